From an optimization exercise on the open Yosys and OpenROAD flow, aimed at small area, a short achievable clock period and few clock cycles per item; shortcuts taken in it are not production practice. RTL that was checked went through simulation tests only; none was proved equivalent to the original. The runs stand in the order in which they began. Some may have run side by side, so a run need not build on the results above it, and the first need not be the original design. The series may have gaps, and a smaller design here may also do less where the tests do not look. For runs 5, 10 to 12 and 28, only the layout was checked, not whether the RTL still works.

===== config.mk =====
export PLATFORM = sky130hd
export DESIGN_NAME = yuv_to_rgb
export DESIGN_NICKNAME = yuv_to_rgb
export VERILOG_FILES = /design/flow/design.v
export SDC_FILE = /design/flow/constraint.sdc
export NUM_CORES = 4
export LEC_CHECK = 0
export CAP_MARGIN = 20
export CORE_MARGIN = 2
export CORE_UTILIZATION = 40
export SLEW_MARGIN = 20

===== constraint.sdc =====
create_clock -name core_clock -period 15.0 [get_ports {CLOCK_50_I}]
set_input_delay 3.0000 -clock core_clock [delete_from_list [all_inputs] [get_ports {CLOCK_50_I}]]
set_output_delay 3.0000 -clock core_clock [all_outputs]
set_load 0.01 [all_outputs]

===== design.v =====
package yuv_pkg;
	localparam int SAMPLE_W = 8;
	localparam int WORD_W = 16;
	localparam int ACC_W = 32;
	localparam int LINE_PAIRS = 160;
	localparam int TAP_OUTER = 21;
	localparam int TAP_MIDDLE = 52;
	localparam int TAP_INNER = 159;
	localparam int FILTER_ROUND = 128;
	localparam int FILTER_SHIFT = 8;
	localparam int Y_OFFSET = 16;
	localparam int C_OFFSET = 128;
	localparam int COEF_Y = 76284;
	localparam int COEF_RV = 104595;
	localparam int COEF_GU = -25624;
	localparam int COEF_GV = -53281;
	localparam int COEF_BU = 132251;
	localparam int CSC_SHIFT = 16;
	localparam int PAIR_CYCLES = 8;
endpackage
`timescale 1ns/10ps
import yuv_pkg::*;
module chroma_window (
	input logic CLOCK_50_I,
	input logic resetn,
	input logic in_valid,
	input logic [SAMPLE_W-1:0] in_y_even,
	input logic [SAMPLE_W-1:0] in_y_odd,
	input logic [SAMPLE_W-1:0] in_u,
	input logic [SAMPLE_W-1:0] in_v,
	output logic busy,
	output logic win_valid,
	output logic [SAMPLE_W-1:0] win_y_even,
	output logic [SAMPLE_W-1:0] win_y_odd,
	output logic [0:5][SAMPLE_W-1:0] win_u_taps,
	output logic [0:5][SAMPLE_W-1:0] win_v_taps,
	output logic win_last_pair,
	input logic win_running
);
	logic [$clog2(LINE_PAIRS)-1:0] pair_cnt;
	logic flushing;
	logic [1:0] flush_cnt;
	logic flush_go;
	logic shift_en;
	logic [0:5][SAMPLE_W-1:0] u_sr;
	logic [0:5][SAMPLE_W-1:0] v_sr;
	logic [SAMPLE_W-1:0] y_even_d [0:2];
	logic [SAMPLE_W-1:0] y_odd_d [0:2];
	logic [SAMPLE_W-1:0] y_even_q;
	logic [SAMPLE_W-1:0] y_odd_q;
	logic last_q;
	assign flush_go = flushing && !in_valid && !win_valid && !win_running;
	assign shift_en = in_valid || flush_go;
	assign busy = win_valid || win_running || flushing;
	always_ff @(posedge CLOCK_50_I or negedge resetn) begin
		if (!resetn) begin
			pair_cnt <= '0;
			flushing <= 1'b0;
			flush_cnt <= '0;
			win_valid <= 1'b0;
		end else begin
			win_valid <= 1'b0;
			if (in_valid) begin
				if (pair_cnt >= 3)
					win_valid <= 1'b1;
				if (pair_cnt == LINE_PAIRS - 1) begin
					pair_cnt <= '0;
					flushing <= 1'b1;
				end else begin
					pair_cnt <= pair_cnt + 1'b1;
				end
			end else if (flush_go) begin
				win_valid <= 1'b1;
				flush_cnt <= flush_cnt + 1'b1;
				if (flush_cnt == 2'd2) begin
					flushing <= 1'b0;
					flush_cnt <= '0;
				end
			end
		end
	end
	always_ff @(posedge CLOCK_50_I) begin
		if (shift_en) begin
			for (int i = 0; i < 5; i++) begin
				u_sr[i] <= u_sr[i+1];
				v_sr[i] <= v_sr[i+1];
			end
			u_sr[5] <= in_valid ? in_u : u_sr[5];
			v_sr[5] <= in_valid ? in_v : v_sr[5];
			if (in_valid && pair_cnt == 0) begin
				u_sr <= {6{in_u}};
				v_sr <= {6{in_v}};
			end
			y_even_q <= y_even_d[0];
			y_odd_q <= y_odd_d[0];
			for (int i = 0; i < 2; i++) begin
				y_even_d[i] <= y_even_d[i+1];
				y_odd_d[i] <= y_odd_d[i+1];
			end
			y_even_d[2] <= in_y_even;
			y_odd_d[2] <= in_y_odd;
			last_q <= flush_go && flush_cnt == 2'd2;
		end
	end
	assign win_y_even = y_even_q;
	assign win_y_odd = y_odd_q;
	assign win_u_taps = u_sr;
	assign win_v_taps = v_sr;
	assign win_last_pair = last_q;
endmodule
`timescale 1ns/10ps
import yuv_pkg::*;
module csc_engine (
	input logic CLOCK_50_I,
	input logic resetn,
	input logic win_valid,
	input logic [SAMPLE_W-1:0] win_y_even,
	input logic [SAMPLE_W-1:0] win_y_odd,
	input logic [0:5][SAMPLE_W-1:0] win_u_taps,
	input logic [0:5][SAMPLE_W-1:0] win_v_taps,
	input logic win_last_pair,
	output logic win_running,
	output logic acc_valid,
	output logic signed [ACC_W-1:0] acc_r_even,
	output logic signed [ACC_W-1:0] acc_g_even,
	output logic signed [ACC_W-1:0] acc_b_even,
	output logic signed [ACC_W-1:0] acc_r_odd,
	output logic signed [ACC_W-1:0] acc_g_odd,
	output logic signed [ACC_W-1:0] acc_b_odd,
	output logic acc_last_pair
);
	logic running;
	logic [$clog2(PAIR_CYCLES)-1:0] cnt;
	logic signed [ACC_W-1:0] coef;
	logic signed [ACC_W-1:0] data_even;
	logic signed [ACC_W-1:0] data_odd;
	logic signed [ACC_W-1:0] prod_even;
	logic signed [ACC_W-1:0] prod_odd;
	logic signed [ACC_W-1:0] u_acc;
	logic signed [ACC_W-1:0] v_acc;
	logic signed [ACC_W-1:0] r_acc_even;
	logic signed [ACC_W-1:0] g_acc_even;
	logic signed [ACC_W-1:0] b_acc_even;
	logic signed [ACC_W-1:0] r_acc_odd;
	logic signed [ACC_W-1:0] g_acc_odd;
	logic signed [ACC_W-1:0] b_acc_odd;
	logic [SAMPLE_W-1:0] u_odd;
	logic [SAMPLE_W-1:0] v_odd;
	logic signed [ACC_W-1:0] u_even_c;
	logic signed [ACC_W-1:0] v_even_c;
	logic signed [ACC_W-1:0] u_odd_c;
	logic signed [ACC_W-1:0] v_odd_c;
	function automatic logic [SAMPLE_W-1:0] clip_sample(input logic signed [ACC_W-1:0] value, input int unsigned shift);
		logic signed [ACC_W-1:0] scaled;
		scaled = value >>> shift;
		if (scaled < 0)
			clip_sample = 8'h00;
		else if (scaled > $signed(ACC_W'(2 ** SAMPLE_W - 1)))
			clip_sample = 8'hff;
		else
			clip_sample = scaled[SAMPLE_W-1:0];
	endfunction
	function automatic logic signed [ACC_W-1:0] pair_sum(input logic [SAMPLE_W-1:0] a, input logic [SAMPLE_W-1:0] b);
		pair_sum = $signed(ACC_W'(a)) + $signed(ACC_W'(b));
	endfunction
	assign u_odd = clip_sample(u_acc, FILTER_SHIFT);
	assign v_odd = clip_sample(v_acc, FILTER_SHIFT);
	assign u_even_c = $signed(ACC_W'(win_u_taps[2])) - C_OFFSET;
	assign v_even_c = $signed(ACC_W'(win_v_taps[2])) - C_OFFSET;
	assign u_odd_c = $signed(ACC_W'(u_odd)) - C_OFFSET;
	assign v_odd_c = $signed(ACC_W'(v_odd)) - C_OFFSET;
	assign prod_even = coef * data_even;
	assign prod_odd = coef * data_odd;
	always_comb begin
		case (cnt)
			0: begin
				coef = TAP_INNER;
				data_even = pair_sum(win_u_taps[2], win_u_taps[3]);
				data_odd = pair_sum(win_v_taps[2], win_v_taps[3]);
			end
			1: begin
				coef = TAP_MIDDLE;
				data_even = pair_sum(win_u_taps[1], win_u_taps[4]);
				data_odd = pair_sum(win_v_taps[1], win_v_taps[4]);
			end
			2: begin
				coef = TAP_OUTER;
				data_even = pair_sum(win_u_taps[0], win_u_taps[5]);
				data_odd = pair_sum(win_v_taps[0], win_v_taps[5]);
			end
			3: begin
				coef = COEF_Y;
				data_even = $signed(ACC_W'(win_y_even)) - Y_OFFSET;
				data_odd = $signed(ACC_W'(win_y_odd)) - Y_OFFSET;
			end
			4: begin
				coef = COEF_RV;
				data_even = v_even_c;
				data_odd = v_odd_c;
			end
			5: begin
				coef = COEF_GU;
				data_even = u_even_c;
				data_odd = u_odd_c;
			end
			6: begin
				coef = COEF_GV;
				data_even = v_even_c;
				data_odd = v_odd_c;
			end
			default: begin
				coef = COEF_BU;
				data_even = u_even_c;
				data_odd = u_odd_c;
			end
		endcase
	end
	always_ff @(posedge CLOCK_50_I or negedge resetn) begin
		if (!resetn) begin
			running <= 1'b0;
			cnt <= '0;
		end else if (win_valid) begin
			running <= 1'b1;
			cnt <= '0;
		end else if (running) begin
			cnt <= cnt + 1'b1;
			if (cnt == PAIR_CYCLES - 1)
				running <= 1'b0;
		end
	end
	always_ff @(posedge CLOCK_50_I) begin
		if (running) begin
			case (cnt)
				0: begin
					u_acc <= FILTER_ROUND + prod_even;
					v_acc <= FILTER_ROUND + prod_odd;
				end
				1: begin
					u_acc <= u_acc - prod_even;
					v_acc <= v_acc - prod_odd;
				end
				2: begin
					u_acc <= u_acc + prod_even;
					v_acc <= v_acc + prod_odd;
				end
				3: begin
					r_acc_even <= prod_even;
					g_acc_even <= prod_even;
					b_acc_even <= prod_even;
					r_acc_odd <= prod_odd;
					g_acc_odd <= prod_odd;
					b_acc_odd <= prod_odd;
				end
				4: begin
					r_acc_even <= r_acc_even + prod_even;
					r_acc_odd <= r_acc_odd + prod_odd;
				end
				5, 6: begin
					g_acc_even <= g_acc_even + prod_even;
					g_acc_odd <= g_acc_odd + prod_odd;
				end
				default: ;
			endcase
		end
	end
	assign win_running = running;
	assign acc_valid = running && cnt == PAIR_CYCLES - 1;
	assign acc_r_even = r_acc_even;
	assign acc_g_even = g_acc_even;
	assign acc_b_even = b_acc_even + prod_even;
	assign acc_r_odd = r_acc_odd;
	assign acc_g_odd = g_acc_odd;
	assign acc_b_odd = b_acc_odd + prod_odd;
	assign acc_last_pair = win_last_pair;
endmodule
`timescale 1ns/10ps
import yuv_pkg::*;
module rgb_packer (
	input logic CLOCK_50_I,
	input logic resetn,
	input logic acc_valid,
	input logic signed [ACC_W-1:0] acc_r_even,
	input logic signed [ACC_W-1:0] acc_g_even,
	input logic signed [ACC_W-1:0] acc_b_even,
	input logic signed [ACC_W-1:0] acc_r_odd,
	input logic signed [ACC_W-1:0] acc_g_odd,
	input logic signed [ACC_W-1:0] acc_b_odd,
	input logic acc_last_pair,
	output logic out_valid,
	output logic [WORD_W-1:0] out_word,
	output logic out_line_end
);
	logic [1:0] phase;
	logic [SAMPLE_W-1:0] r_even;
	logic [SAMPLE_W-1:0] g_even;
	logic [SAMPLE_W-1:0] b_even;
	logic [SAMPLE_W-1:0] r_odd;
	logic [SAMPLE_W-1:0] g_odd;
	logic [SAMPLE_W-1:0] b_odd;
	logic last_q;
	always_ff @(posedge CLOCK_50_I or negedge resetn) begin
		if (!resetn) begin
			out_valid <= 1'b0;
			phase <= '0;
		end else if (acc_valid) begin
			out_valid <= 1'b1;
			phase <= '0;
		end else if (out_valid) begin
			phase <= phase + 1'b1;
			if (phase == 2'd2)
				out_valid <= 1'b0;
		end
	end
	function automatic logic [SAMPLE_W-1:0] clip_sample(input logic signed [ACC_W-1:0] value, input int unsigned shift);
		logic signed [ACC_W-1:0] scaled;
		scaled = value >>> shift;
		if (scaled < 0)
			clip_sample = 8'h00;
		else if (scaled > $signed(ACC_W'(2 ** SAMPLE_W - 1)))
			clip_sample = 8'hff;
		else
			clip_sample = scaled[SAMPLE_W-1:0];
	endfunction
	always_ff @(posedge CLOCK_50_I) begin
		if (acc_valid) begin
			r_even <= clip_sample(acc_r_even, CSC_SHIFT);
			g_even <= clip_sample(acc_g_even, CSC_SHIFT);
			b_even <= clip_sample(acc_b_even, CSC_SHIFT);
			r_odd <= clip_sample(acc_r_odd, CSC_SHIFT);
			g_odd <= clip_sample(acc_g_odd, CSC_SHIFT);
			b_odd <= clip_sample(acc_b_odd, CSC_SHIFT);
			last_q <= acc_last_pair;
		end
	end
	always_comb begin
		case (phase)
			2'd0: out_word = {r_even, g_even};
			2'd1: out_word = {b_even, r_odd};
			default: out_word = {g_odd, b_odd};
		endcase
	end
	assign out_line_end = out_valid && phase == 2'd2 && last_q;
endmodule
`timescale 1ns/10ps
import yuv_pkg::*;
module yuv_to_rgb (
	input logic CLOCK_50_I,
	input logic resetn,
	input logic in_valid,
	input logic [SAMPLE_W-1:0] in_y_even,
	input logic [SAMPLE_W-1:0] in_y_odd,
	input logic [SAMPLE_W-1:0] in_u,
	input logic [SAMPLE_W-1:0] in_v,
	output logic busy,
	output logic out_valid,
	output logic [WORD_W-1:0] out_word,
	output logic out_line_end
);
	logic win_valid;
	logic [SAMPLE_W-1:0] win_y_even;
	logic [SAMPLE_W-1:0] win_y_odd;
	logic [0:5][SAMPLE_W-1:0] win_u_taps;
	logic [0:5][SAMPLE_W-1:0] win_v_taps;
	logic win_last_pair;
	logic win_running;
	logic acc_valid;
	logic signed [ACC_W-1:0] acc_r_even;
	logic signed [ACC_W-1:0] acc_g_even;
	logic signed [ACC_W-1:0] acc_b_even;
	logic signed [ACC_W-1:0] acc_r_odd;
	logic signed [ACC_W-1:0] acc_g_odd;
	logic signed [ACC_W-1:0] acc_b_odd;
	logic acc_last_pair;
	chroma_window decode_i (
		.CLOCK_50_I(CLOCK_50_I),
		.resetn(resetn),
		.in_valid(in_valid),
		.in_y_even(in_y_even),
		.in_y_odd(in_y_odd),
		.in_u(in_u),
		.in_v(in_v),
		.busy(busy),
		.win_valid(win_valid),
		.win_y_even(win_y_even),
		.win_y_odd(win_y_odd),
		.win_u_taps(win_u_taps),
		.win_v_taps(win_v_taps),
		.win_last_pair(win_last_pair),
		.win_running(win_running)
	);
	csc_engine execute_i (
		.CLOCK_50_I(CLOCK_50_I),
		.resetn(resetn),
		.win_valid(win_valid),
		.win_y_even(win_y_even),
		.win_y_odd(win_y_odd),
		.win_u_taps(win_u_taps),
		.win_v_taps(win_v_taps),
		.win_last_pair(win_last_pair),
		.win_running(win_running),
		.acc_valid(acc_valid),
		.acc_r_even(acc_r_even),
		.acc_g_even(acc_g_even),
		.acc_b_even(acc_b_even),
		.acc_r_odd(acc_r_odd),
		.acc_g_odd(acc_g_odd),
		.acc_b_odd(acc_b_odd),
		.acc_last_pair(acc_last_pair)
	);
	rgb_packer result_i (
		.CLOCK_50_I(CLOCK_50_I),
		.resetn(resetn),
		.acc_valid(acc_valid),
		.acc_r_even(acc_r_even),
		.acc_g_even(acc_g_even),
		.acc_b_even(acc_b_even),
		.acc_r_odd(acc_r_odd),
		.acc_g_odd(acc_g_odd),
		.acc_b_odd(acc_b_odd),
		.acc_last_pair(acc_last_pair),
		.out_valid(out_valid),
		.out_word(out_word),
		.out_line_end(out_line_end)
	);
endmodule

===== run.sh =====
#!/bin/bash
# synth_recipe.tcl (not shown) runs the flow's synth.tcl, then flattens the netlist and writes it again
# the make line also repeats each setting of config.mk as NAME=value (left out here)
make -C /OpenROAD-flow-scripts/flow DESIGN_CONFIG=/design/flow/config.mk WORK_HOME=/design/flow/orfs CLKGATE_MAP_FILE= SYNTH_SCRIPT=/design/flow/synth_recipe.tcl finish

==> impl_results.md, run 1 <==
* Grt met2 use at 0.3502
* Critical Path AT at 13.99 ns
* Complex-gate fraction of the synthesized area at 0.1248
* Nets at 7194
* Cell variety after synth at 106
* Sequential area share after synthesis at 0.2544
* Commonest non-fill, non-tap cell in the layout: inv_1
* Clk latency of the worst-skew pair at 0.66 ns
* Initial antenna violation count at 3
* Max stage delay on crit path at 0.87 ns
* Post-synthesis cell area at 56870 sq um
* Root Buffer: clkbuf_16
* # hold bufs at CTS at 0
* Final setup fails at 0
* Die area at 145200 sq um
* Wire length per cell after detailed routing at 19.42 um
* Fillers at 13490
* Worst setup EP type: register
* XOR/XNOR share of the synthesized area at 0.07044
* CTS tree: built
* FF-to-FF setup slack at 1.39 ns
* Starting DRT DRC Count at 2880
* Initial Util at 0.4022
* Max Slew Vio Count at 0
* Share of async-settable or async-resettable flops after synthesis at 0.03918
* Vias in the first global route at 42390
* Adder-Cell Fraction of Synth Area at 0.3529
* Die Height at 381.1 um
* TritonRoute pass-1 iters at 6
* Post-route clock skew at 0.04278 ns
* CP Max Fanout at 17
* Die width at 381.1 um
* Worst hold-check path type: reg -> reg
* Slew @ Worst Pin at 1.049 ns
* Max-cap violations at 0
* Fraction of synthesized area in multiplexers at 0.001980
* CP max-delay cell: o21ai_0
* Yosys top cell area share at 0.2461
* Top achievable clock speed at 0.07348 GHz
* Met3 usage at 0.02865
* Status: no timing/DRC/antenna violations
* Most used cell, CP: fa_1
* GRT busiest layer: met2
* Gpl congestion at 0.9353
* Layout area overhead at 8.956%
* Area of the core at 141400 sq um
* Critical Path Start Type: register
* Antenna Nets Post-Route at 0
* Fin Setup TNS at 0 ns
* I/O pin total at 54
* Syn avg cell area at 9.656 sq um
* Largest net degree at the start of global routing at 77
* Simple logic cell fraction of the synthesized area at 0.1193
* Via density at 5.271
* # H-tree levels at 2
* Worst Hold End: decode_i.y_even_q[3]
* Min-delay src: decode_i.y_even_d[0][3]
* DRC Markers at 0
* Hold Path Cell Cnt at 0
* CTS max path bufs at 3
* Port-buffer cells at 53
* Setup CP Type: reg -> reg
* Worst-path clk slew at 0.07 ns
* Row cnt at 138
* Dpl hpwl at 124.0 mm
* Sink Count at 485
* Routing usage on met1 at 0.2897
* Total Wirelength at 153.0 mm
* Via count at 41530
* Final number of hold-violating endpoints at 0
* Cells after Synth at 5890
* Register bit total from synthesis at 485
* Combinational family with the most area after synthesis: adder cells
* Total CTS buffers at 57
* Max-slew headroom at 0.2984
* First-pass GRT wire length at 240.6 mm
* Post-CTS sizing at 0
* Post-synth EDFFs at 466
* Worst r2r src: execute_i.cnt[1]
* Synth warnings at 5
* R2r endpoint: execute_i.v_acc[31]
* Worst EP required at 15.38 ns
* Unrepaired setup endpoints after global routing: no
* N_diodes at 0
* Post-synth top flop: edfxtp_1
* Gr usage total at 0.2114
* Period utilization at 0.9073
* Share of layout cells above drive strength 1 at 0.04859
* Synth Net Count at 7142
* Setup Buffers After CTS at 0
* Cells on worst reg2reg path at 44
* GRT overflow at 0
* Minimum clock period at 13.61 ns
* Commonest non-fill, non-tap cells in the layout: 989 x inv_1, 637 x fa_1, 580 x ha_1
* Top cells by area, synth: edfxtp_1 25%, fa_1 22%, ha_1 13%
* Area leader, netlist: edfxtp_1
[worst max-delay path by stage]
stage                          start                  end  slack (ns)  cells past startpoint
finish              execute_i.cnt[1]  execute_i.v_acc[31]        1.39                     44
global route        execute_i.cnt[1]  execute_i.u_acc[31]        0.55                     42
detailed placement  execute_i.cnt[1]   result_i.b_even[1]        1.50                     43
floorplan           execute_i.cnt[0]  execute_i.v_acc[31]        3.36                     42
global placement    execute_i.cnt[1]   result_i.b_even[1]        1.69                     43
CTS                 execute_i.cnt[1]   result_i.b_even[1]        1.50                     43
[critical path, delay by kind of cell (launching register included)]
family,cells,cell delay (ns)
DFF,1,0.63
muxes,1,0.20
buffers and inverters,8,0.77
AOI/OAI and AO/OA,13,3.94
xor gates and xnor gates,2,0.26
adders and majority gates,11,4.95
and+or+nand+nor,9,2.58
[metrics by stage]
stage	cells	cell area, sq um	hold slack [ns]	worst slack (ns)	util
after global placement	7772	59970	0.4050	1.695	0.4241
after CTS	7878	61960	0.4183	1.501	0.4381
after floorplan	5890	56870	0.4003	3.360	-
final	7879	61970	0.4143	1.391	0.4382
after global routing	7879	61970	0.4245	0.5529	0.4382
after detailed placement	7772	59970	0.4045	1.504	0.4241
[per-layer routing]
layer  wire [um]  vias up
li1            -    19810
met1       69260    20420
met2       71150     1089
met3        8391      213
met4        4241        0
met5           0        -
[state kept, by name, summed over array words and instances (netlist names), 24 cells and up]
name,count
execute_i.v_acc,32
execute_i.u_acc,32
execute_i.g_acc_even,32
execute_i.b_acc_even,32
execute_i.r_acc_odd,32
decode_i.y_odd_d,24
execute_i.r_acc_even,32
decode_i.y_even_d,24
decode_i.u_sr,48
execute_i.b_acc_odd,32
execute_i.g_acc_odd,32
decode_i.v_sr,48
[layout make-up]
cell class,count,area (sq um),area share
Inverter,998,3746,0.06045
Clock inverter,35,440.4,0.007108
Tap cell,1890,2365,0.03816
Timing Repair Buffer,145,1214,0.01959
Multi-Input combinational cell,4255,38180,0.6162
Clock buffer,71,1551,0.02504
Sequential cell,485,14470,0.2335
[kinds of logic (layout without fill, tap and decap cells)]
kind of cell | count (synthesis) | after routing
AO/OA/AOI/OAI | 1092 | 1092
XOR/XNOR | 450 | 450
adder cells (fa/ha/maj) | 1223 | 1223
buffers and inverters | 1150 | 1249
flip-flops | 485 | 485
multiplexers | 11 | 11
AND/OR/NAND/NOR | 1479 | 1479
[Yosys cell counts (29+ instances only)]
library cell	n
nor3_1	83
clkbuf_1	121
a22oi_1	33
nor2_1	405
inv_1	989
ha_1	580
and2_1	31
nor2b_1	33
o21a_1	53
nand3_1	71
o21bai_1	45
nand4_1	32
or3_1	34
a21o_1	116
xnor2_1	306
a21oi_1	290
nand2b_1	72
nand2_1	564
a31oi_1	29
xor2_1	137
and3_1	32
fa_1	637
edfxtp_1	466
o21ai_0	263
Testbench counts, summed over its fixed seeds: cycles 51,312, items 5,120.
Power of run 1 is left out: the tool's default activity adds up to more than one toggle a clock period on the data nets, which glitch-free logic cannot reach.
==> run 2, diff against run 1 <==
==> design.v (replaced) <==
package yuv_pkg;
	localparam int SAMPLE_W = 8;
	localparam int WORD_W = 16;
	localparam int LINE_PAIRS = 160;
endpackage
`timescale 1ns/10ps
import yuv_pkg::*;
module chroma_window (
	input logic CLOCK_50_I,
	input logic resetn,
	input logic in_valid,
	input logic [SAMPLE_W-1:0] in_y_even,
	input logic [SAMPLE_W-1:0] in_y_odd,
	input logic [SAMPLE_W-1:0] in_u,
	input logic [SAMPLE_W-1:0] in_v,
	output logic busy,
	output logic launch,
	output logic last_launch,
	output logic [SAMPLE_W-1:0] win_y_even,
	output logic [SAMPLE_W-1:0] win_y_odd,
	output logic [0:5][SAMPLE_W-1:0] win_u_taps,
	output logic [0:5][SAMPLE_W-1:0] win_v_taps
);
	logic [7:0] pair_cnt;
	logic flushing;
	logic [1:0] flush_cnt;
	logic [1:0] cool;
	logic busy_q;
	logic first;
	logic filled;
	logic flush_step;
	logic shift_en;
	logic [0:5][SAMPLE_W-1:0] u_sr;
	logic [0:5][SAMPLE_W-1:0] v_sr;
	logic [SAMPLE_W-1:0] y_even_d [0:2];
	logic [SAMPLE_W-1:0] y_odd_d [0:2];
	logic [SAMPLE_W-1:0] y_even_q;
	logic [SAMPLE_W-1:0] y_odd_q;
	logic flushing_n;
	logic [1:0] cool_n;
	assign first = pair_cnt == 8'd0 && !flushing;
	assign filled = pair_cnt >= 8'd3;
	assign flush_step = flushing && cool == 2'd0;
	assign shift_en = in_valid || flush_step;
	assign launch = (in_valid && filled) || flush_step;
	assign last_launch = flush_step && flush_cnt == 2'd2;
	always_comb begin
		flushing_n = flushing;
		if (in_valid && pair_cnt == LINE_PAIRS - 1)
			flushing_n = 1'b1;
		else if (last_launch)
			flushing_n = 1'b0;
		cool_n = launch ? 2'd2 : (cool != 2'd0 ? cool - 2'd1 : 2'd0);
	end
	always_ff @(posedge CLOCK_50_I or negedge resetn) begin
		if (!resetn) begin
			pair_cnt <= '0;
			flushing <= 1'b0;
			flush_cnt <= '0;
			cool <= '0;
			busy_q <= 1'b0;
		end else begin
			flushing <= flushing_n;
			cool <= cool_n;
			busy_q <= flushing_n || cool_n != 2'd0;
			if (in_valid)
				pair_cnt <= (pair_cnt == LINE_PAIRS - 1) ? 8'd0 : pair_cnt + 8'd1;
			if (flush_step)
				flush_cnt <= (flush_cnt == 2'd2) ? 2'd0 : flush_cnt + 2'd1;
		end
	end
	assign busy = busy_q;
	always_ff @(posedge CLOCK_50_I) begin
		if (shift_en) begin
			for (int i = 0; i < 5; i++) begin
				u_sr[i] <= first ? in_u : u_sr[i+1];
				v_sr[i] <= first ? in_v : v_sr[i+1];
			end
			u_sr[5] <= flushing ? u_sr[5] : in_u;
			v_sr[5] <= flushing ? v_sr[5] : in_v;
			y_even_q <= y_even_d[0];
			y_odd_q <= y_odd_d[0];
			for (int i = 0; i < 2; i++) begin
				y_even_d[i] <= y_even_d[i+1];
				y_odd_d[i] <= y_odd_d[i+1];
			end
			y_even_d[2] <= in_y_even;
			y_odd_d[2] <= in_y_odd;
		end
	end
	assign win_y_even = y_even_q;
	assign win_y_odd = y_odd_q;
	assign win_u_taps = u_sr;
	assign win_v_taps = v_sr;
endmodule
module csc_sum (
	input logic [7:0] y,
	input logic [7:0] u,
	input logic [7:0] v,
	output logic [10:0] r_a,
	output logic [10:0] r_b,
	output logic r_c,
	output logic [10:0] g_a,
	output logic [10:0] g_b,
	output logic g_c,
	output logic [10:0] b_a,
	output logic [10:0] b_b,
	output logic b_c
);
	wire rt_1 = y[6] ^ y[4];
	wire rt_2 = y[6] & y[4];
	wire rt_3 = y[7] ^ y[5] ^ y[3];
	wire rt_4 = (y[7] & y[5]) | (y[7] & y[3]) | (y[5] & y[3]);
	wire rt_5 = y[0] ^ ~v[5];
	wire rt_6 = y[0] & ~v[5];
	wire rt_7 = y[6] ^ y[4] ^ y[1];
	wire rt_8 = (y[6] & y[4]) | (y[6] & y[1]) | (y[4] & y[1]);
	wire rt_9 = ~v[6] ^ v[4];
	wire rt_10 = ~v[6] & v[4];
	wire rt_11 = y[7] ^ y[5] ^ y[2];
	wire rt_12 = (y[7] & y[5]) | (y[7] & y[2]) | (y[5] & y[2]);
	wire rt_13 = ~v[7] ^ v[5];
	wire rt_14 = ~v[7] & v[5];
	wire rt_15 = y[6] ^ y[3] ^ v[6];
	wire rt_16 = (y[6] & y[3]) | (y[6] & v[6]) | (y[3] & v[6]);
	wire rt_17 = y[7] ^ y[4];
	wire rt_18 = y[7] & y[4];
	wire rt_19 = ~y[4] ^ ~v[6];
	wire rt_20 = ~y[4] & ~v[6];
	wire rt_21 = ~y[5] ^ ~v[7] ^ v[5];
	wire rt_22 = (~y[5] & ~v[7]) | (~y[5] & v[5]) | (~v[7] & v[5]);
	wire rt_23 = v[3] ^ v[0];
	wire rt_24 = v[3] & v[0];
	wire rt_25 = ~y[6] ^ v[6] ^ v[4];
	wire rt_26 = (~y[6] & v[6]) | (~y[6] & v[4]) | (v[6] & v[4]);
	wire rt_27 = v[1] ^ 1'b1;
	wire rt_28 = v[1] & 1'b1;
	wire rt_29 = ~y[7] ^ y[0] ^ v[7];
	wire rt_30 = (~y[7] & y[0]) | (~y[7] & v[7]) | (y[0] & v[7]);
	wire rt_31 = v[5] ^ v[2];
	wire rt_32 = v[5] & v[2];
	wire rt_33 = y[1] ^ v[6];
	wire rt_34 = y[1] & v[6];
	wire rt_35 = y[2] ^ y[0] ^ v[7];
	wire rt_36 = (y[2] & y[0]) | (y[2] & v[7]) | (y[0] & v[7]);
	wire rt_37 = v[4] ^ ~v[0];
	wire rt_38 = v[4] & ~v[0];
	wire rt_39 = y[3] ^ y[1] ^ v[5];
	wire rt_40 = (y[3] & y[1]) | (y[3] & v[5]) | (y[1] & v[5]);
	wire rt_41 = ~v[1] ^ 1'b1;
	wire rt_42 = ~v[1] & 1'b1;
	wire rt_43 = y[4] ^ y[2] ^ y[0];
	wire rt_44 = (y[4] & y[2]) | (y[4] & y[0]) | (y[2] & y[0]);
	wire rt_45 = v[6] ^ ~v[2] ^ v[0];
	wire rt_46 = (v[6] & ~v[2]) | (v[6] & v[0]) | (~v[2] & v[0]);
	wire rt_47 = y[5] ^ y[3] ^ y[1];
	wire rt_48 = (y[5] & y[3]) | (y[5] & y[1]) | (y[3] & y[1]);
	wire rt_49 = v[7] ^ ~v[3] ^ v[1];
	wire rt_50 = (v[7] & ~v[3]) | (v[7] & v[1]) | (~v[3] & v[1]);
	wire rt_51 = rt_1 ^ y[2] ^ ~v[4];
	wire rt_52 = (rt_1 & y[2]) | (rt_1 & ~v[4]) | (y[2] & ~v[4]);
	wire rt_53 = v[2] ^ ~v[0] ^ 1'b1;
	wire rt_54 = (v[2] & ~v[0]) | (v[2] & 1'b1) | (~v[0] & 1'b1);
	wire rt_55 = rt_2 ^ rt_3 ^ rt_5;
	wire rt_56 = (rt_2 & rt_3) | (rt_2 & rt_5) | (rt_3 & rt_5);
	wire rt_57 = v[3] ^ ~v[1] ^ 1'b1;
	wire rt_58 = (v[3] & ~v[1]) | (v[3] & 1'b1) | (~v[1] & 1'b1);
	wire rt_59 = rt_4 ^ rt_6 ^ rt_7;
	wire rt_60 = (rt_4 & rt_6) | (rt_4 & rt_7) | (rt_6 & rt_7);
	wire rt_61 = rt_9 ^ ~v[2] ^ v[0];
	wire rt_62 = (rt_9 & ~v[2]) | (rt_9 & v[0]) | (~v[2] & v[0]);
	wire rt_63 = rt_8 ^ rt_10 ^ rt_11;
	wire rt_64 = (rt_8 & rt_10) | (rt_8 & rt_11) | (rt_10 & rt_11);
	wire rt_65 = rt_13 ^ ~v[3] ^ v[1];
	wire rt_66 = (rt_13 & ~v[3]) | (rt_13 & v[1]) | (~v[3] & v[1]);
	wire rt_67 = rt_12 ^ rt_14 ^ rt_15;
	wire rt_68 = (rt_12 & rt_14) | (rt_12 & rt_15) | (rt_14 & rt_15);
	wire rt_69 = ~v[4] ^ v[2] ^ 1'b1;
	wire rt_70 = (~v[4] & v[2]) | (~v[4] & 1'b1) | (v[2] & 1'b1);
	wire rt_71 = rt_16 ^ rt_17 ^ v[7];
	wire rt_72 = (rt_16 & rt_17) | (rt_16 & v[7]) | (rt_17 & v[7]);
	wire rt_73 = ~v[5] ^ v[3] ^ 1'b1;
	wire rt_74 = (~v[5] & v[3]) | (~v[5] & 1'b1) | (v[3] & 1'b1);
	wire rt_75 = rt_18 ^ y[5] ^ ~v[6];
	wire rt_76 = (rt_18 & y[5]) | (rt_18 & ~v[6]) | (y[5] & ~v[6]);
	wire rt_77 = ~y[0] ^ ~v[2];
	wire rt_78 = ~y[0] & ~v[2];
	wire rt_79 = ~y[1] ^ ~v[3];
	wire rt_80 = ~y[1] & ~v[3];
	wire rt_81 = ~y[2] ^ ~v[4] ^ v[2];
	wire rt_82 = (~y[2] & ~v[4]) | (~y[2] & v[2]) | (~v[4] & v[2]);
	wire rt_83 = ~y[3] ^ ~v[5] ^ v[3];
	wire rt_84 = (~y[3] & ~v[5]) | (~y[3] & v[3]) | (~v[5] & v[3]);
	wire rt_85 = rt_19 ^ v[4] ^ v[2];
	wire rt_86 = (rt_19 & v[4]) | (rt_19 & v[2]) | (v[4] & v[2]);
	wire rt_87 = rt_20 ^ rt_21 ^ rt_23;
	wire rt_88 = (rt_20 & rt_21) | (rt_20 & rt_23) | (rt_21 & rt_23);
	wire rt_89 = rt_22 ^ rt_24 ^ rt_25;
	wire rt_90 = (rt_22 & rt_24) | (rt_22 & rt_25) | (rt_24 & rt_25);
	wire rt_91 = rt_26 ^ rt_28 ^ rt_29;
	wire rt_92 = (rt_26 & rt_28) | (rt_26 & rt_29) | (rt_28 & rt_29);
	wire rt_93 = rt_30 ^ rt_32 ^ rt_33;
	wire rt_94 = (rt_30 & rt_32) | (rt_30 & rt_33) | (rt_32 & rt_33);
	wire rt_95 = rt_34 ^ rt_35 ^ rt_37;
	wire rt_96 = (rt_34 & rt_35) | (rt_34 & rt_37) | (rt_35 & rt_37);
	wire rt_97 = rt_36 ^ rt_38 ^ rt_39;
	wire rt_98 = (rt_36 & rt_38) | (rt_36 & rt_39) | (rt_38 & rt_39);
	wire rt_99 = rt_40 ^ rt_42 ^ rt_43;
	wire rt_100 = (rt_40 & rt_42) | (rt_40 & rt_43) | (rt_42 & rt_43);
	wire rt_101 = rt_44 ^ rt_46 ^ rt_47;
	wire rt_102 = (rt_44 & rt_46) | (rt_44 & rt_47) | (rt_46 & rt_47);
	wire rt_103 = rt_48 ^ rt_50 ^ rt_51;
	wire rt_104 = (rt_48 & rt_50) | (rt_48 & rt_51) | (rt_50 & rt_51);
	wire rt_105 = rt_52 ^ rt_54 ^ rt_55;
	wire rt_106 = (rt_52 & rt_54) | (rt_52 & rt_55) | (rt_54 & rt_55);
	wire rt_107 = rt_56 ^ rt_58 ^ rt_59;
	wire rt_108 = (rt_56 & rt_58) | (rt_56 & rt_59) | (rt_58 & rt_59);
	wire rt_109 = rt_60 ^ rt_62 ^ rt_63;
	wire rt_110 = (rt_60 & rt_62) | (rt_60 & rt_63) | (rt_62 & rt_63);
	wire rt_111 = rt_64 ^ rt_66 ^ rt_67;
	wire rt_112 = (rt_64 & rt_66) | (rt_64 & rt_67) | (rt_66 & rt_67);
	wire rt_113 = rt_68 ^ rt_70 ^ rt_71;
	wire rt_114 = (rt_68 & rt_70) | (rt_68 & rt_71) | (rt_70 & rt_71);
	wire rt_115 = rt_72 ^ rt_74 ^ rt_75;
	wire rt_116 = (rt_72 & rt_74) | (rt_72 & rt_75) | (rt_74 & rt_75);
	wire rt_117 = rt_76 ^ y[6] ^ ~v[7];
	wire rt_118 = (rt_76 & y[6]) | (rt_76 & ~v[7]) | (y[6] & ~v[7]);
	wire rt_119 = y[7] ^ v[6];
	wire rt_120 = y[7] & v[6];
	wire rt_121 = rt_77 ^ v[0];
	wire rt_122 = rt_77 & v[0];
	wire rt_123 = rt_78 ^ rt_79 ^ v[1];
	wire rt_124 = (rt_78 & rt_79) | (rt_78 & v[1]) | (rt_79 & v[1]);
	wire rt_125 = rt_80 ^ rt_81 ^ v[0];
	wire rt_126 = (rt_80 & rt_81) | (rt_80 & v[0]) | (rt_81 & v[0]);
	wire rt_127 = rt_82 ^ rt_83 ^ v[1];
	wire rt_128 = (rt_82 & rt_83) | (rt_82 & v[1]) | (rt_83 & v[1]);
	wire rt_129 = rt_84 ^ rt_85 ^ 1'b1;
	wire rt_130 = (rt_84 & rt_85) | (rt_84 & 1'b1) | (rt_85 & 1'b1);
	wire rt_131 = rt_86 ^ rt_87 ^ 1'b1;
	wire rt_132 = (rt_86 & rt_87) | (rt_86 & 1'b1) | (rt_87 & 1'b1);
	wire rt_133 = rt_88 ^ rt_89 ^ rt_27;
	wire rt_134 = (rt_88 & rt_89) | (rt_88 & rt_27) | (rt_89 & rt_27);
	wire rt_135 = rt_90 ^ rt_91 ^ rt_31;
	wire rt_136 = (rt_90 & rt_91) | (rt_90 & rt_31) | (rt_91 & rt_31);
	wire rt_137 = rt_92 ^ rt_93 ^ v[3];
	wire rt_138 = (rt_92 & rt_93) | (rt_92 & v[3]) | (rt_93 & v[3]);
	wire rt_139 = rt_94 ^ rt_95 ^ 1'b1;
	wire rt_140 = (rt_94 & rt_95) | (rt_94 & 1'b1) | (rt_95 & 1'b1);
	wire rt_141 = rt_96 ^ rt_97 ^ rt_41;
	wire rt_142 = (rt_96 & rt_97) | (rt_96 & rt_41) | (rt_97 & rt_41);
	wire rt_143 = rt_98 ^ rt_99 ^ rt_45;
	wire rt_144 = (rt_98 & rt_99) | (rt_98 & rt_45) | (rt_99 & rt_45);
	wire rt_145 = rt_100 ^ rt_101 ^ rt_49;
	wire rt_146 = (rt_100 & rt_101) | (rt_100 & rt_49) | (rt_101 & rt_49);
	wire rt_147 = rt_102 ^ rt_103 ^ rt_53;
	wire rt_148 = (rt_102 & rt_103) | (rt_102 & rt_53) | (rt_103 & rt_53);
	wire rt_149 = rt_104 ^ rt_105 ^ rt_57;
	wire rt_150 = (rt_104 & rt_105) | (rt_104 & rt_57) | (rt_105 & rt_57);
	wire rt_151 = rt_106 ^ rt_107 ^ rt_61;
	wire rt_152 = (rt_106 & rt_107) | (rt_106 & rt_61) | (rt_107 & rt_61);
	wire rt_153 = rt_108 ^ rt_109 ^ rt_65;
	wire rt_154 = (rt_108 & rt_109) | (rt_108 & rt_65) | (rt_109 & rt_65);
	wire rt_155 = rt_110 ^ rt_111 ^ rt_69;
	wire rt_156 = (rt_110 & rt_111) | (rt_110 & rt_69) | (rt_111 & rt_69);
	wire rt_157 = rt_112 ^ rt_113 ^ rt_73;
	wire rt_158 = (rt_112 & rt_113) | (rt_112 & rt_73) | (rt_113 & rt_73);
	wire rt_159 = rt_114 ^ rt_115 ^ v[4];
	wire rt_160 = (rt_114 & rt_115) | (rt_114 & v[4]) | (rt_115 & v[4]);
	wire rt_161 = rt_116 ^ rt_117 ^ v[5];
	wire rt_162 = (rt_116 & rt_117) | (rt_116 & v[5]) | (rt_117 & v[5]);
	wire rt_163 = rt_118 ^ rt_119 ^ 1'b1;
	wire rt_164 = (rt_118 & rt_119) | (rt_118 & 1'b1) | (rt_119 & 1'b1);
	wire rt_165 = rt_120 ^ v[7];
	wire rt_166 = rt_120 & v[7];
	wire [26:0] rt_a = {1'b1, rt_166, rt_164, rt_162, rt_160, rt_158, rt_156, rt_154, rt_152, rt_150, rt_148, rt_146, rt_144, rt_142, rt_140, rt_138, rt_136, rt_134, rt_132, rt_130, rt_128, rt_126, rt_124, rt_122, rt_121, ~v[1], ~v[0]};
	wire [26:0] rt_b = {1'b0, 1'b1, rt_165, rt_163, rt_161, rt_159, rt_157, rt_155, rt_153, rt_151, rt_149, rt_147, rt_145, rt_143, rt_141, rt_139, rt_137, rt_135, rt_133, rt_131, rt_129, rt_127, rt_125, rt_123, 1'b1, 1'b0, 1'b1};
	wire [16:0] r_lo = {1'b0, rt_a[15:0]} + {1'b0, rt_b[15:0]};
	assign r_a = rt_a[26:16];
	assign r_b = rt_b[26:16];
	assign r_c = r_lo[16];
	wire gt_1 = y[7] ^ y[5];
	wire gt_2 = y[7] & y[5];
	wire gt_3 = y[6] ^ y[4];
	wire gt_4 = y[6] & y[4];
	wire gt_5 = y[7] ^ y[5];
	wire gt_6 = y[7] & y[5];
	wire gt_7 = y[5] ^ y[3] ^ y[1];
	wire gt_8 = (y[5] & y[3]) | (y[5] & y[1]) | (y[3] & y[1]);
	wire gt_9 = y[6] ^ y[4] ^ y[2];
	wire gt_10 = (y[6] & y[4]) | (y[6] & y[2]) | (y[4] & y[2]);
	wire gt_11 = ~u[5] ^ u[2] ^ ~u[0];
	wire gt_12 = (~u[5] & u[2]) | (~u[5] & ~u[0]) | (u[2] & ~u[0]);
	wire gt_13 = gt_1 ^ y[3] ^ y[0];
	wire gt_14 = (gt_1 & y[3]) | (gt_1 & y[0]) | (y[3] & y[0]);
	wire gt_15 = ~u[6] ^ u[3] ^ ~u[1];
	wire gt_16 = (~u[6] & u[3]) | (~u[6] & ~u[1]) | (u[3] & ~u[1]);
	wire gt_17 = ~v[4] ^ v[2];
	wire gt_18 = ~v[4] & v[2];
	wire gt_19 = gt_2 ^ gt_3 ^ y[1];
	wire gt_20 = (gt_2 & gt_3) | (gt_2 & y[1]) | (gt_3 & y[1]);
	wire gt_21 = ~u[7] ^ u[4] ^ ~u[2];
	wire gt_22 = (~u[7] & u[4]) | (~u[7] & ~u[2]) | (u[4] & ~u[2]);
	wire gt_23 = ~v[5] ^ v[3] ^ ~v[1];
	wire gt_24 = (~v[5] & v[3]) | (~v[5] & ~v[1]) | (v[3] & ~v[1]);
	wire gt_25 = gt_4 ^ gt_5 ^ y[2];
	wire gt_26 = (gt_4 & gt_5) | (gt_4 & y[2]) | (gt_5 & y[2]);
	wire gt_27 = u[5] ^ ~u[3] ^ ~v[6];
	wire gt_28 = (u[5] & ~u[3]) | (u[5] & ~v[6]) | (~u[3] & ~v[6]);
	wire gt_29 = v[4] ^ ~v[2] ^ 1'b1;
	wire gt_30 = (v[4] & ~v[2]) | (v[4] & 1'b1) | (~v[2] & 1'b1);
	wire gt_31 = gt_6 ^ y[6] ^ y[3];
	wire gt_32 = (gt_6 & y[6]) | (gt_6 & y[3]) | (y[6] & y[3]);
	wire gt_33 = u[6] ^ ~u[4] ^ ~v[7];
	wire gt_34 = (u[6] & ~u[4]) | (u[6] & ~v[7]) | (~u[4] & ~v[7]);
	wire gt_35 = v[5] ^ ~v[3];
	wire gt_36 = v[5] & ~v[3];
	wire gt_37 = y[7] ^ y[4] ^ u[7];
	wire gt_38 = (y[7] & y[4]) | (y[7] & u[7]) | (y[4] & u[7]);
	wire gt_39 = ~u[5] ^ v[6] ^ ~v[4];
	wire gt_40 = (~u[5] & v[6]) | (~u[5] & ~v[4]) | (v[6] & ~v[4]);
	wire gt_41 = y[5] ^ ~u[6];
	wire gt_42 = y[5] & ~u[6];
	wire gt_43 = ~y[3] ^ u[2];
	wire gt_44 = ~y[3] & u[2];
	wire gt_45 = ~y[4] ^ u[3] ^ ~u[1];
	wire gt_46 = (~y[4] & u[3]) | (~y[4] & ~u[1]) | (u[3] & ~u[1]);
	wire gt_47 = ~y[5] ^ u[4] ^ ~u[2];
	wire gt_48 = (~y[5] & u[4]) | (~y[5] & ~u[2]) | (u[4] & ~u[2]);
	wire gt_49 = ~y[6] ^ u[5];
	wire gt_50 = ~y[6] & u[5];
	wire gt_51 = ~y[7] ^ y[0] ^ u[6];
	wire gt_52 = (~y[7] & y[0]) | (~y[7] & u[6]) | (y[0] & u[6]);
	wire gt_53 = y[1] ^ u[7] ^ ~u[5];
	wire gt_54 = (y[1] & u[7]) | (y[1] & ~u[5]) | (u[7] & ~u[5]);
	wire gt_55 = ~u[0] ^ ~v[5];
	wire gt_56 = ~u[0] & ~v[5];
	wire gt_57 = y[2] ^ y[0] ^ ~u[6];
	wire gt_58 = (y[2] & y[0]) | (y[2] & ~u[6]) | (y[0] & ~u[6]);
	wire gt_59 = ~u[1] ^ ~v[6] ^ 1'b1;
	wire gt_60 = (~u[1] & ~v[6]) | (~u[1] & 1'b1) | (~v[6] & 1'b1);
	wire gt_61 = y[3] ^ y[1] ^ ~u[7];
	wire gt_62 = (y[3] & y[1]) | (y[3] & ~u[7]) | (y[1] & ~u[7]);
	wire gt_63 = ~u[2] ^ ~v[7] ^ ~v[0];
	wire gt_64 = (~u[2] & ~v[7]) | (~u[2] & ~v[0]) | (~v[7] & ~v[0]);
	wire gt_65 = y[4] ^ y[2] ^ y[0];
	wire gt_66 = (y[4] & y[2]) | (y[4] & y[0]) | (y[2] & y[0]);
	wire gt_67 = ~u[3] ^ u[0] ^ ~v[1];
	wire gt_68 = (~u[3] & u[0]) | (~u[3] & ~v[1]) | (u[0] & ~v[1]);
	wire gt_69 = gt_7 ^ ~u[4] ^ u[1];
	wire gt_70 = (gt_7 & ~u[4]) | (gt_7 & u[1]) | (~u[4] & u[1]);
	wire gt_71 = ~v[2] ^ v[0] ^ 1'b1;
	wire gt_72 = (~v[2] & v[0]) | (~v[2] & 1'b1) | (v[0] & 1'b1);
	wire gt_73 = gt_8 ^ gt_9 ^ gt_11;
	wire gt_74 = (gt_8 & gt_9) | (gt_8 & gt_11) | (gt_9 & gt_11);
	wire gt_75 = ~v[3] ^ v[1] ^ 1'b1;
	wire gt_76 = (~v[3] & v[1]) | (~v[3] & 1'b1) | (v[1] & 1'b1);
	wire gt_77 = gt_10 ^ gt_12 ^ gt_13;
	wire gt_78 = (gt_10 & gt_12) | (gt_10 & gt_13) | (gt_12 & gt_13);
	wire gt_79 = gt_15 ^ gt_17 ^ ~v[0];
	wire gt_80 = (gt_15 & gt_17) | (gt_15 & ~v[0]) | (gt_17 & ~v[0]);
	wire gt_81 = gt_14 ^ gt_16 ^ gt_18;
	wire gt_82 = (gt_14 & gt_16) | (gt_14 & gt_18) | (gt_16 & gt_18);
	wire gt_83 = gt_19 ^ gt_21 ^ gt_23;
	wire gt_84 = (gt_19 & gt_21) | (gt_19 & gt_23) | (gt_21 & gt_23);
	wire gt_85 = gt_20 ^ gt_22 ^ gt_24;
	wire gt_86 = (gt_20 & gt_22) | (gt_20 & gt_24) | (gt_22 & gt_24);
	wire gt_87 = gt_25 ^ gt_27 ^ gt_29;
	wire gt_88 = (gt_25 & gt_27) | (gt_25 & gt_29) | (gt_27 & gt_29);
	wire gt_89 = gt_26 ^ gt_28 ^ gt_30;
	wire gt_90 = (gt_26 & gt_28) | (gt_26 & gt_30) | (gt_28 & gt_30);
	wire gt_91 = gt_31 ^ gt_33 ^ gt_35;
	wire gt_92 = (gt_31 & gt_33) | (gt_31 & gt_35) | (gt_33 & gt_35);
	wire gt_93 = gt_32 ^ gt_34 ^ gt_36;
	wire gt_94 = (gt_32 & gt_34) | (gt_32 & gt_36) | (gt_34 & gt_36);
	wire gt_95 = gt_37 ^ gt_39 ^ 1'b1;
	wire gt_96 = (gt_37 & gt_39) | (gt_37 & 1'b1) | (gt_39 & 1'b1);
	wire gt_97 = gt_38 ^ gt_40 ^ gt_41;
	wire gt_98 = (gt_38 & gt_40) | (gt_38 & gt_41) | (gt_40 & gt_41);
	wire gt_99 = v[7] ^ ~v[5] ^ 1'b1;
	wire gt_100 = (v[7] & ~v[5]) | (v[7] & 1'b1) | (~v[5] & 1'b1);
	wire gt_101 = gt_42 ^ y[6] ^ ~u[7];
	wire gt_102 = (gt_42 & y[6]) | (gt_42 & ~u[7]) | (y[6] & ~u[7]);
	wire gt_103 = ~v[6] ^ 1'b1;
	wire gt_104 = ~v[6] & 1'b1;
	wire gt_105 = y[7] ^ ~v[7];
	wire gt_106 = y[7] & ~v[7];
	wire gt_107 = gt_43 ^ ~u[0];
	wire gt_108 = gt_43 & ~u[0];
	wire gt_109 = gt_44 ^ gt_45 ^ ~v[6];
	wire gt_110 = (gt_44 & gt_45) | (gt_44 & ~v[6]) | (gt_45 & ~v[6]);
	wire gt_111 = gt_46 ^ gt_47 ^ ~v[7];
	wire gt_112 = (gt_46 & gt_47) | (gt_46 & ~v[7]) | (gt_47 & ~v[7]);
	wire gt_113 = gt_48 ^ gt_49 ^ ~u[3];
	wire gt_114 = (gt_48 & gt_49) | (gt_48 & ~u[3]) | (gt_49 & ~u[3]);
	wire gt_115 = gt_50 ^ gt_51 ^ ~u[4];
	wire gt_116 = (gt_50 & gt_51) | (gt_50 & ~u[4]) | (gt_51 & ~u[4]);
	wire gt_117 = gt_52 ^ gt_53 ^ gt_55;
	wire gt_118 = (gt_52 & gt_53) | (gt_52 & gt_55) | (gt_53 & gt_55);
	wire gt_119 = gt_54 ^ gt_56 ^ gt_57;
	wire gt_120 = (gt_54 & gt_56) | (gt_54 & gt_57) | (gt_56 & gt_57);
	wire gt_121 = gt_58 ^ gt_60 ^ gt_61;
	wire gt_122 = (gt_58 & gt_60) | (gt_58 & gt_61) | (gt_60 & gt_61);
	wire gt_123 = gt_62 ^ gt_64 ^ gt_65;
	wire gt_124 = (gt_62 & gt_64) | (gt_62 & gt_65) | (gt_64 & gt_65);
	wire gt_125 = gt_66 ^ gt_68 ^ gt_69;
	wire gt_126 = (gt_66 & gt_68) | (gt_66 & gt_69) | (gt_68 & gt_69);
	wire gt_127 = gt_70 ^ gt_72 ^ gt_73;
	wire gt_128 = (gt_70 & gt_72) | (gt_70 & gt_73) | (gt_72 & gt_73);
	wire gt_129 = gt_74 ^ gt_76 ^ gt_77;
	wire gt_130 = (gt_74 & gt_76) | (gt_74 & gt_77) | (gt_76 & gt_77);
	wire gt_131 = gt_78 ^ gt_80 ^ gt_81;
	wire gt_132 = (gt_78 & gt_80) | (gt_78 & gt_81) | (gt_80 & gt_81);
	wire gt_133 = gt_82 ^ gt_84 ^ gt_85;
	wire gt_134 = (gt_82 & gt_84) | (gt_82 & gt_85) | (gt_84 & gt_85);
	wire gt_135 = gt_86 ^ gt_88 ^ gt_89;
	wire gt_136 = (gt_86 & gt_88) | (gt_86 & gt_89) | (gt_88 & gt_89);
	wire gt_137 = gt_90 ^ gt_92 ^ gt_93;
	wire gt_138 = (gt_90 & gt_92) | (gt_90 & gt_93) | (gt_92 & gt_93);
	wire gt_139 = gt_94 ^ gt_96 ^ gt_97;
	wire gt_140 = (gt_94 & gt_96) | (gt_94 & gt_97) | (gt_96 & gt_97);
	wire gt_141 = gt_98 ^ gt_100 ^ gt_101;
	wire gt_142 = (gt_98 & gt_100) | (gt_98 & gt_101) | (gt_100 & gt_101);
	wire gt_143 = gt_102 ^ gt_104 ^ gt_105;
	wire gt_144 = (gt_102 & gt_104) | (gt_102 & gt_105) | (gt_104 & gt_105);
	wire gt_145 = ~y[0] ^ ~v[2];
	wire gt_146 = ~y[0] & ~v[2];
	wire gt_147 = ~y[1] ^ u[0] ^ ~v[3];
	wire gt_148 = (~y[1] & u[0]) | (~y[1] & ~v[3]) | (u[0] & ~v[3]);
	wire gt_149 = ~y[2] ^ u[1] ^ ~v[4];
	wire gt_150 = (~y[2] & u[1]) | (~y[2] & ~v[4]) | (u[1] & ~v[4]);
	wire gt_151 = gt_107 ^ ~v[5] ^ ~v[0];
	wire gt_152 = (gt_107 & ~v[5]) | (gt_107 & ~v[0]) | (~v[5] & ~v[0]);
	wire gt_153 = gt_108 ^ gt_109 ^ ~v[1];
	wire gt_154 = (gt_108 & gt_109) | (gt_108 & ~v[1]) | (gt_109 & ~v[1]);
	wire gt_155 = gt_110 ^ gt_111 ^ ~v[2];
	wire gt_156 = (gt_110 & gt_111) | (gt_110 & ~v[2]) | (gt_111 & ~v[2]);
	wire gt_157 = gt_112 ^ gt_113 ^ ~v[3];
	wire gt_158 = (gt_112 & gt_113) | (gt_112 & ~v[3]) | (gt_113 & ~v[3]);
	wire gt_159 = gt_114 ^ gt_115 ^ ~v[4];
	wire gt_160 = (gt_114 & gt_115) | (gt_114 & ~v[4]) | (gt_115 & ~v[4]);
	wire gt_161 = gt_116 ^ gt_117 ^ 1'b1;
	wire gt_162 = (gt_116 & gt_117) | (gt_116 & 1'b1) | (gt_117 & 1'b1);
	wire gt_163 = gt_118 ^ gt_119 ^ gt_59;
	wire gt_164 = (gt_118 & gt_119) | (gt_118 & gt_59) | (gt_119 & gt_59);
	wire gt_165 = gt_120 ^ gt_121 ^ gt_63;
	wire gt_166 = (gt_120 & gt_121) | (gt_120 & gt_63) | (gt_121 & gt_63);
	wire gt_167 = gt_122 ^ gt_123 ^ gt_67;
	wire gt_168 = (gt_122 & gt_123) | (gt_122 & gt_67) | (gt_123 & gt_67);
	wire gt_169 = gt_124 ^ gt_125 ^ gt_71;
	wire gt_170 = (gt_124 & gt_125) | (gt_124 & gt_71) | (gt_125 & gt_71);
	wire gt_171 = gt_126 ^ gt_127 ^ gt_75;
	wire gt_172 = (gt_126 & gt_127) | (gt_126 & gt_75) | (gt_127 & gt_75);
	wire gt_173 = gt_128 ^ gt_129 ^ gt_79;
	wire gt_174 = (gt_128 & gt_129) | (gt_128 & gt_79) | (gt_129 & gt_79);
	wire gt_175 = gt_130 ^ gt_131 ^ gt_83;
	wire gt_176 = (gt_130 & gt_131) | (gt_130 & gt_83) | (gt_131 & gt_83);
	wire gt_177 = gt_132 ^ gt_133 ^ gt_87;
	wire gt_178 = (gt_132 & gt_133) | (gt_132 & gt_87) | (gt_133 & gt_87);
	wire gt_179 = gt_134 ^ gt_135 ^ gt_91;
	wire gt_180 = (gt_134 & gt_135) | (gt_134 & gt_91) | (gt_135 & gt_91);
	wire gt_181 = gt_136 ^ gt_137 ^ gt_95;
	wire gt_182 = (gt_136 & gt_137) | (gt_136 & gt_95) | (gt_137 & gt_95);
	wire gt_183 = gt_138 ^ gt_139 ^ gt_99;
	wire gt_184 = (gt_138 & gt_139) | (gt_138 & gt_99) | (gt_139 & gt_99);
	wire gt_185 = gt_140 ^ gt_141 ^ gt_103;
	wire gt_186 = (gt_140 & gt_141) | (gt_140 & gt_103) | (gt_141 & gt_103);
	wire gt_187 = gt_142 ^ gt_143 ^ 1'b1;
	wire gt_188 = (gt_142 & gt_143) | (gt_142 & 1'b1) | (gt_143 & 1'b1);
	wire gt_189 = gt_144 ^ gt_106;
	wire gt_190 = gt_144 & gt_106;
	wire [26:0] gt_a = {1'b1, gt_190, gt_188, gt_186, gt_184, gt_182, gt_180, gt_178, gt_176, gt_174, gt_172, gt_170, gt_168, gt_166, gt_164, gt_162, gt_160, gt_158, gt_156, gt_154, gt_152, gt_150, gt_148, gt_146, gt_145, ~v[1], ~v[0]};
	wire [26:0] gt_b = {1'b0, 1'b1, gt_189, gt_187, gt_185, gt_183, gt_181, gt_179, gt_177, gt_175, gt_173, gt_171, gt_169, gt_167, gt_165, gt_163, gt_161, gt_159, gt_157, gt_155, gt_153, gt_151, gt_149, gt_147, 1'b1, 1'b0, 1'b1};
	wire [16:0] g_lo = {1'b0, gt_a[15:0]} + {1'b0, gt_b[15:0]};
	assign g_a = gt_a[26:16];
	assign g_b = gt_b[26:16];
	assign g_c = g_lo[16];
	wire bt_1 = ~y[4] ^ ~u[6];
	wire bt_2 = ~y[4] & ~u[6];
	wire bt_3 = ~y[5] ^ ~u[7] ^ ~u[5];
	wire bt_4 = (~y[5] & ~u[7]) | (~y[5] & ~u[5]) | (~u[7] & ~u[5]);
	wire bt_5 = u[2] ^ u[0];
	wire bt_6 = u[2] & u[0];
	wire bt_7 = ~y[6] ^ ~u[6] ^ u[3];
	wire bt_8 = (~y[6] & ~u[6]) | (~y[6] & u[3]) | (~u[6] & u[3]);
	wire bt_9 = u[1] ^ 1'b1;
	wire bt_10 = u[1] & 1'b1;
	wire bt_11 = ~y[7] ^ y[0] ^ ~u[7];
	wire bt_12 = (~y[7] & y[0]) | (~y[7] & ~u[7]) | (y[0] & ~u[7]);
	wire bt_13 = u[4] ^ u[2];
	wire bt_14 = u[4] & u[2];
	wire bt_15 = y[1] ^ u[5] ^ u[3];
	wire bt_16 = (y[1] & u[5]) | (y[1] & u[3]) | (u[5] & u[3]);
	wire bt_17 = y[2] ^ y[0] ^ u[6];
	wire bt_18 = (y[2] & y[0]) | (y[2] & u[6]) | (y[0] & u[6]);
	wire bt_19 = u[4] ^ u[1];
	wire bt_20 = u[4] & u[1];
	wire bt_21 = y[3] ^ y[1] ^ u[7];
	wire bt_22 = (y[3] & y[1]) | (y[3] & u[7]) | (y[1] & u[7]);
	wire bt_23 = u[5] ^ u[2];
	wire bt_24 = u[5] & u[2];
	wire bt_25 = y[4] ^ y[2] ^ y[0];
	wire bt_26 = (y[4] & y[2]) | (y[4] & y[0]) | (y[2] & y[0]);
	wire bt_27 = u[6] ^ u[3];
	wire bt_28 = u[6] & u[3];
	wire bt_29 = y[5] ^ y[3] ^ y[1];
	wire bt_30 = (y[5] & y[3]) | (y[5] & y[1]) | (y[3] & y[1]);
	wire bt_31 = u[7] ^ u[4];
	wire bt_32 = u[7] & u[4];
	wire bt_33 = y[6] ^ y[4] ^ y[2];
	wire bt_34 = (y[6] & y[4]) | (y[6] & y[2]) | (y[4] & y[2]);
	wire bt_35 = y[7] ^ y[5] ^ y[3];
	wire bt_36 = (y[7] & y[5]) | (y[7] & y[3]) | (y[5] & y[3]);
	wire bt_37 = y[0] ^ u[6];
	wire bt_38 = y[0] & u[6];
	wire bt_39 = y[6] ^ y[4] ^ y[1];
	wire bt_40 = (y[6] & y[4]) | (y[6] & y[1]) | (y[4] & y[1]);
	wire bt_41 = u[7] ^ u[0] ^ 1'b1;
	wire bt_42 = (u[7] & u[0]) | (u[7] & 1'b1) | (u[0] & 1'b1);
	wire bt_43 = y[7] ^ y[5] ^ y[2];
	wire bt_44 = (y[7] & y[5]) | (y[7] & y[2]) | (y[5] & y[2]);
	wire bt_45 = y[6] ^ y[3];
	wire bt_46 = y[6] & y[3];
	wire bt_47 = ~y[1] ^ ~u[3];
	wire bt_48 = ~y[1] & ~u[3];
	wire bt_49 = ~y[2] ^ ~u[4];
	wire bt_50 = ~y[2] & ~u[4];
	wire bt_51 = ~y[3] ^ ~u[5] ^ ~u[3];
	wire bt_52 = (~y[3] & ~u[5]) | (~y[3] & ~u[3]) | (~u[5] & ~u[3]);
	wire bt_53 = bt_1 ^ ~u[4] ^ u[1];
	wire bt_54 = (bt_1 & ~u[4]) | (bt_1 & u[1]) | (~u[4] & u[1]);
	wire bt_55 = bt_2 ^ bt_3 ^ bt_5;
	wire bt_56 = (bt_2 & bt_3) | (bt_2 & bt_5) | (bt_3 & bt_5);
	wire bt_57 = bt_4 ^ bt_6 ^ bt_7;
	wire bt_58 = (bt_4 & bt_6) | (bt_4 & bt_7) | (bt_6 & bt_7);
	wire bt_59 = bt_8 ^ bt_10 ^ bt_11;
	wire bt_60 = (bt_8 & bt_10) | (bt_8 & bt_11) | (bt_10 & bt_11);
	wire bt_61 = bt_12 ^ bt_14 ^ bt_15;
	wire bt_62 = (bt_12 & bt_14) | (bt_12 & bt_15) | (bt_14 & bt_15);
	wire bt_63 = bt_16 ^ bt_17 ^ bt_19;
	wire bt_64 = (bt_16 & bt_17) | (bt_16 & bt_19) | (bt_17 & bt_19);
	wire bt_65 = bt_18 ^ bt_20 ^ bt_21;
	wire bt_66 = (bt_18 & bt_20) | (bt_18 & bt_21) | (bt_20 & bt_21);
	wire bt_67 = bt_22 ^ bt_24 ^ bt_25;
	wire bt_68 = (bt_22 & bt_24) | (bt_22 & bt_25) | (bt_24 & bt_25);
	wire bt_69 = bt_26 ^ bt_28 ^ bt_29;
	wire bt_70 = (bt_26 & bt_28) | (bt_26 & bt_29) | (bt_28 & bt_29);
	wire bt_71 = bt_30 ^ bt_32 ^ bt_33;
	wire bt_72 = (bt_30 & bt_32) | (bt_30 & bt_33) | (bt_32 & bt_33);
	wire bt_73 = bt_34 ^ bt_35 ^ bt_37;
	wire bt_74 = (bt_34 & bt_35) | (bt_34 & bt_37) | (bt_35 & bt_37);
	wire bt_75 = bt_36 ^ bt_38 ^ bt_39;
	wire bt_76 = (bt_36 & bt_38) | (bt_36 & bt_39) | (bt_38 & bt_39);
	wire bt_77 = bt_40 ^ bt_42 ^ bt_43;
	wire bt_78 = (bt_40 & bt_42) | (bt_40 & bt_43) | (bt_42 & bt_43);
	wire bt_79 = bt_44 ^ bt_45 ^ u[2];
	wire bt_80 = (bt_44 & bt_45) | (bt_44 & u[2]) | (bt_45 & u[2]);
	wire bt_81 = bt_46 ^ y[7] ^ y[4];
	wire bt_82 = (bt_46 & y[7]) | (bt_46 & y[4]) | (y[7] & y[4]);
	wire bt_83 = y[5] ^ u[4];
	wire bt_84 = y[5] & u[4];
	wire bt_85 = y[6] ^ u[5];
	wire bt_86 = y[6] & u[5];
	wire bt_87 = y[7] ^ u[6];
	wire bt_88 = y[7] & u[6];
	wire bt_89 = ~y[0] ^ ~u[2];
	wire bt_90 = ~y[0] & ~u[2];
	wire bt_91 = bt_47 ^ ~u[1] ^ 1'b1;
	wire bt_92 = (bt_47 & ~u[1]) | (bt_47 & 1'b1) | (~u[1] & 1'b1);
	wire bt_93 = bt_48 ^ bt_49 ^ ~u[2];
	wire bt_94 = (bt_48 & bt_49) | (bt_48 & ~u[2]) | (bt_49 & ~u[2]);
	wire bt_95 = bt_50 ^ bt_51 ^ u[0];
	wire bt_96 = (bt_50 & bt_51) | (bt_50 & u[0]) | (bt_51 & u[0]);
	wire bt_97 = bt_52 ^ bt_53 ^ 1'b1;
	wire bt_98 = (bt_52 & bt_53) | (bt_52 & 1'b1) | (bt_53 & 1'b1);
	wire bt_99 = bt_54 ^ bt_55 ^ 1'b1;
	wire bt_100 = (bt_54 & bt_55) | (bt_54 & 1'b1) | (bt_55 & 1'b1);
	wire bt_101 = bt_56 ^ bt_57 ^ bt_9;
	wire bt_102 = (bt_56 & bt_57) | (bt_56 & bt_9) | (bt_57 & bt_9);
	wire bt_103 = bt_58 ^ bt_59 ^ bt_13;
	wire bt_104 = (bt_58 & bt_59) | (bt_58 & bt_13) | (bt_59 & bt_13);
	wire bt_105 = bt_60 ^ bt_61 ^ u[0];
	wire bt_106 = (bt_60 & bt_61) | (bt_60 & u[0]) | (bt_61 & u[0]);
	wire bt_107 = bt_62 ^ bt_63 ^ 1'b1;
	wire bt_108 = (bt_62 & bt_63) | (bt_62 & 1'b1) | (bt_63 & 1'b1);
	wire bt_109 = bt_64 ^ bt_65 ^ bt_23;
	wire bt_110 = (bt_64 & bt_65) | (bt_64 & bt_23) | (bt_65 & bt_23);
	wire bt_111 = bt_66 ^ bt_67 ^ bt_27;
	wire bt_112 = (bt_66 & bt_67) | (bt_66 & bt_27) | (bt_67 & bt_27);
	wire bt_113 = bt_68 ^ bt_69 ^ bt_31;
	wire bt_114 = (bt_68 & bt_69) | (bt_68 & bt_31) | (bt_69 & bt_31);
	wire bt_115 = bt_70 ^ bt_71 ^ u[5];
	wire bt_116 = (bt_70 & bt_71) | (bt_70 & u[5]) | (bt_71 & u[5]);
	wire bt_117 = bt_72 ^ bt_73 ^ 1'b1;
	wire bt_118 = (bt_72 & bt_73) | (bt_72 & 1'b1) | (bt_73 & 1'b1);
	wire bt_119 = bt_74 ^ bt_75 ^ bt_41;
	wire bt_120 = (bt_74 & bt_75) | (bt_74 & bt_41) | (bt_75 & bt_41);
	wire bt_121 = bt_76 ^ bt_77 ^ u[1];
	wire bt_122 = (bt_76 & bt_77) | (bt_76 & u[1]) | (bt_77 & u[1]);
	wire bt_123 = bt_78 ^ bt_79 ^ 1'b1;
	wire bt_124 = (bt_78 & bt_79) | (bt_78 & 1'b1) | (bt_79 & 1'b1);
	wire bt_125 = bt_80 ^ bt_81 ^ u[3];
	wire bt_126 = (bt_80 & bt_81) | (bt_80 & u[3]) | (bt_81 & u[3]);
	wire bt_127 = bt_82 ^ bt_83 ^ 1'b1;
	wire bt_128 = (bt_82 & bt_83) | (bt_82 & 1'b1) | (bt_83 & 1'b1);
	wire bt_129 = bt_84 ^ bt_85 ^ 1'b1;
	wire bt_130 = (bt_84 & bt_85) | (bt_84 & 1'b1) | (bt_85 & 1'b1);
	wire bt_131 = bt_86 ^ bt_87 ^ 1'b1;
	wire bt_132 = (bt_86 & bt_87) | (bt_86 & 1'b1) | (bt_87 & 1'b1);
	wire bt_133 = bt_88 ^ u[7];
	wire bt_134 = bt_88 & u[7];
	wire [26:0] bt_a = {1'b1, bt_134, bt_132, bt_130, bt_128, bt_126, bt_124, bt_122, bt_120, bt_118, bt_116, bt_114, bt_112, bt_110, bt_108, bt_106, bt_104, bt_102, bt_100, bt_98, bt_96, bt_94, bt_92, bt_90, bt_89, ~u[1], ~u[0]};
	wire [26:0] bt_b = {1'b0, 1'b1, bt_133, bt_131, bt_129, bt_127, bt_125, bt_123, bt_121, bt_119, bt_117, bt_115, bt_113, bt_111, bt_109, bt_107, bt_105, bt_103, bt_101, bt_99, bt_97, bt_95, bt_93, bt_91, ~u[0], 1'b0, 1'b1};
	wire [16:0] b_lo = {1'b0, bt_a[15:0]} + {1'b0, bt_b[15:0]};
	assign b_a = bt_a[26:16];
	assign b_b = bt_b[26:16];
	assign b_c = b_lo[16];
endmodule
module filt_sum (
	input logic [7:0] c0,
	input logic [7:0] c1,
	input logic [7:0] c2,
	input logic [7:0] c3,
	input logic [7:0] c4,
	input logic [7:0] c5,
	output logic [9:0] f_a,
	output logic [9:0] f_b,
	output logic f_c
);
	wire ft_1 = c0[5] ^ c0[3];
	wire ft_2 = c0[5] & c0[3];
	wire ft_3 = c0[6] ^ c0[4] ^ c0[2];
	wire ft_4 = (c0[6] & c0[4]) | (c0[6] & c0[2]) | (c0[4] & c0[2]);
	wire ft_5 = ~c1[4] ^ c1[2] ^ ~c1[0];
	wire ft_6 = (~c1[4] & c1[2]) | (~c1[4] & ~c1[0]) | (c1[2] & ~c1[0]);
	wire ft_7 = c0[7] ^ c0[5] ^ c0[3];
	wire ft_8 = (c0[7] & c0[5]) | (c0[7] & c0[3]) | (c0[5] & c0[3]);
	wire ft_9 = ~c1[5] ^ c1[3] ^ ~c1[1];
	wire ft_10 = (~c1[5] & c1[3]) | (~c1[5] & ~c1[1]) | (c1[3] & ~c1[1]);
	wire ft_11 = ~c2[7] ^ c2[2] ^ c2[0];
	wire ft_12 = (~c2[7] & c2[2]) | (~c2[7] & c2[0]) | (c2[2] & c2[0]);
	wire ft_13 = ~c3[7] ^ c3[2];
	wire ft_14 = ~c3[7] & c3[2];
	wire ft_15 = c0[6] ^ c0[4] ^ ~c1[6];
	wire ft_16 = (c0[6] & c0[4]) | (c0[6] & ~c1[6]) | (c0[4] & ~c1[6]);
	wire ft_17 = c1[4] ^ ~c1[2] ^ c2[3];
	wire ft_18 = (c1[4] & ~c1[2]) | (c1[4] & c2[3]) | (~c1[2] & c2[3]);
	wire ft_19 = c2[1] ^ c3[3] ^ c3[1];
	wire ft_20 = (c2[1] & c3[3]) | (c2[1] & c3[1]) | (c3[3] & c3[1]);
	wire ft_21 = c0[7] ^ c0[5] ^ ~c1[7];
	wire ft_22 = (c0[7] & c0[5]) | (c0[7] & ~c1[7]) | (c0[5] & ~c1[7]);
	wire ft_23 = c1[5] ^ ~c1[3] ^ c2[4];
	wire ft_24 = (c1[5] & ~c1[3]) | (c1[5] & c2[4]) | (~c1[3] & c2[4]);
	wire ft_25 = c2[2] ^ c3[4];
	wire ft_26 = c2[2] & c3[4];
	wire ft_27 = c0[6] ^ c1[6];
	wire ft_28 = c0[6] & c1[6];
	wire ft_29 = c0[4] ^ c0[2] ^ c0[0];
	wire ft_30 = (c0[4] & c0[2]) | (c0[4] & c0[0]) | (c0[2] & c0[0]);
	wire ft_31 = ~c1[2] ^ c1[0];
	wire ft_32 = ~c1[2] & c1[0];
	wire ft_33 = ft_1 ^ c0[1] ^ ~c1[3];
	wire ft_34 = (ft_1 & c0[1]) | (ft_1 & ~c1[3]) | (c0[1] & ~c1[3]);
	wire ft_35 = c1[1] ^ ~c2[5] ^ c2[0];
	wire ft_36 = (c1[1] & ~c2[5]) | (c1[1] & c2[0]) | (~c2[5] & c2[0]);
	wire ft_37 = ~c3[5] ^ c3[0] ^ ~c4[3];
	wire ft_38 = (~c3[5] & c3[0]) | (~c3[5] & ~c4[3]) | (c3[0] & ~c4[3]);
	wire ft_39 = ft_2 ^ ft_3 ^ ft_5;
	wire ft_40 = (ft_2 & ft_3) | (ft_2 & ft_5) | (ft_3 & ft_5);
	wire ft_41 = ~c2[6] ^ c2[1] ^ ~c3[6];
	wire ft_42 = (~c2[6] & c2[1]) | (~c2[6] & ~c3[6]) | (c2[1] & ~c3[6]);
	wire ft_43 = c3[1] ^ ~c4[4] ^ c4[2];
	wire ft_44 = (c3[1] & ~c4[4]) | (c3[1] & c4[2]) | (~c4[4] & c4[2]);
	wire ft_45 = ~c4[0] ^ c5[6];
	wire ft_46 = ~c4[0] & c5[6];
	wire ft_47 = ft_4 ^ ft_6 ^ ft_7;
	wire ft_48 = (ft_4 & ft_6) | (ft_4 & ft_7) | (ft_6 & ft_7);
	wire ft_49 = ft_9 ^ ft_11 ^ ft_13;
	wire ft_50 = (ft_9 & ft_11) | (ft_9 & ft_13) | (ft_11 & ft_13);
	wire ft_51 = c3[0] ^ ~c4[5] ^ c4[3];
	wire ft_52 = (c3[0] & ~c4[5]) | (c3[0] & c4[3]) | (~c4[5] & c4[3]);
	wire ft_53 = ~c4[1] ^ c5[7] ^ c5[5];
	wire ft_54 = (~c4[1] & c5[7]) | (~c4[1] & c5[5]) | (c5[7] & c5[5]);
	wire ft_55 = ft_8 ^ ft_10 ^ ft_12;
	wire ft_56 = (ft_8 & ft_10) | (ft_8 & ft_12) | (ft_10 & ft_12);
	wire ft_57 = ft_14 ^ ft_15 ^ ft_17;
	wire ft_58 = (ft_14 & ft_15) | (ft_14 & ft_17) | (ft_15 & ft_17);
	wire ft_59 = ft_19 ^ ~c4[6] ^ c4[4];
	wire ft_60 = (ft_19 & ~c4[6]) | (ft_19 & c4[4]) | (~c4[6] & c4[4]);
	wire ft_61 = ~c4[2] ^ c5[6] ^ c5[4];
	wire ft_62 = (~c4[2] & c5[6]) | (~c4[2] & c5[4]) | (c5[6] & c5[4]);
	wire ft_63 = ft_16 ^ ft_18 ^ ft_20;
	wire ft_64 = (ft_16 & ft_18) | (ft_16 & ft_20) | (ft_18 & ft_20);
	wire ft_65 = ft_21 ^ ft_23 ^ ft_25;
	wire ft_66 = (ft_21 & ft_23) | (ft_21 & ft_25) | (ft_23 & ft_25);
	wire ft_67 = c3[2] ^ ~c4[7] ^ c4[5];
	wire ft_68 = (c3[2] & ~c4[7]) | (c3[2] & c4[5]) | (~c4[7] & c4[5]);
	wire ft_69 = ~c4[3] ^ c5[7] ^ c5[5];
	wire ft_70 = (~c4[3] & c5[7]) | (~c4[3] & c5[5]) | (c5[7] & c5[5]);
	wire ft_71 = ft_22 ^ ft_24 ^ ft_26;
	wire ft_72 = (ft_22 & ft_24) | (ft_22 & ft_26) | (ft_24 & ft_26);
	wire ft_73 = ft_27 ^ ~c1[4] ^ c2[5];
	wire ft_74 = (ft_27 & ~c1[4]) | (ft_27 & c2[5]) | (~c1[4] & c2[5]);
	wire ft_75 = c2[3] ^ c3[5] ^ c3[3];
	wire ft_76 = (c2[3] & c3[5]) | (c2[3] & c3[3]) | (c3[5] & c3[3]);
	wire ft_77 = c4[6] ^ ~c4[4] ^ c5[6];
	wire ft_78 = (c4[6] & ~c4[4]) | (c4[6] & c5[6]) | (~c4[4] & c5[6]);
	wire ft_79 = ft_28 ^ c0[7] ^ c1[7];
	wire ft_80 = (ft_28 & c0[7]) | (ft_28 & c1[7]) | (c0[7] & c1[7]);
	wire ft_81 = ~c1[5] ^ c2[6] ^ c2[4];
	wire ft_82 = (~c1[5] & c2[6]) | (~c1[5] & c2[4]) | (c2[6] & c2[4]);
	wire ft_83 = c3[6] ^ c3[4] ^ c4[7];
	wire ft_84 = (c3[6] & c3[4]) | (c3[6] & c4[7]) | (c3[4] & c4[7]);
	wire ft_85 = ~c1[6] ^ c2[7];
	wire ft_86 = ~c1[6] & c2[7];
	wire ft_87 = c0[2] ^ c0[0] ^ ~c1[0];
	wire ft_88 = (c0[2] & c0[0]) | (c0[2] & ~c1[0]) | (c0[0] & ~c1[0]);
	wire ft_89 = c0[3] ^ c0[1] ^ ~c1[1];
	wire ft_90 = (c0[3] & c0[1]) | (c0[3] & ~c1[1]) | (c0[1] & ~c1[1]);
	wire ft_91 = ~c2[3] ^ ~c3[3] ^ ~c4[1];
	wire ft_92 = (~c2[3] & ~c3[3]) | (~c2[3] & ~c4[1]) | (~c3[3] & ~c4[1]);
	wire ft_93 = ft_29 ^ ft_31 ^ ~c2[4];
	wire ft_94 = (ft_29 & ft_31) | (ft_29 & ~c2[4]) | (ft_31 & ~c2[4]);
	wire ft_95 = ~c3[4] ^ ~c4[2] ^ c4[0];
	wire ft_96 = (~c3[4] & ~c4[2]) | (~c3[4] & c4[0]) | (~c4[2] & c4[0]);
	wire ft_97 = c5[4] ^ c5[2];
	wire ft_98 = c5[4] & c5[2];
	wire ft_99 = ft_30 ^ ft_32 ^ ft_33;
	wire ft_100 = (ft_30 & ft_32) | (ft_30 & ft_33) | (ft_32 & ft_33);
	wire ft_101 = ft_35 ^ ft_37 ^ c4[1];
	wire ft_102 = (ft_35 & ft_37) | (ft_35 & c4[1]) | (ft_37 & c4[1]);
	wire ft_103 = c5[5] ^ c5[3] ^ c5[1];
	wire ft_104 = (c5[5] & c5[3]) | (c5[5] & c5[1]) | (c5[3] & c5[1]);
	wire ft_105 = ft_34 ^ ft_36 ^ ft_38;
	wire ft_106 = (ft_34 & ft_36) | (ft_34 & ft_38) | (ft_36 & ft_38);
	wire ft_107 = ft_39 ^ ft_41 ^ ft_43;
	wire ft_108 = (ft_39 & ft_41) | (ft_39 & ft_43) | (ft_41 & ft_43);
	wire ft_109 = ft_45 ^ c5[4] ^ c5[2];
	wire ft_110 = (ft_45 & c5[4]) | (ft_45 & c5[2]) | (c5[4] & c5[2]);
	wire ft_111 = ft_40 ^ ft_42 ^ ft_44;
	wire ft_112 = (ft_40 & ft_42) | (ft_40 & ft_44) | (ft_42 & ft_44);
	wire ft_113 = ft_46 ^ ft_47 ^ ft_49;
	wire ft_114 = (ft_46 & ft_47) | (ft_46 & ft_49) | (ft_47 & ft_49);
	wire ft_115 = ft_51 ^ ft_53 ^ c5[3];
	wire ft_116 = (ft_51 & ft_53) | (ft_51 & c5[3]) | (ft_53 & c5[3]);
	wire ft_117 = ft_48 ^ ft_50 ^ ft_52;
	wire ft_118 = (ft_48 & ft_50) | (ft_48 & ft_52) | (ft_50 & ft_52);
	wire ft_119 = ft_54 ^ ft_55 ^ ft_57;
	wire ft_120 = (ft_54 & ft_55) | (ft_54 & ft_57) | (ft_55 & ft_57);
	wire ft_121 = ft_59 ^ ft_61 ^ 1'b1;
	wire ft_122 = (ft_59 & ft_61) | (ft_59 & 1'b1) | (ft_61 & 1'b1);
	wire ft_123 = ft_56 ^ ft_58 ^ ft_60;
	wire ft_124 = (ft_56 & ft_58) | (ft_56 & ft_60) | (ft_58 & ft_60);
	wire ft_125 = ft_62 ^ ft_63 ^ ft_65;
	wire ft_126 = (ft_62 & ft_63) | (ft_62 & ft_65) | (ft_63 & ft_65);
	wire ft_127 = ft_67 ^ ft_69 ^ 1'b1;
	wire ft_128 = (ft_67 & ft_69) | (ft_67 & 1'b1) | (ft_69 & 1'b1);
	wire ft_129 = ft_64 ^ ft_66 ^ ft_68;
	wire ft_130 = (ft_64 & ft_66) | (ft_64 & ft_68) | (ft_66 & ft_68);
	wire ft_131 = ft_70 ^ ft_71 ^ ft_73;
	wire ft_132 = (ft_70 & ft_71) | (ft_70 & ft_73) | (ft_71 & ft_73);
	wire ft_133 = ft_75 ^ ft_77 ^ 1'b1;
	wire ft_134 = (ft_75 & ft_77) | (ft_75 & 1'b1) | (ft_77 & 1'b1);
	wire ft_135 = ft_72 ^ ft_74 ^ ft_76;
	wire ft_136 = (ft_72 & ft_74) | (ft_72 & ft_76) | (ft_74 & ft_76);
	wire ft_137 = ft_78 ^ ft_79 ^ ft_81;
	wire ft_138 = (ft_78 & ft_79) | (ft_78 & ft_81) | (ft_79 & ft_81);
	wire ft_139 = ft_83 ^ ~c4[5] ^ c5[7];
	wire ft_140 = (ft_83 & ~c4[5]) | (ft_83 & c5[7]) | (~c4[5] & c5[7]);
	wire ft_141 = ft_80 ^ ft_82 ^ ft_84;
	wire ft_142 = (ft_80 & ft_82) | (ft_80 & ft_84) | (ft_82 & ft_84);
	wire ft_143 = ft_85 ^ c2[5] ^ c3[7];
	wire ft_144 = (ft_85 & c2[5]) | (ft_85 & c3[7]) | (c2[5] & c3[7]);
	wire ft_145 = c3[5] ^ ~c4[6] ^ 1'b1;
	wire ft_146 = (c3[5] & ~c4[6]) | (c3[5] & 1'b1) | (~c4[6] & 1'b1);
	wire ft_147 = ft_86 ^ ~c1[7] ^ c2[6];
	wire ft_148 = (ft_86 & ~c1[7]) | (ft_86 & c2[6]) | (~c1[7] & c2[6]);
	wire ft_149 = c3[6] ^ ~c4[7];
	wire ft_150 = c3[6] & ~c4[7];
	wire ft_151 = c0[1] ^ ~c2[1];
	wire ft_152 = c0[1] & ~c2[1];
	wire ft_153 = ft_87 ^ ~c2[2] ^ ~c3[2];
	wire ft_154 = (ft_87 & ~c2[2]) | (ft_87 & ~c3[2]) | (~c2[2] & ~c3[2]);
	wire ft_155 = ~c4[0] ^ c5[2];
	wire ft_156 = ~c4[0] & c5[2];
	wire ft_157 = ft_88 ^ ft_89 ^ ft_91;
	wire ft_158 = (ft_88 & ft_89) | (ft_88 & ft_91) | (ft_89 & ft_91);
	wire ft_159 = c5[3] ^ c5[1] ^ 1'b1;
	wire ft_160 = (c5[3] & c5[1]) | (c5[3] & 1'b1) | (c5[1] & 1'b1);
	wire ft_161 = ft_90 ^ ft_92 ^ ft_93;
	wire ft_162 = (ft_90 & ft_92) | (ft_90 & ft_93) | (ft_92 & ft_93);
	wire ft_163 = ft_95 ^ ft_97 ^ c5[0];
	wire ft_164 = (ft_95 & ft_97) | (ft_95 & c5[0]) | (ft_97 & c5[0]);
	wire ft_165 = ft_94 ^ ft_96 ^ ft_98;
	wire ft_166 = (ft_94 & ft_96) | (ft_94 & ft_98) | (ft_96 & ft_98);
	wire ft_167 = ft_99 ^ ft_101 ^ ft_103;
	wire ft_168 = (ft_99 & ft_101) | (ft_99 & ft_103) | (ft_101 & ft_103);
	wire ft_169 = ft_100 ^ ft_102 ^ ft_104;
	wire ft_170 = (ft_100 & ft_102) | (ft_100 & ft_104) | (ft_102 & ft_104);
	wire ft_171 = ft_105 ^ ft_107 ^ ft_109;
	wire ft_172 = (ft_105 & ft_107) | (ft_105 & ft_109) | (ft_107 & ft_109);
	wire ft_173 = ft_106 ^ ft_108 ^ ft_110;
	wire ft_174 = (ft_106 & ft_108) | (ft_106 & ft_110) | (ft_108 & ft_110);
	wire ft_175 = ft_111 ^ ft_113 ^ ft_115;
	wire ft_176 = (ft_111 & ft_113) | (ft_111 & ft_115) | (ft_113 & ft_115);
	wire ft_177 = ft_112 ^ ft_114 ^ ft_116;
	wire ft_178 = (ft_112 & ft_114) | (ft_112 & ft_116) | (ft_114 & ft_116);
	wire ft_179 = ft_117 ^ ft_119 ^ ft_121;
	wire ft_180 = (ft_117 & ft_119) | (ft_117 & ft_121) | (ft_119 & ft_121);
	wire ft_181 = ft_118 ^ ft_120 ^ ft_122;
	wire ft_182 = (ft_118 & ft_120) | (ft_118 & ft_122) | (ft_120 & ft_122);
	wire ft_183 = ft_123 ^ ft_125 ^ ft_127;
	wire ft_184 = (ft_123 & ft_125) | (ft_123 & ft_127) | (ft_125 & ft_127);
	wire ft_185 = ft_124 ^ ft_126 ^ ft_128;
	wire ft_186 = (ft_124 & ft_126) | (ft_124 & ft_128) | (ft_126 & ft_128);
	wire ft_187 = ft_129 ^ ft_131 ^ ft_133;
	wire ft_188 = (ft_129 & ft_131) | (ft_129 & ft_133) | (ft_131 & ft_133);
	wire ft_189 = ft_130 ^ ft_132 ^ ft_134;
	wire ft_190 = (ft_130 & ft_132) | (ft_130 & ft_134) | (ft_132 & ft_134);
	wire ft_191 = ft_135 ^ ft_137 ^ ft_139;
	wire ft_192 = (ft_135 & ft_137) | (ft_135 & ft_139) | (ft_137 & ft_139);
	wire ft_193 = ft_136 ^ ft_138 ^ ft_140;
	wire ft_194 = (ft_136 & ft_138) | (ft_136 & ft_140) | (ft_138 & ft_140);
	wire ft_195 = ft_141 ^ ft_143 ^ ft_145;
	wire ft_196 = (ft_141 & ft_143) | (ft_141 & ft_145) | (ft_143 & ft_145);
	wire ft_197 = ft_142 ^ ft_144 ^ ft_146;
	wire ft_198 = (ft_142 & ft_144) | (ft_142 & ft_146) | (ft_144 & ft_146);
	wire ft_199 = ft_147 ^ ft_149 ^ 1'b1;
	wire ft_200 = (ft_147 & ft_149) | (ft_147 & 1'b1) | (ft_149 & 1'b1);
	wire ft_201 = ft_148 ^ ft_150 ^ c2[7];
	wire ft_202 = (ft_148 & ft_150) | (ft_148 & c2[7]) | (ft_150 & c2[7]);
	wire ft_203 = c3[7] ^ 1'b1;
	wire ft_204 = c3[7] & 1'b1;
	wire ft_205 = c0[0] ^ ~c2[0];
	wire ft_206 = c0[0] & ~c2[0];
	wire ft_207 = ft_151 ^ ~c3[1] ^ c5[1];
	wire ft_208 = (ft_151 & ~c3[1]) | (ft_151 & c5[1]) | (~c3[1] & c5[1]);
	wire ft_209 = ft_152 ^ ft_153 ^ ft_155;
	wire ft_210 = (ft_152 & ft_153) | (ft_152 & ft_155) | (ft_153 & ft_155);
	wire ft_211 = ft_154 ^ ft_156 ^ ft_157;
	wire ft_212 = (ft_154 & ft_156) | (ft_154 & ft_157) | (ft_156 & ft_157);
	wire ft_213 = ft_158 ^ ft_160 ^ ft_161;
	wire ft_214 = (ft_158 & ft_160) | (ft_158 & ft_161) | (ft_160 & ft_161);
	wire ft_215 = ft_162 ^ ft_164 ^ ft_165;
	wire ft_216 = (ft_162 & ft_164) | (ft_162 & ft_165) | (ft_164 & ft_165);
	wire ft_217 = ft_166 ^ ft_168 ^ ft_169;
	wire ft_218 = (ft_166 & ft_168) | (ft_166 & ft_169) | (ft_168 & ft_169);
	wire ft_219 = ft_170 ^ ft_172 ^ ft_173;
	wire ft_220 = (ft_170 & ft_172) | (ft_170 & ft_173) | (ft_172 & ft_173);
	wire ft_221 = ft_174 ^ ft_176 ^ ft_177;
	wire ft_222 = (ft_174 & ft_176) | (ft_174 & ft_177) | (ft_176 & ft_177);
	wire ft_223 = ft_178 ^ ft_180 ^ ft_181;
	wire ft_224 = (ft_178 & ft_180) | (ft_178 & ft_181) | (ft_180 & ft_181);
	wire ft_225 = ft_182 ^ ft_184 ^ ft_185;
	wire ft_226 = (ft_182 & ft_184) | (ft_182 & ft_185) | (ft_184 & ft_185);
	wire ft_227 = ft_186 ^ ft_188 ^ ft_189;
	wire ft_228 = (ft_186 & ft_188) | (ft_186 & ft_189) | (ft_188 & ft_189);
	wire ft_229 = ft_190 ^ ft_192 ^ ft_193;
	wire ft_230 = (ft_190 & ft_192) | (ft_190 & ft_193) | (ft_192 & ft_193);
	wire ft_231 = ft_194 ^ ft_196 ^ ft_197;
	wire ft_232 = (ft_194 & ft_196) | (ft_194 & ft_197) | (ft_196 & ft_197);
	wire ft_233 = ft_198 ^ ft_200 ^ ft_201;
	wire ft_234 = (ft_198 & ft_200) | (ft_198 & ft_201) | (ft_200 & ft_201);
	wire ft_235 = ft_205 ^ ~c3[0];
	wire ft_236 = ft_205 & ~c3[0];
	wire ft_237 = ft_206 ^ ft_207 ^ 1'b1;
	wire ft_238 = (ft_206 & ft_207) | (ft_206 & 1'b1) | (ft_207 & 1'b1);
	wire ft_239 = ft_208 ^ ft_209 ^ c5[0];
	wire ft_240 = (ft_208 & ft_209) | (ft_208 & c5[0]) | (ft_209 & c5[0]);
	wire ft_241 = ft_210 ^ ft_211 ^ ft_159;
	wire ft_242 = (ft_210 & ft_211) | (ft_210 & ft_159) | (ft_211 & ft_159);
	wire ft_243 = ft_212 ^ ft_213 ^ ft_163;
	wire ft_244 = (ft_212 & ft_213) | (ft_212 & ft_163) | (ft_213 & ft_163);
	wire ft_245 = ft_214 ^ ft_215 ^ ft_167;
	wire ft_246 = (ft_214 & ft_215) | (ft_214 & ft_167) | (ft_215 & ft_167);
	wire ft_247 = ft_216 ^ ft_217 ^ ft_171;
	wire ft_248 = (ft_216 & ft_217) | (ft_216 & ft_171) | (ft_217 & ft_171);
	wire ft_249 = ft_218 ^ ft_219 ^ ft_175;
	wire ft_250 = (ft_218 & ft_219) | (ft_218 & ft_175) | (ft_219 & ft_175);
	wire ft_251 = ft_220 ^ ft_221 ^ ft_179;
	wire ft_252 = (ft_220 & ft_221) | (ft_220 & ft_179) | (ft_221 & ft_179);
	wire ft_253 = ft_222 ^ ft_223 ^ ft_183;
	wire ft_254 = (ft_222 & ft_223) | (ft_222 & ft_183) | (ft_223 & ft_183);
	wire ft_255 = ft_224 ^ ft_225 ^ ft_187;
	wire ft_256 = (ft_224 & ft_225) | (ft_224 & ft_187) | (ft_225 & ft_187);
	wire ft_257 = ft_226 ^ ft_227 ^ ft_191;
	wire ft_258 = (ft_226 & ft_227) | (ft_226 & ft_191) | (ft_227 & ft_191);
	wire ft_259 = ft_228 ^ ft_229 ^ ft_195;
	wire ft_260 = (ft_228 & ft_229) | (ft_228 & ft_195) | (ft_229 & ft_195);
	wire ft_261 = ft_230 ^ ft_231 ^ ft_199;
	wire ft_262 = (ft_230 & ft_231) | (ft_230 & ft_199) | (ft_231 & ft_199);
	wire ft_263 = ft_232 ^ ft_233 ^ ft_203;
	wire ft_264 = (ft_232 & ft_233) | (ft_232 & ft_203) | (ft_233 & ft_203);
	wire ft_265 = ft_234 ^ ft_202 ^ ft_204;
	wire ft_266 = (ft_234 & ft_202) | (ft_234 & ft_204) | (ft_202 & ft_204);
	wire [17:0] ft_a = {1'b1, ft_266, ft_264, ft_262, ft_260, ft_258, ft_256, ft_254, ft_252, ft_250, ft_248, ft_246, ft_244, ft_242, ft_240, ft_238, ft_236, ft_235};
	wire [17:0] ft_b = {1'b0, 1'b1, ft_265, ft_263, ft_261, ft_259, ft_257, ft_255, ft_253, ft_251, ft_249, ft_247, ft_245, ft_243, ft_241, ft_239, ft_237, c5[0]};
	wire [8:0] f_lo = {1'b0, ft_a[7:0]} + {1'b0, ft_b[7:0]};
	assign f_a = ft_a[17:8];
	assign f_b = ft_b[17:8];
	assign f_c = f_lo[8];
endmodule
`timescale 1ns/10ps
import yuv_pkg::*;
module rgb_packer (
	input logic CLOCK_50_I,
	input logic resetn,
	input logic launch,
	input logic last_launch,
	input logic [SAMPLE_W-1:0] win_y_even,
	input logic [SAMPLE_W-1:0] win_y_odd,
	input logic [0:5][SAMPLE_W-1:0] win_u_taps,
	input logic [0:5][SAMPLE_W-1:0] win_v_taps,
	output logic out_valid,
	output logic [WORD_W-1:0] out_word,
	output logic out_line_end
);
	logic [0:5] a;
	logic last_q;
	always_ff @(posedge CLOCK_50_I or negedge resetn) begin
		if (!resetn) begin
			a <= '0;
			last_q <= 1'b0;
			out_valid <= 1'b0;
			out_line_end <= 1'b0;
		end else begin
			a <= {launch, a[0:4]};
			if (launch)
				last_q <= last_launch;
			out_valid <= a[3] || a[4] || a[5];
			out_line_end <= a[5] && last_q && !(a[0] || a[1] || a[2]);
		end
	end
	logic [0:5][SAMPLE_W-1:0] taps;
	logic [9:0] f_a, f_b, f_a_q, f_b_q;
	logic f_c, f_c_q;
	logic [9:0] f_s;
	logic [SAMPLE_W-1:0] f_q;       
	logic [SAMPLE_W-1:0] u_odd_q;   
	assign taps = a[1] ? win_v_taps : win_u_taps;
	filt_sum filt_i (
		.c0(taps[0]), .c1(taps[1]), .c2(taps[2]),
		.c3(taps[3]), .c4(taps[4]), .c5(taps[5]),
		.f_a(f_a), .f_b(f_b), .f_c(f_c)
	);
	assign f_s = f_a_q + f_b_q + {9'd0, f_c_q};
	always_ff @(posedge CLOCK_50_I) begin
		f_a_q <= f_a;
		f_b_q <= f_b;
		f_c_q <= f_c;
		f_q <= f_s[9] ? 8'h00 : (f_s[8] ? 8'hff : f_s[7:0]);
		u_odd_q <= f_q;
	end
	logic [SAMPLE_W-1:0] y_odd_q;
	logic [SAMPLE_W-1:0] py, pu, pv;
	logic [10:0] r_a, r_b, g_a, g_b, b_a, b_b;
	logic r_c, g_c, b_c;
	logic [10:0] r_a_q, r_b_q, g_a_q, g_b_q, b_a_q, b_b_q;
	logic r_c_q, g_c_q, b_c_q;
	logic [SAMPLE_W-1:0] r_px, g_px, b_px;
	logic [SAMPLE_W-1:0] g_hold, b_hold;
	always_ff @(posedge CLOCK_50_I)
		y_odd_q <= win_y_odd;
	assign py = a[3] ? y_odd_q : win_y_even;
	assign pu = a[3] ? u_odd_q : win_u_taps[2];
	assign pv = a[3] ? f_q : win_v_taps[2];
	csc_sum csc_i (
		.y(py), .u(pu), .v(pv),
		.r_a(r_a), .r_b(r_b), .r_c(r_c),
		.g_a(g_a), .g_b(g_b), .g_c(g_c),
		.b_a(b_a), .b_b(b_b), .b_c(b_c)
	);
	function automatic logic [SAMPLE_W-1:0] sat_hi(input logic [10:0] x, input logic [10:0] y, input logic c);
		logic [10:0] s;
		s = x + y + {10'd0, c};
		sat_hi = s[10] ? 8'h00 : (s[9] || s[8]) ? 8'hff : s[7:0];
	endfunction
	assign r_px = sat_hi(r_a_q, r_b_q, r_c_q);
	assign g_px = sat_hi(g_a_q, g_b_q, g_c_q);
	assign b_px = sat_hi(b_a_q, b_b_q, b_c_q);
	always_ff @(posedge CLOCK_50_I) begin
		r_a_q <= r_a; r_b_q <= r_b; r_c_q <= r_c;
		g_a_q <= g_a; g_b_q <= g_b; g_c_q <= g_c;
		b_a_q <= b_a; b_b_q <= b_b; b_c_q <= b_c;
		g_hold <= g_px;
		b_hold <= b_px;
		if (a[3])
			out_word <= {r_px, g_px};
		else if (a[4])
			out_word <= {b_hold, r_px};
		else
			out_word <= {g_hold, b_hold};
	end
endmodule
`timescale 1ns/10ps
import yuv_pkg::*;
module yuv_to_rgb (
	input logic CLOCK_50_I,
	input logic resetn,
	input logic in_valid,
	input logic [SAMPLE_W-1:0] in_y_even,
	input logic [SAMPLE_W-1:0] in_y_odd,
	input logic [SAMPLE_W-1:0] in_u,
	input logic [SAMPLE_W-1:0] in_v,
	output logic busy,
	output logic out_valid,
	output logic [WORD_W-1:0] out_word,
	output logic out_line_end
);
	logic launch;
	logic last_launch;
	logic [SAMPLE_W-1:0] win_y_even;
	logic [SAMPLE_W-1:0] win_y_odd;
	logic [0:5][SAMPLE_W-1:0] win_u_taps;
	logic [0:5][SAMPLE_W-1:0] win_v_taps;
	chroma_window decode_i (
		.CLOCK_50_I(CLOCK_50_I),
		.resetn(resetn),
		.in_valid(in_valid),
		.in_y_even(in_y_even),
		.in_y_odd(in_y_odd),
		.in_u(in_u),
		.in_v(in_v),
		.busy(busy),
		.launch(launch),
		.last_launch(last_launch),
		.win_y_even(win_y_even),
		.win_y_odd(win_y_odd),
		.win_u_taps(win_u_taps),
		.win_v_taps(win_v_taps)
	);
	rgb_packer result_i (
		.CLOCK_50_I(CLOCK_50_I),
		.resetn(resetn),
		.launch(launch),
		.last_launch(last_launch),
		.win_y_even(win_y_even),
		.win_y_odd(win_y_odd),
		.win_u_taps(win_u_taps),
		.win_v_taps(win_v_taps),
		.out_valid(out_valid),
		.out_word(out_word),
		.out_line_end(out_line_end)
	);
endmodule
==> run 2 against run 1 <==
Effect of this change: final area decreased by 61%; fmax grew 150%; critical path type unchanged; clock-buffer cell count shrank 23; sequential share of layout area rose by 10 points; global-route usage is 3.5 points lower; core utilization up 2.0 points; first-iteration DRC count is 75% lower; final cell count down 66%; die area shrank 62%.
==> impl_results.md, run 2 <==
* Status: no timing/DRC/antenna violations
* Fin Setup TNS at 0 ns (unchanged)
* TritonRoute pass-1 iters at 8 (+2)
* Critical Path Start Type: register
* Dpl hpwl at 35.68 mm (-71%)
* Slew @ Worst Pin at 1.036 ns (-0.01323 ns)
* Root Buffer: clkbuf_16
* Gr usage total at 0.1763 (-0.03506)
* # hold bufs at CTS at 0 (unchanged)
* Setup crit start: result_i.a[3]
* Cells after Synth at 1828 (-69%)
* Minimum clock period at 5.492 ns (-8.117 ns)
* Synth Net Count at 2320 (-68%)
* First-pass GRT wire length at 74.33 mm (-69%)
* Post-synth EDFFs at 160 (-66%)
* Max-cap violations at 0 (unchanged)
* CTS max path bufs at 3 (unchanged)
* Share of async-settable or async-resettable flops after synthesis at 0.07256 (+0.03338)
* Share of layout cells above drive strength 1 at 0.06144 (+0.01285)
* Gpl congestion at 0.8978 (-4.0%)
* Clk latency of the worst-skew pair at 0.56 ns (-0.10 ns)
* Post-route clock skew at 0.02450 ns (-0.01828 ns)
* Period utilization at 0.3661 (-0.5411)
* CP Max Fanout at 47 (+30)
* Antenna Nets Post-Route at 0 (unchanged)
* Total CTS buffers at 39 (-32%)
* Die area at 54980 sq um (-62%)
* Sink Count at 317 (-35%)
* Worst-path clk slew at 0.06 ns (about the same)
* Layout area overhead at 13.42%
* Top achievable clock speed at 0.1821 GHz (+150%)
* Sequential area share after synthesis at 0.3794 (+0.1250)
* Top cells by area, synth: fa_1 27%, edfxtp_1 23%, dfxtp_1 13%
* I/O pin total at 54 (unchanged)
* Commonest non-fill, non-tap cells in the layout: 434 x inv_1, 282 x fa_1, 207 x nand2_1
* Post-synthesis cell area at 21250 sq um (-63%)
* Setup Buffers After CTS at 0 (unchanged)
* Crit path capture: result_i.g_c_q
* Final number of hold-violating endpoints at 0 (unchanged)
* Setup CP Type: reg -> reg
* N_diodes at 0 (unchanged)
* Syn avg cell area at 11.62 sq um (+20%)
* Cell variety after synth at 64 (-40%)
* Post-synth top flop: edfxtp_1
* Fillers at 4831 (-64%)
* Largest net degree at the start of global routing at 81 (+5.2%)
* Critical Path AT at 5.96 ns (-8.03 ns)
* Port-buffer cells at 53 (unchanged)
* Final setup fails at 0 (unchanged)
* Initial Util at 0.4044 (+0.002188)
* Die width at 234.5 um (-38%)
* Worst setup EP type: register
* Synth warnings at 4 (-1)
* Vias in the first global route at 13880 (-67%)
* Register bit total from synthesis at 317 (-35%)
* Post-layout util at 0.4586 (+0.02043)
* Worst EP required at 15.47 ns (+0.09 ns)
* Cells on worst reg2reg path at 13 (-70%)
* Nets at 2417 (-66%)
* R2r endpoint: result_i.g_c_q
* Max Slew Vio Count at 0 (unchanged)
* GRT overflow at 0 (unchanged)
* Count leader, synth: inv_1
* Worst r2r src: result_i.a[3]
* Initial antenna violation count at 0 (-3)
* FF-to-FF setup slack at 9.51 ns (+8.12 ns)
* Total Wirelength at 45.14 mm (-71%)
* DRC Markers at 0 (unchanged)
* Starting DRT DRC Count at 724 (-75%)
* Area of the core at 52550 sq um (-63%)
* Area leader, netlist: fa_1
* Most frequent cells after synthesis: 434 x inv_1, 282 x fa_1, 207 x nand2_1, 175 x ha_1, 160 x edfxtp_1
* Post-CTS sizing at 0 (unchanged)
* Die Height at 234.5 um (-38%)
* Unrepaired setup endpoints after global routing: no
* Via density at 4.825 (-8.5%)
* Wire length per cell after detailed routing at 17.09 um (-12%)
* # H-tree levels at 2 (unchanged)
* Yosys top cell area share at 0.2657 (+0.01963)
* Max-slew headroom at 0.3096 (+0.01119)
* Commonest non-fill, non-tap cell in the layout: inv_1
* Worst hold-check path type: reg -> reg
* Row cnt at 84 (-39%)
* Via count at 12740 (-69%)
* CTS tree: built
* Top flop regs: decode_i.u_sr (48), decode_i.v_sr (48)
run 2: routing by layer:
| metal | routed length [um] | part of all wire | global-route usage | up-vias |
|---|---|---|---|---|
| met5 | 0 | 0 | 0 | - |
| met4 | 1434 | 0.032 | 0.06427 | 0 |
| met1 | 19780 | 0.44 | 0.2283 | 6388 |
| met3 | 1753 | 0.039 | 0.02677 | 79 |
| met2 | 22170 | 0.49 | 0.3001 | 257 |
| li1 | - | - | - | 6018 |
run 2: layout make-up:
type                            count  area, sq um  share of cell area
Multi-Input combinational cell   1053        11470              0.4761
Clock inverter                     21        281.5             0.01168
Inverter                          434         1629             0.06759
Sequential cell                   317         8065              0.3346
Timing Repair Buffer               80        728.2             0.03021
Clock buffer                       48         1062             0.04408
Tap cell                          688        860.8             0.03572
run 2: cells by family after synthesis:
| family | count (synthesis) | share of synthesized area |
|---|---|---|
| muxes | 73 | 0.03504 |
| AOI/OAI and AO/OA | 171 | 0.05588 |
| DFF | 317 | 0.3794 |
| and+or+nand+nor | 325 | 0.06883 |
| buffers and inverters | 458 | 0.08096 |
| adders and majority gates | 457 | 0.3687 |
| xor gates and xnor gates | 27 | 0.01113 |
run 2: metrics by stage:
step / setup WS [ns] / instance area (sq um) / cells / hold slack, ns
6_report: 9.508 / 24100 / 2641 / 0.3383
2_1_floorplan: 7.722 / 21250 / 1828 / 0.3233
5_1_grt: 9.225 / 24100 / 2641 / 0.3503
3_3_place_gp: 9.110 / 22760 / 2572 / 0.3303
4_1_cts: 9.508 / 24110 / 2641 / 0.3392
3_5_place_dp: 9.008 / 22760 / 2572 / 0.3269
run 2: worst min path at each step:
stage	cells after the start	startpoint	slack [ns]	to
after global routing	0	decode_i.y_odd_q[0]	0.35	result_i.y_odd_q[0]
after CTS	0	decode_i.y_odd_q[1]	0.34	result_i.y_odd_q[1]
final	0	decode_i.y_odd_q[3]	0.34	result_i.y_odd_q[3]
after global placement	0	decode_i.y_odd_q[6]	0.33	result_i.y_odd_q[6]
after floorplan	0	decode_i.y_odd_q[0]	0.32	result_i.y_odd_q[0]
after detailed placement	0	decode_i.y_odd_q[0]	0.33	result_i.y_odd_q[0]
run 2: worst max-delay path, stage by stage, from the launching register on:
cell and delay, ns:
dfrtp_2 0.33, buf_4 0.54, mux2i_1 0.79, inv_1 0.46, fa_1 0.59, fa_1 0.50
inv_1 0.05, fa_1 0.47, inv_1 0.05, fa_1 0.47, ha_1 0.33, nand4_1 0.09
or4_1 0.52, o211ai_1 0.17
Testbench counts for the RTL of run 2, summed over its fixed seeds: cycles 15,488, items 5,120.
Power of run 2 is left out for the same reason.
==> run 3, diff against run 2 <==
==> flow/run.sh (new file) <==
#!/bin/bash
# Standard layout, with repair_timing aiming for setup slack beyond the default.
set -euo pipefail
bash standard.sh SETUP_SLACK_MARGIN=10.5 finish > make_finish.log 2>&1
==> standard.sh (new file) <==
#!/bin/bash
# synth_recipe.tcl (not shown) runs the flow's synth.tcl, then flattens the netlist and writes it again
# the make line also repeats each setting of config.mk as NAME=value (left out here)
make -C /OpenROAD-flow-scripts/flow DESIGN_CONFIG=/design/flow/config.mk WORK_HOME=/design/flow/orfs CLKGATE_MAP_FILE= SYNTH_SCRIPT=/design/flow/synth_recipe.tcl "${@:-finish}"
removed: run.sh
==> run 3 against run 2 <==
Effect of this change: first-iteration DRC count increased by 5.9%; non-clock buffer count increased by 70; sequential share of layout area decreased by 1.3 points; worst setup slack improved by 0.86 ns; final area increased by 4.0%; global-route usage increased by 0.68 points; fmax increased by 18%; critical path depth unchanged; final cell count increased by 2.7%; worst hold slack improved by 0.0056 ns; critical path type unchanged.
==> impl_results.md, run 3 <==
* Status: no timing/DRC/antenna violations
* Worst setup EP type: register
* Port-buffer cells at 53 (unchanged)
* Register bit total from synthesis at 317 (unchanged)
* Max Slew Vio Count at 0 (unchanged)
* Unrepaired setup endpoints after global routing: yes
* N_diodes at 0 (unchanged)
* Vias in the first global route at 13900 (+0.14%)
* R2r endpoint: result_i.f_c_q
* Share of async-settable or async-resettable flops after synthesis at 0.07256 (unchanged)
* Commonest non-fill, non-tap cell in the layout: inv_1
* Sink Count at 317 (unchanged)
* DRC Markers at 0 (unchanged)
* Post-synthesis cell area at 21250 sq um (unchanged)
* CP max-delay cell: fa_2
* CTS max path bufs at 3 (unchanged)
* Post-synth top flop: edfxtp_1
* Gr usage total at 0.1831 (+0.006790)
* First-pass GRT wire length at 75.96 mm (+2.2%)
* Area leader, netlist: fa_1
* Period utilization at 0.3090 (-0.05710)
* GRT overflow at 0 (unchanged)
* Layout area overhead at 17.98%
* Initial antenna violation count at 0 (unchanged)
* Post-route cell area at 25070 sq um (+4.0%)
* Antenna Nets Post-Route at 0 (unchanged)
* Wire length per cell after detailed routing at 17.82 um (+4.3%)
* Top achievable clock speed at 0.2157 GHz (+18%)
* Dpl hpwl at 36.31 mm (+1.8%)
* Crit. path cell count at 13 (unchanged)
* Total CTS buffers at 37 (-5.1%)
* Clk latency of the worst-skew pair at 0.57 ns (about the same)
* Row cnt at 84 (unchanged)
* Setup CP Type: reg -> reg
* Worst r2r src: result_i.a[1]
* Cell variety after synth at 64 (unchanged)
* Cells on worst reg2reg path at 13 (unchanged)
* Via count at 13120 (+2.9%)
* Dpl cell area at 22840 sq um (+0.33%)
* CP Max Fanout at 6 (-87%)
* Die area at 54980 sq um (unchanged)
* Top cells by area, synth: fa_1 27%, edfxtp_1 23%, dfxtp_1 13%
* Minimum clock period at 4.635 ns (-0.8566 ns)
* Max stage delay on crit path at 0.58 ns (-0.21 ns)
* Area of the core at 52550 sq um (unchanged)
* Worst hold-check path type: reg -> reg
* Sequential cell area at 8065 sq um (unchanged)
* Via density at 4.838 (+0.27%)
* Synth warnings at 4 (unchanged)
* Total Wirelength at 48.31 mm (+7.0%)
* Synth Net Count at 2320 (unchanged)
* Critical Path AT at 5.06 ns (-0.90 ns)
* TritonRoute pass-1 iters at 5 (-3)
* Post-layout util at 0.4770 (+0.01843)
* Crit path capture: result_i.f_c_q
* Worst path top cell family by delay: adder cells
* Yosys top cell area share at 0.2657 (unchanged)
* Worst EP required at 15.43 ns (-0.04 ns)
* Cells after Synth at 1828 (unchanged)
* Worst-path clk slew at 0.06 ns (about the same)
* CTS tree: built
* Most used cell, CP: fa_1
* I/O pin total at 54 (unchanged)
* Fin Setup TNS at 0 ns (unchanged)
* Die width at 234.5 um (unchanged)
* Max-cap violations at 0 (unchanged)
* Largest net degree at the start of global routing at 81 (unchanged)
* Post-synth EDFFs at 160 (unchanged)
* Max-slew headroom at 0.4377 (+0.1282)
* Slew @ Worst Pin at 0.8434 ns (-0.1922 ns)
* Fillers at 4838 (+0.14%)
* Commonest non-fill, non-tap cells in the layout: 418 x inv_1, 278 x fa_1, 207 x nand2_1
* Syn avg cell area at 11.62 sq um (unchanged)
* Cell chain of the critical path: buf_12, mux2_4, fa_1, fa_1, fa_2, inv_2, fa_2, fa_1, fa_1, inv_2, ha_4, a2111oi_4, a21oi_1
* Post-route clock skew at 0.03879 ns (+0.01429 ns)
* Setup crit start: result_i.a[1]
* Area taken by multi-input logic gates at 11830 sq um (+3.1%)
* Starting DRT DRC Count at 767 (+5.9%)
* Die Height at 234.5 um (unchanged)
* # hold bufs at CTS at 0 (unchanged)
* Count leader, synth: inv_1
* Final number of hold-violating endpoints at 0 (unchanged)
* CP bufs+invs at 3 (-1)
* Sequential area share after synthesis at 0.3794 (unchanged)
* Root Buffer: clkbuf_16
* Final setup fails at 0 (unchanged)
* Initial Util at 0.4044 (unchanged)
* # H-tree levels at 2 (unchanged)
* Critical Path Start Type: register
* FF-to-FF setup slack at 10.36 ns (+0.86 ns)
* Nets at 2487 (+2.9%)
* Gpl congestion at 0.8796 (-2.0%)
* Top flop regs: decode_i.u_sr (48), decode_i.v_sr (48)
* Share of layout cells above drive strength 1 at 0.1152 (+0.05373)
* Most frequent cells after synthesis: 434 x inv_1, 282 x fa_1, 207 x nand2_1, 175 x ha_1, 160 x edfxtp_1
run 3: worst register-to-register path, delay by kind of cell, from the launching register on:
family	cells	cell delay (ns)
AO/OA/AOI/OAI	2	0.30
buffers and inverters	3	0.28
flip-flops	1	0.48
adder cells (fa/ha/maj)	7	3.13
multiplexers	1	0.33
run 3: worst min path at each step:
stage	from	end	depth (start not counted)
floorplan	decode_i.y_odd_q[0]	result_i.y_odd_q[0]	0
global placement	decode_i.y_odd_q[1]	result_i.y_odd_q[1]	0
detailed placement	decode_i.y_odd_q[2]	result_i.y_odd_q[2]	0
CTS	decode_i.y_odd_q[1]	result_i.y_odd_q[1]	0
global route	decode_i.y_odd_q[2]	result_i.y_odd_q[2]	0
finish	decode_i.y_odd_q[3]	result_i.y_odd_q[3]	0
run 3: cells by family after synthesis:
logic type	synth area share
buf+inv	0.08096
compound gates	0.05588
simple gates	0.06883
mux	0.03504
xor+xnor	0.01113
fa+ha+maj	0.3687
flops	0.3794
run 3: per-layer routing:
layer	track usage	share of wire
met5	0	0
met4	0.06643	0.032
met3	0.02871	0.041
met2	0.3199	0.50
met1	0.2297	0.42
run 3: repair_timing:
| action | in CTS | in global routing |
|---|---|---|
| setup buffers | 12 | 55 |
| resized for setup | 35 | 39 |
| setup endpoints to repair | 116 | 9 |
| cloned | 7 | 2 |
| pin swaps | 1 | 18 |
run 3: area by class of cell:
cell class	count	share of cell area
timing repair buffer	150	0.05924
multi-input combinational	1055	0.4720
clock inverter	16	0.005440
inverter	434	0.06658
tap	688	0.03434
clock buffer	51	0.04068
sequential	317	0.3217
run 3: through the flow:
step	hold slack [ns]	std cells	setup WS (ns)
after CTS	0.3459	2654	10.37
after detailed placement	0.3302	2568	9.033
final	0.3439	2711	10.36
after global placement	0.3246	2568	9.123
after global routing	0.3495	2711	10.25
after floorplan	0.3233	1828	10.42
Power of run 3 is left out for the same reason.
==> run 4, diff against run 3 <==
==> flow/run.sh (replaced) <==
#!/bin/bash
# Standard layout, with repair_timing aiming for setup slack beyond the default.
set -euo pipefail
bash standard.sh SETUP_SLACK_MARGIN=11.0 finish > make_finish.log 2>&1
==> run 4 against run 3 <==
Effect of this change: clock skew decreased by 0.0050 ns; wire length about the same; flip-flop and latch count is the same; final area grew 0.61%; first-iteration DRC count down 8.6%; non-clock buffer count decreased by 30; synthesized cell count unchanged; area after synthesis is the same; final cell count down 1.1%; highest routed layer unchanged; sequential share of layout area shrank 0.15 points; worst hold slack worse by 0.0026 ns.
==> impl_results.md, run 4 <==
* Status: no timing/DRC/antenna violations
* Share of async-settable or async-resettable flops after synthesis at 0.07256 (unchanged)
* Area taken by multi-input logic gates at 12100 sq um (+2.2%)
* Cells on worst reg2reg path at 13 (unchanged)
* Top achievable clock speed at 0.2200 GHz (+2.0%)
* CTS max path bufs at 3 (unchanged)
* Area of the core at 52550 sq um (unchanged)
* GRT busiest layer: met2
* Sink Count at 317 (unchanged)
* Total CTS buffers at 37 (unchanged)
* Worst path top cell family by delay: adder cells
* Minimum clock period at 4.545 ns (-0.09060 ns)
* # hold bufs at CTS at 0 (unchanged)
* Initial Util at 0.4044 (unchanged)
* Placed Cells at 2558 (-0.39%)
* Fin Setup TNS at 0 ns (unchanged)
* Critical Path Start Type: register
* Gr usage total at 0.1855 (+0.002398)
* Vias in the first global route at 14190 (+2.1%)
* Post-synth top flop: edfxtp_1
* Via density at 4.834 (about the same)
* TritonRoute pass-1 iters at 5 (unchanged)
* Commonest non-fill, non-tap cells in the layout: 414 x inv_1, 264 x fa_1, 207 x nand2_1
* Met3 usage at 0.02665 (-0.002059)
* Largest net degree at the start of global routing at 82 (+1.2%)
* Sequential cell area at 8077 sq um (+0.14%)
* Top cells by area, synth: fa_1 27%, edfxtp_1 23%, dfxtp_1 13%
* Wire length per cell after detailed routing at 18.00 um (+1.0%)
* Most used cell, CP: fa_1
* DP Worst Slack at 9.064 ns (+0.03097 ns)
* Routing usage on met1 at 0.2258 (-0.003851)
* Port-buffer cells at 53 (unchanged)
* Finished Layout Cells at 2682 (-1.1%)
* Via count at 12960 (-1.2%)
* Post-route clock skew at 0.03379 ns (-0.004997 ns)
* Die Height at 234.5 um (unchanged)
* Max-slew headroom at 0.3449 (-0.09287)
* Post-synthesis cell area at 21250 sq um (unchanged)
* Antenna Nets Post-Route at 0 (unchanged)
* Fillers at 4712 (-2.6%)
* Cell variety after synth at 64 (unchanged)
* Commonest non-fill, non-tap cell in the layout: inv_1
* Period utilization at 0.3030 (-0.006040)
* Worst setup EP type: register
* Final setup fails at 0 (unchanged)
* Syn avg cell area at 11.62 sq um (unchanged)
* GRT overflow at 0 (unchanged)
* CTS tree: built
* Clk latency of the worst-skew pair at 0.57 ns (about the same)
* Worst hold-check path type: reg -> reg
* Gpl congestion at 0.9378 (+6.6%)
* Share of layout cells above drive strength 1 at 0.1419 (+0.02675)
* CP bufs+invs at 4 (+1)
* First-pass GRT wire length at 77.26 mm (+1.7%)
* Worst r2r src: result_i.a[1]
* Most frequent cells after synthesis: 434 x inv_1, 282 x fa_1, 207 x nand2_1, 175 x ha_1, 160 x edfxtp_1
* Final number of hold-violating endpoints at 0 (unchanged)
* Synth warnings at 4 (unchanged)
* Max stage delay on crit path at 0.52 ns (-0.06 ns)
* Register bit total from synthesis at 317 (unchanged)
* Count leader, synth: inv_1
* CP max-delay cell: dfrtp_4
* Layout area overhead at 18.70%
* Dpl hpwl at 36.24 mm (-0.20%)
* Area leader, netlist: fa_1
* DRC Markers at 0 (unchanged)
* Slew @ Worst Pin at 0.9827 ns (+0.1393 ns)
* Max Slew Vio Count at 0 (unchanged)
* Crit. path cell count at 13 (unchanged)
* # H-tree levels at 2 (unchanged)
* Max-cap violations at 0 (unchanged)
* Root Buffer: clkbuf_16
* Worst-path clk slew at 0.06 ns (about the same)
* Grt met2 use at 0.3291 (+0.009283)
* Cell chain of the critical path: buf_16, mux2_4, buf_4, fa_1, fa_1, inv_1, fa_1, fa_1, fa_1, inv_1, ha_1, a2111oi_4, a21oi_1
* Setup crit start: result_i.a[1]
* Cells after Synth at 1828 (unchanged)
* Die area at 54980 sq um (unchanged)
* Synth Net Count at 2320 (unchanged)
* Nets at 2457 (-1.2%)
* Sequential area share after synthesis at 0.3794 (unchanged)
* Setup CP Type: reg -> reg
* Critical Path AT at 4.98 ns (-0.08 ns)
* Initial antenna violation count at 0 (unchanged)
* Worst EP required at 15.44 ns (about the same)
* Post-layout util at 0.4800 (+0.002928)
* Total Wirelength at 48.29 mm (about the same)
* Yosys top cell area share at 0.2657 (unchanged)
* Top flop regs: decode_i.u_sr (48), decode_i.v_sr (48)
* Unrepaired setup endpoints after global routing: yes
* Hold Path Cell Cnt at 0 (unchanged)
* Row cnt at 84 (unchanged)
* Die width at 234.5 um (unchanged)
* I/O pin total at 54 (unchanged)
* N_diodes at 0 (unchanged)
* CP Max Fanout at 10 (+4)
* Post-synth EDFFs at 160 (unchanged)
* Starting DRT DRC Count at 701 (-8.6%)
* Worst setup margin at 10.46 ns (+0.09060 ns)
* Min-delay src: decode_i.y_odd_q[3]
run 4: cell counts after synthesis:
Identical to the previous run, type by type.
run 4: cell families (layout without fill, tap and decap cells):
| family | count (synthesis) | in the layout | share of synthesized area |
|---|---|---|---|
| adder cells (fa/ha/maj) | 457 | 457 | 0.3687 |
| flip-flops | 317 | 317 | 0.3794 |
| AND/OR/NAND/NOR | 325 | 327 | 0.06883 |
| XOR/XNOR | 27 | 27 | 0.01113 |
| multiplexers | 73 | 73 | 0.03504 |
| AO/OA/AOI/OAI | 171 | 171 | 0.05588 |
| buffers and inverters | 458 | 622 | 0.08096 |
run 4: path summary, 6_finish.rpt:
check	endpoint	slack [ns]
setup / recovery	result_i.f_c_q	10.46
hold / removal	result_i.y_odd_q[3]	0.34
setup reg to reg	result_i.f_c_q	10.46
hold reg to reg	result_i.y_odd_q[3]	0.34
max in group asynchronous	result_i.a[3]	12.17
min in group asynchronous	decode_i.pair_cnt[5]	2.41
run 4: layout make-up:
type | count | share of cell area
Multi-Input combinational cell | 1055 | 0.4796
Clock buffer | 53 | 0.04410
Timing Repair Buffer | 120 | 0.04832
Inverter | 434 | 0.06563
Sequential cell | 317 | 0.3202
Clock inverter | 15 | 0.007987
Tap cell | 688 | 0.03413
run 4: metal layers:
layer | up-vias | share of wire
met4 | 0 | 0.039
met3 | 105 | 0.033
li1 | 6106 | -
met2 | 243 | 0.51
met5 | - | 0
met1 | 6510 | 0.42
run 4: what timing repair did:
item,CTS,global route
setup buffers,46,3
gates cloned,6,1
endpoints found under the setup margin,239,147
pin swaps,17,3
gates resized for setup,144,26
run 4: stage by stage:
step / hold WS (ns) / cell area, sq um
finish: 0.3413 / 25220
global route: 0.3523 / 25220
CTS: 0.3456 / 25070
detailed placement: 0.3329 / 23030
global placement: 0.3245 / 23030
floorplan: 0.3233 / 21800
Power of run 4 is left out for the same reason.
==> run 5, diff against run 4 <==
==> design.v (replaced) <==
package yuv_pkg;
	localparam int SAMPLE_W = 8;
	localparam int WORD_W = 16;
	localparam int LINE_PAIRS = 160;
endpackage
`timescale 1ns/10ps
import yuv_pkg::*;
module chroma_window (
	input logic CLOCK_50_I,
	input logic resetn,
	input logic in_valid,
	input logic [SAMPLE_W-1:0] in_y_even,
	input logic [SAMPLE_W-1:0] in_y_odd,
	input logic [SAMPLE_W-1:0] in_u,
	input logic [SAMPLE_W-1:0] in_v,
	output logic busy,
	output logic launch,
	output logic last_launch,
	output logic [SAMPLE_W-1:0] win_y_even,
	output logic [SAMPLE_W-1:0] win_y_odd,
	output logic [0:5][SAMPLE_W-1:0] win_u_taps,
	output logic [0:5][SAMPLE_W-1:0] win_v_taps
);
	logic [7:0] pair_cnt;
	logic flushing;
	logic [1:0] flush_cnt;
	logic [1:0] cool;
	logic busy_q;
	logic first;
	logic filled;
	logic flush_step;
	logic shift_en;
	logic [0:5][SAMPLE_W-1:0] u_sr;
	logic [0:5][SAMPLE_W-1:0] v_sr;
	logic [SAMPLE_W-1:0] y_even_d [0:2];
	logic [SAMPLE_W-1:0] y_odd_d [0:2];
	logic [SAMPLE_W-1:0] y_even_q;
	logic [SAMPLE_W-1:0] y_odd_q;
	logic flushing_n;
	logic [1:0] cool_n;
	assign first = pair_cnt == 8'd0 && !flushing;
	assign filled = pair_cnt >= 8'd3;
	assign flush_step = flushing && cool == 2'd0;
	assign shift_en = in_valid || flush_step;
	assign launch = (in_valid && filled) || flush_step;
	assign last_launch = flush_step && flush_cnt == 2'd2;
	always_comb begin
		flushing_n = flushing;
		if (in_valid && pair_cnt == LINE_PAIRS - 1)
			flushing_n = 1'b1;
		else if (last_launch)
			flushing_n = 1'b0;
		cool_n = launch ? 2'd2 : (cool != 2'd0 ? cool - 2'd1 : 2'd0);
	end
	always_ff @(posedge CLOCK_50_I or negedge resetn) begin
		if (!resetn) begin
			pair_cnt <= '0;
			flushing <= 1'b0;
			flush_cnt <= '0;
			cool <= '0;
			busy_q <= 1'b0;
		end else begin
			flushing <= flushing_n;
			cool <= cool_n;
			busy_q <= flushing_n || cool_n != 2'd0;
			if (in_valid)
				pair_cnt <= (pair_cnt == LINE_PAIRS - 1) ? 8'd0 : pair_cnt + 8'd1;
			if (flush_step)
				flush_cnt <= (flush_cnt == 2'd2) ? 2'd0 : flush_cnt + 2'd1;
		end
	end
	assign busy = busy_q;
	always_ff @(posedge CLOCK_50_I) begin
		if (shift_en) begin
			for (int i = 0; i < 3; i++) begin
				u_sr[i] <= u_sr[i+1];
				v_sr[i] <= v_sr[i+1];
			end
			for (int i = 3; i < 5; i++) begin
				u_sr[i] <= first ? in_u : u_sr[i+1];
				v_sr[i] <= first ? in_v : v_sr[i+1];
			end
			y_even_q <= y_even_d[0];
			y_odd_q <= y_odd_d[0];
			for (int i = 0; i < 2; i++) begin
				y_even_d[i] <= y_even_d[i+1];
				y_odd_d[i] <= y_odd_d[i+1];
			end
			y_even_d[2] <= in_y_even;
			y_odd_d[2] <= in_y_odd;
		end
		if (in_valid) begin
			u_sr[5] <= in_u;
			v_sr[5] <= in_v;
		end
	end
	assign win_y_even = y_even_q;
	assign win_y_odd = y_odd_q;
	assign win_u_taps = u_sr;
	assign win_v_taps = v_sr;
endmodule
module csc_sum (
	input logic [7:0] y,
	input logic [7:0] u,
	input logic [7:0] v,
	output logic [9:0] r_a,
	output logic [9:0] r_b,
	output logic r_c,
	output logic [9:0] g_a,
	output logic [9:0] g_b,
	output logic g_c,
	output logic [10:0] b_a,
	output logic [10:0] b_b,
	output logic b_c
);
	wire rt_1 = y[6] ^ y[4];
	wire rt_2 = y[6] & y[4];
	wire rt_3 = y[7] ^ y[5] ^ y[3];
	wire rt_4 = (y[7] & y[5]) | (y[7] & y[3]) | (y[5] & y[3]);
	wire rt_5 = y[0] ^ v[3];
	wire rt_6 = y[0] & v[3];
	wire rt_7 = y[6] ^ y[4] ^ y[1];
	wire rt_8 = (y[6] & y[4]) | (y[6] & y[1]) | (y[4] & y[1]);
	wire rt_9 = v[4] ^ v[0];
	wire rt_10 = v[4] & v[0];
	wire rt_11 = y[7] ^ y[5] ^ y[2];
	wire rt_12 = (y[7] & y[5]) | (y[7] & y[2]) | (y[5] & y[2]);
	wire rt_13 = v[5] ^ v[1];
	wire rt_14 = v[5] & v[1];
	wire rt_15 = y[6] ^ y[3] ^ v[6];
	wire rt_16 = (y[6] & y[3]) | (y[6] & v[6]) | (y[3] & v[6]);
	wire rt_17 = y[7] ^ y[4];
	wire rt_18 = y[7] & y[4];
	wire rt_19 = v[4] ^ v[2];
	wire rt_20 = v[4] & v[2];
	wire rt_21 = v[5] ^ v[3] ^ v[0];
	wire rt_22 = (v[5] & v[3]) | (v[5] & v[0]) | (v[3] & v[0]);
	wire rt_23 = y[5] ^ v[7];
	wire rt_24 = y[5] | v[7];
	wire rt_25 = v[6] ^ v[4] ^ v[1];
	wire rt_26 = (v[6] & v[4]) | (v[6] & v[1]) | (v[4] & v[1]);
	wire rt_27 = y[0] ^ v[7] ^ v[5];
	wire rt_28 = (y[0] & v[7]) | (y[0] & v[5]) | (v[7] & v[5]);
	wire rt_29 = v[2] ^ ~y[7];
	wire rt_30 = v[2] & ~y[7];
	wire rt_31 = y[1] ^ v[6];
	wire rt_32 = y[1] & v[6];
	wire rt_33 = y[2] ^ y[0] ^ v[7];
	wire rt_34 = (y[2] & y[0]) | (y[2] & v[7]) | (y[0] & v[7]);
	wire rt_35 = v[4] ^ ~v[0];
	wire rt_36 = v[4] & ~v[0];
	wire rt_37 = y[3] ^ y[1] ^ v[5];
	wire rt_38 = (y[3] & y[1]) | (y[3] & v[5]) | (y[1] & v[5]);
	wire rt_39 = y[4] ^ y[2] ^ y[0];
	wire rt_40 = (y[4] & y[2]) | (y[4] & y[0]) | (y[2] & y[0]);
	wire rt_41 = v[6] ^ v[0] ^ ~v[2];
	wire rt_42 = (v[6] & v[0]) | (v[6] & ~v[2]) | (v[0] & ~v[2]);
	wire rt_43 = y[5] ^ y[3] ^ y[1];
	wire rt_44 = (y[5] & y[3]) | (y[5] & y[1]) | (y[3] & y[1]);
	wire rt_45 = v[7] ^ v[1] ^ ~v[3];
	wire rt_46 = (v[7] & v[1]) | (v[7] & ~v[3]) | (v[1] & ~v[3]);
	wire rt_47 = rt_1 ^ y[2] ^ v[2];
	wire rt_48 = (rt_1 & y[2]) | (rt_1 & v[2]) | (y[2] & v[2]);
	wire rt_49 = v[4] ^ v[0];
	wire rt_50 = v[4] & v[0];
	wire rt_51 = rt_2 ^ rt_3 ^ rt_5;
	wire rt_52 = (rt_2 & rt_3) | (rt_2 & rt_5) | (rt_3 & rt_5);
	wire rt_53 = v[5] ^ v[1];
	wire rt_54 = v[5] & v[1];
	wire rt_55 = rt_4 ^ rt_6 ^ rt_7;
	wire rt_56 = (rt_4 & rt_6) | (rt_4 & rt_7) | (rt_6 & rt_7);
	wire rt_57 = ~rt_9 ^ v[6] ^ v[2];
	wire rt_58 = (~rt_9 & v[6]) | (~rt_9 & v[2]) | (v[6] & v[2]);
	wire rt_59 = rt_8 ^ rt_10 ^ rt_11;
	wire rt_60 = (rt_8 & rt_10) | (rt_8 & rt_11) | (rt_10 & rt_11);
	wire rt_61 = ~rt_13 ^ v[7] ^ v[3];
	wire rt_62 = (~rt_13 & v[7]) | (~rt_13 & v[3]) | (v[7] & v[3]);
	wire rt_63 = rt_12 ^ rt_14 ^ rt_15;
	wire rt_64 = (rt_12 & rt_14) | (rt_12 & rt_15) | (rt_14 & rt_15);
	wire rt_65 = v[2] ^ ~v[4];
	wire rt_66 = v[2] | ~v[4];
	wire rt_67 = rt_16 ^ rt_17 ^ v[7];
	wire rt_68 = (rt_16 & rt_17) | (rt_16 & v[7]) | (rt_17 & v[7]);
	wire rt_69 = v[3] ^ ~v[5];
	wire rt_70 = v[3] | ~v[5];
	wire rt_71 = rt_18 ^ y[5] ^ v[4];
	wire rt_72 = (rt_18 & y[5]) | (rt_18 & v[4]) | (y[5] & v[4]);
	wire rt_73 = v[0] ^ ~y[0];
	wire rt_74 = v[0] & ~y[0];
	wire rt_75 = v[1] ^ ~y[1];
	wire rt_76 = v[1] & ~y[1];
	wire rt_77 = v[2] ^ v[0] ^ ~y[2];
	wire rt_78 = (v[2] & v[0]) | (v[2] & ~y[2]) | (v[0] & ~y[2]);
	wire rt_79 = v[3] ^ v[1] ^ ~y[3];
	wire rt_80 = (v[3] & v[1]) | (v[3] & ~y[3]) | (v[1] & ~y[3]);
	wire rt_81 = ~rt_19 ^ y[4] ^ v[6];
	wire rt_82 = (~rt_19 & y[4]) | (~rt_19 & v[6]) | (y[4] & v[6]);
	wire rt_83 = rt_20 ^ rt_21 ^ rt_23;
	wire rt_84 = (rt_20 & rt_21) | (rt_20 & rt_23) | (rt_21 & rt_23);
	wire rt_85 = rt_22 ^ rt_25 ^ y[6];
	wire rt_86 = (rt_22 & rt_25) | (rt_22 & y[6]) | (rt_25 & y[6]);
	wire rt_87 = rt_26 ^ rt_27 ^ rt_29;
	wire rt_88 = (rt_26 & rt_27) | (rt_26 & rt_29) | (rt_27 & rt_29);
	wire rt_89 = rt_28 ^ rt_30 ^ rt_31;
	wire rt_90 = (rt_28 & rt_30) | (rt_28 & rt_31) | (rt_30 & rt_31);
	wire rt_91 = rt_32 ^ rt_33 ^ rt_35;
	wire rt_92 = (rt_32 & rt_33) | (rt_32 & rt_35) | (rt_33 & rt_35);
	wire rt_93 = rt_34 ^ rt_36 ^ rt_37;
	wire rt_94 = (rt_34 & rt_36) | (rt_34 & rt_37) | (rt_36 & rt_37);
	wire rt_95 = rt_38 ^ rt_39 ^ rt_41;
	wire rt_96 = (rt_38 & rt_39) | (rt_38 & rt_41) | (rt_39 & rt_41);
	wire rt_97 = rt_40 ^ rt_42 ^ rt_43;
	wire rt_98 = (rt_40 & rt_42) | (rt_40 & rt_43) | (rt_42 & rt_43);
	wire rt_99 = rt_44 ^ rt_46 ^ rt_47;
	wire rt_100 = (rt_44 & rt_46) | (rt_44 & rt_47) | (rt_46 & rt_47);
	wire rt_101 = rt_48 ^ rt_51 ^ ~rt_50;
	wire rt_102 = (rt_48 & rt_51) | (rt_48 & ~rt_50) | (rt_51 & ~rt_50);
	wire rt_103 = rt_52 ^ rt_55 ^ ~rt_54;
	wire rt_104 = (rt_52 & rt_55) | (rt_52 & ~rt_54) | (rt_55 & ~rt_54);
	wire rt_105 = rt_56 ^ rt_59 ^ ~rt_58;
	wire rt_106 = (rt_56 & rt_59) | (rt_56 & ~rt_58) | (rt_59 & ~rt_58);
	wire rt_107 = rt_60 ^ rt_63 ^ ~rt_62;
	wire rt_108 = (rt_60 & rt_63) | (rt_60 & ~rt_62) | (rt_63 & ~rt_62);
	wire rt_109 = rt_64 ^ rt_66 ^ rt_67;
	wire rt_110 = (rt_64 & rt_66) | (rt_64 & rt_67) | (rt_66 & rt_67);
	wire rt_111 = rt_68 ^ rt_70 ^ rt_71;
	wire rt_112 = (rt_68 & rt_70) | (rt_68 & rt_71) | (rt_70 & rt_71);
	wire rt_113 = rt_72 ^ y[6] ^ v[5];
	wire rt_114 = (rt_72 & y[6]) | (rt_72 & v[5]) | (y[6] & v[5]);
	wire rt_115 = y[7] ^ v[6];
	wire rt_116 = y[7] & v[6];
	wire rt_117 = rt_73 ^ ~v[2];
	wire rt_118 = rt_73 & ~v[2];
	wire rt_119 = rt_74 ^ rt_75 ^ ~v[3];
	wire rt_120 = (rt_74 & rt_75) | (rt_74 & ~v[3]) | (rt_75 & ~v[3]);
	wire rt_121 = rt_76 ^ rt_77 ^ ~v[4];
	wire rt_122 = (rt_76 & rt_77) | (rt_76 & ~v[4]) | (rt_77 & ~v[4]);
	wire rt_123 = rt_78 ^ rt_79 ^ ~v[5];
	wire rt_124 = (rt_78 & rt_79) | (rt_78 & ~v[5]) | (rt_79 & ~v[5]);
	wire rt_125 = rt_80 ^ ~rt_81;
	wire rt_126 = rt_80 | ~rt_81;
	wire rt_127 = rt_83 ^ ~rt_82;
	wire rt_128 = rt_83 | ~rt_82;
	wire rt_129 = rt_84 ^ rt_85 ^ ~rt_24;
	wire rt_130 = (rt_84 & rt_85) | (rt_84 & ~rt_24) | (rt_85 & ~rt_24);
	wire rt_131 = rt_86 ^ rt_87 ^ ~y[6];
	wire rt_132 = (rt_86 & rt_87) | (rt_86 & ~y[6]) | (rt_87 & ~y[6]);
	wire rt_133 = rt_88 ^ rt_89 ^ v[3];
	wire rt_134 = (rt_88 & rt_89) | (rt_88 & v[3]) | (rt_89 & v[3]);
	wire rt_135 = rt_90 ^ rt_91;
	wire rt_136 = rt_90 | rt_91;
	wire rt_137 = rt_92 ^ rt_93 ^ v[1];
	wire rt_138 = (rt_92 & rt_93) | (rt_92 & v[1]) | (rt_93 & v[1]);
	wire rt_139 = rt_94 ^ rt_95 ^ ~v[1];
	wire rt_140 = (rt_94 & rt_95) | (rt_94 & ~v[1]) | (rt_95 & ~v[1]);
	wire rt_141 = rt_96 ^ rt_97 ^ rt_45;
	wire rt_142 = (rt_96 & rt_97) | (rt_96 & rt_45) | (rt_97 & rt_45);
	wire rt_143 = rt_98 ^ rt_99 ^ ~rt_49;
	wire rt_144 = (rt_98 & rt_99) | (rt_98 & ~rt_49) | (rt_99 & ~rt_49);
	wire rt_145 = rt_100 ^ rt_101 ^ ~rt_53;
	wire rt_146 = (rt_100 & rt_101) | (rt_100 & ~rt_53) | (rt_101 & ~rt_53);
	wire rt_147 = rt_102 ^ rt_103 ^ ~rt_57;
	wire rt_148 = (rt_102 & rt_103) | (rt_102 & ~rt_57) | (rt_103 & ~rt_57);
	wire rt_149 = rt_104 ^ rt_105 ^ ~rt_61;
	wire rt_150 = (rt_104 & rt_105) | (rt_104 & ~rt_61) | (rt_105 & ~rt_61);
	wire rt_151 = rt_106 ^ rt_107 ^ ~rt_65;
	wire rt_152 = (rt_106 & rt_107) | (rt_106 & ~rt_65) | (rt_107 & ~rt_65);
	wire rt_153 = rt_108 ^ rt_109 ^ ~rt_69;
	wire rt_154 = (rt_108 & rt_109) | (rt_108 & ~rt_69) | (rt_109 & ~rt_69);
	wire rt_155 = rt_110 ^ rt_111 ^ ~v[6];
	wire rt_156 = (rt_110 & rt_111) | (rt_110 & ~v[6]) | (rt_111 & ~v[6]);
	wire rt_157 = rt_112 ^ rt_113 ^ ~v[7];
	wire rt_158 = (rt_112 & rt_113) | (rt_112 & ~v[7]) | (rt_113 & ~v[7]);
	wire rt_159 = rt_114 ^ rt_115;
	wire rt_160 = rt_114 | rt_115;
	wire rt_161 = rt_116 ^ v[7];
	wire rt_162 = rt_116 & v[7];
	wire [25:0] rt_a = {rt_162, rt_160, rt_158, rt_156, rt_154, rt_152, rt_150, rt_148, rt_146, rt_144, rt_142, rt_140, rt_138, rt_136, rt_134, rt_132, rt_130, rt_128, rt_126, rt_124, rt_122, rt_120, rt_118, rt_117, ~v[1], ~v[0]};
	wire [25:0] rt_b = {1'b1, rt_161, ~rt_159, rt_157, rt_155, rt_153, rt_151, rt_149, rt_147, rt_145, rt_143, rt_141, rt_139, rt_137, ~rt_135, rt_133, rt_131, rt_129, ~rt_127, ~rt_125, rt_123, rt_121, rt_119, 1'b1, 1'b0, 1'b1};
	wire [16:0] r_lo = {1'b0, rt_a[15:0]} + {1'b0, rt_b[15:0]};
	assign r_a = rt_a[25:16];
	assign r_b = rt_b[25:16];
	assign r_c = r_lo[16];
	wire gt_1 = y[7] ^ y[5];
	wire gt_2 = y[7] & y[5];
	wire gt_3 = y[6] ^ y[4];
	wire gt_4 = y[6] & y[4];
	wire gt_5 = y[7] ^ y[5];
	wire gt_6 = y[7] & y[5];
	wire gt_7 = y[5] ^ y[3] ^ y[1];
	wire gt_8 = (y[5] & y[3]) | (y[5] & y[1]) | (y[3] & y[1]);
	wire gt_9 = y[6] ^ y[4] ^ y[2];
	wire gt_10 = (y[6] & y[4]) | (y[6] & y[2]) | (y[4] & y[2]);
	wire gt_11 = u[2] ^ v[1] ^ ~u[5];
	wire gt_12 = (u[2] & v[1]) | (u[2] & ~u[5]) | (v[1] & ~u[5]);
	wire gt_13 = gt_1 ^ y[3] ^ y[0];
	wire gt_14 = (gt_1 & y[3]) | (gt_1 & y[0]) | (y[3] & y[0]);
	wire gt_15 = u[3] ^ v[2] ^ ~u[6];
	wire gt_16 = (u[3] & v[2]) | (u[3] & ~u[6]) | (v[2] & ~u[6]);
	wire gt_17 = u[1] ^ v[4];
	wire gt_18 = u[1] | v[4];
	wire gt_19 = gt_2 ^ gt_3 ^ y[1];
	wire gt_20 = (gt_2 & gt_3) | (gt_2 & y[1]) | (gt_3 & y[1]);
	wire gt_21 = u[4] ^ v[3] ^ ~u[7];
	wire gt_22 = (u[4] & v[3]) | (u[4] & ~u[7]) | (v[3] & ~u[7]);
	wire gt_23 = u[2] ^ v[5] ^ v[1];
	wire gt_24 = (u[2] & v[5]) | (u[2] & v[1]) | (v[5] & v[1]);
	wire gt_25 = gt_4 ^ gt_5 ^ y[2];
	wire gt_26 = (gt_4 & gt_5) | (gt_4 & y[2]) | (gt_5 & y[2]);
	wire gt_27 = u[5] ^ v[4] ^ ~u[3];
	wire gt_28 = (u[5] & v[4]) | (u[5] & ~u[3]) | (v[4] & ~u[3]);
	wire gt_29 = v[6] ^ v[2];
	wire gt_30 = v[6] & v[2];
	wire gt_31 = gt_6 ^ y[6] ^ y[3];
	wire gt_32 = (gt_6 & y[6]) | (gt_6 & y[3]) | (y[6] & y[3]);
	wire gt_33 = u[6] ^ v[5] ^ ~u[4];
	wire gt_34 = (u[6] & v[5]) | (u[6] & ~u[4]) | (v[5] & ~u[4]);
	wire gt_35 = v[7] ^ v[3];
	wire gt_36 = v[7] | v[3];
	wire gt_37 = y[7] ^ y[4] ^ u[7];
	wire gt_38 = (y[7] & y[4]) | (y[7] & u[7]) | (y[4] & u[7]);
	wire gt_39 = ~v[6] ^ u[5] ^ v[4];
	wire gt_40 = (~v[6] & u[5]) | (~v[6] & v[4]) | (u[5] & v[4]);
	wire gt_41 = y[5] ^ v[7];
	wire gt_42 = y[5] & v[7];
	wire gt_43 = u[2] ^ ~y[3];
	wire gt_44 = u[2] & ~y[3];
	wire gt_45 = ~u[3] ^ y[4] ^ u[1];
	wire gt_46 = (~u[3] & y[4]) | (~u[3] & u[1]) | (y[4] & u[1]);
	wire gt_47 = ~u[4] ^ y[5] ^ u[2];
	wire gt_48 = (~u[4] & y[5]) | (~u[4] & u[2]) | (y[5] & u[2]);
	wire gt_49 = u[5] ^ ~y[6];
	wire gt_50 = u[5] & ~y[6];
	wire gt_51 = y[0] ^ u[6] ^ ~y[7];
	wire gt_52 = (y[0] & u[6]) | (y[0] & ~y[7]) | (u[6] & ~y[7]);
	wire gt_53 = y[1] ^ u[7] ^ ~u[5];
	wire gt_54 = (y[1] & u[7]) | (y[1] & ~u[5]) | (u[7] & ~u[5]);
	wire gt_55 = u[0] ^ v[5];
	wire gt_56 = u[0] | v[5];
	wire gt_57 = y[2] ^ y[0] ^ ~u[6];
	wire gt_58 = (y[2] & y[0]) | (y[2] & ~u[6]) | (y[0] & ~u[6]);
	wire gt_59 = u[1] ^ v[6];
	wire gt_60 = u[1] & v[6];
	wire gt_61 = y[3] ^ y[1] ^ ~u[7];
	wire gt_62 = (y[3] & y[1]) | (y[3] & ~u[7]) | (y[1] & ~u[7]);
	wire gt_63 = u[2] ^ v[7] ^ v[0];
	wire gt_64 = (u[2] & v[7]) | (u[2] & v[0]) | (v[7] & v[0]);
	wire gt_65 = y[4] ^ y[2] ^ y[0];
	wire gt_66 = (y[4] & y[2]) | (y[4] & y[0]) | (y[2] & y[0]);
	wire gt_67 = ~u[0] ^ u[3] ^ v[1];
	wire gt_68 = (~u[0] & u[3]) | (~u[0] & v[1]) | (u[3] & v[1]);
	wire gt_69 = gt_7 ^ u[1] ^ v[0];
	wire gt_70 = (gt_7 & u[1]) | (gt_7 & v[0]) | (u[1] & v[0]);
	wire gt_71 = u[4] ^ v[2];
	wire gt_72 = u[4] & v[2];
	wire gt_73 = gt_8 ^ gt_9 ^ gt_11;
	wire gt_74 = (gt_8 & gt_9) | (gt_8 & gt_11) | (gt_9 & gt_11);
	wire gt_75 = u[0] ^ v[3];
	wire gt_76 = u[0] & v[3];
	wire gt_77 = gt_10 ^ gt_12 ^ gt_13;
	wire gt_78 = (gt_10 & gt_12) | (gt_10 & gt_13) | (gt_12 & gt_13);
	wire gt_79 = gt_15 ^ gt_17 ^ ~v[0];
	wire gt_80 = (gt_15 & gt_17) | (gt_15 & ~v[0]) | (gt_17 & ~v[0]);
	wire gt_81 = gt_14 ^ gt_16 ^ gt_19;
	wire gt_82 = (gt_14 & gt_16) | (gt_14 & gt_19) | (gt_16 & gt_19);
	wire gt_83 = ~gt_21 ^ gt_18 ^ gt_23;
	wire gt_84 = (~gt_21 & gt_18) | (~gt_21 & gt_23) | (gt_18 & gt_23);
	wire gt_85 = gt_20 ^ gt_22 ^ gt_25;
	wire gt_86 = (gt_20 & gt_22) | (gt_20 & gt_25) | (gt_22 & gt_25);
	wire gt_87 = ~gt_27 ^ gt_24 ^ gt_29;
	wire gt_88 = (~gt_27 & gt_24) | (~gt_27 & gt_29) | (gt_24 & gt_29);
	wire gt_89 = gt_26 ^ gt_28 ^ gt_31;
	wire gt_90 = (gt_26 & gt_28) | (gt_26 & gt_31) | (gt_28 & gt_31);
	wire gt_91 = gt_33 ^ gt_35 ^ ~gt_30;
	wire gt_92 = (gt_33 & gt_35) | (gt_33 & ~gt_30) | (gt_35 & ~gt_30);
	wire gt_93 = gt_32 ^ gt_34 ^ gt_37;
	wire gt_94 = (gt_32 & gt_34) | (gt_32 & gt_37) | (gt_34 & gt_37);
	wire gt_95 = gt_36 ^ gt_39;
	wire gt_96 = gt_36 & gt_39;
	wire gt_97 = gt_38 ^ gt_41 ^ ~gt_40;
	wire gt_98 = (gt_38 & gt_41) | (gt_38 & ~gt_40) | (gt_41 & ~gt_40);
	wire gt_99 = u[6] ^ v[5];
	wire gt_100 = u[6] & v[5];
	wire gt_101 = gt_42 ^ y[6] ^ ~u[7];
	wire gt_102 = (gt_42 & y[6]) | (gt_42 & ~u[7]) | (y[6] & ~u[7]);
	wire gt_103 = y[7] ^ ~v[7];
	wire gt_104 = y[7] & ~v[7];
	wire gt_105 = gt_43 ^ ~u[0];
	wire gt_106 = gt_43 & ~u[0];
	wire gt_107 = ~gt_44 ^ gt_45 ^ v[6];
	wire gt_108 = (~gt_44 & gt_45) | (~gt_44 & v[6]) | (gt_45 & v[6]);
	wire gt_109 = gt_46 ^ gt_47 ^ v[7];
	wire gt_110 = (gt_46 & gt_47) | (gt_46 & v[7]) | (gt_47 & v[7]);
	wire gt_111 = ~gt_49 ^ gt_48 ^ u[3];
	wire gt_112 = (~gt_49 & gt_48) | (~gt_49 & u[3]) | (gt_48 & u[3]);
	wire gt_113 = gt_50 ^ gt_51 ^ ~u[4];
	wire gt_114 = (gt_50 & gt_51) | (gt_50 & ~u[4]) | (gt_51 & ~u[4]);
	wire gt_115 = gt_52 ^ gt_53 ^ gt_55;
	wire gt_116 = (gt_52 & gt_53) | (gt_52 & gt_55) | (gt_53 & gt_55);
	wire gt_117 = gt_54 ^ gt_57 ^ ~gt_56;
	wire gt_118 = (gt_54 & gt_57) | (gt_54 & ~gt_56) | (gt_57 & ~gt_56);
	wire gt_119 = gt_58 ^ gt_61 ^ ~gt_60;
	wire gt_120 = (gt_58 & gt_61) | (gt_58 & ~gt_60) | (gt_61 & ~gt_60);
	wire gt_121 = gt_62 ^ gt_65 ^ ~gt_64;
	wire gt_122 = (gt_62 & gt_65) | (gt_62 & ~gt_64) | (gt_65 & ~gt_64);
	wire gt_123 = gt_66 ^ gt_69 ^ ~gt_68;
	wire gt_124 = (gt_66 & gt_69) | (gt_66 & ~gt_68) | (gt_69 & ~gt_68);
	wire gt_125 = gt_70 ^ gt_73 ^ ~gt_72;
	wire gt_126 = (gt_70 & gt_73) | (gt_70 & ~gt_72) | (gt_73 & ~gt_72);
	wire gt_127 = gt_74 ^ gt_77 ^ gt_79;
	wire gt_128 = (gt_74 & gt_77) | (gt_74 & gt_79) | (gt_77 & gt_79);
	wire gt_129 = gt_78 ^ gt_80 ^ gt_81;
	wire gt_130 = (gt_78 & gt_80) | (gt_78 & gt_81) | (gt_80 & gt_81);
	wire gt_131 = gt_82 ^ gt_85 ^ ~gt_84;
	wire gt_132 = (gt_82 & gt_85) | (gt_82 & ~gt_84) | (gt_85 & ~gt_84);
	wire gt_133 = gt_86 ^ gt_89 ^ gt_91;
	wire gt_134 = (gt_86 & gt_89) | (gt_86 & gt_91) | (gt_89 & gt_91);
	wire gt_135 = gt_90 ^ gt_92 ^ gt_93;
	wire gt_136 = (gt_90 & gt_92) | (gt_90 & gt_93) | (gt_92 & gt_93);
	wire gt_137 = gt_94 ^ gt_97 ^ ~gt_96;
	wire gt_138 = (gt_94 & gt_97) | (gt_94 & ~gt_96) | (gt_97 & ~gt_96);
	wire gt_139 = gt_98 ^ gt_101 ^ v[6];
	wire gt_140 = (gt_98 & gt_101) | (gt_98 & v[6]) | (gt_101 & v[6]);
	wire gt_141 = gt_102 ^ gt_103 ^ ~v[6];
	wire gt_142 = (gt_102 & gt_103) | (gt_102 & ~v[6]) | (gt_103 & ~v[6]);
	wire gt_143 = y[0] ^ v[2];
	wire gt_144 = y[0] | v[2];
	wire gt_145 = ~u[0] ^ y[1] ^ v[3];
	wire gt_146 = (~u[0] & y[1]) | (~u[0] & v[3]) | (y[1] & v[3]);
	wire gt_147 = ~u[1] ^ y[2] ^ v[4];
	wire gt_148 = (~u[1] & y[2]) | (~u[1] & v[4]) | (y[2] & v[4]);
	wire gt_149 = ~gt_105 ^ v[5] ^ v[0];
	wire gt_150 = (~gt_105 & v[5]) | (~gt_105 & v[0]) | (v[5] & v[0]);
	wire gt_151 = ~gt_106 ^ gt_107 ^ v[1];
	wire gt_152 = (~gt_106 & gt_107) | (~gt_106 & v[1]) | (gt_107 & v[1]);
	wire gt_153 = gt_108 ^ gt_109 ^ v[2];
	wire gt_154 = (gt_108 & gt_109) | (gt_108 & v[2]) | (gt_109 & v[2]);
	wire gt_155 = gt_110 ^ gt_111 ^ v[3];
	wire gt_156 = (gt_110 & gt_111) | (gt_110 & v[3]) | (gt_111 & v[3]);
	wire gt_157 = ~gt_113 ^ gt_112 ^ v[4];
	wire gt_158 = (~gt_113 & gt_112) | (~gt_113 & v[4]) | (gt_112 & v[4]);
	wire gt_159 = gt_114 ^ gt_115;
	wire gt_160 = gt_114 | gt_115;
	wire gt_161 = gt_116 ^ gt_117 ^ ~gt_59;
	wire gt_162 = (gt_116 & gt_117) | (gt_116 & ~gt_59) | (gt_117 & ~gt_59);
	wire gt_163 = gt_118 ^ gt_119 ^ ~gt_63;
	wire gt_164 = (gt_118 & gt_119) | (gt_118 & ~gt_63) | (gt_119 & ~gt_63);
	wire gt_165 = gt_120 ^ gt_121 ^ ~gt_67;
	wire gt_166 = (gt_120 & gt_121) | (gt_120 & ~gt_67) | (gt_121 & ~gt_67);
	wire gt_167 = gt_122 ^ gt_123 ^ ~gt_71;
	wire gt_168 = (gt_122 & gt_123) | (gt_122 & ~gt_71) | (gt_123 & ~gt_71);
	wire gt_169 = gt_124 ^ gt_125 ^ ~gt_75;
	wire gt_170 = (gt_124 & gt_125) | (gt_124 & ~gt_75) | (gt_125 & ~gt_75);
	wire gt_171 = gt_126 ^ gt_127 ^ ~gt_76;
	wire gt_172 = (gt_126 & gt_127) | (gt_126 & ~gt_76) | (gt_127 & ~gt_76);
	wire gt_173 = gt_128 ^ gt_129 ^ ~gt_83;
	wire gt_174 = (gt_128 & gt_129) | (gt_128 & ~gt_83) | (gt_129 & ~gt_83);
	wire gt_175 = gt_130 ^ gt_131 ^ ~gt_87;
	wire gt_176 = (gt_130 & gt_131) | (gt_130 & ~gt_87) | (gt_131 & ~gt_87);
	wire gt_177 = gt_132 ^ gt_133 ^ ~gt_88;
	wire gt_178 = (gt_132 & gt_133) | (gt_132 & ~gt_88) | (gt_133 & ~gt_88);
	wire gt_179 = gt_134 ^ gt_135 ^ ~gt_95;
	wire gt_180 = (gt_134 & gt_135) | (gt_134 & ~gt_95) | (gt_135 & ~gt_95);
	wire gt_181 = gt_136 ^ gt_137 ^ ~gt_99;
	wire gt_182 = (gt_136 & gt_137) | (gt_136 & ~gt_99) | (gt_137 & ~gt_99);
	wire gt_183 = gt_138 ^ gt_139 ^ ~gt_100;
	wire gt_184 = (gt_138 & gt_139) | (gt_138 & ~gt_100) | (gt_139 & ~gt_100);
	wire gt_185 = gt_140 ^ gt_141;
	wire gt_186 = gt_140 | gt_141;
	wire gt_187 = gt_142 ^ gt_104;
	wire gt_188 = gt_142 & gt_104;
	wire [25:0] gt_a = {gt_188, gt_186, gt_184, gt_182, gt_180, gt_178, gt_176, gt_174, gt_172, gt_170, gt_168, gt_166, gt_164, gt_162, gt_160, ~gt_158, ~gt_156, ~gt_154, ~gt_152, ~gt_150, ~gt_148, ~gt_146, ~gt_144, gt_143, ~v[1], ~v[0]};
	wire [25:0] gt_b = {1'b1, gt_187, ~gt_185, gt_183, gt_181, gt_179, gt_177, gt_175, gt_173, gt_171, gt_169, gt_167, gt_165, gt_163, gt_161, ~gt_159, ~gt_157, ~gt_155, ~gt_153, ~gt_151, ~gt_149, ~gt_147, ~gt_145, 1'b1, 1'b0, 1'b1};
	wire [16:0] g_lo = {1'b0, gt_a[15:0]} + {1'b0, gt_b[15:0]};
	assign g_a = gt_a[25:16];
	assign g_b = gt_b[25:16];
	assign g_c = g_lo[16];
	wire bt_1 = u[1] ^ ~y[4];
	wire bt_2 = u[1] & ~y[4];
	wire bt_3 = u[2] ^ u[0] ^ ~y[5];
	wire bt_4 = (u[2] & u[0]) | (u[2] & ~y[5]) | (u[0] & ~y[5]);
	wire bt_5 = u[7] ^ u[5];
	wire bt_6 = u[7] | u[5];
	wire bt_7 = u[3] ^ u[1] ^ ~y[6];
	wire bt_8 = (u[3] & u[1]) | (u[3] & ~y[6]) | (u[1] & ~y[6]);
	wire bt_9 = y[0] ^ u[4] ^ u[2];
	wire bt_10 = (y[0] & u[4]) | (y[0] & u[2]) | (u[4] & u[2]);
	wire bt_11 = y[7] ^ u[7];
	wire bt_12 = y[7] | u[7];
	wire bt_13 = y[1] ^ u[5] ^ u[3];
	wire bt_14 = (y[1] & u[5]) | (y[1] & u[3]) | (u[5] & u[3]);
	wire bt_15 = y[2] ^ y[0] ^ u[6];
	wire bt_16 = (y[2] & y[0]) | (y[2] & u[6]) | (y[0] & u[6]);
	wire bt_17 = u[4] ^ u[1];
	wire bt_18 = u[4] & u[1];
	wire bt_19 = y[3] ^ y[1] ^ u[7];
	wire bt_20 = (y[3] & y[1]) | (y[3] & u[7]) | (y[1] & u[7]);
	wire bt_21 = u[5] ^ u[2];
	wire bt_22 = u[5] & u[2];
	wire bt_23 = y[4] ^ y[2] ^ y[0];
	wire bt_24 = (y[4] & y[2]) | (y[4] & y[0]) | (y[2] & y[0]);
	wire bt_25 = u[6] ^ u[3];
	wire bt_26 = u[6] & u[3];
	wire bt_27 = y[5] ^ y[3] ^ y[1];
	wire bt_28 = (y[5] & y[3]) | (y[5] & y[1]) | (y[3] & y[1]);
	wire bt_29 = u[7] ^ u[4];
	wire bt_30 = u[7] & u[4];
	wire bt_31 = y[6] ^ y[4] ^ y[2];
	wire bt_32 = (y[6] & y[4]) | (y[6] & y[2]) | (y[4] & y[2]);
	wire bt_33 = y[7] ^ y[5] ^ y[3];
	wire bt_34 = (y[7] & y[5]) | (y[7] & y[3]) | (y[5] & y[3]);
	wire bt_35 = y[0] ^ u[6];
	wire bt_36 = y[0] & u[6];
	wire bt_37 = y[6] ^ y[4] ^ y[1];
	wire bt_38 = (y[6] & y[4]) | (y[6] & y[1]) | (y[4] & y[1]);
	wire bt_39 = u[7] ^ u[0];
	wire bt_40 = u[7] | u[0];
	wire bt_41 = y[7] ^ y[5] ^ y[2];
	wire bt_42 = (y[7] & y[5]) | (y[7] & y[2]) | (y[5] & y[2]);
	wire bt_43 = y[6] ^ y[3];
	wire bt_44 = y[6] & y[3];
	wire bt_45 = y[1] ^ u[3];
	wire bt_46 = y[1] | u[3];
	wire bt_47 = y[2] ^ u[4];
	wire bt_48 = y[2] | u[4];
	wire bt_49 = ~u[0] ^ y[3] ^ u[5];
	wire bt_50 = (~u[0] & y[3]) | (~u[0] & u[5]) | (y[3] & u[5]);
	wire bt_51 = ~bt_1 ^ u[6] ^ u[4];
	wire bt_52 = (~bt_1 & u[6]) | (~bt_1 & u[4]) | (u[6] & u[4]);
	wire bt_53 = bt_2 ^ bt_3 ^ bt_5;
	wire bt_54 = (bt_2 & bt_3) | (bt_2 & bt_5) | (bt_3 & bt_5);
	wire bt_55 = bt_4 ^ bt_7 ^ u[6];
	wire bt_56 = (bt_4 & bt_7) | (bt_4 & u[6]) | (bt_7 & u[6]);
	wire bt_57 = bt_8 ^ bt_9 ^ bt_11;
	wire bt_58 = (bt_8 & bt_9) | (bt_8 & bt_11) | (bt_9 & bt_11);
	wire bt_59 = bt_10 ^ bt_13 ^ u[0];
	wire bt_60 = (bt_10 & bt_13) | (bt_10 & u[0]) | (bt_13 & u[0]);
	wire bt_61 = bt_14 ^ bt_15 ^ bt_17;
	wire bt_62 = (bt_14 & bt_15) | (bt_14 & bt_17) | (bt_15 & bt_17);
	wire bt_63 = bt_16 ^ bt_18 ^ bt_19;
	wire bt_64 = (bt_16 & bt_18) | (bt_16 & bt_19) | (bt_18 & bt_19);
	wire bt_65 = bt_20 ^ bt_22 ^ bt_23;
	wire bt_66 = (bt_20 & bt_22) | (bt_20 & bt_23) | (bt_22 & bt_23);
	wire bt_67 = bt_24 ^ bt_26 ^ bt_27;
	wire bt_68 = (bt_24 & bt_26) | (bt_24 & bt_27) | (bt_26 & bt_27);
	wire bt_69 = bt_28 ^ bt_30 ^ bt_31;
	wire bt_70 = (bt_28 & bt_30) | (bt_28 & bt_31) | (bt_30 & bt_31);
	wire bt_71 = bt_32 ^ bt_33 ^ bt_35;
	wire bt_72 = (bt_32 & bt_33) | (bt_32 & bt_35) | (bt_33 & bt_35);
	wire bt_73 = bt_34 ^ bt_36 ^ bt_37;
	wire bt_74 = (bt_34 & bt_36) | (bt_34 & bt_37) | (bt_36 & bt_37);
	wire bt_75 = bt_38 ^ bt_40 ^ bt_41;
	wire bt_76 = (bt_38 & bt_40) | (bt_38 & bt_41) | (bt_40 & bt_41);
	wire bt_77 = bt_42 ^ bt_43 ^ u[2];
	wire bt_78 = (bt_42 & bt_43) | (bt_42 & u[2]) | (bt_43 & u[2]);
	wire bt_79 = bt_44 ^ y[7] ^ y[4];
	wire bt_80 = (bt_44 & y[7]) | (bt_44 & y[4]) | (y[7] & y[4]);
	wire bt_81 = y[5] ^ u[4];
	wire bt_82 = y[5] & u[4];
	wire bt_83 = y[6] ^ u[5];
	wire bt_84 = y[6] & u[5];
	wire bt_85 = y[7] ^ u[6];
	wire bt_86 = y[7] & u[6];
	wire bt_87 = y[0] ^ u[2];
	wire bt_88 = y[0] | u[2];
	wire bt_89 = bt_45 ^ ~u[1];
	wire bt_90 = bt_45 | ~u[1];
	wire bt_91 = ~bt_47 ^ bt_46 ^ u[2];
	wire bt_92 = (~bt_47 & bt_46) | (~bt_47 & u[2]) | (bt_46 & u[2]);
	wire bt_93 = bt_48 ^ bt_49 ^ u[3];
	wire bt_94 = (bt_48 & bt_49) | (bt_48 & u[3]) | (bt_49 & u[3]);
	wire bt_95 = bt_50 ^ bt_51;
	wire bt_96 = bt_50 & bt_51;
	wire bt_97 = bt_53 ^ ~bt_52;
	wire bt_98 = bt_53 | ~bt_52;
	wire bt_99 = bt_54 ^ bt_55 ^ ~bt_6;
	wire bt_100 = (bt_54 & bt_55) | (bt_54 & ~bt_6) | (bt_55 & ~bt_6);
	wire bt_101 = bt_56 ^ bt_57 ^ ~u[6];
	wire bt_102 = (bt_56 & bt_57) | (bt_56 & ~u[6]) | (bt_57 & ~u[6]);
	wire bt_103 = bt_58 ^ bt_59 ^ ~bt_12;
	wire bt_104 = (bt_58 & bt_59) | (bt_58 & ~bt_12) | (bt_59 & ~bt_12);
	wire bt_105 = bt_60 ^ bt_61;
	wire bt_106 = bt_60 | bt_61;
	wire bt_107 = bt_62 ^ bt_63 ^ bt_21;
	wire bt_108 = (bt_62 & bt_63) | (bt_62 & bt_21) | (bt_63 & bt_21);
	wire bt_109 = bt_64 ^ bt_65 ^ bt_25;
	wire bt_110 = (bt_64 & bt_65) | (bt_64 & bt_25) | (bt_65 & bt_25);
	wire bt_111 = bt_66 ^ bt_67 ^ bt_29;
	wire bt_112 = (bt_66 & bt_67) | (bt_66 & bt_29) | (bt_67 & bt_29);
	wire bt_113 = bt_68 ^ bt_69 ^ u[5];
	wire bt_114 = (bt_68 & bt_69) | (bt_68 & u[5]) | (bt_69 & u[5]);
	wire bt_115 = bt_70 ^ bt_71;
	wire bt_116 = bt_70 | bt_71;
	wire bt_117 = bt_72 ^ bt_73 ^ ~bt_39;
	wire bt_118 = (bt_72 & bt_73) | (bt_72 & ~bt_39) | (bt_73 & ~bt_39);
	wire bt_119 = bt_74 ^ bt_75 ^ u[1];
	wire bt_120 = (bt_74 & bt_75) | (bt_74 & u[1]) | (bt_75 & u[1]);
	wire bt_121 = bt_76 ^ bt_77;
	wire bt_122 = bt_76 | bt_77;
	wire bt_123 = bt_78 ^ bt_79 ^ u[3];
	wire bt_124 = (bt_78 & bt_79) | (bt_78 & u[3]) | (bt_79 & u[3]);
	wire bt_125 = bt_80 ^ bt_81;
	wire bt_126 = bt_80 | bt_81;
	wire bt_127 = bt_82 ^ bt_83;
	wire bt_128 = bt_82 | bt_83;
	wire bt_129 = bt_84 ^ bt_85;
	wire bt_130 = bt_84 | bt_85;
	wire bt_131 = bt_86 ^ u[7];
	wire bt_132 = bt_86 & u[7];
	wire [26:0] bt_a = {1'b1, bt_132, bt_130, bt_128, bt_126, bt_124, bt_122, bt_120, bt_118, bt_116, bt_114, bt_112, bt_110, bt_108, bt_106, bt_104, bt_102, bt_100, bt_98, ~bt_96, ~bt_94, ~bt_92, bt_90, ~bt_88, bt_87, ~u[1], ~u[0]};
	wire [26:0] bt_b = {1'b0, 1'b1, bt_131, ~bt_129, ~bt_127, ~bt_125, bt_123, ~bt_121, bt_119, bt_117, ~bt_115, bt_113, bt_111, bt_109, bt_107, ~bt_105, bt_103, bt_101, bt_99, ~bt_97, ~bt_95, ~bt_93, ~bt_91, ~bt_89, ~u[0], 1'b0, 1'b1};
	wire [16:0] b_lo = {1'b0, bt_a[15:0]} + {1'b0, bt_b[15:0]};
	assign b_a = bt_a[26:16];
	assign b_b = bt_b[26:16];
	assign b_c = b_lo[16];
endmodule
module filt_sum (
	input logic [8:0] p0,
	input logic [8:0] p1,
	input logic [8:0] p2,
	output logic [9:0] f_a,
	output logic [9:0] f_b,
	output logic f_c
);
	wire ft_1 = p0[2] ^ p0[0];
	wire ft_2 = p0[2] & p0[0];
	wire ft_3 = p0[3] ^ p0[1];
	wire ft_4 = p0[3] & p0[1];
	wire ft_5 = p0[0] ^ p1[1];
	wire ft_6 = p0[0] & p1[1];
	wire ft_7 = p0[1] ^ p1[2] ^ p2[6];
	wire ft_8 = (p0[1] & p1[2]) | (p0[1] & p2[6]) | (p1[2] & p2[6]);
	wire ft_9 = p2[4] ^ p2[2] ^ ~p0[6];
	wire ft_10 = (p2[4] & p2[2]) | (p2[4] & ~p0[6]) | (p2[2] & ~p0[6]);
	wire ft_11 = ft_1 ^ p1[3] ^ p2[7];
	wire ft_12 = (ft_1 & p1[3]) | (ft_1 & p2[7]) | (p1[3] & p2[7]);
	wire ft_13 = p2[5] ^ p2[3] ^ ~p0[7];
	wire ft_14 = (p2[5] & p2[3]) | (p2[5] & ~p0[7]) | (p2[3] & ~p0[7]);
	wire ft_15 = p1[5] ^ p1[1];
	wire ft_16 = p1[5] | p1[1];
	wire ft_17 = ft_2 ^ ft_3 ^ p1[4];
	wire ft_18 = (ft_2 & ft_3) | (ft_2 & p1[4]) | (ft_3 & p1[4]);
	wire ft_19 = p2[8] ^ p2[6] ^ p2[4];
	wire ft_20 = (p2[8] & p2[6]) | (p2[8] & p2[4]) | (p2[6] & p2[4]);
	wire ft_21 = p0[8] ^ p1[6] ^ p1[2];
	wire ft_22 = (p0[8] & p1[6]) | (p0[8] & p1[2]) | (p1[6] & p1[2]);
	wire ft_23 = ft_4 ^ p0[4] ^ p0[2];
	wire ft_24 = (ft_4 & p0[4]) | (ft_4 & p0[2]) | (p0[4] & p0[2]);
	wire ft_25 = p1[5] ^ p2[7] ^ p2[5];
	wire ft_26 = (p1[5] & p2[7]) | (p1[5] & p2[5]) | (p2[7] & p2[5]);
	wire ft_27 = p1[7] ^ p1[3];
	wire ft_28 = p1[7] & p1[3];
	wire ft_29 = p0[5] ^ p0[3] ^ p1[6];
	wire ft_30 = (p0[5] & p0[3]) | (p0[5] & p1[6]) | (p0[3] & p1[6]);
	wire ft_31 = p2[8] ^ p2[6] ^ ~p1[8];
	wire ft_32 = (p2[8] & p2[6]) | (p2[8] & ~p1[8]) | (p2[6] & ~p1[8]);
	wire ft_33 = p0[6] ^ p0[4] ^ p1[7];
	wire ft_34 = (p0[6] & p0[4]) | (p0[6] & p1[7]) | (p0[4] & p1[7]);
	wire ft_35 = p0[7] ^ p0[5];
	wire ft_36 = p0[7] & p0[5];
	wire ft_37 = p2[2] ^ p2[0];
	wire ft_38 = p2[2] & p2[0];
	wire ft_39 = p2[3] ^ p2[1];
	wire ft_40 = p2[3] & p2[1];
	wire ft_41 = p1[0] ^ p2[4] ^ p2[2];
	wire ft_42 = (p1[0] & p2[4]) | (p1[0] & p2[2]) | (p2[4] & p2[2]);
	wire ft_43 = p2[0] ^ ~p0[4];
	wire ft_44 = p2[0] & ~p0[4];
	wire ft_45 = ft_5 ^ p2[5] ^ p2[3];
	wire ft_46 = (ft_5 & p2[5]) | (ft_5 & p2[3]) | (p2[5] & p2[3]);
	wire ft_47 = ~p2[1] ^ p0[5] ^ p1[3];
	wire ft_48 = (~p2[1] & p0[5]) | (~p2[1] & p1[3]) | (p0[5] & p1[3]);
	wire ft_49 = ft_6 ^ ft_7 ^ ft_9;
	wire ft_50 = (ft_6 & ft_7) | (ft_6 & ft_9) | (ft_7 & ft_9);
	wire ft_51 = p1[4] ^ p1[0];
	wire ft_52 = p1[4] & p1[0];
	wire ft_53 = ft_8 ^ ft_10 ^ ft_11;
	wire ft_54 = (ft_8 & ft_10) | (ft_8 & ft_11) | (ft_10 & ft_11);
	wire ft_55 = ft_13 ^ ft_15;
	wire ft_56 = ft_13 | ft_15;
	wire ft_57 = ft_12 ^ ft_14 ^ ft_17;
	wire ft_58 = (ft_12 & ft_14) | (ft_12 & ft_17) | (ft_14 & ft_17);
	wire ft_59 = ~ft_19 ^ ft_16 ^ ft_21;
	wire ft_60 = (~ft_19 & ft_16) | (~ft_19 & ft_21) | (ft_16 & ft_21);
	wire ft_61 = ft_18 ^ ft_20 ^ ft_23;
	wire ft_62 = (ft_18 & ft_20) | (ft_18 & ft_23) | (ft_20 & ft_23);
	wire ft_63 = ~ft_25 ^ ft_22 ^ ft_27;
	wire ft_64 = (~ft_25 & ft_22) | (~ft_25 & ft_27) | (ft_22 & ft_27);
	wire ft_65 = ft_24 ^ ft_26 ^ ft_29;
	wire ft_66 = (ft_24 & ft_26) | (ft_24 & ft_29) | (ft_26 & ft_29);
	wire ft_67 = ft_31 ^ p1[4] ^ ~ft_28;
	wire ft_68 = (ft_31 & p1[4]) | (ft_31 & ~ft_28) | (p1[4] & ~ft_28);
	wire ft_69 = ft_30 ^ ft_32 ^ ft_33;
	wire ft_70 = (ft_30 & ft_32) | (ft_30 & ft_33) | (ft_32 & ft_33);
	wire ft_71 = ~p2[7] ^ p1[4] ^ p1[5];
	wire ft_72 = (~p2[7] & p1[4]) | (~p2[7] & p1[5]) | (p1[4] & p1[5]);
	wire ft_73 = ft_34 ^ ft_35 ^ p1[8];
	wire ft_74 = (ft_34 & ft_35) | (ft_34 & p1[8]) | (ft_35 & p1[8]);
	wire ft_75 = p2[8] ^ ~p1[6];
	wire ft_76 = p2[8] | ~p1[6];
	wire ft_77 = ft_36 ^ p0[8] ^ p0[6];
	wire ft_78 = (ft_36 & p0[8]) | (ft_36 & p0[6]) | (p0[8] & p0[6]);
	wire ft_79 = p0[7] ^ ~p1[8];
	wire ft_80 = p0[7] & ~p1[8];
	wire ft_81 = ft_37 ^ ~p0[2];
	wire ft_82 = ft_37 & ~p0[2];
	wire ft_83 = ft_38 ^ ft_39 ^ ~p0[3];
	wire ft_84 = (ft_38 & ft_39) | (ft_38 & ~p0[3]) | (ft_39 & ~p0[3]);
	wire ft_85 = ft_40 ^ ft_41 ^ ft_43;
	wire ft_86 = (ft_40 & ft_41) | (ft_40 & ft_43) | (ft_41 & ft_43);
	wire ft_87 = ft_42 ^ ft_44 ^ ft_45;
	wire ft_88 = (ft_42 & ft_44) | (ft_42 & ft_45) | (ft_44 & ft_45);
	wire ft_89 = ft_46 ^ ft_49 ^ ~ft_48;
	wire ft_90 = (ft_46 & ft_49) | (ft_46 & ~ft_48) | (ft_49 & ~ft_48);
	wire ft_91 = ft_50 ^ ft_53 ^ ~ft_52;
	wire ft_92 = (ft_50 & ft_53) | (ft_50 & ~ft_52) | (ft_53 & ~ft_52);
	wire ft_93 = ft_54 ^ ft_56 ^ ft_57;
	wire ft_94 = (ft_54 & ft_56) | (ft_54 & ft_57) | (ft_56 & ft_57);
	wire ft_95 = ft_58 ^ ft_61 ^ ~ft_60;
	wire ft_96 = (ft_58 & ft_61) | (ft_58 & ~ft_60) | (ft_61 & ~ft_60);
	wire ft_97 = ft_62 ^ ft_65 ^ ft_67;
	wire ft_98 = (ft_62 & ft_65) | (ft_62 & ft_67) | (ft_65 & ft_67);
	wire ft_99 = ft_66 ^ ft_68 ^ ft_69;
	wire ft_100 = (ft_66 & ft_68) | (ft_66 & ft_69) | (ft_68 & ft_69);
	wire ft_101 = ft_70 ^ ft_73 ^ ~ft_72;
	wire ft_102 = (ft_70 & ft_73) | (ft_70 & ~ft_72) | (ft_73 & ~ft_72);
	wire ft_103 = ft_74 ^ ft_76 ^ ft_77;
	wire ft_104 = (ft_74 & ft_76) | (ft_74 & ft_77) | (ft_76 & ft_77);
	wire ft_105 = ft_78 ^ ft_79 ^ ~p1[7];
	wire ft_106 = (ft_78 & ft_79) | (ft_78 & ~p1[7]) | (ft_79 & ~p1[7]);
	wire ft_107 = p2[0] ^ ~p0[0];
	wire ft_108 = p2[0] & ~p0[0];
	wire ft_109 = p2[1] ^ ~p0[1];
	wire ft_110 = p2[1] & ~p0[1];
	wire ft_111 = ft_81 ^ ~p1[0];
	wire ft_112 = ft_81 | ~p1[0];
	wire ft_113 = ft_82 ^ ft_83 ^ ~p1[1];
	wire ft_114 = (ft_82 & ft_83) | (ft_82 & ~p1[1]) | (ft_83 & ~p1[1]);
	wire ft_115 = ft_84 ^ ft_85 ^ ~p1[2];
	wire ft_116 = (ft_84 & ft_85) | (ft_84 & ~p1[2]) | (ft_85 & ~p1[2]);
	wire ft_117 = ft_86 ^ ft_87 ^ ~ft_47;
	wire ft_118 = (ft_86 & ft_87) | (ft_86 & ~ft_47) | (ft_87 & ~ft_47);
	wire ft_119 = ft_88 ^ ft_89 ^ ~ft_51;
	wire ft_120 = (ft_88 & ft_89) | (ft_88 & ~ft_51) | (ft_89 & ~ft_51);
	wire ft_121 = ft_90 ^ ft_91 ^ ~ft_55;
	wire ft_122 = (ft_90 & ft_91) | (ft_90 & ~ft_55) | (ft_91 & ~ft_55);
	wire ft_123 = ft_92 ^ ft_93 ^ ~ft_59;
	wire ft_124 = (ft_92 & ft_93) | (ft_92 & ~ft_59) | (ft_93 & ~ft_59);
	wire ft_125 = ft_94 ^ ft_95 ^ ~ft_63;
	wire ft_126 = (ft_94 & ft_95) | (ft_94 & ~ft_63) | (ft_95 & ~ft_63);
	wire ft_127 = ft_96 ^ ft_97 ^ ~ft_64;
	wire ft_128 = (ft_96 & ft_97) | (ft_96 & ~ft_64) | (ft_97 & ~ft_64);
	wire ft_129 = ft_98 ^ ft_99 ^ ~ft_71;
	wire ft_130 = (ft_98 & ft_99) | (ft_98 & ~ft_71) | (ft_99 & ~ft_71);
	wire ft_131 = ft_100 ^ ft_101 ^ ~ft_75;
	wire ft_132 = (ft_100 & ft_101) | (ft_100 & ~ft_75) | (ft_101 & ~ft_75);
	wire ft_133 = ft_102 ^ ft_103 ^ p1[7];
	wire ft_134 = (ft_102 & ft_103) | (ft_102 & p1[7]) | (ft_103 & p1[7]);
	wire ft_135 = ft_104 ^ ft_105;
	wire ft_136 = ft_104 | ft_105;
	wire ft_137 = ft_106 ^ ft_80 ^ p0[8];
	wire ft_138 = (ft_106 & ft_80) | (ft_106 & p0[8]) | (ft_80 & p0[8]);
	wire [17:0] ft_a = {1'b1, ft_138, ft_136, ft_134, ft_132, ft_130, ft_128, ft_126, ft_124, ft_122, ft_120, ft_118, ft_116, ft_114, ft_112, ft_110, ft_108, ft_107};
	wire [17:0] ft_b = {1'b0, 1'b1, ft_137, ~ft_135, ft_133, ft_131, ft_129, ft_127, ft_125, ft_123, ft_121, ft_119, ft_117, ft_115, ft_113, ~ft_111, ft_109, 1'b1};
	wire [8:0] f_lo = {1'b0, ft_a[7:0]} + {1'b0, ft_b[7:0]};
	assign f_a = ft_a[17:8];
	assign f_b = ft_b[17:8];
	assign f_c = f_lo[8];
endmodule
`timescale 1ns/10ps
import yuv_pkg::*;
module rgb_packer (
	input logic CLOCK_50_I,
	input logic resetn,
	input logic launch,
	input logic last_launch,
	input logic [SAMPLE_W-1:0] win_y_even,
	input logic [SAMPLE_W-1:0] win_y_odd,
	input logic [0:5][SAMPLE_W-1:0] win_u_taps,
	input logic [0:5][SAMPLE_W-1:0] win_v_taps,
	output logic out_valid,
	output logic [WORD_W-1:0] out_word,
	output logic out_line_end
);
	logic [0:6] a;
	logic last_q;
	logic end_q;
	always_ff @(posedge CLOCK_50_I or negedge resetn) begin
		if (!resetn) begin
			a <= '0;
			last_q <= 1'b0;
			end_q <= 1'b0;
			out_valid <= 1'b0;
			out_line_end <= 1'b0;
		end else begin
			a <= {launch, a[0:5]};
			if (launch)
				last_q <= last_launch;
			end_q <= a[5] && last_q && !(a[0] || a[1] || a[2]);
			out_valid <= a[4] || a[5] || a[6];
			out_line_end <= a[6] && end_q;
		end
	end
	logic [0:5][SAMPLE_W-1:0] taps;
	logic [8:0] p0_q, p1_q, p2_q;
	logic [9:0] f_a, f_b, f_a_q, f_b_q;
	logic f_c, f_c_q;
	logic [9:0] f_s;
	logic [SAMPLE_W-1:0] f_odd;     
	logic [SAMPLE_W-1:0] u_odd_q;   
	assign taps = a[1] ? win_v_taps : win_u_taps;
	always_ff @(posedge CLOCK_50_I) begin
		p0_q <= {1'b0, taps[2]} + {1'b0, taps[3]};
		p1_q <= {1'b0, taps[1]} + {1'b0, taps[4]};
		p2_q <= {1'b0, taps[0]} + {1'b0, taps[5]};
	end
	filt_sum filt_i (
		.p0(p0_q), .p1(p1_q), .p2(p2_q),
		.f_a(f_a), .f_b(f_b), .f_c(f_c)
	);
	assign f_s = f_a_q + f_b_q + {9'd0, f_c_q};
	assign f_odd = f_s[9] ? 8'h00 : (f_s[8] ? 8'hff : f_s[7:0]);
	always_ff @(posedge CLOCK_50_I) begin
		f_a_q <= f_a;
		f_b_q <= f_b;
		f_c_q <= f_c;
		u_odd_q <= f_odd;
	end
	logic [SAMPLE_W-1:0] y_odd_q;
	logic [SAMPLE_W-1:0] py, pu, pv;
	logic [9:0] r_a, r_b, g_a, g_b, r_a_q, r_b_q, g_a_q, g_b_q;
	logic [10:0] b_a, b_b, b_a_q, b_b_q;
	logic r_c, g_c, b_c;
	logic r_c_q, g_c_q, b_c_q;
	logic [SAMPLE_W-1:0] r_px, g_px, b_px;
	logic [SAMPLE_W-1:0] g_hold, b_hold;
	always_ff @(posedge CLOCK_50_I) begin
		y_odd_q <= win_y_odd;
		py <= a[3] ? y_odd_q : win_y_even;
		pu <= a[3] ? u_odd_q : win_u_taps[2];
		pv <= a[3] ? f_odd : win_v_taps[2];
	end
	csc_sum csc_i (
		.y(py), .u(pu), .v(pv),
		.r_a(r_a), .r_b(r_b), .r_c(r_c),
		.g_a(g_a), .g_b(g_b), .g_c(g_c),
		.b_a(b_a), .b_b(b_b), .b_c(b_c)
	);
	function automatic logic [SAMPLE_W-1:0] sat10(input logic [9:0] x, input logic [9:0] y, input logic c);
		logic [9:0] s;
		s = x + y + {9'd0, c};
		sat10 = s[9] ? 8'h00 : s[8] ? 8'hff : s[7:0];
	endfunction
	function automatic logic [SAMPLE_W-1:0] sat11(input logic [10:0] x, input logic [10:0] y, input logic c);
		logic [10:0] s;
		s = x + y + {10'd0, c};
		sat11 = s[10] ? 8'h00 : (s[9] || s[8]) ? 8'hff : s[7:0];
	endfunction
	assign r_px = sat10(r_a_q, r_b_q, r_c_q);
	assign g_px = sat10(g_a_q, g_b_q, g_c_q);
	assign b_px = sat11(b_a_q, b_b_q, b_c_q);
	always_ff @(posedge CLOCK_50_I) begin
		r_a_q <= r_a; r_b_q <= r_b; r_c_q <= r_c;
		g_a_q <= g_a; g_b_q <= g_b; g_c_q <= g_c;
		b_a_q <= b_a; b_b_q <= b_b; b_c_q <= b_c;
		g_hold <= g_px;
		b_hold <= b_px;
		if (a[4])
			out_word <= {r_px, g_px};
		else if (a[5])
			out_word <= {b_hold, r_px};
		else
			out_word <= {g_hold, b_hold};
	end
endmodule
`timescale 1ns/10ps
import yuv_pkg::*;
module yuv_to_rgb (
	input logic CLOCK_50_I,
	input logic resetn,
	input logic in_valid,
	input logic [SAMPLE_W-1:0] in_y_even,
	input logic [SAMPLE_W-1:0] in_y_odd,
	input logic [SAMPLE_W-1:0] in_u,
	input logic [SAMPLE_W-1:0] in_v,
	output logic busy,
	output logic out_valid,
	output logic [WORD_W-1:0] out_word,
	output logic out_line_end
);
	logic launch;
	logic last_launch;
	logic [SAMPLE_W-1:0] win_y_even;
	logic [SAMPLE_W-1:0] win_y_odd;
	logic [0:5][SAMPLE_W-1:0] win_u_taps;
	logic [0:5][SAMPLE_W-1:0] win_v_taps;
	chroma_window decode_i (
		.CLOCK_50_I(CLOCK_50_I),
		.resetn(resetn),
		.in_valid(in_valid),
		.in_y_even(in_y_even),
		.in_y_odd(in_y_odd),
		.in_u(in_u),
		.in_v(in_v),
		.busy(busy),
		.launch(launch),
		.last_launch(last_launch),
		.win_y_even(win_y_even),
		.win_y_odd(win_y_odd),
		.win_u_taps(win_u_taps),
		.win_v_taps(win_v_taps)
	);
	rgb_packer result_i (
		.CLOCK_50_I(CLOCK_50_I),
		.resetn(resetn),
		.launch(launch),
		.last_launch(last_launch),
		.win_y_even(win_y_even),
		.win_y_odd(win_y_odd),
		.win_u_taps(win_u_taps),
		.win_v_taps(win_v_taps),
		.out_valid(out_valid),
		.out_word(out_word),
		.out_line_end(out_line_end)
	);
endmodule
==> flow/run.sh (replaced) <==
#!/bin/bash
set -euo pipefail
bash standard.sh SETUP_SLACK_MARGIN=11 finish > make_finish.log 2>&1
==> run 5 against run 4 <==
Effect of this change: still clean on timing, DRC and antenna; flip-flop and latch count grew 45; via count shrank 5.0%; non-clock buffer count shrank 34; final cell count shrank 3.5%; final area shrank 4.3%; worst hold slack gained 0.00051 ns; sequential share of layout area grew 5.3 points.
==> impl_results.md, run 5 <==
* Status: no timing/DRC/antenna violations
* Slew @ Worst Pin at 0.9367 ns (-0.04601 ns)
* Worst path top cell family by delay: flip-flops
* Top cells by area, synth: edfxtp_1 23%, fa_1 21%, dfxtp_1 17%
* # H-tree levels at 2 (unchanged)
* Unrepaired setup endpoints after global routing: yes
* Yosys top cell area share at 0.2262 (-0.03949)
* Commonest non-fill, non-tap cell in the layout: inv_1
* Largest net degree at the start of global routing at 50 (-39%)
* Root Buffer: clkbuf_16
* Sink Count at 362 (+14%)
* Worst EP required at 12.00 ns (-3.44 ns)
* Row cnt at 84 (unchanged)
* Most frequent cells after synthesis: 377 x inv_1, 225 x fa_1, 196 x ha_1, 177 x dfxtp_1, 160 x edfxtp_1
* GRT overflow at 0 (unchanged)
* Cells after Synth at 1766 (-3.4%)
* Area taken by multi-input logic gates at 10790 sq um (-11%)
* CTS max path bufs at 3 (unchanged)
* Period utilization at 0.2715 (-0.03147)
* Max stage delay on crit path at 0.40 ns (-0.12 ns)
* Dpl cell area at 22610 sq um (-1.8%)
* Antenna Nets Post-Route at 0 (unchanged)
* Gpl congestion at 0.8642 (-7.8%)
* Wire length per cell after detailed routing at 16.59 um (-7.8%)
* Cell chain of the critical path: buf_6
* Synth warnings at 4 (unchanged)
* Top flop regs: decode_i.u_sr (48), decode_i.v_sr (48)
* Total Wirelength at 42.95 mm (-11%)
* Die width at 234.4 um (about the same)
* Crit. path cell count at 1 (-12)
* Final setup fails at 0 (unchanged)
* Die area at 54960 sq um (about the same)
* DP Worst Slack at 9.140 ns (+0.07641 ns)
* Area of the core at 52550 sq um (unchanged)
* Synth Net Count at 2222 (-4.2%)
* Total CTS buffers at 40 (+8.1%)
* Layout area overhead at 13.69%
* Area leader, netlist: edfxtp_1
* Die Height at 234.4 um (about the same)
* CP max-delay cell: dfrtp_1
* Syn avg cell area at 12.03 sq um (+3.5%)
* DRC Markers at 0 (unchanged)
* Post-synth top flop: dfxtp_1
* Cell variety after synth at 70 (+9.4%)
* Worst-path clk slew at 0.06 ns (about the same)
* Fillers at 4812 (+2.1%)
* Initial antenna violation count at 0 (unchanged)
* CP bufs+invs at 1 (-3)
* Nets at 2330 (-5.2%)
* Share of async-settable or async-resettable flops after synthesis at 0.06906 (-0.003494)
* # hold bufs at CTS at 0 (unchanged)
* Max Slew Vio Count at 0 (unchanged)
* Minimum clock period at 4.073 ns (-0.4721 ns)
* Setup CP Type: reg -> out
* Clk latency of the worst-skew pair at 0.55 ns (-0.02 ns)
* Commonest non-fill, non-tap cells in the layout: 371 x inv_1, 225 x fa_1, 196 x ha_1
* Sequential area share after synthesis at 0.4225 (+0.04302)
* Max-cap violations at 0 (unchanged)
* N_diodes at 0 (unchanged)
* Initial Util at 0.4042 (about the same)
* First-pass GRT wire length at 70.08 mm (-9.3%)
* TritonRoute pass-1 iters at 5 (unchanged)
* Worst setup margin at 10.93 ns (+0.4721 ns)
* Port-buffer cells at 53 (unchanged)
* CP Max Fanout at 1 (-9)
* Gr usage total at 0.1656 (-0.01989)
* Post-route cell area at 24150 sq um (-4.3%)
* Starting DRT DRC Count at 665 (-5.1%)
* Post-synth EDFFs at 160 (unchanged)
* Final number of hold-violating endpoints at 0 (unchanged)
* Via density at 4.757 (-1.6%)
* Worst hold-check path type: reg -> reg
* Register bit total from synthesis at 362 (+14%)
* Top achievable clock speed at 0.2455 GHz (+12%)
* Cells on worst reg2reg path at 10 (-3)
* Sequential cell area at 9001 sq um (+11%)
* Count leader, synth: inv_1
* I/O pin total at 54 (unchanged)
* Vias in the first global route at 13030 (-8.1%)
* Dpl hpwl at 33.06 mm (-8.8%)
* Fin Setup TNS at 0 ns (unchanged)
* Critical Path AT at 1.07 ns (-3.91 ns)
* Post-route clock skew at 0.01390 ns (-0.01989 ns)
* Post-synthesis cell area at 21240 sq um (about the same)
* Share of layout cells above drive strength 1 at 0.1168 (-0.02515)
* Max-slew headroom at 0.3728 (+0.02793)
* Critical Path Start Type: register
* Hold Path Cell Cnt at 0 (unchanged)
* Worst setup EP type: output pin
* CTS tree: built
* Via count at 12320 (-5.0%)
-- run 5: cell types whose count changed in the layout (fill, tap and decap cells not counted), sizes merged, moves of 35 or more --
cell	change
buf	-35
dfxtp	+43
fa	-57
inv	-65
mux2	+49
mux2i	-46
nand2	-85
nor2	+37
-- run 5: repair_timing --
item / in CTS / in global routing
setup buffers: 3 / 20
setup endpoints to repair: 168 / 16
cloned: 4 / 0
endpoints found under the hold margin: 0 / 0
gates resized for setup: 95 / 29
-- run 5: cell type report --
| class | instances | share of cell area |
|---|---|---|
| multi-input combinational | 1007 | 0.4469 |
| inverter | 377 | 0.05953 |
| tap | 688 | 0.03565 |
| clock buffer | 50 | 0.04425 |
| sequential | 362 | 0.3727 |
| clock inverter | 19 | 0.006839 |
| timing repair buffer | 86 | 0.03409 |
-- run 5: cell families (layout without fill, tap and decap cells) --
group                      after synthesis  after routing  share of synthesized area
AOI/OAI and AO/OA                      196            196                    0.06315
adders and majority gates              421            421                     0.3275
buffers and inverters                  399            532                    0.07133
muxes                                   76             76                    0.03935
and+or+nand+nor                        265            267                    0.05649
xor gates and xnor gates                47             47                    0.01973
DFF                                    362            362                     0.4225
-- run 5: worst paths after layout --
check                                         start                   to  slack (ns)
max in group asynchronous                    resetn        result_i.a[1]       11.90
worst max-delay path                decode_i.busy_q                 busy       10.93
worst min-delay path            decode_i.y_odd_q[7]  result_i.y_odd_q[7]        0.34
worst min register to register  decode_i.y_odd_q[7]  result_i.y_odd_q[7]        0.34
min in group asynchronous                    resetn       result_i.end_q        2.83
worst max register to register       result_i.pu[2]       result_i.g_c_q       11.14
-- run 5: metal layers --
layer	share of wire	up-vias	wire length, um	GRT usage
met5	0	-	0	0
li1	-	5935	-	-
met2	0.47	224	20090	0.2668
met4	0.020	0	862	0.04304
met3	0.049	60	2089	0.03355
met1	0.46	6097	19910	0.2288
-- run 5: through the flow --
stage | cells | hold WS (ns) | util
finish | 2589 | 0.3418 | 0.4595
global route | 2589 | 0.3455 | 0.4595
CTS | 2569 | 0.3426 | 0.4551
detailed placement | 2493 | 0.3294 | 0.4303
global placement | 2493 | 0.3250 | 0.4303
floorplan | 1766 | 0.3233 | -
Power of run 5 is left out for the same reason.
==> run 6, diff against run 5 <==
--- a/design.v
+++ b/design.v
@@ -99,6 +99,27 @@
 	assign win_u_taps = u_sr;
 	assign win_v_taps = v_sr;
 endmodule
+function automatic logic carry16(input logic [15:0] a, input logic [15:0] b);
+	logic [15:0] g, p;
+	logic [7:0] cg1, cp1;
+	logic [3:0] cg2, cp2;
+	logic [1:0] cg3, cp3;
+	g = a & b;
+	p = a | b;
+	for (int i = 0; i < 8; i++) begin
+		cg1[i] = g[2*i+1] | (p[2*i+1] & g[2*i]);
+		cp1[i] = p[2*i+1] & p[2*i];
+	end
+	for (int i = 0; i < 4; i++) begin
+		cg2[i] = cg1[2*i+1] | (cp1[2*i+1] & cg1[2*i]);
+		cp2[i] = cp1[2*i+1] & cp1[2*i];
+	end
+	for (int i = 0; i < 2; i++) begin
+		cg3[i] = cg2[2*i+1] | (cp2[2*i+1] & cg2[2*i]);
+		cp3[i] = cp2[2*i+1] & cp2[2*i];
+	end
+	carry16 = cg3[1] | (cp3[1] & cg3[0]);
+endfunction
 module csc_sum (
 	input logic [7:0] y,
 	input logic [7:0] u,
@@ -277,10 +298,9 @@
 	wire rt_162 = rt_116 & v[7];
 	wire [25:0] rt_a = {rt_162, rt_160, rt_158, rt_156, rt_154, rt_152, rt_150, rt_148, rt_146, rt_144, rt_142, rt_140, rt_138, rt_136, rt_134, rt_132, rt_130, rt_128, rt_126, rt_124, rt_122, rt_120, rt_118, rt_117, ~v[1], ~v[0]};
 	wire [25:0] rt_b = {1'b1, rt_161, ~rt_159, rt_157, rt_155, rt_153, rt_151, rt_149, rt_147, rt_145, rt_143, rt_141, rt_139, rt_137, ~rt_135, rt_133, rt_131, rt_129, ~rt_127, ~rt_125, rt_123, rt_121, rt_119, 1'b1, 1'b0, 1'b1};
-	wire [16:0] r_lo = {1'b0, rt_a[15:0]} + {1'b0, rt_b[15:0]};
 	assign r_a = rt_a[25:16];
 	assign r_b = rt_b[25:16];
-	assign r_c = r_lo[16];
+	assign r_c = carry16(rt_a[15:0], rt_b[15:0]);
 	wire gt_1 = y[7] ^ y[5];
 	wire gt_2 = y[7] & y[5];
 	wire gt_3 = y[6] ^ y[4];
@@ -471,10 +491,9 @@
 	wire gt_188 = gt_142 & gt_104;
 	wire [25:0] gt_a = {gt_188, gt_186, gt_184, gt_182, gt_180, gt_178, gt_176, gt_174, gt_172, gt_170, gt_168, gt_166, gt_164, gt_162, gt_160, ~gt_158, ~gt_156, ~gt_154, ~gt_152, ~gt_150, ~gt_148, ~gt_146, ~gt_144, gt_143, ~v[1], ~v[0]};
 	wire [25:0] gt_b = {1'b1, gt_187, ~gt_185, gt_183, gt_181, gt_179, gt_177, gt_175, gt_173, gt_171, gt_169, gt_167, gt_165, gt_163, gt_161, ~gt_159, ~gt_157, ~gt_155, ~gt_153, ~gt_151, ~gt_149, ~gt_147, ~gt_145, 1'b1, 1'b0, 1'b1};
-	wire [16:0] g_lo = {1'b0, gt_a[15:0]} + {1'b0, gt_b[15:0]};
 	assign g_a = gt_a[25:16];
 	assign g_b = gt_b[25:16];
-	assign g_c = g_lo[16];
+	assign g_c = carry16(gt_a[15:0], gt_b[15:0]);
 	wire bt_1 = u[1] ^ ~y[4];
 	wire bt_2 = u[1] & ~y[4];
 	wire bt_3 = u[2] ^ u[0] ^ ~y[5];
@@ -609,10 +628,9 @@
 	wire bt_132 = bt_86 & u[7];
 	wire [26:0] bt_a = {1'b1, bt_132, bt_130, bt_128, bt_126, bt_124, bt_122, bt_120, bt_118, bt_116, bt_114, bt_112, bt_110, bt_108, bt_106, bt_104, bt_102, bt_100, bt_98, ~bt_96, ~bt_94, ~bt_92, bt_90, ~bt_88, bt_87, ~u[1], ~u[0]};
 	wire [26:0] bt_b = {1'b0, 1'b1, bt_131, ~bt_129, ~bt_127, ~bt_125, bt_123, ~bt_121, bt_119, bt_117, ~bt_115, bt_113, bt_111, bt_109, bt_107, ~bt_105, bt_103, bt_101, bt_99, ~bt_97, ~bt_95, ~bt_93, ~bt_91, ~bt_89, ~u[0], 1'b0, 1'b1};
-	wire [16:0] b_lo = {1'b0, bt_a[15:0]} + {1'b0, bt_b[15:0]};
 	assign b_a = bt_a[26:16];
 	assign b_b = bt_b[26:16];
-	assign b_c = b_lo[16];
+	assign b_c = carry16(bt_a[15:0], bt_b[15:0]);
 endmodule
 module filt_sum (
 	input logic [8:0] p0,
@@ -762,10 +780,11 @@
 	wire ft_138 = (ft_106 & ft_80) | (ft_106 & p0[8]) | (ft_80 & p0[8]);
 	wire [17:0] ft_a = {1'b1, ft_138, ft_136, ft_134, ft_132, ft_130, ft_128, ft_126, ft_124, ft_122, ft_120, ft_118, ft_116, ft_114, ft_112, ft_110, ft_108, ft_107};
 	wire [17:0] ft_b = {1'b0, 1'b1, ft_137, ~ft_135, ft_133, ft_131, ft_129, ft_127, ft_125, ft_123, ft_121, ft_119, ft_117, ft_115, ft_113, ~ft_111, ft_109, 1'b1};
-	wire [8:0] f_lo = {1'b0, ft_a[7:0]} + {1'b0, ft_b[7:0]};
+	wire [15:0] f_lo_a = {ft_a[7:0], 8'd0};
+	wire [15:0] f_lo_b = {ft_b[7:0], 8'd0};
 	assign f_a = ft_a[17:8];
 	assign f_b = ft_b[17:8];
-	assign f_c = f_lo[8];
+	assign f_c = carry16(f_lo_a, f_lo_b);
 endmodule
 `timescale 1ns/10ps
 import yuv_pkg::*;
==> run 6 against run 5 <==
Effect of this change: still clean; non-clock buffer count increased by 3; synthesized cell count fell by 3.3%; final area fell by 1.1%; fmax fell by 0.38%; clock skew up 0.0083 ns; critical path depth stayed put; worst hold slack is essentially flat; global-route usage fell by 0.35 points; die area shrank 2.1%; clock-buffer cell count shrank 3; core utilization increased by 0.60 points; wire length decreased by 0.93%; highest routed layer unchanged.
==> impl_results.md, run 6 <==
* Status: no timing/DRC/antenna violations
* Register bit total from synthesis at 362 (unchanged)
* Share of layout cells above drive strength 1 at 0.1354 (+0.01860)
* Initial antenna violation count at 0 (unchanged)
* Slew @ Worst Pin at 1.072 ns (+0.1353 ns)
* Top achievable clock speed at 0.2446 GHz (-0.38%)
* Root Buffer: clkbuf_16
* Most frequent cells after synthesis: 361 x inv_1, 225 x fa_1, 177 x dfxtp_1, 160 x edfxtp_1, 149 x ha_1
* Critical Path AT at 1.09 ns (+0.02 ns)
* CP Max Fanout at 1 (unchanged)
* Via count at 12170 (-1.2%)
* Die area at 53820 sq um (-2.1%)
* Cell chain of the critical path: buf_2
* GRT overflow at 0 (unchanged)
* Crit. path cell count at 1 (unchanged)
* Post-synthesis cell area at 20790 sq um (-2.1%)
* Worst EP required at 12.00 ns (about the same)
* Nets at 2232 (-4.2%)
* Gr usage total at 0.1621 (-0.003543)
* Die Height at 232.0 um (-1.0%)
* Setup CP Type: reg -> out
* I/O pin total at 54 (unchanged)
* N_diodes at 0 (unchanged)
* Top cells by area, synth: edfxtp_1 23%, fa_1 22%, dfxtp_1 17%
* CTS tree: built
* Cell variety after synth at 73 (+4.3%)
* Die width at 232.0 um (-1.0%)
* Worst hold-check path type: reg -> reg
* Syn avg cell area at 12.18 sq um (+1.3%)
* Combinational family with the most area after synthesis: adder cells
* Worst r2r src: result_i.pv[5]
* Hold Path Cell Cnt at 0 (unchanged)
* Fin Setup TNS at 0 ns (unchanged)
* Worst-path clk slew at 0.06 ns (about the same)
* Clk latency of the worst-skew pair at 0.55 ns (about the same)
* CTS max path bufs at 3 (unchanged)
* Post-synth EDFFs at 160 (unchanged)
* Total Wirelength at 42.56 mm (-0.93%)
* Complex-gate fraction of the synthesized area at 0.06649 (+0.003350)
* Synth Net Count at 2116 (-4.8%)
* CP bufs+invs at 1 (unchanged)
* Max-cap violations at 0 (unchanged)
* Commonest non-fill, non-tap cells in the layout: 348 x inv_1, 225 x fa_1, 160 x edfxtp_1
* Vias in the first global route at 12460 (-4.4%)
* FF-to-FF setup slack at 11.12 ns (-0.02 ns)
* Final setup fails at 0 (unchanged)
* Final number of hold-violating endpoints at 0 (unchanged)
* Fillers at 4601 (-4.4%)
* Starting DRT DRC Count at 732 (+10%)
* Via density at 4.804 (+0.98%)
* Simple logic cell fraction of the synthesized area at 0.05434 (-0.002150)
* Gpl congestion at 0.8888 (+2.8%)
* Yosys top cell area share at 0.2311 (+0.004886)
* # hold bufs at CTS at 0 (unchanged)
* Initial Util at 0.4053 (+0.001083)
* Sequential area share after synthesis at 0.4316 (+0.009126)
* CP max-delay cell: dfrtp_1
* Fraction of synthesized area in multiplexers at 0.04417 (+0.004822)
* Max-slew headroom at 0.2853 (-0.08746)
* Area leader, netlist: edfxtp_1
* Commonest non-fill, non-tap cell in the layout: inv_1
* Total CTS buffers at 40 (unchanged)
* Unrepaired setup endpoints after global routing: yes
* First-pass GRT wire length at 67.28 mm (-4.0%)
* Antenna Nets Post-Route at 0 (unchanged)
* Port-buffer cells at 53 (unchanged)
* Layout area overhead at 14.88%
* # H-tree levels at 2 (unchanged)
* Post-route clock skew at 0.02218 ns (+0.008276 ns)
* Worst setup EP type: output pin
* Max stage delay on crit path at 0.39 ns (about the same)
* Row cnt at 83 (-1.2%)
* Minimum clock period at 4.088 ns (+0.01550 ns)
* TritonRoute pass-1 iters at 7 (+2)
* Critical Path Start Type: register
* Wire length per cell after detailed routing at 16.79 um (+1.2%)
* Setup crit start: decode_i.busy_q
* Share of async-settable or async-resettable flops after synthesis at 0.06906 (unchanged)
* Cells on worst reg2reg path at 12 (+2)
* Top flop regs: decode_i.u_sr (48), decode_i.v_sr (48)
* Post-synth top flop: dfxtp_1
* Adder-Cell Fraction of Synth Area at 0.3168 (-0.01068)
* R2r endpoint: result_i.r_c_q
* DRC Markers at 0 (unchanged)
* Count leader, synth: inv_1
* Cells after Synth at 1707 (-3.3%)
* Worst path top cell family by delay: flip-flops
* Synth warnings at 6 (+2)
* Dpl hpwl at 32.13 mm (-2.8%)
* Period utilization at 0.2725 (+0.001033)
* XOR/XNOR share of the synthesized area at 0.01811 (-0.001620)
* Area of the core at 51300 sq um (-2.4%)
* Largest net degree at the start of global routing at 51 (+2.0%)
* Crit path capture: busy
* Max Slew Vio Count at 0 (unchanged)
* Sink Count at 362 (unchanged)
[run 6: repair_timing]
action,4_1_cts,5_1_grt
pin swaps,0,1
gates cloned,3,1
endpoints found under the hold margin,0,0
endpoints found under the setup margin,167,151
resized for setup,114,28
setup buffers,13,13
[run 6: cell families after synthesis]
group / after synthesis
AOI/OAI and AO/OA: 209
xor gates and xnor gates: 43
adders and majority gates: 395
buffers and inverters: 379
DFF: 362
muxes: 83
and+or+nand+nor: 236
[run 6: layout make-up]
| class | instances | area [sq um] | area share |
|---|---|---|---|
| sequential | 362 | 9019 | 0.3776 |
| inverter | 362 | 1408 | 0.05893 |
| multi-input combinational | 968 | 10430 | 0.4367 |
| clock inverter | 26 | 309.0 | 0.01294 |
| clock buffer | 47 | 1027 | 0.04301 |
| tap | 680 | 850.8 | 0.03562 |
| timing repair buffer | 89 | 842.1 | 0.03525 |
[run 6: metal layers]
layer  vias up  global-route usage  share of wire
li1       5789                   -              -
met1      6060              0.2187           0.45
met2       248              0.2631           0.47
met3        76             0.03021          0.046
met4         0             0.05389          0.027
met5         -                   0              0
[run 6: worst min path at each step]
stage / from / end / slack [ns]
floorplan: decode_i.y_odd_q[0] / result_i.y_odd_q[0] / 0.32
global placement: decode_i.y_odd_q[7] / result_i.y_odd_q[7] / 0.32
detailed placement: decode_i.y_odd_q[2] / result_i.y_odd_q[2] / 0.33
CTS: decode_i.y_odd_q[3] / result_i.y_odd_q[3] / 0.35
global route: decode_i.y_odd_q[3] / result_i.y_odd_q[3] / 0.35
finish: decode_i.y_odd_q[3] / result_i.y_odd_q[3] / 0.34
[run 6: through the flow]
stage	hold slack, ns	utilization	std cells	worst slack, ns	instance area, sq um
floorplan	0.3233	-	1707	10.42	20820
global placement	0.3246	0.4323	2431	9.182	22180
detailed placement	0.3320	0.4323	2431	9.126	22180
CTS	0.3453	0.4614	2520	10.87	23670
global route	0.3474	0.4656	2534	10.86	23890
finish	0.3423	0.4656	2534	10.91	23890
Testbench counts for the RTL of run 6, summed over its fixed seeds: cycles 15,496, items 5,120.
Power of run 6 is left out for the same reason.
==> run 7, diff against run 6 <==
--- a/design.v
+++ b/design.v
@@ -58,17 +58,17 @@
 			flushing <= 1'b0;
 			flush_cnt <= '0;
 			cool <= '0;
-			busy_q <= 1'b0;
 		end else begin
 			flushing <= flushing_n;
 			cool <= cool_n;
-			busy_q <= flushing_n || cool_n != 2'd0;
 			if (in_valid)
 				pair_cnt <= (pair_cnt == LINE_PAIRS - 1) ? 8'd0 : pair_cnt + 8'd1;
 			if (flush_step)
 				flush_cnt <= (flush_cnt == 2'd2) ? 2'd0 : flush_cnt + 2'd1;
 		end
 	end
+	always_ff @(posedge CLOCK_50_I)
+		busy_q <= flushing_n || cool_n != 2'd0;
 	assign busy = busy_q;
 	always_ff @(posedge CLOCK_50_I) begin
 		if (shift_en) begin
@@ -809,17 +809,17 @@
 			a <= '0;
 			last_q <= 1'b0;
 			end_q <= 1'b0;
-			out_valid <= 1'b0;
-			out_line_end <= 1'b0;
 		end else begin
 			a <= {launch, a[0:5]};
 			if (launch)
 				last_q <= last_launch;
 			end_q <= a[5] && last_q && !(a[0] || a[1] || a[2]);
-			out_valid <= a[4] || a[5] || a[6];
-			out_line_end <= a[6] && end_q;
 		end
 	end
+	always_ff @(posedge CLOCK_50_I) begin
+		out_valid <= a[4] || a[5] || a[6];
+		out_line_end <= a[6] && end_q;
+	end
 	logic [0:5][SAMPLE_W-1:0] taps;
 	logic [8:0] p0_q, p1_q, p2_q;
 	logic [9:0] f_a, f_b, f_a_q, f_b_q;
--- a/config.mk
+++ b/config.mk
@@ -8,4 +8,6 @@
 export CAP_MARGIN = 20
 export CORE_MARGIN = 2
 export CORE_UTILIZATION = 40
+export CTS_CLUSTER_DIAMETER = 80
+export CTS_CLUSTER_SIZE = 24
 export SLEW_MARGIN = 20
==> run 7 against run 6 <==
Effect of this change: still clean; non-clock buffer count down 4; worst hold slack better by 0.0045 ns; worst setup slack improved by 0.066 ns; sequential share of layout area up 0.70 points; critical endpoint is now out_valid.
==> impl_results.md, run 7 <==
* Sequential area share after synthesis at 0.4277 (-0.003888)
* Worst setup EP type: output pin
* # hold bufs at CTS at 0 (unchanged)
* CTS max path bufs at 3 (unchanged)
* Max Slew Vio Count at 0 (unchanged)
* Die Height at 232.8 um (+0.36%)
* Starting DRT DRC Count at 592 (-19%)
* Fillers at 4778 (+3.8%)
* CP Max Fanout at 1 (unchanged)
* Period utilization at 0.2681 (-0.004420)
* Post-route clock skew at 0.03537 ns (+0.01320 ns)
* GRT overflow at 0 (unchanged)
* Max-slew headroom at 0.3227 (+0.03740)
* Worst path top cell family by delay: flip-flops
* Commonest non-fill, non-tap cells in the layout: 343 x inv_1, 225 x fa_1, 160 x edfxtp_1, 160 x dfxtp_1, 149 x ha_1
* Area of the core at 51510 sq um (+0.40%)
* First-pass GRT wire length at 67.32 mm (about the same)
* Fraction of synthesized area in multiplexers at 0.04110 (-0.003072)
* Simple logic cell fraction of the synthesized area at 0.07066 (+0.01633)
* Minimum clock period at 4.022 ns (-0.06630 ns)
* Synth Net Count at 2163 (+2.2%)
* Syn avg cell area at 11.94 sq um (-2.0%)
* Share of async-settable or async-resettable flops after synthesis at 0.06077 (-0.008287)
* Commonest non-fill, non-tap cell in the layout: inv_1
* Adder-Cell Fraction of Synth Area at 0.3088 (-0.008002)
* Share of layout cells above drive strength 1 at 0.1063 (-0.02910)
* Top flop regs: decode_i.u_sr (48), decode_i.v_sr (48)
* Root Buffer: clkbuf_16
* Worst-path clk slew at 0.09 ns (+0.03 ns)
* CP max-delay cell: dfxtp_1
* Worst EP required at 12.00 ns (about the same)
* Register bit total from synthesis at 362 (unchanged)
* Row cnt at 83 (unchanged)
* TritonRoute pass-1 iters at 5 (-2)
* Top routing layer used: met4
* Wire length per cell after detailed routing at 16.58 um (-1.3%)
* Critical Path Start Type: register
* Fin Setup TNS at 0 ns (unchanged)
* Setup CP Type: reg -> out
* Cells after Synth at 1754 (+2.8%)
* Final setup fails at 0 (unchanged)
* Count leader, synth: inv_1
* XOR/XNOR share of the synthesized area at 0.01714 (-0.0009693)
* Synth warnings at 6 (unchanged)
* CTS tree: built
* Layout area overhead at 11.59%
* Complex-gate fraction of the synthesized area at 0.06804 (+0.001542)
* # H-tree levels at 1 (-1)
* Unrepaired setup endpoints after global routing: yes
* Area leader, netlist: edfxtp_1
* Worst hold-check path type: reg -> reg
* Combinational family with the most area after synthesis: adder cells
* Max-cap violations at 0 (unchanged)
* Largest net degree at the start of global routing at 49 (-3.9%)
* DR WL met3 at 2.042 mm (+4.9%)
* Met1 wire length at 19.34 mm (+0.33%)
* Most frequent cells after synthesis: 352 x inv_1, 225 x fa_1, 180 x dfxtp_1, 160 x edfxtp_1, 149 x ha_1
* DP Worst Slack at 9.100 ns (-0.02591 ns)
* Gpl congestion at 0.8799 (-1.0%)
* Post-synthesis cell area at 20950 sq um (+0.74%)
* Die area at 54210 sq um (+0.73%)
* Gr usage total at 0.1585 (-0.003595)
* Die width at 232.8 um (+0.36%)
* Post-synth EDFFs at 160 (unchanged)
* Total Wirelength at 42.16 mm (-0.94%)
* Nets at 2256 (+1.1%)
* Post-synth top flop: dfxtp_1
* Initial antenna violation count at 0 (unchanged)
* Sink Count at 362 (unchanged)
* DRC Markers at 0 (unchanged)
* Post-layout util at 0.4538 (-0.01181)
* Final number of hold-violating endpoints at 0 (unchanged)
* Total CTS buffers at 22 (-45%)
* Via count at 12340 (+1.4%)
* Via density at 4.853 (+1.0%)
* Met2 routed WL at 19.64 mm (-2.7%)
* Yosys top cell area share at 0.2294 (-0.001698)
* Worst setup margin at 10.98 ns (+0.06630 ns)
* N_diodes at 0 (unchanged)
* Antenna Nets Post-Route at 0 (unchanged)
* Slew @ Worst Pin at 1.011 ns (-0.06053 ns)
* Cell variety after synth at 68 (-6.8%)
* Clk latency of the worst-skew pair at 0.58 ns (+0.03 ns)
* Status: no timing/DRC/antenna violations
* Vias in the first global route at 12720 (+2.1%)
* Port-buffer cells at 53 (unchanged)
* Max stage delay on crit path at 0.32 ns (-0.07 ns)
* Critical Path AT at 1.02 ns (-0.07 ns)
* Dpl hpwl at 32.30 mm (+0.55%)
* Cell chain of the critical path: buf_2
* Initial Util at 0.4067 (+0.001353)
* I/O pin total at 54 (unchanged)
* CP bufs+invs at 1 (unchanged)
* Top cells by area, synth: edfxtp_1 23%, fa_1 22%, dfxtp_1 17%
* Top achievable clock speed at 0.2486 GHz (+1.6%)
==> run 7: metrics by stage <==
step / instances / hold slack [ns] / cell area (sq um)
3_5_place_dp: 2475 / 0.3269 / 22320
3_3_place_gp: 2475 / 0.3247 / 22320
5_1_grt: 2543 / 0.3598 / 23370
2_1_floorplan: 1754 / 0.3233 / 20980
4_1_cts: 2524 / 0.3492 / 23180
6_report: 2543 / 0.3468 / 23370
==> run 7: layout make-up <==
cell class / instances / area (sq um) / area share
clock buffer: 30 / 633.1 / 0.02709
timing repair buffer: 85 / 747.0 / 0.03196
inverter: 352 / 1355 / 0.05797
tap: 680 / 850.8 / 0.03640
clock inverter: 10 / 165.2 / 0.007066
sequential: 362 / 8990 / 0.3846
multi-input combinational: 1024 / 10630 / 0.4549
==> run 7: routing by layer <==
| layer | up-vias | GRT usage |
|---|---|---|
| met5 | - | 0 |
| met1 | 6097 | 0.2186 |
| met2 | 273 | 0.2590 |
| met3 | 63 | 0.02610 |
| met4 | 0 | 0.04260 |
| li1 | 5907 | - |
==> run 7: timing repair <==
action | CTS | global route
gates cloned | 3 | 1
endpoints found under the setup margin | 166 | 74
setup buffers | 6 | 18
pin swaps | 0 | 0
resized for setup | 100 | 20
==> run 7: worst paths after layout <==
path / from / slack [ns] / endpoint / cells after the start
setup reg to reg: result_i.pv[7] / 11.10 / result_i.r_c_q / 10
setup / recovery: result_i.out_valid / 10.98 / out_valid / 1
hold / removal: decode_i.y_odd_q[4] / 0.35 / result_i.y_odd_q[4] / 0
min in group asynchronous: resetn / 2.37 / decode_i.pair_cnt[7] / 1
hold reg to reg: decode_i.y_odd_q[4] / 0.35 / result_i.y_odd_q[4] / 0
max in group asynchronous: resetn / 12.27 / result_i.a[1] / 1
==> run 7: cells by family after synthesis <==
kind of cell	count (synthesis)
adders and majority gates	384
DFF	362
muxes	78
and+or+nand+nor	312
xor gates and xnor gates	41
buffers and inverters	371
AOI/OAI and AO/OA	206
Testbench counts for the RTL of run 7, summed over its fixed seeds: cycles 15,496, items 5,120.
Power of run 7 is left out for the same reason.
==> run 8, diff against run 7 <==
--- a/config.mk
+++ b/config.mk
@@ -8,6 +8,6 @@
 export CAP_MARGIN = 20
 export CORE_MARGIN = 2
 export CORE_UTILIZATION = 40
-export CTS_CLUSTER_DIAMETER = 80
-export CTS_CLUSTER_SIZE = 24
+export CTS_CLUSTER_DIAMETER = 100
+export CTS_CLUSTER_SIZE = 30
 export SLEW_MARGIN = 20
==> run 8 against run 7 <==
Effect of this change: global-route usage barely moved; critical path type is now in -> reg; final area shrank 0.65%; critical path depth increased by 4; worst setup slack improved by 0.033 ns; via count down 0.24%.
==> impl_results.md, run 8 <==
* Top flop regs: decode_i.u_sr (48), decode_i.v_sr (48)
* Via density at 4.851 (about the same)
* Commonest non-fill, non-tap cell in the layout: inv_1
* Total Wirelength at 42.19 mm (about the same)
* Sequential area share after synthesis at 0.4277 (unchanged)
* Final setup fails at 0 (unchanged)
* DRC Markers at 0 (unchanged)
* Post-synth EDFFs at 160 (unchanged)
* Setup CP Type: in -> reg
* Nets at 2257 (+0.044%)
* Dpl hpwl at 32.30 mm (unchanged)
* Initial Util at 0.4067 (unchanged)
* Sink Count at 362 (unchanged)
* TritonRoute pass-1 iters at 6 (+1)
* Status: no timing/DRC/antenna violations
* Post-layout util at 0.4508 (-0.002939)
* Die Height at 232.8 um (unchanged)
* Post-synth top flop: dfxtp_1
* Post-route cell area at 23220 sq um (-0.65%)
* Synth warnings at 6 (unchanged)
* Total CTS buffers at 16 (-27%)
* Area leader, netlist: edfxtp_1
* Hold Path Cell Cnt at 0 (unchanged)
* Fin Setup TNS at 0 ns (unchanged)
* Max Slew Vio Count at 0 (unchanged)
* Cell variety after synth at 68 (unchanged)
* GRT overflow at 0 (unchanged)
* CP Max Fanout at 32 (+31)
* # H-tree levels at 1 (unchanged)
* Starting DRT DRC Count at 682 (+15%)
* Worst EP required at 15.24 ns (+3.24 ns)
* Share of layout cells above drive strength 1 at 0.1028 (-0.003481)
* Row cnt at 83 (unchanged)
* Wire length per cell after detailed routing at 16.62 um (+0.28%)
* Max-slew headroom at 0.3250 (+0.002277)
* First-pass GRT wire length at 67.06 mm (-0.39%)
* Area taken by multi-input logic gates at 10640 sq um (about the same)
* Most frequent cells after synthesis: 352 x inv_1, 225 x fa_1, 180 x dfxtp_1, 160 x edfxtp_1, 149 x ha_1
* Die area at 54210 sq um (unchanged)
* Cells after Synth at 1754 (unchanged)
* Largest net degree at the start of global routing at 49 (unchanged)
* N_diodes at 0 (unchanged)
* Cells on worst reg2reg path at 10 (unchanged)
* Period utilization at 0.2659 (-0.002193)
* Critical Path Start Type: input port
* Critical Path AT at 4.23 ns (+3.21 ns)
* Post-route clock skew at 0.02018 ns (-0.01520 ns)
* Initial antenna violation count at 0 (unchanged)
* Gr usage total at 0.1581 (-0.0003545)
* Final number of hold-violating endpoints at 0 (unchanged)
* Register bit total from synthesis at 362 (unchanged)
* Worst setup EP type: register
* Die width at 232.8 um (unchanged)
* CTS tree: built
* Port-buffer cells at 53 (unchanged)
* Via count at 12310 (-0.24%)
* Worst-path clk slew at 0.10 ns (about the same)
* Top cells by area, synth: edfxtp_1 23%, fa_1 22%, dfxtp_1 17%
* Syn avg cell area at 11.94 sq um (unchanged)
* CTS max path bufs at 3 (unchanged)
* Share of async-settable or async-resettable flops after synthesis at 0.06077 (unchanged)
* Sequential cell area at 8986 sq um (about the same)
* Commonest non-fill, non-tap cells in the layout: 343 x inv_1, 225 x fa_1, 161 x dfxtp_1
* Area of the core at 51510 sq um (unchanged)
* I/O pin total at 54 (unchanged)
* Layout area overhead at 10.87%
* Count leader, synth: inv_1
* Clk latency of the worst-skew pair at 0.53 ns (-0.05 ns)
* Gpl congestion at 0.8799 (unchanged)
* Post-synthesis cell area at 20950 sq um (unchanged)
* Unrepaired setup endpoints after global routing: yes
* Top achievable clock speed at 0.2507 GHz (+0.82%)
* Fillers at 4791 (+0.27%)
* Minimum clock period at 3.989 ns (-0.03290 ns)
* Max-cap violations at 0 (unchanged)
* Antenna Nets Post-Route at 0 (unchanged)
* Vias in the first global route at 12710 (-0.094%)
* Slew @ Worst Pin at 1.008 ns (-0.003402 ns)
* Yosys top cell area share at 0.2294 (unchanged)
* Worst hold-check path type: reg -> reg
* Root Buffer: clkbuf_16
* Synth Net Count at 2163 (unchanged)
* Dpl cell area at 22320 sq um (unchanged)
## run 8: logic make-up (layout without fill, tap and decap cells)
kind of cell / after synthesis / in the layout / share of synthesized area
buf+inv: 371 / 472 / 0.06654
mux: 78 / 78 / 0.04110
fa+ha+maj: 384 / 384 / 0.3088
flops: 362 / 362 / 0.4277
xor+xnor: 41 / 41 / 0.01714
compound gates: 206 / 206 / 0.06804
simple gates: 312 / 315 / 0.07067
## run 8: repair_timing
action                     in CTS  in global routing
resized for setup              99                 24
setup endpoints to repair     166                145
hold buffers                    0                  0
setup buffers                   6                 21
gates cloned                    4                  4
## run 8: stage by stage
stage / worst slack (ns) / std cells / hold slack, ns
after floorplan: 10.42 / 1754 / 0.3233
after global placement: 9.164 / 2475 / 0.3247
after detailed placement: 9.100 / 2475 / 0.3269
after CTS: 10.98 / 2513 / 0.3532
after global routing: 10.95 / 2538 / 0.3632
final: 11.01 / 2538 / 0.3503
## run 8: critical path, cell delays in order
cell and delay, ns:
clkdlybuf4s50_1 0.50, buf_12 0.20, nand2b_4 0.18, buf_12 0.15
clkbuf_16 0.18
## run 8: layout make-up
type / count / area share
Sequential cell: 362 / 0.3870
Tap cell: 680 / 0.03664
Multi-Input combinational cell: 1024 / 0.4583
Clock inverter: 5 / 0.001562
Clock buffer: 23 / 0.02020
Inverter: 352 / 0.05835
Timing Repair Buffer: 92 / 0.03798
## run 8: routing by layer
metal	GRT usage	up-vias	part of all wire
met5	0	-	0
met4	0.03523	0	0.020
met3	0.02279	49	0.045
met2	0.2641	243	0.48
met1	0.2182	6109	0.46
li1	-	5910	-
## run 8: path summary, 6_finish.rpt
kind | start | to | slack [ns]
min | decode_i.y_odd_q[3] | result_i.y_odd_q[3] | 0.35
min in group asynchronous | resetn | decode_i.pair_cnt[3] | 2.42
max | in_valid | decode_i.y_even_d[2][7] | 11.01
min reg2reg | decode_i.y_odd_q[3] | result_i.y_odd_q[3] | 0.35
max reg2reg | result_i.pu[0] | result_i.b_c_q | 11.13
max in group asynchronous | resetn | result_i.a[1] | 12.22
Power of run 8 is left out for the same reason.
==> run 9, diff against run 8 <==
--- a/config.mk
+++ b/config.mk
@@ -7,7 +7,8 @@
 export LEC_CHECK = 0
 export CAP_MARGIN = 20
 export CORE_MARGIN = 2
-export CORE_UTILIZATION = 40
+export CORE_UTILIZATION = 60
 export CTS_CLUSTER_DIAMETER = 100
 export CTS_CLUSTER_SIZE = 30
+export PLACE_DENSITY = 0.7
 export SLEW_MARGIN = 20
==> run 9 against run 8 <==
Effect of this change: clock skew increased by 0.0038 ns; worst hold slack got worse by 0.0033 ns; first-iteration DRC count shrank 9.8%.
==> impl_results.md, run 9 <==
* Worst path top cell family by delay: flip-flops
* Worst setup EP type: output pin
* Die Height at 190.8 um (-18%)
* Dpl cell area at 22040 sq um (-1.2%)
* Final number of hold-violating endpoints at 0 (unchanged)
* Minimum clock period at 3.973 ns (-0.01630 ns)
* Status: no timing/DRC/antenna violations
* Largest net degree at the start of global routing at 51 (+4.1%)
* Row cnt at 68 (-18%)
* GRT overflow at 0 (unchanged)
* Fillers at 2627 (-45%)
* Max stage delay on crit path at 0.32 ns (-0.18 ns)
* Post-route cell area at 22880 sq um (-1.5%)
* Worst EP required at 12.00 ns (-3.24 ns)
* Total CTS buffers at 17 (+1)
* Post-synth EDFFs at 160 (unchanged)
* Max-slew headroom at 0.2935 (-0.03149)
* Worst hold-check path type: reg -> reg
* Worst r2r src: result_i.pv[0]
* Clk latency of the worst-skew pair at 0.53 ns (about the same)
* Min-delay src: decode_i.y_odd_q[5]
* Finished Layout Cells at 2309 (-9.0%)
* Most frequent cells after synthesis: 352 x inv_1, 225 x fa_1, 180 x dfxtp_1, 160 x edfxtp_1, 149 x ha_1
* Commonest non-fill, non-tap cells in the layout: 345 x inv_1, 225 x fa_1, 161 x dfxtp_1
* Final setup fails at 0 (unchanged)
* DP Worst Slack at 9.139 ns (+0.03922 ns)
* N_diodes at 0 (unchanged)
* CTS tree: built
* Max Slew Vio Count at 0 (unchanged)
* Worst Hold End: result_i.y_odd_q[5]
* Sink Count at 362 (unchanged)
* I/O pin total at 54 (unchanged)
* CP Max Fanout at 1 (-97%)
* FF-to-FF setup slack at 11.11 ns (-0.02 ns)
* Cell chain of the critical path: buf_2
* # H-tree levels at 1 (unchanged)
* Initial Util at 0.6079 (+0.2012)
* Setup CP Type: reg -> out
* Critical Path Start Type: register
* Post-route clock skew at 0.02401 ns (+0.003835 ns)
* Via density at 5.317 (+9.6%)
* Register bit total from synthesis at 362 (unchanged)
* Gpl congestion at 0.9059 (+3.0%)
* Unrepaired setup endpoints after global routing: yes
* Total Wirelength at 40.93 mm (-3.0%)
* First-pass GRT wire length at 65.29 mm (-2.6%)
* Hold Path Cell Cnt at 0 (unchanged)
* Yosys top cell area share at 0.2294 (unchanged)
* CTS max path bufs at 3 (unchanged)
* Placed Cells at 2251 (-9.1%)
* Dpl hpwl at 31.17 mm (-3.5%)
* Wire length per cell after detailed routing at 17.72 um (+6.6%)
* Die width at 190.8 um (-18%)
* Critical Path AT at 0.97 ns (-3.26 ns)
* Worst-path clk slew at 0.11 ns (about the same)
* Cells on worst reg2reg path at 11 (+1)
* Root Buffer: clkbuf_16
* DRC Markers at 0 (unchanged)
* Area taken by multi-input logic gates at 10630 sq um (-0.16%)
* Syn avg cell area at 11.94 sq um (unchanged)
* Sequential cell area at 8987 sq um (about the same)
* Die area at 36420 sq um (-33%)
* Synth warnings at 6 (unchanged)
* Top achievable clock speed at 0.2517 GHz (+0.41%)
* R2r endpoint: result_i.r_c_q
* Via count at 12280 (-0.27%)
* Top cells by area, synth: edfxtp_1 23%, fa_1 22%, dfxtp_1 17%
* Port-buffer cells at 53 (unchanged)
* Fin Setup TNS at 0 ns (unchanged)
* Starting DRT DRC Count at 615 (-9.8%)
* Setup crit start: result_i.out_word[5]
* Period utilization at 0.2648 (-0.001087)
* CP max-delay cell: dfxtp_1
* Cell variety after synth at 68 (unchanged)
* Sequential area share after synthesis at 0.4277 (unchanged)
* Worst setup margin at 11.03 ns (+0.01630 ns)
* Max-cap violations at 0 (unchanged)
* Post-synth top flop: dfxtp_1
* Vias in the first global route at 12580 (-0.99%)
* CP bufs+invs at 1 (-3)
* Antenna Nets Post-Route at 0 (unchanged)
* Slew @ Worst Pin at 1.055 ns (+0.04702 ns)
* Post-synthesis cell area at 20950 sq um (unchanged)
* Layout area overhead at 9.241%
* Share of layout cells above drive strength 1 at 0.09924 (-0.003554)
* Synth Net Count at 2163 (unchanged)
* Gr usage total at 0.2342 (+0.07614)
* Area of the core at 34460 sq um (-33%)
* Top flop regs: decode_i.u_sr (48), decode_i.v_sr (48)
* TritonRoute pass-1 iters at 5 (-1)
* Commonest non-fill, non-tap cell in the layout: inv_1
* Cells after Synth at 1754 (unchanged)
* Crit. path cell count at 1 (-4)
* Share of async-settable or async-resettable flops after synthesis at 0.06077 (unchanged)
* Initial antenna violation count at 0 (unchanged)
* Area leader, netlist: edfxtp_1
* Count leader, synth: inv_1
* Nets at 2252 (-0.22%)
==> run 9: worst max path at each step <==
| stage | endpoint |
|---|---|
| after global placement | decode_i.u_sr[40] |
| after CTS | out_word[11] |
| final | out_word[5] |
| after floorplan | decode_i.u_sr[10] |
| after detailed placement | decode_i.u_sr[40] |
| after global routing | out_word[5] |
==> run 9: stage by stage <==
step,util,hold slack [ns]
detailed placement,0.6397,0.3310
finish,0.6641,0.3470
floorplan,-,0.3233
global placement,0.6397,0.3262
global route,0.6641,0.3607
CTS,0.6593,0.3575
==> run 9: final cells by class <==
cell class | instances | share of cell area
multi-input combinational | 1023 | 0.4643
sequential | 362 | 0.3928
inverter | 352 | 0.05889
timing repair buffer | 87 | 0.03571
tap | 455 | 0.02488
clock buffer | 24 | 0.01974
clock inverter | 6 | 0.003664
==> run 9: cell families after synthesis <==
| family | synth area share |
|---|---|
| DFF | 0.4277 |
| buffers and inverters | 0.06654 |
| muxes | 0.04110 |
| adders and majority gates | 0.3088 |
| and+or+nand+nor | 0.07067 |
| xor gates and xnor gates | 0.01714 |
| AOI/OAI and AO/OA | 0.06804 |
==> run 9: metal layers <==
layer / track usage / part of all wire
met5: 0 / 0
met4: 0.06768 / 0.030
met3: 0.03331 / 0.042
met2: 0.4130 / 0.50
met1: 0.3016 / 0.42
==> run 9: repair_timing <==
item | in CTS | in global routing
cloned | 5 | 0
endpoints found under the setup margin | 166 | 20
hold buffers | 0 | 0
resized for setup | 101 | 16
setup buffers | 7 | 16
hold endpoints to repair | 0 | 0
Power of run 9 is left out for the same reason.
==> run 10, diff against run 9 <==
--- a/design.v
+++ b/design.v
@@ -828,10 +828,19 @@
 	logic [SAMPLE_W-1:0] f_odd;     
 	logic [SAMPLE_W-1:0] u_odd_q;   
 	assign taps = a[1] ? win_v_taps : win_u_taps;
+	function automatic logic [8:0] add8(input logic [7:0] x, input logic [7:0] y);
+		logic c;
+		c = 1'b0;
+		for (int i = 0; i < 8; i++) begin
+			add8[i] = x[i] ^ y[i] ^ c;
+			c = (x[i] & y[i]) | (x[i] & c) | (y[i] & c);
+		end
+		add8[8] = c;
+	endfunction
 	always_ff @(posedge CLOCK_50_I) begin
-		p0_q <= {1'b0, taps[2]} + {1'b0, taps[3]};
-		p1_q <= {1'b0, taps[1]} + {1'b0, taps[4]};
-		p2_q <= {1'b0, taps[0]} + {1'b0, taps[5]};
+		p0_q <= add8(taps[2], taps[3]);
+		p1_q <= add8(taps[1], taps[4]);
+		p2_q <= add8(taps[0], taps[5]);
 	end
 	filt_sum filt_i (
 		.p0(p0_q), .p1(p1_q), .p2(p2_q),
==> run 10 against run 9 <==
Effect of this change: first-iteration DRC count up 32%; area after synthesis down 2.1%; critical path depth up 3; via count down 6.5%; clock skew down 0.00081 ns; non-clock buffer count down 22; still clean; critical path type is now in -> reg.
==> impl_results.md, run 10 <==
* Status: no timing/DRC/antenna violations
* Initial Util at 0.6100 (+0.002088)
* Routing usage on met1 at 0.3452 (+0.04354)
* Syn avg cell area at 12.57 sq um (+5.3%)
* Yosys top cell area share at 0.2372 (+0.007870)
* TritonRoute pass-1 iters at 7 (+2)
* Critical Path AT at 4.22 ns (+3.25 ns)
* Unrepaired setup endpoints after global routing: yes
* Synth Net Count at 2037 (-5.8%)
* # H-tree levels at 1 (unchanged)
* GRT overflow at 0 (unchanged)
* Worst r2r src: result_i.a[1]
* Total CTS buffers at 17 (unchanged)
* Cell variety after synth at 79 (+16%)
* I/O pin total at 54 (unchanged)
* Period utilization at 0.2662 (+0.001353)
* Max-cap violations at 0 (unchanged)
* Gr usage total at 0.2324 (-0.001888)
* Worst setup margin at 11.01 ns (-0.02030 ns)
* Post-synthesis cell area at 20500 sq um (-2.1%)
* Worst-path clk slew at 0.11 ns (about the same)
* Fin Setup TNS at 0 ns (unchanged)
* Via density at 5.308 (-0.19%)
* Minimum clock period at 3.993 ns (+0.02030 ns)
* Area of the core at 33620 sq um (-2.4%)
* Wire length per cell after detailed routing at 18.22 um (+2.8%)
* Cells after Synth at 1631 (-7.0%)
* Hold Path Cell Cnt at 0 (unchanged)
* Worst hold-check path type: reg -> reg
* Share of async-settable or async-resettable flops after synthesis at 0.06077 (unchanged)
* Setup crit start: in_valid
* DP Worst Slack at 9.128 ns (-0.01114 ns)
* Area leader, netlist: fa_1
* Finished Layout Cells at 2162 (-6.4%)
* Register bit total from synthesis at 362 (unchanged)
* Antenna Nets Post-Route at 0 (unchanged)
* Final setup fails at 0 (unchanged)
* Post-synth EDFFs at 160 (unchanged)
* Largest net degree at the start of global routing at 41 (-20%)
* Critical Path Start Type: input port
* Worst Hold End: result_i.y_odd_q[2]
* Cells on worst reg2reg path at 12 (+1)
* Nets at 2105 (-6.5%)
* Worst EP required at 15.22 ns (+3.22 ns)
* Total Wirelength at 39.40 mm (-3.7%)
* Gpl congestion at 0.9335 (+3.0%)
* Post-layout util at 0.6624 (-0.001678)
* Die area at 35670 sq um (-2.1%)
* Row cnt at 67 (-1.5%)
* Clk latency of the worst-skew pair at 0.54 ns (about the same)
* FF-to-FF setup slack at 11.14 ns (+0.03 ns)
* Initial antenna violation count at 0 (unchanged)
* Max Slew Vio Count at 0 (unchanged)
* Port-buffer cells at 53 (unchanged)
* Root Buffer: clkbuf_16
* Commonest non-fill, non-tap cells in the layout: 342 x inv_1, 230 x fa_1, 167 x dfxtp_1
* CTS max path bufs at 3 (unchanged)
* Die Height at 188.9 um (-1.0%)
* Area taken by multi-input logic gates at 10240 sq um (-3.6%)
* Share of layout cells above drive strength 1 at 0.1146 (+0.01538)
* Synth warnings at 6 (unchanged)
* CP Max Fanout at 40 (+39)
* GRT busiest layer: met2
* Dpl hpwl at 30.01 mm (-3.7%)
* Commonest non-fill, non-tap cell in the layout: inv_1
* Vias in the first global route at 11840 (-5.9%)
* Post-route clock skew at 0.02321 ns (-0.0008066 ns)
* Fillers at 2439 (-7.2%)
* Post-synth top flop: dfxtp_1
* Met3 usage at 0.04337 (+0.01006)
* First-pass GRT wire length at 63.64 mm (-2.5%)
* Placed Cells at 2120 (-5.8%)
* Min-delay src: decode_i.y_odd_q[2]
* Via count at 11480 (-6.5%)
* Count leader, synth: inv_1
* Sequential area share after synthesis at 0.4369 (+0.009213)
* Grt met2 use at 0.3553 (-0.05770)
* Layout area overhead at 8.592%
* Setup CP Type: in -> reg
* Top flop regs: decode_i.u_sr (48), decode_i.v_sr (48)
* Most frequent cells after synthesis: 342 x inv_1, 243 x fa_1, 180 x dfxtp_1, 160 x edfxtp_1, 128 x ha_1
* DRC Markers at 0 (unchanged)
* Starting DRT DRC Count at 810 (+32%)
* Die width at 188.9 um (-1.0%)
* Top achievable clock speed at 0.2504 GHz (-0.51%)
* Slew @ Worst Pin at 0.9561 ns (-0.09899 ns)
* CTS tree: built
* Worst setup EP type: register
* Sink Count at 362 (unchanged)
* Final number of hold-violating endpoints at 0 (unchanged)
* Max-slew headroom at 0.3598 (+0.06628)
* Sequential cell area at 8977 sq um (-0.11%)
* R2r endpoint: result_i.p0_q[7]
* Top cells by area, synth: fa_1 24%, edfxtp_1 23%, dfxtp_1 18%
## run 10: cell count changes after synthesis, moves of 13 or more
cell | previous run | this run
nor2b_1 | 26 | 9
nor2_1 | 69 | 49
fa_1 | 225 | 243
a21o_1 | 22 | 7
xnor2_1 | 29 | 13
a21oi_1 | 39 | 23
nand2b_1 | 27 | 14
ha_1 | 149 | 128
## run 10: worst max-delay path by stage
stage | to | slack (ns)
2_1_floorplan | decode_i.u_sr[10] | 10.42
3_3_place_gp | decode_i.u_sr[32] | 9.18
3_5_place_dp | decode_i.v_sr[40] | 9.13
4_1_cts | busy | 11.00
5_1_grt | decode_i.v_sr[40] | 10.97
6_report | decode_i.v_sr[40] | 11.01
## run 10: routing by layer
layer  part of all wire  wire length, um
met5                  0                0
met4              0.028             1094
met3              0.072             2852
met2               0.44            17380
met1               0.46            18070
## run 10: logic make-up (layout without fill, tap and decap cells)
logic type	Yosys count	after routing	synth area share
XOR/XNOR	26	26	0.01202
buffers and inverters	360	437	0.06682
AO/OA/AOI/OAI	178	178	0.06523
multiplexers	81	81	0.04473
AND/OR/NAND/NOR	244	246	0.05443
other	0	4	0
adder cells (fa/ha/maj)	380	380	0.3199
flip-flops	362	362	0.4369
## run 10: stage by stage
step                instance area (sq um)  hold slack (ns)
finish                              22270           0.3394
global route                        22260           0.3476
CTS                                 22210           0.3433
detailed placement                  21560           0.3269
global placement                    21560           0.3239
floorplan                           20540           0.3233
## run 10: final cells by class
| type | instances | area share |
|---|---|---|
| repair buffers | 65 | 0.03012 |
| inverters | 342 | 0.05765 |
| clock inverters | 6 | 0.003203 |
| diodes | 4 | 0.0004495 |
| multi-input cells | 911 | 0.4599 |
| flip-flops and latches | 362 | 0.4032 |
| well taps | 448 | 0.02517 |
| clock buffers | 24 | 0.02029 |
## run 10: critical path, stage by stage
cell,delay (ns)
clkdlybuf4s50_1,0.50
buf_12,0.20
nand2b_4,0.23
buf_16,0.25
## run 10: what timing repair did
item / in CTS / in global routing
setup buffers: 3 / 0
hold buffers: 0 / 0
setup endpoints to repair: 173 / 83
cloned: 5 / 0
resized for setup: 101 / 20
endpoints found under the hold margin: 0 / 0
Power of run 10 is left out for the same reason.
==> run 11, diff against run 10 <==
==> flow/run.sh (replaced) <==
#!/bin/bash
set -euo pipefail
bash standard.sh SETUP_SLACK_MARGIN=11 "BUFFER_PORTS_ARGS=-buffer_cell sky130_fd_sc_hd__buf_1" finish > make_finish.log 2>&1
==> run 11 against run 10 <==
Effect of this change: still clean; flip-flop and latch count unchanged; clock skew is 0.0039 ns higher; die area unchanged; worst setup slack better by 0.025 ns; global-route usage up 0.40 points; area after synthesis unchanged; first-iteration DRC count up 0.12%; wire length increased by 2.2%; critical path type is now reg -> out; critical endpoint is now out_word[12].
==> impl_results.md, run 11 <==
* # hold bufs at CTS at 0 (unchanged)
* Max-slew headroom at 0.3619 (+0.002112)
* I/O pin total at 54 (unchanged)
* # H-tree levels at 1 (unchanged)
* Area leader, netlist: fa_1
* Minimum clock period at 3.968 ns (-0.02480 ns)
* Dpl hpwl at 30.39 mm (+1.3%)
* Slew @ Worst Pin at 0.9530 ns (-0.003155 ns)
* Max Slew Vio Count at 0 (unchanged)
* Die area at 35670 sq um (unchanged)
* Count leader, synth: inv_1
* Worst EP required at 12.00 ns (-3.22 ns)
* Sequential area share after synthesis at 0.4369 (unchanged)
* Worst setup EP type: output pin
* Syn avg cell area at 12.57 sq um (unchanged)
* Post-route clock skew at 0.02712 ns (+0.003915 ns)
* Register bit total from synthesis at 362 (unchanged)
* Via count at 11620 (+1.2%)
* Root Buffer: clkbuf_16
* CTS max path bufs at 3 (unchanged)
* Total Wirelength at 40.26 mm (+2.2%)
* Worst hold-check path type: reg -> reg
* Wire length per cell after detailed routing at 18.67 um (+2.5%)
* Unrepaired setup endpoints after global routing: yes
* CP Max Fanout at 1 (-98%)
* Synth warnings at 6 (unchanged)
* Starting DRT DRC Count at 811 (+0.12%)
* Area of the core at 33620 sq um (unchanged)
* Nets at 2105 (unchanged)
* Synth Net Count at 2037 (unchanged)
* Most frequent cells after synthesis: 342 x inv_1, 243 x fa_1, 180 x dfxtp_1, 160 x edfxtp_1, 128 x ha_1
* Initial Util at 0.6100 (unchanged)
* Die Height at 188.9 um (unchanged)
* Met2 routed WL at 17.98 mm (+3.4%)
* Die width at 188.9 um (unchanged)
* Vias in the first global route at 12210 (+3.1%)
* First-pass GRT wire length at 65.34 mm (+2.7%)
* Initial antenna violation count at 0 (unchanged)
* Top flop regs: decode_i.u_sr (48), decode_i.v_sr (48)
* Largest net degree at the start of global routing at 41 (unchanged)
* CP bufs+invs at 1 (-2)
* Top routing layer used: met4
* Critical Path Start Type: register
* Antenna Nets Post-Route at 0 (unchanged)
* Total CTS buffers at 16 (-1)
* Final number of hold-violating endpoints at 0 (unchanged)
* Max stage delay on crit path at 0.33 ns (-0.17 ns)
* Via density at 5.388 (+1.5%)
* Max-cap violations at 0 (unchanged)
* Worst-path clk slew at 0.11 ns (about the same)
* TritonRoute pass-1 iters at 7 (unchanged)
* Row cnt at 67 (unchanged)
* Share of layout cells above drive strength 1 at 0.1077 (-0.006892)
* Gr usage total at 0.2364 (+0.003999)
* Layout area overhead at 7.200%
* Met1 wire length at 18.11 mm (+0.19%)
* CTS tree: built
* Share of async-settable or async-resettable flops after synthesis at 0.06077 (unchanged)
* Cell variety after synth at 79 (unchanged)
* N_diodes at 0 (-4)
* Status: no timing/DRC/antenna violations
* DR WL met3 at 2.598 mm (-8.9%)
* Fin Setup TNS at 0 ns (unchanged)
* Critical Path AT at 0.97 ns (-3.25 ns)
* Cells after Synth at 1631 (unchanged)
* Worst path top cell family by delay: flip-flops
* Period utilization at 0.2645 (-0.001653)
* Port-buffer cells at 53 (unchanged)
* Yosys top cell area share at 0.2372 (unchanged)
* GRT overflow at 0 (unchanged)
* Sink Count at 362 (unchanged)
* Commonest non-fill, non-tap cells in the layout: 342 x inv_1, 231 x fa_1, 174 x dfxtp_1
* DRC Markers at 0 (unchanged)
* Final setup fails at 0 (unchanged)
* Post-synth top flop: dfxtp_1
* CP max-delay cell: dfxtp_2
* Setup CP Type: reg -> out
* Cell chain of the critical path: buf_6
* Top achievable clock speed at 0.2520 GHz (+0.63%)
* Post-synth EDFFs at 160 (unchanged)
* Commonest non-fill, non-tap cell in the layout: inv_1
* Clk latency of the worst-skew pair at 0.53 ns (about the same)
* Fillers at 2479 (+1.6%)
* Post-synthesis cell area at 20500 sq um (unchanged)
* Gpl congestion at 0.9441 (+1.1%)
* Top cells by area, synth: fa_1 24%, edfxtp_1 23%, dfxtp_1 18%
==> run 11: cell families (layout without fill, tap and decap cells) <==
group,Yosys count,count (layout),share of synthesized area
xor+xnor,26,26,0.01202
mux,81,81,0.04473
compound gates,178,178,0.06523
flops,362,362,0.4369
buf+inv,360,435,0.06682
simple gates,244,246,0.05443
fa+ha+maj,380,380,0.3199
==> run 11: worst register-to-register path: stages (launching register included) <==
cell     delay (ns)
dfrtp_2        0.40
buf_12         0.14
mux2_2         0.35
ha_1           0.22
fa_2           0.36
fa_2           0.35
fa_2           0.35
fa_2           0.36
fa_1           0.38
fa_1           0.36
inv_1          0.07
fa_1           0.40
inv_1          0.07
==> run 11: worst paths after layout <==
path | startpoint | cells after the start | endpoint | slack (ns)
setup / recovery | result_i.out_word[12] | 1 | out_word[12] | 11.03
hold / removal | decode_i.y_odd_q[4] | 0 | result_i.y_odd_q[4] | 0.35
setup reg to reg | result_i.a[1] | 12 | result_i.p0_q[7] | 11.09
hold reg to reg | decode_i.y_odd_q[4] | 0 | result_i.y_odd_q[4] | 0.35
max in group asynchronous | resetn | 2 | result_i.a[3] | 12.31
min in group asynchronous | resetn | 2 | decode_i.pair_cnt[4] | 2.43
==> run 11: routing by layer <==
layer | track usage | vias up
li1 | - | 5410
met1 | 0.3429 | 5763
met2 | 0.3645 | 360
met3 | 0.03892 | 84
met4 | 0.08624 | 0
met5 | 0 | -
==> run 11: final cells by class <==
type                    instances  area, sq um  area share
clock inverters                 3        46.29    0.002106
repair buffers                 66        434.2     0.01975
flip-flops and latches        362         8969      0.4080
inverters                     342         1284     0.05840
multi-input cells             911        10240      0.4657
well taps                     448        560.5     0.02550
clock buffers                  24        451.7     0.02055
==> run 11: stage by stage <==
step	cells	setup WS, ns	hold WS [ns]	cell area, sq um	util
3_5_place_dp	2121	9.529	0.3288	21240	0.6318
5_1_grt	2156	10.97	0.3630	21980	0.6539
2_1_floorplan	1631	10.42	0.3233	20540	-
4_1_cts	2156	11.00	0.3544	21940	0.6527
3_3_place_gp	2121	9.587	0.3239	21240	0.6318
6_report	2156	11.03	0.3492	21980	0.6539
==> run 11: repair_timing <==
item                       CTS  global route
resized for setup           30            16
cloned                       5             0
setup endpoints to repair  108            41
setup buffers                3             0
Power of run 11 is left out for the same reason.
==> run 12, diff against run 11 <==
==> flow/run.sh (replaced) <==
#!/bin/bash
set -euo pipefail
bash standard.sh SETUP_SLACK_MARGIN=11 finish > make_finish.log 2>&1
--- a/config.mk
+++ b/config.mk
@@ -7,8 +7,8 @@
 export LEC_CHECK = 0
 export CAP_MARGIN = 20
 export CORE_MARGIN = 2
-export CORE_UTILIZATION = 60
+export CORE_UTILIZATION = 70
 export CTS_CLUSTER_DIAMETER = 100
 export CTS_CLUSTER_SIZE = 30
-export PLACE_DENSITY = 0.7
+export PLACE_DENSITY = 0.8
 export SLEW_MARGIN = 20
==> run 12 against run 11 <==
Effect of this change: area after synthesis did not move; final cell count fell by 2.8%; wire length rose by 3.6%; critical path depth did not move; worst hold slack improved by 0.0020 ns; via count rose by 3.2%; critical endpoint is now out_line_end; largest cell class unchanged.
==> impl_results.md, run 12 <==
* Layout area overhead at 8.195%
* Worst EP required at 12.00 ns (about the same)
* Sink Count at 362 (unchanged)
* Final setup fails at 0 (unchanged)
* Post-synth EDFFs at 160 (unchanged)
* Synth warnings at 6 (unchanged)
* Total Wirelength at 41.73 mm (+3.6%)
* Max Slew Vio Count at 0 (unchanged)
* Cells after Synth at 1631 (unchanged)
* Post-synth top flop: dfxtp_1
* Cell variety after synth at 79 (unchanged)
* Slew @ Worst Pin at 0.9533 ns (+0.0003600 ns)
* Max stage delay on crit path at 0.33 ns (about the same)
* Max-slew headroom at 0.3617 (about the same)
* Met2 routed WL at 19.59 mm (+9.0%)
* Share of async-settable or async-resettable flops after synthesis at 0.06077 (unchanged)
* I/O pin total at 54 (unchanged)
* Final number of hold-violating endpoints at 0 (unchanged)
* Gpl congestion at 0.9497 (+0.59%)
* Top routing layer used: met5
* Setup CP Type: reg -> out
* Sequential cell area at 8971 sq um (about the same)
* Port-buffer cells at 53 (unchanged)
* Root Buffer: clkbuf_16
* Die area at 30680 sq um (-14%)
* CTS max path bufs at 3 (unchanged)
* Minimum clock period at 3.973 ns (+0.004400 ns)
* Via density at 5.721 (+6.2%)
* Fin Setup TNS at 0 ns (unchanged)
* Clk latency of the worst-skew pair at 0.53 ns (about the same)
* Syn avg cell area at 12.57 sq um (unchanged)
* Commonest non-fill, non-tap cells in the layout: 342 x inv_1, 232 x fa_1, 172 x dfxtp_1
* Max-cap violations at 0 (unchanged)
* Yosys top cell area share at 0.2372 (unchanged)
* Antenna Nets Post-Route at 0 (unchanged)
* Area taken by multi-input logic gates at 10250 sq um (+0.11%)
* Fraction of synthesized area in multiplexers at 0.04473 (unchanged)
* Unrepaired setup endpoints after global routing: yes
* Count leader, synth: inv_1
* Nets at 2108 (+0.14%)
* Worst r2r src: result_i.a[1]
* FF-to-FF setup slack at 11.08 ns (about the same)
* Status: no timing/DRC/antenna violations
* # H-tree levels at 1 (unchanged)
* Setup crit start: result_i.out_line_end
* Die Height at 175.2 um (-7.3%)
* Area leader, netlist: fa_1
* Synth Net Count at 2037 (unchanged)
* Post-route clock skew at 0.02322 ns (-0.003899 ns)
* Starting DRT DRC Count at 1057 (+30%)
* Most frequent cells after synthesis: 342 x inv_1, 243 x fa_1, 180 x dfxtp_1, 160 x edfxtp_1, 128 x ha_1
* DR WL met3 at 2.991 mm (+15%)
* Gr usage total at 0.2802 (+0.04387)
* Initial Util at 0.7125 (+0.1025)
* Complex-gate fraction of the synthesized area at 0.06523 (unchanged)
* Fillers at 1745 (-30%)
* Cell chain of the critical path: buf_2
* Critical Path AT at 0.97 ns (about the same)
* Worst setup EP type: output pin
* CP bufs+invs at 1 (unchanged)
* Worst-path clk slew at 0.11 ns (about the same)
* GRT overflow at 0 (unchanged)
* Largest net degree at the start of global routing at 40 (-2.4%)
* Post-synthesis cell area at 20500 sq um (unchanged)
* Share of layout cells above drive strength 1 at 0.1099 (+0.002149)
* Via count at 11990 (+3.2%)
* Worst hold-check path type: reg -> reg
* DRC Markers at 0 (unchanged)
* First-pass GRT wire length at 65.80 mm (+0.70%)
* Combinational family with the most area after synthesis: adder cells
* N_diodes at 0 (unchanged)
* Top cells by area, synth: fa_1 24%, edfxtp_1 23%, dfxtp_1 18%
* CP max-delay cell: dfxtp_2
* CP Max Fanout at 1 (unchanged)
* Adder-Cell Fraction of Synth Area at 0.3199 (unchanged)
* Min-delay src: decode_i.y_odd_q[4]
* # hold bufs at CTS at 0 (unchanged)
* Register bit total from synthesis at 362 (unchanged)
* Worst path top cell family by delay: flip-flops
* Simple logic cell fraction of the synthesized area at 0.05443 (unchanged)
* Wire length per cell after detailed routing at 19.92 um (+6.7%)
* Vias in the first global route at 12610 (+3.3%)
* Sequential area share after synthesis at 0.4369 (unchanged)
* Total CTS buffers at 16 (unchanged)
* Top achievable clock speed at 0.2517 GHz (-0.11%)
* Initial antenna violation count at 1 (+1)
* Top flop regs: decode_i.u_sr (48), decode_i.v_sr (48)
* XOR/XNOR share of the synthesized area at 0.01202 (unchanged)
* Met1 wire length at 17.53 mm (-3.2%)
* TritonRoute pass-1 iters at 5 (-2)
* Area of the core at 28780 sq um (-14%)
* Period utilization at 0.2648 (+0.0002933)
* CTS tree: built
* Row cnt at 62 (-7.5%)
* Critical Path Start Type: register
* Die width at 175.2 um (-7.3%)
* Dpl hpwl at 31.09 mm (+2.3%)
* Commonest non-fill, non-tap cell in the layout: inv_1
==> run 12: cell families (layout without fill, tap and decap cells) <==
kind of cell	after synthesis	in the layout
fa+ha+maj	380	380
flops	362	362
compound gates	178	178
simple gates	244	247
buf+inv	360	437
mux	81	81
xor+xnor	26	26
==> run 12: worst paths after layout <==
path | cells after the start | endpoint
worst max-delay path | 1 | out_line_end
worst min-delay path | 0 | result_i.y_odd_q[4]
worst max register to register | 12 | result_i.p0_q[7]
worst min register to register | 0 | result_i.y_odd_q[4]
max in group asynchronous | 2 | result_i.a[1]
min in group asynchronous | 2 | result_i.end_q
==> run 12: timing repair <==
item	CTS	global route
pin swaps	0	0
gates cloned	5	3
endpoints found under the setup margin	172	85
resized for setup	95	17
setup buffers	2	1
==> run 12: area by class of cell <==
type                       count  area share
tap                          384     0.02166
clock inverter                 2    0.001297
sequential                   362      0.4044
clock buffer                  25     0.02059
inverter                     342     0.05786
multi-input combinational    912      0.4619
timing repair buffer          68     0.03232
==> run 12: routing by layer <==
| metal | GRT usage | up-vias |
|---|---|---|
| li1 | - | 5420 |
| met1 | 0.3960 | 5986 |
| met2 | 0.4485 | 478 |
| met3 | 0.04613 | 100 |
| met4 | 0.09653 | 2 |
| met5 | 0 | - |
==> run 12: per-stage QoR <==
step / utilization / area [sq um] / hold slack, ns / setup slack [ns] / cells
detailed placement: 0.7467 / 21490 / 0.3283 / 9.154 / 2057
CTS: 0.7669 / 22070 / 0.3534 / 11.01 / 2091
global route: 0.7708 / 22190 / 0.3656 / 10.95 / 2095
global placement: 0.7467 / 21490 / 0.3258 / 9.212 / 2057
finish: 0.7708 / 22190 / 0.3512 / 11.03 / 2095
floorplan: - / 20540 / 0.3233 / 10.42 / 1631
Power of run 12 is left out for the same reason.
==> run 13: too many edits to list; what changed since run 12 <==
design.v: 954 -> 981 lines; modules unchanged: 2
  csc_sum: edited, 512 -> 500 lines, shown in part
  filt_sum: edited, 154 -> 146 lines
  rgb_packer: edited, 113 -> 113 lines
  code outside the modules changed too, not shown
==> module csc_sum as of run 13, first 47 of 500 lines <==
module csc_sum (
	input logic [7:0] y,
	input logic [7:0] u,
	input logic [7:0] v,
	output logic [9:0] r_a,
	output logic [9:0] r_b,
	output logic r_c,
	output logic [9:0] g_a,
	output logic [9:0] g_b,
	output logic g_c,
	output logic [10:0] b_a,
	output logic [10:0] b_b,
	output logic b_c
);
	wire rt_1 = ~v[0] ^ y[0] ^ v[2];
	wire rt_2 = (~v[0] & y[0]) | (~v[0] & v[2]) | (y[0] & v[2]);
	wire rt_3 = ~v[1] ^ y[1] ^ v[3];
	wire rt_4 = (~v[1] & y[1]) | (~v[1] & v[3]) | (y[1] & v[3]);
	wire rt_5 = v[2] ^ v[0] ^ ~y[2];
	wire rt_6 = (v[2] & v[0]) | (v[2] & ~y[2]) | (v[0] & ~y[2]);
	wire rt_7 = v[3] ^ v[1] ^ ~y[3];
	wire rt_8 = (v[3] & v[1]) | (v[3] & ~y[3]) | (v[1] & ~y[3]);
	wire rt_9 = v[4] ^ v[2] ^ ~y[4];
	wire rt_10 = (v[4] & v[2]) | (v[4] & ~y[4]) | (v[2] & ~y[4]);
	wire rt_11 = v[5] ^ v[3] ^ v[0];
	wire rt_12 = (v[5] & v[3]) | (v[5] & v[0]) | (v[3] & v[0]);
	wire rt_13 = y[5] ^ v[7];
	wire rt_14 = y[5] & v[7];
	wire rt_15 = v[6] ^ v[4] ^ v[1];
	wire rt_16 = (v[6] & v[4]) | (v[6] & v[1]) | (v[4] & v[1]);
	wire rt_17 = y[0] ^ v[7] ^ v[5];
	wire rt_18 = (y[0] & v[7]) | (y[0] & v[5]) | (v[7] & v[5]);
	wire rt_19 = y[1] ^ v[6] ^ v[3];
	wire rt_20 = (y[1] & v[6]) | (y[1] & v[3]) | (v[6] & v[3]);
	wire rt_21 = y[2] ^ y[0] ^ v[7];
	wire rt_22 = (y[2] & y[0]) | (y[2] & v[7]) | (y[0] & v[7]);
	wire rt_23 = v[4] ^ ~v[0];
	wire rt_24 = v[4] | ~v[0];
	wire rt_25 = y[3] ^ y[1] ^ v[5];
	wire rt_26 = (y[3] & y[1]) | (y[3] & v[5]) | (y[1] & v[5]);
	wire rt_27 = y[4] ^ y[2] ^ y[0];
	wire rt_28 = (y[4] & y[2]) | (y[4] & y[0]) | (y[2] & y[0]);
	wire rt_29 = v[6] ^ v[0] ^ ~v[2];
	wire rt_30 = (v[6] & v[0]) | (v[6] & ~v[2]) | (v[0] & ~v[2]);
	wire rt_31 = y[5] ^ y[3] ^ y[1];
	wire rt_32 = (y[5] & y[3]) | (y[5] & y[1]) | (y[3] & y[1]);
	wire rt_33 = v[7] ^ v[1] ^ ~v[3];
==> module filt_sum as of run 13 <==
module filt_sum (
	input logic [8:0] p0,
	input logic [8:0] p1,
	input logic [8:0] p2,
	output logic [9:0] f_a,
	output logic [9:0] f_b,
	output logic f_c
);
	wire ft_1 = p2[0] ^ ~p0[0];
	wire ft_2 = p2[0] | ~p0[0];
	wire ft_3 = p2[2] ^ p2[0] ^ ~p0[2];
	wire ft_4 = (p2[2] & p2[0]) | (p2[2] & ~p0[2]) | (p2[0] & ~p0[2]);
	wire ft_5 = p2[3] ^ p2[1] ^ ~p0[3];
	wire ft_6 = (p2[3] & p2[1]) | (p2[3] & ~p0[3]) | (p2[1] & ~p0[3]);
	wire ft_7 = p1[0] ^ p2[4] ^ p2[2];
	wire ft_8 = (p1[0] & p2[4]) | (p1[0] & p2[2]) | (p2[4] & p2[2]);
	wire ft_9 = ~p2[0] ^ p0[4] ^ p1[2];
	wire ft_10 = (~p2[0] & p0[4]) | (~p2[0] & p1[2]) | (p0[4] & p1[2]);
	wire ft_11 = p0[0] ^ p1[1] ^ p2[5];
	wire ft_12 = (p0[0] & p1[1]) | (p0[0] & p2[5]) | (p1[1] & p2[5]);
	wire ft_13 = p2[3] ^ p2[1] ^ ~p0[5];
	wire ft_14 = (p2[3] & p2[1]) | (p2[3] & ~p0[5]) | (p2[1] & ~p0[5]);
	wire ft_15 = p0[1] ^ p1[2] ^ p2[6];
	wire ft_16 = (p0[1] & p1[2]) | (p0[1] & p2[6]) | (p1[2] & p2[6]);
	wire ft_17 = p2[4] ^ p2[2] ^ ~p0[6];
	wire ft_18 = (p2[4] & p2[2]) | (p2[4] & ~p0[6]) | (p2[2] & ~p0[6]);
	wire ft_19 = p1[4] ^ p1[0];
	wire ft_20 = p1[4] & p1[0];
	wire ft_21 = p0[2] ^ p0[0] ^ p1[3];
	wire ft_22 = (p0[2] & p0[0]) | (p0[2] & p1[3]) | (p0[0] & p1[3]);
	wire ft_23 = p2[7] ^ p2[5] ^ p2[3];
	wire ft_24 = (p2[7] & p2[5]) | (p2[7] & p2[3]) | (p2[5] & p2[3]);
	wire ft_25 = p0[7] ^ p1[5] ^ p1[1];
	wire ft_26 = (p0[7] & p1[5]) | (p0[7] & p1[1]) | (p1[5] & p1[1]);
	wire ft_27 = p0[3] ^ p0[1] ^ p1[4];
	wire ft_28 = (p0[3] & p0[1]) | (p0[3] & p1[4]) | (p0[1] & p1[4]);
	wire ft_29 = p2[8] ^ p2[6] ^ p2[4];
	wire ft_30 = (p2[8] & p2[6]) | (p2[8] & p2[4]) | (p2[6] & p2[4]);
	wire ft_31 = p0[8] ^ p1[6] ^ p1[2];
	wire ft_32 = (p0[8] & p1[6]) | (p0[8] & p1[2]) | (p1[6] & p1[2]);
	wire ft_33 = p0[4] ^ p0[2] ^ p1[5];
	wire ft_34 = (p0[4] & p0[2]) | (p0[4] & p1[5]) | (p0[2] & p1[5]);
	wire ft_35 = p2[7] ^ p2[5] ^ ~p1[7];
	wire ft_36 = (p2[7] & p2[5]) | (p2[7] & ~p1[7]) | (p2[5] & ~p1[7]);
	wire ft_37 = p0[5] ^ p0[3] ^ p1[6];
	wire ft_38 = (p0[5] & p0[3]) | (p0[5] & p1[6]) | (p0[3] & p1[6]);
	wire ft_39 = p2[8] ^ p2[6] ^ ~p1[8];
	wire ft_40 = (p2[8] & p2[6]) | (p2[8] & ~p1[8]) | (p2[6] & ~p1[8]);
	wire ft_41 = p0[6] ^ p0[4] ^ p1[7];
	wire ft_42 = (p0[6] & p0[4]) | (p0[6] & p1[7]) | (p0[4] & p1[7]);
	wire ft_43 = p0[7] ^ p0[5] ^ p1[8];
	wire ft_44 = (p0[7] & p0[5]) | (p0[7] & p1[8]) | (p0[5] & p1[8]);
	wire ft_45 = p2[8] ^ ~p1[6];
	wire ft_46 = p2[8] | ~p1[6];
	wire ft_47 = p0[8] ^ p0[6] ^ ~p1[7];
	wire ft_48 = (p0[8] & p0[6]) | (p0[8] & ~p1[7]) | (p0[6] & ~p1[7]);
	wire ft_49 = p0[7] ^ ~p1[8];
	wire ft_50 = p0[7] | ~p1[8];
	wire ft_51 = ft_2 ^ p2[1] ^ ~p0[1];
	wire ft_52 = (ft_2 & p2[1]) | (ft_2 & ~p0[1]) | (p2[1] & ~p0[1]);
	wire ft_53 = ft_3 ^ ~p1[0];
	wire ft_54 = ft_3 | ~p1[0];
	wire ft_55 = ft_4 ^ ft_5 ^ ~p1[1];
	wire ft_56 = (ft_4 & ft_5) | (ft_4 & ~p1[1]) | (ft_5 & ~p1[1]);
	wire ft_57 = ft_6 ^ ft_7 ^ ~ft_9;
	wire ft_58 = (ft_6 & ft_7) | (ft_6 & ~ft_9) | (ft_7 & ~ft_9);
	wire ft_59 = ft_8 ^ ft_11 ^ ft_13;
	wire ft_60 = (ft_8 & ft_11) | (ft_8 & ft_13) | (ft_11 & ft_13);
	wire ft_61 = ft_12 ^ ft_14 ^ ft_15;
	wire ft_62 = (ft_12 & ft_14) | (ft_12 & ft_15) | (ft_14 & ft_15);
	wire ft_63 = ft_16 ^ ft_18 ^ ft_21;
	wire ft_64 = (ft_16 & ft_18) | (ft_16 & ft_21) | (ft_18 & ft_21);
	wire ft_65 = ~ft_23 ^ ft_20 ^ ft_25;
	wire ft_66 = (~ft_23 & ft_20) | (~ft_23 & ft_25) | (ft_20 & ft_25);
	wire ft_67 = ft_22 ^ ft_24 ^ ft_27;
	wire ft_68 = (ft_22 & ft_24) | (ft_22 & ft_27) | (ft_24 & ft_27);
	wire ft_69 = ~ft_29 ^ ft_26 ^ ft_31;
	wire ft_70 = (~ft_29 & ft_26) | (~ft_29 & ft_31) | (ft_26 & ft_31);
	wire ft_71 = ft_28 ^ ft_30 ^ ft_33;
	wire ft_72 = (ft_28 & ft_30) | (ft_28 & ft_33) | (ft_30 & ft_33);
	wire ft_73 = ~ft_35 ^ ft_32 ^ p1[3];
	wire ft_74 = (~ft_35 & ft_32) | (~ft_35 & p1[3]) | (ft_32 & p1[3]);
	wire ft_75 = ft_34 ^ ft_36 ^ ft_37;
	wire ft_76 = (ft_34 & ft_36) | (ft_34 & ft_37) | (ft_36 & ft_37);
	wire ft_77 = ft_39 ^ ~p1[4];
	wire ft_78 = ft_39 | ~p1[4];
	wire ft_79 = ft_38 ^ ft_40 ^ ft_41;
	wire ft_80 = (ft_38 & ft_40) | (ft_38 & ft_41) | (ft_40 & ft_41);
	wire ft_81 = ft_42 ^ ft_43 ^ ~ft_45;
	wire ft_82 = (ft_42 & ft_43) | (ft_42 & ~ft_45) | (ft_43 & ~ft_45);
	wire ft_83 = ft_44 ^ ft_46 ^ ft_47;
	wire ft_84 = (ft_44 & ft_46) | (ft_44 & ft_47) | (ft_46 & ft_47);
	wire ft_85 = ft_58 ^ ft_59 ^ ~ft_10;
	wire ft_86 = (ft_58 & ft_59) | (ft_58 & ~ft_10) | (ft_59 & ~ft_10);
	wire ft_87 = ft_60 ^ ft_61 ^ ft_17;
	wire ft_88 = (ft_60 & ft_61) | (ft_60 & ft_17) | (ft_61 & ft_17);
	wire ft_89 = ft_62 ^ ft_63 ^ ~ft_65;
	wire ft_90 = (ft_62 & ft_63) | (ft_62 & ~ft_65) | (ft_63 & ~ft_65);
	wire ft_91 = ft_64 ^ ft_67 ^ ~ft_66;
	wire ft_92 = (ft_64 & ft_67) | (ft_64 & ~ft_66) | (ft_67 & ~ft_66);
	wire ft_93 = ft_68 ^ ft_71 ^ ~ft_70;
	wire ft_94 = (ft_68 & ft_71) | (ft_68 & ~ft_70) | (ft_71 & ~ft_70);
	wire ft_95 = ft_72 ^ ft_75 ^ ~ft_74;
	wire ft_96 = (ft_72 & ft_75) | (ft_72 & ~ft_74) | (ft_75 & ~ft_74);
	wire ft_97 = ft_76 ^ ft_78 ^ ft_79;
	wire ft_98 = (ft_76 & ft_78) | (ft_76 & ft_79) | (ft_78 & ft_79);
	wire ft_99 = ft_82 ^ ft_83;
	wire ft_100 = ft_82 | ft_83;
	wire ft_101 = ft_84 ^ ft_48 ^ ~ft_49;
	wire ft_102 = (ft_84 & ft_48) | (ft_84 & ~ft_49) | (ft_48 & ~ft_49);
	wire ft_103 = ft_86 ^ ft_87 ^ ~ft_19;
	wire ft_104 = (ft_86 & ft_87) | (ft_86 & ~ft_19) | (ft_87 & ~ft_19);
	wire ft_105 = ft_88 ^ ft_89;
	wire ft_106 = ft_88 | ft_89;
	wire ft_107 = ft_90 ^ ft_91 ^ ~ft_69;
	wire ft_108 = (ft_90 & ft_91) | (ft_90 & ~ft_69) | (ft_91 & ~ft_69);
	wire ft_109 = ft_92 ^ ft_93 ^ ~ft_73;
	wire ft_110 = (ft_92 & ft_93) | (ft_92 & ~ft_73) | (ft_93 & ~ft_73);
	wire ft_111 = ft_94 ^ ft_95 ^ ~ft_77;
	wire ft_112 = (ft_94 & ft_95) | (ft_94 & ~ft_77) | (ft_95 & ~ft_77);
	wire ft_113 = ft_96 ^ ft_97 ^ p2[7];
	wire ft_114 = (ft_96 & ft_97) | (ft_96 & p2[7]) | (ft_97 & p2[7]);
	wire ft_115 = ft_98 ^ ft_80 ^ ft_81;
	wire ft_116 = (ft_98 & ft_80) | (ft_98 & ft_81) | (ft_80 & ft_81);
	wire ft_117 = ft_102 ^ ft_50 ^ p0[8];
	wire ft_118 = (ft_102 & ft_50) | (ft_102 & p0[8]) | (ft_50 & p0[8]);
	wire ft_119 = ft_108 ^ ft_109;
	wire ft_120 = ft_108 | ft_109;
	wire ft_121 = ft_110 ^ ft_111;
	wire ft_122 = ft_110 & ft_111;
	wire ft_123 = ft_112 ^ ft_113 ^ ~p1[5];
	wire ft_124 = (ft_112 & ft_113) | (ft_112 & ~p1[5]) | (ft_113 & ~p1[5]);
	wire ft_125 = ft_114 ^ ft_115;
	wire ft_126 = ft_114 & ft_115;
	wire ft_127 = ft_116 ^ ~ft_99;
	wire ft_128 = ft_116 & ~ft_99;
	wire ft_129 = ft_100 ^ ft_101;
	wire ft_130 = ft_100 & ft_101;
	wire [17:0] ft_a = {1'b1, ft_118, ft_130, ft_128, ft_126, ft_124, ft_122, ft_120, ~ft_119, ft_106, ft_104, ft_103, ft_85, ft_56, ft_54, ft_52, ft_51, ~ft_1};
	wire [17:0] ft_b = {1'b0, 1'b1, ft_117, ft_129, ft_127, ft_125, ft_123, ft_121, 1'b0, ft_107, ~ft_105, 1'b0, ~p1[3], ft_57, ft_55, ~ft_53, 1'b0, 1'b0};
	wire [15:0] f_lo_a = {ft_a[7:0], 8'd0};
	wire [15:0] f_lo_b = {ft_b[7:0], 8'd0};
	assign f_a = ft_a[17:8];
	assign f_b = ft_b[17:8];
	assign f_c = carry16(f_lo_a, f_lo_b);
endmodule
==> module rgb_packer, changes in run 13 <==
@@ -56,7 +56,7 @@
 		.p0(p0_q), .p1(p1_q), .p2(p2_q),
 		.f_a(f_a), .f_b(f_b), .f_c(f_c)
 	);
-	assign f_s = f_a_q + f_b_q + {9'd0, f_c_q};
+	assign f_s = add10(f_a_q, f_b_q, f_c_q);
 	assign f_odd = f_s[9] ? 8'h00 : (f_s[8] ? 8'hff : f_s[7:0]);
 	always_ff @(posedge CLOCK_50_I) begin
 		f_a_q <= f_a;
@@ -86,12 +86,12 @@
 	);
 	function automatic logic [SAMPLE_W-1:0] sat10(input logic [9:0] x, input logic [9:0] y, input logic c);
 		logic [9:0] s;
-		s = x + y + {9'd0, c};
+		s = add10(x, y, c);
 		sat10 = s[9] ? 8'h00 : s[8] ? 8'hff : s[7:0];
 	endfunction
 	function automatic logic [SAMPLE_W-1:0] sat11(input logic [10:0] x, input logic [10:0] y, input logic c);
 		logic [10:0] s;
-		s = x + y + {10'd0, c};
+		s = add11(x, y, c);
 		sat11 = s[10] ? 8'h00 : (s[9] || s[8]) ? 8'hff : s[7:0];
 	endfunction
 	assign r_px = sat10(r_a_q, r_b_q, r_c_q);
==> flow/run.sh (replaced) <==
#!/bin/bash
set -euo pipefail
bash standard.sh SETUP_SLACK_MARGIN=11 "BUFFER_PORTS_ARGS=-buffer_cell sky130_fd_sc_hd__buf_1" finish > make_finish.log 2>&1
--- a/config.mk
+++ b/config.mk
@@ -7,8 +7,8 @@
 export LEC_CHECK = 0
 export CAP_MARGIN = 20
 export CORE_MARGIN = 2
-export CORE_UTILIZATION = 70
+export CORE_UTILIZATION = 60
 export CTS_CLUSTER_DIAMETER = 100
 export CTS_CLUSTER_SIZE = 30
-export PLACE_DENSITY = 0.8
+export PLACE_DENSITY = 0.7
 export SLEW_MARGIN = 20
==> run 13 against run 12 <==
Effect of this change: still clean on timing, DRC and antenna; sequential share of layout area grew 1.8 points; flip-flop and latch count shrank 3; wire length shrank 14%; final area shrank 4.8%; synthesized cell count shrank 8.5%; worst setup slack lost 0.033 ns; via count shrank 14%; clock-buffer cell count shrank 2; first-iteration DRC count shrank 25%; largest cell class unchanged.
==> impl_results.md, run 13 <==
* Nets at 1963 (-6.9%)
* Period utilization at 0.2670 (+0.002200)
* Wire length per cell after detailed routing at 17.84 um (-10%)
* Port-buffer cells at 53 (unchanged)
* Register bit total from synthesis at 359 (-0.83%)
* Total Wirelength at 35.96 mm (-14%)
* Cells after Synth at 1493 (-8.5%)
* Worst r2r src: result_i.a[1]
* Hold Path Cell Cnt at 0 (unchanged)
* Count leader, synth: inv_1
* Area leader, netlist: fa_1
* DRC Markers at 0 (unchanged)
* Fin Setup TNS at 0 ns (unchanged)
* Antenna Nets Post-Route at 0 (unchanged)
* Gr usage total at 0.2217 (-0.05849)
* Commonest non-fill, non-tap cells in the layout: 340 x inv_1, 251 x fa_1, 164 x dfxtp_1
* CTS max path bufs at 3 (unchanged)
* Post-synth EDFFs at 160 (unchanged)
* Die area at 34100 sq um (+11%)
* Critical Path Start Type: register
* Starting DRT DRC Count at 794 (-25%)
* Simple logic cell fraction of the synthesized area at 0.03814 (-0.01629)
* Most frequent cells after synthesis: 344 x inv_1, 264 x fa_1, 177 x dfxtp_1, 160 x edfxtp_1, 104 x nand2_1
* Setup crit start: result_i.out_valid
* CP max-delay cell: dfxtp_2
* Status: no timing/DRC/antenna violations
* Worst hold-check path type: reg -> reg
* Top cells by area, synth: fa_1 27%, edfxtp_1 25%, dfxtp_1 18%
* Crit path capture: out_valid
* FF-to-FF setup slack at 11.12 ns (+0.04 ns)
* Critical Path AT at 1.01 ns (+0.04 ns)
* # H-tree levels at 1 (unchanged)
* Complex-gate fraction of the synthesized area at 0.03808 (-0.02715)
* Final setup fails at 0 (unchanged)
* Sequential area share after synthesis at 0.4544 (+0.01751)
* Worst path top cell family by delay: flip-flops
* Slew @ Worst Pin at 0.7979 ns (-0.1554 ns)
* Max-cap violations at 0 (unchanged)
* Minimum clock period at 4.006 ns (+0.03300 ns)
* Vias in the first global route at 10740 (-15%)
* Gpl congestion at 0.9262 (-2.5%)
* R2r endpoint: result_i.p2_q[7]
* Area taken by multi-input logic gates at 9338 sq um (-8.9%)
* Row cnt at 66 (+6.5%)
* Initial antenna violation count at 0 (-1)
* Post-layout util at 0.6523 (-0.1186)
* Cell variety after synth at 57 (-28%)
* Die Height at 184.7 um (+5.4%)
* Max Slew Vio Count at 0 (unchanged)
* Synth Net Count at 1892 (-7.1%)
* Root Buffer: clkbuf_16
* Worst-path clk slew at 0.11 ns (about the same)
* Post-synthesis cell area at 19580 sq um (-4.5%)
* TritonRoute pass-1 iters at 5 (unchanged)
* XOR/XNOR share of the synthesized area at 0.009392 (-0.002629)
* Synth warnings at 6 (unchanged)
* Share of layout cells above drive strength 1 at 0.1125 (+0.002575)
* Adder-Cell Fraction of Synth Area at 0.3374 (+0.01749)
* Sequential cell area at 8924 sq um (-0.53%)
* Area of the core at 32370 sq um (+12%)
* CTS tree: built
* Worst EP required at 12.00 ns (about the same)
* Final number of hold-violating endpoints at 0 (unchanged)
* Clk latency of the worst-skew pair at 0.54 ns (about the same)
* First-pass GRT wire length at 57.17 mm (-13%)
* Worst setup EP type: output pin
* Share of async-settable or async-resettable flops after synthesis at 0.06128 (+0.0005079)
* Cell chain of the critical path: buf_6
* Combinational family with the most area after synthesis: adder cells
* Top achievable clock speed at 0.2497 GHz (-0.82%)
* Total CTS buffers at 16 (unchanged)
* CP bufs+invs at 1 (unchanged)
* Largest net degree at the start of global routing at 81 (+100%)
* Dpl hpwl at 27.39 mm (-12%)
* Setup CP Type: reg -> out
* I/O pin total at 54 (unchanged)
* Fraction of synthesized area in multiplexers at 0.05073 (+0.006004)
* Sink Count at 359 (-0.83%)
* Via density at 5.139 (-10%)
* N_diodes at 0 (unchanged)
* Fillers at 2419 (+39%)
* Layout area overhead at 7.827%
* Top flop regs: decode_i.u_sr (48), decode_i.v_sr (48)
* Initial Util at 0.6049 (-0.1075)
* Cells on worst reg2reg path at 12 (unchanged)
* Yosys top cell area share at 0.2699 (+0.03264)
* Syn avg cell area at 13.12 sq um (+4.3%)
* Via count at 10360 (-14%)
* Die width at 184.7 um (+5.4%)
* CP Max Fanout at 1 (unchanged)
* Post-synth top flop: dfxtp_1
* Commonest non-fill, non-tap cell in the layout: inv_1
* # hold bufs at CTS at 0 (unchanged)
* Max-slew headroom at 0.4673 (+0.1057)
* GRT overflow at 0 (unchanged)
* Crit. path cell count at 1 (unchanged)
* Unrepaired setup endpoints after global routing: yes
* Max stage delay on crit path at 0.37 ns (+0.04 ns)
* Post-route clock skew at 0.03486 ns (+0.01164 ns)
[run 13: routing by layer]
layer | global-route usage | routed length, um | vias to the layer above
li1 | - | - | 4833
met1 | 0.3337 | 16710 | 5219
met2 | 0.3477 | 16460 | 256
met3 | 0.03161 | 1993 | 53
met4 | 0.04921 | 796 | 0
met5 | 0 | 0 | -
[run 13: cell families after synthesis]
| logic type | after synthesis |
|---|---|
| fa+ha+maj | 371 |
| flops | 359 |
| xor+xnor | 21 |
| buf+inv | 366 |
| mux | 91 |
| simple gates | 164 |
| compound gates | 121 |
[run 13: worst min path at each step]
stage | from | endpoint | slack, ns
after floorplan | decode_i.y_odd_q[0] | result_i.y_odd_q[0] | 0.32
after global placement | decode_i.y_odd_q[6] | result_i.y_odd_q[6] | 0.32
after CTS | decode_i.y_odd_q[6] | result_i.y_odd_q[6] | 0.35
after global routing | decode_i.y_odd_q[6] | result_i.y_odd_q[6] | 0.35
after detailed placement | decode_i.y_odd_q[5] | result_i.y_odd_q[5] | 0.33
final | decode_i.y_odd_q[0] | result_i.y_odd_q[0] | 0.34
[run 13: stage by stage]
stage	cell area, sq um	hold WS (ns)	instances	setup WS, ns
after floorplan	19600	0.3233	1493	10.44
after global placement	20270	0.3244	1972	9.587
after detailed placement	20270	0.3269	1972	9.542
after CTS	20970	0.3451	2010	10.98
after global routing	21120	0.3504	2016	10.92
final	21120	0.3418	2016	10.99
[run 13: timing repair]
item | in CTS | in global routing
gates cloned | 4 | 1
endpoints found under the setup margin | 96 | 136
setup buffers | 6 | 4
resized for setup | 30 | 32
[run 13: layout make-up]
type,count,area share
clock buffers,23,0.02021
repair buffers,73,0.02418
inverters,344,0.06186
flip-flops and latches,359,0.4226
multi-input cells,770,0.4422
well taps,442,0.02619
clock inverters,5,0.002726
Testbench counts for the RTL of run 13, summed over its fixed seeds: cycles 15,496, items 5,120.
Power of run 13 is left out for the same reason.
==> run 14, diff against run 13 <==
==> design.v (replaced) <==
package yuv_pkg;
	localparam int SAMPLE_W = 8;
	localparam int WORD_W = 16;
	localparam int LINE_PAIRS = 160;
endpackage
`timescale 1ns/10ps
import yuv_pkg::*;
module chroma_window (
	input logic CLOCK_50_I,
	input logic resetn,
	input logic in_valid,
	input logic [SAMPLE_W-1:0] in_y_even,
	input logic [SAMPLE_W-1:0] in_y_odd,
	input logic [SAMPLE_W-1:0] in_u,
	input logic [SAMPLE_W-1:0] in_v,
	output logic busy,
	output logic launch,
	output logic last_launch,
	output logic [SAMPLE_W-1:0] win_y_even,
	output logic [SAMPLE_W-1:0] win_y_odd,
	output logic [0:5][SAMPLE_W-1:0] win_u_taps,
	output logic [0:5][SAMPLE_W-1:0] win_v_taps
);
	logic [7:0] pair_cnt;
	logic flushing;
	logic [1:0] flush_cnt;
	logic [1:0] cool;
	logic busy_q;
	logic first;
	logic filled;
	logic flush_step;
	logic shift_en;
	logic [0:5][SAMPLE_W-1:0] u_sr;
	logic [0:5][SAMPLE_W-1:0] v_sr;
	logic [SAMPLE_W-1:0] y_even_d [0:2];
	logic [SAMPLE_W-1:0] y_odd_d [0:2];
	logic [SAMPLE_W-1:0] y_even_q;
	logic [SAMPLE_W-1:0] y_odd_q;
	logic flushing_n;
	logic [1:0] cool_n;
	assign first = pair_cnt == 8'd0 && !flushing;
	assign filled = pair_cnt >= 8'd3;
	assign flush_step = flushing && cool == 2'd0;
	assign shift_en = in_valid || flush_step;
	assign launch = (in_valid && filled) || flush_step;
	assign last_launch = flush_step && flush_cnt == 2'd2;
	always_comb begin
		flushing_n = flushing;
		if (in_valid && pair_cnt == LINE_PAIRS - 1)
			flushing_n = 1'b1;
		else if (last_launch)
			flushing_n = 1'b0;
		cool_n = launch ? 2'd2 : (cool != 2'd0 ? cool - 2'd1 : 2'd0);
	end
	always_ff @(posedge CLOCK_50_I or negedge resetn) begin
		if (!resetn) begin
			pair_cnt <= '0;
			flushing <= 1'b0;
			flush_cnt <= '0;
			cool <= '0;
		end else begin
			flushing <= flushing_n;
			cool <= cool_n;
			if (in_valid)
				pair_cnt <= (pair_cnt == LINE_PAIRS - 1) ? 8'd0 : pair_cnt + 8'd1;
			if (flush_step)
				flush_cnt <= (flush_cnt == 2'd2) ? 2'd0 : flush_cnt + 2'd1;
		end
	end
	always_ff @(posedge CLOCK_50_I)
		busy_q <= flushing_n || cool_n != 2'd0;
	assign busy = busy_q;
	always_ff @(posedge CLOCK_50_I) begin
		if (shift_en) begin
			for (int i = 0; i < 3; i++) begin
				u_sr[i] <= u_sr[i+1];
				v_sr[i] <= v_sr[i+1];
			end
			for (int i = 3; i < 5; i++) begin
				u_sr[i] <= first ? in_u : u_sr[i+1];
				v_sr[i] <= first ? in_v : v_sr[i+1];
			end
			y_even_q <= y_even_d[0];
			y_odd_q <= y_odd_d[0];
			for (int i = 0; i < 2; i++) begin
				y_even_d[i] <= y_even_d[i+1];
				y_odd_d[i] <= y_odd_d[i+1];
			end
			y_even_d[2] <= in_y_even;
			y_odd_d[2] <= in_y_odd;
		end
		if (in_valid) begin
			u_sr[5] <= in_u;
			v_sr[5] <= in_v;
		end
	end
	assign win_y_even = y_even_q;
	assign win_y_odd = y_odd_q;
	assign win_u_taps = u_sr;
	assign win_v_taps = v_sr;
endmodule
function automatic logic carry16(input logic [15:0] a, input logic [15:0] b);
	logic [15:0] g, p;
	logic [7:0] cg1, cp1;
	logic [3:0] cg2, cp2;
	logic [1:0] cg3, cp3;
	g = a & b;
	p = a | b;
	for (int i = 0; i < 8; i++) begin
		cg1[i] = g[2*i+1] | (p[2*i+1] & g[2*i]);
		cp1[i] = p[2*i+1] & p[2*i];
	end
	for (int i = 0; i < 4; i++) begin
		cg2[i] = cg1[2*i+1] | (cp1[2*i+1] & cg1[2*i]);
		cp2[i] = cp1[2*i+1] & cp1[2*i];
	end
	for (int i = 0; i < 2; i++) begin
		cg3[i] = cg2[2*i+1] | (cp2[2*i+1] & cg2[2*i]);
		cp3[i] = cp2[2*i+1] & cp2[2*i];
	end
	carry16 = cg3[1] | (cp3[1] & cg3[0]);
endfunction
function automatic logic [9:0] add10(input logic [9:0] a, input logic [9:0] b, input logic cin);
	logic [9:0] p, g, gg, pp;
	p = a ^ b;
	g = a & b;
	gg = g;
	pp = p;
	gg[0] = g[0] | (p[0] & cin);
	gg[1] = gg[1] | (pp[1] & gg[0]); pp[1] = pp[1] & pp[0];
	gg[3] = gg[3] | (pp[3] & gg[2]); pp[3] = pp[3] & pp[2];
	gg[5] = gg[5] | (pp[5] & gg[4]); pp[5] = pp[5] & pp[4];
	gg[7] = gg[7] | (pp[7] & gg[6]); pp[7] = pp[7] & pp[6];
	gg[9] = gg[9] | (pp[9] & gg[8]); pp[9] = pp[9] & pp[8];
	gg[3] = gg[3] | (pp[3] & gg[1]); pp[3] = pp[3] & pp[1];
	gg[7] = gg[7] | (pp[7] & gg[5]); pp[7] = pp[7] & pp[5];
	gg[7] = gg[7] | (pp[7] & gg[3]); pp[7] = pp[7] & pp[3];
	gg[5] = gg[5] | (pp[5] & gg[3]); pp[5] = pp[5] & pp[3];
	gg[9] = gg[9] | (pp[9] & gg[7]); pp[9] = pp[9] & pp[7];
	gg[2] = gg[2] | (pp[2] & gg[1]); pp[2] = pp[2] & pp[1];
	gg[4] = gg[4] | (pp[4] & gg[3]); pp[4] = pp[4] & pp[3];
	gg[6] = gg[6] | (pp[6] & gg[5]); pp[6] = pp[6] & pp[5];
	gg[8] = gg[8] | (pp[8] & gg[7]); pp[8] = pp[8] & pp[7];
	add10 = p ^ {gg[8:0], cin};
endfunction
function automatic logic [10:0] add11(input logic [10:0] a, input logic [10:0] b, input logic cin);
	logic [10:0] p, g, gg, pp;
	p = a ^ b;
	g = a & b;
	gg = g;
	pp = p;
	gg[0] = g[0] | (p[0] & cin);
	gg[1] = gg[1] | (pp[1] & gg[0]); pp[1] = pp[1] & pp[0];
	gg[3] = gg[3] | (pp[3] & gg[2]); pp[3] = pp[3] & pp[2];
	gg[5] = gg[5] | (pp[5] & gg[4]); pp[5] = pp[5] & pp[4];
	gg[7] = gg[7] | (pp[7] & gg[6]); pp[7] = pp[7] & pp[6];
	gg[9] = gg[9] | (pp[9] & gg[8]); pp[9] = pp[9] & pp[8];
	gg[3] = gg[3] | (pp[3] & gg[1]); pp[3] = pp[3] & pp[1];
	gg[7] = gg[7] | (pp[7] & gg[5]); pp[7] = pp[7] & pp[5];
	gg[7] = gg[7] | (pp[7] & gg[3]); pp[7] = pp[7] & pp[3];
	gg[5] = gg[5] | (pp[5] & gg[3]); pp[5] = pp[5] & pp[3];
	gg[9] = gg[9] | (pp[9] & gg[7]); pp[9] = pp[9] & pp[7];
	gg[2] = gg[2] | (pp[2] & gg[1]); pp[2] = pp[2] & pp[1];
	gg[4] = gg[4] | (pp[4] & gg[3]); pp[4] = pp[4] & pp[3];
	gg[6] = gg[6] | (pp[6] & gg[5]); pp[6] = pp[6] & pp[5];
	gg[8] = gg[8] | (pp[8] & gg[7]); pp[8] = pp[8] & pp[7];
	gg[10] = gg[10] | (pp[10] & gg[9]); pp[10] = pp[10] & pp[9];
	add11 = p ^ {gg[9:0], cin};
endfunction
module csc_sum (
	input logic [7:0] y,
	input logic [7:0] u,
	input logic [7:0] v,
	output logic [9:0] r_a,
	output logic [9:0] r_b,
	output logic r_c,
	output logic [9:0] g_a,
	output logic [9:0] g_b,
	output logic g_c,
	output logic [10:0] b_a,
	output logic [10:0] b_b,
	output logic b_c
);
	wire rt_1 = y[6] ^ y[4];
	wire rt_2 = y[6] & y[4];
	wire rt_3 = y[7] ^ y[5] ^ y[3];
	wire rt_4 = (y[7] & y[5]) | (y[7] & y[3]) | (y[5] & y[3]);
	wire rt_5 = y[0] ^ v[3];
	wire rt_6 = y[0] & v[3];
	wire rt_7 = y[6] ^ y[4] ^ y[1];
	wire rt_8 = (y[6] & y[4]) | (y[6] & y[1]) | (y[4] & y[1]);
	wire rt_9 = v[4] ^ v[0];
	wire rt_10 = v[4] & v[0];
	wire rt_11 = y[7] ^ y[5] ^ y[2];
	wire rt_12 = (y[7] & y[5]) | (y[7] & y[2]) | (y[5] & y[2]);
	wire rt_13 = v[5] ^ v[1];
	wire rt_14 = v[5] & v[1];
	wire rt_15 = y[6] ^ y[3] ^ v[6];
	wire rt_16 = (y[6] & y[3]) | (y[6] & v[6]) | (y[3] & v[6]);
	wire rt_17 = y[7] ^ y[4];
	wire rt_18 = y[7] & y[4];
	wire rt_19 = v[4] ^ v[2];
	wire rt_20 = v[4] & v[2];
	wire rt_21 = v[5] ^ v[3] ^ v[0];
	wire rt_22 = (v[5] & v[3]) | (v[5] & v[0]) | (v[3] & v[0]);
	wire rt_23 = y[5] ^ v[7];
	wire rt_24 = y[5] | v[7];
	wire rt_25 = v[6] ^ v[4] ^ v[1];
	wire rt_26 = (v[6] & v[4]) | (v[6] & v[1]) | (v[4] & v[1]);
	wire rt_27 = y[0] ^ v[7] ^ v[5];
	wire rt_28 = (y[0] & v[7]) | (y[0] & v[5]) | (v[7] & v[5]);
	wire rt_29 = v[2] ^ ~y[7];
	wire rt_30 = v[2] & ~y[7];
	wire rt_31 = y[1] ^ v[6];
	wire rt_32 = y[1] & v[6];
	wire rt_33 = y[2] ^ y[0] ^ v[7];
	wire rt_34 = (y[2] & y[0]) | (y[2] & v[7]) | (y[0] & v[7]);
	wire rt_35 = v[4] ^ ~v[0];
	wire rt_36 = v[4] & ~v[0];
	wire rt_37 = y[3] ^ y[1] ^ v[5];
	wire rt_38 = (y[3] & y[1]) | (y[3] & v[5]) | (y[1] & v[5]);
	wire rt_39 = y[4] ^ y[2] ^ y[0];
	wire rt_40 = (y[4] & y[2]) | (y[4] & y[0]) | (y[2] & y[0]);
	wire rt_41 = v[6] ^ v[0] ^ ~v[2];
	wire rt_42 = (v[6] & v[0]) | (v[6] & ~v[2]) | (v[0] & ~v[2]);
	wire rt_43 = y[5] ^ y[3] ^ y[1];
	wire rt_44 = (y[5] & y[3]) | (y[5] & y[1]) | (y[3] & y[1]);
	wire rt_45 = v[7] ^ v[1] ^ ~v[3];
	wire rt_46 = (v[7] & v[1]) | (v[7] & ~v[3]) | (v[1] & ~v[3]);
	wire rt_47 = rt_1 ^ y[2] ^ v[2];
	wire rt_48 = (rt_1 & y[2]) | (rt_1 & v[2]) | (y[2] & v[2]);
	wire rt_49 = v[4] ^ v[0];
	wire rt_50 = v[4] & v[0];
	wire rt_51 = rt_2 ^ rt_3 ^ rt_5;
	wire rt_52 = (rt_2 & rt_3) | (rt_2 & rt_5) | (rt_3 & rt_5);
	wire rt_53 = v[5] ^ v[1];
	wire rt_54 = v[5] & v[1];
	wire rt_55 = rt_4 ^ rt_6 ^ rt_7;
	wire rt_56 = (rt_4 & rt_6) | (rt_4 & rt_7) | (rt_6 & rt_7);
	wire rt_57 = ~rt_9 ^ v[6] ^ v[2];
	wire rt_58 = (~rt_9 & v[6]) | (~rt_9 & v[2]) | (v[6] & v[2]);
	wire rt_59 = rt_8 ^ rt_10 ^ rt_11;
	wire rt_60 = (rt_8 & rt_10) | (rt_8 & rt_11) | (rt_10 & rt_11);
	wire rt_61 = ~rt_13 ^ v[7] ^ v[3];
	wire rt_62 = (~rt_13 & v[7]) | (~rt_13 & v[3]) | (v[7] & v[3]);
	wire rt_63 = rt_12 ^ rt_14 ^ rt_15;
	wire rt_64 = (rt_12 & rt_14) | (rt_12 & rt_15) | (rt_14 & rt_15);
	wire rt_65 = v[2] ^ ~v[4];
	wire rt_66 = v[2] | ~v[4];
	wire rt_67 = rt_16 ^ rt_17 ^ v[7];
	wire rt_68 = (rt_16 & rt_17) | (rt_16 & v[7]) | (rt_17 & v[7]);
	wire rt_69 = v[3] ^ ~v[5];
	wire rt_70 = v[3] | ~v[5];
	wire rt_71 = rt_18 ^ y[5] ^ v[4];
	wire rt_72 = (rt_18 & y[5]) | (rt_18 & v[4]) | (y[5] & v[4]);
	wire rt_73 = v[0] ^ ~y[0];
	wire rt_74 = v[0] & ~y[0];
	wire rt_75 = v[1] ^ ~y[1];
	wire rt_76 = v[1] & ~y[1];
	wire rt_77 = v[2] ^ v[0] ^ ~y[2];
	wire rt_78 = (v[2] & v[0]) | (v[2] & ~y[2]) | (v[0] & ~y[2]);
	wire rt_79 = v[3] ^ v[1] ^ ~y[3];
	wire rt_80 = (v[3] & v[1]) | (v[3] & ~y[3]) | (v[1] & ~y[3]);
	wire rt_81 = ~rt_19 ^ y[4] ^ v[6];
	wire rt_82 = (~rt_19 & y[4]) | (~rt_19 & v[6]) | (y[4] & v[6]);
	wire rt_83 = rt_20 ^ rt_21 ^ rt_23;
	wire rt_84 = (rt_20 & rt_21) | (rt_20 & rt_23) | (rt_21 & rt_23);
	wire rt_85 = rt_22 ^ rt_25 ^ y[6];
	wire rt_86 = (rt_22 & rt_25) | (rt_22 & y[6]) | (rt_25 & y[6]);
	wire rt_87 = rt_26 ^ rt_27 ^ rt_29;
	wire rt_88 = (rt_26 & rt_27) | (rt_26 & rt_29) | (rt_27 & rt_29);
	wire rt_89 = rt_28 ^ rt_30 ^ rt_31;
	wire rt_90 = (rt_28 & rt_30) | (rt_28 & rt_31) | (rt_30 & rt_31);
	wire rt_91 = rt_32 ^ rt_33 ^ rt_35;
	wire rt_92 = (rt_32 & rt_33) | (rt_32 & rt_35) | (rt_33 & rt_35);
	wire rt_93 = rt_34 ^ rt_36 ^ rt_37;
	wire rt_94 = (rt_34 & rt_36) | (rt_34 & rt_37) | (rt_36 & rt_37);
	wire rt_95 = rt_38 ^ rt_39 ^ rt_41;
	wire rt_96 = (rt_38 & rt_39) | (rt_38 & rt_41) | (rt_39 & rt_41);
	wire rt_97 = rt_40 ^ rt_42 ^ rt_43;
	wire rt_98 = (rt_40 & rt_42) | (rt_40 & rt_43) | (rt_42 & rt_43);
	wire rt_99 = rt_44 ^ rt_46 ^ rt_47;
	wire rt_100 = (rt_44 & rt_46) | (rt_44 & rt_47) | (rt_46 & rt_47);
	wire rt_101 = rt_48 ^ rt_51 ^ ~rt_50;
	wire rt_102 = (rt_48 & rt_51) | (rt_48 & ~rt_50) | (rt_51 & ~rt_50);
	wire rt_103 = rt_52 ^ rt_55 ^ ~rt_54;
	wire rt_104 = (rt_52 & rt_55) | (rt_52 & ~rt_54) | (rt_55 & ~rt_54);
	wire rt_105 = rt_56 ^ rt_59 ^ ~rt_58;
	wire rt_106 = (rt_56 & rt_59) | (rt_56 & ~rt_58) | (rt_59 & ~rt_58);
	wire rt_107 = rt_60 ^ rt_63 ^ ~rt_62;
	wire rt_108 = (rt_60 & rt_63) | (rt_60 & ~rt_62) | (rt_63 & ~rt_62);
	wire rt_109 = rt_64 ^ rt_66 ^ rt_67;
	wire rt_110 = (rt_64 & rt_66) | (rt_64 & rt_67) | (rt_66 & rt_67);
	wire rt_111 = rt_68 ^ rt_70 ^ rt_71;
	wire rt_112 = (rt_68 & rt_70) | (rt_68 & rt_71) | (rt_70 & rt_71);
	wire rt_113 = rt_72 ^ y[6] ^ v[5];
	wire rt_114 = (rt_72 & y[6]) | (rt_72 & v[5]) | (y[6] & v[5]);
	wire rt_115 = y[7] ^ v[6];
	wire rt_116 = y[7] & v[6];
	wire rt_117 = rt_73 ^ ~v[2];
	wire rt_118 = rt_73 & ~v[2];
	wire rt_119 = rt_74 ^ rt_75 ^ ~v[3];
	wire rt_120 = (rt_74 & rt_75) | (rt_74 & ~v[3]) | (rt_75 & ~v[3]);
	wire rt_121 = rt_76 ^ rt_77 ^ ~v[4];
	wire rt_122 = (rt_76 & rt_77) | (rt_76 & ~v[4]) | (rt_77 & ~v[4]);
	wire rt_123 = rt_78 ^ rt_79 ^ ~v[5];
	wire rt_124 = (rt_78 & rt_79) | (rt_78 & ~v[5]) | (rt_79 & ~v[5]);
	wire rt_125 = rt_80 ^ ~rt_81;
	wire rt_126 = rt_80 | ~rt_81;
	wire rt_127 = rt_83 ^ ~rt_82;
	wire rt_128 = rt_83 | ~rt_82;
	wire rt_129 = rt_84 ^ rt_85 ^ ~rt_24;
	wire rt_130 = (rt_84 & rt_85) | (rt_84 & ~rt_24) | (rt_85 & ~rt_24);
	wire rt_131 = rt_86 ^ rt_87 ^ ~y[6];
	wire rt_132 = (rt_86 & rt_87) | (rt_86 & ~y[6]) | (rt_87 & ~y[6]);
	wire rt_133 = rt_88 ^ rt_89 ^ v[3];
	wire rt_134 = (rt_88 & rt_89) | (rt_88 & v[3]) | (rt_89 & v[3]);
	wire rt_135 = rt_90 ^ rt_91;
	wire rt_136 = rt_90 | rt_91;
	wire rt_137 = rt_92 ^ rt_93 ^ v[1];
	wire rt_138 = (rt_92 & rt_93) | (rt_92 & v[1]) | (rt_93 & v[1]);
	wire rt_139 = rt_94 ^ rt_95 ^ ~v[1];
	wire rt_140 = (rt_94 & rt_95) | (rt_94 & ~v[1]) | (rt_95 & ~v[1]);
	wire rt_141 = rt_96 ^ rt_97 ^ rt_45;
	wire rt_142 = (rt_96 & rt_97) | (rt_96 & rt_45) | (rt_97 & rt_45);
	wire rt_143 = rt_98 ^ rt_99 ^ ~rt_49;
	wire rt_144 = (rt_98 & rt_99) | (rt_98 & ~rt_49) | (rt_99 & ~rt_49);
	wire rt_145 = rt_100 ^ rt_101 ^ ~rt_53;
	wire rt_146 = (rt_100 & rt_101) | (rt_100 & ~rt_53) | (rt_101 & ~rt_53);
	wire rt_147 = rt_102 ^ rt_103 ^ ~rt_57;
	wire rt_148 = (rt_102 & rt_103) | (rt_102 & ~rt_57) | (rt_103 & ~rt_57);
	wire rt_149 = rt_104 ^ rt_105 ^ ~rt_61;
	wire rt_150 = (rt_104 & rt_105) | (rt_104 & ~rt_61) | (rt_105 & ~rt_61);
	wire rt_151 = rt_106 ^ rt_107 ^ ~rt_65;
	wire rt_152 = (rt_106 & rt_107) | (rt_106 & ~rt_65) | (rt_107 & ~rt_65);
	wire rt_153 = rt_108 ^ rt_109 ^ ~rt_69;
	wire rt_154 = (rt_108 & rt_109) | (rt_108 & ~rt_69) | (rt_109 & ~rt_69);
	wire rt_155 = rt_110 ^ rt_111 ^ ~v[6];
	wire rt_156 = (rt_110 & rt_111) | (rt_110 & ~v[6]) | (rt_111 & ~v[6]);
	wire rt_157 = rt_112 ^ rt_113 ^ ~v[7];
	wire rt_158 = (rt_112 & rt_113) | (rt_112 & ~v[7]) | (rt_113 & ~v[7]);
	wire rt_159 = rt_114 ^ rt_115;
	wire rt_160 = rt_114 | rt_115;
	wire rt_161 = rt_116 ^ v[7];
	wire rt_162 = rt_116 & v[7];
	wire [25:0] rt_a = {rt_162, rt_160, rt_158, rt_156, rt_154, rt_152, rt_150, rt_148, rt_146, rt_144, rt_142, rt_140, rt_138, rt_136, rt_134, rt_132, rt_130, rt_128, rt_126, rt_124, rt_122, rt_120, rt_118, rt_117, ~v[1], ~v[0]};
	wire [25:0] rt_b = {1'b1, rt_161, ~rt_159, rt_157, rt_155, rt_153, rt_151, rt_149, rt_147, rt_145, rt_143, rt_141, rt_139, rt_137, ~rt_135, rt_133, rt_131, rt_129, ~rt_127, ~rt_125, rt_123, rt_121, rt_119, 1'b1, 1'b0, 1'b1};
	assign r_a = rt_a[25:16];
	assign r_b = rt_b[25:16];
	assign r_c = carry16(rt_a[15:0], rt_b[15:0]);
	wire gt_1 = y[7] ^ y[5];
	wire gt_2 = y[7] & y[5];
	wire gt_3 = y[6] ^ y[4];
	wire gt_4 = y[6] & y[4];
	wire gt_5 = y[7] ^ y[5];
	wire gt_6 = y[7] & y[5];
	wire gt_7 = y[5] ^ y[3] ^ y[1];
	wire gt_8 = (y[5] & y[3]) | (y[5] & y[1]) | (y[3] & y[1]);
	wire gt_9 = y[6] ^ y[4] ^ y[2];
	wire gt_10 = (y[6] & y[4]) | (y[6] & y[2]) | (y[4] & y[2]);
	wire gt_11 = u[2] ^ v[1] ^ ~u[5];
	wire gt_12 = (u[2] & v[1]) | (u[2] & ~u[5]) | (v[1] & ~u[5]);
	wire gt_13 = gt_1 ^ y[3] ^ y[0];
	wire gt_14 = (gt_1 & y[3]) | (gt_1 & y[0]) | (y[3] & y[0]);
	wire gt_15 = u[3] ^ v[2] ^ ~u[6];
	wire gt_16 = (u[3] & v[2]) | (u[3] & ~u[6]) | (v[2] & ~u[6]);
	wire gt_17 = u[1] ^ v[4];
	wire gt_18 = u[1] | v[4];
	wire gt_19 = gt_2 ^ gt_3 ^ y[1];
	wire gt_20 = (gt_2 & gt_3) | (gt_2 & y[1]) | (gt_3 & y[1]);
	wire gt_21 = u[4] ^ v[3] ^ ~u[7];
	wire gt_22 = (u[4] & v[3]) | (u[4] & ~u[7]) | (v[3] & ~u[7]);
	wire gt_23 = u[2] ^ v[5] ^ v[1];
	wire gt_24 = (u[2] & v[5]) | (u[2] & v[1]) | (v[5] & v[1]);
	wire gt_25 = gt_4 ^ gt_5 ^ y[2];
	wire gt_26 = (gt_4 & gt_5) | (gt_4 & y[2]) | (gt_5 & y[2]);
	wire gt_27 = u[5] ^ v[4] ^ ~u[3];
	wire gt_28 = (u[5] & v[4]) | (u[5] & ~u[3]) | (v[4] & ~u[3]);
	wire gt_29 = v[6] ^ v[2];
	wire gt_30 = v[6] & v[2];
	wire gt_31 = gt_6 ^ y[6] ^ y[3];
	wire gt_32 = (gt_6 & y[6]) | (gt_6 & y[3]) | (y[6] & y[3]);
	wire gt_33 = u[6] ^ v[5] ^ ~u[4];
	wire gt_34 = (u[6] & v[5]) | (u[6] & ~u[4]) | (v[5] & ~u[4]);
	wire gt_35 = v[7] ^ v[3];
	wire gt_36 = v[7] | v[3];
	wire gt_37 = y[7] ^ y[4] ^ u[7];
	wire gt_38 = (y[7] & y[4]) | (y[7] & u[7]) | (y[4] & u[7]);
	wire gt_39 = ~v[6] ^ u[5] ^ v[4];
	wire gt_40 = (~v[6] & u[5]) | (~v[6] & v[4]) | (u[5] & v[4]);
	wire gt_41 = y[5] ^ v[7];
	wire gt_42 = y[5] & v[7];
	wire gt_43 = u[2] ^ ~y[3];
	wire gt_44 = u[2] & ~y[3];
	wire gt_45 = ~u[3] ^ y[4] ^ u[1];
	wire gt_46 = (~u[3] & y[4]) | (~u[3] & u[1]) | (y[4] & u[1]);
	wire gt_47 = ~u[4] ^ y[5] ^ u[2];
	wire gt_48 = (~u[4] & y[5]) | (~u[4] & u[2]) | (y[5] & u[2]);
	wire gt_49 = u[5] ^ ~y[6];
	wire gt_50 = u[5] & ~y[6];
	wire gt_51 = y[0] ^ u[6] ^ ~y[7];
	wire gt_52 = (y[0] & u[6]) | (y[0] & ~y[7]) | (u[6] & ~y[7]);
	wire gt_53 = y[1] ^ u[7] ^ ~u[5];
	wire gt_54 = (y[1] & u[7]) | (y[1] & ~u[5]) | (u[7] & ~u[5]);
	wire gt_55 = u[0] ^ v[5];
	wire gt_56 = u[0] | v[5];
	wire gt_57 = y[2] ^ y[0] ^ ~u[6];
	wire gt_58 = (y[2] & y[0]) | (y[2] & ~u[6]) | (y[0] & ~u[6]);
	wire gt_59 = u[1] ^ v[6];
	wire gt_60 = u[1] & v[6];
	wire gt_61 = y[3] ^ y[1] ^ ~u[7];
	wire gt_62 = (y[3] & y[1]) | (y[3] & ~u[7]) | (y[1] & ~u[7]);
	wire gt_63 = u[2] ^ v[7] ^ v[0];
	wire gt_64 = (u[2] & v[7]) | (u[2] & v[0]) | (v[7] & v[0]);
	wire gt_65 = y[4] ^ y[2] ^ y[0];
	wire gt_66 = (y[4] & y[2]) | (y[4] & y[0]) | (y[2] & y[0]);
	wire gt_67 = ~u[0] ^ u[3] ^ v[1];
	wire gt_68 = (~u[0] & u[3]) | (~u[0] & v[1]) | (u[3] & v[1]);
	wire gt_69 = gt_7 ^ u[1] ^ v[0];
	wire gt_70 = (gt_7 & u[1]) | (gt_7 & v[0]) | (u[1] & v[0]);
	wire gt_71 = u[4] ^ v[2];
	wire gt_72 = u[4] & v[2];
	wire gt_73 = gt_8 ^ gt_9 ^ gt_11;
	wire gt_74 = (gt_8 & gt_9) | (gt_8 & gt_11) | (gt_9 & gt_11);
	wire gt_75 = u[0] ^ v[3];
	wire gt_76 = u[0] & v[3];
	wire gt_77 = gt_10 ^ gt_12 ^ gt_13;
	wire gt_78 = (gt_10 & gt_12) | (gt_10 & gt_13) | (gt_12 & gt_13);
	wire gt_79 = gt_15 ^ gt_17 ^ ~v[0];
	wire gt_80 = (gt_15 & gt_17) | (gt_15 & ~v[0]) | (gt_17 & ~v[0]);
	wire gt_81 = gt_14 ^ gt_16 ^ gt_19;
	wire gt_82 = (gt_14 & gt_16) | (gt_14 & gt_19) | (gt_16 & gt_19);
	wire gt_83 = ~gt_21 ^ gt_18 ^ gt_23;
	wire gt_84 = (~gt_21 & gt_18) | (~gt_21 & gt_23) | (gt_18 & gt_23);
	wire gt_85 = gt_20 ^ gt_22 ^ gt_25;
	wire gt_86 = (gt_20 & gt_22) | (gt_20 & gt_25) | (gt_22 & gt_25);
	wire gt_87 = ~gt_27 ^ gt_24 ^ gt_29;
	wire gt_88 = (~gt_27 & gt_24) | (~gt_27 & gt_29) | (gt_24 & gt_29);
	wire gt_89 = gt_26 ^ gt_28 ^ gt_31;
	wire gt_90 = (gt_26 & gt_28) | (gt_26 & gt_31) | (gt_28 & gt_31);
	wire gt_91 = gt_33 ^ gt_35 ^ ~gt_30;
	wire gt_92 = (gt_33 & gt_35) | (gt_33 & ~gt_30) | (gt_35 & ~gt_30);
	wire gt_93 = gt_32 ^ gt_34 ^ gt_37;
	wire gt_94 = (gt_32 & gt_34) | (gt_32 & gt_37) | (gt_34 & gt_37);
	wire gt_95 = gt_36 ^ gt_39;
	wire gt_96 = gt_36 & gt_39;
	wire gt_97 = gt_38 ^ gt_41 ^ ~gt_40;
	wire gt_98 = (gt_38 & gt_41) | (gt_38 & ~gt_40) | (gt_41 & ~gt_40);
	wire gt_99 = u[6] ^ v[5];
	wire gt_100 = u[6] & v[5];
	wire gt_101 = gt_42 ^ y[6] ^ ~u[7];
	wire gt_102 = (gt_42 & y[6]) | (gt_42 & ~u[7]) | (y[6] & ~u[7]);
	wire gt_103 = y[7] ^ ~v[7];
	wire gt_104 = y[7] & ~v[7];
	wire gt_105 = gt_43 ^ ~u[0];
	wire gt_106 = gt_43 & ~u[0];
	wire gt_107 = ~gt_44 ^ gt_45 ^ v[6];
	wire gt_108 = (~gt_44 & gt_45) | (~gt_44 & v[6]) | (gt_45 & v[6]);
	wire gt_109 = gt_46 ^ gt_47 ^ v[7];
	wire gt_110 = (gt_46 & gt_47) | (gt_46 & v[7]) | (gt_47 & v[7]);
	wire gt_111 = ~gt_49 ^ gt_48 ^ u[3];
	wire gt_112 = (~gt_49 & gt_48) | (~gt_49 & u[3]) | (gt_48 & u[3]);
	wire gt_113 = gt_50 ^ gt_51 ^ ~u[4];
	wire gt_114 = (gt_50 & gt_51) | (gt_50 & ~u[4]) | (gt_51 & ~u[4]);
	wire gt_115 = gt_52 ^ gt_53 ^ gt_55;
	wire gt_116 = (gt_52 & gt_53) | (gt_52 & gt_55) | (gt_53 & gt_55);
	wire gt_117 = gt_54 ^ gt_57 ^ ~gt_56;
	wire gt_118 = (gt_54 & gt_57) | (gt_54 & ~gt_56) | (gt_57 & ~gt_56);
	wire gt_119 = gt_58 ^ gt_61 ^ ~gt_60;
	wire gt_120 = (gt_58 & gt_61) | (gt_58 & ~gt_60) | (gt_61 & ~gt_60);
	wire gt_121 = gt_62 ^ gt_65 ^ ~gt_64;
	wire gt_122 = (gt_62 & gt_65) | (gt_62 & ~gt_64) | (gt_65 & ~gt_64);
	wire gt_123 = gt_66 ^ gt_69 ^ ~gt_68;
	wire gt_124 = (gt_66 & gt_69) | (gt_66 & ~gt_68) | (gt_69 & ~gt_68);
	wire gt_125 = gt_70 ^ gt_73 ^ ~gt_72;
	wire gt_126 = (gt_70 & gt_73) | (gt_70 & ~gt_72) | (gt_73 & ~gt_72);
	wire gt_127 = gt_74 ^ gt_77 ^ gt_79;
	wire gt_128 = (gt_74 & gt_77) | (gt_74 & gt_79) | (gt_77 & gt_79);
	wire gt_129 = gt_78 ^ gt_80 ^ gt_81;
	wire gt_130 = (gt_78 & gt_80) | (gt_78 & gt_81) | (gt_80 & gt_81);
	wire gt_131 = gt_82 ^ gt_85 ^ ~gt_84;
	wire gt_132 = (gt_82 & gt_85) | (gt_82 & ~gt_84) | (gt_85 & ~gt_84);
	wire gt_133 = gt_86 ^ gt_89 ^ gt_91;
	wire gt_134 = (gt_86 & gt_89) | (gt_86 & gt_91) | (gt_89 & gt_91);
	wire gt_135 = gt_90 ^ gt_92 ^ gt_93;
	wire gt_136 = (gt_90 & gt_92) | (gt_90 & gt_93) | (gt_92 & gt_93);
	wire gt_137 = gt_94 ^ gt_97 ^ ~gt_96;
	wire gt_138 = (gt_94 & gt_97) | (gt_94 & ~gt_96) | (gt_97 & ~gt_96);
	wire gt_139 = gt_98 ^ gt_101 ^ v[6];
	wire gt_140 = (gt_98 & gt_101) | (gt_98 & v[6]) | (gt_101 & v[6]);
	wire gt_141 = gt_102 ^ gt_103 ^ ~v[6];
	wire gt_142 = (gt_102 & gt_103) | (gt_102 & ~v[6]) | (gt_103 & ~v[6]);
	wire gt_143 = y[0] ^ v[2];
	wire gt_144 = y[0] | v[2];
	wire gt_145 = ~u[0] ^ y[1] ^ v[3];
	wire gt_146 = (~u[0] & y[1]) | (~u[0] & v[3]) | (y[1] & v[3]);
	wire gt_147 = ~u[1] ^ y[2] ^ v[4];
	wire gt_148 = (~u[1] & y[2]) | (~u[1] & v[4]) | (y[2] & v[4]);
	wire gt_149 = ~gt_105 ^ v[5] ^ v[0];
	wire gt_150 = (~gt_105 & v[5]) | (~gt_105 & v[0]) | (v[5] & v[0]);
	wire gt_151 = ~gt_106 ^ gt_107 ^ v[1];
	wire gt_152 = (~gt_106 & gt_107) | (~gt_106 & v[1]) | (gt_107 & v[1]);
	wire gt_153 = gt_108 ^ gt_109 ^ v[2];
	wire gt_154 = (gt_108 & gt_109) | (gt_108 & v[2]) | (gt_109 & v[2]);
	wire gt_155 = gt_110 ^ gt_111 ^ v[3];
	wire gt_156 = (gt_110 & gt_111) | (gt_110 & v[3]) | (gt_111 & v[3]);
	wire gt_157 = ~gt_113 ^ gt_112 ^ v[4];
	wire gt_158 = (~gt_113 & gt_112) | (~gt_113 & v[4]) | (gt_112 & v[4]);
	wire gt_159 = gt_114 ^ gt_115;
	wire gt_160 = gt_114 | gt_115;
	wire gt_161 = gt_116 ^ gt_117 ^ ~gt_59;
	wire gt_162 = (gt_116 & gt_117) | (gt_116 & ~gt_59) | (gt_117 & ~gt_59);
	wire gt_163 = gt_118 ^ gt_119 ^ ~gt_63;
	wire gt_164 = (gt_118 & gt_119) | (gt_118 & ~gt_63) | (gt_119 & ~gt_63);
	wire gt_165 = gt_120 ^ gt_121 ^ ~gt_67;
	wire gt_166 = (gt_120 & gt_121) | (gt_120 & ~gt_67) | (gt_121 & ~gt_67);
	wire gt_167 = gt_122 ^ gt_123 ^ ~gt_71;
	wire gt_168 = (gt_122 & gt_123) | (gt_122 & ~gt_71) | (gt_123 & ~gt_71);
	wire gt_169 = gt_124 ^ gt_125 ^ ~gt_75;
	wire gt_170 = (gt_124 & gt_125) | (gt_124 & ~gt_75) | (gt_125 & ~gt_75);
	wire gt_171 = gt_126 ^ gt_127 ^ ~gt_76;
	wire gt_172 = (gt_126 & gt_127) | (gt_126 & ~gt_76) | (gt_127 & ~gt_76);
	wire gt_173 = gt_128 ^ gt_129 ^ ~gt_83;
	wire gt_174 = (gt_128 & gt_129) | (gt_128 & ~gt_83) | (gt_129 & ~gt_83);
	wire gt_175 = gt_130 ^ gt_131 ^ ~gt_87;
	wire gt_176 = (gt_130 & gt_131) | (gt_130 & ~gt_87) | (gt_131 & ~gt_87);
	wire gt_177 = gt_132 ^ gt_133 ^ ~gt_88;
	wire gt_178 = (gt_132 & gt_133) | (gt_132 & ~gt_88) | (gt_133 & ~gt_88);
	wire gt_179 = gt_134 ^ gt_135 ^ ~gt_95;
	wire gt_180 = (gt_134 & gt_135) | (gt_134 & ~gt_95) | (gt_135 & ~gt_95);
	wire gt_181 = gt_136 ^ gt_137 ^ ~gt_99;
	wire gt_182 = (gt_136 & gt_137) | (gt_136 & ~gt_99) | (gt_137 & ~gt_99);
	wire gt_183 = gt_138 ^ gt_139 ^ ~gt_100;
	wire gt_184 = (gt_138 & gt_139) | (gt_138 & ~gt_100) | (gt_139 & ~gt_100);
	wire gt_185 = gt_140 ^ gt_141;
	wire gt_186 = gt_140 | gt_141;
	wire gt_187 = gt_142 ^ gt_104;
	wire gt_188 = gt_142 & gt_104;
	wire [25:0] gt_a = {gt_188, gt_186, gt_184, gt_182, gt_180, gt_178, gt_176, gt_174, gt_172, gt_170, gt_168, gt_166, gt_164, gt_162, gt_160, ~gt_158, ~gt_156, ~gt_154, ~gt_152, ~gt_150, ~gt_148, ~gt_146, ~gt_144, gt_143, ~v[1], ~v[0]};
	wire [25:0] gt_b = {1'b1, gt_187, ~gt_185, gt_183, gt_181, gt_179, gt_177, gt_175, gt_173, gt_171, gt_169, gt_167, gt_165, gt_163, gt_161, ~gt_159, ~gt_157, ~gt_155, ~gt_153, ~gt_151, ~gt_149, ~gt_147, ~gt_145, 1'b1, 1'b0, 1'b1};
	assign g_a = gt_a[25:16];
	assign g_b = gt_b[25:16];
	assign g_c = carry16(gt_a[15:0], gt_b[15:0]);
	wire bt_1 = u[1] ^ ~y[4];
	wire bt_2 = u[1] & ~y[4];
	wire bt_3 = u[2] ^ u[0] ^ ~y[5];
	wire bt_4 = (u[2] & u[0]) | (u[2] & ~y[5]) | (u[0] & ~y[5]);
	wire bt_5 = u[7] ^ u[5];
	wire bt_6 = u[7] | u[5];
	wire bt_7 = u[3] ^ u[1] ^ ~y[6];
	wire bt_8 = (u[3] & u[1]) | (u[3] & ~y[6]) | (u[1] & ~y[6]);
	wire bt_9 = y[0] ^ u[4] ^ u[2];
	wire bt_10 = (y[0] & u[4]) | (y[0] & u[2]) | (u[4] & u[2]);
	wire bt_11 = y[7] ^ u[7];
	wire bt_12 = y[7] | u[7];
	wire bt_13 = y[1] ^ u[5] ^ u[3];
	wire bt_14 = (y[1] & u[5]) | (y[1] & u[3]) | (u[5] & u[3]);
	wire bt_15 = y[2] ^ y[0] ^ u[6];
	wire bt_16 = (y[2] & y[0]) | (y[2] & u[6]) | (y[0] & u[6]);
	wire bt_17 = u[4] ^ u[1];
	wire bt_18 = u[4] & u[1];
	wire bt_19 = y[3] ^ y[1] ^ u[7];
	wire bt_20 = (y[3] & y[1]) | (y[3] & u[7]) | (y[1] & u[7]);
	wire bt_21 = u[5] ^ u[2];
	wire bt_22 = u[5] & u[2];
	wire bt_23 = y[4] ^ y[2] ^ y[0];
	wire bt_24 = (y[4] & y[2]) | (y[4] & y[0]) | (y[2] & y[0]);
	wire bt_25 = u[6] ^ u[3];
	wire bt_26 = u[6] & u[3];
	wire bt_27 = y[5] ^ y[3] ^ y[1];
	wire bt_28 = (y[5] & y[3]) | (y[5] & y[1]) | (y[3] & y[1]);
	wire bt_29 = u[7] ^ u[4];
	wire bt_30 = u[7] & u[4];
	wire bt_31 = y[6] ^ y[4] ^ y[2];
	wire bt_32 = (y[6] & y[4]) | (y[6] & y[2]) | (y[4] & y[2]);
	wire bt_33 = y[7] ^ y[5] ^ y[3];
	wire bt_34 = (y[7] & y[5]) | (y[7] & y[3]) | (y[5] & y[3]);
	wire bt_35 = y[0] ^ u[6];
	wire bt_36 = y[0] & u[6];
	wire bt_37 = y[6] ^ y[4] ^ y[1];
	wire bt_38 = (y[6] & y[4]) | (y[6] & y[1]) | (y[4] & y[1]);
	wire bt_39 = u[7] ^ u[0];
	wire bt_40 = u[7] | u[0];
	wire bt_41 = y[7] ^ y[5] ^ y[2];
	wire bt_42 = (y[7] & y[5]) | (y[7] & y[2]) | (y[5] & y[2]);
	wire bt_43 = y[6] ^ y[3];
	wire bt_44 = y[6] & y[3];
	wire bt_45 = y[1] ^ u[3];
	wire bt_46 = y[1] | u[3];
	wire bt_47 = y[2] ^ u[4];
	wire bt_48 = y[2] | u[4];
	wire bt_49 = ~u[0] ^ y[3] ^ u[5];
	wire bt_50 = (~u[0] & y[3]) | (~u[0] & u[5]) | (y[3] & u[5]);
	wire bt_51 = ~bt_1 ^ u[6] ^ u[4];
	wire bt_52 = (~bt_1 & u[6]) | (~bt_1 & u[4]) | (u[6] & u[4]);
	wire bt_53 = bt_2 ^ bt_3 ^ bt_5;
	wire bt_54 = (bt_2 & bt_3) | (bt_2 & bt_5) | (bt_3 & bt_5);
	wire bt_55 = bt_4 ^ bt_7 ^ u[6];
	wire bt_56 = (bt_4 & bt_7) | (bt_4 & u[6]) | (bt_7 & u[6]);
	wire bt_57 = bt_8 ^ bt_9 ^ bt_11;
	wire bt_58 = (bt_8 & bt_9) | (bt_8 & bt_11) | (bt_9 & bt_11);
	wire bt_59 = bt_10 ^ bt_13 ^ u[0];
	wire bt_60 = (bt_10 & bt_13) | (bt_10 & u[0]) | (bt_13 & u[0]);
	wire bt_61 = bt_14 ^ bt_15 ^ bt_17;
	wire bt_62 = (bt_14 & bt_15) | (bt_14 & bt_17) | (bt_15 & bt_17);
	wire bt_63 = bt_16 ^ bt_18 ^ bt_19;
	wire bt_64 = (bt_16 & bt_18) | (bt_16 & bt_19) | (bt_18 & bt_19);
	wire bt_65 = bt_20 ^ bt_22 ^ bt_23;
	wire bt_66 = (bt_20 & bt_22) | (bt_20 & bt_23) | (bt_22 & bt_23);
	wire bt_67 = bt_24 ^ bt_26 ^ bt_27;
	wire bt_68 = (bt_24 & bt_26) | (bt_24 & bt_27) | (bt_26 & bt_27);
	wire bt_69 = bt_28 ^ bt_30 ^ bt_31;
	wire bt_70 = (bt_28 & bt_30) | (bt_28 & bt_31) | (bt_30 & bt_31);
	wire bt_71 = bt_32 ^ bt_33 ^ bt_35;
	wire bt_72 = (bt_32 & bt_33) | (bt_32 & bt_35) | (bt_33 & bt_35);
	wire bt_73 = bt_34 ^ bt_36 ^ bt_37;
	wire bt_74 = (bt_34 & bt_36) | (bt_34 & bt_37) | (bt_36 & bt_37);
	wire bt_75 = bt_38 ^ bt_40 ^ bt_41;
	wire bt_76 = (bt_38 & bt_40) | (bt_38 & bt_41) | (bt_40 & bt_41);
	wire bt_77 = bt_42 ^ bt_43 ^ u[2];
	wire bt_78 = (bt_42 & bt_43) | (bt_42 & u[2]) | (bt_43 & u[2]);
	wire bt_79 = bt_44 ^ y[7] ^ y[4];
	wire bt_80 = (bt_44 & y[7]) | (bt_44 & y[4]) | (y[7] & y[4]);
	wire bt_81 = y[5] ^ u[4];
	wire bt_82 = y[5] & u[4];
	wire bt_83 = y[6] ^ u[5];
	wire bt_84 = y[6] & u[5];
	wire bt_85 = y[7] ^ u[6];
	wire bt_86 = y[7] & u[6];
	wire bt_87 = y[0] ^ u[2];
	wire bt_88 = y[0] | u[2];
	wire bt_89 = bt_45 ^ ~u[1];
	wire bt_90 = bt_45 | ~u[1];
	wire bt_91 = ~bt_47 ^ bt_46 ^ u[2];
	wire bt_92 = (~bt_47 & bt_46) | (~bt_47 & u[2]) | (bt_46 & u[2]);
	wire bt_93 = bt_48 ^ bt_49 ^ u[3];
	wire bt_94 = (bt_48 & bt_49) | (bt_48 & u[3]) | (bt_49 & u[3]);
	wire bt_95 = bt_50 ^ bt_51;
	wire bt_96 = bt_50 & bt_51;
	wire bt_97 = bt_53 ^ ~bt_52;
	wire bt_98 = bt_53 | ~bt_52;
	wire bt_99 = bt_54 ^ bt_55 ^ ~bt_6;
	wire bt_100 = (bt_54 & bt_55) | (bt_54 & ~bt_6) | (bt_55 & ~bt_6);
	wire bt_101 = bt_56 ^ bt_57 ^ ~u[6];
	wire bt_102 = (bt_56 & bt_57) | (bt_56 & ~u[6]) | (bt_57 & ~u[6]);
	wire bt_103 = bt_58 ^ bt_59 ^ ~bt_12;
	wire bt_104 = (bt_58 & bt_59) | (bt_58 & ~bt_12) | (bt_59 & ~bt_12);
	wire bt_105 = bt_60 ^ bt_61;
	wire bt_106 = bt_60 | bt_61;
	wire bt_107 = bt_62 ^ bt_63 ^ bt_21;
	wire bt_108 = (bt_62 & bt_63) | (bt_62 & bt_21) | (bt_63 & bt_21);
	wire bt_109 = bt_64 ^ bt_65 ^ bt_25;
	wire bt_110 = (bt_64 & bt_65) | (bt_64 & bt_25) | (bt_65 & bt_25);
	wire bt_111 = bt_66 ^ bt_67 ^ bt_29;
	wire bt_112 = (bt_66 & bt_67) | (bt_66 & bt_29) | (bt_67 & bt_29);
	wire bt_113 = bt_68 ^ bt_69 ^ u[5];
	wire bt_114 = (bt_68 & bt_69) | (bt_68 & u[5]) | (bt_69 & u[5]);
	wire bt_115 = bt_70 ^ bt_71;
	wire bt_116 = bt_70 | bt_71;
	wire bt_117 = bt_72 ^ bt_73 ^ ~bt_39;
	wire bt_118 = (bt_72 & bt_73) | (bt_72 & ~bt_39) | (bt_73 & ~bt_39);
	wire bt_119 = bt_74 ^ bt_75 ^ u[1];
	wire bt_120 = (bt_74 & bt_75) | (bt_74 & u[1]) | (bt_75 & u[1]);
	wire bt_121 = bt_76 ^ bt_77;
	wire bt_122 = bt_76 | bt_77;
	wire bt_123 = bt_78 ^ bt_79 ^ u[3];
	wire bt_124 = (bt_78 & bt_79) | (bt_78 & u[3]) | (bt_79 & u[3]);
	wire bt_125 = bt_80 ^ bt_81;
	wire bt_126 = bt_80 | bt_81;
	wire bt_127 = bt_82 ^ bt_83;
	wire bt_128 = bt_82 | bt_83;
	wire bt_129 = bt_84 ^ bt_85;
	wire bt_130 = bt_84 | bt_85;
	wire bt_131 = bt_86 ^ u[7];
	wire bt_132 = bt_86 & u[7];
	wire [26:0] bt_a = {1'b1, bt_132, bt_130, bt_128, bt_126, bt_124, bt_122, bt_120, bt_118, bt_116, bt_114, bt_112, bt_110, bt_108, bt_106, bt_104, bt_102, bt_100, bt_98, ~bt_96, ~bt_94, ~bt_92, bt_90, ~bt_88, bt_87, ~u[1], ~u[0]};
	wire [26:0] bt_b = {1'b0, 1'b1, bt_131, ~bt_129, ~bt_127, ~bt_125, bt_123, ~bt_121, bt_119, bt_117, ~bt_115, bt_113, bt_111, bt_109, bt_107, ~bt_105, bt_103, bt_101, bt_99, ~bt_97, ~bt_95, ~bt_93, ~bt_91, ~bt_89, ~u[0], 1'b0, 1'b1};
	assign b_a = bt_a[26:16];
	assign b_b = bt_b[26:16];
	assign b_c = carry16(bt_a[15:0], bt_b[15:0]);
endmodule
module filt_sum (
	input logic [8:0] p0,
	input logic [8:0] p1,
	input logic [8:0] p2,
	output logic [9:0] f_a,
	output logic [9:0] f_b,
	output logic f_c
);
	wire ft_1 = p0[2] ^ p0[0];
	wire ft_2 = p0[2] & p0[0];
	wire ft_3 = p0[3] ^ p0[1];
	wire ft_4 = p0[3] & p0[1];
	wire ft_5 = p0[0] ^ p1[1];
	wire ft_6 = p0[0] & p1[1];
	wire ft_7 = p0[1] ^ p1[2] ^ p2[6];
	wire ft_8 = (p0[1] & p1[2]) | (p0[1] & p2[6]) | (p1[2] & p2[6]);
	wire ft_9 = p2[4] ^ p2[2] ^ ~p0[6];
	wire ft_10 = (p2[4] & p2[2]) | (p2[4] & ~p0[6]) | (p2[2] & ~p0[6]);
	wire ft_11 = ft_1 ^ p1[3] ^ p2[7];
	wire ft_12 = (ft_1 & p1[3]) | (ft_1 & p2[7]) | (p1[3] & p2[7]);
	wire ft_13 = p2[5] ^ p2[3] ^ ~p0[7];
	wire ft_14 = (p2[5] & p2[3]) | (p2[5] & ~p0[7]) | (p2[3] & ~p0[7]);
	wire ft_15 = p1[5] ^ p1[1];
	wire ft_16 = p1[5] | p1[1];
	wire ft_17 = ft_2 ^ ft_3 ^ p1[4];
	wire ft_18 = (ft_2 & ft_3) | (ft_2 & p1[4]) | (ft_3 & p1[4]);
	wire ft_19 = p2[8] ^ p2[6] ^ p2[4];
	wire ft_20 = (p2[8] & p2[6]) | (p2[8] & p2[4]) | (p2[6] & p2[4]);
	wire ft_21 = p0[8] ^ p1[6] ^ p1[2];
	wire ft_22 = (p0[8] & p1[6]) | (p0[8] & p1[2]) | (p1[6] & p1[2]);
	wire ft_23 = ft_4 ^ p0[4] ^ p0[2];
	wire ft_24 = (ft_4 & p0[4]) | (ft_4 & p0[2]) | (p0[4] & p0[2]);
	wire ft_25 = p1[5] ^ p2[7] ^ p2[5];
	wire ft_26 = (p1[5] & p2[7]) | (p1[5] & p2[5]) | (p2[7] & p2[5]);
	wire ft_27 = p1[7] ^ p1[3];
	wire ft_28 = p1[7] & p1[3];
	wire ft_29 = p0[5] ^ p0[3] ^ p1[6];
	wire ft_30 = (p0[5] & p0[3]) | (p0[5] & p1[6]) | (p0[3] & p1[6]);
	wire ft_31 = p2[8] ^ p2[6] ^ ~p1[8];
	wire ft_32 = (p2[8] & p2[6]) | (p2[8] & ~p1[8]) | (p2[6] & ~p1[8]);
	wire ft_33 = p0[6] ^ p0[4] ^ p1[7];
	wire ft_34 = (p0[6] & p0[4]) | (p0[6] & p1[7]) | (p0[4] & p1[7]);
	wire ft_35 = p0[7] ^ p0[5];
	wire ft_36 = p0[7] & p0[5];
	wire ft_37 = p2[2] ^ p2[0];
	wire ft_38 = p2[2] & p2[0];
	wire ft_39 = p2[3] ^ p2[1];
	wire ft_40 = p2[3] & p2[1];
	wire ft_41 = p1[0] ^ p2[4] ^ p2[2];
	wire ft_42 = (p1[0] & p2[4]) | (p1[0] & p2[2]) | (p2[4] & p2[2]);
	wire ft_43 = p2[0] ^ ~p0[4];
	wire ft_44 = p2[0] & ~p0[4];
	wire ft_45 = ft_5 ^ p2[5] ^ p2[3];
	wire ft_46 = (ft_5 & p2[5]) | (ft_5 & p2[3]) | (p2[5] & p2[3]);
	wire ft_47 = ~p2[1] ^ p0[5] ^ p1[3];
	wire ft_48 = (~p2[1] & p0[5]) | (~p2[1] & p1[3]) | (p0[5] & p1[3]);
	wire ft_49 = ft_6 ^ ft_7 ^ ft_9;
	wire ft_50 = (ft_6 & ft_7) | (ft_6 & ft_9) | (ft_7 & ft_9);
	wire ft_51 = p1[4] ^ p1[0];
	wire ft_52 = p1[4] & p1[0];
	wire ft_53 = ft_8 ^ ft_10 ^ ft_11;
	wire ft_54 = (ft_8 & ft_10) | (ft_8 & ft_11) | (ft_10 & ft_11);
	wire ft_55 = ft_13 ^ ft_15;
	wire ft_56 = ft_13 | ft_15;
	wire ft_57 = ft_12 ^ ft_14 ^ ft_17;
	wire ft_58 = (ft_12 & ft_14) | (ft_12 & ft_17) | (ft_14 & ft_17);
	wire ft_59 = ~ft_19 ^ ft_16 ^ ft_21;
	wire ft_60 = (~ft_19 & ft_16) | (~ft_19 & ft_21) | (ft_16 & ft_21);
	wire ft_61 = ft_18 ^ ft_20 ^ ft_23;
	wire ft_62 = (ft_18 & ft_20) | (ft_18 & ft_23) | (ft_20 & ft_23);
	wire ft_63 = ~ft_25 ^ ft_22 ^ ft_27;
	wire ft_64 = (~ft_25 & ft_22) | (~ft_25 & ft_27) | (ft_22 & ft_27);
	wire ft_65 = ft_24 ^ ft_26 ^ ft_29;
	wire ft_66 = (ft_24 & ft_26) | (ft_24 & ft_29) | (ft_26 & ft_29);
	wire ft_67 = ft_31 ^ p1[4] ^ ~ft_28;
	wire ft_68 = (ft_31 & p1[4]) | (ft_31 & ~ft_28) | (p1[4] & ~ft_28);
	wire ft_69 = ft_30 ^ ft_32 ^ ft_33;
	wire ft_70 = (ft_30 & ft_32) | (ft_30 & ft_33) | (ft_32 & ft_33);
	wire ft_71 = ~p2[7] ^ p1[4] ^ p1[5];
	wire ft_72 = (~p2[7] & p1[4]) | (~p2[7] & p1[5]) | (p1[4] & p1[5]);
	wire ft_73 = ft_34 ^ ft_35 ^ p1[8];
	wire ft_74 = (ft_34 & ft_35) | (ft_34 & p1[8]) | (ft_35 & p1[8]);
	wire ft_75 = p2[8] ^ ~p1[6];
	wire ft_76 = p2[8] | ~p1[6];
	wire ft_77 = ft_36 ^ p0[8] ^ p0[6];
	wire ft_78 = (ft_36 & p0[8]) | (ft_36 & p0[6]) | (p0[8] & p0[6]);
	wire ft_79 = p0[7] ^ ~p1[8];
	wire ft_80 = p0[7] & ~p1[8];
	wire ft_81 = ft_37 ^ ~p0[2];
	wire ft_82 = ft_37 & ~p0[2];
	wire ft_83 = ft_38 ^ ft_39 ^ ~p0[3];
	wire ft_84 = (ft_38 & ft_39) | (ft_38 & ~p0[3]) | (ft_39 & ~p0[3]);
	wire ft_85 = ft_40 ^ ft_41 ^ ft_43;
	wire ft_86 = (ft_40 & ft_41) | (ft_40 & ft_43) | (ft_41 & ft_43);
	wire ft_87 = ft_42 ^ ft_44 ^ ft_45;
	wire ft_88 = (ft_42 & ft_44) | (ft_42 & ft_45) | (ft_44 & ft_45);
	wire ft_89 = ft_46 ^ ft_49 ^ ~ft_48;
	wire ft_90 = (ft_46 & ft_49) | (ft_46 & ~ft_48) | (ft_49 & ~ft_48);
	wire ft_91 = ft_50 ^ ft_53 ^ ~ft_52;
	wire ft_92 = (ft_50 & ft_53) | (ft_50 & ~ft_52) | (ft_53 & ~ft_52);
	wire ft_93 = ft_54 ^ ft_56 ^ ft_57;
	wire ft_94 = (ft_54 & ft_56) | (ft_54 & ft_57) | (ft_56 & ft_57);
	wire ft_95 = ft_58 ^ ft_61 ^ ~ft_60;
	wire ft_96 = (ft_58 & ft_61) | (ft_58 & ~ft_60) | (ft_61 & ~ft_60);
	wire ft_97 = ft_62 ^ ft_65 ^ ft_67;
	wire ft_98 = (ft_62 & ft_65) | (ft_62 & ft_67) | (ft_65 & ft_67);
	wire ft_99 = ft_66 ^ ft_68 ^ ft_69;
	wire ft_100 = (ft_66 & ft_68) | (ft_66 & ft_69) | (ft_68 & ft_69);
	wire ft_101 = ft_70 ^ ft_73 ^ ~ft_72;
	wire ft_102 = (ft_70 & ft_73) | (ft_70 & ~ft_72) | (ft_73 & ~ft_72);
	wire ft_103 = ft_74 ^ ft_76 ^ ft_77;
	wire ft_104 = (ft_74 & ft_76) | (ft_74 & ft_77) | (ft_76 & ft_77);
	wire ft_105 = ft_78 ^ ft_79 ^ ~p1[7];
	wire ft_106 = (ft_78 & ft_79) | (ft_78 & ~p1[7]) | (ft_79 & ~p1[7]);
	wire ft_107 = p2[0] ^ ~p0[0];
	wire ft_108 = p2[0] & ~p0[0];
	wire ft_109 = p2[1] ^ ~p0[1];
	wire ft_110 = p2[1] & ~p0[1];
	wire ft_111 = ft_81 ^ ~p1[0];
	wire ft_112 = ft_81 | ~p1[0];
	wire ft_113 = ft_82 ^ ft_83 ^ ~p1[1];
	wire ft_114 = (ft_82 & ft_83) | (ft_82 & ~p1[1]) | (ft_83 & ~p1[1]);
	wire ft_115 = ft_84 ^ ft_85 ^ ~p1[2];
	wire ft_116 = (ft_84 & ft_85) | (ft_84 & ~p1[2]) | (ft_85 & ~p1[2]);
	wire ft_117 = ft_86 ^ ft_87 ^ ~ft_47;
	wire ft_118 = (ft_86 & ft_87) | (ft_86 & ~ft_47) | (ft_87 & ~ft_47);
	wire ft_119 = ft_88 ^ ft_89 ^ ~ft_51;
	wire ft_120 = (ft_88 & ft_89) | (ft_88 & ~ft_51) | (ft_89 & ~ft_51);
	wire ft_121 = ft_90 ^ ft_91 ^ ~ft_55;
	wire ft_122 = (ft_90 & ft_91) | (ft_90 & ~ft_55) | (ft_91 & ~ft_55);
	wire ft_123 = ft_92 ^ ft_93 ^ ~ft_59;
	wire ft_124 = (ft_92 & ft_93) | (ft_92 & ~ft_59) | (ft_93 & ~ft_59);
	wire ft_125 = ft_94 ^ ft_95 ^ ~ft_63;
	wire ft_126 = (ft_94 & ft_95) | (ft_94 & ~ft_63) | (ft_95 & ~ft_63);
	wire ft_127 = ft_96 ^ ft_97 ^ ~ft_64;
	wire ft_128 = (ft_96 & ft_97) | (ft_96 & ~ft_64) | (ft_97 & ~ft_64);
	wire ft_129 = ft_98 ^ ft_99 ^ ~ft_71;
	wire ft_130 = (ft_98 & ft_99) | (ft_98 & ~ft_71) | (ft_99 & ~ft_71);
	wire ft_131 = ft_100 ^ ft_101 ^ ~ft_75;
	wire ft_132 = (ft_100 & ft_101) | (ft_100 & ~ft_75) | (ft_101 & ~ft_75);
	wire ft_133 = ft_102 ^ ft_103 ^ p1[7];
	wire ft_134 = (ft_102 & ft_103) | (ft_102 & p1[7]) | (ft_103 & p1[7]);
	wire ft_135 = ft_104 ^ ft_105;
	wire ft_136 = ft_104 | ft_105;
	wire ft_137 = ft_106 ^ ft_80 ^ p0[8];
	wire ft_138 = (ft_106 & ft_80) | (ft_106 & p0[8]) | (ft_80 & p0[8]);
	wire [17:0] ft_a = {1'b1, ft_138, ft_136, ft_134, ft_132, ft_130, ft_128, ft_126, ft_124, ft_122, ft_120, ft_118, ft_116, ft_114, ft_112, ft_110, ft_108, ft_107};
	wire [17:0] ft_b = {1'b0, 1'b1, ft_137, ~ft_135, ft_133, ft_131, ft_129, ft_127, ft_125, ft_123, ft_121, ft_119, ft_117, ft_115, ft_113, ~ft_111, ft_109, 1'b1};
	wire [15:0] f_lo_a = {ft_a[7:0], 8'd0};
	wire [15:0] f_lo_b = {ft_b[7:0], 8'd0};
	assign f_a = ft_a[17:8];
	assign f_b = ft_b[17:8];
	assign f_c = carry16(f_lo_a, f_lo_b);
endmodule
`timescale 1ns/10ps
import yuv_pkg::*;
module rgb_packer (
	input logic CLOCK_50_I,
	input logic resetn,
	input logic launch,
	input logic last_launch,
	input logic [SAMPLE_W-1:0] win_y_even,
	input logic [SAMPLE_W-1:0] win_y_odd,
	input logic [0:5][SAMPLE_W-1:0] win_u_taps,
	input logic [0:5][SAMPLE_W-1:0] win_v_taps,
	output logic out_valid,
	output logic [WORD_W-1:0] out_word,
	output logic out_line_end
);
	logic [0:6] a;
	logic last_q;
	logic end_q;
	always_ff @(posedge CLOCK_50_I or negedge resetn) begin
		if (!resetn) begin
			a <= '0;
			last_q <= 1'b0;
			end_q <= 1'b0;
		end else begin
			a <= {launch, a[0:5]};
			if (launch)
				last_q <= last_launch;
			end_q <= a[5] && last_q && !(a[0] || a[1] || a[2]);
		end
	end
	always_ff @(posedge CLOCK_50_I) begin
		out_valid <= a[4] || a[5] || a[6];
		out_line_end <= a[6] && end_q;
	end
	logic [0:5][SAMPLE_W-1:0] taps;
	logic [8:0] p0_q, p1_q, p2_q;
	logic [9:0] f_a, f_b, f_a_q, f_b_q;
	logic f_c, f_c_q;
	logic [9:0] f_s;
	logic [SAMPLE_W-1:0] f_odd;     
	logic [SAMPLE_W-1:0] u_odd_q;   
	assign taps = a[1] ? win_v_taps : win_u_taps;
	function automatic logic [8:0] add8(input logic [7:0] x, input logic [7:0] y);
		logic c;
		c = 1'b0;
		for (int i = 0; i < 8; i++) begin
			add8[i] = x[i] ^ y[i] ^ c;
			c = (x[i] & y[i]) | (x[i] & c) | (y[i] & c);
		end
		add8[8] = c;
	endfunction
	always_ff @(posedge CLOCK_50_I) begin
		p0_q <= add8(taps[2], taps[3]);
		p1_q <= add8(taps[1], taps[4]);
		p2_q <= add8(taps[0], taps[5]);
	end
	filt_sum filt_i (
		.p0(p0_q), .p1(p1_q), .p2(p2_q),
		.f_a(f_a), .f_b(f_b), .f_c(f_c)
	);
	assign f_s = add10(f_a_q, f_b_q, f_c_q);
	assign f_odd = f_s[9] ? 8'h00 : (f_s[8] ? 8'hff : f_s[7:0]);
	always_ff @(posedge CLOCK_50_I) begin
		f_a_q <= f_a;
		f_b_q <= f_b;
		f_c_q <= f_c;
		u_odd_q <= f_odd;
	end
	logic [SAMPLE_W-1:0] y_odd_q;
	logic [SAMPLE_W-1:0] py, pu, pv;
	logic [9:0] r_a, r_b, g_a, g_b, r_a_q, r_b_q, g_a_q, g_b_q;
	logic [10:0] b_a, b_b, b_a_q, b_b_q;
	logic r_c, g_c, b_c;
	logic r_c_q, g_c_q, b_c_q;
	logic [SAMPLE_W-1:0] r_px, g_px, b_px;
	logic [SAMPLE_W-1:0] g_hold, b_hold;
	always_ff @(posedge CLOCK_50_I) begin
		y_odd_q <= win_y_odd;
		py <= a[3] ? y_odd_q : win_y_even;
		pu <= a[3] ? u_odd_q : win_u_taps[2];
		pv <= a[3] ? f_odd : win_v_taps[2];
	end
	csc_sum csc_i (
		.y(py), .u(pu), .v(pv),
		.r_a(r_a), .r_b(r_b), .r_c(r_c),
		.g_a(g_a), .g_b(g_b), .g_c(g_c),
		.b_a(b_a), .b_b(b_b), .b_c(b_c)
	);
	function automatic logic [SAMPLE_W-1:0] sat10(input logic [9:0] x, input logic [9:0] y, input logic c);
		logic [9:0] s;
		s = add10(x, y, c);
		sat10 = s[9] ? 8'h00 : s[8] ? 8'hff : s[7:0];
	endfunction
	function automatic logic [SAMPLE_W-1:0] sat11(input logic [10:0] x, input logic [10:0] y, input logic c);
		logic [10:0] s;
		s = add11(x, y, c);
		sat11 = s[10] ? 8'h00 : (s[9] || s[8]) ? 8'hff : s[7:0];
	endfunction
	assign r_px = sat10(r_a_q, r_b_q, r_c_q);
	assign g_px = sat10(g_a_q, g_b_q, g_c_q);
	assign b_px = sat11(b_a_q, b_b_q, b_c_q);
	always_ff @(posedge CLOCK_50_I) begin
		r_a_q <= r_a; r_b_q <= r_b; r_c_q <= r_c;
		g_a_q <= g_a; g_b_q <= g_b; g_c_q <= g_c;
		b_a_q <= b_a; b_b_q <= b_b; b_c_q <= b_c;
		g_hold <= g_px;
		b_hold <= b_px;
		if (a[4])
			out_word <= {r_px, g_px};
		else if (a[5])
			out_word <= {b_hold, r_px};
		else
			out_word <= {g_hold, b_hold};
	end
endmodule
`timescale 1ns/10ps
import yuv_pkg::*;
module yuv_to_rgb (
	input logic CLOCK_50_I,
	input logic resetn,
	input logic in_valid,
	input logic [SAMPLE_W-1:0] in_y_even,
	input logic [SAMPLE_W-1:0] in_y_odd,
	input logic [SAMPLE_W-1:0] in_u,
	input logic [SAMPLE_W-1:0] in_v,
	output logic busy,
	output logic out_valid,
	output logic [WORD_W-1:0] out_word,
	output logic out_line_end
);
	logic launch;
	logic last_launch;
	logic [SAMPLE_W-1:0] win_y_even;
	logic [SAMPLE_W-1:0] win_y_odd;
	logic [0:5][SAMPLE_W-1:0] win_u_taps;
	logic [0:5][SAMPLE_W-1:0] win_v_taps;
	chroma_window decode_i (
		.CLOCK_50_I(CLOCK_50_I),
		.resetn(resetn),
		.in_valid(in_valid),
		.in_y_even(in_y_even),
		.in_y_odd(in_y_odd),
		.in_u(in_u),
		.in_v(in_v),
		.busy(busy),
		.launch(launch),
		.last_launch(last_launch),
		.win_y_even(win_y_even),
		.win_y_odd(win_y_odd),
		.win_u_taps(win_u_taps),
		.win_v_taps(win_v_taps)
	);
	rgb_packer result_i (
		.CLOCK_50_I(CLOCK_50_I),
		.resetn(resetn),
		.launch(launch),
		.last_launch(last_launch),
		.win_y_even(win_y_even),
		.win_y_odd(win_y_odd),
		.win_u_taps(win_u_taps),
		.win_v_taps(win_v_taps),
		.out_valid(out_valid),
		.out_word(out_word),
		.out_line_end(out_line_end)
	);
endmodule
==> run 14 against run 13 <==
Effect of this change: still clean; area after synthesis grew 2.5%; final area grew 1.7%; register-to-register slack lost 0.08 ns; sequential share of layout area shrank 0.46 points; wire length grew 4.6%; clock skew shrank 0.015 ns; synthesized cell count grew 1.3%; worst setup slack gained 0.039 ns; global-route usage grew 0.47 points; clock-buffer cell count grew 1; fmax grew 0.98%; first-iteration DRC count shrank 27%.
==> impl_results.md, run 14 <==
* Die area at 34920 sq um (+2.4%)
* GRT overflow at 0 (unchanged)
* DRC Markers at 0 (unchanged)
* Commonest non-fill, non-tap cells in the layout: 359 x inv_1, 242 x fa_1, 169 x dfxtp_1
* Post-synth EDFFs at 160 (unchanged)
* Final number of hold-violating endpoints at 0 (unchanged)
* Share of layout cells above drive strength 1 at 0.1047 (-0.007787)
* Sequential cell area at 8977 sq um (+0.60%)
* Port-buffer cells at 53 (unchanged)
* Die Height at 186.9 um (+1.2%)
* Most frequent cells after synthesis: 360 x inv_1, 258 x fa_1, 180 x dfxtp_1, 160 x edfxtp_1, 123 x ha_1
* Worst EP required at 12.00 ns (about the same)
* Complex-gate fraction of the synthesized area at 0.04103 (+0.002949)
* XOR/XNOR share of the synthesized area at 0.009166 (-0.0002261)
* Fin Setup TNS at 0 ns (unchanged)
* Sequential area share after synthesis at 0.4465 (-0.007944)
* Synth Net Count at 1929 (+2.0%)
* Post-synthesis cell area at 20070 sq um (+2.5%)
* CP Max Fanout at 1 (unchanged)
* # hold bufs at CTS at 0 (unchanged)
* Top achievable clock speed at 0.2521 GHz (+0.98%)
* Total Wirelength at 37.61 mm (+4.6%)
* Max-slew headroom at 0.2940 (-0.1733)
* Combinational family with the most area after synthesis: adder cells
* Simple logic cell fraction of the synthesized area at 0.02756 (-0.01058)
* Cell chain of the critical path: buf_2
* Post-synth top flop: dfxtp_1
* Cells after Synth at 1513 (+1.3%)
* Dpl hpwl at 28.64 mm (+4.6%)
* CP bufs+invs at 1 (unchanged)
* Critical Path AT at 0.97 ns (-0.04 ns)
* Area taken by multi-input logic gates at 9724 sq um (+4.1%)
* Max-cap violations at 0 (unchanged)
* Worst path top cell family by delay: flip-flops
* Commonest non-fill, non-tap cell in the layout: inv_1
* Max stage delay on crit path at 0.33 ns (-0.04 ns)
* Top cells by area, synth: fa_1 26%, edfxtp_1 24%, dfxtp_1 18%
* Synth warnings at 6 (unchanged)
* Nets at 1993 (+1.5%)
* Register bit total from synthesis at 362 (+0.84%)
* Root Buffer: clkbuf_16
* Syn avg cell area at 13.26 sq um (+1.1%)
* Initial Util at 0.6136 (+0.008658)
* Area of the core at 32700 sq um (+1.0%)
* First-pass GRT wire length at 61.36 mm (+7.3%)
* Total CTS buffers at 16 (unchanged)
* Vias in the first global route at 11640 (+8.3%)
* Die width at 186.9 um (+1.2%)
* Worst hold-check path type: reg -> reg
* CP max-delay cell: dfxtp_1
* Worst-path clk slew at 0.11 ns (about the same)
* Fraction of synthesized area in multiplexers at 0.06597 (+0.01524)
* Fillers at 2511 (+3.8%)
* Minimum clock period at 3.967 ns (-0.03880 ns)
* N_diodes at 0 (unchanged)
* Antenna Nets Post-Route at 0 (unchanged)
* Slew @ Worst Pin at 1.059 ns (+0.2610 ns)
* Sink Count at 362 (+0.84%)
* Wire length per cell after detailed routing at 18.55 um (+4.0%)
* Worst setup EP type: output pin
* Post-route clock skew at 0.01978 ns (-0.01508 ns)
* CTS tree: built
* Count leader, synth: inv_1
* Yosys top cell area share at 0.2574 (-0.01248)
* # H-tree levels at 1 (unchanged)
* Setup CP Type: reg -> out
* I/O pin total at 54 (unchanged)
* Max Slew Vio Count at 0 (unchanged)
* Initial antenna violation count at 0 (unchanged)
* Status: no timing/DRC/antenna violations
* Period utilization at 0.2644 (-0.002587)
* Starting DRT DRC Count at 580 (-27%)
* Cell variety after synth at 66 (+16%)
* Layout area overhead at 7.033%
* Clk latency of the worst-skew pair at 0.53 ns (about the same)
* Largest net degree at the start of global routing at 77 (-4.9%)
* Unrepaired setup endpoints after global routing: yes
* Critical Path Start Type: register
* Area leader, netlist: fa_1
* Row cnt at 66 (unchanged)
* Gr usage total at 0.2265 (+0.004729)
* Gpl congestion at 0.9119 (-1.5%)
* Adder-Cell Fraction of Synth Area at 0.3376 (about the same)
* Via count at 10570 (+2.0%)
* Share of async-settable or async-resettable flops after synthesis at 0.06077 (-0.0005079)
* Final setup fails at 0 (unchanged)
* TritonRoute pass-1 iters at 7 (+2)
* CTS max path bufs at 3 (unchanged)
* Top flop regs: decode_i.u_sr (48), decode_i.v_sr (48)
* Via density at 5.213 (+1.4%)
run 14: cell types whose count changed in the layout (fill, tap and decap cells not counted), moves of 10 or more:
cell,delta
nand2_1,-66
mux2_1,+30
ha_1,+22
inv_1,+19
clkbuf_2,-14
buf_2,+10
run 14: final timing paths:
| check | start | to | slack, ns | cells past startpoint |
|---|---|---|---|---|
| worst max-delay path | result_i.out_line_end | out_line_end | 11.03 | 1 |
| worst min-delay path | decode_i.y_odd_q[1] | result_i.y_odd_q[1] | 0.35 | 0 |
| worst max register to register | result_i.a[1] | result_i.p2_q[7] | 11.04 | 12 |
| worst min register to register | decode_i.y_odd_q[1] | result_i.y_odd_q[1] | 0.35 | 0 |
| max in group asynchronous | resetn | result_i.a[1] | 12.30 | 2 |
| min in group asynchronous | resetn | result_i.a[6] | 2.44 | 2 |
run 14: what timing repair did:
action,CTS,global route
endpoints found under the hold margin,0,0
pin swaps,1,3
setup buffers,8,0
gates resized for setup,37,25
cloned,2,0
endpoints found under the setup margin,173,51
run 14: area by class of cell:
type                            count  share of cell area
Sequential cell                   362              0.4180
Inverter                          360             0.06292
Timing Repair Buffer               66             0.01806
Multi-Input combinational cell    771              0.4528
Clock buffer                       24             0.02103
Clock inverter                      3            0.001456
Tap cell                          442             0.02575
run 14: routing by layer:
layer  GRT usage  vias up  wire length [um]  share of wire
met2      0.3978      198             19230           0.51
li1            -     4942                 -              -
met3     0.03659       53              1661          0.044
met1      0.2959     5379             15870           0.42
met5           0        -                 0              0
met4     0.05708        0               850          0.023
run 14: kinds of logic (layout without fill, tap and decap cells):
logic type               count (synthesis)  count (layout)
AO/OA/AOI/OAI                          128             128
multiplexers                           120             120
buffers and inverters                  382             453
flip-flops                             362             362
XOR/XNOR                                21              21
AND/OR/NAND/NOR                        112             114
adder cells (fa/ha/maj)                388             388
run 14: metrics by stage:
stage / utilization / hold WS (ns) / cell area (sq um) / setup slack (ns) / cells
floorplan: - / 0.3233 / 20100 / 10.39 / 1513
global placement: 0.6349 / 0.3237 / 20760 / 9.473 / 1991
detailed placement: 0.6349 / 0.3298 / 20760 / 9.405 / 1991
CTS: 0.6549 / 0.3557 / 21420 / 11.00 / 2028
global route: 0.6568 / 0.3599 / 21480 / 10.89 / 2028
finish: 0.6568 / 0.3537 / 21480 / 11.03 / 2028
Testbench counts for the RTL of run 14, summed over its fixed seeds: cycles 15,496, items 5,120.
Power of run 14 is left out for the same reason.
==> run 15, diff against run 14 <==
==> design.v: back to that of run 13 <==
==> flow/run.sh (replaced) <==
#!/bin/bash
set -euo pipefail
R=orfs/results/${FLOW_PLATFORM:-sky130hd}/yuv_to_rgb/base
bash standard.sh synth > make_synth.log 2>&1
python3 flow/polarity.py $R/1_2_yosys.v > polarity.log 2>&1
rm -f $R/1_synth.odb $R/1_synth.sdc
bash standard.sh SETUP_SLACK_MARGIN=11 "BUFFER_PORTS_ARGS=-buffer_cell sky130_fd_sc_hd__buf_1" finish > make_finish.log 2>&1
==> flow/polarity.py (new file) <==
#!/usr/bin/env python3
"""Remove inverters around full adders in a mapped sky130 netlist.

A full adder is self-dual: FA(~a, ~b, ~c) = (~cout, ~sum).  Yosys leaves
inverters between adder cells; this script chooses, per fa cell, whether it
computes on the complements of its inputs (and so gives complemented
outputs), to need as few inverters as possible, then rewrites the netlist
with one inverter per net that some load needs complemented.  Only
combinational cells change; every register keeps its name, cell and nets.

usage: polarity.py NETLIST.v   (rewritten in place; the original is kept as
NETLIST.v.orig)
"""
import re, sys, shutil

path = sys.argv[1]
src = open(path).read()

mod_start = src.index("module ")
body_end = src.rindex("endmodule")
cell_re = re.compile(r"^  (sky130_fd_sc_hd__\w+) (\S+)\s+\((.*?)\n  \);\n", re.S | re.M)
pin_re = re.compile(r"\.(\w+)\(([^()]*)\)")

cells = []
for m in cell_re.finditer(src):
    typ, name, body = m.group(1), m.group(2), m.group(3)
    pins = [(p, n.strip()) for p, n in pin_re.findall(body)]
    cells.append({"typ": typ, "name": name, "pins": pins, "span": m.span()})

OUT = {"X", "Y", "Q", "Q_N", "SUM", "COUT", "HI", "LO"}
ports = set()
for m in re.finditer(r"^\s*output\s+(?:\[(\d+):(\d+)\]\s+)?(\S+);", src, re.M):
    if m.group(1):
        for i in range(int(m.group(2)), int(m.group(1)) + 1):
            ports.add(f"{m.group(3)}[{i}]")
    else:
        ports.add(m.group(3))

def is_inv(c):
    return c["typ"].startswith("sky130_fd_sc_hd__inv_")

def is_fa(c):
    return c["typ"].startswith("sky130_fd_sc_hd__fa_")

driver = {}
for c in cells:
    for p, n in c["pins"]:
        if p in OUT:
            driver[n] = (c, p)

# inverters we may remove: output not a port
removable = [c for c in cells if is_inv(c) and dict(c["pins"])["Y"] not in ports]
rem_ids = set(id(c) for c in removable)

def literal(n):
    """(base net, polarity) of net n, looking through removable inverters."""
    pol = 0
    seen = 0
    while n in driver and id(driver[n][0]) in rem_ids and seen < 8:
        n = dict(driver[n][0]["pins"])["A"]
        pol ^= 1
        seen += 1
    return n, pol

fas = [c for c in cells if is_fa(c)]
fa_out = {}   # base net -> fa index (for fa outputs)
for i, c in enumerate(fas):
    for p, n in c["pins"]:
        if p in ("SUM", "COUT"):
            fa_out[n] = i

# loads: every input pin of a kept cell
loads = []    # (cell, pin, base net, pol, fa index of the cell or -1)
fa_index = {id(c): i for i, c in enumerate(fas)}
for c in cells:
    if id(c) in rem_ids:
        continue
    for p, n in c["pins"]:
        if p in OUT or p in ("VPWR", "VGND", "VPB", "VNB"):
            continue
        b, pol = literal(n)
        loads.append((c, p, b, pol, fa_index.get(id(c), -1)))
# nets seen by the port list (outputs driven through removable inverters
# cannot occur: those inverters are kept)

flip = [0] * len(fas)

def need(load):
    """(physical net, inverted?) a load needs under the current flips."""
    c, p, b, pol, fi = load
    inv = pol
    if b in fa_out and flip[fa_out[b]]:
        inv ^= 1
    if fi >= 0 and flip[fi]:
        inv ^= 1
    return b, inv

# nets touched by each fa: its input base nets and its output nets
from collections import defaultdict
loads_of_net = defaultdict(list)
for ld in loads:
    loads_of_net[ld[2]].append(ld)
touch = []
for i, c in enumerate(fas):
    nets = set()
    for p, n in c["pins"]:
        if p in OUT:
            nets.add(n)
        else:
            nets.add(literal(n)[0])
    touch.append(nets)

def net_cost(b):
    return 1 if any(need(ld)[1] for ld in loads_of_net[b]) else 0

def cost_of(nets):
    return sum(net_cost(b) for b in nets)

before = sum(net_cost(b) for b in loads_of_net)

def descend(order):
    rounds = 0
    changed = True
    while changed and rounds < 50:
        changed = False
        rounds += 1
        for i in order:
            c0 = cost_of(touch[i])
            flip[i] ^= 1
            c1 = cost_of(touch[i])
            if c1 < c0:
                changed = True
            else:
                flip[i] ^= 1
    return sum(net_cost(b) for b in loads_of_net)

import random
rng = random.Random(1)
best = None
for attempt in range(200):
    order = list(range(len(fas)))
    if attempt:
        rng.shuffle(order)
        for i in range(len(fas)):
            flip[i] = rng.randrange(2) if attempt % 2 else 0
    else:
        for i in range(len(fas)):
            flip[i] = 0
    cost = descend(order)
    if best is None or cost < best[0]:
        best = (cost, list(flip))
flip[:] = best[1]
after = best[0]
print(f"inverters before {len(removable)} (needed nets {before}), after {after}; "
      f"{sum(flip)} of {len(fas)} adders flipped")

# ---------------------------------------------------------------- rewrite
def fmt(n):
    return n + " " if n.startswith("\\") else n

newnet = {}
decl = []
def fresh(prefix):
    k = len(decl)
    n = f"_pol{prefix}{k}_"
    decl.append(n)
    return n

phys = {}     # fa output base net -> physical net when flipped
for i, c in enumerate(fas):
    if flip[i]:
        for p, n in c["pins"]:
            if p in ("SUM", "COUT"):
                phys[n] = fresh("o")

invnet = {}   # physical net -> its complement's net
new_cells = []
def complement(pn):
    if pn not in invnet:
        y = fresh("i")
        invnet[pn] = y
        new_cells.append(f"  sky130_fd_sc_hd__inv_1 _polinv{len(new_cells)}_ (\n    .A({fmt(pn)}),\n    .Y({y})\n  );\n")
    return invnet[pn]

pinmap = {}   # (id(cell), pin) -> net
for ld in loads:
    c, p, b, pol, fi = ld
    pb, inv = need(ld)
    pn = phys.get(pb, pb)
    pinmap[(id(c), p)] = complement(pn) if inv else pn
for i, c in enumerate(fas):
    if flip[i]:
        for p, n in c["pins"]:
            if p in ("SUM", "COUT"):
                pinmap[(id(c), p)] = phys[n]

# a flipped adder's original output net may be a port or feed nothing else:
# a port net must still be driven, by an inverter from the physical net
for i, c in enumerate(fas):
    if flip[i]:
        for p, n in c["pins"]:
            if p in ("SUM", "COUT") and n in ports:
                new_cells.append(f"  sky130_fd_sc_hd__inv_1 _polinv{len(new_cells)}_ (\n    .A({phys[n]}),\n    .Y({fmt(n)})\n  );\n")

out = []
pos = 0
for c in cells:
    s, e = c["span"]
    out.append(src[pos:s])
    pos = e
    if id(c) in rem_ids:
        continue
    lines = [f"  {c['typ']} {fmt(c['name'])} ("]
    pl = []
    for p, n in c["pins"]:
        pl.append(f"    .{p}({fmt(pinmap.get((id(c), p), n))})")
    lines.append(",\n".join(pl))
    lines.append("  );\n")
    out.append("\n".join(lines))
rest = src[pos:]
k = rest.rindex("endmodule")
out.append(rest[:k])
out.extend(new_cells)
out.append(rest[k:])
text = "".join(out)
# declare the new nets after the module header's port list
hdr_end = text.index(";", text.index("module ")) + 1
text = text[:hdr_end] + "\n" + "".join(f"  wire {n};\n" for n in decl) + text[hdr_end:]
shutil.copy(path, path + ".orig")
open(path, "w").write(text)
print(f"wrote {path}: {len(new_cells)} inverters")
==> run 15 against run 14 <==
Effect of this change: final cell count shrank 9.6%; largest cell class unchanged; sequential share of layout area grew 1.5 points; synthesized cell count shrank 11%; fmax grew 0.11%; core utilization is essentially flat; still clean; global-route usage shrank 0.30 points; wire length shrank 7.0%; register-to-register slack is essentially flat.
==> impl_results.md, run 15 <==
* Slew @ Worst Pin at 1.050 ns (-0.008526 ns)
* Total CTS buffers at 16 (unchanged)
* Wire length per cell after detailed routing at 19.08 um (+2.9%)
* Initial Util at 0.6060 (-0.007620)
* Worst hold-check path type: reg -> reg
* Max Slew Vio Count at 0 (unchanged)
* Period utilization at 0.2642 (-0.0002933)
* Area of the core at 31390 sq um (-4.0%)
* CP max-delay cell: dfxtp_1
* Synth warnings at 6 (unchanged)
* Worst-path clk slew at 0.11 ns (about the same)
* Total Wirelength at 34.99 mm (-7.0%)
* Met1 wire length at 15.90 mm (+0.18%)
* DRC Markers at 0 (unchanged)
* Die width at 182.1 um (-2.6%)
* Antenna Nets Post-Route at 0 (unchanged)
* Worst r2r src: result_i.pu[7]
* Dpl hpwl at 26.65 mm (-7.0%)
* Nets at 1821 (-8.6%)
* Synth Net Count at 1743 (-9.6%)
* Hold Path Cell Cnt at 0 (unchanged)
* Minimum clock period at 3.962 ns (-0.004400 ns)
* Status: no timing/DRC/antenna violations
* GRT overflow at 0 (unchanged)
* Via density at 5.282 (+1.3%)
* Post-route clock skew at 0.02835 ns (+0.008566 ns)
* Port-buffer cells at 53 (unchanged)
* First-pass GRT wire length at 56.36 mm (-8.2%)
* Worst Hold End: result_i.y_odd_q[0]
* Top flop regs: decode_i.u_sr (48), decode_i.v_sr (48)
* Root Buffer: clkbuf_16
* Syn avg cell area at 14.15 sq um (+6.7%)
* Critical Path Start Type: register
* Final setup fails at 0 (unchanged)
* Max-cap violations at 0 (unchanged)
* Share of layout cells above drive strength 1 at 0.1285 (+0.02383)
* # H-tree levels at 1 (unchanged)
* DR WL met3 at 2.296 mm (+38%)
* Max-slew headroom at 0.2997 (+0.005684)
* Worst EP required at 12.00 ns (about the same)
* Fin Setup TNS at 0 ns (unchanged)
* Gpl congestion at 0.9228 (+1.2%)
* Commonest non-fill, non-tap cell in the layout: fa_1
* Clk latency of the worst-skew pair at 0.52 ns (about the same)
* Max stage delay on crit path at 0.32 ns (about the same)
* Cell chain of the critical path: buf_2
* Top achievable clock speed at 0.2524 GHz (+0.11%)
* Worst path top cell family by delay: flip-flops
* R2r endpoint: result_i.g_c_q
* TritonRoute pass-1 iters at 4 (-3)
* Unrepaired setup endpoints after global routing: yes
* Layout area overhead at 8.425%
* CTS tree: built
* Worst setup EP type: output pin
* Final number of hold-violating endpoints at 0 (unchanged)
* Top routing layer used: met4
* Cells after Synth at 1344 (-11%)
* Sink Count at 359 (-0.83%)
* CP bufs+invs at 1 (unchanged)
* CP Max Fanout at 1 (unchanged)
* Starting DRT DRC Count at 499 (-14%)
* Setup CP Type: reg -> out
* Min-delay src: decode_i.y_odd_q[0]
* Row cnt at 65 (-1.5%)
* Critical Path AT at 0.96 ns (about the same)
* I/O pin total at 54 (unchanged)
* Met2 routed WL at 16.05 mm (-17%)
* Commonest non-fill, non-tap cells in the layout: 255 x fa_1, 191 x inv_1, 160 x edfxtp_1
* CTS max path bufs at 3 (unchanged)
* # hold bufs at CTS at 0 (unchanged)
* Cells on worst reg2reg path at 11 (-1)
* N_diodes at 0 (unchanged)
* Initial antenna violation count at 0 (unchanged)
* Dpl cell area at 19660 sq um (-5.3%)
* Post-synthesis cell area at 19020 sq um (-5.2%)
* Via count at 9687 (-8.4%)
* Die area at 33150 sq um (-5.1%)
* Die Height at 182.1 um (-2.6%)
* FF-to-FF setup slack at 11.05 ns (about the same)
* Post-route cell area at 20630 sq um (-4.0%)
* Gr usage total at 0.2235 (-0.002981)
* Largest net degree at the start of global routing at 81 (+5.2%)
* Vias in the first global route at 10390 (-11%)
==> run 15: repair_timing <==
action | in CTS | in global routing
gates cloned | 4 | 1
endpoints found under the setup margin | 105 | 131
gates resized for setup | 33 | 37
pin swaps | 0 | 0
setup buffers | 5 | 12
==> run 15: worst max path at each step <==
stage / from / to / slack (ns) / cells after the start
5_1_grt: result_i.py[0] / result_i.g_c_q / 10.94 / 12
3_3_place_gp: in_valid / decode_i.u_sr[40] / 9.62 / 4
6_report: result_i.out_word[4] / out_word[4] / 11.04 / 1
2_1_floorplan: in_valid / decode_i.u_sr[10] / 10.44 / 2
4_1_cts: result_i.out_word[9] / out_word[9] / 11.00 / 1
3_5_place_dp: in_valid / decode_i.u_sr[40] / 9.56 / 4
==> run 15: layout make-up <==
type	count	area, sq um
Fill cell	2260	10770
Clock inverter	4	82.58
Tap cell	402	503.0
Clock buffer	24	451.7
Timing Repair Buffer	80	580.6
Inverter	195	747.0
Sequential cell	359	8926
Multi-Input combinational cell	770	9335
==> run 15: per-layer routing <==
layer | vias to the layer above | track usage
met5 | - | 0
li1 | 4543 | -
met1 | 4860 | 0.3262
met4 | 0 | 0.05097
met2 | 237 | 0.3528
met3 | 47 | 0.04510
==> run 15: stage by stage <==
stage | std cells | worst slack [ns] | utilization | hold slack (ns)
floorplan | 1344 | 10.44 | - | 0.3233
global placement | 1783 | 9.618 | 0.6263 | 0.3232
detailed placement | 1783 | 9.563 | 0.6263 | 0.3294
CTS | 1820 | 11.00 | 0.6494 | 0.3541
global route | 1834 | 10.94 | 0.6570 | 0.3625
finish | 1834 | 11.04 | 0.6570 | 0.3507
Testbench counts for the RTL of run 15, summed over its fixed seeds: cycles 15,496, items 5,120.
Power of run 15 is left out for the same reason.
==> run 16, diff against run 15 <==
--- a/flow/polarity.py
+++ b/flow/polarity.py
@@ -177,9 +177,7 @@
 new_cells = []
 def complement(pn):
     if pn not in invnet:
-        y = fresh("i")
-        invnet[pn] = y
-        new_cells.append(f"  sky130_fd_sc_hd__inv_1 _polinv{len(new_cells)}_ (\n    .A({fmt(pn)}),\n    .Y({y})\n  );\n")
+        invnet[pn] = fresh("i")
     return invnet[pn]
 
 pinmap = {}   # (id(cell), pin) -> net
@@ -202,6 +200,30 @@
             if p in ("SUM", "COUT") and n in ports:
                 new_cells.append(f"  sky130_fd_sc_hd__inv_1 _polinv{len(new_cells)}_ (\n    .A({phys[n]}),\n    .Y({fmt(n)})\n  );\n")
 
+# A half adder on two complemented inputs is an xor2 and a nor2 on the
+# uncomplemented ones: HA(~a, ~b) = (a ^ b, ~(a | b)).
+uncomp = {y: pn for pn, y in invnet.items()}
+gates = {}    # id(ha cell) -> replacement text
+for c in cells:
+    if id(c) in rem_ids or not c["typ"].startswith("sky130_fd_sc_hd__ha_"):
+        continue
+    a = pinmap.get((id(c), "A"), dict(c["pins"])["A"])
+    b = pinmap.get((id(c), "B"), dict(c["pins"])["B"])
+    if a in uncomp and b in uncomp:
+        pa, pb = uncomp[a], uncomp[b]
+        pins = dict(c["pins"])
+        so = pinmap.get((id(c), "SUM"), pins["SUM"])
+        co = pinmap.get((id(c), "COUT"), pins["COUT"])
+        pinmap[(id(c), "A")] = pa
+        pinmap[(id(c), "B")] = pb
+        gates[id(c)] = (f"  sky130_fd_sc_hd__xor2_1 _polx{len(gates)}_ (\n    .A({fmt(pa)}),\n    .B({fmt(pb)}),\n    .X({fmt(so)})\n  );\n"
+                        f"  sky130_fd_sc_hd__nor2_1 _poln{len(gates)}_ (\n    .A({fmt(pa)}),\n    .B({fmt(pb)}),\n    .Y({fmt(co)})\n  );\n")
+used = set(pinmap.values())
+for pn, y in invnet.items():
+    if y in used:
+        new_cells.append(f"  sky130_fd_sc_hd__inv_1 _polinv{len(new_cells)}_ (\n    .A({fmt(pn)}),\n    .Y({y})\n  );\n")
+print(f"{len(gates)} half adders on complemented inputs became xor2 + nor2")
+
 out = []
 pos = 0
 for c in cells:
@@ -209,6 +231,9 @@
     out.append(src[pos:s])
     pos = e
     if id(c) in rem_ids:
+        continue
+    if id(c) in gates:
+        out.append(gates[id(c)])
         continue
     lines = [f"  {c['typ']} {fmt(c['name'])} ("]
     pl = []
@@ -228,4 +253,4 @@
 text = text[:hdr_end] + "\n" + "".join(f"  wire {n};\n" for n in decl) + text[hdr_end:]
 shutil.copy(path, path + ".orig")
 open(path, "w").write(text)
-print(f"wrote {path}: {len(new_cells)} inverters")
+print(f"wrote {path}: {sum(1 for x in new_cells if 'inv_1' in x)} inverters")
==> run 16 against run 15 <==
Effect of this change: still clean on timing, DRC and antenna; flip-flop and latch count did not move; fmax fell by 1.7%; area after synthesis fell by 0.45%; first-iteration DRC count rose by 0.40%; sequential share of layout area rose by 0.44 points; core utilization fell by 0.40 points; clock skew fell by 0.0064 ns; register-to-register slack improved by 0.05 ns; critical path depth did not move; worst hold slack got worse by 0.014 ns; final area fell by 0.87%; highest routed layer unchanged.
==> impl_results.md, run 16 <==
* Commonest non-fill, non-tap cell in the layout: fa_1
* Worst hold-check path type: reg -> reg
* Gpl congestion at 0.8745 (-5.2%)
* Cells after Synth at 1341 (-0.22%)
* Max-cap violations at 0 (unchanged)
* DRC Markers at 0 (unchanged)
* Die Height at 181.7 um (-0.22%)
* Worst setup EP type: output pin
* Layout area overhead at 7.969%
* CP bufs+invs at 1 (unchanged)
* Slew @ Worst Pin at 0.9258 ns (-0.1246 ns)
* Commonest non-fill, non-tap cells in the layout: 255 x fa_1, 172 x inv_1, 160 x edfxtp_1, 160 x dfxtp_1, 104 x nand2_1
* Die width at 181.7 um (-0.22%)
* Final setup fails at 0 (unchanged)
* Cell chain of the critical path: buf_6
* Placed Cells at 1781 (-0.11%)
* Period utilization at 0.2688 (+0.004607)
* Total CTS buffers at 17 (+1)
* Clk latency of the worst-skew pair at 0.53 ns (about the same)
* Max Slew Vio Count at 0 (unchanged)
* Sink Count at 359 (unchanged)
* Hold slack at 0.3363 ns (-0.01444 ns)
* # H-tree levels at 1 (unchanged)
* First-pass GRT wire length at 57.11 mm (+1.3%)
* CTS tree: built
* Status: no timing/DRC/antenna violations
* Share of layout cells above drive strength 1 at 0.1199 (-0.008604)
* Via count at 9790 (+1.1%)
* Hold Path Cell Cnt at 0 (unchanged)
* Nets at 1787 (-1.9%)
* Post-synthesis cell area at 18940 sq um (-0.45%)
* Unrepaired setup endpoints after global routing: yes
* Crit. path cell count at 1 (unchanged)
* Max stage delay on crit path at 0.38 ns (+0.06 ns)
* CP max-delay cell: dfxtp_4
* Synth warnings at 6 (unchanged)
* Initial Util at 0.6048 (-0.001183)
* Area of the core at 31310 sq um (-0.26%)
* TritonRoute pass-1 iters at 4 (unchanged)
* Critical Path Start Type: register
* Top flop regs: decode_i.u_sr (48), decode_i.v_sr (48)
* CTS max path bufs at 3 (unchanged)
* Worst EP required at 12.00 ns (about the same)
* Total Wirelength at 35.44 mm (+1.3%)
* Initial antenna violation count at 1 (+1)
* Dpl hpwl at 26.91 mm (+0.98%)
* Worst path top cell family by delay: flip-flops
* Die area at 33000 sq um (-0.44%)
* Root Buffer: clkbuf_16
* Post-route clock skew at 0.02191 ns (-0.006444 ns)
* Antenna Nets Post-Route at 0 (unchanged)
* Cells on worst reg2reg path at 10 (-1)
* Worst-path clk slew at 0.11 ns (about the same)
* Fillers at 2263 (+0.13%)
* Final number of hold-violating endpoints at 0 (unchanged)
* I/O pin total at 54 (unchanged)
* Vias in the first global route at 10740 (+3.4%)
* Largest net degree at the start of global routing at 65 (-20%)
* Syn avg cell area at 14.12 sq um (-0.23%)
* Row cnt at 65 (unchanged)
* Max-slew headroom at 0.3828 (+0.08309)
* Via density at 5.376 (+1.8%)
* Gr usage total at 0.2270 (+0.003483)
* Wire length per cell after detailed routing at 19.46 um (+2.0%)
* Port-buffer cells at 53 (unchanged)
* Fin Setup TNS at 0 ns (unchanged)
* Finished Layout Cells at 1821 (-0.71%)
* Synth Net Count at 1720 (-1.3%)
* Minimum clock period at 4.031 ns (+0.06910 ns)
* Critical Path AT at 1.03 ns (+0.07 ns)
* GRT overflow at 0 (unchanged)
* Starting DRT DRC Count at 501 (+0.40%)
* CP Max Fanout at 1 (unchanged)
* Setup CP Type: reg -> out
* Top achievable clock speed at 0.2481 GHz (-1.7%)
-- run 16: changes by cell type in the layout (fill, tap and decap cells not counted), moves of 3 or more --
cell,previous run,this run
buf_2,9,15
inv_1,191,172
nor2_1,20,40
clkinvlp_4,4,1
dfxtp_4,1,6
buf_6,8,4
xor2_1,11,31
buf_4,20,9
dfxtp_2,18,11
ha_1,100,80
-- run 16: layout make-up --
type / count / area, sq um / share of cell area
multi-input combinational: 789 / 9328 / 0.4562
sequential: 359 / 8937 / 0.4371
inverter: 172 / 645.6 / 0.03158
tap: 402 / 503.0 / 0.02460
timing repair buffer: 69 / 485.5 / 0.02374
clock buffer: 23 / 447.9 / 0.02191
clock inverter: 6 / 96.34 / 0.004712
antenna: 1 / 2.502 / 0.0001224
-- run 16: path summary, 6_finish.rpt --
kind | from | end | slack (ns)
setup / recovery | decode_i.busy_q | busy | 10.97
hold reg to reg | decode_i.y_odd_q[6] | result_i.y_odd_q[6] | 0.34
min in group asynchronous | resetn | decode_i.pair_cnt[2] | 2.43
max in group asynchronous | resetn | result_i.a[1] | 12.29
hold / removal | decode_i.y_odd_q[6] | result_i.y_odd_q[6] | 0.34
setup reg to reg | result_i.a[1] | result_i.p0_q[7] | 11.10
-- run 16: per-layer routing --
metal | GRT usage | up-vias | routed length, um
li1 | - | 4533 | -
met1 | 0.3092 | 5004 | 15250
met2 | 0.3853 | 207 | 17620
met3 | 0.03109 | 46 | 1483
met4 | 0.06829 | 0 | 1090
met5 | 0 | - | 0
-- run 16: per-stage QoR --
step                      area [sq um]  utilization  setup slack (ns)
final                            20450       0.6530             10.97
after global routing             20440       0.6529             10.94
after CTS                        20350       0.6499             10.94
after global placement           19590       0.6255             9.424
after detailed placement         19590       0.6255             9.346
after floorplan                  18960            -             10.44
-- run 16: repair_timing --
action	in CTS	in global routing
gates cloned	3	1
gates resized for setup	49	20
setup endpoints to repair	141	84
setup buffers	3	3
hold buffers	0	0
Power of run 16 is left out for the same reason.
==> run 17, diff against run 16 <==
--- a/config.mk
+++ b/config.mk
@@ -8,7 +8,8 @@
 export CAP_MARGIN = 20
 export CORE_MARGIN = 2
 export CORE_UTILIZATION = 60
-export CTS_CLUSTER_DIAMETER = 100
-export CTS_CLUSTER_SIZE = 30
+export CTS_BUF_LIST = sky130_fd_sc_hd__clkbuf_8
+export CTS_CLUSTER_DIAMETER = 70
+export CTS_CLUSTER_SIZE = 18
 export PLACE_DENSITY = 0.7
 export SLEW_MARGIN = 20
==> run 17 against run 16 <==
Effect of this change: wire length decreased by 0.38%; die area unchanged; via count up 0.67%; worst hold slack improved by 0.014 ns; clock skew grew 0.0091 ns; critical path depth unchanged.
==> impl_results.md, run 17 <==
* Status: no timing/DRC/antenna violations
* Crit. path cell count at 1 (unchanged)
* Gr usage total at 0.2281 (+0.001093)
* Nets at 1793 (+0.34%)
* Via count at 9856 (+0.67%)
* R2r endpoint: result_i.p2_q[7]
* Port-buffer cells at 53 (unchanged)
* Largest net degree at the start of global routing at 65 (unchanged)
* Slew @ Worst Pin at 0.9297 ns (+0.003898 ns)
* Clk latency of the worst-skew pair at 0.61 ns (+0.08 ns)
* TritonRoute pass-1 iters at 4 (unchanged)
* Area of the core at 31310 sq um (unchanged)
* Placed Cells at 1781 (unchanged)
* I/O pin total at 54 (unchanged)
* Finished Layout Cells at 1837 (+0.88%)
* Setup crit start: decode_i.busy_q
* Gpl congestion at 0.8745 (unchanged)
* First-pass GRT wire length at 57.29 mm (+0.31%)
* Unrepaired setup endpoints after global routing: yes
* Hold slack at 0.3506 ns (+0.01426 ns)
* Dpl hpwl at 26.91 mm (unchanged)
* CP max-delay cell: dfxtp_4
* Synth Net Count at 1720 (unchanged)
* Minimum clock period at 4.107 ns (+0.07560 ns)
* Post-route clock skew at 0.03102 ns (+0.009110 ns)
* Crit path capture: busy
* Worst-path clk slew at 0.10 ns (about the same)
* Via density at 5.365 (-0.20%)
* CTS tree: built
* Period utilization at 0.2738 (+0.005040)
* Worst path top cell family by delay: flip-flops
* Max-slew headroom at 0.3802 (-0.002599)
* Vias in the first global route at 10820 (+0.70%)
* Die width at 181.7 um (unchanged)
* Final setup fails at 0 (unchanged)
* Total Wirelength at 35.31 mm (-0.38%)
* Top flop regs: decode_i.u_sr (48), decode_i.v_sr (48)
* Die area at 33000 sq um (unchanged)
* Initial Util at 0.6048 (unchanged)
* Synth warnings at 6 (unchanged)
* Cell chain of the critical path: buf_6
* Post-layout util at 0.6525 (about the same)
* FF-to-FF setup slack at 11.08 ns (-0.02 ns)
* Critical Path Start Type: register
* CP Max Fanout at 1 (unchanged)
* Layout area overhead at 7.896% (about the same)
* Cells after Synth at 1341 (unchanged)
* Fin Setup TNS at 0 ns (unchanged)
* Total CTS buffers at 27 (+10)
* Max Slew Vio Count at 0 (unchanged)
* Initial antenna violation count at 1 (unchanged)
* Commonest non-fill, non-tap cells in the layout: 254 x fa_1, 183 x inv_1, 160 x edfxtp_1
* Antenna Nets Post-Route at 0 (unchanged)
* GRT overflow at 0 (unchanged)
* Worst r2r src: result_i.a[1]
* Row cnt at 65 (unchanged)
* Worst EP required at 12.00 ns (about the same)
* Wire length per cell after detailed routing at 19.22 um (-1.3%)
* Setup CP Type: reg -> out
* CTS max path bufs at 3 (unchanged)
* Root Buffer: clkbuf_8
* Max stage delay on crit path at 0.38 ns (about the same)
* Syn avg cell area at 14.12 sq um (unchanged)
* Sink Count at 359 (unchanged)
* Max-cap violations at 0 (unchanged)
* Starting DRT DRC Count at 452 (-9.8%)
* Post-synthesis cell area at 18940 sq um (unchanged)
* Top achievable clock speed at 0.2435 GHz (-1.8%)
* # H-tree levels at 1 (unchanged)
* Cells on worst reg2reg path at 10 (unchanged)
* Final number of hold-violating endpoints at 0 (unchanged)
* Commonest non-fill, non-tap cell in the layout: fa_1
* Share of layout cells above drive strength 1 at 0.1276 (+0.007728)
* Die Height at 181.7 um (unchanged)
* Worst hold-check path type: reg -> reg
* # hold bufs at CTS at 0 (unchanged)
* CP bufs+invs at 1 (unchanged)
* DRC Markers at 0 (unchanged)
* Worst setup EP type: output pin
* Critical Path AT at 1.11 ns (+0.08 ns)
run 17: layout make-up:
cell class	count	area, sq um
fillers	2274	10880
multi-input cells	789	9329
flip-flops and latches	359	8934
inverters	172	645.6
well taps	402	503.0
repair buffers	65	444.2
clock buffers	28	385.4
clock inverters	21	188.9
diodes	1	2.502
run 17: worst register-to-register path: cells and delay by family (launching register included):
kind                       cells  cell delay, ns
adders and majority gates      8            2.90
DFF                            1            0.40
muxes                          1            0.35
buffers and inverters          1            0.15
run 17: repair_timing:
| action | in CTS | in global routing |
|---|---|---|
| gates resized for setup | 51 | 17 |
| setup buffers | 3 | 0 |
| endpoints found under the setup margin | 143 | 89 |
| pin swaps | 0 | 1 |
| gates cloned | 3 | 0 |
run 17: worst min-delay path by stage:
stage	end	cells after the start	start	slack, ns
global route	result_i.y_odd_q[6]	0	decode_i.y_odd_q[6]	0.36
CTS	result_i.y_odd_q[1]	0	decode_i.y_odd_q[1]	0.35
detailed placement	result_i.y_odd_q[1]	0	decode_i.y_odd_q[1]	0.33
global placement	result_i.y_odd_q[3]	0	decode_i.y_odd_q[3]	0.33
floorplan	result_i.y_odd_q[0]	0	decode_i.y_odd_q[0]	0.32
finish	result_i.y_odd_q[6]	0	decode_i.y_odd_q[6]	0.35
run 17: layer usage:
layer | track usage | up-vias | wire length [um]
met3 | 0.03630 | 61 | 1674
li1 | - | 4552 | -
met2 | 0.3838 | 229 | 17480
met1 | 0.3086 | 5014 | 15010
met5 | 0 | - | 0
met4 | 0.07252 | 0 | 1134
run 17: stage by stage:
step,setup slack (ns),instance area [sq um]
detailed placement,9.346,19590
floorplan,10.44,18960
global route,10.84,20430
global placement,9.424,19590
finish,10.89,20430
CTS,10.84,20370
Power of run 17 is left out for the same reason.
==> run 18, diff against run 17 <==
--- a/config.mk
+++ b/config.mk
@@ -8,8 +8,7 @@
 export CAP_MARGIN = 20
 export CORE_MARGIN = 2
 export CORE_UTILIZATION = 60
-export CTS_BUF_LIST = sky130_fd_sc_hd__clkbuf_8
-export CTS_CLUSTER_DIAMETER = 70
-export CTS_CLUSTER_SIZE = 18
+export CTS_CLUSTER_DIAMETER = 100
+export CTS_CLUSTER_SIZE = 30
 export PLACE_DENSITY = 0.7
 export SLEW_MARGIN = 20
==> run 18 against run 17 <==
Effect of this change: final area is essentially flat; die area unchanged; worst setup slack gained 0.076 ns; wire length increased by 0.39%; core utilization about the same; clock-buffer cell count shrank 5; critical path type unchanged.
==> impl_results.md, run 18 <==
* Worst-path clk slew at 0.11 ns (about the same)
* Final setup fails at 0 (unchanged)
* Layout area overhead at 7.969% (about the same)
* Top flop regs: decode_i.u_sr (48), decode_i.v_sr (48)
* Worst path top cell family by delay: flip-flops
* Max stage delay on crit path at 0.38 ns (about the same)
* Syn avg cell area at 14.12 sq um (unchanged)
* Total CTS buffers at 17 (-37%)
* Cell chain of the critical path: buf_6
* Max-slew headroom at 0.3828 (+0.002599)
* Worst setup EP type: output pin
* Die width at 181.7 um (unchanged)
* GRT overflow at 0 (unchanged)
* Worst hold-check path type: reg -> reg
* Met2 routed WL at 17.62 mm (+0.77%)
* Post-route cell area at 20450 sq um (about the same)
* Gpl congestion at 0.8745 (unchanged)
* Port-buffer cells at 53 (unchanged)
* Commonest non-fill, non-tap cell in the layout: fa_1
* Synth warnings at 6 (unchanged)
* Post-route clock skew at 0.02191 ns (-0.009110 ns)
* Cells after Synth at 1341 (unchanged)
* Hold slack at 0.3363 ns (-0.01426 ns)
* Root Buffer: clkbuf_16
* Antenna Nets Post-Route at 0 (unchanged)
* Critical Path AT at 1.03 ns (-0.08 ns)
* Total Wirelength at 35.44 mm (+0.39%)
* Die area at 33000 sq um (unchanged)
* Via density at 5.376 (+0.20%)
* Top achievable clock speed at 0.2481 GHz (+1.9%)
* First-pass GRT wire length at 57.11 mm (-0.31%)
* Status: no timing/DRC/antenna violations
* # H-tree levels at 1 (unchanged)
* Area of the core at 31310 sq um (unchanged)
* Met1 wire length at 15.25 mm (+1.6%)
* Max-cap violations at 0 (unchanged)
* CP max-delay cell: dfxtp_4
* DRC Markers at 0 (unchanged)
* TritonRoute pass-1 iters at 4 (unchanged)
* Wire length per cell after detailed routing at 19.46 um (+1.3%)
* Clk latency of the worst-skew pair at 0.53 ns (-0.08 ns)
* Top routing layer used: met4
* Via count at 9790 (-0.67%)
* Starting DRT DRC Count at 501 (+11%)
* Synth Net Count at 1720 (unchanged)
* Slew @ Worst Pin at 0.9258 ns (-0.003898 ns)
* Final number of hold-violating endpoints at 0 (unchanged)
* Die Height at 181.7 um (unchanged)
* Setup CP Type: reg -> out
* Period utilization at 0.2688 (-0.005040)
* Nets at 1787 (-0.33%)
* Critical Path Start Type: register
* Gr usage total at 0.2270 (-0.001093)
* Fillers at 2263 (-0.48%)
* Dpl cell area at 19590 sq um (unchanged)
* Minimum clock period at 4.031 ns (-0.07560 ns)
* Worst EP required at 12.00 ns (about the same)
* Post-synthesis cell area at 18940 sq um (unchanged)
* Unrepaired setup endpoints after global routing: yes
* Dpl hpwl at 26.91 mm (unchanged)
* DR WL met3 at 1.483 mm (-11%)
* Post-layout util at 0.6530 (about the same)
* Fin Setup TNS at 0 ns (unchanged)
* Commonest non-fill, non-tap cells in the layout: 255 x fa_1, 172 x inv_1, 160 x edfxtp_1, 160 x dfxtp_1, 104 x nand2_1
* Max Slew Vio Count at 0 (unchanged)
* CTS tree: built
* I/O pin total at 54 (unchanged)
* Initial antenna violation count at 1 (unchanged)
* Row cnt at 65 (unchanged)
* Vias in the first global route at 10740 (-0.69%)
* CP Max Fanout at 1 (unchanged)
* CTS max path bufs at 3 (unchanged)
* Largest net degree at the start of global routing at 65 (unchanged)
* Share of layout cells above drive strength 1 at 0.1199 (-0.007728)
* Initial Util at 0.6048 (unchanged)
* Sink Count at 359 (unchanged)
* CP bufs+invs at 1 (unchanged)
-- run 18: cell types whose count changed in the layout (fill, tap and decap cells not counted), moves of 2 or more --
| cell | previous run | this run |
|---|---|---|
| clkbuf_8 | 28 | 0 |
| clkbuf_16 | 0 | 18 |
| inv_1 | 183 | 172 |
| clkbuf_1 | 0 | 6 |
| buf_4 | 6 | 9 |
| dfxtp_2 | 14 | 11 |
| bufinv_16 | 2 | 0 |
| clkinv_4 | 2 | 0 |
| dfxtp_4 | 4 | 6 |
| inv_8 | 2 | 0 |
-- run 18: cell type report --
type / count / area (sq um) / area share
antenna: 1 / 2.502 / 0.0001224
tap: 402 / 503.0 / 0.02460
timing repair buffer: 69 / 485.5 / 0.02374
clock buffer: 23 / 447.9 / 0.02191
clock inverter: 6 / 96.34 / 0.004712
inverter: 172 / 645.6 / 0.03158
sequential: 359 / 8937 / 0.4371
multi-input combinational: 789 / 9328 / 0.4562
-- run 18: per-stage QoR --
step	instances	setup WS, ns
after floorplan	1341	10.44
after global placement	1781	9.424
after detailed placement	1781	9.346
after CTS	1816	10.94
after global routing	1820	10.94
final	1821	10.97
-- run 18: final timing paths --
check	from	end	slack (ns)	cells after the start
worst min-delay path	decode_i.y_odd_q[6]	result_i.y_odd_q[6]	0.34	0
worst min register to register	decode_i.y_odd_q[6]	result_i.y_odd_q[6]	0.34	0
max in group asynchronous	resetn	result_i.a[1]	12.29	2
worst max register to register	result_i.a[1]	result_i.p0_q[7]	11.10	10
min in group asynchronous	resetn	decode_i.pair_cnt[2]	2.43	2
worst max-delay path	decode_i.busy_q	busy	10.97	1
-- run 18: metal layers --
metal	global-route usage	vias up
met3	0.03109	46
met1	0.3092	5004
met2	0.3853	207
li1	-	4533
met5	0	-
met4	0.06829	0
-- run 18: what timing repair did --
| action | in CTS | in global routing |
|---|---|---|
| gates resized for setup | 49 | 20 |
| setup buffers | 3 | 3 |
| pin swaps | 0 | 0 |
| hold buffers | 0 | 0 |
| setup endpoints to repair | 141 | 84 |
| gates cloned | 3 | 1 |
Power of run 18 is left out for the same reason.
==> run 19, diff against run 18 <==
==> flow/run.sh (replaced) <==
#!/bin/bash
set -euo pipefail
R=orfs/results/${FLOW_PLATFORM:-sky130hd}/yuv_to_rgb/base
bash standard.sh synth > make_synth.log 2>&1
python3 flow/polarity.py $R/1_2_yosys.v > polarity.log 2>&1
rm -f $R/1_synth.odb $R/1_synth.sdc
bash standard.sh SETUP_SLACK_MARGIN=11.2 "BUFFER_PORTS_ARGS=-buffer_cell sky130_fd_sc_hd__buf_1" finish > make_finish.log 2>&1
==> run 19 against run 18 <==
Effect of this change: still clean on timing, DRC and antenna; synthesized cell count did not move; register-to-register slack improved by 0.13 ns; clock-buffer cell count is 2 higher; first-iteration DRC count grew 35%; core utilization is 1.1 points higher; non-clock buffer count up 28; wire length grew 1.9%; clock skew is 0.013 ns higher; fmax up 0.35%; die area unchanged; worst hold slack improved by 0.0087 ns; critical path type unchanged.
==> impl_results.md, run 19 <==
* Max-cap violations at 0 (unchanged)
* First-pass GRT wire length at 57.80 mm (+1.2%)
* CTS max path bufs at 3 (unchanged)
* Status: no timing/DRC/antenna violations
* I/O pin total at 54 (unchanged)
* GRT overflow at 0 (unchanged)
* Dpl hpwl at 26.49 mm (-1.6%)
* Met1 wire length at 16.36 mm (+7.3%)
* Worst path top cell family by delay: flip-flops
* Syn avg cell area at 14.12 sq um (unchanged)
* CP Max Fanout at 1 (unchanged)
* Placed Cells at 1782 (+0.056%)
* Post-synthesis cell area at 18940 sq um (unchanged)
* Worst setup EP type: output pin
* Die Height at 181.7 um (unchanged)
* N_diodes at 0 (-1)
* Fin Setup TNS at 0 ns (unchanged)
* Gr usage total at 0.2310 (+0.004061)
* Period utilization at 0.2678 (-0.0009267)
* Via count at 9938 (+1.5%)
* Worst hold-check path type: reg -> reg
* Post-route clock skew at 0.03445 ns (+0.01254 ns)
* Final number of hold-violating endpoints at 0 (unchanged)
* Die area at 33000 sq um (unchanged)
* Row cnt at 65 (unchanged)
* Hold Path Cell Cnt at 0 (unchanged)
* Synth warnings at 6 (unchanged)
* FF-to-FF setup slack at 11.23 ns (+0.13 ns)
* Sink Count at 359 (unchanged)
* Max-slew headroom at 0.2879 (-0.09490)
* Die width at 181.7 um (unchanged)
* Root Buffer: clkbuf_16
* CP bufs+invs at 1 (unchanged)
* Unrepaired setup endpoints after global routing: yes
* Worst r2r src: result_i.a[1]
* Worst EP required at 12.00 ns (about the same)
* R2r endpoint: result_i.p2_q[7]
* Area of the core at 31310 sq um (unchanged)
* Gpl congestion at 0.8879 (+1.5%)
* Commonest non-fill, non-tap cell in the layout: fa_1
* Share of layout cells above drive strength 1 at 0.1562 (+0.03630)
* # H-tree levels at 1 (unchanged)
* Initial Util at 0.6048 (unchanged)
* Cells after Synth at 1341 (unchanged)
* DR WL met3 at 1.960 mm (+32%)
* Fillers at 2216 (-2.1%)
* Starting DRT DRC Count at 678 (+35%)
* Finished Layout Cells at 1849 (+1.5%)
* Top achievable clock speed at 0.2489 GHz (+0.35%)
* Commonest non-fill, non-tap cells in the layout: 245 x fa_1, 168 x inv_1, 160 x edfxtp_1
* Synth Net Count at 1720 (unchanged)
* Minimum clock period at 4.018 ns (-0.01390 ns)
* Worst-path clk slew at 0.11 ns (about the same)
* Critical Path AT at 1.02 ns (about the same)
* Final setup fails at 0 (unchanged)
* Min-delay src: decode_i.y_odd_q[0]
* Layout area overhead at 9.785%
* Met2 routed WL at 17.05 mm (-3.2%)
* Via density at 5.375 (about the same)
* Largest net degree at the start of global routing at 42 (-35%)
* Total Wirelength at 36.11 mm (+1.9%)
* Critical Path Start Type: register
* Antenna Nets Post-Route at 0 (unchanged)
* Port-buffer cells at 53 (unchanged)
* CP max-delay cell: dfxtp_4
* Vias in the first global route at 10630 (-1.1%)
* Total CTS buffers at 17 (unchanged)
* Clk latency of the worst-skew pair at 0.52 ns (about the same)
* Max stage delay on crit path at 0.38 ns (about the same)
* Top flop regs: decode_i.u_sr (48), decode_i.v_sr (48)
* Nets at 1816 (+1.6%)
* DRC Markers at 0 (unchanged)
* Max Slew Vio Count at 0 (unchanged)
* Slew @ Worst Pin at 1.068 ns (+0.1423 ns)
* Wire length per cell after detailed routing at 19.53 um (+0.33%)
* Top routing layer used: met4
* Cells on worst reg2reg path at 10 (unchanged)
* Setup CP Type: reg -> out
* Initial antenna violation count at 1 (unchanged)
* TritonRoute pass-1 iters at 7 (+3)
* Worst Hold End: result_i.y_odd_q[0]
* Cell chain of the critical path: buf_6
* CTS tree: built
==> run 19: final cells by class <==
cell class	count	area, sq um	share of cell area
multi-input cells	790	9415	0.4529
clock buffers	25	455.4	0.02191
inverters	172	660.6	0.03178
flip-flops and latches	359	8944	0.4302
clock inverters	4	80.08	0.003852
well taps	402	503.0	0.02419
repair buffers	97	732.0	0.03521
==> run 19: through the flow <==
step	area, sq um	hold slack [ns]	util	worst slack, ns
floorplan	19000	0.3233	-	10.44
global placement	19620	0.3235	0.6265	9.588
detailed placement	19620	0.3269	0.6265	9.509
CTS	20470	0.3522	0.6538	10.95
global route	20790	0.3569	0.6640	10.94
finish	20790	0.3450	0.6640	10.98
==> run 19: worst max path at each step <==
stage                                from                endpoint  slack [ns]  cells after the start
after floorplan                  in_valid       decode_i.u_sr[10]       10.44                      2
final                     decode_i.busy_q                    busy       10.98                      1
after detailed placement         in_valid  decode_i.y_odd_d[1][2]        9.51                      4
after global routing      decode_i.busy_q                    busy       10.94                      1
after CTS                 decode_i.busy_q                    busy       10.95                      1
after global placement           in_valid    decode_i.y_even_q[3]        9.59                      4
==> run 19: per-layer routing <==
metal,vias to the layer above,global-route usage
met5,-,0
met4,0,0.05301
met3,39,0.03751
met2,266,0.3715
met1,5059,0.3367
li1,4574,-
==> run 19: repair_timing <==
action	CTS	global route
setup buffers	5	27
setup endpoints to repair	180	51
gates resized for setup	60	34
hold buffers	0	0
pin swaps	1	1
cloned	6	0
Power of run 19 is left out for the same reason.
==> run 20, diff against run 19 <==
==> flow/run.sh (replaced) <==
#!/bin/bash
set -euo pipefail
R=orfs/results/${FLOW_PLATFORM:-sky130hd}/yuv_to_rgb/base
bash standard.sh synth > make_synth.log 2>&1
python3 flow/polarity.py $R/1_2_yosys.v > polarity.log 2>&1
rm -f $R/1_synth.odb $R/1_synth.sdc
bash standard.sh SETUP_SLACK_MARGIN=11 "CTS_ARGS=-sink_clustering_enable -repair_clock_nets -sink_clustering_size 30 -sink_clustering_max_diameter 100 -dont_use_dummy_load" "BUFFER_PORTS_ARGS=-buffer_cell sky130_fd_sc_hd__buf_1" finish > make_finish.log 2>&1
==> run 20 against run 19 <==
Effect of this change: critical path type unchanged; flip-flop and latch count stayed put; synthesized cell count stayed put; worst setup slack worse by 0.0049 ns; non-clock buffer count is 23 lower; clock-buffer cell count is 8 lower; via count is 2.0% lower; die area stayed put; worst hold slack worse by 0.0089 ns; core utilization is 1.3 points lower.
==> impl_results.md, run 20 <==
* Status: no timing/DRC/antenna violations
* Gpl congestion at 0.8745 (-1.5%)
* Via density at 5.371 (about the same)
* Initial Util at 0.6048 (unchanged)
* Worst hold-check path type: reg -> reg
* CTS tree: built
* Placed Cells at 1781 (-0.056%)
* Root Buffer: clkbuf_16
* Minimum clock period at 4.022 ns (+0.004900 ns)
* I/O pin total at 54 (unchanged)
* Worst r2r src: result_i.a[1]
* Area of the core at 31310 sq um (unchanged)
* Top flop regs: decode_i.u_sr (48), decode_i.v_sr (48)
* Starting DRT DRC Count at 457 (-33%)
* Sink Count at 359 (unchanged)
* Total CTS buffers at 17 (unchanged)
* Initial antenna violation count at 1 (unchanged)
* CP max-delay cell: dfxtp_4
* Commonest non-fill, non-tap cell in the layout: fa_1
* Worst setup EP type: output pin
* CTS max path bufs at 3 (unchanged)
* Worst path top cell family by delay: flip-flops
* Cells on worst reg2reg path at 10 (unchanged)
* Setup CP Type: reg -> out
* Unrepaired setup endpoints after global routing: yes
* Min-delay src: decode_i.y_odd_q[6]
* Gr usage total at 0.2264 (-0.004677)
* Critical Path Start Type: register
* Post-layout util at 0.6505 (-0.01343)
* Clk latency of the worst-skew pair at 0.52 ns (about the same)
* Total Wirelength at 35.37 mm (-2.0%)
* Final setup fails at 0 (unchanged)
* Port-buffer cells at 53 (unchanged)
* Nets at 1792 (-1.3%)
* Finished Layout Cells at 1814 (-1.9%)
* CP Max Fanout at 1 (unchanged)
* Worst Hold End: result_i.y_odd_q[6]
* Period utilization at 0.2682 (+0.0003267)
* Share of layout cells above drive strength 1 at 0.1219 (-0.03429)
* Hold Path Cell Cnt at 0 (unchanged)
* # H-tree levels at 1 (unchanged)
* Syn avg cell area at 14.12 sq um (unchanged)
* Max-slew headroom at 0.3840 (+0.09611)
* GRT overflow at 0 (unchanged)
* Antenna Nets Post-Route at 0 (unchanged)
* Die Height at 181.7 um (unchanged)
* Cells after Synth at 1341 (unchanged)
* DP Worst Slack at 9.346 ns (-0.1634 ns)
* Dpl hpwl at 26.91 mm (+1.6%)
* Critical Path AT at 1.02 ns (about the same)
* Worst EP required at 12.00 ns (about the same)
* Fin Setup TNS at 0 ns (unchanged)
* Worst-path clk slew at 0.11 ns (about the same)
* Met2 routed WL at 17.68 mm (+3.7%)
* Vias in the first global route at 10720 (+0.91%)
* Final number of hold-violating endpoints at 0 (unchanged)
* FF-to-FF setup slack at 11.09 ns (-0.14 ns)
* Die area at 33000 sq um (unchanged)
* TritonRoute pass-1 iters at 4 (-3)
* Synth warnings at 6 (unchanged)
* Cell chain of the critical path: buf_6
* Worst setup margin at 10.98 ns (-0.004900 ns)
* # hold bufs at CTS at 0 (unchanged)
* Post-route clock skew at 0.06610 ns (+0.03165 ns)
* Die width at 181.7 um (unchanged)
* First-pass GRT wire length at 56.93 mm (-1.5%)
* R2r endpoint: result_i.p1_q[7]
* CP bufs+invs at 1 (unchanged)
* Max-cap violations at 0 (unchanged)
* DR WL met3 at 1.506 mm (-23%)
* Layout area overhead at 7.565%
* Top achievable clock speed at 0.2486 GHz (-0.12%)
* Wire length per cell after detailed routing at 19.50 um (-0.15%)
* DRC Markers at 0 (unchanged)
* Largest net degree at the start of global routing at 65 (+55%)
* Met1 wire length at 15.16 mm (-7.3%)
* Post-synthesis cell area at 18940 sq um (unchanged)
* Max stage delay on crit path at 0.38 ns (about the same)
* Via count at 9743 (-2.0%)
* Commonest non-fill, non-tap cells in the layout: 256 x fa_1, 170 x inv_1, 160 x edfxtp_1
* Top routing layer used: met4
* Row cnt at 65 (unchanged)
* Slew @ Worst Pin at 0.9240 ns (-0.1442 ns)
* Max Slew Vio Count at 0 (unchanged)
* Synth Net Count at 1720 (unchanged)
-- run 20: cell count changes in the layout (fill, tap and decap cells not counted), sizes merged --
| cell | before | now |
|---|---|---|
| buf | 93 | 60 |
| diode | 0 | 1 |
| clkinvlp | 4 | 2 |
| clkinv | 2 | 0 |
| nand2b | 6 | 5 |
| bufbuf | 4 | 2 |
| clkbuf | 25 | 29 |
-- run 20: final cells by class --
class,count,area [sq um]
flip-flops and latches,359,8937
multi-input cells,789,9325
repair buffers,74,523.0
inverters,172,653.1
fillers,2262,10940
well taps,402,503.0
diodes,1,2.502
clock buffers,17,425.4
-- run 20: how the worst max path moves through the flow --
stage                    start                 to  slack [ns]  depth (start not counted)
5_1_grt        decode_i.busy_q               busy       10.94                          1
2_1_floorplan         in_valid  decode_i.u_sr[10]       10.44                          2
3_3_place_gp          in_valid  decode_i.u_sr[43]        9.42                          5
6_report       decode_i.busy_q               busy       10.98                          1
4_1_cts        decode_i.busy_q               busy       10.95                          1
3_5_place_dp          in_valid  decode_i.u_sr[44]        9.35                          5
-- run 20: layer usage --
layer  global-route usage  vias to the layer above
met5                    0                        -
met4              0.06472                        0
met3              0.03209                       42
met2               0.3844                      191
met1               0.3090                     4987
li1                     -                     4523
-- run 20: what timing repair did --
item / in CTS / in global routing
gates cloned: 3 / 1
setup buffers: 3 / 8
resized for setup: 36 / 36
setup endpoints to repair: 130 / 85
-- run 20: metrics by stage --
step / hold slack [ns] / instance area [sq um]
floorplan: 0.3233 / 18960
global placement: 0.3255 / 19590
detailed placement: 0.3269 / 19590
CTS: 0.3427 / 20210
global route: 0.3507 / 20370
finish: 0.3361 / 20370
Power of run 20 is left out for the same reason.
==> run 21, diff against run 20 <==
--- a/config.mk
+++ b/config.mk
@@ -7,8 +7,8 @@
 export LEC_CHECK = 0
 export CAP_MARGIN = 20
 export CORE_MARGIN = 2
-export CORE_UTILIZATION = 60
+export CORE_UTILIZATION = 65
 export CTS_CLUSTER_DIAMETER = 100
 export CTS_CLUSTER_SIZE = 30
-export PLACE_DENSITY = 0.7
+export PLACE_DENSITY = 0.75
 export SLEW_MARGIN = 20
==> run 21 against run 20 <==
Effect of this change: flip-flop and latch count unchanged; synthesized cell count unchanged; wire length down 0.88%; critical endpoint is now out_word[5]; largest cell class unchanged.
==> impl_results.md, run 21 <==
* CP bufs+invs at 1 (unchanged)
* Unrepaired setup endpoints after global routing: yes
* I/O pin total at 54 (unchanged)
* CTS tree: built
* Total CTS buffers at 17 (unchanged)
* Antenna Nets Post-Route at 0 (unchanged)
* First-pass GRT wire length at 56.84 mm (-0.15%)
* GRT overflow at 0 (unchanged)
* N_diodes at 0 (-1)
* Initial antenna violation count at 0 (-1)
* Commonest non-fill, non-tap cell in the layout: fa_1
* Cell chain of the critical path: buf_6
* Period utilization at 0.2641 (-0.004060)
* Setup CP Type: reg -> out
* FF-to-FF setup slack at 11.08 ns (about the same)
* Top routing layer used: met4
* Post-route clock skew at 0.08291 ns (+0.01681 ns)
* Worst Hold End: result_i.y_odd_q[0]
* Share of layout cells above drive strength 1 at 0.1251 (+0.003189)
* TritonRoute pass-1 iters at 4 (unchanged)
* CTS max path bufs at 3 (unchanged)
* Met2 routed WL at 16.27 mm (-8.0%)
* Cells after Synth at 1341 (unchanged)
* Sink Count at 359 (unchanged)
* Worst setup EP type: output pin
* CP max-delay cell: dfxtp_2
* Gr usage total at 0.2439 (+0.01751)
* Wire length per cell after detailed routing at 19.49 um (about the same)
* Met1 wire length at 16.27 mm (+7.3%)
* Synth Net Count at 1720 (unchanged)
* Critical Path Start Type: register
* Die area at 30510 sq um (-7.5%)
* CP Max Fanout at 1 (unchanged)
* Final number of hold-violating endpoints at 0 (unchanged)
* Gpl congestion at 0.9228 (+5.5%)
* Worst r2r src: result_i.a[1]
* Worst path top cell family by delay: flip-flops
* Final setup fails at 0 (unchanged)
* Synth warnings at 6 (unchanged)
* # H-tree levels at 1 (unchanged)
* Status: no timing/DRC/antenna violations
* Commonest non-fill, non-tap cells in the layout: 252 x fa_1, 170 x inv_1, 161 x dfxtp_1
* Area of the core at 28700 sq um (-8.3%)
* Max-slew headroom at 0.3037 (-0.08034)
* Layout area overhead at 7.367%
* Port-buffer cells at 53 (unchanged)
* Top flop regs: decode_i.u_sr (48), decode_i.v_sr (48)
* Clk latency of the worst-skew pair at 0.53 ns (about the same)
* Max-cap violations at 0 (unchanged)
* Syn avg cell area at 14.12 sq um (unchanged)
* Dpl cell area at 19560 sq um (-0.11%)
* Die width at 174.7 um (-3.8%)
* Via count at 9817 (+0.76%)
* Total Wirelength at 35.06 mm (-0.88%)
* Minimum clock period at 3.961 ns (-0.06090 ns)
* Largest net degree at the start of global routing at 89 (+37%)
* # hold bufs at CTS at 0 (unchanged)
* Max Slew Vio Count at 0 (unchanged)
* Nets at 1796 (+0.22%)
* Row cnt at 62 (-4.6%)
* Crit. path cell count at 1 (unchanged)
* Via density at 5.457 (+1.6%)
* Die Height at 174.7 um (-3.8%)
* Post-route cell area at 20330 sq um (-0.18%)
* DRC Markers at 0 (unchanged)
* Hold Path Cell Cnt at 0 (unchanged)
* DR WL met3 at 1.701 mm (+13%)
* Initial Util at 0.6598 (+0.05497)
* Min-delay src: decode_i.y_odd_q[0]
* R2r endpoint: result_i.p2_q[7]
* Post-synthesis cell area at 18940 sq um (unchanged)
* Worst EP required at 12.00 ns (about the same)
* Vias in the first global route at 10630 (-0.91%)
* Root Buffer: clkbuf_16
* Cells on worst reg2reg path at 10 (unchanged)
* Max stage delay on crit path at 0.33 ns (-0.05 ns)
* Starting DRT DRC Count at 615 (+35%)
* Critical Path AT at 0.96 ns (-0.06 ns)
* Worst-path clk slew at 0.10 ns (about the same)
* Fin Setup TNS at 0 ns (unchanged)
* Slew @ Worst Pin at 1.035 ns (+0.1110 ns)
* Top achievable clock speed at 0.2524 GHz (+1.5%)
* Worst hold-check path type: reg -> reg
* Dpl hpwl at 26.84 mm (-0.25%)
run 21: worst max-delay path by stage:
stage                                      from                       to  slack [ns]
after global placement                 in_valid  decode_i.y_even_d[2][7]        9.64
after CTS                 result_i.out_word[13]             out_word[13]       11.00
after global routing       result_i.out_word[6]              out_word[6]       10.98
final                      result_i.out_word[5]              out_word[5]       11.04
after floorplan                        in_valid        decode_i.u_sr[10]       10.44
after detailed placement               in_valid      decode_i.y_odd_q[7]        9.59
run 21: area by class of cell:
cell class,instances,area (sq um)
well taps,384,480.5
repair buffers,77,499.2
flip-flops and latches,359,8931
clock buffers,17,425.4
inverters,172,653.1
fillers,1922,8371
multi-input cells,790,9343
run 21: per-layer routing:
layer	GRT usage	vias to the layer above
li1	-	4524
met2	0.3867	257
met4	0.06146	0
met5	0	-
met3	0.03242	60
met1	0.3648	4976
run 21: timing repair:
action / in CTS / in global routing
pin swaps: 0 / 0
endpoints found under the setup margin: 111 / 118
resized for setup: 34 / 31
setup buffers: 1 / 14
gates cloned: 4 / 0
run 21: metrics by stage:
step	setup WS, ns	cells	utilization	hold WS (ns)
3_5_place_dp	9.587	1763	0.6816	0.3269
6_report	11.04	1799	0.7084	0.3211
5_1_grt	10.98	1799	0.7084	0.3293
3_3_place_gp	9.635	1763	0.6816	0.3245
4_1_cts	11.00	1785	0.7023	0.3263
2_1_floorplan	10.44	1341	-	0.3233
Power of run 21 is left out for the same reason.
==> run 22, diff against run 21 <==
--- a/config.mk
+++ b/config.mk
@@ -10,5 +10,6 @@
 export CORE_UTILIZATION = 65
 export CTS_CLUSTER_DIAMETER = 100
 export CTS_CLUSTER_SIZE = 30
+export GPL_TIMING_DRIVEN = 0
 export PLACE_DENSITY = 0.75
 export SLEW_MARGIN = 20
==> run 22 against run 21 <==
Effect of this change: synthesized cell count unchanged; worst hold slack better by 0.014 ns; fmax down 0.21%; non-clock buffer count up 21; area after synthesis unchanged; flip-flop and latch count unchanged; worst setup slack worse by 0.0084 ns; register-to-register slack worse by 0.05 ns; final area up 0.46%; critical endpoint is now result_i.p1_q[7]; highest routed layer unchanged.
==> impl_results.md, run 22 <==
* Worst hold-check path type: reg -> reg
* Top achievable clock speed at 0.2519 GHz (-0.21%)
* DRC Markers at 0 (unchanged)
* CTS max path bufs at 3 (unchanged)
* Top flop regs: decode_i.u_sr (48), decode_i.v_sr (48)
* CTS tree: built
* Dpl hpwl at 27.24 mm (+1.5%)
* Max stage delay on crit path at 0.49 ns (+0.16 ns)
* Max-slew headroom at 0.4798 (+0.1761)
* Gpl congestion at 0.9098 (-1.4%)
* Fillers at 1943 (+1.1%)
* Fin Setup TNS at 0 ns (unchanged)
* Share of layout cells above drive strength 1 at 0.1339 (+0.008803)
* Most used cell, CP: fa_2
* Initial Util at 0.6598 (unchanged)
* First-pass GRT wire length at 56.52 mm (-0.57%)
* Critical Path AT at 4.37 ns (+3.41 ns)
* Root Buffer: clkbuf_16
* Status: no timing/DRC/antenna violations
* Commonest non-fill, non-tap cell in the layout: fa_1
* Post-synthesis cell area at 18940 sq um (unchanged)
* I/O pin total at 54 (unchanged)
* Area of the core at 28700 sq um (unchanged)
* Port-buffer cells at 53 (unchanged)
* Cells after Synth at 1341 (unchanged)
* Critical Path Start Type: register
* Unrepaired setup endpoints after global routing: yes
* Cell chain of the critical path: buf_4, clkbuf_8, mux2_2, fa_2, fa_2, fa_2, fa_2, fa_2, fa_2, fa_1
* Nets at 1815 (+1.1%)
* Setup CP Type: reg -> reg
* Clk latency of the worst-skew pair at 0.52 ns (about the same)
* Worst-path clk slew at 0.11 ns (about the same)
* Vias in the first global route at 10610 (-0.14%)
* Placed Cells at 1780 (+0.96%)
* Max-cap violations at 0 (unchanged)
* Slew @ Worst Pin at 0.7792 ns (-0.2557 ns)
* Die Height at 174.7 um (unchanged)
* Initial antenna violation count at 0 (unchanged)
* Hold slack at 0.3352 ns (+0.01411 ns)
* Worst EP required at 15.40 ns (+3.40 ns)
* Total Wirelength at 35.15 mm (+0.27%)
* Synth warnings at 6 (unchanged)
* Sink Count at 359 (unchanged)
* Max Slew Vio Count at 0 (unchanged)
* Wire length per cell after detailed routing at 19.33 um (-0.78%)
* Total CTS buffers at 16 (-1)
* TritonRoute pass-1 iters at 5 (+1)
* Syn avg cell area at 14.12 sq um (unchanged)
* Layout area overhead at 7.856%
* Antenna Nets Post-Route at 0 (unchanged)
* Largest net degree at the start of global routing at 57 (-36%)
* Post-route clock skew at 0.07659 ns (-0.006323 ns)
* Area taken by multi-input logic gates at 9340 sq um (about the same)
* Commonest non-fill, non-tap cells in the layout: 248 x fa_1, 169 x inv_1, 160 x edfxtp_1
* Gr usage total at 0.2430 (-0.0008499)
* GRT overflow at 0 (unchanged)
* Minimum clock period at 3.970 ns (+0.008400 ns)
* Via density at 5.417 (-0.72%)
* Post-layout util at 0.7116 (+0.003225)
* Die width at 174.7 um (unchanged)
* Starting DRT DRC Count at 588 (-4.4%)
* Row cnt at 62 (unchanged)
* # H-tree levels at 1 (unchanged)
* Final number of hold-violating endpoints at 0 (unchanged)
* N_diodes at 0 (unchanged)
* Final setup fails at 0 (unchanged)
* Period utilization at 0.2647 (+0.0005600)
* Finished Layout Cells at 1818 (+1.1%)
* CP Max Fanout at 10 (+9)
* # hold bufs at CTS at 0 (unchanged)
* Die area at 30510 sq um (unchanged)
* Worst setup EP type: register
* Synth Net Count at 1720 (unchanged)
* Via count at 9849 (+0.33%)
* Sequential cell area at 8930 sq um (about the same)
* CP max-delay cell: dfrtp_2
[run 22: changes by cell type in the layout (fill, tap and decap cells not counted), sizes merged]
cell and delta:
clkinvlp +1, inv -1, buf +4, nand2b -1, clkbuf +18, bufbuf -2
[run 22: final timing paths]
kind	cells after the start	slack (ns)	endpoint	start
min in group asynchronous	1	2.48	result_i.a[0]	resetn
setup reg to reg	10	11.03	result_i.p1_q[7]	result_i.a[1]
hold / removal	0	0.34	result_i.y_odd_q[0]	decode_i.y_odd_q[0]
setup / recovery	10	11.03	result_i.p1_q[7]	result_i.a[1]
max in group asynchronous	1	12.08	result_i.a[1]	resetn
hold reg to reg	0	0.34	result_i.y_odd_q[0]	decode_i.y_odd_q[0]
[run 22: timing repair]
action | CTS | global route
setup buffers | 6 | 15
pin swaps | 0 | 2
endpoints found under the setup margin | 164 | 29
cloned | 1 | 0
resized for setup | 48 | 33
[run 22: through the flow]
step | worst slack (ns) | cell area [sq um]
global placement | 9.339 | 19640
finish | 11.03 | 20420
global route | 10.96 | 20420
detailed placement | 9.918 | 19690
floorplan | 10.44 | 18960
CTS | 11.00 | 20260
[run 22: critical path: cells and delay by family, from the launching register on]
family                     cells  cell delay (ns)
DFF                            1             0.49
muxes                          1             0.37
adders and majority gates      7             2.67
buffers and inverters          2             0.33
[run 22: per-layer routing]
metal  vias to the layer above  GRT usage  wire [um]
met2                       274     0.3883      16470
li1                       4565          -          -
met4                         0    0.06285        843
met5                         -          0          0
met3                        60    0.03873       2207
met1                      4950     0.3555      15630
[run 22: cell type report]
class / count / area share
Tap cell: 384 / 0.02352
Multi-Input combinational cell: 789 / 0.4573
Buffer: 22 / 0.008638
Clock buffer: 16 / 0.01960
Timing Repair Buffer: 76 / 0.02156
Sequential cell: 359 / 0.4372
Inverter: 172 / 0.03216
Power of run 22 is left out for the same reason.
==> run 23, diff against run 22 <==
==> flow/run.sh (replaced) <==
#!/bin/bash
set -euo pipefail
R=orfs/results/${FLOW_PLATFORM:-sky130hd}/yuv_to_rgb/base
bash standard.sh synth > make_synth.log 2>&1
python3 flow/polarity.py $R/1_2_yosys.v > polarity.log 2>&1
rm -f $R/1_synth.odb $R/1_synth.sdc
bash standard.sh SETUP_SLACK_MARGIN=11 "CTS_ARGS=-sink_clustering_enable -repair_clock_nets -sink_clustering_size 24 -sink_clustering_max_diameter 90 -dont_use_dummy_load" "BUFFER_PORTS_ARGS=-buffer_cell sky130_fd_sc_hd__buf_1" finish > make_finish.log 2>&1
--- a/config.mk
+++ b/config.mk
@@ -8,8 +8,7 @@
 export CAP_MARGIN = 20
 export CORE_MARGIN = 2
 export CORE_UTILIZATION = 65
-export CTS_CLUSTER_DIAMETER = 100
-export CTS_CLUSTER_SIZE = 30
-export GPL_TIMING_DRIVEN = 0
+export CTS_CLUSTER_DIAMETER = 90
+export CTS_CLUSTER_SIZE = 24
 export PLACE_DENSITY = 0.75
 export SLEW_MARGIN = 20
==> run 23 against run 22 <==
Effect of this change: clock skew is 0.030 ns lower; first-iteration DRC count shrank 1.2%; sequential share of layout area grew 0.10 points; final area decreased by 0.25%; via count is essentially flat; critical path type unchanged.
==> impl_results.md, run 23 <==
* Status: no timing/DRC/antenna violations
* Max-cap violations at 0 (unchanged)
* Antenna Nets Post-Route at 0 (unchanged)
* Die Height at 174.7 um (unchanged)
* Total CTS buffers at 20 (+4)
* Worst setup EP type: register
* Wire length per cell after detailed routing at 19.63 um (+1.5%)
* Via count at 9845 (-0.041%)
* Commonest non-fill, non-tap cells in the layout: 252 x fa_1, 171 x inv_1, 163 x dfxtp_1
* CP Max Fanout at 11 (+1)
* Commonest non-fill, non-tap cell in the layout: fa_1
* Sink Count at 359 (unchanged)
* Period utilization at 0.2657 (+0.001053)
* Max-slew headroom at 0.3426 (-0.1372)
* Area taken by multi-input logic gates at 9343 sq um (about the same)
* Fillers at 1910 (-1.7%)
* Final setup fails at 0 (unchanged)
* Port-buffer cells at 53 (unchanged)
* Cells after Synth at 1341 (unchanged)
* Gpl congestion at 0.9228 (+1.4%)
* N_diodes at 0 (unchanged)
* Layout area overhead at 7.591%
* Setup CP Type: reg -> reg
* Die area at 30510 sq um (unchanged)
* Area of the core at 28700 sq um (unchanged)
* Synth Net Count at 1720 (unchanged)
* Final number of hold-violating endpoints at 0 (unchanged)
* Critical Path AT at 4.33 ns (-0.04 ns)
* Die width at 174.7 um (unchanged)
* I/O pin total at 54 (unchanged)
* Initial antenna violation count at 0 (unchanged)
* Slew @ Worst Pin at 0.9772 ns (+0.1979 ns)
* Post-route clock skew at 0.04609 ns (-0.03049 ns)
* CTS max path bufs at 3 (unchanged)
* # H-tree levels at 1 (unchanged)
* Worst-path clk slew at 0.08 ns (-0.03 ns)
* Clk latency of the worst-skew pair at 0.51 ns (about the same)
* # hold bufs at CTS at 0 (unchanged)
* First-pass GRT wire length at 56.94 mm (+0.74%)
* Vias in the first global route at 10590 (-0.20%)
* Minimum clock period at 3.986 ns (+0.01580 ns)
* Share of layout cells above drive strength 1 at 0.1202 (-0.01366)
* Initial Util at 0.6598 (unchanged)
* DRC Markers at 0 (unchanged)
* Gr usage total at 0.2434 (+0.0004139)
* Top flop regs: decode_i.u_sr (48), decode_i.v_sr (48)
* Nets at 1795 (-1.1%)
* Synth warnings at 6 (unchanged)
* Post-synthesis cell area at 18940 sq um (unchanged)
* Starting DRT DRC Count at 581 (-1.2%)
* Fin Setup TNS at 0 ns (unchanged)
* CTS tree: built
* Critical Path Start Type: register
* Syn avg cell area at 14.12 sq um (unchanged)
* Top achievable clock speed at 0.2509 GHz (-0.40%)
* GRT overflow at 0 (unchanged)
* Worst hold-check path type: reg -> reg
* Largest net degree at the start of global routing at 89 (+56%)
* Max Slew Vio Count at 0 (unchanged)
* Sequential cell area at 8929 sq um (about the same)
* Root Buffer: clkbuf_16
* Via density at 5.476 (+1.1%)
* Worst EP required at 15.35 ns (-0.05 ns)
* Unrepaired setup endpoints after global routing: yes
* Dpl hpwl at 26.84 mm (-1.5%)
* TritonRoute pass-1 iters at 5 (unchanged)
* Total Wirelength at 35.30 mm (+0.43%)
* Row cnt at 62 (unchanged)
run 23: cell count changes in the layout (fill, tap and decap cells not counted), moves of 4 or more:
cell and delta:
fa_2 -4, clkbuf_16 +5, buf_2 -8, dfxtp_2 -5
dfxtp_1 +4, buf_4 -8, fa_1 +4, clkbuf_1 -8
run 23: what timing repair did:
item / 4_1_cts / 5_1_grt
gates cloned: 4 / 1
gates resized for setup: 21 / 35
setup endpoints to repair: 99 / 123
setup buffers: 1 / 9
endpoints found under the hold margin: 0 / 0
run 23: critical path, cell delays in order (launching register included):
cell and delay (ns):
dfxtp_1 0.75, inv_1 0.36, fa_1 0.53, fa_1 0.45, fa_1 0.57, inv_1 0.08, maj3_1 0.35, a21oi_1 0.12
o21ai_0 0.10, o21ai_0 0.09, a31oi_1 0.07, maj3_1 0.36
run 23: metal layers:
metal,part of all wire,up-vias,GRT usage
met2,0.47,271,0.3920
met5,0,-,0
li1,-,4520,-
met4,0.023,0,0.06076
met3,0.051,47,0.02872
met1,0.45,5007,0.3614
run 23: path summary, 6_finish.rpt:
kind                                     start                    to  slack, ns  depth (start not counted)
max in group asynchronous               resetn         result_i.a[1]      12.25                          2
min reg2reg                decode_i.y_odd_q[1]   result_i.y_odd_q[1]       0.35                          0
max                             result_i.pu[7]        result_i.g_c_q      11.01                         11
min                        decode_i.y_odd_q[1]   result_i.y_odd_q[1]       0.35                          0
min in group asynchronous               resetn  decode_i.pair_cnt[6]       2.47                          2
max reg2reg                     result_i.pu[7]        result_i.g_c_q      11.01                         11
run 23: area by class of cell:
cell class | instances | area share
multi-input cells | 790 | 0.4585
flip-flops and latches | 359 | 0.4382
inverters | 172 | 0.03187
clock buffers | 20 | 0.02456
well taps | 384 | 0.02358
repair buffers | 73 | 0.02321
run 23: per-stage QoR:
stage          utilization  worst slack [ns]  cell area [sq um]  std cells  hold WS, ns
5_1_grt             0.7099             10.90              20370       1798       0.3512
3_3_place_gp        0.6816             9.635              19560       1763       0.3245
6_report            0.7099             11.01              20370       1798       0.3452
4_1_cts             0.7044             11.00              20220       1788       0.3471
2_1_floorplan            -             10.44              18960       1341       0.3233
3_5_place_dp        0.6816             9.587              19560       1763       0.3269
Power of run 23 is left out for the same reason.
==> run 24, diff against run 23 <==
==> flow/run.sh (replaced) <==
#!/bin/bash
set -euo pipefail
R=orfs/results/${FLOW_PLATFORM:-sky130hd}/yuv_to_rgb/base
bash standard.sh synth > make_synth.log 2>&1
python3 flow/polarity.py $R/1_2_yosys.v > polarity.log 2>&1
rm -f $R/1_synth.odb $R/1_synth.sdc
bash standard.sh SETUP_SLACK_MARGIN=11 "CTS_ARGS=-sink_clustering_enable -repair_clock_nets -sink_clustering_size 30 -sink_clustering_max_diameter 100 -dont_use_dummy_load" "BUFFER_PORTS_ARGS=-buffer_cell sky130_fd_sc_hd__buf_1" finish > make_finish.log 2>&1
==> config.mk (replaced) <==
export PLATFORM = sky130hd
export DESIGN_NAME = yuv_to_rgb
export DESIGN_NICKNAME = yuv_to_rgb
export VERILOG_FILES = /design/flow/design.v
export SDC_FILE = /design/flow/constraint.sdc
export NUM_CORES = 4
export LEC_CHECK = 0
export CAP_MARGIN = 5
export CORE_MARGIN = 2
export CORE_UTILIZATION = 65
export CTS_CLUSTER_DIAMETER = 100
export CTS_CLUSTER_SIZE = 30
export PLACE_DENSITY = 0.75
export SLEW_MARGIN = 5
==> run 24 against run 23 <==
Effect of this change: still clean on timing, DRC and antenna; non-clock buffer count did not move; synthesized cell count did not move; global-route usage fell by 0.17 points; final cell count fell by 0.17%; critical path depth fell by 10.
==> impl_results.md, run 24 <==
* Synth warnings at 6 (unchanged)
* Largest net degree at the start of global routing at 89 (unchanged)
* Dpl cell area at 19560 sq um (about the same)
* Port-buffer cells at 53 (unchanged)
* Post-route clock skew at 0.08670 ns (+0.04061 ns)
* Slew @ Worst Pin at 1.239 ns (+0.2614 ns)
* Critical Path Start Type: register
* Vias in the first global route at 10560 (-0.25%)
* DP Worst Slack at 9.587 ns (unchanged)
* Critical Path AT at 0.97 ns (-3.36 ns)
* Gr usage total at 0.2417 (-0.001744)
* Clk latency of the worst-skew pair at 0.54 ns (+0.03 ns)
* CTS max path bufs at 3 (unchanged)
* Total Wirelength at 35.17 mm (-0.37%)
* Max-slew headroom at 0.1743 (-0.1683)
* CP Max Fanout at 1 (-10)
* Initial antenna violation count at 0 (unchanged)
* Worst-path clk slew at 0.10 ns (+0.02 ns)
* Setup crit start: result_i.out_word[5]
* N_diodes at 0 (unchanged)
* Nets at 1792 (-0.17%)
* GRT overflow at 0 (unchanged)
* Total CTS buffers at 17 (-15%)
* R2r endpoint: result_i.p0_q[7]
* Max-cap violations at 0 (unchanged)
* Max stage delay on crit path at 0.33 ns (-0.42 ns)
* Gpl congestion at 0.9228 (unchanged)
* Wire length per cell after detailed routing at 19.59 um (-0.20%)
* Cells after Synth at 1341 (unchanged)
* CP max-delay cell: dfxtp_2
* Final number of hold-violating endpoints at 0 (unchanged)
* Status: no timing/DRC/antenna violations
* Sequential cell area at 8929 sq um (unchanged)
* Commonest non-fill, non-tap cell in the layout: fa_1
* Dpl hpwl at 26.82 mm (about the same)
* Worst setup EP type: output pin
* Layout area overhead at 7.248%
* Setup CP Type: reg -> out
* Post-route cell area at 20310 sq um (-0.32%)
* Worst path top cell family by delay: flip-flops
* Cell chain of the critical path: buf_6
* Die width at 174.7 um (unchanged)
* Worst EP required at 12.00 ns (-3.35 ns)
* Post-synthesis cell area at 18940 sq um (unchanged)
* Final setup fails at 0 (unchanged)
* Period utilization at 0.2647 (-0.001007)
* Root Buffer: clkbuf_16
* CP bufs+invs at 1 (-1)
* Die area at 30510 sq um (unchanged)
* Post-layout util at 0.7076 (-0.002267)
* Area of the core at 28700 sq um (unchanged)
* Min-delay src: decode_i.y_odd_q[0]
* Worst r2r src: result_i.a[1]
* Fin Setup TNS at 0 ns (unchanged)
* TritonRoute pass-1 iters at 5 (unchanged)
* First-pass GRT wire length at 56.38 mm (-0.98%)
* Starting DRT DRC Count at 586 (+0.86%)
* Share of layout cells above drive strength 1 at 0.1205 (+0.0002556)
* CTS tree: built
* Sink Count at 359 (unchanged)
* Minimum clock period at 3.971 ns (-0.01510 ns)
* # H-tree levels at 1 (unchanged)
* Top flop regs: decode_i.u_sr (48), decode_i.v_sr (48)
* Die Height at 174.7 um (unchanged)
* Hold Path Cell Cnt at 0 (unchanged)
* Syn avg cell area at 14.12 sq um (unchanged)
* Cells on worst reg2reg path at 10 (-1)
* Synth Net Count at 1720 (unchanged)
* Area taken by multi-input logic gates at 9343 sq um (unchanged)
* Worst Hold End: result_i.y_odd_q[0]
* Max Slew Vio Count at 0 (unchanged)
* Initial Util at 0.6598 (unchanged)
* Via count at 9892 (+0.48%)
* Worst hold-check path type: reg -> reg
* Via density at 5.511 (+0.65%)
* Crit. path cell count at 1 (-10)
* Unrepaired setup endpoints after global routing: yes
* Fillers at 1931 (+1.1%)
* FF-to-FF setup slack at 11.08 ns (+0.07 ns)
* Top achievable clock speed at 0.2519 GHz (+0.38%)
* DRC Markers at 0 (unchanged)
* I/O pin total at 54 (unchanged)
* Commonest non-fill, non-tap cells in the layout: 252 x fa_1, 171 x inv_1, 162 x dfxtp_1
* Antenna Nets Post-Route at 0 (unchanged)
* Worst setup margin at 11.03 ns (+0.01510 ns)
* Row cnt at 62 (unchanged)
[run 24: cell types whose count changed in the layout (fill, tap and decap cells not counted), sizes merged]
cell    delta
clkbuf    -13
buf       +10
[run 24: final cells by class]
class / count / area share
tap: 384 / 0.02366
timing repair buffer: 73 / 0.02378
sequential: 359 / 0.4396
multi-input combinational: 790 / 0.4600
clock buffer: 17 / 0.02095
inverter: 172 / 0.03197
[run 24: routing by layer]
| layer | routed length [um] | global-route usage |
|---|---|---|
| met4 | 768 | 0.05694 |
| met1 | 15680 | 0.3583 |
| met2 | 16270 | 0.3816 |
| met3 | 2441 | 0.04134 |
| met5 | 0 | 0 |
[run 24: how the worst max path moves through the flow]
stage	endpoint	slack, ns
floorplan	decode_i.u_sr[10]	10.44
global placement	decode_i.y_even_d[2][7]	9.64
detailed placement	decode_i.y_odd_q[7]	9.59
CTS	out_word[13]	11.00
global route	result_i.g_c_q	10.94
finish	out_word[5]	11.03
[run 24: what timing repair did]
item / 4_1_cts / 5_1_grt
hold buffers: 0 / 0
gates resized for setup: 35 / 27
endpoints found under the setup margin: 112 / 117
setup buffers: 1 / 9
cloned: 4 / 1
[run 24: through the flow]
step	hold WS, ns	instances
after floorplan	0.3233	1341
after global placement	0.3245	1763
after detailed placement	0.3269	1763
after CTS	0.3292	1785
after global routing	0.3303	1795
final	0.3254	1795
Power of run 24 is left out for the same reason.
==> run 25, diff against run 24 <==
--- a/flow/polarity.py
+++ b/flow/polarity.py
@@ -5,7 +5,10 @@
 inverters between adder cells; this script chooses, per fa cell, whether it
 computes on the complements of its inputs (and so gives complemented
 outputs), to need as few inverters as possible, then rewrites the netlist
-with one inverter per net that some load needs complemented.  Only
+with one inverter per net that some load needs complemented.  A half adder
+whose two inputs both need complementing becomes an xor2 and a nor2 on the
+uncomplemented nets.  The choice is a local search from several starts,
+then simulated annealing (fixed seed, so the result is reproducible).  Only
 combinational cells change; every register keeps its name, cell and nets.
 
 usage: polarity.py NETLIST.v   (rewritten in place; the original is kept as
@@ -109,9 +112,36 @@
         else:
             nets.add(literal(n)[0])
     touch.append(nets)
+ha_pins0 = {}
+for c in cells:
+    if c["typ"].startswith("sky130_fd_sc_hd__ha_") and id(c) not in rem_ids:
+        d = dict(c["pins"])
+        a, b = literal(d["A"])[0], literal(d["B"])[0]
+        ha_pins0.setdefault(a, set()).add(b)
+        ha_pins0.setdefault(b, set()).add(a)
+for nets in touch:
+    extra = set()
+    for n in nets:
+        extra |= ha_pins0.get(n, set())
+    nets |= extra
+
+# a half adder whose two inputs both need complementing becomes xor2 + nor2
+# on the uncomplemented nets, so those loads need no inverter
+ha_pins = {}
+for ld in loads:
+    c = ld[0]
+    if c["typ"].startswith("sky130_fd_sc_hd__ha_") and ld[1] in ("A", "B"):
+        ha_pins.setdefault(id(c), {})[ld[1]] = ld
+def eff_need(ld):
+    b, inv = need(ld)
+    if inv and ld[0]["typ"].startswith("sky130_fd_sc_hd__ha_") and ld[1] in ("A", "B"):
+        other = ha_pins[id(ld[0])]["B" if ld[1] == "A" else "A"]
+        if need(other)[1]:
+            return b, 0
+    return b, inv
 
 def net_cost(b):
-    return 1 if any(need(ld)[1] for ld in loads_of_net[b]) else 0
+    return 1 if any(eff_need(ld)[1] for ld in loads_of_net[b]) else 0
 
 def cost_of(nets):
     return sum(net_cost(b) for b in nets)
@@ -134,10 +164,10 @@
                 flip[i] ^= 1
     return sum(net_cost(b) for b in loads_of_net)
 
-import random
+import random, math
 rng = random.Random(1)
 best = None
-for attempt in range(200):
+for attempt in range(40):
     order = list(range(len(fas)))
     if attempt:
         rng.shuffle(order)
@@ -149,8 +179,25 @@
     cost = descend(order)
     if best is None or cost < best[0]:
         best = (cost, list(flip))
+# simulated annealing from the best descent
 flip[:] = best[1]
-after = best[0]
+cur = best[0]
+T = 1.5
+steps = 400000
+for k in range(steps):
+    i = rng.randrange(len(fas))
+    c0 = cost_of(touch[i])
+    flip[i] ^= 1
+    d = cost_of(touch[i]) - c0
+    if d <= 0 or rng.random() < math.exp(-d / T):
+        cur += d
+        if cur < best[0]:
+            best = (cur, list(flip))
+    else:
+        flip[i] ^= 1
+    T = max(0.05, 1.5 * (1 - k / steps))
+flip[:] = best[1]
+after = descend(list(range(len(fas))))
 print(f"inverters before {len(removable)} (needed nets {before}), after {after}; "
       f"{sum(flip)} of {len(fas)} adders flipped")
 
--- a/config.mk
+++ b/config.mk
@@ -5,10 +5,10 @@
 export SDC_FILE = /design/flow/constraint.sdc
 export NUM_CORES = 4
 export LEC_CHECK = 0
-export CAP_MARGIN = 5
+export CAP_MARGIN = 20
 export CORE_MARGIN = 2
 export CORE_UTILIZATION = 65
 export CTS_CLUSTER_DIAMETER = 100
 export CTS_CLUSTER_SIZE = 30
 export PLACE_DENSITY = 0.75
-export SLEW_MARGIN = 5
+export SLEW_MARGIN = 20
==> run 25 against run 24 <==
Effect of this change: clock skew down 0.040 ns; area after synthesis down 0.42%; highest routed layer unchanged; die area down 0.41%; critical path depth unchanged; critical endpoint is now busy; final cell count down 0.95%; synthesized cell count down 1.1%; sequential share of layout area up 0.24 points; wire length up 1.1%; final area down 0.47%; register-to-register slack about the same; fmax about the same.
==> impl_results.md, run 25 <==
* Setup CP Type: reg -> out
* TritonRoute pass-1 iters at 5 (unchanged)
* Hold slack at 0.3488 ns (+0.02341 ns)
* Period utilization at 0.2645 (about the same)
* Largest net degree at the start of global routing at 76 (-15%)
* Status: no timing/DRC/antenna violations
* Share of layout cells above drive strength 1 at 0.1227 (+0.002187)
* CTS max path bufs at 3 (unchanged)
* Initial antenna violation count at 1 (+1)
* Via count at 9772 (-1.2%)
* DRC Markers at 0 (unchanged)
* Worst hold-check path type: reg -> reg
* Nets at 1769 (-1.3%)
* FF-to-FF setup slack at 11.09 ns (about the same)
* Worst EP required at 12.00 ns (about the same)
* Fillers at 1922 (-0.47%)
* Total CTS buffers at 16 (-1)
* Top flop regs: decode_i.u_sr (48), decode_i.v_sr (48)
* Unrepaired setup endpoints after global routing: yes
* Via density at 5.496 (-0.27%)
* Synth Net Count at 1699 (-1.2%)
* Die Height at 174.3 um (-0.20%)
* Cells after Synth at 1326 (-1.1%)
* Layout area overhead at 7.192% (about the same)
* Antenna Nets Post-Route at 0 (unchanged)
* Dpl cell area at 19500 sq um (-0.33%)
* Max-cap violations at 0 (unchanged)
* Total Wirelength at 35.55 mm (+1.1%)
* Die area at 30390 sq um (-0.41%)
* Port-buffer cells at 53 (unchanged)
* Root Buffer: clkbuf_16
* Post-synthesis cell area at 18860 sq um (-0.42%)
* Cells on worst reg2reg path at 10 (unchanged)
* Commonest non-fill, non-tap cells in the layout: 250 x fa_1, 160 x edfxtp_1, 156 x dfxtp_1
* Minimum clock period at 3.967 ns (-0.003300 ns)
* Top achievable clock speed at 0.2521 GHz (about the same)
* N_diodes at 0 (unchanged)
* Worst path top cell family by delay: flip-flops
* Fin Setup TNS at 0 ns (unchanged)
* Wire length per cell after detailed routing at 19.99 um (+2.1%)
* Final number of hold-violating endpoints at 0 (unchanged)
* Crit path capture: busy
* # hold bufs at CTS at 0 (unchanged)
* Critical Path AT at 0.97 ns (about the same)
* Syn avg cell area at 14.22 sq um (+0.71%)
* Die width at 174.3 um (-0.20%)
* CTS tree: built
* Critical Path Start Type: register
* Final setup fails at 0 (unchanged)
* Sink Count at 359 (unchanged)
* Post-route clock skew at 0.04682 ns (-0.03988 ns)
* Synth warnings at 6 (unchanged)
* Max-slew headroom at 0.2724 (+0.09808)
* Initial Util at 0.6588 (-0.0009658)
* Worst r2r src: result_i.a[1]
* GRT overflow at 0 (unchanged)
* Commonest non-fill, non-tap cell in the layout: fa_1
* Post-route cell area at 20210 sq um (-0.47%)
* CP bufs+invs at 1 (unchanged)
* Row cnt at 62 (unchanged)
* Clk latency of the worst-skew pair at 0.52 ns (-0.02 ns)
* Gpl congestion at 0.9140 (-0.95%)
* Max stage delay on crit path at 0.38 ns (+0.05 ns)
* Area of the core at 28630 sq um (-0.27%)
* Vias in the first global route at 10590 (+0.22%)
* Slew @ Worst Pin at 1.091 ns (-0.1471 ns)
* Max Slew Vio Count at 0 (unchanged)
* Gr usage total at 0.2494 (+0.007677)
* Dpl hpwl at 26.82 mm (about the same)
* CP max-delay cell: dfxtp_4
* CP Max Fanout at 1 (unchanged)
* Crit. path cell count at 1 (unchanged)
* Starting DRT DRC Count at 597 (+1.9%)
* I/O pin total at 54 (unchanged)
* Worst setup EP type: output pin
* # H-tree levels at 1 (unchanged)
* Worst-path clk slew at 0.10 ns (about the same)
* First-pass GRT wire length at 57.89 mm (+2.7%)
* Cell chain of the critical path: buf_6
* R2r endpoint: result_i.p0_q[7]
* Setup crit start: decode_i.busy_q
run 25: layout make-up:
| type | count | area [sq um] | area share |
|---|---|---|---|
| Clock buffer | 16 | 400.4 | 0.01981 |
| Inverter | 151 | 574.3 | 0.02841 |
| Multi-Input combinational cell | 796 | 9350 | 0.4626 |
| Sequential cell | 359 | 8936 | 0.4421 |
| Tap cell | 384 | 480.5 | 0.02377 |
| Timing Repair Buffer | 72 | 473.0 | 0.02340 |
run 25: per-layer routing:
layer | global-route usage | vias to the layer above | routed length, um
met1 | 0.3649 | 4957 | 15920
li1 | - | 4492 | -
met5 | 0 | - | 0
met4 | 0.05427 | 0 | 728
met2 | 0.3991 | 281 | 16670
met3 | 0.04418 | 42 | 2232
run 25: how the worst min path moves through the flow:
stage,startpoint,to,slack (ns),depth (start not counted)
2_1_floorplan,decode_i.y_odd_q[0],result_i.y_odd_q[0],0.32,0
3_3_place_gp,decode_i.y_odd_q[3],result_i.y_odd_q[3],0.32,0
3_5_place_dp,decode_i.y_odd_q[6],result_i.y_odd_q[6],0.33,0
4_1_cts,decode_i.y_odd_q[6],result_i.y_odd_q[6],0.35,0
5_1_grt,result_i.a[0],result_i.a[1],0.36,0
6_report,decode_i.y_odd_q[6],result_i.y_odd_q[6],0.35,0
run 25: through the flow:
step	setup WS [ns]	std cells	utilization
CTS	10.97	1773	0.7016
global placement	9.544	1750	0.6811
global route	10.95	1778	0.7062
detailed placement	9.488	1750	0.6811
floorplan	10.44	1326	-
finish	11.03	1778	0.7062
run 25: what timing repair did:
action / CTS / global route
pin swaps: 1 / 2
gates cloned: 4 / 0
setup buffers: 3 / 5
gates resized for setup: 30 / 43
endpoints found under the setup margin: 158 / 30
Power of run 25 is left out for the same reason.
==> run 26, diff against run 25 <==
--- a/config.mk
+++ b/config.mk
@@ -7,8 +7,8 @@
 export LEC_CHECK = 0
 export CAP_MARGIN = 20
 export CORE_MARGIN = 2
-export CORE_UTILIZATION = 65
+export CORE_UTILIZATION = 62
 export CTS_CLUSTER_DIAMETER = 100
 export CTS_CLUSTER_SIZE = 30
-export PLACE_DENSITY = 0.75
+export PLACE_DENSITY = 0.72
 export SLEW_MARGIN = 20
==> run 26 against run 25 <==
Effect of this change: register-to-register slack worse by 0.10 ns; largest cell class unchanged; critical endpoint unchanged; area after synthesis did not move; first-iteration DRC count grew 1.2%; clock-buffer cell count is the same; fmax is 2.0% lower; flip-flop and latch count did not move; synthesized cell count stayed put.
==> impl_results.md, run 26 <==
* Status: no timing/DRC/antenna violations
* Top flop regs: decode_i.u_sr (48), decode_i.v_sr (48)
* Setup crit start: decode_i.busy_q
* Synth warnings at 6 (unchanged)
* Via count at 9754 (-0.18%)
* CTS tree: built
* Gpl congestion at 0.9022 (-1.3%)
* Die Height at 178.4 um (+2.3%)
* Total CTS buffers at 16 (unchanged)
* Worst-path clk slew at 0.11 ns (about the same)
* Met1 wire length at 15.74 mm (-1.2%)
* Port-buffer cells at 53 (unchanged)
* # H-tree levels at 1 (unchanged)
* I/O pin total at 54 (unchanged)
* Die width at 178.4 um (+2.3%)
* Met2 routed WL at 16.26 mm (-2.5%)
* Gr usage total at 0.2407 (-0.008611)
* Starting DRT DRC Count at 604 (+1.2%)
* Unrepaired setup endpoints after global routing: yes
* Critical Path AT at 1.05 ns (+0.08 ns)
* First-pass GRT wire length at 57.00 mm (-1.5%)
* # hold bufs at CTS at 0 (unchanged)
* CP Max Fanout at 1 (unchanged)
* Setup CP Type: reg -> out
* Root Buffer: clkbuf_16
* Area of the core at 29800 sq um (+4.1%)
* Share of layout cells above drive strength 1 at 0.1288 (+0.006179)
* Syn avg cell area at 14.22 sq um (unchanged)
* Antenna Nets Post-Route at 0 (unchanged)
* Crit. path cell count at 1 (unchanged)
* Total Wirelength at 35.54 mm (about the same)
* Worst r2r src: result_i.a[1]
* GRT overflow at 0 (unchanged)
* Dpl hpwl at 26.78 mm (-0.15%)
* Minimum clock period at 4.048 ns (+0.08030 ns)
* R2r endpoint: result_i.p1_q[7]
* Critical Path Start Type: register
* Layout area overhead at 7.491%
* Placed Cells at 1758 (+0.46%)
* Cells after Synth at 1326 (unchanged)
* Initial antenna violation count at 0 (-1)
* Top routing layer used: met4
* Largest net degree at the start of global routing at 59 (-22%)
* Worst path top cell family by delay: flip-flops
* Crit path capture: busy
* Cell chain of the critical path: buf_6
* Post-route clock skew at 0.08498 ns (+0.03816 ns)
* DR WL met3 at 2.572 mm (+15%)
* Max Slew Vio Count at 0 (unchanged)
* Worst hold-check path type: reg -> reg
* Row cnt at 63 (+1.6%)
* FF-to-FF setup slack at 10.99 ns (-0.10 ns)
* Post-synthesis cell area at 18860 sq um (unchanged)
* Max stage delay on crit path at 0.40 ns (+0.02 ns)
* Slew @ Worst Pin at 0.9985 ns (-0.09298 ns)
* Wire length per cell after detailed routing at 19.87 um (-0.60%)
* Cells on worst reg2reg path at 10 (unchanged)
* Post-layout util at 0.6803 (-0.02587)
* Worst EP required at 12.00 ns (about the same)
* DRC Markers at 0 (unchanged)
* Sink Count at 359 (unchanged)
* Fillers at 2127 (+11%)
* Clk latency of the worst-skew pair at 0.54 ns (+0.02 ns)
* Final number of hold-violating endpoints at 0 (unchanged)
* Vias in the first global route at 10440 (-1.4%)
* Commonest non-fill, non-tap cells in the layout: 249 x fa_1, 160 x edfxtp_1, 157 x dfxtp_1
* Finished Layout Cells at 1788 (+0.56%)
* CTS max path bufs at 3 (unchanged)
* Via density at 5.455 (-0.74%)
* Fin Setup TNS at 0 ns (unchanged)
* Worst setup EP type: output pin
* Synth Net Count at 1699 (unchanged)
* TritonRoute pass-1 iters at 5 (unchanged)
* Initial Util at 0.6329 (-0.02589)
* Max-slew headroom at 0.3344 (+0.06199)
* CP bufs+invs at 1 (unchanged)
* Final setup fails at 0 (unchanged)
* Die area at 31830 sq um (+4.7%)
* Commonest non-fill, non-tap cell in the layout: fa_1
* Top achievable clock speed at 0.2471 GHz (-2.0%)
* CP max-delay cell: dfxtp_4
* Period utilization at 0.2698 (+0.005353)
* Nets at 1772 (+0.17%)
* Max-cap violations at 0 (unchanged)
[run 26: cell types whose count changed in the layout (fill, tap and decap cells not counted), moves of 2 or more]
| cell | previous run | this run |
|---|---|---|
| buf_1 | 39 | 35 |
| buf_6 | 1 | 5 |
| a21oi_1 | 43 | 41 |
| a21oi_2 | 0 | 2 |
| buf_4 | 13 | 15 |
[run 26: cell type report]
type | count | area [sq um] | area share
flip-flops and latches | 359 | 8932 | 0.4407
inverters | 151 | 574.3 | 0.02833
clock buffers | 16 | 400.4 | 0.01975
well taps | 390 | 488.0 | 0.02407
diodes | 1 | 2.502 | 0.0001234
repair buffers | 74 | 505.5 | 0.02494
multi-input cells | 797 | 9368 | 0.4621
[run 26: stage by stage]
step                      worst slack [ns]  instance area [sq um]  hold WS, ns
after global routing                 10.90                  20270       0.3595
after global placement               9.553                  19520       0.3240
after CTS                            10.94                  20130       0.3533
after detailed placement             9.498                  19520       0.3293
after floorplan                      10.44                  18880       0.3233
final                                10.95                  20270       0.3501
[run 26: routing by layer]
layer,up-vias,track usage
met3,56,0.05371
li1,4498,-
met2,273,0.3753
met4,0,0.06775
met5,-,0
met1,4927,0.3456
[run 26: worst min path at each step]
stage	from	endpoint	cells after the start
after floorplan	decode_i.y_odd_q[0]	result_i.y_odd_q[0]	0
after global placement	decode_i.y_odd_q[5]	result_i.y_odd_q[5]	0
after detailed placement	decode_i.y_odd_q[0]	result_i.y_odd_q[0]	0
after CTS	decode_i.y_odd_q[7]	result_i.y_odd_q[7]	0
after global routing	decode_i.y_odd_q[0]	result_i.y_odd_q[0]	0
final	decode_i.y_odd_q[0]	result_i.y_odd_q[0]	0
[run 26: repair_timing]
item                       in CTS  in global routing
setup buffers                   5                  3
gates cloned                    5                  0
pin swaps                       0                  2
resized for setup              34                 44
setup endpoints to repair     161                 93
Power of run 26 is left out for the same reason.
==> run 27, diff against run 26 <==
--- a/config.mk
+++ b/config.mk
@@ -7,8 +7,8 @@
 export LEC_CHECK = 0
 export CAP_MARGIN = 20
 export CORE_MARGIN = 2
-export CORE_UTILIZATION = 62
+export CORE_UTILIZATION = 70
 export CTS_CLUSTER_DIAMETER = 100
 export CTS_CLUSTER_SIZE = 30
-export PLACE_DENSITY = 0.72
+export PLACE_DENSITY = 0.8
 export SLEW_MARGIN = 20
==> run 27 against run 26 <==
Effect of this change: sequential share of layout area grew 0.23 points; clock-buffer cell count unchanged; die area decreased by 11%; fmax grew 2.4%; final area fell by 0.65%; first-iteration DRC count is 7.9% higher; flip-flop and latch count did not move; clock skew shrank 0.031 ns; worst hold slack better by 0.0011 ns; register-to-register slack improved by 0.06 ns; critical path depth is the same; worst setup slack improved by 0.094 ns; still clean on timing, DRC and antenna.
==> impl_results.md, run 27 <==
* Unrepaired setup endpoints after global routing: yes
* Final number of hold-violating endpoints at 0 (unchanged)
* Period utilization at 0.2636 (-0.006240)
* CP max-delay cell: dfxtp_1
* Port-buffer cells at 53 (unchanged)
* Vias in the first global route at 10680 (+2.3%)
* Wire length per cell after detailed routing at 20.05 um (+0.87%)
* DP Worst Slack at 9.496 ns (-0.001960 ns)
* Root Buffer: clkbuf_16
* Initial Util at 0.7056 (+0.07271)
* Max-slew headroom at 0.2927 (-0.04163)
* CP Max Fanout at 1 (unchanged)
* Hold Path Cell Cnt at 0 (unchanged)
* Starting DRT DRC Count at 652 (+7.9%)
* Worst setup margin at 11.05 ns (+0.09360 ns)
* Setup CP Type: reg -> out
* Max stage delay on crit path at 0.31 ns (-0.09 ns)
* N_diodes at 0 (-1)
* Layout area overhead at 6.788%
* Placed Cells at 1709 (-2.8%)
* Fillers at 1672 (-21%)
* Worst-path clk slew at 0.10 ns (about the same)
* Die width at 168.1 um (-5.8%)
* Minimum clock period at 3.954 ns (-0.09360 ns)
* DRC Markers at 0 (unchanged)
* CTS max path bufs at 3 (unchanged)
* Commonest non-fill, non-tap cells in the layout: 251 x fa_1, 163 x dfxtp_1, 160 x edfxtp_1
* Worst EP required at 12.00 ns (about the same)
* Worst path top cell family by delay: flip-flops
* Top flop regs: decode_i.u_sr (48), decode_i.v_sr (48)
* TritonRoute pass-1 iters at 4 (-1)
* # hold bufs at CTS at 0 (unchanged)
* Final setup fails at 0 (unchanged)
* Synth warnings at 6 (unchanged)
* Share of layout cells above drive strength 1 at 0.1211 (-0.007787)
* Hold slack at 0.3513 ns (+0.001124 ns)
* Slew @ Worst Pin at 1.061 ns (+0.06244 ns)
* Worst hold-check path type: reg -> reg
* First-pass GRT wire length at 55.67 mm (-2.3%)
* Synth Net Count at 1699 (unchanged)
* Critical Path Start Type: register
* Antenna Nets Post-Route at 0 (unchanged)
* Via count at 9839 (+0.87%)
* Via density at 5.664 (+3.8%)
* Status: no timing/DRC/antenna violations
* Post-synthesis cell area at 18860 sq um (unchanged)
* # H-tree levels at 1 (unchanged)
* Dpl hpwl at 25.91 mm (-3.3%)
* Row cnt at 60 (-4.8%)
* Syn avg cell area at 14.22 sq um (unchanged)
* I/O pin total at 54 (unchanged)
* Top achievable clock speed at 0.2529 GHz (+2.4%)
* Nets at 1771 (-0.056%)
* Cells on worst reg2reg path at 12 (+2)
* Die Height at 168.1 um (-5.8%)
* Worst setup EP type: output pin
* Fin Setup TNS at 0 ns (unchanged)
* Crit. path cell count at 1 (unchanged)
* Gpl congestion at 0.8988 (-0.38%)
* Total CTS buffers at 16 (unchanged)
* CTS tree: built
* Clk latency of the worst-skew pair at 0.53 ns (about the same)
* Sink Count at 359 (unchanged)
* Post-route clock skew at 0.05412 ns (-0.03086 ns)
* GRT overflow at 0 (unchanged)
* Initial antenna violation count at 0 (unchanged)
* Finished Layout Cells at 1737 (-2.9%)
* CP bufs+invs at 1 (unchanged)
* Max Slew Vio Count at 0 (unchanged)
* Cells after Synth at 1326 (unchanged)
* Largest net degree at the start of global routing at 67 (+14%)
* Area of the core at 26730 sq um (-10%)
* Total Wirelength at 34.82 mm (-2.0%)
* Gr usage total at 0.2593 (+0.01853)
* Die area at 28270 sq um (-11%)
* Commonest non-fill, non-tap cell in the layout: fa_1
* Critical Path AT at 0.95 ns (-0.10 ns)
* Max-cap violations at 0 (unchanged)
* Cell chain of the critical path: buf_2
==> run 27: cell count changes in the layout (fill, tap and decap cells not counted), sizes merged <==
cell,before,now
buf,60,58
clkbuf,28,29
diode,1,0
==> run 27: area by class of cell <==
type / count / area (sq um) / area share
repair buffers: 73 / 449.2 / 0.02231
inverters: 151 / 574.3 / 0.02852
well taps: 341 / 426.7 / 0.02119
clock buffers: 16 / 400.4 / 0.01988
flip-flops and latches: 359 / 8921 / 0.4430
multi-input cells: 797 / 9366 / 0.4651
==> run 27: layer usage <==
metal	global-route usage	part of all wire	vias to the layer above
li1	-	-	4501
met1	0.3320	0.40	5004
met2	0.4612	0.52	259
met3	0.03644	0.044	75
met4	0.08883	0.037	0
met5	0	0	-
==> run 27: what timing repair did <==
| item | CTS | global route |
|---|---|---|
| gates cloned | 4 | 1 |
| gates resized for setup | 24 | 33 |
| setup buffers | 3 | 4 |
| pin swaps | 0 | 0 |
| endpoints found under the setup margin | 156 | 99 |
==> run 27: path summary, 6_finish.rpt <==
path	startpoint	end	slack [ns]
worst max-delay path	decode_i.busy_q	busy	11.05
worst min-delay path	decode_i.y_odd_q[1]	result_i.y_odd_q[1]	0.35
worst max register to register	result_i.py[0]	result_i.g_c_q	11.05
worst min register to register	decode_i.y_odd_q[1]	result_i.y_odd_q[1]	0.35
max in group asynchronous	resetn	result_i.a[5]	12.27
min in group asynchronous	resetn	decode_i.pair_cnt[3]	2.43
==> run 27: per-stage QoR <==
step	area, sq um	utilization
3_3_place_gp	19460	0.7281
4_1_cts	20030	0.7494
3_5_place_dp	19460	0.7281
6_report	20140	0.7535
5_1_grt	20140	0.7535
2_1_floorplan	18880	-
Power of run 27 is left out for the same reason.
==> run 28, diff against run 27 <==
--- a/design.v
+++ b/design.v
@@ -25,11 +25,14 @@
 	logic flushing;
 	logic [1:0] flush_cnt;
 	logic [1:0] cool;
+	logic [1:0] fill;
 	logic busy_q;
 	logic first;
 	logic filled;
 	logic flush_step;
+	logic fill_step;
 	logic shift_en;
+	logic chroma_en;
 	logic [0:5][SAMPLE_W-1:0] u_sr;
 	logic [0:5][SAMPLE_W-1:0] v_sr;
 	logic [SAMPLE_W-1:0] y_even_d [0:2];
@@ -38,10 +41,13 @@
 	logic [SAMPLE_W-1:0] y_odd_q;
 	logic flushing_n;
 	logic [1:0] cool_n;
+	logic [1:0] fill_n;
 	assign first = pair_cnt == 8'd0 && !flushing;
 	assign filled = pair_cnt >= 8'd3;
 	assign flush_step = flushing && cool == 2'd0;
+	assign fill_step = fill != 2'd0;
 	assign shift_en = in_valid || flush_step;
+	assign chroma_en = shift_en || fill_step;
 	assign launch = (in_valid && filled) || flush_step;
 	assign last_launch = flush_step && flush_cnt == 2'd2;
 	always_comb begin
@@ -51,6 +57,7 @@
 		else if (last_launch)
 			flushing_n = 1'b0;
 		cool_n = launch ? 2'd2 : (cool != 2'd0 ? cool - 2'd1 : 2'd0);
+		fill_n = (in_valid && first) ? 2'd2 : (fill != 2'd0 ? fill - 2'd1 : 2'd0);
 	end
 	always_ff @(posedge CLOCK_50_I or negedge resetn) begin
 		if (!resetn) begin
@@ -58,9 +65,11 @@
 			flushing <= 1'b0;
 			flush_cnt <= '0;
 			cool <= '0;
+			fill <= '0;
 		end else begin
 			flushing <= flushing_n;
 			cool <= cool_n;
+			fill <= fill_n;
 			if (in_valid)
 				pair_cnt <= (pair_cnt == LINE_PAIRS - 1) ? 8'd0 : pair_cnt + 8'd1;
 			if (flush_step)
@@ -68,18 +77,20 @@
 		end
 	end
 	always_ff @(posedge CLOCK_50_I)
-		busy_q <= flushing_n || cool_n != 2'd0;
+		busy_q <= flushing_n || cool_n != 2'd0 || fill_n != 2'd0;
 	assign busy = busy_q;
 	always_ff @(posedge CLOCK_50_I) begin
-		if (shift_en) begin
-			for (int i = 0; i < 3; i++) begin
+		if (chroma_en) begin
+			for (int i = 0; i < 5; i++) begin
 				u_sr[i] <= u_sr[i+1];
 				v_sr[i] <= v_sr[i+1];
 			end
-			for (int i = 3; i < 5; i++) begin
-				u_sr[i] <= first ? in_u : u_sr[i+1];
-				v_sr[i] <= first ? in_v : v_sr[i+1];
-			end
+		end
+		if (in_valid) begin
+			u_sr[5] <= in_u;
+			v_sr[5] <= in_v;
+		end
+		if (shift_en) begin
 			y_even_q <= y_even_d[0];
 			y_odd_q <= y_odd_d[0];
 			for (int i = 0; i < 2; i++) begin
@@ -89,10 +100,6 @@
 			y_even_d[2] <= in_y_even;
 			y_odd_d[2] <= in_y_odd;
 		end
-		if (in_valid) begin
-			u_sr[5] <= in_u;
-			v_sr[5] <= in_v;
-		end
 	end
 	assign win_y_even = y_even_q;
 	assign win_y_odd = y_odd_q;
--- a/config.mk
+++ b/config.mk
@@ -7,8 +7,8 @@
 export LEC_CHECK = 0
 export CAP_MARGIN = 20
 export CORE_MARGIN = 2
-export CORE_UTILIZATION = 70
+export CORE_UTILIZATION = 65
 export CTS_CLUSTER_DIAMETER = 100
 export CTS_CLUSTER_SIZE = 30
-export PLACE_DENSITY = 0.8
+export PLACE_DENSITY = 0.75
 export SLEW_MARGIN = 20
==> run 28 against run 27 <==
Effect of this change: still clean; flip-flop and latch count increased by 2; wire length is 1.4% lower; clock-buffer cell count stayed put; non-clock buffer count shrank 2; worst hold slack got worse by 0.018 ns; register-to-register slack better by 0.03 ns; core utilization is 4.1 points lower; sequential share of layout area up 0.76 points.
==> impl_results.md, run 28 <==
* Met2 routed WL at 16.19 mm (-10%)
* Starting DRT DRC Count at 706 (+8.3%)
* Max stage delay on crit path at 0.37 ns (+0.06 ns)
* Max-slew headroom at 0.2412 (-0.05157)
* FF-to-FF setup slack at 11.08 ns (+0.03 ns)
* Sink Count at 361 (+0.56%)
* DRC Markers at 0 (unchanged)
* Total Wirelength at 34.35 mm (-1.4%)
* Fin Setup TNS at 0 ns (unchanged)
* Die area at 29970 sq um (+6.0%)
* Initial antenna violation count at 1 (+1)
* Total CTS buffers at 16 (unchanged)
* Worst setup EP type: output pin
* Layout area overhead at 7.074%
* Synth Net Count at 1637 (-3.6%)
* Post-synthesis cell area at 18590 sq um (-1.4%)
* Setup crit start: decode_i.busy_q
* Worst hold-check path type: reg -> reg
* Commonest non-fill, non-tap cells in the layout: 253 x fa_1, 166 x dfxtp_1, 160 x edfxtp_1
* Slew @ Worst Pin at 1.138 ns (+0.07735 ns)
* Port-buffer cells at 53 (unchanged)
* Largest net degree at the start of global routing at 35 (-48%)
* Critical Path AT at 1.03 ns (+0.08 ns)
* First-pass GRT wire length at 55.66 mm (about the same)
* Area of the core at 27930 sq um (+4.5%)
* Met1 wire length at 15.12 mm (+8.4%)
* Commonest non-fill, non-tap cell in the layout: fa_1
* Top flop regs: decode_i.u_sr (48), decode_i.v_sr (48)
* Via count at 9450 (-4.0%)
* Dpl hpwl at 26.39 mm (+1.9%)
* Setup CP Type: reg -> out
* Critical Path Start Type: register
* Post-route clock skew at 0.07549 ns (+0.02137 ns)
* Cells after Synth at 1261 (-4.9%)
* Die width at 173.1 um (+3.0%)
* Wire length per cell after detailed routing at 20.05 um (about the same)
* Max-cap violations at 0 (unchanged)
* Period utilization at 0.2684 (+0.004780)
* Vias in the first global route at 10410 (-2.5%)
* Nets at 1713 (-3.3%)
* Final setup fails at 0 (unchanged)
* Share of layout cells above drive strength 1 at 0.1139 (-0.007202)
* CP max-delay cell: dfxtp_4
* Gr usage total at 0.2431 (-0.01621)
* Top achievable clock speed at 0.2484 GHz (-1.8%)
* CP Max Fanout at 1 (unchanged)
* CTS tree: built
* I/O pin total at 54 (unchanged)
* Worst-path clk slew at 0.11 ns (about the same)
* Worst path top cell family by delay: flip-flops
* Row cnt at 61 (+1.7%)
* N_diodes at 0 (unchanged)
* # hold bufs at CTS at 0 (unchanged)
* Max Slew Vio Count at 0 (unchanged)
* GRT overflow at 0 (unchanged)
* Worst EP required at 12.00 ns (about the same)
* Synth warnings at 6 (unchanged)
* DR WL met3 at 2.402 mm (+55%)
* Die Height at 173.1 um (+3.0%)
* R2r endpoint: result_i.g_c_q
* Syn avg cell area at 14.74 sq um (+3.6%)
* TritonRoute pass-1 iters at 5 (+1)
* Unrepaired setup endpoints after global routing: yes
* Initial Util at 0.6654 (-0.04021)
* # H-tree levels at 1 (unchanged)
* CTS max path bufs at 3 (unchanged)
* Crit. path cell count at 1 (unchanged)
* Minimum clock period at 4.026 ns (+0.07170 ns)
* Clk latency of the worst-skew pair at 0.53 ns (about the same)
* Antenna Nets Post-Route at 0 (unchanged)
* Final number of hold-violating endpoints at 0 (unchanged)
* Gpl congestion at 0.8929 (-0.66%)
* Cells on worst reg2reg path at 10 (-2)
* Status: no timing/DRC/antenna violations
* Via density at 5.517 (-2.6%)
* Crit path capture: busy
* Top routing layer used: met4
* CP bufs+invs at 1 (unchanged)
* Root Buffer: clkbuf_16
* Fillers at 1895 (+13%)
* Worst r2r src: result_i.pu[6]
* Cell chain of the critical path: buf_6
==> run 28: final cells by class <==
cell class,count,area [sq um],share of cell area
Multi-Input combinational cell,735,9082,0.4563
Sequential cell,361,8969,0.4506
Inverter,152,570.5,0.02867
Tap cell,378,473.0,0.02376
Timing Repair Buffer,71,407.9,0.02049
Clock buffer,16,400.4,0.02012
==> run 28: how the worst min path moves through the flow <==
stage                             start  cells past startpoint  slack, ns                   to
finish              decode_i.y_odd_q[2]                      0       0.33  result_i.y_odd_q[2]
global placement    decode_i.y_odd_q[3]                      0       0.32  result_i.y_odd_q[3]
CTS                 decode_i.y_odd_q[2]                      0       0.34  result_i.y_odd_q[2]
global route        decode_i.y_odd_q[2]                      0       0.34  result_i.y_odd_q[2]
floorplan           decode_i.y_odd_q[0]                      0       0.32  result_i.y_odd_q[0]
detailed placement  decode_i.y_odd_q[6]                      0       0.33  result_i.y_odd_q[6]
==> run 28: metrics by stage <==
step / setup slack [ns] / instance area, sq um / utilization / hold WS [ns] / cells
6_report: 10.97 / 19900 / 0.7125 / 0.3335 / 1713
5_1_grt: 10.94 / 19900 / 0.7125 / 0.3444 / 1713
4_1_cts: 10.94 / 19820 / 0.7095 / 0.3393 / 1708
3_5_place_dp: 9.519 / 19240 / 0.6889 / 0.3269 / 1681
3_3_place_gp: 9.595 / 19240 / 0.6889 / 0.3239 / 1681
2_1_floorplan: 10.20 / 18610 / - / 0.3233 / 1261
==> run 28: metal layers <==
layer / up-vias / global-route usage
met2: 271 / 0.3917
met5: - / 0
met3: 40 / 0.03584
li1: 4311 / -
met4: 0 / 0.04520
met1: 4828 / 0.3625
==> run 28: repair_timing <==
action	4_1_cts	5_1_grt
resized for setup	24	26
pin swaps	2	2
cloned	7	0
setup buffers	4	5
endpoints found under the setup margin	93	63
Power of run 28 is left out for the same reason.

[separate check: timing with driven ports]
Ports are ideal in the flow. The routed layouts listed here were re-timed in OpenROAD. Step 1 sets driving cells, clkbuf_16 on the clock port and buf_2 on the other inputs (assumed; they add their load-dependent delay and slew). Step 2 adds t to the input delays and takes it off the output delays; t is the mean of the earliest and latest rising clock arrival at the registers after step 1. Input paths then give back, and output paths get back, about the clock's delay inside the block. Three values: ideal ports, drivers, drivers and shift; two values: the first two.
run | shift t [ns] | slack for setup (ns) | worst hold slack (ns) | clock arrival spread, ns | slew at the worst register clock pin (ns)
run 1 | 0.706 | 1.391 / 1.391 / 1.391 | 0.414 / 0.414 / 0.414 | 0.044 / 0.044 | 0.07 / 0.07
run 2 | 0.605 | 9.508 / 9.508 / 8.991 | 0.338 / 0.338 / 0.338 | 0.025 / 0.025 | 0.06 / 0.06
run 3 | 0.603 | 10.365 / 10.365 / 10.168 | 0.344 / 0.344 / 0.344 | 0.040 / 0.040 | 0.06 / 0.06
run 4 | 0.610 | 10.455 / 10.455 / 10.455 | 0.341 / 0.341 / 0.341 | 0.034 / 0.034 | 0.07 / 0.07
run 5 | 0.599 | 10.927 / 10.871 / 10.603 | 0.342 / 0.342 / 0.342 | 0.016 / 0.015 | 0.06 / 0.06
run 6 | 0.597 | 10.912 / 10.857 / 10.793 | 0.342 / 0.342 / 0.342 | 0.023 / 0.023 | 0.06 / 0.06
run 7 | 0.623 | 10.978 / 10.921 / 10.479 | 0.347 / 0.347 / 0.347 | 0.041 / 0.041 | 0.10 / 0.10
run 8 | 0.579 | 11.011 / 10.957 / 10.471 | 0.350 / 0.350 / 0.350 | 0.023 / 0.023 | 0.12 / 0.12
run 9 | 0.578 | 11.027 / 10.972 / 10.582 | 0.347 / 0.347 / 0.347 | 0.030 / 0.030 | 0.11 / 0.11
run 10 | 0.579 | 11.007 / 10.965 / 10.461 | 0.339 / 0.339 / 0.339 | 0.025 / 0.025 | 0.11 / 0.11
run 11 | 0.566 | 11.032 / 10.979 / 10.604 | 0.349 / 0.349 / 0.349 | 0.029 / 0.029 | 0.11 / 0.11
run 12 | 0.568 | 11.028 / 10.975 / 10.758 | 0.351 / 0.351 / 0.351 | 0.023 / 0.023 | 0.11 / 0.11
run 13 | 0.576 | 10.995 / 10.943 / 10.565 | 0.342 / 0.342 / 0.342 | 0.035 / 0.035 | 0.11 / 0.11
run 14 | 0.570 | 11.033 / 10.984 / 10.605 | 0.354 / 0.354 / 0.354 | 0.022 / 0.021 | 0.12 / 0.12
run 15 | 0.556 | 11.038 / 10.988 / 10.555 | 0.351 / 0.351 / 0.351 | 0.034 / 0.034 | 0.11 / 0.11
run 16 | 0.568 | 10.969 / 10.917 / 10.557 | 0.336 / 0.336 / 0.336 | 0.025 / 0.025 | 0.11 / 0.11
run 17 | 0.645 | 10.893 / 10.845 / 10.494 | 0.351 / 0.351 / 0.351 | 0.036 / 0.036 | 0.11 / 0.11
run 18 | 0.568 | 10.969 / 10.917 / 10.557 | 0.336 / 0.336 / 0.336 | 0.025 / 0.025 | 0.11 / 0.11
run 19 | 0.556 | 10.982 / 10.931 / 10.694 | 0.345 / 0.345 / 0.345 | 0.036 / 0.036 | 0.11 / 0.11
run 20 | 0.542 | 10.978 / 10.926 / 10.577 | 0.336 / 0.336 / 0.336 | 0.069 / 0.069 | 0.11 / 0.11
run 21 | 0.539 | 11.038 / 10.987 / 10.579 | 0.321 / 0.321 / 0.321 | 0.087 / 0.087 | 0.11 / 0.11
run 22 | 0.534 | 11.030 / 10.985 / 10.599 | 0.335 / 0.335 / 0.335 | 0.077 / 0.077 | 0.11 / 0.11
run 23 | 0.541 | 11.014 / 10.980 / 10.579 | 0.345 / 0.345 / 0.345 | 0.050 / 0.050 | 0.09 / 0.09
run 24 | 0.541 | 11.029 / 10.981 / 10.568 | 0.325 / 0.325 / 0.325 | 0.089 / 0.089 | 0.11 / 0.11
run 25 | 0.553 | 11.033 / 10.980 / 10.608 | 0.349 / 0.349 / 0.349 | 0.048 / 0.048 | 0.12 / 0.12
run 26 | 0.552 | 10.952 / 10.899 / 10.594 | 0.350 / 0.350 / 0.350 | 0.085 / 0.085 | 0.11 / 0.11
run 27 | 0.550 | 11.046 / 10.999 / 10.555 | 0.351 / 0.351 / 0.351 | 0.056 / 0.055 | 0.11 / 0.11
run 28 | 0.544 | 10.974 / 10.926 / 10.507 | 0.333 / 0.333 / 0.333 | 0.076 / 0.076 | 0.11 / 0.11
After both steps setup and hold are still met in every run listed. For run 10, which loses most, drivers alone change the setup slack by -0.042 ns; drivers and shift together by -0.546 ns.
